Background: an optimization exercise with open tools, aiming at small area, a short achievable clock period and few clock cycles per item. Do not read the settings as production practice.
Where RTL was checked, it was by simulation tests only, not by an equivalence proof against the original.
The runs stand in the order in which they began. Some may have run side by side, so a run need not build on the results above it, and the first need not be the original design.
Not every run is shown, and edits may drop behaviour that the tests do not exercise.
Function not checked in runs 1 to 9, 14, 19, 21 to 25, 27, 30, 31, 38 and 39: the RTL went through the layout flow alone.

**design.v**
```verilog
module pow_stream #(
  parameter int DATA_W = 32,
  parameter int EXP_W  = 3,
  parameter int ID_W   = 1
) (
  input  logic              clk,
  input  logic              aresetn,
  input  logic              s_tvalid,
  output logic              s_tready,
  input  logic [DATA_W-1:0] s_tdata,
  input  logic [EXP_W-1:0]  s_texp,
  input  logic [ID_W-1:0]   s_tid,
  input  logic              s_tlast,
  output logic              m_tvalid,
  input  logic              m_tready,
  output logic [DATA_W-1:0] m_tdata,
  output logic [ID_W-1:0]   m_tid,
  output logic              m_tlast,
  output logic              m_tovf
);
  logic              r_busy;
  logic [2:0]        r_ops;     
  logic [3:0]        r_sel;     
  logic [DATA_W-1:0] r_p;
  logic [DATA_W-1:0] r_x;
  logic [ID_W-1:0]   r_id;
  logic              r_last;
  logic              o_v;
  logic [DATA_W-1:0] o_data;
  logic [ID_W-1:0]   o_id;
  logic              o_last;
  logic              w_out_free;
  logic              w_done;
  logic              w_take;
  logic [DATA_W-1:0] w_prod;
  logic [2:0]        w_ops;
  logic [3:0]        w_sel;
  assign w_out_free = ~o_v | m_tready;
  assign w_done     = r_busy & (r_ops <= 3'd1) & w_out_free;
  assign w_take     = s_tvalid & s_tready;
  assign s_tready   = aresetn & (~r_busy | w_done);
  assign w_prod = r_p * (r_sel[0] ? r_x : r_p);
  always_comb begin
    case (s_texp)
      3'd2:    begin w_ops = 3'd1; w_sel = 4'b0000; end
      3'd3:    begin w_ops = 3'd2; w_sel = 4'b0010; end
      3'd4:    begin w_ops = 3'd2; w_sel = 4'b0000; end
      3'd5:    begin w_ops = 3'd3; w_sel = 4'b0100; end
      3'd6:    begin w_ops = 3'd3; w_sel = 4'b0010; end
      3'd7:    begin w_ops = 3'd4; w_sel = 4'b1010; end
      default: begin w_ops = 3'd0; w_sel = 4'b0000; end
    endcase
  end
  always_ff @(posedge clk or negedge aresetn) begin
    if (!aresetn) begin
      r_busy <= 1'b0;
      o_v    <= 1'b0;
    end else begin
      if (w_take)      r_busy <= 1'b1;
      else if (w_done) r_busy <= 1'b0;
      if (w_done)          o_v <= 1'b1;
      else if (m_tready)   o_v <= 1'b0;
    end
  end
  always_ff @(posedge clk) begin
    if (w_take) begin
      r_ops  <= w_ops;
      r_sel  <= w_sel;
      r_p    <= (s_texp == '0) ? DATA_W'(1) : s_tdata;
      r_x    <= s_tdata;
      r_id   <= s_tid;
      r_last <= s_tlast;
    end else if (r_busy && r_ops > 3'd1) begin
      r_ops  <= r_ops - 3'd1;
      r_sel  <= {1'b0, r_sel[3:1]};
      r_p    <= w_prod;
    end
    if (w_done) begin
      o_data <= (r_ops == 3'd0) ? r_p : w_prod;
      o_id   <= r_id;
      o_last <= r_last;
    end
  end
  assign m_tvalid = o_v;
  assign m_tdata  = o_data;
  assign m_tid    = o_id;
  assign m_tlast  = o_last;
  assign m_tovf   = 1'b0;
endmodule
```
**run.sh**
```bash
#!/bin/bash
# synth_recipe.tcl (not shown) runs the flow's synth.tcl, then flattens the netlist and writes it again
# the make line also repeats each setting of config.mk as NAME=value (left out here)
make -C /OpenROAD-flow-scripts/flow DESIGN_CONFIG=/design/flow/config.mk WORK_HOME=/design/flow/orfs CLKGATE_MAP_FILE= SYNTH_SCRIPT=/design/flow/synth_recipe.tcl finish
```
**config.mk**
```make
export PLATFORM = sky130hd
export DESIGN_NAME = pow_stream
export DESIGN_NICKNAME = pow_stream
export VERILOG_FILES = /design/flow/design.v
export SDC_FILE = /design/flow/constraint.sdc
export NUM_CORES = 4
export LEC_CHECK = 0
export CAP_MARGIN = 20
export CORE_MARGIN = 2
export CORE_UTILIZATION = 40
export SLEW_MARGIN = 20
```
**constraint.sdc**
```tcl
create_clock -name core_clock -period 7.6 [get_ports {clk}]
set_input_delay 1.5200 -clock core_clock [delete_from_list [all_inputs] [get_ports {clk}]]
set_output_delay 1.5200 -clock core_clock [all_outputs]
set_load 0.01 [all_outputs]
```
==> out/qor.yml, run 1 <==
worst_setup_path:
  cp_max_fo: 20
  path_class: "reg -> reg"
  cp_data_arrival_time_ns: 7.56
  path_cells: "buf_12 -> mux2_2 -> buf_12 -> and2_1 -> fa_1 -> inv_1 -> fa_1 -> fa_1 -> fa_1 -> fa_1 -> inv_1 -> fa_1 -> fa_1 -> fa_1 -> ha_4 -> nand2_1 -> nor2_2 -> nand4_1 -> o221ai_2 -> o21ai_2 -> nand2b_1 -> a21oi_1 -> xnor2_1 -> mux2_2"
  cp-start-kind: "register"
  critPathSlowestCell: "fa_1"
  rr_startpoint: "r_sel[0]"
  cp_slowest_stage_delay_ns: 0.58
  required_ns: 7.72
  cpLargestDelayFamily: "adder cells"
  cp-end-kind: "register"
  path_common_cell: "fa_1"
  crit_buf_inv: 4
  crit_start: "r_sel[0]"
sta:
  fin_skew_ns: 0.008082
  max_freq_mhz: 134.3
  fin_hold_ws_ns: 0.4397
  tightestPinTransition_ns: 1.060
  rsz0062_at_grt: "true"
  timing.slew.headroom: 0.2908
  setup_violations: 0
  period_needed_ns: 7.448
  hold_violations: 0
  drv_slew: 0
  fin_crit_sh: 0.9801
routing:
  viasPerCell: 5.174
  drtIter0Drc: 1190
  met2_length_um: 28280
  drt_pass1_iterations: 5
  met3_length_um: 4023
  ant_nets: 0
  dr.max_layer_used: "met4"
  finalWirelength_um: 61260
  vias: 14650
  drc_errors: 0
  drt-wirelength-per-cell_um: 21.63
  met1_length_um: 26660
floorplan:
  die_x_um: 230.2
  core.rowCount: 82
  fp.dieArea_sq_um: 53000
  core-area_sq_um: 50380
  io_pins: 78
  die_height_um: 230.2
  initial_core_util: 0.4063
run:
  drv_cap: 0
synthesis:
  synth_seq_area_share: 0.1594
  synthCells: 2062
  synth_edf_count: 107
  yosysWarnings: 1
  post-synth-top-area-cell: "fa_1"
  async_flop_share: 0.01835
  synth_top_area_share: 0.3990
  netlist_area_sq_um: 20470
  synth_flop_cell: "edfxtp_1"
  ys_ff_latch: 109
  synth_top_cells_by_area: "fa_1, edfxtp_1, and2_1"
  syn_avg_cell_area_sq_um: 9.927
  synth_cell_types: 60
grt:
  antenna_found_initial: 1
  grt_pass1_vias: 15850
  grt_pass1_wl_um: 94450
  grt_max_degree: 45
  overflow: 0
  track_usage: 0.2360
final_layout:
  nets: 2729
  mostFrequentLayoutCells: "fa_1, inv_1, nand2_1, and2_1, ha_1"
  drive_gt1_frac: 0.09264
  areaGrowthSynthToFinish_pct: 12.93
  final_common_cell: "fa_1"
worst_hold_path:
  hold_class: "reg -> reg"
  min_from: "r_id"
clock_network:
  htree_levels: 3
  clock_path_buffers: 2
  cts_sinks: 109
  cts_tree: "built"
  cts_buffers: 9
  cts-root-buf: "clkbuf_16"
  clk-insertion-delay-late_ns: 0.36
  path_clk_slew_ns: 0.08
placed_design:
  hpwl_um: 45830
  io_buffers: 76
  gp_congestion: 0.9491
run_status:
  outcome: "no timing/DRC/antenna violations"
metrics by stage:
| stage | std cells | util | setup slack, ns | area, sq um | TNS (ns) |
|---|---|---|---|---|---|
| 6_report | 2832 | 0.4589 | 0.1515 | 23120 | 0 |
| 5_1_grt | 2831 | 0.4588 | -0.1126 | 23110 | -0.6451 |
| 4_1_cts | 2812 | 0.4520 | 0.001801 | 22770 | 0 |
| 3_5_place_dp | 2792 | 0.4450 | -0.1646 | 22420 | -0.7591 |
| 3_3_place_gp | 2792 | 0.4450 | -0.02122 | 22420 | -0.05815 |
| 2_1_floorplan | 2062 | - | 0.05667 | 20480 | 0 |
layout make-up:
class / count / area [sq um]
diodes: 1 / 2.502
clock buffers: 9 / 225.2
clock inverters: 7 / 63.81
fillers: 4727 / 27260
inverters: 383 / 1438
multi-input cells: 1468 / 15590
flip-flops and latches: 109 / 3263
well taps: 672 / 840.8
repair buffers: 183 / 1692
Yosys cell counts (3+ instances only):
master and number:
mux2_1 3, and2_1 279, edfxtp_1 107, inv_1 382
o21ai_0 30, nor2b_1 27, o21a_1 14, mux2_2 18
o21bai_1 3, mux2i_1 4, xnor2_1 64, nor3_1 4
a21oi_1 29, a211oi_1 3, a21o_1 10, o31a_1 3
a211o_1 3, o211ai_1 5, a22o_1 26, fa_1 408
nand4_1 3, nand2b_1 12, nand3_1 8, nand2_1 288
nor2_1 30, a31oi_1 3, ha_1 126, clkbuf_1 103
buf_6 3, xor2_1 14, mux2_4 12
per-layer routing:
layer,GRT usage,vias up
met5,0,-
met4,0.08185,0
met1,0.3294,7572
li1,-,6421
met2,0.3866,570
met3,0.02083,90
repair_timing:
action                                  CTS  global route
hold buffers                              0             0
cloned                                    2             6
endpoints found under the setup margin   10            20
setup buffers                             2            12
gates resized for setup                   9            41
pin swaps                                 0            11
kinds of logic after synthesis:
family / Yosys count / synth area share
compound gates: 145 / 0.04780
xor+xnor: 82 / 0.03716
fa+ha+maj: 534 / 0.4760
buf+inv: 493 / 0.09254
flops: 109 / 0.1594
mux: 39 / 0.02408
other cells: 1 / 0.0001832
simple gates: 659 / 0.1628
worst reg2reg max path: stages (launching register included):
cell and delay, ns:
edfxtp_1 0.40, buf_12 0.19, mux2_2 0.38, buf_12 0.17
and2_1 0.21, fa_1 0.53, inv_1 0.05, fa_1 0.48
fa_1 0.58, fa_1 0.47, fa_1 0.57, inv_1 0.05
fa_1 0.45, fa_1 0.56, fa_1 0.47, ha_4 0.30
nand2_1 0.08, nor2_2 0.17, nand4_1 0.13, o221ai_2 0.28
o21ai_2 0.09, nand2b_1 0.08, a21oi_1 0.08, xnor2_1 0.15
mux2_2 0.28
path summary, 6_finish.rpt:
check	end	slack (ns)	cells after the start
min in group asynchronous	r_busy	1.33	1
worst min-delay path	o_id	0.44	0
max in group asynchronous	o_v	6.14	1
worst max register to register	o_data[29]	0.15	24
worst max-delay path	o_data[29]	0.15	24
worst min register to register	o_id	0.44	0
sequential cells by signal, summed over array words and instances, names as in the netlist:
signal,cells
r_busy,1
r_x,32
o_id,1
r_ops,3
o_data,32
r_last,1
o_last,1
o_v,1
r_sel,4
r_id,1
r_p,32
Power of run 1 is left out: the tool's default activity adds up to more than one toggle a clock period on the data nets, which glitch-free logic cannot reach.
--- run 2: outline of the changes from run 1 ---
design.v: 89 -> 2956 lines; modules unchanged: 0
  pow_stream: edited, 89 -> 2956 lines, shown in part
==> module pow_stream, changes in run 2, first 88 of 2935 lines <==
@@ -20,8 +20,9 @@
 );
   logic              r_busy;
-  logic [2:0]        r_ops;     
-  logic [3:0]        r_sel;     
-  logic [DATA_W-1:0] r_p;
-  logic [DATA_W-1:0] r_x;
+  logic [1:0]        r_ops;     
+  logic [2:0]        r_sel;     
+  logic [DATA_W-1:0] r_p;       
+  logic [DATA_W-1:0] r_q;       
+  logic [DATA_W-1:0] r_x;       
   logic [ID_W-1:0]   r_id;
   logic              r_last;
@@ -32,22 +33,2886 @@
   logic              w_out_free;
   logic              w_done;
+  logic              w_step;
   logic              w_take;
   logic [DATA_W-1:0] w_prod;
-  logic [2:0]        w_ops;
-  logic [3:0]        w_sel;
+  logic [1:0]        w_ops;
+  logic [2:0]        w_sel;
+  logic [DATA_W-1:0] mm_a, mm_b, mm_y;
+  logic mm_n0;
+  logic mm_n1;
+  logic mm_n2;
+  logic mm_n3;
+  logic mm_n4;
+  logic mm_n5;
+  logic mm_n6;
+  logic mm_n7;
+  logic mm_n8;
+  logic mm_n9;
+  logic mm_n10;
+  logic mm_n11;
+  logic mm_n12;
+  logic mm_n13;
+  logic mm_n14;
+  logic mm_n15;
+  logic mm_n16;
+  logic mm_n17;
+  logic mm_n18;
+  logic mm_n19;
+  logic mm_n20;
+  logic mm_n21;
+  logic mm_n22;
+  logic mm_n23;
+  logic mm_n24;
+  logic mm_n25;
+  logic mm_n26;
+  logic mm_n27;
+  logic mm_n28;
+  logic mm_n29;
+  logic mm_n30;
+  logic mm_n31;
+  logic mm_n32;
+  logic mm_n33;
+  logic mm_n34;
+  logic mm_n35;
+  logic mm_n36;
+  logic mm_n37;
+  logic mm_n38;
+  logic mm_n39;
+  logic mm_n40;
+  logic mm_n41;
+  logic mm_n42;
+  logic mm_n43;
+  logic mm_n44;
+  logic mm_n45;
+  logic mm_n46;
+  logic mm_n47;
+  logic mm_n48;
+  logic mm_n49;
+  logic mm_n50;
+  logic mm_n51;
+  logic mm_n52;
+  logic mm_n53;
+  logic mm_n54;
+  logic mm_n55;
+  logic mm_n56;
+  logic mm_n57;
+  logic mm_n58;
+  logic mm_n59;
+  logic mm_n60;
+  logic mm_n61;
+  logic mm_n62;
--- a/config.mk
+++ b/config.mk
@@ -9,3 +9,4 @@
 export CORE_MARGIN = 2
 export CORE_UTILIZATION = 40
+export SETUP_SLACK_MARGIN = 2.5
 export SLEW_MARGIN = 20
==> run 2 against run 1 <==
  * Clock skew grew 0.0020 ns
  * Still clean on timing, DRC and antenna
  * Via count up 8.5%
  * Core utilization increased by 6.4 points
  * Largest cell class unchanged
  * Global-route usage up 2.8 points
  * First-iteration DRC count rose by 21%
  * Setup slack improved by 0.89 ns
  * Maximum frequency increased by 14%
  * Final cell count grew 8.0%
  * Sequential share of layout area up 1.4 points
  * Non-clock buffer count increased by 190
  * Register-to-register slack better by 0.89 ns
  * Clock-buffer cell count is 8 higher
==> out/qor.yml, run 2 <==
synthesis:
  synth_cell_types: 68  # +13%
  synthCells: 2084  # +1.1%
  synth_seq_area_share: 0.2017  # +0.04230
  synth_edf_count: 137  # +28%
  yosysWarnings: 1  # unchanged
  syn_avg_cell_area_sq_um: 9.906  # -0.21%
  async_flop_share: 0.01439  # -0.003960
  netlist_area_sq_um: 20640  # +0.85%
  synth_top_area_share: 0.3947  # -0.004331
  post-synth-top-area-cell: "fa_1"
  synth_top_cells_by_area: "fa_1, edfxtp_1, and2_1"
  synth_most_common_cell: "inv_1"
  ys_ff_latch: 139  # +28%
  synth_flop_cell: "edfxtp_1"
  synth_commonest_cells: "inv_1, fa_1, and2_1"
sta:
  setup_violations: 0  # unchanged
  fin_crit_sh: 0.8630  # -0.1170
  max_freq_mhz: 152.5  # +14%
  rsz0062_at_grt: "true"
  tightestPinTransition_ns: 0.8616  # -0.1985 ns
  hold_violations: 0  # unchanged
  fin_tns_setup_ns: 0  # unchanged
  period_needed_ns: 6.559  # -0.8896 ns
  fin_skew_ns: 0.01011  # +0.002026 ns
  timing.slew.headroom: 0.4256  # +0.1349
  drv_slew: 0  # unchanged
worst_setup_path:
  cp-end-kind: "register"
  cp_max_fo: 5  # -75%
  cp_data_arrival_time_ns: 6.74  # -0.82 ns
  critPathSlowestCell: "fa_1"
  path_class: "reg -> reg"
  required_ns: 7.78  # +0.06 ns
  cp_slowest_stage_delay_ns: 0.54  # -0.04 ns
  path_common_cell: "fa_1"
  cp-start-kind: "register"
clock_network:
  htree_levels: 4  # +1
  path_clk_slew_ns: 0.06  # -0.02 ns
  cts-root-buf: "clkbuf_16"
  cts_tree: "built"
  cts_sinks: 139  # +28%
  clk-insertion-delay-late_ns: 0.43  # +0.07 ns
  clock_path_buffers: 2  # unchanged
  cts_buffers: 17  # +8
final_layout:
  areaGrowthSynthToFinish_pct: 29.72
  drive_gt1_frac: 0.2742  # +0.1815
  final_area_sq_um: 26780  # +16%
  final_common_cell: "inv_1"
  diodes: 0  # -1
  nFillCells: 4469  # -5.5%
  mostFrequentLayoutCells: "inv_1, fa_1, and2_1, nand2_1, buf_4"
  nets: 2873  # +5.3%
routing:
  vias: 15900  # +8.5%
  drtIter0Drc: 1440  # +21%
  drt-wirelength-per-cell_um: 22.41  # +3.6%
  viasPerCell: 5.199  # +0.48%
  finalWirelength_um: 68520  # +12%
  ant_nets: 0  # unchanged
  drc_errors: 0  # unchanged
  drt_pass1_iterations: 6  # +1
floorplan:
  fp.dieArea_sq_um: 53440  # +0.84%
  initial_core_util: 0.4032  # -0.003127
  io_pins: 78  # unchanged
  die_height_um: 231.2  # +0.42%
  core.rowCount: 83  # +1.2%
  die_x_um: 231.2  # +0.42%
  core-area_sq_um: 51200  # +1.6%
grt:
  grt_max_degree: 65  # +44%
  antenna_found_initial: 1  # unchanged
  overflow: 0  # unchanged
  grt_pass1_wl_um: 104800  # +11%
  grt_pass1_vias: 17480  # +10%
  track_usage: 0.2641  # +0.02807
placed_design:
  postPlaceCellArea_sq_um: 23040  # +2.8%
  io_buffers: 76  # unchanged
  hpwl_um: 48960  # +6.8%
  gp_congestion: 0.9172  # -3.4%
run:
  drv_cap: 0  # unchanged
run_status:
  outcome: "no timing/DRC/antenna violations"
worst_hold_path:
  hold_class: "reg -> reg"
run 2: changes by cell type after synthesis, sizes merged, moves of 13 or more:
| cell | delta |
|---|---|
| o21a | -13 |
| mux2i | +20 |
| inv | +66 |
| ha | -66 |
| o21ai | +14 |
| nand2 | -26 |
| nor2b | -24 |
| edfxtp | +30 |
| mux2 | -33 |
| and2 | +16 |
| nand3 | +28 |
run 2: cell type report:
class | count | area [sq um] | area share
Tap cell | 680 | 850.8 | 0.03177
Sequential cell | 139 | 4164 | 0.1555
Inverter | 448 | 1688 | 0.06303
Multi-Input combinational cell | 1386 | 15790 | 0.5895
Timing Repair Buffer | 373 | 3702 | 0.1383
Clock inverter | 15 | 162.7 | 0.006074
Clock buffer | 17 | 425.4 | 0.01589
run 2: critical path, delay by kind of cell (launching register included):
kind | cells | cell delay (ns)
adder cells (fa/ha/maj) | 8 | 3.33
AO/OA/AOI/OAI | 7 | 1.32
buffers and inverters | 7 | 0.63
AND/OR/NAND/NOR | 3 | 0.58
flip-flops | 1 | 0.44
run 2: kinds of logic (layout without fill, tap and decap cells):
group | after synthesis | after routing | synth area share
other | 1 | 1 | 0.0001817
AOI/OAI and AO/OA | 161 | 161 | 0.05437
DFF | 139 | 139 | 0.2017
muxes | 26 | 26 | 0.01261
buffers and inverters | 559 | 853 | 0.1038
and+or+nand+nor | 647 | 647 | 0.1600
xor gates and xnor gates | 84 | 84 | 0.03631
adders and majority gates | 467 | 467 | 0.4311
run 2: repair_timing:
item,4_1_cts,5_1_grt
setup buffers,172,34
pin swaps,140,88
resized for setup,242,111
endpoints found under the setup margin,66,58
gates cloned,1,0
hold buffers,0,0
run 2: through the flow:
stage,instances,hold WS (ns),setup WS (ns),utilization
after CTS,3024,0.4301,1.098,0.5107
after detailed placement,2819,0.4063,0.5355,0.4501
after floorplan,2084,0.4003,1.527,-
after global routing,3058,0.4409,0.8850,0.5230
final,3058,0.4282,1.041,0.5230
after global placement,2819,0.4198,0.4896,0.4501
run 2: worst paths after layout:
| kind | from | end | slack (ns) | cells past startpoint |
|---|---|---|---|---|
| hold reg to reg | r_id | o_id | 0.43 | 0 |
| hold / removal | r_id | o_id | 0.43 | 0 |
| min in group asynchronous | aresetn | r_busy | 1.27 | 1 |
| setup reg to reg | r_q[4] | r_p[29] | 1.04 | 25 |
| setup / recovery | r_q[4] | r_p[29] | 1.04 | 25 |
| max in group asynchronous | aresetn | o_v | 6.19 | 1 |
run 2: routing by layer:
layer  share of wire  vias to the layer above  global-route usage  wire, um
met2            0.48                      749              0.4336     32770
met1            0.40                     8191              0.3511     27520
met4           0.045                        0              0.1161      3091
met3           0.075                      147             0.03531      5138
met5               0                        -                   0         0
li1                -                     6812                   -         -
Power of run 2 is left out for the same reason.
## Run 3: large edit since run 2, in outline
design.v: 2956 -> 1664 lines; modules unchanged: 0
  pow_stream: edited, 2956 -> 1664 lines, shown in part
==> module pow_stream as of run 3, first 76 of 1664 lines <==
module pow_stream #(
  parameter int DATA_W = 32,
  parameter int EXP_W  = 3,
  parameter int ID_W   = 1
) (
  input  logic              clk,
  input  logic              aresetn,
  input  logic              s_tvalid,
  output logic              s_tready,
  input  logic [DATA_W-1:0] s_tdata,
  input  logic [EXP_W-1:0]  s_texp,
  input  logic [ID_W-1:0]   s_tid,
  input  logic              s_tlast,
  output logic              m_tvalid,
  input  logic              m_tready,
  output logic [DATA_W-1:0] m_tdata,
  output logic [ID_W-1:0]   m_tid,
  output logic              m_tlast,
  output logic              m_tovf
);
  logic              r_busy;
  logic [1:0]        r_ops;     
  logic [2:0]        r_sel;     
  logic [DATA_W-1:0] r_p;       
  logic [DATA_W-1:0] r_q;       
  logic [DATA_W-1:0] r_x;       
  logic [ID_W-1:0]   r_id;
  logic              r_last;
  logic              o_v;
  logic [DATA_W-1:0] o_data;
  logic [ID_W-1:0]   o_id;
  logic              o_last;
  logic              w_out_free;
  logic              w_done;
  logic              w_step;
  logic              w_take;
  logic [DATA_W-1:0] w_prod;
  logic [1:0]        w_ops;
  logic [2:0]        w_sel;
  logic [DATA_W-1:0] mm_a, mm_b, mm_y;
  logic mm_n0;
  logic mm_n1;
  logic mm_n2;
  logic mm_n3;
  logic mm_n4;
  logic mm_n5;
  logic mm_n6;
  logic mm_n7;
  logic mm_n8;
  logic mm_n9;
  logic mm_n10;
  logic mm_n11;
  logic mm_n12;
  logic mm_n13;
  logic mm_n14;
  logic mm_n15;
  logic mm_n16;
  logic mm_n17;
  logic mm_n18;
  logic mm_n19;
  logic mm_n20;
  logic mm_n21;
  logic mm_n22;
  logic mm_n23;
  logic mm_n24;
  logic mm_n25;
  logic mm_n26;
  logic mm_n27;
  logic mm_n28;
  logic mm_n29;
  logic mm_n30;
  logic mm_n31;
  logic mm_n32;
  logic mm_n33;
  logic mm_n34;
  logic mm_n35;
==> run 3 against run 2 <==
  * Largest cell class unchanged
  * Still clean on timing, DRC and antenna
  * Area after synthesis increased by 11%
  * Final area up 17%
  * Final cell count increased by 25%
  * Synthesized cell count rose by 37%
==> out/qor.yml, run 3 <==
synthesis:
  async_flop_share: 0.01439  # unchanged
  synth_commonest_cells: "clkbuf_1, nand2_1, a21oi_1"
  synth_top_area_share: 0.1794  # -0.2153
  yosysWarnings: 1  # unchanged
  synth_top_cells_by_area: "edfxtp_1, fa_1, a21oi_1"
  synth_edf_count: 137  # unchanged
  synth_most_common_cell: "clkbuf_1"
  post-synth-top-area-cell: "edfxtp_1"
  synthCells: 2865  # +37%
  syn_avg_cell_area_sq_um: 8.005  # -19%
  netlist_area_sq_um: 22940  # +11%
  synth_seq_area_share: 0.1816  # -0.02016
  synth_cell_types: 73  # +7.4%
  ys_ff_latch: 139  # unchanged
  synth_flop_cell: "edfxtp_1"
final_layout:
  areaGrowthSynthToFinish_pct: 36.34
  final_common_cell: "buf_4"
  nFillCells: 4821  # +7.9%
  fin_cells: 3814  # +25%
  regArea_sq_um: 4164  # unchanged
  diodes: 0  # unchanged
  multi_input_area_sq_um: 19030  # +21%
  mostFrequentLayoutCells: "buf_4, nand2_1, a21oi_1, inv_1, edfxtp_1"
  drive_gt1_frac: 0.3067  # +0.03256
  nets: 3341  # +16%
placed_design:
  hpwl_um: 61840  # +26%
  gp_congestion: 0.9351  # +2.0%
  numPlacedInstances: 3456  # +23%
  io_buffers: 76  # unchanged
worst_setup_path:
  critPathSlowestCell: "fa_1"
  required_ns: 7.82  # +0.04 ns
  cpLargestDelayFamily: "adder cells"
  cp_max_fo: 5  # unchanged
  path_class: "reg -> reg"
  cp_slowest_stage_delay_ns: 0.58  # +0.04 ns
  crit_buf_inv: 9  # +2
  cp-start-kind: "register"
  cp_data_arrival_time_ns: 6.53  # -0.21 ns
  cp-end-kind: "register"
floorplan:
  io_pins: 78  # unchanged
  fp.dieArea_sq_um: 59270  # +11%
  core-area_sq_um: 56500  # +10%
  initial_core_util: 0.4060  # +0.002764
  core.rowCount: 87  # +4.8%
  die_x_um: 243.5  # +5.3%
  die_height_um: 243.5  # +5.3%
sta:
  period_needed_ns: 6.307  # -0.2515 ns
  fin_skew_ns: 0.03128  # +0.02117 ns
  drv_slew: 0  # unchanged
  setup_violations: 0  # unchanged
  max_freq_mhz: 158.5  # +4.0%
  fin_tns_setup_ns: 0  # unchanged
  hold_violations: 0  # unchanged
  fin_crit_sh: 0.8299  # -0.03309
  timing.slew.headroom: 0.2481  # -0.1775
  rsz0062_at_grt: "true"
  tightestPinTransition_ns: 1.128  # +0.2663 ns
grt:
  grt_pass1_wl_um: 145400  # +39%
  antenna_found_initial: 1  # unchanged
  grt_max_degree: 72  # +11%
  track_usage: 0.3201  # +0.05599
  grt_pass1_vias: 22760  # +30%
  overflow: 0  # unchanged
run_status:
  outcome: "no timing/DRC/antenna violations"
routing:
  ant_nets: 0  # unchanged
  drt-wirelength-per-cell_um: 27.00  # +20%
  drtIter0Drc: 3609  # +150%
  drt_pass1_iterations: 6  # unchanged
  finalWirelength_um: 103000  # +50%
  viasPerCell: 6.588  # +27%
  drc_errors: 0  # unchanged
  vias: 25130  # +58%
clock_network:
  clk-insertion-delay-late_ns: 0.47  # +0.04 ns
  cts_tree: "built"
  cts_sinks: 139  # unchanged
  cts_buffers: 17  # unchanged
  cts-root-buf: "clkbuf_16"
  path_clk_slew_ns: 0.09  # +0.03 ns
  hold_buffers: 0  # unchanged
  htree_levels: 4  # unchanged
  clock_path_buffers: 2  # unchanged
worst_hold_path:
  hold_class: "reg -> reg"
run:
  drv_cap: 0  # unchanged
run 3: cell types whose count changed after synthesis, sizes merged, moves of 106 or more:
cell    before  now
and2       295   22
a21oi       33  246
fa         407  195
inv        448  239
clkbuf      99  289
o22ai        1  142
maj3         0  123
o21ai       46  152
run 3: logic make-up (layout without fill, tap and decap cells):
logic type / Yosys count / after routing / share of synthesized area
adder cells (fa/ha/maj): 378 / 378 / 0.2566
buffers and inverters: 591 / 783 / 0.09770
AO/OA/AOI/OAI: 985 / 985 / 0.2826
AND/OR/NAND/NOR: 654 / 655 / 0.1323
other: 1 / 1 / 0.0001635
XOR/XNOR: 93 / 93 / 0.03851
flip-flops: 139 / 139 / 0.1816
multiplexers: 24 / 24 / 0.01053
run 3: metal layers:
| metal | up-vias | global-route usage | share of wire |
|---|---|---|---|
| li1 | 10620 | - | - |
| met4 | 0 | 0.1370 | 0.069 |
| met5 | - | 0 | 0 |
| met2 | 1913 | 0.4904 | 0.43 |
| met3 | 470 | 0.07436 | 0.12 |
| met1 | 12130 | 0.4320 | 0.38 |
run 3: timing repair:
action | in CTS | in global routing
resized for setup | 302 | 326
endpoints found under the setup margin | 71 | 66
setup buffers | 196 | 94
pin swaps | 64 | 128
gates cloned | 25 | 11
run 3: worst paths after layout:
path | depth (start not counted) | from | endpoint | slack (ns)
setup / recovery | 28 | r_p[2] | r_p[28] | 1.29
hold / removal | 0 | r_id | o_id | 0.43
setup reg to reg | 28 | r_p[2] | r_p[28] | 1.29
hold reg to reg | 0 | r_id | o_id | 0.43
max in group asynchronous | 1 | aresetn | r_busy | 6.25
min in group asynchronous | 1 | aresetn | o_v | 1.23
run 3: metrics by stage:
stage	utilization	setup WS (ns)	cell area, sq um	hold WS [ns]
floorplan	-	1.657	23650	0.4003
CTS	0.5123	1.445	28940	0.4362
global placement	0.4374	0.6917	24710	0.4057
detailed placement	0.4374	0.6394	24710	0.4077
finish	0.5535	1.293	31270	0.4285
global route	0.5535	1.148	31270	0.4420
run 3: cell type report:
class,instances,share of cell area
clock buffer,19,0.01384
clock inverter,13,0.004601
inverter,242,0.03001
multi-input combinational,2136,0.6086
sequential,139,0.1332
tap,756,0.03025
timing repair buffer,508,0.1793
timing repair inverter,1,0.0002401
Power of run 3 is left out for the same reason.
==> run 4: changes to the inputs <==
==> design.v: back to that of run 2 <==
--- a/config.mk
+++ b/config.mk
@@ -9,4 +9,3 @@
 export CORE_MARGIN = 2
 export CORE_UTILIZATION = 40
-export SETUP_SLACK_MARGIN = 2.5
 export SLEW_MARGIN = 20
==> run 4 against run 3 <==
  * Maximum frequency shrank 15%
  * Setup slack got worse by 1.1 ns
  * Final area decreased by 27%
  * Register-to-register slack got worse by 1.1 ns
  * Via count decreased by 42%
  * Area after synthesis down 10%
==> out/qor.yml, run 4 <==
worst_setup_path:
  required_ns: 7.76  # -0.06 ns
  r2r_slack_ns: 0.18  # -1.11 ns
  cp_max_fo: 13  # +8
  reg2regPathDepth: 21  # -25%
  path_class: "reg -> reg"
  cp_data_arrival_time_ns: 7.58  # +1.05 ns
  cp-start-kind: "register"
  crit_end: "r_q[24]"
  cp-end-kind: "register"
  critPathSlowestCell: "a2111oi_0"
  cpLargestDelayFamily: "adder cells"
  path_cells: "buf_4 -> nand2_1 -> fa_1 -> fa_1 -> inv_1 -> fa_1 -> inv_1 -> fa_1 -> inv_1 -> fa_1 -> inv_1 -> fa_1 -> inv_1 -> ha_1 -> ha_1 -> ha_1 -> and3_2 -> a2111oi_0 -> nor2_1 -> mux2i_1 -> o21ai_0"
  crit_buf_inv: 6  # -3
  rr_startpoint: "r_p[9]"
  reg2reg_to: "r_q[24]"
  crit_start: "r_p[9]"
  worst-path-stages: 21  # -25%
  cp_slowest_stage_delay_ns: 1.01  # +0.43 ns
  path_common_cell: "fa_1"
routing:
  drt_pass1_iterations: 6  # unchanged
  finalWirelength_um: 64670  # -37%
  drtIter0Drc: 1083  # -70%
  viasPerCell: 5.157  # -22%
  drc_errors: 0  # unchanged
  ant_nets: 0  # unchanged
  drt-wirelength-per-cell_um: 22.85  # -15%
  vias: 14590  # -42%
clock_network:
  cts_buffers: 17  # unchanged
  clock_path_buffers: 2  # unchanged
  cts-root-buf: "clkbuf_16"
  hold_buffers: 0  # unchanged
  clk-insertion-delay-late_ns: 0.44  # -0.03 ns
  cts_setup_buffers: 0  # -100%
  path_clk_slew_ns: 0.06  # -0.03 ns
  htree_levels: 4  # unchanged
  cts_tree: "built"
  post_cts_resized: 0  # -100%
  cts_sinks: 139  # unchanged
floorplan:
  initial_core_util: 0.4032  # -0.002764
  io_pins: 78  # unchanged
  fp.dieArea_sq_um: 53440  # -9.8%
  core.rowCount: 83  # -4.6%
  die_height_um: 231.2  # -5.0%
  core-area_sq_um: 51200  # -9.4%
  die_x_um: 231.2  # -5.0%
final_layout:
  mostFrequentLayoutCells: "inv_1, fa_1, and2_1, nand2_1, edfxtp_1"
  drive_gt1_frac: 0.05860  # -0.2481
  nFillCells: 4872  # +1.1%
  diodes: 0  # unchanged
  areaGrowthSynthToFinish_pct: 10.94
  nets: 2645  # -21%
  final_common_cell: "inv_1"
sta:
  drv_slew: 0  # unchanged
  timing.slew.headroom: 0.2110  # -0.03708
  rsz0062_at_grt: "false"
  tightestPinTransition_ns: 1.154  # +0.02579 ns
  max_freq_mhz: 134.8  # -15%
  fin_crit_sh: 0.9760  # +0.1461
  hold_violations: 0  # unchanged
  fin_skew_ns: 0.007898  # -0.02338 ns
  setup_violations: 0  # unchanged
  period_needed_ns: 7.417  # +1.110 ns
  fin_tns_setup_ns: 0  # unchanged
grt:
  grt_max_degree: 63  # -13%
  grt_pass1_wl_um: 99210  # -32%
  overflow: 0  # unchanged
  antenna_found_initial: 2  # +1
  grt_pass1_vias: 16150  # -29%
  track_usage: 0.2537  # -0.06634
worst_hold_path:
  hold_class: "reg -> reg"
  min_from: "r_id"
  whs_path_depth: 0  # unchanged
run_status:
  outcome: "no timing/DRC/antenna violations"
placed_design:
  gp_congestion: 0.9675  # +3.5%
  hpwl_um: 51230  # -17%
  io_buffers: 76  # unchanged
synthesis:
  synth_top_cells_by_area: "fa_1, edfxtp_1, and2_1"
  ys_ff_latch: 139  # unchanged
  synth_commonest_cells: "inv_1, fa_1, and2_1"
  yosysWarnings: 1  # unchanged
  synth_most_common_cell: "inv_1"
  post-synth-top-area-cell: "fa_1"
  syn_avg_cell_area_sq_um: 9.906  # +24%
  synth_top_area_share: 0.3947  # +0.2153
  async_flop_share: 0.01439  # unchanged
  synth_seq_area_share: 0.2017  # +0.02016
  synth_cell_types: 68  # -6.8%
  synthCells: 2084  # -27%
  synth_edf_count: 137  # unchanged
  synth_flop_cell: "edfxtp_1"
  netlist_area_sq_um: 20640  # -10%
run:
  drv_cap: 0  # unchanged
==> run 4: worst reg2reg max path, cell delays in order, from the launching register on <==
cell and delay, ns:
edfxtp_1 0.88, buf_4 0.35, nand2_1 0.11, fa_1 0.58
fa_1 0.19, inv_1 0.05, fa_1 0.49, inv_1 0.06
fa_1 0.53, inv_1 0.06, fa_1 0.54, inv_1 0.09
fa_1 0.55, inv_1 0.06, ha_1 0.19, ha_1 0.29
ha_1 0.32, and3_2 0.24, a2111oi_0 1.01, nor2_1 0.26
mux2i_1 0.19, o21ai_0 0.09
==> run 4: kinds of logic after synthesis <==
| group | count (synthesis) | synth area share |
|---|---|---|
| compound gates | 161 | 0.05437 |
| xor+xnor | 84 | 0.03631 |
| fa+ha+maj | 467 | 0.4311 |
| buf+inv | 559 | 0.1038 |
| flops | 139 | 0.2017 |
| mux | 26 | 0.01261 |
| other cells | 1 | 0.0001817 |
| simple gates | 647 | 0.1600 |
==> run 4: area by class of cell <==
type / count / area, sq um / share of cell area
clock buffer: 18 / 429.2 / 0.01874
clock inverter: 14 / 112.6 / 0.004917
inverter: 448 / 1683 / 0.07348
multi-input combinational: 1386 / 14360 / 0.6270
sequential: 139 / 4164 / 0.1818
tap: 680 / 850.8 / 0.03715
timing repair buffer: 145 / 1304 / 0.05693
==> run 4: per-layer routing <==
metal	vias up	track usage	wire length (um)
met5	-	0	0
met4	0	0.09960	2579
met3	131	0.06951	6000
met2	630	0.4115	30200
met1	7481	0.3229	25880
li1	6352	-	-
==> run 4: worst min path at each step <==
stage                        end  slack, ns
final                       o_id       0.42
after global placement    o_last       0.42
after global routing        o_id       0.44
after floorplan             o_id       0.40
after CTS                   o_id       0.42
after detailed placement  o_last       0.42
==> run 4: through the flow <==
stage | hold WS [ns] | util | std cells | instance area (sq um) | setup WS [ns]
3_5_place_dp | 0.4165 | 0.4367 | 2798 | 22360 | 0.3679
4_1_cts | 0.4195 | 0.4473 | 2830 | 22900 | 0.3314
2_1_floorplan | 0.4003 | - | 2084 | 20640 | 0.6561
6_report | 0.4196 | 0.4473 | 2830 | 22900 | 0.1826
3_3_place_gp | 0.4205 | 0.4367 | 2798 | 22360 | 0.4534
5_1_grt | 0.4410 | 0.4473 | 2830 | 22900 | 0.01440
Power of run 4 is left out for the same reason.
==> run 5: changes to the inputs <==
--- a/design.v
+++ b/design.v
@@ -21,8 +21,7 @@
   logic              r_busy;
   logic [1:0]        r_ops;     
-  logic [2:0]        r_sel;     
-  logic [DATA_W-1:0] r_p;       
-  logic [DATA_W-1:0] r_q;       
-  logic [DATA_W-1:0] r_x;       
+  logic [3:0]        r_sel;     
+  logic [DATA_W-1:0] r_p;
+  logic [DATA_W-1:0] r_x;
   logic [ID_W-1:0]   r_id;
   logic              r_last;
@@ -37,5 +36,5 @@
   logic [DATA_W-1:0] w_prod;
   logic [1:0]        w_ops;
-  logic [2:0]        w_sel;
+  logic [3:0]        w_sel;
   logic [DATA_W-1:0] mm_a, mm_b, mm_y;
   logic mm_n0;
@@ -2904,15 +2903,16 @@
   assign w_take     = s_tvalid & s_tready;
   assign s_tready   = aresetn & (~r_busy | w_done);
-  assign mm_a = r_q;
-  assign mm_b = r_p;
+  assign mm_a   = r_sel[0] ? r_x : r_p;
+  assign mm_b   = r_p;
   assign w_prod = mm_y;
   always_comb begin
     case (s_texp)
-      3'd3:    begin w_ops = 2'd1; w_sel = 3'b001; end
-      3'd4:    begin w_ops = 2'd1; w_sel = 3'b000; end
-      3'd5:    begin w_ops = 2'd2; w_sel = 3'b010; end
-      3'd6:    begin w_ops = 2'd2; w_sel = 3'b001; end
-      3'd7:    begin w_ops = 2'd3; w_sel = 3'b101; end
-      default: begin w_ops = 2'd0; w_sel = 3'b000; end
+      3'd2:    begin w_ops = 2'd0; w_sel = 4'b0000; end
+      3'd3:    begin w_ops = 2'd1; w_sel = 4'b0010; end
+      3'd4:    begin w_ops = 2'd1; w_sel = 4'b0000; end
+      3'd5:    begin w_ops = 2'd2; w_sel = 4'b0100; end
+      3'd6:    begin w_ops = 2'd2; w_sel = 4'b0010; end
+      3'd7:    begin w_ops = 2'd3; w_sel = 4'b1010; end
+      default: begin w_ops = 2'd0; w_sel = 4'b0001; end
     endcase
   end
@@ -2933,13 +2933,11 @@
       r_sel  <= w_sel;
       r_p    <= (s_texp == 3'd0) ? DATA_W'(1) : s_tdata;
-      r_q    <= (s_texp <= 3'd1) ? DATA_W'(1) : s_tdata;
-      r_x    <= s_tdata;
+      r_x    <= (s_texp[2:1] == 2'd0) ? DATA_W'(1) : s_tdata;
       r_id   <= s_tid;
       r_last <= s_tlast;
     end else if (w_step) begin
       r_ops  <= r_ops - 2'd1;
-      r_sel  <= {1'b0, r_sel[2:1]};
+      r_sel  <= {1'b0, r_sel[3:1]};
       r_p    <= w_prod;
-      r_q    <= r_sel[0] ? r_x : w_prod;
     end
     if (w_done) begin
==> run 5 against run 4 <==
  * Setup slack improved by 0.052 ns
  * Hold slack improved by 0.020 ns
  * Non-clock buffer count increased by 9
  * First-iteration DRC count increased by 2.5%
  * Final area decreased by 3.3%
  * Critical path type unchanged
  * Highest routed layer unchanged
==> out/qor.yml, run 5 <==
grt:
  grt_pass1_vias: 15850  # -1.8%
  track_usage: 0.2626  # +0.008864
  overflow: 0  # unchanged
  grt_pass1_wl_um: 98700  # -0.51%
  antenna_found_initial: 1  # -1
  grt_max_degree: 49  # -22%
worst_setup_path:
  path_common_cell: "fa_1"
  cp_max_fo: 23  # +10
  crit_start: "r_sel[0]"
  cp-end-kind: "register"
  path_cells: "buf_12 -> mux2_2 -> buf_4 -> nand2_1 -> fa_1 -> fa_1 -> inv_1 -> fa_1 -> inv_1 -> fa_1 -> fa_1 -> inv_1 -> fa_1 -> ha_1 -> ha_1 -> o21ai_0 -> a211oi_1 -> a21oi_1 -> buf_4 -> and3_1 -> a21oi_1 -> a311oi_1 -> xnor3_1 -> a22o_1"
  crit_buf_inv: 6  # unchanged
  critPathSlowestCell: "fa_1"
  required_ns: 7.73  # -0.03 ns
  path_class: "reg -> reg"
  rr_startpoint: "r_sel[0]"
  cp_data_arrival_time_ns: 7.50  # -0.08 ns
  cpLargestDelayFamily: "adder cells"
  cp-start-kind: "register"
  cp_slowest_stage_delay_ns: 0.56  # -0.45 ns
clock_network:
  path_clk_slew_ns: 0.08  # +0.02 ns
  htree_levels: 3  # -1
  cts-root-buf: "clkbuf_16"
  clk-insertion-delay-late_ns: 0.37  # -0.07 ns
  clock_path_buffers: 2  # unchanged
  cts_sinks: 108  # -22%
  hold_buffers: 0  # unchanged
  cts_buffers: 9  # -8
  cts_tree: "built"
run:
  drv_cap: 0  # unchanged
sta:
  max_freq_mhz: 135.8  # +0.70%
  setup_violations: 0  # unchanged
  rsz0062_at_grt: "false"
  drv_slew: 0  # unchanged
  tightestPinTransition_ns: 0.9720  # -0.1817 ns
  timing.slew.headroom: 0.3452  # +0.1342
  fin_crit_sh: 0.9692  # -0.006806
  hold_violations: 0  # unchanged
  period_needed_ns: 7.366  # -0.05173 ns
  fin_tns_setup_ns: 0  # unchanged
  fin_skew_ns: 0.009425  # +0.001527 ns
synthesis:
  async_flop_share: 0.01852  # +0.004130
  syn_avg_cell_area_sq_um: 9.699  # -2.1%
  synthCells: 2062  # -1.1%
  synth_top_area_share: 0.4074  # +0.01272
  yosysWarnings: 1  # unchanged
  synth_flop_cell: "edfxtp_1"
  synth_commonest_cells: "inv_1, fa_1, and2_1"
  synth_cell_types: 65  # -4.4%
  ys_ff_latch: 108  # -22%
  post-synth-top-area-cell: "fa_1"
  synth_edf_count: 106  # -23%
  synth_most_common_cell: "inv_1"
  synth_top_cells_by_area: "fa_1, edfxtp_1, and2_1"
  synth_seq_area_share: 0.1617  # -0.04005
  netlist_area_sq_um: 20000  # -3.1%
floorplan:
  initial_core_util: 0.4069  # +0.003662
  die_x_um: 227.6  # -1.5%
  fp.dieArea_sq_um: 51800  # -3.1%
  io_pins: 78  # unchanged
  core.rowCount: 81  # -2.4%
  core-area_sq_um: 49150  # -4.0%
  die_height_um: 227.6  # -1.5%
worst_hold_path:
  min_from: "r_last"
  hold_class: "reg -> reg"
placed_design:
  hpwl_um: 49050  # -4.2%
  gp_congestion: 0.9360  # -3.3%
  io_buffers: 76  # unchanged
run_status:
  outcome: "no timing/DRC/antenna violations"
final_layout:
  diodes: 0  # unchanged
  final_common_cell: "inv_1"
  areaGrowthSynthToFinish_pct: 10.78
  drive_gt1_frac: 0.06770  # +0.009096
  nets: 2630  # -0.57%
  top_regs: "o_data x32, r_p x32, r_x x32"
  mostFrequentLayoutCells: "inv_1, fa_1, and2_1, nand2_1, edfxtp_1"
routing:
  drt-wirelength-per-cell_um: 22.94  # +0.40%
  finalWirelength_um: 64030  # -0.98%
  drtIter0Drc: 1110  # +2.5%
  ant_nets: 0  # unchanged
  viasPerCell: 5.249  # +1.8%
  vias: 14650  # +0.38%
  drc_errors: 0  # unchanged
  drt_pass1_iterations: 6  # unchanged
-- run 5: changes by cell type in the layout (fill, tap and decap cells not counted), sizes merged, moves of 23 or more --
cell    change
edfxtp     -31
nand2      -29
nand3      -27
mux2       +29
nor2b      +43
mux2i      -23
-- run 5: path summary, 6_finish.rpt --
path	to	depth (start not counted)	slack (ns)
hold reg to reg	o_last	0	0.44
setup / recovery	r_p[31]	24	0.23
max in group asynchronous	r_busy	1	6.16
setup reg to reg	r_p[31]	24	0.23
hold / removal	o_last	0	0.44
min in group asynchronous	o_v	1	1.31
-- run 5: per-layer routing --
layer | track usage | part of all wire
met1 | 0.3606 | 0.42
met2 | 0.4155 | 0.46
met3 | 0.04685 | 0.086
met4 | 0.1008 | 0.040
met5 | 0 | 0
-- run 5: stage by stage --
stage          area (sq um)  setup WS [ns]  utilization  hold WS, ns  instances
5_1_grt               22160       0.009457       0.4507       0.4454       2791
3_5_place_dp          21710         0.1985       0.4417       0.4223       2765
4_1_cts               22020         0.1741       0.4479       0.4373       2781
3_3_place_gp          21710         0.2867       0.4417       0.4056       2765
2_1_floorplan         20000         0.4204            -       0.4003       2062
6_report              22160         0.2343       0.4507       0.4400       2791
-- run 5: timing repair --
item                                    in CTS  in global routing
setup buffers                                0                  9
endpoints found under the hold margin        0                  0
resized for setup                            0                 13
endpoints found under the setup margin       0                  7
-- run 5: logic make-up (layout without fill, tap and decap cells) --
| logic type | count (synthesis) | after routing | share of synthesized area |
|---|---|---|---|
| buffers and inverters | 574 | 639 | 0.1105 |
| flip-flops | 108 | 108 | 0.1617 |
| AND/OR/NAND/NOR | 639 | 639 | 0.1685 |
| XOR/XNOR | 80 | 80 | 0.03754 |
| other | 1 | 1 | 0.0001875 |
| multiplexers | 32 | 32 | 0.02090 |
| adder cells (fa/ha/maj) | 467 | 467 | 0.4449 |
| AO/OA/AOI/OAI | 161 | 161 | 0.05581 |
-- run 5: cell type report --
type	instances	area, sq um
clock inverter	7	78.83
sequential	108	3233
tap	664	830.8
multi-input combinational	1380	14630
clock buffer	9	225.2
inverter	469	1760
fill	4770	27000
timing repair buffer	154	1400
Power of run 5 is left out for the same reason.
--- run 6: outline of the changes from run 5 ---
design.v: 2954 -> 1662 lines; modules unchanged: 0
  pow_stream: edited, 2954 -> 1662 lines, shown in part
==> module pow_stream as of run 6, first 78 of 1662 lines <==
module pow_stream #(
  parameter int DATA_W = 32,
  parameter int EXP_W  = 3,
  parameter int ID_W   = 1
) (
  input  logic              clk,
  input  logic              aresetn,
  input  logic              s_tvalid,
  output logic              s_tready,
  input  logic [DATA_W-1:0] s_tdata,
  input  logic [EXP_W-1:0]  s_texp,
  input  logic [ID_W-1:0]   s_tid,
  input  logic              s_tlast,
  output logic              m_tvalid,
  input  logic              m_tready,
  output logic [DATA_W-1:0] m_tdata,
  output logic [ID_W-1:0]   m_tid,
  output logic              m_tlast,
  output logic              m_tovf
);
  logic              r_busy;
  logic [1:0]        r_ops;     
  logic [3:0]        r_sel;     
  logic [DATA_W-1:0] r_p;
  logic [DATA_W-1:0] r_x;
  logic [ID_W-1:0]   r_id;
  logic              r_last;
  logic              o_v;
  logic [DATA_W-1:0] o_data;
  logic [ID_W-1:0]   o_id;
  logic              o_last;
  logic              w_out_free;
  logic              w_done;
  logic              w_step;
  logic              w_take;
  logic [DATA_W-1:0] w_prod;
  logic [1:0]        w_ops;
  logic [3:0]        w_sel;
  logic [DATA_W-1:0] mm_a, mm_b, mm_y;
  logic mm_n0;
  logic mm_n1;
  logic mm_n2;
  logic mm_n3;
  logic mm_n4;
  logic mm_n5;
  logic mm_n6;
  logic mm_n7;
  logic mm_n8;
  logic mm_n9;
  logic mm_n10;
  logic mm_n11;
  logic mm_n12;
  logic mm_n13;
  logic mm_n14;
  logic mm_n15;
  logic mm_n16;
  logic mm_n17;
  logic mm_n18;
  logic mm_n19;
  logic mm_n20;
  logic mm_n21;
  logic mm_n22;
  logic mm_n23;
  logic mm_n24;
  logic mm_n25;
  logic mm_n26;
  logic mm_n27;
  logic mm_n28;
  logic mm_n29;
  logic mm_n30;
  logic mm_n31;
  logic mm_n32;
  logic mm_n33;
  logic mm_n34;
  logic mm_n35;
  logic mm_n36;
  logic mm_n37;
  logic mm_n38;
==> run 6 against run 5 <==
  * Maximum frequency about the same
  * Wire length is 37% higher
  * Clock skew increased by 0.0027 ns
  * Area after synthesis up 5.6%
  * Critical path depth is 4 lower
  * Non-clock buffer count increased by 88
  * First-iteration DRC count rose to 2.9 times the previous value
  * Die area is 5.5% higher
  * Via count up 49%
  * Critical path type unchanged
  * Critical endpoint unchanged
  * Final area increased by 4.4%
==> out/qor.yml, run 6 <==
floorplan:
  fp.dieArea_sq_um: 54660  # +5.5%
  initial_core_util: 0.4036  # -0.003306
  io_pins: 78  # unchanged
  die_x_um: 233.8  # +2.7%
  core.rowCount: 84  # +3.7%
  die_height_um: 233.8  # +2.7%
  core-area_sq_um: 52340  # +6.5%
grt:
  grt_pass1_wl_um: 132700  # +34%
  antenna_found_initial: 1  # unchanged
  grt_max_degree: 70  # +43%
  overflow: 0  # unchanged
  track_usage: 0.3223  # +0.05966
  grt_pass1_vias: 20530  # +30%
placed_design:
  io_buffers: 76  # unchanged
  gp_congestion: 0.9803  # +4.7%
  postPlaceCellArea_sq_um: 22840  # +5.2%
  hpwl_um: 66260  # +35%
synthesis:
  synth_top_cells_by_area: "fa_1, edfxtp_1, o22ai_1"
  synth_most_common_cell: "clkbuf_1"
  yosysWarnings: 1  # unchanged
  netlist_area_sq_um: 21120  # +5.6%
  synth_seq_area_share: 0.1531  # -0.008599
  synth_flop_cell: "edfxtp_1"
  synth_edf_count: 106  # unchanged
  synthCells: 2737  # +33%
  ys_ff_latch: 108  # unchanged
  synth_cell_types: 75  # +15%
  synth_commonest_cells: "clkbuf_1, nor2_1, a21oi_1, nand2_1, inv_1"
  post-synth-top-area-cell: "fa_1"
  syn_avg_cell_area_sq_um: 7.717  # -20%
  synth_top_area_share: 0.1848  # -0.2226
  async_flop_share: 0.01852  # unchanged
sta:
  period_needed_ns: 7.368  # +0.002154 ns
  tightestPinTransition_ns: 1.024  # +0.05249 ns
  fin_tns_setup_ns: 0  # unchanged
  max_freq_mhz: 135.7  # about the same
  timing.slew.headroom: 0.3156  # -0.02959
  fin_crit_sh: 0.9695  # about the same
  fin_skew_ns: 0.01210  # +0.002678 ns
  hold_violations: 0  # unchanged
  setup_violations: 0  # unchanged
  fin_hold_ws_ns: 0.4265  # -0.01352 ns
  drv_slew: 0  # unchanged
  rsz0062_at_grt: "false"
final_layout:
  fin_util: 0.4419  # -0.008845
  top_regs: "o_data x32, r_p x32, r_x x32"
  final_area_sq_um: 23130  # +4.4%
  final_common_cell: "nor2_1"
  mostFrequentLayoutCells: "nor2_1, nand2_1, a21oi_1, inv_1, fa_1"
  diodes: 0  # unchanged
  nets: 2962  # +13%
  areaGrowthSynthToFinish_pct: 9.495
  nFillCells: 5221  # +9.5%
  drive_gt1_frac: 0.09064  # +0.02294
routing:
  drt_pass1_iterations: 6  # unchanged
  drt-wirelength-per-cell_um: 26.19  # +14%
  ant_nets: 0  # unchanged
  viasPerCell: 6.484  # +24%
  finalWirelength_um: 87950  # +37%
  drtIter0Drc: 3184  # +190%
  drc_errors: 0  # unchanged
  vias: 21770  # +49%
clock_network:
  clk-insertion-delay-late_ns: 0.36  # about the same
  hold_buffers: 0  # unchanged
  cts_setup_buffers: 0  # unchanged
  cts_sinks: 108  # unchanged
  path_clk_slew_ns: 0.07  # about the same
  post_cts_resized: 0  # unchanged
  htree_levels: 3  # unchanged
  cts-root-buf: "clkbuf_16"
  cts_tree: "built"
  clock_path_buffers: 2  # unchanged
  cts_buffers: 9  # unchanged
worst_setup_path:
  cp-end-kind: "register"
  cp_max_fo: 10  # -57%
  crit_start: "r_p[11]"
  rr_startpoint: "r_p[11]"
  path_class: "reg -> reg"
  cp-start-kind: "register"
  required_ns: 7.72  # about the same
  cp_data_arrival_time_ns: 7.49  # about the same
run_status:
  outcome: "no timing/DRC/antenna violations"
run:
  drv_cap: 0  # unchanged
worst_hold_path:
  hold_class: "reg -> reg"
  min_from: "r_last"
## run 6: cell types whose count changed in the layout (fill, tap and decap cells not counted), moves of 49 or more
cell | before | now
a21oi_1 | 36 | 225
a221oi_1 | 0 | 58
a22oi_1 | 2 | 93
and2_1 | 296 | 37
buf_4 | 73 | 157
fa_1 | 407 | 195
inv_1 | 468 | 223
maj3_1 | 0 | 69
nor2_1 | 15 | 253
o21ai_0 | 22 | 194
o221ai_1 | 1 | 50
o22ai_1 | 1 | 183
## run 6: layout make-up
type / instances / area, sq um / area share
timing repair buffer: 242 / 2120 / 0.09164
tap: 688 / 860.8 / 0.03722
inverter: 227 / 852.1 / 0.03684
multi-input combinational: 2078 / 15790 / 0.6828
sequential: 108 / 3233 / 0.1398
clock buffer: 9 / 225.2 / 0.009738
clock inverter: 6 / 46.29 / 0.002002
## run 6: per-layer routing
layer / wire length (um) / part of all wire / GRT usage
met2: 39190 / 0.45 / 0.5000
met3: 10050 / 0.11 / 0.07259
met1: 34900 / 0.40 / 0.4364
met4: 3812 / 0.043 / 0.1252
met5: 0 / 0 / 0
## run 6: critical path, stage by stage (launching register included)
cell and delay, ns:
edfxtp_1 0.61, xnor2_1 0.30, nor2b_1 0.80, a221oi_1 0.24, fa_1 0.57, fa_1 0.49, fa_1 0.46, fa_1 0.40
inv_1 0.09, fa_1 0.42, fa_1 0.47, fa_1 0.45, xor2_1 0.16, xnor2_1 0.20, xnor2_1 0.17, xnor2_1 0.17
xnor2_1 0.16, xnor2_1 0.14, xnor3_1 0.47, xnor2_1 0.17, a22o_1 0.21
## run 6: kinds of logic after synthesis
group | Yosys count | synth area share
xor gates and xnor gates | 102 | 0.04330
DFF | 108 | 0.1531
and+or+nand+nor | 640 | 0.1295
muxes | 52 | 0.02944
adders and majority gates | 325 | 0.2536
other | 1 | 0.0001775
buffers and inverters | 551 | 0.1028
AOI/OAI and AO/OA | 958 | 0.2882
## run 6: path summary, 6_finish.rpt
kind / slack, ns / cells past startpoint / to
max: 0.23 / 20 / r_p[31]
min: 0.43 / 0 / o_last
max reg2reg: 0.23 / 20 / r_p[31]
min reg2reg: 0.43 / 0 / o_last
max in group asynchronous: 6.15 / 1 / r_busy
min in group asynchronous: 1.32 / 1 / o_v
## run 6: per-stage QoR
step           instances  setup slack (ns)
2_1_floorplan       2737            0.7403
3_3_place_gp        3343            0.3625
3_5_place_dp        3343            0.3166
4_1_cts             3358            0.2889
5_1_grt             3358           0.03875
6_report            3358            0.2322
Power of run 6 is left out for the same reason.
==> run 7: changes to the inputs <==
==> design.v: back to that of run 5 <==
--- a/config.mk
+++ b/config.mk
@@ -6,4 +6,5 @@
 export NUM_CORES = 4
 export LEC_CHECK = 0
+export ABC_AREA = 1
 export CAP_MARGIN = 20
 export CORE_MARGIN = 2
==> run 7 against run 6 <==
  * Still clean on timing, DRC and antenna
  * Wire length down 15%
  * First-iteration DRC count down 44%
  * Core utilization up 1.5 points
  * Via count down 23%
  * Sequential share of layout area up 0.49 points
  * Final cell count down 3.9%
  * Flip-flop and latch count unchanged
==> out/qor.yml, run 7 <==
run_status:
  outcome: "no timing/DRC/antenna violations"
sta:
  fin_skew_ns: 0.01547  # +0.003368 ns
  timing.slew.headroom: 0.3138  # -0.001750
  tightestPinTransition_ns: 1.028  # +0.003665 ns
  setup_violations: 0  # unchanged
  max_freq_mhz: 137.1  # +1.0%
  fin_hold_ws_ns: 0.4233  # -0.003113 ns
  hold_violations: 0  # unchanged
  fin_crit_sh: 0.9594  # -0.01001
  period_needed_ns: 7.292  # -0.07611 ns
  drv_slew: 0  # unchanged
final_layout:
  top_regs: "o_data x32, r_p x32, r_x x32"
  fin_util: 0.4564  # +0.01452
  mostFrequentLayoutCells: "inv_1, nand2_1, fa_1, nor2_1, edfxtp_1"
  final_common_cell: "inv_1"
  final_area_sq_um: 22340  # -3.4%
  drive_gt1_frac: 0.06825  # -0.02238
  nets: 3068  # +3.6%
  diodes: 0  # unchanged
  nFillCells: 4838  # -7.3%
  areaGrowthSynthToFinish_pct: 12.63
synthesis:
  post-synth-top-area-cell: "fa_1"
  synth_top_area_share: 0.4108  # +0.2260
  netlist_area_sq_um: 19840  # -6.1%
  synth_cell_types: 43  # -43%
  async_flop_share: 0.01852  # unchanged
  synth_commonest_cells: "inv_1, nand2_1, fa_1"
  synth_most_common_cell: "inv_1"
  yosysWarnings: 1  # unchanged
  synth_flop_cell: "edfxtp_1"
  synth_seq_area_share: 0.1630  # +0.009935
  synthCells: 2445  # -11%
  syn_avg_cell_area_sq_um: 8.113  # +5.1%
  synth_edf_count: 106  # unchanged
  synth_top_cells_by_area: "fa_1, edfxtp_1, inv_1"
  ys_ff_latch: 108  # unchanged
placed_design:
  hpwl_um: 59830  # -9.7%
  postPlaceCellArea_sq_um: 21870  # -4.2%
  gp_congestion: 1.059  # +8.0%
  io_buffers: 76  # unchanged
floorplan:
  die_x_um: 226.7  # -3.0%
  core-area_sq_um: 48950  # -6.5%
  core.rowCount: 81  # -3.6%
  die_height_um: 226.7  # -3.0%
  initial_core_util: 0.4052  # +0.001643
  fp.dieArea_sq_um: 51390  # -6.0%
  io_pins: 78  # unchanged
clock_network:
  clock_path_buffers: 2  # unchanged
  cts-root-buf: "clkbuf_16"
  path_clk_slew_ns: 0.08  # about the same
  cts_sinks: 108  # unchanged
  cts_buffers: 9  # unchanged
  htree_levels: 3  # unchanged
  cts_tree: "built"
  hold_buffers: 0  # unchanged
  clk-insertion-delay-late_ns: 0.37  # about the same
worst_hold_path:
  hold_class: "reg -> reg"
  min_from: "r_last"
routing:
  drc_errors: 0  # unchanged
  viasPerCell: 5.184  # -20%
  vias: 16740  # -23%
  drt_pass1_iterations: 6  # unchanged
  ant_nets: 0  # unchanged
  drt-wirelength-per-cell_um: 23.17  # -12%
  drtIter0Drc: 1798  # -44%
  finalWirelength_um: 74810  # -15%
worst_setup_path:
  required_ns: 7.68  # -0.04 ns
  cp_max_fo: 36  # +26
  cp-end-kind: "register"
  critPathSlowestCell: "fa_1"
  crit_start: "r_sel[0]"
  cp-start-kind: "register"
  crit_end: "r_p[30]"
  reg2regPathDepth: 31  # +55%
  path_class: "reg -> reg"
  cp_data_arrival_time_ns: 7.38  # -0.11 ns
  rr_startpoint: "r_sel[0]"
  cp_slowest_stage_delay_ns: 0.63  # -0.17 ns
  r2r_slack_ns: 0.31  # +0.08 ns
  reg2reg_to: "r_p[30]"
grt:
  overflow: 0  # unchanged
  track_usage: 0.3038  # -0.01847
  grt_pass1_wl_um: 111600  # -16%
  antenna_found_initial: 0  # -1
  grt_max_degree: 41  # -41%
  grt_pass1_vias: 17810  # -13%
run:
  drv_cap: 0  # unchanged
-- run 7: metal layers --
layer / track usage / up-vias / part of all wire
li1: - / 7237 / -
met2: 0.4727 / 928 / 0.45
met1: 0.4008 / 8353 / 0.40
met3: 0.07412 / 217 / 0.10
met4: 0.1394 / 0 / 0.055
met5: 0 / - / 0
-- run 7: stage by stage --
step                      setup TNS, ns  setup WS (ns)  cells
after floorplan                       0         0.9371   2445
after global placement                0        0.08543   3211
after detailed placement       -0.09438       -0.05477   3211
after CTS                             0        0.01821   3226
after global routing          -0.001680      -0.001680   3228
final                                 0         0.3083   3228
-- run 7: worst min path at each step --
stage | endpoint | slack, ns | cells after the start
after CTS | o_last | 0.43 | 0
after global placement | o_id | 0.40 | 0
after floorplan | o_id | 0.40 | 0
final | o_last | 0.42 | 0
after detailed placement | o_last | 0.41 | 0
after global routing | o_last | 0.43 | 0
-- run 7: area by class of cell --
cell class	instances	area [sq um]	share of cell area
flip-flops and latches	108	3233	0.1447
multi-input cells	1602	13860	0.6202
inverters	660	2516	0.1126
clock inverters	6	105.1	0.004704
clock buffers	9	225.2	0.01008
well taps	664	830.8	0.03719
repair buffers	179	1574	0.07045
-- run 7: kinds of logic (layout without fill, tap and decap cells) --
kind of cell | after synthesis | after routing | synth area share
AO/OA/AOI/OAI | 118 | 118 | 0.03413
adder cells (fa/ha/maj) | 467 | 467 | 0.4486
XOR/XNOR | 40 | 40 | 0.01766
flip-flops | 108 | 108 | 0.1630
AND/OR/NAND/NOR | 976 | 976 | 0.1938
buffers and inverters | 735 | 854 | 0.1426
other | 1 | 1 | 0.0001891
-- run 7: worst max-delay path: cells and delay by family, from the launching register on --
family | cells | cell delay (ns)
adder cells (fa/ha/maj) | 8 | 3.59
buffers and inverters | 8 | 1.05
flip-flops | 1 | 0.42
AND/OR/NAND/NOR | 14 | 1.83
AO/OA/AOI/OAI | 1 | 0.08
-- run 7: what timing repair did --
| action | CTS | global route |
|---|---|---|
| pin swaps | 0 | 1 |
| resized for setup | 2 | 29 |
| setup endpoints to repair | 2 | 12 |
| setup buffers | 0 | 2 |
Power of run 7 is left out for the same reason.
--- run 8: outline of the changes from run 7 ---
design.v: 2954 -> 1822 lines; modules unchanged: 0
  pow_stream: edited, 2954 -> 1822 lines, shown in part
==> module pow_stream as of run 8, first 78 of 1822 lines <==
module pow_stream #(
  parameter int DATA_W = 32,
  parameter int EXP_W  = 3,
  parameter int ID_W   = 1
) (
  input  logic              clk,
  input  logic              aresetn,
  input  logic              s_tvalid,
  output logic              s_tready,
  input  logic [DATA_W-1:0] s_tdata,
  input  logic [EXP_W-1:0]  s_texp,
  input  logic [ID_W-1:0]   s_tid,
  input  logic              s_tlast,
  output logic              m_tvalid,
  input  logic              m_tready,
  output logic [DATA_W-1:0] m_tdata,
  output logic [ID_W-1:0]   m_tid,
  output logic              m_tlast,
  output logic              m_tovf
);
  logic              r_busy;
  logic [1:0]        r_ops;     
  logic [3:0]        r_sel;     
  logic [DATA_W-1:0] r_p;
  logic [DATA_W-1:0] r_x;
  logic [ID_W-1:0]   r_id;
  logic              r_last;
  logic              o_v;
  logic [DATA_W-1:0] o_data;
  logic [ID_W-1:0]   o_id;
  logic              o_last;
  logic              w_out_free;
  logic              w_done;
  logic              w_step;
  logic              w_take;
  logic [DATA_W-1:0] w_prod;
  logic [1:0]        w_ops;
  logic [3:0]        w_sel;
  logic [DATA_W-1:0] mm_a, mm_b, mm_y;
  logic mm_n0;
  logic mm_n1;
  logic mm_n2;
  logic mm_n3;
  logic mm_n4;
  logic mm_n5;
  logic mm_n6;
  logic mm_n7;
  logic mm_n8;
  logic mm_n9;
  logic mm_n10;
  logic mm_n11;
  logic mm_n12;
  logic mm_n13;
  logic mm_n14;
  logic mm_n15;
  logic mm_n16;
  logic mm_n17;
  logic mm_n18;
  logic mm_n19;
  logic mm_n20;
  logic mm_n21;
  logic mm_n22;
  logic mm_n23;
  logic mm_n24;
  logic mm_n25;
  logic mm_n26;
  logic mm_n27;
  logic mm_n28;
  logic mm_n29;
  logic mm_n30;
  logic mm_n31;
  logic mm_n32;
  logic mm_n33;
  logic mm_n34;
  logic mm_n35;
  logic mm_n36;
  logic mm_n37;
  logic mm_n38;
--- a/config.mk
+++ b/config.mk
@@ -6,5 +6,4 @@
 export NUM_CORES = 4
 export LEC_CHECK = 0
-export ABC_AREA = 1
 export CAP_MARGIN = 20
 export CORE_MARGIN = 2
==> run 8 against run 7 <==
  * Flip-flop and latch count unchanged
  * Register-to-register slack worse by 0.06 ns
  * Critical path depth decreased by 8
  * Sequential share of layout area grew 1.3 points
  * Clock skew down 0.0027 ns
  * Final area shrank 8.0%
  * Non-clock buffer count increased by 8
  * Setup slack worse by 0.063 ns
  * Maximum frequency down 0.86%
==> out/qor.yml, run 8 <==
clock_network:
  clk-insertion-delay-late_ns: 0.38  # about the same
  cts_tree: "built"
  path_clk_slew_ns: 0.08  # about the same
  clock_path_buffers: 2  # unchanged
  cts-root-buf: "clkbuf_16"
  cts_buffers: 9  # unchanged
  htree_levels: 3  # unchanged
  cts_sinks: 108  # unchanged
synthesis:
  post-synth-top-area-cell: "fa_1"
  synth_cell_types: 67  # +56%
  synth_flop_cell: "edfxtp_1"
  synthCells: 2025  # -17%
  synth_top_area_share: 0.2118  # -0.1990
  synth_edf_count: 106  # unchanged
  syn_avg_cell_area_sq_um: 9.150  # +13%
  netlist_area_sq_um: 18530  # -6.6%
  async_flop_share: 0.01852  # unchanged
  ys_ff_latch: 108  # unchanged
  yosysWarnings: 1  # unchanged
  synth_seq_area_share: 0.1745  # +0.01149
  synth_top_cells_by_area: "fa_1, edfxtp_1, xnor2_1"
  synth_commonest_cells: "nor2_1, inv_1, fa_1"
  synth_most_common_cell: "nor2_1"
routing:
  ant_nets: 0  # unchanged
  drt-wirelength-per-cell_um: 24.78  # +6.9%
  drc_errors: 0  # unchanged
  vias: 15760  # -5.8%
  drt_pass1_iterations: 8  # +2
  viasPerCell: 5.978  # +15%
  drtIter0Drc: 1852  # +3.0%
  finalWirelength_um: 65340  # -13%
floorplan:
  initial_core_util: 0.4066  # +0.001341
  fp.dieArea_sq_um: 48060  # -6.5%
  die_height_um: 219.2  # -3.3%
  io_pins: 78  # unchanged
  die_x_um: 219.2  # -3.3%
  core.rowCount: 78  # -3.7%
  core-area_sq_um: 45580  # -6.9%
placed_design:
  gp_congestion: 0.9927  # -6.3%
  hpwl_um: 50160  # -16%
  io_buffers: 76  # unchanged
grt:
  track_usage: 0.2749  # -0.02886
  grt_pass1_wl_um: 97980  # -12%
  antenna_found_initial: 1  # +1
  grt_max_degree: 41  # unchanged
  overflow: 0  # unchanged
  grt_pass1_vias: 15240  # -14%
sta:
  timing.slew.headroom: 0.3412  # +0.02736
  fin_skew_ns: 0.01281  # -0.002657 ns
  max_freq_mhz: 136.0  # -0.86%
  tightestPinTransition_ns: 0.9882  # -0.03990 ns
  setup_violations: 0  # unchanged
  fin_crit_sh: 0.9677  # +0.008280
  period_needed_ns: 7.355  # +0.06293 ns
  drv_slew: 0  # unchanged
  hold_violations: 0  # unchanged
worst_hold_path:
  whs_path_depth: 0  # unchanged
  hold_class: "reg -> reg"
  min_from: "r_last"
  hold_path_end: "o_last"
worst_setup_path:
  rr_startpoint: "r_sel[0]"
  r2r_slack_ns: 0.25  # -0.06 ns
  crit_buf_inv: 5  # -3
  cp-start-kind: "register"
  cp_max_fo: 21  # -42%
  reg2reg_to: "r_p[31]"
  cpLargestDelayFamily: "adder cells"
  required_ns: 7.73  # +0.05 ns
  critPathSlowestCell: "o21ai_4"
  path_cells: "buf_12 -> o21ai_4 -> buf_4 -> nor2_1 -> a221o_1 -> fa_1 -> inv_1 -> fa_1 -> fa_1 -> fa_1 -> inv_1 -> ha_1 -> ha_1 -> o21ai_0 -> o21ai_0 -> o21a_1 -> nor2b_1 -> a211o_1 -> o21bai_1 -> a31oi_1 -> buf_4 -> xor2_1 -> a22o_1"
  cp_data_arrival_time_ns: 7.48  # +0.10 ns
  cp-end-kind: "register"
  cp_slowest_stage_delay_ns: 0.75  # +0.12 ns
  path_common_cell: "fa_1"
  reg2regPathDepth: 23  # -26%
  path_class: "reg -> reg"
final_layout:
  final_common_cell: "nor2_1"
  fin_util: 0.4512  # -0.005191
  drive_gt1_frac: 0.09475  # +0.02649
  nets: 2344  # -24%
  top_regs: "o_data x32, r_p x32, r_x x32"
  areaGrowthSynthToFinish_pct: 10.99
  nFillCells: 4327  # -11%
  mostFrequentLayoutCells: "nor2_1, inv_1, fa_1, xnor2_1, xor2_1"
  diodes: 0  # unchanged
run:
  drv_cap: 0  # unchanged
run_status:
  outcome: "no timing/DRC/antenna violations"
run 8: routing by layer:
metal / up-vias / global-route usage / wire (um)
li1: 6973 / - / -
met1: 7852 / 0.3860 / 27570
met2: 817 / 0.4151 / 28910
met3: 122 / 0.03520 / 5401
met4: 0 / 0.1405 / 3453
met5: - / 0 / 0
run 8: logic make-up (layout without fill, tap and decap cells):
family | count (synthesis) | after routing | synth area share
buffers and inverters | 431 | 443 | 0.09075
AND/OR/NAND/NOR | 437 | 437 | 0.1076
other | 1 | 1 | 0.0002024
XOR/XNOR | 288 | 288 | 0.1380
multiplexers | 56 | 56 | 0.03586
flip-flops | 108 | 108 | 0.1745
AO/OA/AOI/OAI | 433 | 433 | 0.1907
adder cells (fa/ha/maj) | 271 | 271 | 0.2624
run 8: repair_timing:
| action | in CTS | in global routing |
|---|---|---|
| setup endpoints to repair | 0 | 3 |
| gates resized for setup | 0 | 3 |
| setup buffers | 0 | 0 |
| hold buffers | 0 | 0 |
run 8: area by class of cell:
| cell class | instances | area [sq um] | share of cell area |
|---|---|---|---|
| Clock buffer | 10 | 229.0 | 0.01113 |
| Clock inverter | 6 | 48.80 | 0.002373 |
| Inverter | 240 | 900.9 | 0.04381 |
| Multi-Input combinational cell | 1486 | 13730 | 0.6678 |
| Sequential cell | 108 | 3233 | 0.1572 |
| Tap cell | 600 | 750.7 | 0.03651 |
| Timing Repair Buffer | 187 | 1669 | 0.08116 |
run 8: worst max-delay path by stage:
stage,from,to,slack [ns],cells past startpoint
4_1_cts,r_p[15],r_p[31],0.26,20
3_3_place_gp,r_sel[0],r_p[25],0.42,22
3_5_place_dp,r_p[15],r_p[31],0.29,20
2_1_floorplan,r_sel[0],r_p[31],0.52,26
6_report,r_sel[0],r_p[31],0.25,23
5_1_grt,r_p[13],r_p[31],-0.003,21
run 8: worst reg2reg max path, stage by stage (launching register included):
cell      delay, ns
edfxtp_1       0.65
buf_12         0.27
o21ai_4        0.76
buf_4          0.35
nor2_1         0.07
a221o_1        0.30
fa_1           0.55
inv_1          0.05
fa_1           0.40
fa_1           0.53
fa_1           0.51
inv_1          0.04
ha_1           0.28
ha_1           0.42
o21ai_0        0.12
o21ai_0        0.16
o21a_1         0.17
nor2b_1        0.06
a211o_1        0.45
o21bai_1       0.29
a31oi_1        0.14
buf_4          0.17
xor2_1         0.16
a22o_1         0.21
run 8: metrics by stage:
| step | hold WS (ns) | instances | area, sq um | setup slack (ns) | TNS (ns) |
|---|---|---|---|---|---|
| final | 0.4278 | 2637 | 20560 | 0.2453 | 0 |
| after global routing | 0.4289 | 2637 | 20560 | -0.003102 | -0.003102 |
| after CTS | 0.4249 | 2637 | 20550 | 0.2561 | 0 |
| after detailed placement | 0.4066 | 2621 | 20270 | 0.2890 | 0 |
| after global placement | 0.4027 | 2621 | 20270 | 0.4243 | 0 |
| after floorplan | 0.4003 | 2025 | 18530 | 0.5221 | 0 |
Power of run 8 is left out for the same reason.
==> run 9: changes to the inputs <==
==> design.v: back to that of run 5 <==
--- a/config.mk
+++ b/config.mk
@@ -9,3 +9,4 @@
 export CORE_MARGIN = 2
 export CORE_UTILIZATION = 40
+export SETUP_SLACK_MARGIN = 1.0
 export SLEW_MARGIN = 20
==> run 9 against run 8 <==
  * Still clean
  * Maximum frequency is 3.4% higher
  * Setup slack better by 0.24 ns
  * Global-route usage is 1.4 points higher
  * Wire length is 11% higher
  * Final area is 19% higher
  * Die area is 7.8% higher
  * Final cell count is 9.7% higher
  * Sequential share of layout area is 2.5 points lower
  * Clock-buffer cell count is 1 lower
  * Flip-flop and latch count stayed put
  * First-iteration DRC count is 24% lower
  * Critical path type unchanged
  * Critical endpoint unchanged
  * Largest cell class unchanged
  * Highest routed layer unchanged
==> out/qor.yml, run 9 <==
run_status:
  outcome: "no timing/DRC/antenna violations"
routing:
  drtIter0Drc: 1405  # -24%
  vias: 15700  # -0.39%
  drt_pass1_iterations: 5  # -3
  drc_errors: 0  # unchanged
  viasPerCell: 5.430  # -9.2%
  finalWirelength_um: 72600  # +11%
  drt-wirelength-per-cell_um: 25.10  # +1.3%
  ant_nets: 0  # unchanged
sta:
  rsz0062_at_grt: "true"
  timing.slew.headroom: 0.5221  # +0.1810
  drv_slew: 0  # unchanged
  fin_skew_ns: 0.006479  # -0.006335 ns
  period_needed_ns: 7.112  # -0.2424 ns
  max_freq_mhz: 140.6  # +3.4%
  setup_violations: 0  # unchanged
  tightestPinTransition_ns: 0.7158  # -0.2725 ns
  hold_violations: 0  # unchanged
  fin_tns_setup_ns: 0  # unchanged
  fin_crit_sh: 0.9358  # -0.03190
synthesis:
  syn_avg_cell_area_sq_um: 9.699  # +6.0%
  synth_commonest_cells: "inv_1, fa_1, and2_1"
  yosysWarnings: 1  # unchanged
  synth_top_area_share: 0.4074  # +0.1956
  ys_ff_latch: 108  # unchanged
  netlist_area_sq_um: 20000  # +7.9%
  synth_edf_count: 106  # unchanged
  synth_flop_cell: "edfxtp_1"
  synthCells: 2062  # +1.8%
  synth_top_cells_by_area: "fa_1, edfxtp_1, and2_1"
  synth_cell_types: 65  # -3.0%
  post-synth-top-area-cell: "fa_1"
  synth_seq_area_share: 0.1617  # -0.01283
  synth_most_common_cell: "inv_1"
  async_flop_share: 0.01852  # unchanged
clock_network:
  cts_tree: "built"
  path_clk_slew_ns: 0.08  # about the same
  htree_levels: 3  # unchanged
  cts_sinks: 108  # unchanged
  clk-insertion-delay-late_ns: 0.37  # about the same
  clock_path_buffers: 2  # unchanged
  cts-root-buf: "clkbuf_16"
  cts_buffers: 9  # unchanged
floorplan:
  core.rowCount: 81  # +3.8%
  core-area_sq_um: 49150  # +7.8%
  die_height_um: 227.6  # +3.8%
  fp.dieArea_sq_um: 51800  # +7.8%
  initial_core_util: 0.4069  # about the same
  io_pins: 78  # unchanged
  die_x_um: 227.6  # +3.8%
grt:
  use_met1: 0.3828  # -0.003190
  track_usage: 0.2884  # +0.01351
  use_met2: 0.4548  # +0.03968
  overflow: 0  # unchanged
  grt_pass1_vias: 16990  # +11%
  grt_pass1_wl_um: 108300  # +10%
  top_usage_layer: "met2"
  grt_max_degree: 42  # +2.4%
  antenna_found_initial: 2  # +1
  met3_usage: 0.07021  # +0.03501
worst_setup_path:
  cp-end-kind: "register"
  cp-start-kind: "register"
  required_ns: 7.72  # about the same
  path_class: "reg -> reg"
  cp_max_fo: 5  # -76%
  rr_startpoint: "r_sel[0]"
  cp_data_arrival_time_ns: 7.23  # -0.25 ns
  crit_start: "r_sel[0]"
run:
  drv_cap: 0  # unchanged
final_layout:
  top_regs: "o_data x32, r_p x32, r_x x32"
  areaGrowthSynthToFinish_pct: 22.29
  nets: 2730  # +16%
  mostFrequentLayoutCells: "inv_1, fa_1, and2_1, nand2_1, buf_4"
  regArea_sq_um: 3233  # unchanged
  final_common_cell: "inv_1"
  drive_gt1_frac: 0.2164  # +0.1217
  nFillCells: 4399  # +1.7%
  multi_input_area_sq_um: 15970  # +16%
placed_design:
  io_buffers: 76  # unchanged
  gp_congestion: 0.9216  # -7.2%
  hpwl_um: 48850  # -2.6%
worst_hold_path:
  min_from: "r_id"
  hold_class: "reg -> reg"
-- run 9: changes by cell type after synthesis, moves of 24 or more --
cell	delta
xnor2_1	-88
xor2_1	-122
fa_1	+211
a221oi_1	-110
and2_1	+260
a221o_1	-94
nand2_1	+149
clkbuf_1	-43
nor2b_1	+24
nor2_1	-222
inv_1	+235
buf_1	-31
-- run 9: logic make-up after synthesis --
family / Yosys count / synth area share
other: 1 / 0.0001875
buffers and inverters: 574 / 0.1105
XOR/XNOR: 80 / 0.03754
flip-flops: 108 / 0.1617
AO/OA/AOI/OAI: 161 / 0.05581
multiplexers: 32 / 0.02090
adder cells (fa/ha/maj): 467 / 0.4449
AND/OR/NAND/NOR: 639 / 0.1685
-- run 9: metrics by stage --
step	utilization	cell area, sq um	setup slack [ns]	std cells	hold slack, ns
3_5_place_dp	0.4441	21830	0.2487	2749	0.4104
3_3_place_gp	0.4441	21830	0.3766	2749	0.4189
2_1_floorplan	-	20400	0.7747	2062	0.4003
6_report	0.4976	24460	0.4877	2892	0.4404
4_1_cts	0.4830	23740	0.5130	2861	0.4417
5_1_grt	0.4975	24450	0.3171	2891	0.4560
-- run 9: final timing paths --
kind	endpoint	slack (ns)	cells past startpoint
worst max-delay path	r_p[31]	0.49	24
worst min-delay path	o_id	0.44	0
worst max register to register	r_p[31]	0.49	24
worst min register to register	o_id	0.44	0
max in group asynchronous	o_v	6.15	1
min in group asynchronous	r_busy	1.32	1
-- run 9: cell type report --
cell class                 instances  area share
clock buffer                       9    0.009209
multi-input combinational       1390      0.6529
clock inverter                     7    0.002098
sequential                       108      0.1322
tap                              664     0.03397
inverter                         469     0.07213
timing repair buffer             244     0.09741
antenna                            1   0.0001023
-- run 9: layer usage --
layer | wire, um | share of wire | vias up
met4 | 3829 | 0.053 | 0
met5 | 0 | 0 | -
met3 | 7553 | 0.10 | 234
met1 | 28720 | 0.40 | 8029
li1 | - | - | 6456
met2 | 32490 | 0.45 | 984
-- run 9: critical path, cell delays in order, from the launching register on --
cell and delay [ns]:
edfxtp_1 0.43, buf_6 0.15, buf_8 0.13, buf_16 0.15, mux2_4 0.34, buf_6 0.15
buf_4 0.13, and2_1 0.16, fa_1 0.35, inv_1 0.08, fa_1 0.47, fa_1 0.44
fa_1 0.51, inv_1 0.06, fa_2 0.38, fa_1 0.56, inv_1 0.06, fa_1 0.56
inv_1 0.05, ha_1 0.32, ha_4 0.26, and3_1 0.17, a311oi_2 0.30, xnor3_1 0.39
a22o_1 0.25
-- run 9: repair_timing --
action / CTS / global route
hold buffers: 0 / 0
gates resized for setup: 179 / 121
setup buffers: 84 / 27
hold endpoints to repair: 0 / 0
gates cloned: 12 / 3
endpoints found under the setup margin: 30 / 33
pin swaps: 63 / 52
Power of run 9 is left out for the same reason.
--- run 10: outline of the changes from run 9 ---
design.v: 2954 -> 2242 lines; modules unchanged: 0
  pow_stream: edited, 2954 -> 2242 lines, shown in part
==> module pow_stream as of run 10, first 78 of 2242 lines <==
module pow_stream #(
  parameter int DATA_W = 32,
  parameter int EXP_W  = 3,
  parameter int ID_W   = 1
) (
  input  logic              clk,
  input  logic              aresetn,
  input  logic              s_tvalid,
  output logic              s_tready,
  input  logic [DATA_W-1:0] s_tdata,
  input  logic [EXP_W-1:0]  s_texp,
  input  logic [ID_W-1:0]   s_tid,
  input  logic              s_tlast,
  output logic              m_tvalid,
  input  logic              m_tready,
  output logic [DATA_W-1:0] m_tdata,
  output logic [ID_W-1:0]   m_tid,
  output logic              m_tlast,
  output logic              m_tovf
);
  logic              r_busy;
  logic [1:0]        r_ops;     
  logic [3:0]        r_sel;     
  logic [DATA_W-1:0] r_p;
  logic [DATA_W-1:0] r_x;
  logic [ID_W-1:0]   r_id;
  logic              r_last;
  logic              o_v;
  logic [DATA_W-1:0] o_data;
  logic [ID_W-1:0]   o_id;
  logic              o_last;
  logic              w_out_free;
  logic              w_done;
  logic              w_step;
  logic              w_take;
  logic [DATA_W-1:0] w_prod;
  logic [1:0]        w_ops;
  logic [3:0]        w_sel;
  logic [DATA_W-1:0] mm_a, mm_b, mm_y;
  logic mm_n0;
  logic mm_n1;
  logic mm_n2;
  logic mm_n3;
  logic mm_n4;
  logic mm_n5;
  logic mm_n6;
  logic mm_n7;
  logic mm_n8;
  logic mm_n9;
  logic mm_n10;
  logic mm_n11;
  logic mm_n12;
  logic mm_n13;
  logic mm_n14;
  logic mm_n15;
  logic mm_n16;
  logic mm_n17;
  logic mm_n18;
  logic mm_n19;
  logic mm_n20;
  logic mm_n21;
  logic mm_n22;
  logic mm_n23;
  logic mm_n24;
  logic mm_n25;
  logic mm_n26;
  logic mm_n27;
  logic mm_n28;
  logic mm_n29;
  logic mm_n30;
  logic mm_n31;
  logic mm_n32;
  logic mm_n33;
  logic mm_n34;
  logic mm_n35;
  logic mm_n36;
  logic mm_n37;
  logic mm_n38;
--- a/config.mk
+++ b/config.mk
@@ -9,4 +9,3 @@
 export CORE_MARGIN = 2
 export CORE_UTILIZATION = 40
-export SETUP_SLACK_MARGIN = 1.0
 export SLEW_MARGIN = 20
==> run 10 against run 9 <==
  * Still clean on timing, DRC and antenna
  * Final cell count is 14% lower
  * Via count is 4.5% lower
  * Clock-buffer cell count stayed put
  * Maximum frequency is 3.6% lower
  * Non-clock buffer count is 3 lower
  * Final area is 18% lower
  * Die area is 11% lower
  * Wire length is 12% lower
  * Global-route usage is 1.1 points lower
  * Sequential share of layout area is 2.9 points higher
  * Critical path depth is 4 lower
  * Setup slack worse by 0.26 ns
==> out/qor.yml, run 10 <==
grt:
  grt_pass1_wl_um: 96000  # -11%
  grt_pass1_vias: 14890  # -12%
  use_met1: 0.3779  # -0.004857
  grt_max_degree: 45  # +7.1%
  antenna_found_initial: 0  # -2
  top_usage_layer: "met2"
  overflow: 0  # unchanged
  track_usage: 0.2777  # -0.01078
  met3_usage: 0.04950  # -0.02071
  use_met2: 0.4321  # -0.02262
synthesis:
  synth_edf_count: 106  # unchanged
  synth_most_common_cell: "xnor2_1"
  synth_top_area_share: 0.2219  # -0.1855
  synth_seq_area_share: 0.1828  # +0.02117
  synth_commonest_cells: "xnor2_1, nor2_1, a221oi_1"
  synth_flop_cell: "edfxtp_1"
  ys_ff_latch: 108  # unchanged
  post-synth-top-area-cell: "fa_1"
  synthCells: 1829  # -11%
  synth_cell_types: 65  # unchanged
  async_flop_share: 0.01852  # unchanged
  netlist_area_sq_um: 17680  # -12%
  syn_avg_cell_area_sq_um: 9.668  # -0.32%
  synth_top_cells_by_area: "fa_1, edfxtp_1, xnor2_1"
  yosysWarnings: 1  # unchanged
final_layout:
  drive_gt1_frac: 0.1220  # -0.09448
  diodes: 0  # -1
  top_regs: "o_data x32, r_p x32, r_x x32"
  areaGrowthSynthToFinish_pct: 13.65
  nFillCells: 4274  # -2.8%
  nets: 2194  # -20%
  final_common_cell: "xnor2_1"
  mostFrequentLayoutCells: "xnor2_1, nor2_1, a221oi_1, fa_1, buf_4"
  fin_util: 0.4575  # -0.04012
clock_network:
  cts_setup_buffers: 0  # -100%
  cts_sinks: 108  # unchanged
  clk-insertion-delay-late_ns: 0.39  # +0.02 ns
  cts_tree: "built"
  hold_buffers: 0  # unchanged
  post_cts_resized: 0  # -100%
  path_clk_slew_ns: 0.08  # about the same
  htree_levels: 3  # unchanged
  cts_buffers: 9  # unchanged
  clock_path_buffers: 2  # unchanged
  cts-root-buf: "clkbuf_16"
worst_setup_path:
  cp-start-kind: "register"
  r2r_slack_ns: 0.22  # -0.26 ns
  path_class: "reg -> reg"
  critPathSlowestCell: "a221oi_1"
  worst-path-stages: 20  # -17%
  reg2regPathDepth: 20  # -17%
  crit_buf_inv: 5  # -4
  path_cells: "buf_12 -> mux2_2 -> buf_4 -> xnor2_1 -> a221oi_1 -> fa_1 -> fa_1 -> inv_1 -> fa_1 -> ha_1 -> ha_1 -> a21o_1 -> a21o_1 -> a221oi_1 -> buf_4 -> o31a_1 -> or3_1 -> o311ai_0 -> buf_4 -> a22o_1"
  cp-end-kind: "register"
  cp_data_arrival_time_ns: 7.51  # +0.28 ns
  cpLargestDelayFamily: "compound AO/OA/AOI/OAI gates"
  required_ns: 7.74  # +0.02 ns
  cp_slowest_stage_delay_ns: 1.02  # +0.46 ns
  cp_max_fo: 16  # +11
sta:
  max_freq_mhz: 135.6  # -3.6%
  period_needed_ns: 7.375  # +0.2630 ns
  setup_violations: 0  # unchanged
  fin_tns_setup_ns: 0  # unchanged
  fin_skew_ns: 0.01822  # +0.01174 ns
  fin_crit_sh: 0.9704  # +0.03461
  drv_slew: 0  # unchanged
  fin_hold_ws_ns: 0.4237  # -0.01672 ns
  timing.slew.headroom: 0.1749  # -0.3472
  tightestPinTransition_ns: 1.238  # +0.5219 ns
  rsz0062_at_grt: "false"
  hold_violations: 0  # unchanged
floorplan:
  die_x_um: 214.3  # -5.9%
  core.rowCount: 77  # -4.9%
  core-area_sq_um: 43930  # -11%
  die_height_um: 214.3  # -5.9%
  fp.dieArea_sq_um: 45910  # -11%
  initial_core_util: 0.4025  # -0.004361
  io_pins: 78  # unchanged
routing:
  drt-wirelength-per-cell_um: 25.64  # +2.1%
  vias: 15000  # -4.5%
  viasPerCell: 6.052  # +11%
  drt_pass1_iterations: 6  # +1
  ant_nets: 0  # unchanged
  drtIter0Drc: 1851  # +32%
  finalWirelength_um: 63540  # -12%
  drc_errors: 0  # unchanged
placed_design:
  io_buffers: 76  # unchanged
  gp_congestion: 0.9448  # +2.5%
  hpwl_um: 50250  # +2.9%
worst_hold_path:
  whs_path_depth: 0  # unchanged
  hold_class: "reg -> reg"
run:
  drv_cap: 0  # unchanged
run_status:
  outcome: "no timing/DRC/antenna violations"
run 10: final cells by class:
cell class | instances | area (sq um) | share of cell area
sequential | 108 | 3233 | 0.1609
timing repair buffer | 241 | 2150 | 0.1070
clock buffer | 9 | 225.2 | 0.01121
inverter | 85 | 319.1 | 0.01588
multi-input combinational | 1437 | 13360 | 0.6647
tap | 592 | 740.7 | 0.03686
clock inverter | 6 | 71.32 | 0.003549
run 10: worst paths after layout:
kind | startpoint | endpoint
hold / removal | r_last | o_last
setup / recovery | r_sel[0] | r_p[28]
max in group asynchronous | aresetn | o_v
min in group asynchronous | aresetn | r_busy
setup reg to reg | r_sel[0] | r_p[28]
hold reg to reg | r_last | o_last
run 10: through the flow:
step | cells | cell area, sq um | worst slack, ns
2_1_floorplan | 1829 | 17680 | 0.3494
3_3_place_gp | 2463 | 19800 | 0.4157
3_5_place_dp | 2463 | 19800 | 0.4511
4_1_cts | 2478 | 20100 | 0.4132
5_1_grt | 2478 | 20100 | 0.05975
6_report | 2478 | 20100 | 0.2247
run 10: metal layers:
metal,up-vias,routed length [um]
met3,108,5339
met2,725,28560
met1,7540,26580
met5,-,0
met4,0,3058
li1,6625,-
run 10: logic make-up (layout without fill, tap and decap cells):
group,Yosys count,in the layout,share of synthesized area
other,1,1,0.0002121
AOI/OAI and AO/OA,424,424,0.1940
xor gates and xnor gates,295,295,0.1477
DFF,108,108,0.1828
muxes,62,62,0.03821
adders and majority gates,271,271,0.2750
buffers and inverters,284,341,0.06502
and+or+nand+nor,384,384,0.09708
Testbench counts for the RTL of run 10, summed over its fixed seeds: cycles 16,916, items 8,000.
Power of run 10 is left out for the same reason.
==> run 11: changes to the inputs <==
--- a/design.v
+++ b/design.v
@@ -1111,4 +1111,259 @@
   logic mm_n1071;
   logic [31:0] mm_r0, mm_r1;
+  logic mm_n1072;
+  logic mm_n1073;
+  logic mm_n1074;
+  logic mm_n1075;
+  logic mm_n1076;
+  logic mm_n1077;
+  logic mm_n1078;
+  logic mm_n1079;
+  logic mm_n1080;
+  logic mm_n1081;
+  logic mm_n1082;
+  logic mm_n1083;
+  logic mm_n1084;
+  logic mm_n1085;
+  logic mm_n1086;
+  logic mm_n1087;
+  logic mm_n1088;
+  logic mm_n1089;
+  logic mm_n1090;
+  logic mm_n1091;
+  logic mm_n1092;
+  logic mm_n1093;
+  logic mm_n1094;
+  logic mm_n1095;
+  logic mm_n1096;
+  logic mm_n1097;
+  logic mm_n1098;
+  logic mm_n1099;
+  logic mm_n1100;
+  logic mm_n1101;
+  logic mm_n1102;
+  logic mm_n1103;
+  logic mm_n1104;
+  logic mm_n1105;
+  logic mm_n1106;
+  logic mm_n1107;
+  logic mm_n1108;
+  logic mm_n1109;
+  logic mm_n1110;
+  logic mm_n1111;
+  logic mm_n1112;
+  logic mm_n1113;
+  logic mm_n1114;
+  logic mm_n1115;
+  logic mm_n1116;
+  logic mm_n1117;
+  logic mm_n1118;
+  logic mm_n1119;
+  logic mm_n1120;
+  logic mm_n1121;
+  logic mm_n1122;
+  logic mm_n1123;
+  logic mm_n1124;
+  logic mm_n1125;
+  logic mm_n1126;
+  logic mm_n1127;
+  logic mm_n1128;
+  logic mm_n1129;
+  logic mm_n1130;
+  logic mm_n1131;
+  logic mm_n1132;
+  logic mm_n1133;
+  logic mm_n1134;
+  logic mm_n1135;
+  logic mm_n1136;
+  logic mm_n1137;
+  logic mm_n1138;
+  logic mm_n1139;
+  logic mm_n1140;
+  logic mm_n1141;
+  logic mm_n1142;
+  logic mm_n1143;
+  logic mm_n1144;
+  logic mm_n1145;
+  logic mm_n1146;
+  logic mm_n1147;
+  logic mm_n1148;
+  logic mm_n1149;
+  logic mm_n1150;
+  logic mm_n1151;
+  logic mm_n1152;
+  logic mm_n1153;
+  logic mm_n1154;
+  logic mm_n1155;
+  logic mm_n1156;
+  logic mm_n1157;
+  logic mm_n1158;
+  logic mm_n1159;
+  logic mm_n1160;
+  logic mm_n1161;
+  logic mm_n1162;
+  logic mm_n1163;
+  logic mm_n1164;
+  logic mm_n1165;
+  logic mm_n1166;
+  logic mm_n1167;
+  logic mm_n1168;
+  logic mm_n1169;
+  logic mm_n1170;
+  logic mm_n1171;
+  logic mm_n1172;
+  logic mm_n1173;
+  logic mm_n1174;
+  logic mm_n1175;
+  logic mm_n1176;
+  logic mm_n1177;
+  logic mm_n1178;
+  logic mm_n1179;
+  logic mm_n1180;
+  logic mm_n1181;
+  logic mm_n1182;
+  logic mm_n1183;
+  logic mm_n1184;
+  logic mm_n1185;
+  logic mm_n1186;
+  logic mm_n1187;
+  logic mm_n1188;
+  logic mm_n1189;
+  logic mm_n1190;
+  logic mm_n1191;
+  logic mm_n1192;
+  logic mm_n1193;
+  logic mm_n1194;
+  logic mm_n1195;
+  logic mm_n1196;
+  logic mm_n1197;
+  logic mm_n1198;
+  logic mm_n1199;
+  logic mm_n1200;
+  logic mm_n1201;
+  logic mm_n1202;
+  logic mm_n1203;
+  logic mm_n1204;
+  logic mm_n1205;
+  logic mm_n1206;
+  logic mm_n1207;
+  logic mm_n1208;
+  logic mm_n1209;
+  logic mm_n1210;
+  logic mm_n1211;
+  logic mm_n1212;
+  logic mm_n1213;
+  logic mm_n1214;
+  logic mm_n1215;
+  logic mm_n1216;
+  logic mm_n1217;
+  logic mm_n1218;
+  logic mm_n1219;
+  logic mm_n1220;
+  logic mm_n1221;
+  logic mm_n1222;
+  logic mm_n1223;
+  logic mm_n1224;
+  logic mm_n1225;
+  logic mm_n1226;
+  logic mm_n1227;
+  logic mm_n1228;
+  logic mm_n1229;
+  logic mm_n1230;
+  logic mm_n1231;
+  logic mm_n1232;
+  logic mm_n1233;
+  logic mm_n1234;
+  logic mm_n1235;
+  logic mm_n1236;
+  logic mm_n1237;
+  logic mm_n1238;
+  logic mm_n1239;
+  logic mm_n1240;
+  logic mm_n1241;
+  logic mm_n1242;
+  logic mm_n1243;
+  logic mm_n1244;
+  logic mm_n1245;
+  logic mm_n1246;
+  logic mm_n1247;
+  logic mm_n1248;
+  logic mm_n1249;
+  logic mm_n1250;
+  logic mm_n1251;
+  logic mm_n1252;
+  logic mm_n1253;
+  logic mm_n1254;
+  logic mm_n1255;
+  logic mm_n1256;
+  logic mm_n1257;
+  logic mm_n1258;
+  logic mm_n1259;
+  logic mm_n1260;
+  logic mm_n1261;
+  logic mm_n1262;
+  logic mm_n1263;
+  logic mm_n1264;
+  logic mm_n1265;
+  logic mm_n1266;
+  logic mm_n1267;
+  logic mm_n1268;
+  logic mm_n1269;
+  logic mm_n1270;
+  logic mm_n1271;
+  logic mm_n1272;
+  logic mm_n1273;
+  logic mm_n1274;
+  logic mm_n1275;
+  logic mm_n1276;
+  logic mm_n1277;
+  logic mm_n1278;
+  logic mm_n1279;
+  logic mm_n1280;
+  logic mm_n1281;
+  logic mm_n1282;
+  logic mm_n1283;
+  logic mm_n1284;
+  logic mm_n1285;
+  logic mm_n1286;
+  logic mm_n1287;
+  logic mm_n1288;
+  logic mm_n1289;
+  logic mm_n1290;
+  logic mm_n1291;
+  logic mm_n1292;
+  logic mm_n1293;
+  logic mm_n1294;
+  logic mm_n1295;
+  logic mm_n1296;
+  logic mm_n1297;
+  logic mm_n1298;
+  logic mm_n1299;
+  logic mm_n1300;
+  logic mm_n1301;
+  logic mm_n1302;
+  logic mm_n1303;
+  logic mm_n1304;
+  logic mm_n1305;
+  logic mm_n1306;
+  logic mm_n1307;
+  logic mm_n1308;
+  logic mm_n1309;
+  logic mm_n1310;
+  logic mm_n1311;
+  logic mm_n1312;
+  logic mm_n1313;
+  logic mm_n1314;
+  logic mm_n1315;
+  logic mm_n1316;
+  logic mm_n1317;
+  logic mm_n1318;
+  logic mm_n1319;
+  logic mm_n1320;
+  logic mm_n1321;
+  logic mm_n1322;
+  logic mm_n1323;
+  logic mm_n1324;
+  logic mm_n1325;
+  logic mm_n1326;
   assign mm_n0 = mm_b[0] ^ 1'b0;
   assign mm_n1 = (mm_b[1] & ~mm_b[0] & ~1'b0) | (~mm_b[1] & mm_b[0] & 1'b0);
@@ -2185,5 +2440,260 @@
   assign mm_r0 = {mm_n1071, mm_n1001, mm_n960, mm_n957, mm_n881, mm_n843, mm_n808, mm_n773, mm_n741, mm_n709, mm_n680, mm_n651, mm_n625, mm_n599, mm_n576, mm_n553, mm_n533, mm_n513, mm_n510, mm_n479, mm_n465, mm_n451, mm_n448, mm_n429, mm_n421, mm_n418, mm_n408, mm_n405, mm_n401, mm_n48, mm_n9, mm_n3};
   assign mm_r1 = {mm_n1043, mm_n1042, mm_n1000, mm_n959, mm_n918, mm_n880, mm_n842, mm_n807, mm_n772, mm_n740, mm_n708, mm_n679, mm_n650, mm_n624, mm_n598, mm_n575, mm_n552, mm_n532, mm_n512, mm_n495, mm_n478, mm_n464, mm_n450, mm_n439, mm_n428, mm_n420, mm_n412, mm_n407, mm_n402, mm_n400, 1'b0, mm_n8};
-  assign mm_y = mm_r0 + mm_r1;
+  assign mm_n1072 = mm_r0[0] & mm_r1[0];
+  assign mm_n1073 = mm_r0[1] & mm_r1[1];
+  assign mm_n1074 = mm_r0[2] & mm_r1[2];
+  assign mm_n1075 = mm_r0[3] & mm_r1[3];
+  assign mm_n1076 = mm_r0[4] & mm_r1[4];
+  assign mm_n1077 = mm_r0[5] & mm_r1[5];
+  assign mm_n1078 = mm_r0[6] & mm_r1[6];
+  assign mm_n1079 = mm_r0[7] & mm_r1[7];
+  assign mm_n1080 = mm_r0[8] & mm_r1[8];
+  assign mm_n1081 = mm_r0[9] & mm_r1[9];
+  assign mm_n1082 = mm_r0[10] & mm_r1[10];
+  assign mm_n1083 = mm_r0[11] & mm_r1[11];
+  assign mm_n1084 = mm_r0[12] & mm_r1[12];
+  assign mm_n1085 = mm_r0[13] & mm_r1[13];
+  assign mm_n1086 = mm_r0[14] & mm_r1[14];
+  assign mm_n1087 = mm_r0[15] & mm_r1[15];
+  assign mm_n1088 = mm_r0[16] & mm_r1[16];
+  assign mm_n1089 = mm_r0[17] & mm_r1[17];
+  assign mm_n1090 = mm_r0[18] & mm_r1[18];
+  assign mm_n1091 = mm_r0[19] & mm_r1[19];
+  assign mm_n1092 = mm_r0[20] & mm_r1[20];
+  assign mm_n1093 = mm_r0[21] & mm_r1[21];
+  assign mm_n1094 = mm_r0[22] & mm_r1[22];
+  assign mm_n1095 = mm_r0[23] & mm_r1[23];
+  assign mm_n1096 = mm_r0[24] & mm_r1[24];
+  assign mm_n1097 = mm_r0[25] & mm_r1[25];
+  assign mm_n1098 = mm_r0[26] & mm_r1[26];
+  assign mm_n1099 = mm_r0[27] & mm_r1[27];
+  assign mm_n1100 = mm_r0[28] & mm_r1[28];
+  assign mm_n1101 = mm_r0[29] & mm_r1[29];
+  assign mm_n1102 = mm_r0[30] & mm_r1[30];
+  assign mm_n1103 = mm_r0[31] & mm_r1[31];
+  assign mm_n1104 = mm_r0[0] ^ mm_r1[0];
+  assign mm_n1105 = mm_r0[1] ^ mm_r1[1];
+  assign mm_n1106 = mm_r0[2] ^ mm_r1[2];
+  assign mm_n1107 = mm_r0[3] ^ mm_r1[3];
+  assign mm_n1108 = mm_r0[4] ^ mm_r1[4];
+  assign mm_n1109 = mm_r0[5] ^ mm_r1[5];
+  assign mm_n1110 = mm_r0[6] ^ mm_r1[6];
+  assign mm_n1111 = mm_r0[7] ^ mm_r1[7];
+  assign mm_n1112 = mm_r0[8] ^ mm_r1[8];
+  assign mm_n1113 = mm_r0[9] ^ mm_r1[9];
+  assign mm_n1114 = mm_r0[10] ^ mm_r1[10];
+  assign mm_n1115 = mm_r0[11] ^ mm_r1[11];
+  assign mm_n1116 = mm_r0[12] ^ mm_r1[12];
+  assign mm_n1117 = mm_r0[13] ^ mm_r1[13];
+  assign mm_n1118 = mm_r0[14] ^ mm_r1[14];
+  assign mm_n1119 = mm_r0[15] ^ mm_r1[15];
+  assign mm_n1120 = mm_r0[16] ^ mm_r1[16];
+  assign mm_n1121 = mm_r0[17] ^ mm_r1[17];
+  assign mm_n1122 = mm_r0[18] ^ mm_r1[18];
+  assign mm_n1123 = mm_r0[19] ^ mm_r1[19];
+  assign mm_n1124 = mm_r0[20] ^ mm_r1[20];
+  assign mm_n1125 = mm_r0[21] ^ mm_r1[21];
+  assign mm_n1126 = mm_r0[22] ^ mm_r1[22];
+  assign mm_n1127 = mm_r0[23] ^ mm_r1[23];
+  assign mm_n1128 = mm_r0[24] ^ mm_r1[24];
+  assign mm_n1129 = mm_r0[25] ^ mm_r1[25];
+  assign mm_n1130 = mm_r0[26] ^ mm_r1[26];
+  assign mm_n1131 = mm_r0[27] ^ mm_r1[27];
+  assign mm_n1132 = mm_r0[28] ^ mm_r1[28];
+  assign mm_n1133 = mm_r0[29] ^ mm_r1[29];
+  assign mm_n1134 = mm_r0[30] ^ mm_r1[30];
+  assign mm_n1135 = mm_r0[31] ^ mm_r1[31];
+  assign mm_n1136 = mm_n1073 | (mm_n1105 & mm_n1072);
+  assign mm_n1137 = mm_n1105 & mm_n1104;
+  assign mm_n1138 = mm_n1075 | (mm_n1107 & mm_n1074);
+  assign mm_n1139 = mm_n1107 & mm_n1106;
+  assign mm_n1140 = mm_n1077 | (mm_n1109 & mm_n1076);
+  assign mm_n1141 = mm_n1109 & mm_n1108;
+  assign mm_n1142 = mm_n1079 | (mm_n1111 & mm_n1078);
+  assign mm_n1143 = mm_n1111 & mm_n1110;
+  assign mm_n1144 = mm_n1081 | (mm_n1113 & mm_n1080);
+  assign mm_n1145 = mm_n1113 & mm_n1112;
+  assign mm_n1146 = mm_n1083 | (mm_n1115 & mm_n1082);
+  assign mm_n1147 = mm_n1115 & mm_n1114;
+  assign mm_n1148 = mm_n1085 | (mm_n1117 & mm_n1084);
+  assign mm_n1149 = mm_n1117 & mm_n1116;
+  assign mm_n1150 = mm_n1087 | (mm_n1119 & mm_n1086);
+  assign mm_n1151 = mm_n1119 & mm_n1118;
+  assign mm_n1152 = mm_n1089 | (mm_n1121 & mm_n1088);
+  assign mm_n1153 = mm_n1121 & mm_n1120;
+  assign mm_n1154 = mm_n1091 | (mm_n1123 & mm_n1090);
+  assign mm_n1155 = mm_n1123 & mm_n1122;
+  assign mm_n1156 = mm_n1093 | (mm_n1125 & mm_n1092);
+  assign mm_n1157 = mm_n1125 & mm_n1124;
+  assign mm_n1158 = mm_n1095 | (mm_n1127 & mm_n1094);
+  assign mm_n1159 = mm_n1127 & mm_n1126;
+  assign mm_n1160 = mm_n1097 | (mm_n1129 & mm_n1096);
+  assign mm_n1161 = mm_n1129 & mm_n1128;
+  assign mm_n1162 = mm_n1099 | (mm_n1131 & mm_n1098);
+  assign mm_n1163 = mm_n1131 & mm_n1130;
+  assign mm_n1164 = mm_n1101 | (mm_n1133 & mm_n1100);
+  assign mm_n1165 = mm_n1133 & mm_n1132;
+  assign mm_n1166 = mm_n1103 | (mm_n1135 & mm_n1102);
+  assign mm_n1167 = mm_n1135 & mm_n1134;
+  assign mm_n1168 = mm_n1074 | (mm_n1106 & mm_n1136);
+  assign mm_n1169 = mm_n1106 & mm_n1137;
+  assign mm_n1170 = mm_n1138 | (mm_n1139 & mm_n1136);
+  assign mm_n1171 = mm_n1139 & mm_n1137;
+  assign mm_n1172 = mm_n1078 | (mm_n1110 & mm_n1140);
+  assign mm_n1173 = mm_n1110 & mm_n1141;
+  assign mm_n1174 = mm_n1142 | (mm_n1143 & mm_n1140);
+  assign mm_n1175 = mm_n1143 & mm_n1141;
+  assign mm_n1176 = mm_n1082 | (mm_n1114 & mm_n1144);
+  assign mm_n1177 = mm_n1114 & mm_n1145;
+  assign mm_n1178 = mm_n1146 | (mm_n1147 & mm_n1144);
+  assign mm_n1179 = mm_n1147 & mm_n1145;
+  assign mm_n1180 = mm_n1086 | (mm_n1118 & mm_n1148);
+  assign mm_n1181 = mm_n1118 & mm_n1149;
+  assign mm_n1182 = mm_n1150 | (mm_n1151 & mm_n1148);
+  assign mm_n1183 = mm_n1151 & mm_n1149;
+  assign mm_n1184 = mm_n1090 | (mm_n1122 & mm_n1152);
+  assign mm_n1185 = mm_n1122 & mm_n1153;
+  assign mm_n1186 = mm_n1154 | (mm_n1155 & mm_n1152);
+  assign mm_n1187 = mm_n1155 & mm_n1153;
+  assign mm_n1188 = mm_n1094 | (mm_n1126 & mm_n1156);
+  assign mm_n1189 = mm_n1126 & mm_n1157;
+  assign mm_n1190 = mm_n1158 | (mm_n1159 & mm_n1156);
+  assign mm_n1191 = mm_n1159 & mm_n1157;
+  assign mm_n1192 = mm_n1098 | (mm_n1130 & mm_n1160);
+  assign mm_n1193 = mm_n1130 & mm_n1161;
+  assign mm_n1194 = mm_n1162 | (mm_n1163 & mm_n1160);
+  assign mm_n1195 = mm_n1163 & mm_n1161;
+  assign mm_n1196 = mm_n1102 | (mm_n1134 & mm_n1164);
+  assign mm_n1197 = mm_n1134 & mm_n1165;
+  assign mm_n1198 = mm_n1166 | (mm_n1167 & mm_n1164);
+  assign mm_n1199 = mm_n1167 & mm_n1165;
+  assign mm_n1200 = mm_n1076 | (mm_n1108 & mm_n1170);
+  assign mm_n1201 = mm_n1108 & mm_n1171;
+  assign mm_n1202 = mm_n1140 | (mm_n1141 & mm_n1170);
+  assign mm_n1203 = mm_n1141 & mm_n1171;
+  assign mm_n1204 = mm_n1172 | (mm_n1173 & mm_n1170);
+  assign mm_n1205 = mm_n1173 & mm_n1171;
+  assign mm_n1206 = mm_n1174 | (mm_n1175 & mm_n1170);
+  assign mm_n1207 = mm_n1175 & mm_n1171;
+  assign mm_n1208 = mm_n1084 | (mm_n1116 & mm_n1178);
+  assign mm_n1209 = mm_n1116 & mm_n1179;
+  assign mm_n1210 = mm_n1148 | (mm_n1149 & mm_n1178);
+  assign mm_n1211 = mm_n1149 & mm_n1179;
+  assign mm_n1212 = mm_n1180 | (mm_n1181 & mm_n1178);
+  assign mm_n1213 = mm_n1181 & mm_n1179;
+  assign mm_n1214 = mm_n1182 | (mm_n1183 & mm_n1178);
+  assign mm_n1215 = mm_n1183 & mm_n1179;
+  assign mm_n1216 = mm_n1092 | (mm_n1124 & mm_n1186);
+  assign mm_n1217 = mm_n1124 & mm_n1187;
+  assign mm_n1218 = mm_n1156 | (mm_n1157 & mm_n1186);
+  assign mm_n1219 = mm_n1157 & mm_n1187;
+  assign mm_n1220 = mm_n1188 | (mm_n1189 & mm_n1186);
+  assign mm_n1221 = mm_n1189 & mm_n1187;
+  assign mm_n1222 = mm_n1190 | (mm_n1191 & mm_n1186);
+  assign mm_n1223 = mm_n1191 & mm_n1187;
+  assign mm_n1224 = mm_n1100 | (mm_n1132 & mm_n1194);
+  assign mm_n1225 = mm_n1132 & mm_n1195;
+  assign mm_n1226 = mm_n1164 | (mm_n1165 & mm_n1194);
+  assign mm_n1227 = mm_n1165 & mm_n1195;
+  assign mm_n1228 = mm_n1196 | (mm_n1197 & mm_n1194);
+  assign mm_n1229 = mm_n1197 & mm_n1195;
+  assign mm_n1230 = mm_n1198 | (mm_n1199 & mm_n1194);
+  assign mm_n1231 = mm_n1199 & mm_n1195;
+  assign mm_n1232 = mm_n1080 | (mm_n1112 & mm_n1206);
+  assign mm_n1233 = mm_n1112 & mm_n1207;
+  assign mm_n1234 = mm_n1144 | (mm_n1145 & mm_n1206);
+  assign mm_n1235 = mm_n1145 & mm_n1207;
+  assign mm_n1236 = mm_n1176 | (mm_n1177 & mm_n1206);
+  assign mm_n1237 = mm_n1177 & mm_n1207;
+  assign mm_n1238 = mm_n1178 | (mm_n1179 & mm_n1206);
+  assign mm_n1239 = mm_n1179 & mm_n1207;
+  assign mm_n1240 = mm_n1208 | (mm_n1209 & mm_n1206);
+  assign mm_n1241 = mm_n1209 & mm_n1207;
+  assign mm_n1242 = mm_n1210 | (mm_n1211 & mm_n1206);
+  assign mm_n1243 = mm_n1211 & mm_n1207;
+  assign mm_n1244 = mm_n1212 | (mm_n1213 & mm_n1206);
+  assign mm_n1245 = mm_n1213 & mm_n1207;
+  assign mm_n1246 = mm_n1214 | (mm_n1215 & mm_n1206);
+  assign mm_n1247 = mm_n1215 & mm_n1207;
+  assign mm_n1248 = mm_n1096 | (mm_n1128 & mm_n1222);
+  assign mm_n1249 = mm_n1128 & mm_n1223;
+  assign mm_n1250 = mm_n1160 | (mm_n1161 & mm_n1222);
+  assign mm_n1251 = mm_n1161 & mm_n1223;
+  assign mm_n1252 = mm_n1192 | (mm_n1193 & mm_n1222);
+  assign mm_n1253 = mm_n1193 & mm_n1223;
+  assign mm_n1254 = mm_n1194 | (mm_n1195 & mm_n1222);
+  assign mm_n1255 = mm_n1195 & mm_n1223;
+  assign mm_n1256 = mm_n1224 | (mm_n1225 & mm_n1222);
+  assign mm_n1257 = mm_n1225 & mm_n1223;
+  assign mm_n1258 = mm_n1226 | (mm_n1227 & mm_n1222);
+  assign mm_n1259 = mm_n1227 & mm_n1223;
+  assign mm_n1260 = mm_n1228 | (mm_n1229 & mm_n1222);
+  assign mm_n1261 = mm_n1229 & mm_n1223;
+  assign mm_n1262 = mm_n1230 | (mm_n1231 & mm_n1222);
+  assign mm_n1263 = mm_n1231 & mm_n1223;
+  assign mm_n1264 = mm_n1088 | (mm_n1120 & mm_n1246);
+  assign mm_n1265 = mm_n1120 & mm_n1247;
+  assign mm_n1266 = mm_n1152 | (mm_n1153 & mm_n1246);
+  assign mm_n1267 = mm_n1153 & mm_n1247;
+  assign mm_n1268 = mm_n1184 | (mm_n1185 & mm_n1246);
+  assign mm_n1269 = mm_n1185 & mm_n1247;
+  assign mm_n1270 = mm_n1186 | (mm_n1187 & mm_n1246);
+  assign mm_n1271 = mm_n1187 & mm_n1247;
+  assign mm_n1272 = mm_n1216 | (mm_n1217 & mm_n1246);
+  assign mm_n1273 = mm_n1217 & mm_n1247;
+  assign mm_n1274 = mm_n1218 | (mm_n1219 & mm_n1246);
+  assign mm_n1275 = mm_n1219 & mm_n1247;
+  assign mm_n1276 = mm_n1220 | (mm_n1221 & mm_n1246);
+  assign mm_n1277 = mm_n1221 & mm_n1247;
+  assign mm_n1278 = mm_n1222 | (mm_n1223 & mm_n1246);
+  assign mm_n1279 = mm_n1223 & mm_n1247;
+  assign mm_n1280 = mm_n1248 | (mm_n1249 & mm_n1246);
+  assign mm_n1281 = mm_n1249 & mm_n1247;
+  assign mm_n1282 = mm_n1250 | (mm_n1251 & mm_n1246);
+  assign mm_n1283 = mm_n1251 & mm_n1247;
+  assign mm_n1284 = mm_n1252 | (mm_n1253 & mm_n1246);
+  assign mm_n1285 = mm_n1253 & mm_n1247;
+  assign mm_n1286 = mm_n1254 | (mm_n1255 & mm_n1246);
+  assign mm_n1287 = mm_n1255 & mm_n1247;
+  assign mm_n1288 = mm_n1256 | (mm_n1257 & mm_n1246);
+  assign mm_n1289 = mm_n1257 & mm_n1247;
+  assign mm_n1290 = mm_n1258 | (mm_n1259 & mm_n1246);
+  assign mm_n1291 = mm_n1259 & mm_n1247;
+  assign mm_n1292 = mm_n1260 | (mm_n1261 & mm_n1246);
+  assign mm_n1293 = mm_n1261 & mm_n1247;
+  assign mm_n1294 = mm_n1262 | (mm_n1263 & mm_n1246);
+  assign mm_n1295 = mm_n1263 & mm_n1247;
+  assign mm_n1296 = mm_n1105 ^ mm_n1072;
+  assign mm_n1297 = mm_n1106 ^ mm_n1136;
+  assign mm_n1298 = mm_n1107 ^ mm_n1168;
+  assign mm_n1299 = mm_n1108 ^ mm_n1170;
+  assign mm_n1300 = mm_n1109 ^ mm_n1200;
+  assign mm_n1301 = mm_n1110 ^ mm_n1202;
+  assign mm_n1302 = mm_n1111 ^ mm_n1204;
+  assign mm_n1303 = mm_n1112 ^ mm_n1206;
+  assign mm_n1304 = mm_n1113 ^ mm_n1232;
+  assign mm_n1305 = mm_n1114 ^ mm_n1234;
+  assign mm_n1306 = mm_n1115 ^ mm_n1236;
+  assign mm_n1307 = mm_n1116 ^ mm_n1238;
+  assign mm_n1308 = mm_n1117 ^ mm_n1240;
+  assign mm_n1309 = mm_n1118 ^ mm_n1242;
+  assign mm_n1310 = mm_n1119 ^ mm_n1244;
+  assign mm_n1311 = mm_n1120 ^ mm_n1246;
+  assign mm_n1312 = mm_n1121 ^ mm_n1264;
+  assign mm_n1313 = mm_n1122 ^ mm_n1266;
+  assign mm_n1314 = mm_n1123 ^ mm_n1268;
+  assign mm_n1315 = mm_n1124 ^ mm_n1270;
+  assign mm_n1316 = mm_n1125 ^ mm_n1272;
+  assign mm_n1317 = mm_n1126 ^ mm_n1274;
+  assign mm_n1318 = mm_n1127 ^ mm_n1276;
+  assign mm_n1319 = mm_n1128 ^ mm_n1278;
+  assign mm_n1320 = mm_n1129 ^ mm_n1280;
+  assign mm_n1321 = mm_n1130 ^ mm_n1282;
+  assign mm_n1322 = mm_n1131 ^ mm_n1284;
+  assign mm_n1323 = mm_n1132 ^ mm_n1286;
+  assign mm_n1324 = mm_n1133 ^ mm_n1288;
+  assign mm_n1325 = mm_n1134 ^ mm_n1290;
+  assign mm_n1326 = mm_n1135 ^ mm_n1292;
+  assign mm_y = {mm_n1326, mm_n1325, mm_n1324, mm_n1323, mm_n1322, mm_n1321, mm_n1320, mm_n1319, mm_n1318, mm_n1317, mm_n1316, mm_n1315, mm_n1314, mm_n1313, mm_n1312, mm_n1311, mm_n1310, mm_n1309, mm_n1308, mm_n1307, mm_n1306, mm_n1305, mm_n1304, mm_n1303, mm_n1302, mm_n1301, mm_n1300, mm_n1299, mm_n1298, mm_n1297, mm_n1296, mm_n1104};
   assign w_out_free = ~o_v | m_tready;
   assign w_done     = r_busy & (r_ops == 2'd0) & w_out_free;
--- a/config.mk
+++ b/config.mk
@@ -9,3 +9,5 @@
 export CORE_MARGIN = 2
 export CORE_UTILIZATION = 40
+export SETUP_SLACK_MARGIN = 2.5
 export SLEW_MARGIN = 20
+export TNS_END_PERCENT = 0
==> run 11 against run 10 <==
  * Final area rose by 15%
  * Wire length rose by 19%
  * Clock skew fell by 0.0048 ns
  * Setup slack improved by 0.66 ns
  * Non-clock buffer count rose by 131
  * Critical path depth rose by 5
  * Via count rose by 10%
  * Critical endpoint is now r_p[27]
==> out/qor.yml, run 11 <==
run_status:
  outcome: "no timing/DRC/antenna violations"
synthesis:
  syn_avg_cell_area_sq_um: 9.595  # -0.75%
  synth_flop_cell: "edfxtp_1"
  synth_cell_types: 69  # +6.2%
  post-synth-top-area-cell: "fa_1"
  async_flop_share: 0.01852  # unchanged
  synth_edf_count: 106  # unchanged
  netlist_area_sq_um: 17600  # -0.48%
  synth_top_area_share: 0.2275  # +0.005623
  synth_seq_area_share: 0.1837  # +0.0008839
  synth_commonest_cells: "xnor2_1, nor2_1, fa_1"
  synth_top_cells_by_area: "fa_1, edfxtp_1, xnor2_1"
  yosysWarnings: 1  # unchanged
  synth_most_common_cell: "xnor2_1"
  synthCells: 1834  # +0.27%
  ys_ff_latch: 108  # unchanged
final_layout:
  nets: 2357  # +7.4%
  fin_util: 0.5358  # +0.07832
  nFillCells: 3741  # -12%
  mostFrequentLayoutCells: "xnor2_1, nor2_1, buf_4, fa_1, a221oi_1"
  final_area_sq_um: 23180  # +15%
  drive_gt1_frac: 0.2928  # +0.1708
  diodes: 0  # unchanged
  final_common_cell: "xnor2_1"
  top_regs: "o_data x32, r_p x32, r_x x32"
  areaGrowthSynthToFinish_pct: 31.72
grt:
  grt_max_degree: 43  # -4.4%
  track_usage: 0.3355  # +0.05778
  overflow: 0  # unchanged
  grt_pass1_vias: 16310  # +9.6%
  antenna_found_initial: 1  # +1
  grt_pass1_wl_um: 109400  # +14%
routing:
  drtIter0Drc: 2028  # +9.6%
  ant_nets: 0  # unchanged
  viasPerCell: 6.295  # +4.0%
  drc_errors: 0  # unchanged
  finalWirelength_um: 75480  # +19%
  vias: 16560  # +10%
  drt_pass1_iterations: 8  # +2
  drt-wirelength-per-cell_um: 28.69  # +12%
sta:
  drv_slew: 0  # unchanged
  fin_skew_ns: 0.01342  # -0.004801 ns
  max_freq_mhz: 149.0  # +9.9%
  fin_tns_setup_ns: 0  # unchanged
  setup_violations: 0  # unchanged
  rsz0062_at_grt: "true"
  timing.slew.headroom: 0.3044  # +0.1295
  tightestPinTransition_ns: 1.043  # -0.1942 ns
  fin_crit_sh: 0.8830  # -0.08746
  hold_violations: 0  # unchanged
  period_needed_ns: 6.711  # -0.6647 ns
placed_design:
  io_buffers: 76  # unchanged
  gp_congestion: 0.9760  # +3.3%
  hpwl_um: 49270  # -1.9%
  postPlaceCellArea_sq_um: 19380  # -2.1%
worst_hold_path:
  whs_path_depth: 0  # unchanged
  min_from: "r_id"
  hold_class: "reg -> reg"
worst_setup_path:
  cp_data_arrival_time_ns: 6.86  # -0.65 ns
  r2r_slack_ns: 0.89  # +0.66 ns
  cp-end-kind: "register"
  cp-start-kind: "register"
  rr_startpoint: "r_sel[0]"
  path_class: "reg -> reg"
  crit_start: "r_sel[0]"
  reg2regPathDepth: 25  # +25%
  cp_max_fo: 7  # -9
  required_ns: 7.75  # about the same
clock_network:
  cts-root-buf: "clkbuf_16"
  cts_buffers: 9  # unchanged
  clock_path_buffers: 2  # unchanged
  htree_levels: 3  # unchanged
  clk-insertion-delay-late_ns: 0.40  # about the same
  hold_buffers: 0  # unchanged
  cts_tree: "built"
  cts_sinks: 108  # unchanged
  path_clk_slew_ns: 0.08  # about the same
floorplan:
  initial_core_util: 0.4067  # +0.004226
  core.rowCount: 76  # -1.3%
  core-area_sq_um: 43270  # -1.5%
  io_pins: 78  # unchanged
  die_x_um: 213.8  # -0.24%
  fp.dieArea_sq_um: 45690  # -0.47%
  die_height_um: 213.8  # -0.24%
run:
  drv_cap: 0  # unchanged
-- run 11: cell type report --
| cell class | count | area [sq um] | area share |
|---|---|---|---|
| Clock buffer | 9 | 225.2 | 0.009716 |
| Clock inverter | 7 | 66.31 | 0.002861 |
| Inverter | 99 | 385.4 | 0.01662 |
| Multi-Input combinational cell | 1451 | 14860 | 0.6409 |
| Sequential cell | 108 | 3233 | 0.1395 |
| Tap cell | 585 | 732.0 | 0.03158 |
| Timing Repair Buffer | 372 | 3682 | 0.1588 |
-- run 11: critical path: stages, from the launching register on --
cell and delay (ns):
edfxtp_1 0.38, buf_6 0.17, buf_8 0.15, buf_16 0.16
mux2_4 0.42, buf_6 0.16, buf_12 0.12, xor2_1 0.14
a221oi_2 0.30, fa_2 0.52, fa_1 0.43, fa_1 0.55
inv_1 0.05, fa_1 0.56, ha_4 0.22, ha_4 0.22
a21o_1 0.18, a21o_1 0.16, a221o_1 0.38, a21oi_4 0.27
buf_6 0.16, nand2_4 0.05, a31o_4 0.24, buf_4 0.14
xor2_2 0.14, a22o_1 0.18
-- run 11: per-stage QoR --
step                hold WS, ns  cells  worst slack (ns)
finish                   0.4268   2631            0.8894
global route             0.4267   2631            0.7599
CTS                      0.4244   2592            0.9115
detailed placement       0.4056   2418            0.1071
global placement         0.4009   2418            0.2203
floorplan                0.4003   1834             1.339
-- run 11: kinds of logic (layout without fill, tap and decap cells) --
logic type,Yosys count,after routing,share of synthesized area
AO/OA/AOI/OAI,426,427,0.1860
XOR/XNOR,290,290,0.1463
adder cells (fa/ha/maj),275,275,0.2808
buffers and inverters,286,487,0.06505
flip-flops,108,108,0.1837
multiplexers,54,62,0.03576
other,1,1,0.0002131
AND/OR/NAND/NOR,394,396,0.1021
-- run 11: path summary, 6_finish.rpt --
path,endpoint
max in group asynchronous,o_v
worst max register to register,r_p[27]
min in group asynchronous,r_busy
worst max-delay path,r_p[27]
worst min register to register,o_id
worst min-delay path,o_id
-- run 11: repair_timing --
action | CTS | global route
pin swaps | 51 | 69
gates resized for setup | 210 | 103
setup buffers | 141 | 38
cloned | 17 | 1
setup endpoints to repair | 45 | 44
-- run 11: routing by layer --
| layer | vias up | part of all wire | GRT usage |
|---|---|---|---|
| met1 | 8171 | 0.38 | 0.4322 |
| met4 | 2 | 0.072 | 0.1949 |
| met2 | 1111 | 0.43 | 0.5012 |
| li1 | 6933 | - | - |
| met3 | 344 | 0.12 | 0.09944 |
| met5 | - | 0.00015 | 0 |
Testbench counts for the RTL of run 11, summed over its fixed seeds: cycles 16,916, items 8,000.
Power of run 11 is left out for the same reason.
==> run 12: changes to the inputs <==
--- a/config.mk
+++ b/config.mk
@@ -9,5 +9,5 @@
 export CORE_MARGIN = 2
 export CORE_UTILIZATION = 40
-export SETUP_SLACK_MARGIN = 2.5
+export SETUP_SLACK_MARGIN = 1.5
 export SLEW_MARGIN = 20
 export TNS_END_PERCENT = 0
==> run 12 against run 11 <==
  * Still clean on timing, DRC and antenna
  * Highest routed layer unchanged
  * Non-clock buffer count unchanged
  * Synthesized cell count is the same
  * Flip-flop and latch count is the same
  * Global-route usage is the same
==> out/qor.yml, run 12 <==
run_status:
  outcome: "no timing/DRC/antenna violations"
worst_setup_path:
  critPathSlowestCell: "fa_1"
  cp_data_arrival_time_ns: 6.86  # about the same
  crit_end: "r_p[27]"
  required_ns: 7.75  # about the same
  rr_startpoint: "r_sel[0]"
  reg2reg_to: "r_p[27]"
  crit_start: "r_sel[0]"
  cp-start-kind: "register"
  cp-end-kind: "register"
  path_class: "reg -> reg"
  reg2regPathDepth: 25  # unchanged
  cp_max_fo: 7  # unchanged
  r2r_slack_ns: 0.89  # about the same
  cp_slowest_stage_delay_ns: 0.56  # about the same
clock_network:
  cts_buffers: 9  # unchanged
  clock_path_buffers: 2  # unchanged
  hold_buffers: 0  # unchanged
  clk-insertion-delay-late_ns: 0.40  # about the same
  path_clk_slew_ns: 0.08  # about the same
  htree_levels: 3  # unchanged
  cts_tree: "built"
  cts-root-buf: "clkbuf_16"
  cts_sinks: 108  # unchanged
sta:
  rsz0062_at_grt: "true"
  hold_violations: 0  # unchanged
  fin_crit_sh: 0.8830  # unchanged
  period_needed_ns: 6.711  # unchanged
  max_freq_mhz: 149.0  # unchanged
  setup_violations: 0  # unchanged
  fin_tns_setup_ns: 0  # unchanged
  timing.slew.headroom: 0.3044  # unchanged
  tightestPinTransition_ns: 1.043  # unchanged
  drv_slew: 0  # unchanged
  fin_skew_ns: 0.01342  # unchanged
synthesis:
  synth_top_cells_by_area: "fa_1, edfxtp_1, xnor2_1"
  yosysWarnings: 1  # unchanged
  synthXorXnorAreaFrac: 0.1463  # unchanged
  ys_ff_latch: 108  # unchanged
  synth-compound-area-share: 0.1860  # unchanged
  synthMuxAreaShare: 0.03576  # unchanged
  netlist_area_sq_um: 17600  # unchanged
  synth_commonest_cells: "xnor2_1, nor2_1, fa_1"
  synthAdderAreaFrac: 0.2808  # unchanged
  synth_edf_count: 106  # unchanged
  synthCells: 1834  # unchanged
  synth_flop_cell: "edfxtp_1"
  synth_seq_area_share: 0.1837  # unchanged
  synth_top_area_share: 0.2275  # unchanged
  syn_avg_cell_area_sq_um: 9.595  # unchanged
  synth_comb_area_leader: "adder cells"
  synth_cell_types: 69  # unchanged
  synthSimpleGateAreaFrac: 0.1021  # unchanged
  synth_most_common_cell: "xnor2_1"
  async_flop_share: 0.01852  # unchanged
  post-synth-top-area-cell: "fa_1"
final_layout:
  diodes: 0  # unchanged
  areaGrowthSynthToFinish_pct: 31.72  # unchanged
  multi_input_area_sq_um: 14860  # unchanged
  final_common_cell: "xnor2_1"
  mostFrequentLayoutCells: "xnor2_1, nor2_1, buf_4, fa_1, a221oi_1"
  drive_gt1_frac: 0.2928  # unchanged
  nets: 2357  # unchanged
  regArea_sq_um: 3233  # unchanged
  top_regs: "o_data x32, r_p x32, r_x x32"
  nFillCells: 3741  # unchanged
grt:
  grt_max_degree: 43  # unchanged
  track_usage: 0.3355  # unchanged
  antenna_found_initial: 1  # unchanged
  grt_pass1_vias: 16310  # unchanged
  grt_pass1_wl_um: 109400  # unchanged
  overflow: 0  # unchanged
floorplan:
  fp.dieArea_sq_um: 45690  # unchanged
  die_height_um: 213.8  # unchanged
  core.rowCount: 76  # unchanged
  io_pins: 78  # unchanged
  die_x_um: 213.8  # unchanged
  initial_core_util: 0.4067  # unchanged
  core-area_sq_um: 43270  # unchanged
routing:
  drtIter0Drc: 2028  # unchanged
  drt-wirelength-per-cell_um: 28.69  # unchanged
  vias: 16560  # unchanged
  viasPerCell: 6.295  # unchanged
  drt_pass1_iterations: 8  # unchanged
  finalWirelength_um: 75480  # unchanged
  drc_errors: 0  # unchanged
  ant_nets: 0  # unchanged
placed_design:
  hpwl_um: 49270  # unchanged
  io_buffers: 76  # unchanged
  gp_congestion: 0.9760  # unchanged
run:
  drv_cap: 0  # unchanged
worst_hold_path:
  hold_class: "reg -> reg"
[run 12: cell counts in the layout (fill, tap and decap cells not counted)]
No cell type changed its count.
[run 12: cell families after synthesis]
| family | count (synthesis) |
|---|---|
| XOR/XNOR | 290 |
| adder cells (fa/ha/maj) | 275 |
| AND/OR/NAND/NOR | 394 |
| multiplexers | 54 |
| other | 1 |
| buffers and inverters | 286 |
| AO/OA/AOI/OAI | 426 |
| flip-flops | 108 |
[run 12: area by class of cell]
cell class | count | share of cell area
Multi-Input combinational cell | 1451 | 0.6409
Timing Repair Buffer | 372 | 0.1588
Sequential cell | 108 | 0.1395
Tap cell | 585 | 0.03158
Inverter | 99 | 0.01662
Clock buffer | 9 | 0.009716
Clock inverter | 7 | 0.002861
[run 12: how the worst min path moves through the flow]
stage / start / to / slack, ns / depth (start not counted)
global route: r_id / o_id / 0.43 / 0
detailed placement: r_id / o_id / 0.41 / 0
finish: r_id / o_id / 0.43 / 0
global placement: r_id / o_id / 0.40 / 0
floorplan: r_id / o_id / 0.40 / 0
CTS: r_id / o_id / 0.42 / 0
[run 12: per-layer routing]
layer,vias up,GRT usage,part of all wire
met4,2,0.1949,0.072
li1,6933,-,-
met1,8171,0.4322,0.38
met5,-,0,0.00015
met2,1111,0.5012,0.43
met3,344,0.09944,0.12
[run 12: timing repair]
action,CTS,global route
setup endpoints to repair,37,36
cloned,17,1
pin swaps,51,69
resized for setup,210,103
setup buffers,141,38
[run 12: through the flow]
stage / area (sq um) / util / std cells / hold WS, ns / worst slack (ns)
after global routing: 23180 / 0.5358 / 2631 / 0.4267 / 0.7599
after CTS: 22260 / 0.5146 / 2592 / 0.4244 / 0.9115
after global placement: 19380 / 0.4478 / 2418 / 0.4009 / 0.2203
after detailed placement: 19380 / 0.4478 / 2418 / 0.4056 / 0.1071
after floorplan: 17770 / - / 1834 / 0.4003 / 1.339
final: 23180 / 0.5358 / 2631 / 0.4268 / 0.8894
[run 12: critical path: cells and delay by family (launching register included)]
kind	cells	cell delay [ns]
adders and majority gates	6	2.50
AOI/OAI and AO/OA	7	1.71
buffers and inverters	8	1.11
muxes	1	0.42
DFF	1	0.38
xor gates and xnor gates	2	0.28
and+or+nand+nor	1	0.05
Power of run 12 is left out for the same reason.
==> run 13: changes to the inputs <==
--- a/config.mk
+++ b/config.mk
@@ -9,5 +9,5 @@
 export CORE_MARGIN = 2
 export CORE_UTILIZATION = 40
-export SETUP_SLACK_MARGIN = 1.5
+export SETUP_SLACK_MARGIN = 2.0
 export SLEW_MARGIN = 20
 export TNS_END_PERCENT = 0
==> run 13 against run 12 <==
  * Maximum frequency unchanged
  * Sequential share of layout area unchanged
  * Still clean on timing, DRC and antenna
  * Clock-buffer cell count unchanged
  * Non-clock buffer count unchanged
==> out/qor.yml, run 13 <==
run_status:
  outcome: "no timing/DRC/antenna violations"
clock_network:
  clk-insertion-delay-late_ns: 0.40  # about the same
  clock_path_buffers: 2  # unchanged
  cts_tree: "built"
  hold_buffers: 0  # unchanged
  path_clk_slew_ns: 0.08  # about the same
  cts-root-buf: "clkbuf_16"
  cts_buffers: 9  # unchanged
  cts_sinks: 108  # unchanged
  htree_levels: 3  # unchanged
sta:
  max_freq_mhz: 149.0  # unchanged
  tightestPinTransition_ns: 1.043  # unchanged
  fin_tns_setup_ns: 0  # unchanged
  rsz0062_at_grt: "true"
  fin_hold_ws_ns: 0.4268  # unchanged
  period_needed_ns: 6.711  # unchanged
  fin_crit_sh: 0.8830  # unchanged
  timing.slew.headroom: 0.3044  # unchanged
  drv_slew: 0  # unchanged
  hold_violations: 0  # unchanged
  fin_skew_ns: 0.01342  # unchanged
  setup_violations: 0  # unchanged
routing:
  vias: 16560  # unchanged
  viasPerCell: 6.295  # unchanged
  ant_nets: 0  # unchanged
  drt_pass1_iterations: 8  # unchanged
  drc_errors: 0  # unchanged
  drt-wirelength-per-cell_um: 28.69  # unchanged
  drtIter0Drc: 2028  # unchanged
  finalWirelength_um: 75480  # unchanged
final_layout:
  top_regs: "o_data x32, r_p x32, r_x x32"
  mostFrequentLayoutCells: "xnor2_1, nor2_1, buf_4, fa_1, a221oi_1"
  diodes: 0  # unchanged
  final_area_sq_um: 23180  # unchanged
  final_common_cell: "xnor2_1"
  areaGrowthSynthToFinish_pct: 31.72  # unchanged
  nets: 2357  # unchanged
  nFillCells: 3741  # unchanged
  drive_gt1_frac: 0.2928  # unchanged
floorplan:
  initial_core_util: 0.4067  # unchanged
  core-area_sq_um: 43270  # unchanged
  fp.dieArea_sq_um: 45690  # unchanged
  core.rowCount: 76  # unchanged
  die_height_um: 213.8  # unchanged
  die_x_um: 213.8  # unchanged
  io_pins: 78  # unchanged
synthesis:
  synth_edf_count: 106  # unchanged
  synth_commonest_cells: "xnor2_1, nor2_1, fa_1"
  async_flop_share: 0.01852  # unchanged
  yosysWarnings: 1  # unchanged
  synth_top_area_share: 0.2275  # unchanged
  synth_most_common_cell: "xnor2_1"
  synth_cell_types: 69  # unchanged
  synthXorXnorAreaFrac: 0.1463  # unchanged
  synthCells: 1834  # unchanged
  synth-compound-area-share: 0.1860  # unchanged
  syn_avg_cell_area_sq_um: 9.595  # unchanged
  synthMuxAreaShare: 0.03576  # unchanged
  ys_ff_latch: 108  # unchanged
  synth_seq_area_share: 0.1837  # unchanged
  synthAdderAreaFrac: 0.2808  # unchanged
  netlist_area_sq_um: 17600  # unchanged
  synthSimpleGateAreaFrac: 0.1021  # unchanged
  synth_top_cells_by_area: "fa_1, edfxtp_1, xnor2_1"
  synth_comb_area_leader: "adder cells"
  post-synth-top-area-cell: "fa_1"
  synth_flop_cell: "edfxtp_1"
worst_setup_path:
  reg2regPathDepth: 25  # unchanged
  cp_data_arrival_time_ns: 6.86  # about the same
  cp_max_fo: 7  # unchanged
  cp-end-kind: "register"
  required_ns: 7.75  # about the same
  reg2reg_to: "r_p[27]"
  path_class: "reg -> reg"
  r2r_slack_ns: 0.89  # about the same
  cp-start-kind: "register"
  rr_startpoint: "r_sel[0]"
grt:
  track_usage: 0.3355  # unchanged
  grt_pass1_vias: 16310  # unchanged
  overflow: 0  # unchanged
  antenna_found_initial: 1  # unchanged
  grt_max_degree: 43  # unchanged
  grt_pass1_wl_um: 109400  # unchanged
placed_design:
  io_buffers: 76  # unchanged
  hpwl_um: 49270  # unchanged
  gp_congestion: 0.9760  # unchanged
  postPlaceCellArea_sq_um: 19380  # unchanged
worst_hold_path:
  hold_path_end: "o_id"
  whs_path_depth: 0  # unchanged
  hold_class: "reg -> reg"
  min_from: "r_id"
run:
  drv_cap: 0  # unchanged
run 13: cell counts after synthesis:
Identical to the previous run, type by type.
run 13: layout make-up:
| class | instances | area (sq um) | area share |
|---|---|---|---|
| multi-input combinational | 1451 | 14860 | 0.6409 |
| timing repair buffer | 372 | 3682 | 0.1588 |
| sequential | 108 | 3233 | 0.1395 |
| tap | 585 | 732.0 | 0.03158 |
| inverter | 99 | 385.4 | 0.01662 |
| clock buffer | 9 | 225.2 | 0.009716 |
| clock inverter | 7 | 66.31 | 0.002861 |
run 13: repair_timing:
item	in CTS	in global routing
gates cloned	17	1
resized for setup	210	103
endpoints found under the setup margin	44	43
setup buffers	141	38
pin swaps	51	69
run 13: worst max path at each step:
stage	slack, ns	startpoint	cells after the start	to
3_5_place_dp	0.11	r_p[3]	22	r_p[28]
2_1_floorplan	1.34	r_p[12]	24	r_p[31]
6_report	0.89	r_sel[0]	25	r_p[27]
4_1_cts	0.91	r_p[11]	24	r_p[31]
5_1_grt	0.76	r_sel[0]	24	r_p[31]
3_3_place_gp	0.22	r_p[5]	22	r_p[28]
run 13: worst max-delay path: stages, from the launching register on:
cell      delay (ns)
edfxtp_1        0.38
buf_6           0.17
buf_8           0.15
buf_16          0.16
mux2_4          0.42
buf_6           0.16
buf_12          0.12
xor2_1          0.14
a221oi_2        0.30
fa_2            0.52
fa_1            0.43
fa_1            0.55
inv_1           0.05
fa_1            0.56
ha_4            0.22
ha_4            0.22
a21o_1          0.18
a21o_1          0.16
a221o_1         0.38
a21oi_4         0.27
buf_6           0.16
nand2_4         0.05
a31o_4          0.24
buf_4           0.14
xor2_2          0.14
a22o_1          0.18
run 13: cells by family (layout without fill, tap and decap cells):
group                    Yosys count  after routing
adder cells (fa/ha/maj)          275            275
flip-flops                       108            108
XOR/XNOR                         290            290
AND/OR/NAND/NOR                  394            396
buffers and inverters            286            487
AO/OA/AOI/OAI                    426            427
multiplexers                      54             62
other                              1              1
run 13: metrics by stage:
step,utilization,worst slack (ns),cells
6_report,0.5358,0.8894,2631
5_1_grt,0.5358,0.7599,2631
4_1_cts,0.5146,0.9115,2592
3_5_place_dp,0.4478,0.1071,2418
3_3_place_gp,0.4478,0.2203,2418
2_1_floorplan,-,1.339,1834
run 13: per-layer routing:
layer / share of wire / track usage / vias up
met5: 0.00015 / 0 / -
met4: 0.072 / 0.1949 / 2
met3: 0.12 / 0.09944 / 344
met2: 0.43 / 0.5012 / 1111
met1: 0.38 / 0.4322 / 8171
li1: - / - / 6933
Power of run 13 is left out for the same reason.
==> run 14: changes to the inputs <==
--- a/design.v
+++ b/design.v
@@ -1366,4 +1366,5 @@
   logic mm_n1325;
   logic mm_n1326;
+  logic mm_n1327;
   assign mm_n0 = mm_b[0] ^ 1'b0;
   assign mm_n1 = (mm_b[1] & ~mm_b[0] & ~1'b0) | (~mm_b[1] & mm_b[0] & 1'b0);
@@ -2472,36 +2473,36 @@
   assign mm_n1102 = mm_r0[30] & mm_r1[30];
   assign mm_n1103 = mm_r0[31] & mm_r1[31];
-  assign mm_n1104 = mm_r0[0] ^ mm_r1[0];
-  assign mm_n1105 = mm_r0[1] ^ mm_r1[1];
-  assign mm_n1106 = mm_r0[2] ^ mm_r1[2];
-  assign mm_n1107 = mm_r0[3] ^ mm_r1[3];
-  assign mm_n1108 = mm_r0[4] ^ mm_r1[4];
-  assign mm_n1109 = mm_r0[5] ^ mm_r1[5];
-  assign mm_n1110 = mm_r0[6] ^ mm_r1[6];
-  assign mm_n1111 = mm_r0[7] ^ mm_r1[7];
-  assign mm_n1112 = mm_r0[8] ^ mm_r1[8];
-  assign mm_n1113 = mm_r0[9] ^ mm_r1[9];
-  assign mm_n1114 = mm_r0[10] ^ mm_r1[10];
-  assign mm_n1115 = mm_r0[11] ^ mm_r1[11];
-  assign mm_n1116 = mm_r0[12] ^ mm_r1[12];
-  assign mm_n1117 = mm_r0[13] ^ mm_r1[13];
-  assign mm_n1118 = mm_r0[14] ^ mm_r1[14];
-  assign mm_n1119 = mm_r0[15] ^ mm_r1[15];
-  assign mm_n1120 = mm_r0[16] ^ mm_r1[16];
-  assign mm_n1121 = mm_r0[17] ^ mm_r1[17];
-  assign mm_n1122 = mm_r0[18] ^ mm_r1[18];
-  assign mm_n1123 = mm_r0[19] ^ mm_r1[19];
-  assign mm_n1124 = mm_r0[20] ^ mm_r1[20];
-  assign mm_n1125 = mm_r0[21] ^ mm_r1[21];
-  assign mm_n1126 = mm_r0[22] ^ mm_r1[22];
-  assign mm_n1127 = mm_r0[23] ^ mm_r1[23];
-  assign mm_n1128 = mm_r0[24] ^ mm_r1[24];
-  assign mm_n1129 = mm_r0[25] ^ mm_r1[25];
-  assign mm_n1130 = mm_r0[26] ^ mm_r1[26];
-  assign mm_n1131 = mm_r0[27] ^ mm_r1[27];
-  assign mm_n1132 = mm_r0[28] ^ mm_r1[28];
-  assign mm_n1133 = mm_r0[29] ^ mm_r1[29];
-  assign mm_n1134 = mm_r0[30] ^ mm_r1[30];
-  assign mm_n1135 = mm_r0[31] ^ mm_r1[31];
+  assign mm_n1104 = mm_r0[0] | mm_r1[0];
+  assign mm_n1105 = mm_r0[1] | mm_r1[1];
+  assign mm_n1106 = mm_r0[2] | mm_r1[2];
+  assign mm_n1107 = mm_r0[3] | mm_r1[3];
+  assign mm_n1108 = mm_r0[4] | mm_r1[4];
+  assign mm_n1109 = mm_r0[5] | mm_r1[5];
+  assign mm_n1110 = mm_r0[6] | mm_r1[6];
+  assign mm_n1111 = mm_r0[7] | mm_r1[7];
+  assign mm_n1112 = mm_r0[8] | mm_r1[8];
+  assign mm_n1113 = mm_r0[9] | mm_r1[9];
+  assign mm_n1114 = mm_r0[10] | mm_r1[10];
+  assign mm_n1115 = mm_r0[11] | mm_r1[11];
+  assign mm_n1116 = mm_r0[12] | mm_r1[12];
+  assign mm_n1117 = mm_r0[13] | mm_r1[13];
+  assign mm_n1118 = mm_r0[14] | mm_r1[14];
+  assign mm_n1119 = mm_r0[15] | mm_r1[15];
+  assign mm_n1120 = mm_r0[16] | mm_r1[16];
+  assign mm_n1121 = mm_r0[17] | mm_r1[17];
+  assign mm_n1122 = mm_r0[18] | mm_r1[18];
+  assign mm_n1123 = mm_r0[19] | mm_r1[19];
+  assign mm_n1124 = mm_r0[20] | mm_r1[20];
+  assign mm_n1125 = mm_r0[21] | mm_r1[21];
+  assign mm_n1126 = mm_r0[22] | mm_r1[22];
+  assign mm_n1127 = mm_r0[23] | mm_r1[23];
+  assign mm_n1128 = mm_r0[24] | mm_r1[24];
+  assign mm_n1129 = mm_r0[25] | mm_r1[25];
+  assign mm_n1130 = mm_r0[26] | mm_r1[26];
+  assign mm_n1131 = mm_r0[27] | mm_r1[27];
+  assign mm_n1132 = mm_r0[28] | mm_r1[28];
+  assign mm_n1133 = mm_r0[29] | mm_r1[29];
+  assign mm_n1134 = mm_r0[30] | mm_r1[30];
+  assign mm_n1135 = mm_r0[31] | mm_r1[31];
   assign mm_n1136 = mm_n1073 | (mm_n1105 & mm_n1072);
   assign mm_n1137 = mm_n1105 & mm_n1104;
@@ -2664,36 +2665,37 @@
   assign mm_n1294 = mm_n1262 | (mm_n1263 & mm_n1246);
   assign mm_n1295 = mm_n1263 & mm_n1247;
-  assign mm_n1296 = mm_n1105 ^ mm_n1072;
-  assign mm_n1297 = mm_n1106 ^ mm_n1136;
-  assign mm_n1298 = mm_n1107 ^ mm_n1168;
-  assign mm_n1299 = mm_n1108 ^ mm_n1170;
-  assign mm_n1300 = mm_n1109 ^ mm_n1200;
-  assign mm_n1301 = mm_n1110 ^ mm_n1202;
-  assign mm_n1302 = mm_n1111 ^ mm_n1204;
-  assign mm_n1303 = mm_n1112 ^ mm_n1206;
-  assign mm_n1304 = mm_n1113 ^ mm_n1232;
-  assign mm_n1305 = mm_n1114 ^ mm_n1234;
-  assign mm_n1306 = mm_n1115 ^ mm_n1236;
-  assign mm_n1307 = mm_n1116 ^ mm_n1238;
-  assign mm_n1308 = mm_n1117 ^ mm_n1240;
-  assign mm_n1309 = mm_n1118 ^ mm_n1242;
-  assign mm_n1310 = mm_n1119 ^ mm_n1244;
-  assign mm_n1311 = mm_n1120 ^ mm_n1246;
-  assign mm_n1312 = mm_n1121 ^ mm_n1264;
-  assign mm_n1313 = mm_n1122 ^ mm_n1266;
-  assign mm_n1314 = mm_n1123 ^ mm_n1268;
-  assign mm_n1315 = mm_n1124 ^ mm_n1270;
-  assign mm_n1316 = mm_n1125 ^ mm_n1272;
-  assign mm_n1317 = mm_n1126 ^ mm_n1274;
-  assign mm_n1318 = mm_n1127 ^ mm_n1276;
-  assign mm_n1319 = mm_n1128 ^ mm_n1278;
-  assign mm_n1320 = mm_n1129 ^ mm_n1280;
-  assign mm_n1321 = mm_n1130 ^ mm_n1282;
-  assign mm_n1322 = mm_n1131 ^ mm_n1284;
-  assign mm_n1323 = mm_n1132 ^ mm_n1286;
-  assign mm_n1324 = mm_n1133 ^ mm_n1288;
-  assign mm_n1325 = mm_n1134 ^ mm_n1290;
-  assign mm_n1326 = mm_n1135 ^ mm_n1292;
-  assign mm_y = {mm_n1326, mm_n1325, mm_n1324, mm_n1323, mm_n1322, mm_n1321, mm_n1320, mm_n1319, mm_n1318, mm_n1317, mm_n1316, mm_n1315, mm_n1314, mm_n1313, mm_n1312, mm_n1311, mm_n1310, mm_n1309, mm_n1308, mm_n1307, mm_n1306, mm_n1305, mm_n1304, mm_n1303, mm_n1302, mm_n1301, mm_n1300, mm_n1299, mm_n1298, mm_n1297, mm_n1296, mm_n1104};
+  assign mm_n1296 = mm_r0[0] ^ mm_r1[0];
+  assign mm_n1297 = mm_r0[1] ^ (mm_r1[1] ^ mm_n1072);
+  assign mm_n1298 = mm_r0[2] ^ (mm_r1[2] ^ mm_n1136);
+  assign mm_n1299 = mm_r0[3] ^ (mm_r1[3] ^ mm_n1168);
+  assign mm_n1300 = mm_r0[4] ^ (mm_r1[4] ^ mm_n1170);
+  assign mm_n1301 = mm_r0[5] ^ (mm_r1[5] ^ mm_n1200);
+  assign mm_n1302 = mm_r0[6] ^ (mm_r1[6] ^ mm_n1202);
+  assign mm_n1303 = mm_r0[7] ^ (mm_r1[7] ^ mm_n1204);
+  assign mm_n1304 = mm_r0[8] ^ (mm_r1[8] ^ mm_n1206);
+  assign mm_n1305 = mm_r0[9] ^ (mm_r1[9] ^ mm_n1232);
+  assign mm_n1306 = mm_r0[10] ^ (mm_r1[10] ^ mm_n1234);
+  assign mm_n1307 = mm_r0[11] ^ (mm_r1[11] ^ mm_n1236);
+  assign mm_n1308 = mm_r0[12] ^ (mm_r1[12] ^ mm_n1238);
+  assign mm_n1309 = mm_r0[13] ^ (mm_r1[13] ^ mm_n1240);
+  assign mm_n1310 = mm_r0[14] ^ (mm_r1[14] ^ mm_n1242);
+  assign mm_n1311 = mm_r0[15] ^ (mm_r1[15] ^ mm_n1244);
+  assign mm_n1312 = mm_r0[16] ^ (mm_r1[16] ^ mm_n1246);
+  assign mm_n1313 = mm_r0[17] ^ (mm_r1[17] ^ mm_n1264);
+  assign mm_n1314 = mm_r0[18] ^ (mm_r1[18] ^ mm_n1266);
+  assign mm_n1315 = mm_r0[19] ^ (mm_r1[19] ^ mm_n1268);
+  assign mm_n1316 = mm_r0[20] ^ (mm_r1[20] ^ mm_n1270);
+  assign mm_n1317 = mm_r0[21] ^ (mm_r1[21] ^ mm_n1272);
+  assign mm_n1318 = mm_r0[22] ^ (mm_r1[22] ^ mm_n1274);
+  assign mm_n1319 = mm_r0[23] ^ (mm_r1[23] ^ mm_n1276);
+  assign mm_n1320 = mm_r0[24] ^ (mm_r1[24] ^ mm_n1278);
+  assign mm_n1321 = mm_r0[25] ^ (mm_r1[25] ^ mm_n1280);
+  assign mm_n1322 = mm_r0[26] ^ (mm_r1[26] ^ mm_n1282);
+  assign mm_n1323 = mm_r0[27] ^ (mm_r1[27] ^ mm_n1284);
+  assign mm_n1324 = mm_r0[28] ^ (mm_r1[28] ^ mm_n1286);
+  assign mm_n1325 = mm_r0[29] ^ (mm_r1[29] ^ mm_n1288);
+  assign mm_n1326 = mm_r0[30] ^ (mm_r1[30] ^ mm_n1290);
+  assign mm_n1327 = mm_r0[31] ^ (mm_r1[31] ^ mm_n1292);
+  assign mm_y = {mm_n1327, mm_n1326, mm_n1325, mm_n1324, mm_n1323, mm_n1322, mm_n1321, mm_n1320, mm_n1319, mm_n1318, mm_n1317, mm_n1316, mm_n1315, mm_n1314, mm_n1313, mm_n1312, mm_n1311, mm_n1310, mm_n1309, mm_n1308, mm_n1307, mm_n1306, mm_n1305, mm_n1304, mm_n1303, mm_n1302, mm_n1301, mm_n1300, mm_n1299, mm_n1298, mm_n1297, mm_n1296};
   assign w_out_free = ~o_v | m_tready;
   assign w_done     = r_busy & (r_ops == 2'd0) & w_out_free;
--- a/config.mk
+++ b/config.mk
@@ -9,5 +9,5 @@
 export CORE_MARGIN = 2
 export CORE_UTILIZATION = 40
-export SETUP_SLACK_MARGIN = 2.0
+export SETUP_SLACK_MARGIN = 1.0
 export SLEW_MARGIN = 20
 export TNS_END_PERCENT = 0
==> run 14 against run 13 <==
  * Flip-flop and latch count is the same
  * First-iteration DRC count shrank 13%
  * Critical endpoint is now r_p[30]
  * Final area shrank 7.3%
  * Final cell count shrank 4.2%
  * Hold slack gained 0.0022 ns
  * Largest cell class unchanged
==> out/qor.yml, run 14 <==
run_status:
  outcome: "no timing/DRC/antenna violations"
worst_setup_path:
  critPathSlowestCell: "fa_1"
  cpLargestDelayFamily: "adder cells"
  cp_data_arrival_time_ns: 6.79  # -0.07 ns
  crit_buf_inv: 4  # -4
  cp_max_fo: 24  # +17
  cp-end-kind: "register"
  path_common_cell: "fa_1"
  required_ns: 7.75  # about the same
  cp-start-kind: "register"
  path_class: "reg -> reg"
  path_cells: "buf_4 -> buf_16 -> mux2_4 -> buf_4 -> xnor2_1 -> a221oi_1 -> fa_1 -> fa_1 -> fa_1 -> inv_1 -> ha_1 -> and2_1 -> a311oi_2 -> o21bai_1 -> a41oi_2 -> o32a_1 -> o211ai_4 -> o21a_1 -> maj3_2 -> xnor2_1 -> a22o_1"
  cp_slowest_stage_delay_ns: 0.52  # -0.04 ns
routing:
  drt-wirelength-per-cell_um: 26.53  # -7.5%
  viasPerCell: 6.261  # -0.54%
  finalWirelength_um: 66880  # -11%
  ant_nets: 0  # unchanged
  vias: 15780  # -4.7%
  drtIter0Drc: 1773  # -13%
  drt_pass1_iterations: 8  # unchanged
  drc_errors: 0  # unchanged
synthesis:
  synth_top_cells_by_area: "fa_1, edfxtp_1, xnor2_1"
  post-synth-top-area-cell: "fa_1"
  synthCells: 1852  # +0.98%
  ys_ff_latch: 108  # unchanged
  synth_flop_cell: "edfxtp_1"
  synth_top_area_share: 0.2255  # -0.001987
  yosysWarnings: 1  # unchanged
  synth_commonest_cells: "nor2_1, xnor2_1, fa_1"
  synth_seq_area_share: 0.1830  # -0.0006897
  synth_cell_types: 79  # +14%
  netlist_area_sq_um: 17660  # +0.38%
  async_flop_share: 0.01852  # unchanged
  synth_most_common_cell: "nor2_1"
  synth_edf_count: 106  # unchanged
  syn_avg_cell_area_sq_um: 9.538  # -0.60%
grt:
  grt_pass1_wl_um: 97840  # -11%
  track_usage: 0.2812  # -0.05421
  antenna_found_initial: 2  # +1
  grt_pass1_vias: 15260  # -6.4%
  overflow: 0  # unchanged
  grt_max_degree: 41  # -4.7%
floorplan:
  die_x_um: 214.1  # +0.18%
  initial_core_util: 0.4074  # +0.0006374
  io_pins: 78  # unchanged
  core-area_sq_um: 43360  # +0.22%
  core.rowCount: 76  # unchanged
  fp.dieArea_sq_um: 45860  # +0.37%
  die_height_um: 214.1  # +0.18%
final_layout:
  top_regs: "o_data x32, r_p x32, r_x x32"
  fin_util: 0.4954  # -0.04036
  final_common_cell: "nor2_1"
  fin_cells: 2521  # -4.2%
  mostFrequentLayoutCells: "nor2_1, xnor2_1, fa_1, buf_4, a221oi_1"
  areaGrowthSynthToFinish_pct: 21.61
  drive_gt1_frac: 0.2111  # -0.08170
  nets: 2215  # -6.0%
clock_network:
  cts-root-buf: "clkbuf_16"
  cts_buffers: 9  # unchanged
  cts_tree: "built"
  htree_levels: 3  # unchanged
  cts_sinks: 108  # unchanged
  path_clk_slew_ns: 0.09  # about the same
  clock_path_buffers: 2  # unchanged
  hold_buffers: 0  # unchanged
  clk-insertion-delay-late_ns: 0.39  # about the same
sta:
  tightestPinTransition_ns: 0.8671  # -0.1763 ns
  timing.slew.headroom: 0.4219  # +0.1175
  drv_slew: 0  # unchanged
  max_freq_mhz: 150.4  # +0.96%
  hold_violations: 0  # unchanged
  setup_violations: 0  # unchanged
  period_needed_ns: 6.647  # -0.06379 ns
  setup_slack_ns: 0.9532  # +0.06380 ns
  fin_crit_sh: 0.8746  # -0.008394
  fin_skew_ns: 0.01603  # +0.002614 ns
  fin_tns_setup_ns: 0  # unchanged
  rsz0062_at_grt: "true"
placed_design:
  post-place-ws_ns: 0.4958  # +0.3888 ns
  gp_congestion: 0.9354  # -4.2%
  numPlacedInstances: 2400  # -0.74%
  io_buffers: 76  # unchanged
  hpwl_um: 46020  # -6.6%
run:
  drv_cap: 0  # unchanged
worst_hold_path:
  hold_class: "reg -> reg"
==> run 14: per-stage QoR <==
stage | hold slack [ns] | instance area, sq um
2_1_floorplan | 0.4003 | 17670
3_3_place_gp | 0.4032 | 19090
3_5_place_dp | 0.4065 | 19090
4_1_cts | 0.4283 | 20630
5_1_grt | 0.4379 | 21480
6_report | 0.4289 | 21480
==> run 14: cell type report <==
class                   instances  area [sq um]
diodes                          3         7.507
repair buffers                249          2377
clock buffers                   9         225.2
multi-input cells            1475         14510
inverters                      85         319.1
well taps                     585         732.0
flip-flops and latches        108          3233
fillers                      4029         21880
clock inverters                 7         80.08
==> run 14: final timing paths <==
kind	end	cells past startpoint	start	slack [ns]
max	r_p[30]	21	r_sel[0]	0.95
min	o_last	0	r_last	0.43
max reg2reg	r_p[30]	21	r_sel[0]	0.95
min reg2reg	o_last	0	r_last	0.43
max in group asynchronous	o_v	1	aresetn	6.19
min in group asynchronous	r_busy	1	aresetn	1.29
==> run 14: cells by family after synthesis <==
family | Yosys count | synth area share
AOI/OAI and AO/OA | 421 | 0.1880
xor gates and xnor gates | 317 | 0.1584
adders and majority gates | 259 | 0.2665
buffers and inverters | 281 | 0.06410
DFF | 108 | 0.1830
muxes | 60 | 0.03676
other | 1 | 0.0002123
and+or+nand+nor | 405 | 0.1031
==> run 14: routing by layer <==
layer	global-route usage	wire, um	vias to the layer above
li1	-	-	6729
met1	0.3828	26940	7881
met2	0.4278	29480	977
met3	0.06298	7214	196
met4	0.1269	3243	0
met5	0	0	-
==> run 14: what timing repair did <==
item / 4_1_cts / 5_1_grt
pin swaps: 21 / 33
setup buffers: 49 / 38
endpoints found under the setup margin: 28 / 21
resized for setup: 122 / 95
cloned: 10 / 5
==> run 14: worst register-to-register path, delay by kind of cell (launching register included) <==
family / cells / cell delay (ns)
AND/OR/NAND/NOR: 1 / 0.20
flip-flops: 1 / 0.50
XOR/XNOR: 2 / 0.33
buffers and inverters: 4 / 0.70
AO/OA/AOI/OAI: 8 / 2.08
adder cells (fa/ha/maj): 5 / 2.16
multiplexers: 1 / 0.44
Power of run 14 is left out for the same reason.
==> run 15: changes to the inputs <==
==> design.v: back to that of run 11 <==
--- a/config.mk
+++ b/config.mk
@@ -9,5 +9,5 @@
 export CORE_MARGIN = 2
 export CORE_UTILIZATION = 40
-export SETUP_SLACK_MARGIN = 1.0
+export SETUP_SLACK_MARGIN = 0.5
 export SLEW_MARGIN = 20
 export TNS_END_PERCENT = 0
==> run 15 against run 14 <==
  * Still clean on timing, DRC and antenna
  * Maximum frequency is 4.8% lower
  * Setup slack worse by 0.33 ns
  * Sequential share of layout area is 0.79 points higher
  * Final cell count is 0.24% lower
  * Area after synthesis is 0.38% lower
  * Flip-flop and latch count stayed put
  * Final area is 5.0% lower
  * Highest routed layer is now met5
==> out/qor.yml, run 15 <==
worst_setup_path:
  path_common_cell: "fa_1"
  cp_data_arrival_time_ns: 7.13  # +0.34 ns
  reg2regPathDepth: 24  # +14%
  critPathSlowestCell: "fa_1"
  path_class: "reg -> reg"
  cp_max_fo: 15  # -38%
  cpLargestDelayFamily: "adder cells"
  rr_startpoint: "r_p[17]"
  cp-end-kind: "register"
  cp-start-kind: "register"
  path_cells: "ha_1 -> nand2b_1 -> buf_4 -> xnor2_1 -> a221oi_2 -> fa_1 -> fa_1 -> fa_1 -> fa_1 -> inv_1 -> fa_1 -> ha_1 -> ha_1 -> inv_1 -> nor2_1 -> a221o_1 -> a21oi_1 -> buf_4 -> a21oi_1 -> nand2b_1 -> buf_4 -> xor2_1 -> buf_4 -> a22o_1"
  worst-path-stages: 24  # +14%
  crit_start: "r_p[17]"
  required_ns: 7.75  # about the same
  cp_slowest_stage_delay_ns: 0.56  # +0.04 ns
  crit_buf_inv: 6  # +2
placed_design:
  gp_congestion: 0.9885  # +5.7%
  io_buffers: 76  # unchanged
  hpwl_um: 51360  # +12%
  numPlacedInstances: 2475  # +3.1%
floorplan:
  initial_core_util: 0.4067  # -0.0006374
  die_height_um: 213.8  # -0.18%
  die_x_um: 213.8  # -0.18%
  core-area_sq_um: 43270  # -0.22%
  fp.dieArea_sq_um: 45690  # -0.37%
  core.rowCount: 76  # unchanged
  io_pins: 78  # unchanged
synthesis:
  synth_edf_count: 106  # unchanged
  synth_cell_types: 69  # -13%
  synthAdderAreaFrac: 0.2808  # +0.01437
  async_flop_share: 0.01852  # unchanged
  synthSimpleGateAreaFrac: 0.1021  # -0.0009625
  synth-compound-area-share: 0.1860  # -0.001993
  ys_ff_latch: 108  # unchanged
  post-synth-top-area-cell: "fa_1"
  synthXorXnorAreaFrac: 0.1463  # -0.01206
  yosysWarnings: 1  # unchanged
  synth_most_common_cell: "xnor2_1"
  synth_top_area_share: 0.2275  # +0.001987
  synth_top_cells_by_area: "fa_1, edfxtp_1, xnor2_1"
  synth_comb_area_leader: "adder cells"
  syn_avg_cell_area_sq_um: 9.595  # +0.60%
  synth_seq_area_share: 0.1837  # +0.0006897
  netlist_area_sq_um: 17600  # -0.38%
  synth_flop_cell: "edfxtp_1"
  synthMuxAreaShare: 0.03576  # -0.0009990
  synthCells: 1834  # -0.97%
  synth_commonest_cells: "xnor2_1, nor2_1, fa_1"
clock_network:
  cts_sinks: 108  # unchanged
  cts_buffers: 9  # unchanged
  clk-insertion-delay-late_ns: 0.39  # about the same
  clock_path_buffers: 2  # unchanged
  path_clk_slew_ns: 0.08  # about the same
  cts_tree: "built"
  hold_buffers: 0  # unchanged
  htree_levels: 3  # unchanged
  cts-root-buf: "clkbuf_16"
grt:
  grt_pass1_vias: 14660  # -3.9%
  overflow: 0  # unchanged
  use_met2: 0.4502  # +0.02237
  top_usage_layer: "met2"
  antenna_found_initial: 0  # -2
  use_met1: 0.4068  # +0.02404
  met3_usage: 0.05756  # -0.005422
  grt_max_degree: 43  # +4.9%
  track_usage: 0.2941  # +0.01286
  grt_pass1_wl_um: 97060  # -0.80%
routing:
  ant_nets: 0  # unchanged
  drc_errors: 0  # unchanged
  viasPerCell: 6.075  # -3.0%
  vias: 15280  # -3.2%
  drtIter0Drc: 1867  # +5.3%
  drt_pass1_iterations: 6  # -2
  finalWirelength_um: 66380  # -0.75%
  drt-wirelength-per-cell_um: 26.39  # -0.51%
sta:
  max_freq_mhz: 143.3  # -4.8%
  fin_crit_sh: 0.9184  # +0.04384
  tightestPinTransition_ns: 0.8397  # -0.02746 ns
  rsz0062_at_grt: "true"
  drv_slew: 0  # unchanged
  fin_skew_ns: 0.01028  # -0.005752 ns
  fin_tns_setup_ns: 0  # unchanged
  period_needed_ns: 6.980  # +0.3332 ns
  hold_violations: 0  # unchanged
  setup_violations: 0  # unchanged
  timing.slew.headroom: 0.4402  # +0.01831
final_layout:
  areaGrowthSynthToFinish_pct: 15.96
  mostFrequentLayoutCells: "xnor2_1, nor2_1, fa_1, buf_4, a221oi_1"
  nets: 2241  # +1.2%
  fin_cells: 2515  # -0.24%
  diodes: 0  # -3
  final_common_cell: "xnor2_1"
  fin_util: 0.4717  # -0.02375
  top_regs: "o_data x32, r_p x32, r_x x32"
  drive_gt1_frac: 0.1534  # -0.05770
worst_hold_path:
  min_from: "r_last"
  hold_class: "reg -> reg"
  whs_path_depth: 0  # unchanged
run:
  drv_cap: 0  # unchanged
run_status:
  outcome: "no timing/DRC/antenna violations"
run 15: per-layer routing:
layer / wire (um) / part of all wire / up-vias
met5: 101 / 0.0015 / -
met4: 2733 / 0.041 / 2
met3: 6407 / 0.097 / 148
met2: 29650 / 0.45 / 879
met1: 27480 / 0.41 / 7600
li1: - / - / 6650
run 15: logic make-up after synthesis:
kind of cell             Yosys count
AND/OR/NAND/NOR                  394
adder cells (fa/ha/maj)          275
buffers and inverters            286
other                              1
XOR/XNOR                         290
AO/OA/AOI/OAI                    426
multiplexers                      54
flip-flops                       108
run 15: layout make-up:
type	instances	area, sq um
fillers	4071	22860
inverters	99	379.1
clock inverters	7	91.34
repair buffers	267	2297
flip-flops and latches	108	3233
clock buffers	9	225.2
multi-input cells	1440	13450
well taps	585	732.0
run 15: final timing paths:
check                      endpoint  slack, ns
max reg2reg                 r_p[29]       0.62
max in group asynchronous       o_v       6.18
max                         r_p[29]       0.62
min in group asynchronous    r_busy       1.29
min reg2reg                  o_last       0.43
min                          o_last       0.43
run 15: what timing repair did:
item	4_1_cts	5_1_grt
resized for setup	1	37
setup endpoints to repair	13	12
setup buffers	8	16
pin swaps	0	2
run 15: through the flow:
| step | cell area, sq um | hold WS [ns] | setup WS, ns |
|---|---|---|---|
| finish | 20410 | 0.4263 | 0.6201 |
| CTS | 20130 | 0.4263 | 0.5069 |
| global placement | 19750 | 0.4015 | 0.3832 |
| global route | 20410 | 0.4479 | 0.4551 |
| floorplan | 17600 | 0.4003 | 0.6233 |
| detailed placement | 19750 | 0.4061 | 0.2601 |
Testbench counts for the RTL of run 15, summed over its fixed seeds: cycles 16,916, items 8,000.
Power of run 15 is left out for the same reason.
==> run 16: changes to the inputs <==
--- a/config.mk
+++ b/config.mk
@@ -8,6 +8,6 @@
 export CAP_MARGIN = 20
 export CORE_MARGIN = 2
-export CORE_UTILIZATION = 40
-export SETUP_SLACK_MARGIN = 0.5
+export CORE_UTILIZATION = 60
+export SETUP_SLACK_MARGIN = 1.0
 export SLEW_MARGIN = 20
 export TNS_END_PERCENT = 0
==> run 16 against run 15 <==
  * Still clean on timing, DRC and antenna
  * Clock-buffer cell count rose by 1
  * Hold slack better by 0.010 ns
  * Critical path depth shrank 3
  * Synthesized cell count is the same
  * Register-to-register slack improved by 0.28 ns
  * Wire length is 5.4% higher
  * Critical path type unchanged
  * Critical endpoint is now r_p[22]
  * Largest cell class unchanged
==> out/qor.yml, run 16 <==
run_status:
  outcome: "no timing/DRC/antenna violations"
final_layout:
  drive_gt1_frac: 0.2437  # +0.09038
  fin_cells: 2384  # -5.2%
  areaGrowthSynthToFinish_pct: 24.51
  nFillCells: 1962  # -52%
  nets: 2309  # +3.0%
  regArea_sq_um: 3233  # unchanged
  multi_input_area_sq_um: 14310  # +6.4%
  mostFrequentLayoutCells: "xnor2_1, nor2_1, buf_4, fa_1, a221oi_1"
  top_regs: "o_data x32, r_p x32, r_x x32"
  final_common_cell: "xnor2_1"
floorplan:
  fp.dieArea_sq_um: 30720  # -33%
  die_height_um: 175.3  # -18%
  io_pins: 78  # unchanged
  initial_core_util: 0.6115  # +0.2047
  core-area_sq_um: 28780  # -33%
  die_x_um: 175.3  # -18%
  core.rowCount: 62  # -18%
worst_setup_path:
  rr_startpoint: "r_p[11]"
  cp-start-kind: "register"
  reg2reg_to: "r_p[22]"
  cp-end-kind: "register"
  path_common_cell: "fa_1"
  r2r_slack_ns: 0.90  # +0.28 ns
  cp_slowest_stage_delay_ns: 0.62  # +0.06 ns
  path_class: "reg -> reg"
  cpLargestDelayFamily: "adder cells"
  path_cells: "buf_4 -> nor2b_1 -> a32o_2 -> buf_4 -> a221oi_1 -> fa_1 -> fa_1 -> fa_1 -> fa_1 -> inv_1 -> fa_1 -> ha_1 -> ha_4 -> and4_2 -> o2111a_1 -> o21a_1 -> o31a_1 -> o21a_1 -> nor2_1 -> xnor2_1 -> a22o_1"
  reg2regPathDepth: 21  # -13%
  required_ns: 7.85  # +0.10 ns
  cp_max_fo: 12  # -3
  critPathSlowestCell: "xnor2_1"
  crit_start: "r_p[11]"
  crit_buf_inv: 3  # -3
  cp_data_arrival_time_ns: 6.95  # -0.18 ns
routing:
  drc_errors: 0  # unchanged
  finalWirelength_um: 69980  # +5.4%
  vias: 16540  # +8.2%
  drtIter0Drc: 2814  # +51%
  drt_pass1_iterations: 7  # +1
  viasPerCell: 6.938  # +14%
  ant_nets: 0  # unchanged
  drt-wirelength-per-cell_um: 29.36  # +11%
sta:
  setup_slack_ns: 0.8999  # +0.2798 ns
  setup_violations: 0  # unchanged
  fin_tns_setup_ns: 0  # unchanged
  max_freq_mhz: 149.3  # +4.2%
  tightestPinTransition_ns: 1.061  # +0.2212 ns
  timing.slew.headroom: 0.2928  # -0.1474
  hold_violations: 0  # unchanged
  period_needed_ns: 6.700  # -0.2798 ns
  rsz0062_at_grt: "true"
  fin_crit_sh: 0.8816  # -0.03682
  fin_skew_ns: 0.02319  # +0.01291 ns
  drv_slew: 0  # unchanged
synthesis:
  ys_ff_latch: 108  # unchanged
  synth_edf_count: 106  # unchanged
  post-synth-top-area-cell: "fa_1"
  synth_most_common_cell: "xnor2_1"
  synth_flop_cell: "edfxtp_1"
  synthMuxAreaShare: 0.03576  # unchanged
  synth_comb_area_leader: "adder cells"
  synth_top_area_share: 0.2275  # unchanged
  synth_commonest_cells: "xnor2_1, nor2_1, fa_1"
  synthXorXnorAreaFrac: 0.1463  # unchanged
  synthSimpleGateAreaFrac: 0.1021  # unchanged
  synth_top_cells_by_area: "fa_1, edfxtp_1, xnor2_1"
  synthCells: 1834  # unchanged
  netlist_area_sq_um: 17600  # unchanged
  synthAdderAreaFrac: 0.2808  # unchanged
  syn_avg_cell_area_sq_um: 9.595  # unchanged
  synth_seq_area_share: 0.1837  # unchanged
  synth_cell_types: 69  # unchanged
  yosysWarnings: 1  # unchanged
  synth-compound-area-share: 0.1860  # unchanged
  async_flop_share: 0.01852  # unchanged
placed_design:
  gp_congestion: 0.9930  # +0.46%
  post-place-ws_ns: 0.5817  # +0.3216 ns
  numPlacedInstances: 2215  # -11%
  hpwl_um: 46870  # -8.7%
  io_buffers: 76  # unchanged
worst_hold_path:
  hold_path_end: "o_last"
  min_from: "r_last"
  hold_class: "reg -> reg"
  whs_path_depth: 0  # unchanged
grt:
  grt_pass1_vias: 15720  # +7.3%
  antenna_found_initial: 1  # +1
  grt_pass1_wl_um: 99930  # +2.9%
  overflow: 0  # unchanged
  track_usage: 0.4433  # +0.1492
  grt_max_degree: 43  # unchanged
clock_network:
  path_clk_slew_ns: 0.09  # about the same
  clk-insertion-delay-late_ns: 0.39  # about the same
  cts_buffers: 9  # unchanged
  cts-root-buf: "clkbuf_16"
  hold_buffers: 0  # unchanged
  cts_sinks: 108  # unchanged
  htree_levels: 3  # unchanged
  cts_tree: "built"
  clock_path_buffers: 2  # unchanged
run:
  drv_cap: 0  # unchanged
[run 16: worst max-delay path by stage]
stage / endpoint / cells past startpoint
after CTS: r_p[30] / 24
after floorplan: r_p[31] / 24
after global placement: r_p[30] / 21
final: r_p[22] / 21
after detailed placement: r_p[30] / 21
after global routing: r_p[30] / 22
[run 16: layer usage]
layer	share of wire	wire length, um	global-route usage	vias to the layer above
li1	-	-	-	6819
met1	0.36	25120	0.5722	8008
met2	0.42	29220	0.6549	1303
met3	0.14	9527	0.1361	409
met4	0.087	6114	0.2715	0
met5	0	0	0	-
[run 16: cell families after synthesis]
| family | count (synthesis) |
|---|---|
| buf+inv | 286 |
| fa+ha+maj | 275 |
| simple gates | 394 |
| compound gates | 426 |
| mux | 54 |
| other cells | 1 |
| xor+xnor | 290 |
| flops | 108 |
[run 16: what timing repair did]
| item | in CTS | in global routing |
|---|---|---|
| pin swaps | 28 | 46 |
| gates resized for setup | 134 | 100 |
| setup buffers | 84 | 53 |
| endpoints found under the setup margin | 27 | 23 |
| cloned | 9 | 5 |
[run 16: stage by stage]
| step | utilization | instance area, sq um | hold slack (ns) |
|---|---|---|---|
| after CTS | 0.7262 | 20900 | 0.4398 |
| after global placement | 0.6631 | 19080 | 0.4030 |
| after floorplan | - | 17640 | 0.4003 |
| after detailed placement | 0.6631 | 19080 | 0.4106 |
| final | 0.7613 | 21910 | 0.4366 |
| after global routing | 0.7612 | 21910 | 0.4591 |
[run 16: layout make-up]
type	instances	share of cell area
multi-input cells	1445	0.6529
flip-flops and latches	108	0.1476
repair buffers	330	0.1457
well taps	384	0.02193
inverters	99	0.01770
clock buffers	10	0.01091
clock inverters	6	0.003084
diodes	2	0.0002284
[run 16: worst register-to-register path: stages (launching register included)]
cell and delay, ns:
edfxtp_1 0.47, buf_4 0.20, nor2b_1 0.16, a32o_2 0.36, buf_4 0.30, a221oi_1 0.15
fa_1 0.48, fa_1 0.42, fa_1 0.41, fa_1 0.51, inv_1 0.05, fa_1 0.43
ha_1 0.35, ha_4 0.32, and4_2 0.28, o2111a_1 0.27, o21a_1 0.22, o31a_1 0.16
o21a_1 0.13, nor2_1 0.05, xnor2_1 0.62, a22o_1 0.22
Power of run 16 is left out for the same reason.
==> run 17: changes to the inputs <==
--- a/config.mk
+++ b/config.mk
@@ -8,6 +8,6 @@
 export CAP_MARGIN = 20
 export CORE_MARGIN = 2
-export CORE_UTILIZATION = 60
-export SETUP_SLACK_MARGIN = 1.0
+export CORE_UTILIZATION = 40
+export SETUP_SLACK_MARGIN = 0.75
 export SLEW_MARGIN = 20
 export TNS_END_PERCENT = 0
==> run 17 against run 16 <==
  * Wire length down 1.6%
  * Setup slack improved by 0.024 ns
  * Area after synthesis stayed put
  * Highest routed layer unchanged
==> out/qor.yml, run 17 <==
grt:
  grt_max_degree: 43  # unchanged
  antenna_found_initial: 0  # -1
  grt_pass1_vias: 15420  # -1.9%
  grt_pass1_wl_um: 100500  # +0.55%
  track_usage: 0.3053  # -0.1380
  overflow: 0  # unchanged
sta:
  timing.slew.headroom: 0.2909  # -0.001851
  fin_crit_sh: 0.8784  # -0.003166
  setup_violations: 0  # unchanged
  tightestPinTransition_ns: 1.064  # +0.002777 ns
  drv_slew: 0  # unchanged
  max_freq_mhz: 149.8  # +0.36%
  fin_skew_ns: 0.01866  # -0.004533 ns
  hold_violations: 0  # unchanged
  period_needed_ns: 6.676  # -0.02406 ns
  fin_tns_setup_ns: 0  # unchanged
  rsz0062_at_grt: "true"
clock_network:
  cts_sinks: 108  # unchanged
  cts_buffers: 9  # unchanged
  clk-insertion-delay-late_ns: 0.41  # +0.02 ns
  clock_path_buffers: 2  # unchanged
  hold_buffers: 0  # unchanged
  cts-root-buf: "clkbuf_16"
  htree_levels: 3  # unchanged
  path_clk_slew_ns: 0.09  # about the same
  cts_tree: "built"
synthesis:
  synth_edf_count: 106  # unchanged
  synth_cell_types: 69  # unchanged
  synth_top_area_share: 0.2275  # unchanged
  synth_top_cells_by_area: "fa_1, edfxtp_1, xnor2_1"
  synth_comb_area_leader: "adder cells"
  synth_commonest_cells: "xnor2_1, nor2_1, fa_1"
  yosysWarnings: 1  # unchanged
  synth_seq_area_share: 0.1837  # unchanged
  synth-compound-area-share: 0.1860  # unchanged
  synthSimpleGateAreaFrac: 0.1021  # unchanged
  synth_most_common_cell: "xnor2_1"
  synthAdderAreaFrac: 0.2808  # unchanged
  synthXorXnorAreaFrac: 0.1463  # unchanged
  synthMuxAreaShare: 0.03576  # unchanged
  async_flop_share: 0.01852  # unchanged
  syn_avg_cell_area_sq_um: 9.595  # unchanged
  post-synth-top-area-cell: "fa_1"
  synthCells: 1834  # unchanged
  ys_ff_latch: 108  # unchanged
  netlist_area_sq_um: 17600  # unchanged
  synth_flop_cell: "edfxtp_1"
routing:
  vias: 15530  # -6.1%
  viasPerCell: 6.093  # -12%
  drtIter0Drc: 1731  # -38%
  ant_nets: 0  # unchanged
  drc_errors: 0  # unchanged
  drt-wirelength-per-cell_um: 27.01  # -8.0%
  drt_pass1_iterations: 6  # -1
  finalWirelength_um: 68860  # -1.6%
placed_design:
  gp_congestion: 0.9829  # -1.0%
  io_buffers: 76  # unchanged
  hpwl_um: 51970  # +11%
worst_setup_path:
  cp-start-kind: "register"
  crit_buf_inv: 5  # +2
  crit_end: "r_p[31]"
  r2r_slack_ns: 0.92  # +0.02 ns
  reg2reg_to: "r_p[31]"
  cp-end-kind: "register"
  worst-path-stages: 23  # +9.5%
  crit_start: "r_sel[0]"
  path_common_cell: "fa_1"
  reg2regPathDepth: 23  # +9.5%
  critPathSlowestCell: "fa_1"
  cp_slowest_stage_delay_ns: 0.54  # -0.08 ns
  path_cells: "buf_12 -> buf_4 -> mux2_4 -> buf_12 -> xnor2_1 -> a221oi_1 -> fa_1 -> fa_1 -> fa_1 -> fa_1 -> inv_1 -> fa_1 -> ha_1 -> ha_1 -> a21o_1 -> a21o_1 -> a21o_1 -> a21oi_2 -> nand2_1 -> o221ai_1 -> buf_4 -> xnor2_1 -> a22o_1"
  cp_max_fo: 31  # +19
  cpLargestDelayFamily: "adder cells"
  required_ns: 7.77  # -0.08 ns
  path_class: "reg -> reg"
  cp_data_arrival_time_ns: 6.85  # -0.10 ns
  rr_startpoint: "r_sel[0]"
floorplan:
  fp.dieArea_sq_um: 45690  # +49%
  die_height_um: 213.8  # +22%
  core.rowCount: 76  # +23%
  io_pins: 78  # unchanged
  initial_core_util: 0.4067  # -0.2047
  core-area_sq_um: 43270  # +50%
  die_x_um: 213.8  # +22%
final_layout:
  top_regs: "o_data x32, r_p x32, r_x x32"
  fin_util: 0.4908  # -0.2705
  diodes: 0  # -2
  drive_gt1_frac: 0.2001  # -0.04364
  mostFrequentLayoutCells: "xnor2_1, nor2_1, buf_4, fa_1, a221oi_1"
  areaGrowthSynthToFinish_pct: 20.67
  nets: 2275  # -1.5%
  final_common_cell: "xnor2_1"
run_status:
  outcome: "no timing/DRC/antenna violations"
worst_hold_path:
  hold_class: "reg -> reg"
run:
  drv_cap: 0  # unchanged
## run 17: layer usage
layer | wire length (um) | global-route usage | vias up
li1 | - | - | 6733
met4 | 3494 | 0.1394 | 0
met3 | 6933 | 0.07762 | 192
met2 | 30770 | 0.4720 | 888
met5 | 0 | 0 | -
met1 | 27660 | 0.4032 | 7719
## run 17: per-stage QoR
stage	instances	hold slack, ns	cell area (sq um)	setup WS, ns
finish	2549	0.4375	21240	0.9240
global route	2549	0.4467	21240	0.7120
CTS	2515	0.4379	20440	0.7456
detailed placement	2477	0.4193	19840	0.4108
global placement	2477	0.4241	19840	0.5044
floorplan	1834	0.4003	17610	0.7505
## run 17: worst min path at each step
stage	from	endpoint	slack [ns]	cells past startpoint
4_1_cts	r_id	o_id	0.44	0
5_1_grt	r_id	o_id	0.45	0
3_3_place_gp	r_id	o_id	0.42	0
6_report	r_id	o_id	0.44	0
2_1_floorplan	r_id	o_id	0.40	0
3_5_place_dp	r_id	o_id	0.42	0
## run 17: final cells by class
type | count | area [sq um]
fillers | 4007 | 22030
multi-input cells | 1440 | 13860
flip-flops and latches | 108 | 3233
repair buffers | 301 | 2713
well taps | 585 | 732.0
inverters | 99 | 381.6
clock buffers | 9 | 225.2
clock inverters | 7 | 92.59
## run 17: worst register-to-register path: stages, from the launching register on
cell	delay (ns)
edfxtp_1	0.43
buf_12	0.17
buf_4	0.17
mux2_4	0.38
buf_12	0.19
xnor2_1	0.21
a221oi_1	0.36
fa_1	0.54
fa_1	0.48
fa_1	0.42
fa_1	0.52
inv_1	0.05
fa_1	0.44
ha_1	0.30
ha_1	0.30
a21o_1	0.16
a21o_1	0.20
a21o_1	0.19
a21oi_2	0.21
nand2_1	0.07
o221ai_1	0.19
buf_4	0.17
xnor2_1	0.10
a22o_1	0.19
## run 17: what timing repair did
item / CTS / global route
setup buffers: 22 / 33
pin swaps: 1 / 14
resized for setup: 27 / 116
setup endpoints to repair: 17 / 17
gates cloned: 0 / 1
## run 17: cell families after synthesis
logic type	count (synthesis)
compound gates	426
simple gates	394
xor+xnor	290
buf+inv	286
fa+ha+maj	275
flops	108
mux	54
other cells	1
Power of run 17 is left out for the same reason.
==> run 18: changes to the inputs <==
--- a/config.mk
+++ b/config.mk
@@ -9,5 +9,5 @@
 export CORE_MARGIN = 2
 export CORE_UTILIZATION = 40
-export SETUP_SLACK_MARGIN = 0.75
+export SETUP_SLACK_MARGIN = 1.25
 export SLEW_MARGIN = 20
 export TNS_END_PERCENT = 0
==> run 18 against run 17 <==
  * Global-route usage is 1.3 points higher
  * First-iteration DRC count is 22% higher
  * Hold slack worse by 0.013 ns
  * Largest cell class unchanged
  * Highest routed layer unchanged
==> out/qor.yml, run 18 <==
run_status:
  outcome: "no timing/DRC/antenna violations"
sta:
  drv_slew: 0  # unchanged
  rsz0062_at_grt: "true"
  tightestPinTransition_ns: 0.8552  # -0.2084 ns
  period_needed_ns: 6.580  # -0.09626 ns
  setup_violations: 0  # unchanged
  max_freq_mhz: 152.0  # +1.5%
  fin_tns_setup_ns: 0  # unchanged
  fin_hold_ws_ns: 0.4249  # -0.01262 ns
  fin_skew_ns: 0.01317  # -0.005486 ns
  fin_crit_sh: 0.8658  # -0.01267
  timing.slew.headroom: 0.4285  # +0.1376
  hold_violations: 0  # unchanged
clock_network:
  cts_buffers: 9  # unchanged
  cts_tree: "built"
  cts-root-buf: "clkbuf_16"
  path_clk_slew_ns: 0.08  # about the same
  htree_levels: 3  # unchanged
  clk-insertion-delay-late_ns: 0.39  # -0.02 ns
  cts_sinks: 108  # unchanged
  clock_path_buffers: 2  # unchanged
grt:
  use_met2: 0.4861  # +0.01411
  grt_max_degree: 41  # -4.7%
  top_usage_layer: "met2"
  met3_usage: 0.09066  # +0.01303
  grt_pass1_wl_um: 104400  # +3.9%
  overflow: 0  # unchanged
  track_usage: 0.3183  # +0.01298
  antenna_found_initial: 0  # unchanged
  grt_pass1_vias: 16120  # +4.5%
  use_met1: 0.3964  # -0.006768
synthesis:
  synth_most_common_cell: "xnor2_1"
  post-synth-top-area-cell: "fa_1"
  synthCells: 1834  # unchanged
  syn_avg_cell_area_sq_um: 9.595  # unchanged
  yosysWarnings: 1  # unchanged
  async_flop_share: 0.01852  # unchanged
  synth_edf_count: 106  # unchanged
  synth_top_area_share: 0.2275  # unchanged
  synth_top_cells_by_area: "fa_1, edfxtp_1, xnor2_1"
  netlist_area_sq_um: 17600  # unchanged
  synth_cell_types: 69  # unchanged
  synth_flop_cell: "edfxtp_1"
  ys_ff_latch: 108  # unchanged
  synth_commonest_cells: "xnor2_1, nor2_1, fa_1"
  synth_seq_area_share: 0.1837  # unchanged
worst_setup_path:
  r2r_slack_ns: 1.02  # +0.10 ns
  rr_startpoint: "r_sel[0]"
  required_ns: 7.74  # -0.03 ns
  reg2regPathDepth: 24  # +4.3%
  cp_data_arrival_time_ns: 6.72  # -0.13 ns
  crit_end: "r_p[28]"
  cp-start-kind: "register"
  crit_start: "r_sel[0]"
  reg2reg_to: "r_p[28]"
  cp_max_fo: 8  # -74%
  cp-end-kind: "register"
  path_class: "reg -> reg"
final_layout:
  nets: 2321  # +2.0%
  top_regs: "o_data x32, r_p x32, r_x x32"
  final_common_cell: "xnor2_1"
  nFillCells: 3816  # -4.8%
  mostFrequentLayoutCells: "xnor2_1, nor2_1, buf_4, fa_1, a221oi_1"
  drive_gt1_frac: 0.2711  # +0.07104
  fin_util: 0.5184  # +0.02756
  diodes: 0  # unchanged
  areaGrowthSynthToFinish_pct: 27.44
floorplan:
  die_x_um: 213.8  # unchanged
  fp.dieArea_sq_um: 45690  # unchanged
  core.rowCount: 76  # unchanged
  die_height_um: 213.8  # unchanged
  core-area_sq_um: 43270  # unchanged
  io_pins: 78  # unchanged
  initial_core_util: 0.4067  # unchanged
worst_hold_path:
  hold_class: "reg -> reg"
  whs_path_depth: 0  # unchanged
routing:
  finalWirelength_um: 72220  # +4.9%
  drt_pass1_iterations: 8  # +2
  ant_nets: 0  # unchanged
  drc_errors: 0  # unchanged
  drt-wirelength-per-cell_um: 27.83  # +3.0%
  vias: 16190  # +4.2%
  drtIter0Drc: 2113  # +22%
  viasPerCell: 6.240  # +2.4%
placed_design:
  hpwl_um: 48270  # -7.1%
  io_buffers: 76  # unchanged
  gp_congestion: 0.9738  # -0.93%
run:
  drv_cap: 0  # unchanged
-- run 18: cell counts after synthesis --
Identical to the previous run, type by type.
-- run 18: worst min-delay path by stage --
stage / slack [ns] / to / startpoint
3_3_place_gp: 0.40 / o_last / r_last
2_1_floorplan: 0.40 / o_id / r_id
6_report: 0.42 / o_last / r_last
4_1_cts: 0.42 / o_last / r_last
5_1_grt: 0.44 / o_id / r_id
3_5_place_dp: 0.40 / o_last / r_last
-- run 18: cell families after synthesis --
logic type | synth area share
other cells | 0.0002131
simple gates | 0.1021
mux | 0.03576
fa+ha+maj | 0.2808
xor+xnor | 0.1463
compound gates | 0.1860
buf+inv | 0.06505
flops | 0.1837
-- run 18: critical path, cell delays in order, from the launching register on --
cell	delay, ns
edfxtp_1	0.41
buf_8	0.19
buf_16	0.17
mux2i_4	0.36
buf_4	0.20
xnor2_1	0.07
a221oi_1	0.36
fa_2	0.31
fa_2	0.44
fa_2	0.34
fa_1	0.50
inv_1	0.06
fa_1	0.49
ha_4	0.30
ha_4	0.20
a21o_1	0.15
a21o_1	0.18
a221o_1	0.36
a21oi_4	0.28
buf_6	0.17
nand2_1	0.09
a31o_1	0.25
a21oi_2	0.16
xnor2_1	0.10
a22o_1	0.19
-- run 18: layout make-up --
class / instances / area (sq um) / share of cell area
timing repair buffer: 335 / 3089 / 0.1377
inverter: 99 / 395.4 / 0.01763
sequential: 108 / 3233 / 0.1442
multi-input combinational: 1452 / 14670 / 0.6542
clock inverter: 7 / 81.33 / 0.003626
clock buffer: 9 / 225.2 / 0.01004
tap: 585 / 732.0 / 0.03264
-- run 18: layer usage --
layer | up-vias | part of all wire | wire length (um)
met5 | - | 0 | 0
met4 | 0 | 0.077 | 5543
met3 | 322 | 0.12 | 8411
met2 | 1083 | 0.43 | 31410
met1 | 7941 | 0.37 | 26850
li1 | 6846 | - | -
-- run 18: repair_timing --
| item | in CTS | in global routing |
|---|---|---|
| setup buffers | 108 | 42 |
| setup endpoints to repair | 32 | 28 |
| resized for setup | 184 | 96 |
| hold buffers | 0 | 0 |
| gates cloned | 15 | 2 |
| pin swaps | 29 | 45 |
-- run 18: metrics by stage --
step / cells / setup WS [ns] / area [sq um]
floorplan: 1834 / 1.246 / 17700
global placement: 2412 / 0.3652 / 19280
detailed placement: 2412 / 0.3353 / 19280
CTS: 2551 / 1.109 / 21630
global route: 2595 / 0.8544 / 22430
finish: 2595 / 1.020 / 22430
Power of run 18 is left out for the same reason.
==> run 19: changes to the inputs <==
--- a/design.v
+++ b/design.v
@@ -21,7 +21,8 @@
   logic              r_busy;
   logic [1:0]        r_ops;     
-  logic [3:0]        r_sel;     
-  logic [DATA_W-1:0] r_p;
-  logic [DATA_W-1:0] r_x;
+  logic [2:0]        r_sel;     
+  logic [DATA_W-1:0] r_p;       
+  logic [DATA_W-1:0] r_q;       
+  logic [DATA_W-1:0] r_x;       
   logic [ID_W-1:0]   r_id;
   logic              r_last;
@@ -36,5 +37,5 @@
   logic [DATA_W-1:0] w_prod;
   logic [1:0]        w_ops;
-  logic [3:0]        w_sel;
+  logic [2:0]        w_sel;
   logic [DATA_W-1:0] mm_a, mm_b, mm_y;
   logic mm_n0;
@@ -2701,16 +2702,15 @@
   assign w_take     = s_tvalid & s_tready;
   assign s_tready   = aresetn & (~r_busy | w_done);
-  assign mm_a   = r_sel[0] ? r_x : r_p;
-  assign mm_b   = r_p;
+  assign mm_a = r_q;
+  assign mm_b = r_p;
   assign w_prod = mm_y;
   always_comb begin
     case (s_texp)
-      3'd2:    begin w_ops = 2'd0; w_sel = 4'b0000; end
-      3'd3:    begin w_ops = 2'd1; w_sel = 4'b0010; end
-      3'd4:    begin w_ops = 2'd1; w_sel = 4'b0000; end
-      3'd5:    begin w_ops = 2'd2; w_sel = 4'b0100; end
-      3'd6:    begin w_ops = 2'd2; w_sel = 4'b0010; end
-      3'd7:    begin w_ops = 2'd3; w_sel = 4'b1010; end
-      default: begin w_ops = 2'd0; w_sel = 4'b0001; end
+      3'd3:    begin w_ops = 2'd1; w_sel = 3'b001; end
+      3'd4:    begin w_ops = 2'd1; w_sel = 3'b000; end
+      3'd5:    begin w_ops = 2'd2; w_sel = 3'b010; end
+      3'd6:    begin w_ops = 2'd2; w_sel = 3'b001; end
+      3'd7:    begin w_ops = 2'd3; w_sel = 3'b101; end
+      default: begin w_ops = 2'd0; w_sel = 3'b000; end
     endcase
   end
@@ -2731,11 +2731,13 @@
       r_sel  <= w_sel;
       r_p    <= (s_texp == 3'd0) ? DATA_W'(1) : s_tdata;
-      r_x    <= (s_texp[2:1] == 2'd0) ? DATA_W'(1) : s_tdata;
+      r_q    <= (s_texp <= 3'd1) ? DATA_W'(1) : s_tdata;
+      r_x    <= s_tdata;
       r_id   <= s_tid;
       r_last <= s_tlast;
     end else if (w_step) begin
       r_ops  <= r_ops - 2'd1;
-      r_sel  <= {1'b0, r_sel[3:1]};
+      r_sel  <= {1'b0, r_sel[2:1]};
       r_p    <= w_prod;
+      r_q    <= r_sel[0] ? r_x : w_prod;
     end
     if (w_done) begin
--- a/config.mk
+++ b/config.mk
@@ -9,5 +9,5 @@
 export CORE_MARGIN = 2
 export CORE_UTILIZATION = 40
-export SETUP_SLACK_MARGIN = 1.25
+export SETUP_SLACK_MARGIN = 1.0
 export SLEW_MARGIN = 20
 export TNS_END_PERCENT = 0
==> run 19 against run 18 <==
  * First-iteration DRC count down 18%
  * Maximum frequency up 0.68%
  * Flip-flop and latch count up 31
  * Critical path depth down 4
  * Global-route usage down 5.2 points
  * Die area up 4.6%
  * Sequential share of layout area up 4.4 points
  * Synthesized cell count up 2.3%
  * Hold slack better by 0.019 ns
  * Register-to-register slack better by 0.04 ns
  * Via count down 3.5%
  * Critical path type unchanged
==> out/qor.yml, run 19 <==
run_status:
  outcome: "no timing/DRC/antenna violations"
final_layout:
  final_common_cell: "nor2_1"
  mostFrequentLayoutCells: "nor2_1, xnor2_1, a221oi_1, fa_1, buf_4"
  final_area_sq_um: 22180  # -1.1%
  diodes: 0  # unchanged
  drive_gt1_frac: 0.1912  # -0.07992
  nets: 2264  # -2.5%
  areaGrowthSynthToFinish_pct: 20.38
routing:
  ant_nets: 0  # unchanged
  viasPerCell: 6.099  # -2.3%
  drt-wirelength-per-cell_um: 24.95  # -10%
  finalWirelength_um: 63900  # -12%
  drc_errors: 0  # unchanged
  vias: 15620  # -3.5%
  drt_pass1_iterations: 8  # unchanged
  drtIter0Drc: 1732  # -18%
floorplan:
  die_x_um: 218.6  # +2.3%
  core.rowCount: 78  # +2.6%
  core-area_sq_um: 45380  # +4.9%
  die_height_um: 218.6  # +2.3%
  io_pins: 78  # unchanged
  initial_core_util: 0.4061  # -0.0006724
  fp.dieArea_sq_um: 47800  # +4.6%
worst_setup_path:
  cp_max_fo: 6  # -2
  path_common_cell: "fa_1"
  required_ns: 7.78  # +0.04 ns
  cpLargestDelayFamily: "adder cells"
  path_cells: "buf_4 -> or4b_4 -> nor2_1 -> a221oi_1 -> fa_2 -> fa_1 -> fa_2 -> fa_1 -> inv_1 -> fa_1 -> ha_4 -> ha_4 -> a21o_1 -> a21o_1 -> a221o_2 -> o211ai_1 -> o211ai_1 -> xor2_2 -> buf_4 -> a22o_1"
  path_class: "reg -> reg"
  cp-end-kind: "register"
  cp_data_arrival_time_ns: 6.71  # about the same
  crit_buf_inv: 3  # -2
  cp-start-kind: "register"
  critPathSlowestCell: "or4b_4"
  cp_slowest_stage_delay_ns: 0.61  # +0.11 ns
placed_design:
  postPlaceCellArea_sq_um: 19940  # +3.4%
  io_buffers: 76  # unchanged
  hpwl_um: 48060  # -0.44%
  gp_congestion: 0.9329  # -4.2%
grt:
  track_usage: 0.2665  # -0.05183
  grt_pass1_wl_um: 95450  # -8.6%
  use_met2: 0.4128  # -0.07335
  grt_pass1_vias: 15020  # -6.8%
  antenna_found_initial: 0  # unchanged
  overflow: 0  # unchanged
  top_usage_layer: "met2"
  use_met1: 0.3652  # -0.03124
  grt_max_degree: 51  # +24%
  met3_usage: 0.03841  # -0.05224
synthesis:
  synth_cell_types: 60  # -13%
  ys_ff_latch: 139  # +29%
  synth_edf_count: 137  # +29%
  synth_top_cells_by_area: "edfxtp_1, fa_1, xnor2_1"
  yosysWarnings: 1  # unchanged
  synth_flop_cell: "edfxtp_1"
  async_flop_share: 0.01439  # -0.004130
  netlist_area_sq_um: 18430  # +4.7%
  syn_avg_cell_area_sq_um: 9.818  # +2.3%
  synth_top_area_share: 0.2232  # -0.004267
  synthCells: 1877  # +2.3%
  post-synth-top-area-cell: "edfxtp_1"
  synth_most_common_cell: "nor2_1"
  synth_seq_area_share: 0.2260  # +0.04225
  synth_commonest_cells: "nor2_1, xnor2_1, a221oi_1"
sta:
  period_needed_ns: 6.535  # -0.04446 ns
  fin_tns_setup_ns: 0  # unchanged
  tightestPinTransition_ns: 1.043  # +0.1874 ns
  rsz0062_at_grt: "true"
  setup_violations: 0  # unchanged
  hold_violations: 0  # unchanged
  timing.slew.headroom: 0.3049  # -0.1235
  max_freq_mhz: 153.0  # +0.68%
  drv_slew: 0  # unchanged
  fin_crit_sh: 0.8599  # -0.005850
  fin_skew_ns: 0.01369  # +0.0005155 ns
clock_network:
  cts_buffers: 17  # +8
  htree_levels: 4  # +1
  clk-insertion-delay-late_ns: 0.45  # +0.06 ns
  hold_buffers: 0  # unchanged
  cts-root-buf: "clkbuf_16"
  cts_tree: "built"
  cts_sinks: 139  # +29%
  path_clk_slew_ns: 0.06  # -0.02 ns
  clock_path_buffers: 2  # unchanged
run:
  drv_cap: 0  # unchanged
worst_hold_path:
  hold_class: "reg -> reg"
==> run 19: routing by layer <==
layer / wire [um] / part of all wire
met2: 29220 / 0.46
met3: 5426 / 0.085
met1: 25930 / 0.41
met4: 3321 / 0.052
met5: 0 / 0
==> run 19: what timing repair did <==
| item | in CTS | in global routing |
|---|---|---|
| gates resized for setup | 70 | 103 |
| setup buffers | 32 | 62 |
| pin swaps | 7 | 43 |
| gates cloned | 0 | 2 |
| setup endpoints to repair | 31 | 27 |
==> run 19: cells by family (layout without fill, tap and decap cells) <==
kind of cell | Yosys count | in the layout | share of synthesized area
AOI/OAI and AO/OA | 438 | 438 | 0.1867
xor gates and xnor gates | 282 | 282 | 0.1382
adders and majority gates | 275 | 275 | 0.2682
buffers and inverters | 313 | 396 | 0.06484
DFF | 139 | 139 | 0.2260
muxes | 43 | 43 | 0.02336
other | 1 | 1 | 0.0002035
and+or+nand+nor | 386 | 387 | 0.09261
==> run 19: worst paths after layout <==
check,start,endpoint,slack [ns],cells after the start
setup / recovery,r_p[12],r_p[29],1.06,20
hold / removal,r_last,o_last,0.44,0
setup reg to reg,r_p[12],r_p[29],1.06,20
hold reg to reg,r_last,o_last,0.44,0
max in group asynchronous,aresetn,r_busy,6.22,1
min in group asynchronous,aresetn,o_v,1.25,1
==> run 19: final cells by class <==
class,count,area [sq um]
Clock buffer,19,432.9
Clock inverter,13,167.7
Timing Repair Buffer,267,2485
Multi-Input combinational cell,1426,13820
Sequential cell,139,4164
Inverter,97,364.1
Fill cell,4094,23200
Tap cell,600,750.7
==> run 19: worst reg2reg max path: stages, from the launching register on <==
cell and delay [ns]:
edfxtp_1 0.45, buf_4 0.19, or4b_4 0.61, nor2_1 0.13
a221oi_1 0.09, fa_2 0.43, fa_1 0.46, fa_2 0.41
fa_1 0.53, inv_1 0.05, fa_1 0.49, ha_4 0.31
ha_4 0.20, a21o_1 0.15, a21o_1 0.18, a221o_2 0.45
o211ai_1 0.25, o211ai_1 0.24, xor2_2 0.26, buf_4 0.18
a22o_1 0.21
==> run 19: stage by stage <==
step                      hold slack, ns  cells    util  setup slack, ns
after CTS                         0.4368   2497  0.4647           0.9962
after global placement            0.4134   2433  0.4394           0.6326
final                             0.4441   2561  0.4888            1.065
after global routing              0.4545   2561  0.4888           0.9170
after floorplan                   0.4003   1877       -           0.9124
after detailed placement          0.4086   2433  0.4394           0.5484
Power of run 19 is left out for the same reason.
==> run 20: changes to the inputs <==
--- a/design.v
+++ b/design.v
@@ -21,8 +21,7 @@
   logic              r_busy;
   logic [1:0]        r_ops;     
-  logic [2:0]        r_sel;     
-  logic [DATA_W-1:0] r_p;       
-  logic [DATA_W-1:0] r_q;       
-  logic [DATA_W-1:0] r_x;       
+  logic [3:0]        r_sel;     
+  logic [DATA_W-1:0] r_p;
+  logic [DATA_W-1:0] r_x;
   logic [ID_W-1:0]   r_id;
   logic              r_last;
@@ -37,5 +36,5 @@
   logic [DATA_W-1:0] w_prod;
   logic [1:0]        w_ops;
-  logic [2:0]        w_sel;
+  logic [3:0]        w_sel;
   logic [DATA_W-1:0] mm_a, mm_b, mm_y;
   logic mm_n0;
@@ -2702,15 +2701,16 @@
   assign w_take     = s_tvalid & s_tready;
   assign s_tready   = aresetn & (~r_busy | w_done);
-  assign mm_a = r_q;
-  assign mm_b = r_p;
+  assign mm_a   = r_sel[0] ? r_x : r_p;
+  assign mm_b   = r_p;
   assign w_prod = mm_y;
   always_comb begin
     case (s_texp)
-      3'd3:    begin w_ops = 2'd1; w_sel = 3'b001; end
-      3'd4:    begin w_ops = 2'd1; w_sel = 3'b000; end
-      3'd5:    begin w_ops = 2'd2; w_sel = 3'b010; end
-      3'd6:    begin w_ops = 2'd2; w_sel = 3'b001; end
-      3'd7:    begin w_ops = 2'd3; w_sel = 3'b101; end
-      default: begin w_ops = 2'd0; w_sel = 3'b000; end
+      3'd2:    begin w_ops = 2'd0; w_sel = 4'b0000; end
+      3'd3:    begin w_ops = 2'd1; w_sel = 4'b0010; end
+      3'd4:    begin w_ops = 2'd1; w_sel = 4'b0000; end
+      3'd5:    begin w_ops = 2'd2; w_sel = 4'b0100; end
+      3'd6:    begin w_ops = 2'd2; w_sel = 4'b0010; end
+      3'd7:    begin w_ops = 2'd3; w_sel = 4'b1010; end
+      default: begin w_ops = 2'd0; w_sel = 4'b0001; end
     endcase
   end
@@ -2731,13 +2731,11 @@
       r_sel  <= w_sel;
       r_p    <= (s_texp == 3'd0) ? DATA_W'(1) : s_tdata;
-      r_q    <= (s_texp <= 3'd1) ? DATA_W'(1) : s_tdata;
-      r_x    <= s_tdata;
+      r_x    <= (s_texp[2:1] == 2'd0) ? DATA_W'(1) : s_tdata;
       r_id   <= s_tid;
       r_last <= s_tlast;
     end else if (w_step) begin
       r_ops  <= r_ops - 2'd1;
-      r_sel  <= {1'b0, r_sel[2:1]};
+      r_sel  <= {1'b0, r_sel[3:1]};
       r_p    <= w_prod;
-      r_q    <= r_sel[0] ? r_x : w_prod;
     end
     if (w_done) begin
==> run 20 against run 19 <==
  * Still clean on timing, DRC and antenna
  * Flip-flop and latch count is 31 lower
  * First-iteration DRC count is 24% higher
  * Final area is 3.8% lower
  * Sequential share of layout area is 3.6 points lower
  * Die area is 4.4% lower
  * Maximum frequency is 1.6% lower
  * Via count is 0.58% higher
  * Non-clock buffer count is 21 higher
  * Clock-buffer cell count is 9 lower
  * Wire length is 5.7% higher
  * Critical path depth is 4 higher
  * Setup slack worse by 0.11 ns
  * Critical path type unchanged
==> out/qor.yml, run 20 <==
sta:
  hold_violations: 0  # unchanged
  rsz0062_at_grt: "true"
  max_freq_mhz: 150.6  # -1.6%
  fin_skew_ns: 0.01565  # +0.001960 ns
  fin_tns_setup_ns: 0  # unchanged
  tightestPinTransition_ns: 1.167  # +0.1242 ns
  drv_slew: 0  # unchanged
  setup_violations: 0  # unchanged
  period_needed_ns: 6.641  # +0.1056 ns
  timing.slew.headroom: 0.2222  # -0.08278
  fin_crit_sh: 0.8738  # +0.01390
  fin_hold_ws_ns: 0.4276  # -0.01651 ns
synthesis:
  synth_flop_cell: "edfxtp_1"
  synth_commonest_cells: "xnor2_1, nor2_1, fa_1"
  post-synth-top-area-cell: "fa_1"
  syn_avg_cell_area_sq_um: 9.595  # -2.3%
  synthAdderAreaFrac: 0.2808  # +0.01264
  synthSimpleGateAreaFrac: 0.1021  # +0.009485
  synth_most_common_cell: "xnor2_1"
  ys_ff_latch: 108  # -22%
  async_flop_share: 0.01852  # +0.004130
  synth_top_cells_by_area: "fa_1, edfxtp_1, xnor2_1"
  synth_top_area_share: 0.2275  # +0.004267
  synth_comb_area_leader: "adder cells"
  synth_seq_area_share: 0.1837  # -0.04225
  yosysWarnings: 1  # unchanged
  synth-compound-area-share: 0.1860  # -0.0006577
  synth_cell_types: 69  # +15%
  synthCells: 1834  # -2.3%
  netlist_area_sq_um: 17600  # -4.5%
  synthMuxAreaShare: 0.03576  # +0.01241
  synthXorXnorAreaFrac: 0.1463  # +0.008148
  synth_edf_count: 106  # -23%
floorplan:
  die_x_um: 213.8  # -2.2%
  fp.dieArea_sq_um: 45690  # -4.4%
  io_pins: 78  # unchanged
  core.rowCount: 76  # -2.6%
  core-area_sq_um: 43270  # -4.7%
  die_height_um: 213.8  # -2.2%
  initial_core_util: 0.4067  # +0.0006724
routing:
  finalWirelength_um: 67530  # +5.7%
  drt_pass1_iterations: 8  # unchanged
  viasPerCell: 6.182  # +1.4%
  drtIter0Drc: 2151  # +24%
  drt-wirelength-per-cell_um: 26.58  # +6.5%
  drc_errors: 0  # unchanged
  vias: 15710  # +0.58%
  ant_nets: 0  # unchanged
final_layout:
  diodes: 0  # unchanged
  nFillCells: 3945  # -3.6%
  fin_cells: 2541  # -0.78%
  top_regs: "o_data x32, r_p x32, r_x x32"
  mostFrequentLayoutCells: "xnor2_1, nor2_1, buf_4, fa_1, a221oi_1"
  drive_gt1_frac: 0.2071  # +0.01583
  areaGrowthSynthToFinish_pct: 21.32
  final_common_cell: "xnor2_1"
  fin_util: 0.4934  # +0.004630
  nets: 2267  # +0.13%
grt:
  grt_pass1_vias: 15570  # +3.6%
  grt_max_degree: 41  # -20%
  grt_pass1_wl_um: 99790  # +4.5%
  track_usage: 0.2988  # +0.03227
  antenna_found_initial: 2  # +2
  overflow: 0  # unchanged
worst_setup_path:
  r2r_slack_ns: 0.96  # -0.11 ns
  cp-start-kind: "register"
  path_class: "reg -> reg"
  cp_max_fo: 11  # +5
  reg2reg_to: "r_p[28]"
  reg2regPathDepth: 24  # +20%
  crit_start: "r_sel[0]"
  rr_startpoint: "r_sel[0]"
  required_ns: 7.75  # -0.03 ns
  crit_end: "r_p[28]"
  cp_data_arrival_time_ns: 6.79  # +0.08 ns
  cp-end-kind: "register"
clock_network:
  cts_tree: "built"
  cts-root-buf: "clkbuf_16"
  htree_levels: 3  # -1
  cts_sinks: 108  # -22%
  cts_buffers: 9  # -8
  hold_buffers: 0  # unchanged
  path_clk_slew_ns: 0.08  # +0.02 ns
  clock_path_buffers: 2  # unchanged
  clk-insertion-delay-late_ns: 0.40  # -0.05 ns
run:
  drv_cap: 0  # unchanged
placed_design:
  gp_congestion: 0.9497  # +1.8%
  hpwl_um: 48040  # about the same
  numPlacedInstances: 2423  # -0.41%
  io_buffers: 76  # unchanged
worst_hold_path:
  hold_class: "reg -> reg"
  min_from: "r_id"
run_status:
  outcome: "no timing/DRC/antenna violations"
run 20: cell types whose count changed in the layout (fill, tap and decap cells not counted), moves of 19 or more:
cell	previous run	this run
mux2i_1	43	14
buf_4	157	178
mux2_4	0	21
a221oi_1	168	146
xnor2_1	212	242
nand3_1	24	5
and2_1	5	35
edfxtp_1	137	106
a21oi_1	33	72
xor2_1	63	42
run 20: cells by family (layout without fill, tap and decap cells):
kind of cell               Yosys count  in the layout
AOI/OAI and AO/OA                  426            426
and+or+nand+nor                    394            394
xor gates and xnor gates           290            290
buffers and inverters              286            403
adders and majority gates          275            275
DFF                                108            108
muxes                               54             59
other                                1              1
run 20: final cells by class:
| cell class | count | area (sq um) | area share |
|---|---|---|---|
| sequential | 108 | 3233 | 0.1514 |
| tap | 585 | 732.0 | 0.03428 |
| inverter | 99 | 395.4 | 0.01852 |
| clock inverter | 6 | 68.82 | 0.003223 |
| clock buffer | 10 | 229.0 | 0.01072 |
| multi-input combinational | 1445 | 14040 | 0.6577 |
| timing repair buffer | 288 | 2649 | 0.1241 |
run 20: worst min path at each step:
| stage | end | slack (ns) | cells past startpoint |
|---|---|---|---|
| global route | o_id | 0.44 | 0 |
| detailed placement | o_id | 0.41 | 0 |
| floorplan | o_id | 0.40 | 0 |
| finish | o_id | 0.43 | 0 |
| global placement | o_id | 0.41 | 0 |
| CTS | o_id | 0.43 | 0 |
run 20: worst max-delay path: stages, from the launching register on:
cell and delay (ns):
edfxtp_1 0.44, buf_4 0.18, bufbuf_16 0.30, mux2i_4 0.20, buf_12 0.15, buf_4 0.18
xnor2_1 0.15, a221oi_2 0.30, fa_2 0.53, fa_1 0.45, fa_1 0.54, inv_1 0.06
fa_1 0.45, ha_1 0.29, ha_1 0.37, and4_1 0.27, and2_1 0.16, a22o_1 0.22
a21oi_2 0.19, buf_6 0.17, nand2_2 0.09, a31o_1 0.25, a21oi_2 0.16, xnor2_1 0.11
a22o_1 0.19
run 20: through the flow:
step | worst slack (ns) | instance area (sq um)
after floorplan | 1.029 | 17640
after global placement | 0.5385 | 19350
after detailed placement | 0.3901 | 19350
after CTS | 0.9878 | 20810
after global routing | 0.7744 | 21350
final | 0.9590 | 21350
run 20: routing by layer:
layer	track usage	wire, um
met4	0.1504	3926
met3	0.06664	7093
met1	0.4045	26780
met2	0.4506	29710
met5	0	13
run 20: timing repair:
action | CTS | global route
setup buffers | 72 | 20
cloned | 6 | 4
endpoints found under the hold margin | 0 | 0
gates resized for setup | 98 | 68
pin swaps | 12 | 22
endpoints found under the setup margin | 24 | 19
Testbench counts for the RTL of run 20, summed over its fixed seeds: cycles 16,916, items 8,000.
Power of run 20 is left out for the same reason.
--- run 21: outline of the changes from run 20 ---
design.v: 2752 -> 2697 lines; modules unchanged: 0
  pow_stream: edited, 2752 -> 2697 lines, shown in part
==> module pow_stream, changes in run 21, first 55 of 2860 lines <==
@@ -19,23 +19,46 @@
   output logic              m_tovf
 );
-  logic              r_busy;
-  logic [1:0]        r_ops;     
-  logic [3:0]        r_sel;     
-  logic [DATA_W-1:0] r_p;
-  logic [DATA_W-1:0] r_x;
-  logic [ID_W-1:0]   r_id;
-  logic              r_last;
+  localparam int ND = DATA_W / 2;    
+  function automatic logic [3*ND-1:0] booth_enc(input logic [DATA_W-1:0] b);
+    logic [DATA_W:0] bb;
+    logic [ND-1:0]   one, two, neg;
+    bb = {b, 1'b0};
+    for (int k = 0; k < ND; k++) begin
+      one[k] = bb[2*k+1] ^ bb[2*k];
+      two[k] = (bb[2*k+2] & ~bb[2*k+1] & ~bb[2*k]) | (~bb[2*k+2] & bb[2*k+1] & bb[2*k]);
+      neg[k] = bb[2*k+2] & ~(bb[2*k+1] & bb[2*k]);
+    end
+    booth_enc = {neg, two, one};
+  endfunction
+  localparam logic [3*ND-1:0] ENC_ONE = {{ND{1'b0}}, {ND{1'b0}}, {{(ND-1){1'b0}}, 1'b1}};
+  logic              a_v;
+  logic [3*ND-1:0]   a_enc;     
+  logic [DATA_W-1:0] a_mc;      
+  logic [DATA_W-1:0] a_x;       
+  logic [1:0]        a_ops;     
+  logic [2:0]        a_sel;     
+  logic [1:0]        a_tk;
+  logic [ID_W-1:0]   a_id;
+  logic              a_last;
+  logic              c_v;
+  logic [DATA_W-1:0] c_s0, c_s1;  
+  logic [DATA_W-1:0] c_x;
+  logic [1:0]        c_ops;
+  logic [2:0]        c_sel;
+  logic [1:0]        c_tk;
+  logic [ID_W-1:0]   c_id;
+  logic              c_last;
+  logic              h_v;
+  logic [DATA_W-1:0] h_data;
+  logic [1:0]        h_tk;
+  logic [ID_W-1:0]   h_id;
+  logic              h_last;
   logic              o_v;
   logic [DATA_W-1:0] o_data;
   logic [ID_W-1:0]   o_id;
   logic              o_last;
-  logic              w_out_free;
-  logic              w_done;
-  logic              w_step;
-  logic              w_take;
-  logic [DATA_W-1:0] w_prod;
-  logic [1:0]        w_ops;
--- a/config.mk
+++ b/config.mk
@@ -9,5 +9,3 @@
 export CORE_MARGIN = 2
 export CORE_UTILIZATION = 40
-export SETUP_SLACK_MARGIN = 1.0
 export SLEW_MARGIN = 20
-export TNS_END_PERCENT = 0
==> run 21 against run 20 <==
  * First-iteration DRC count increased by 45%
  * Die area increased by 36%
  * Sequential share of layout area rose by 11 points
  * Area after synthesis rose by 37%
  * Synthesized cell count rose by 40%
  * Hold slack worse by 0.11 ns
  * Clock-buffer cell count increased by 41
  * Register-to-register slack better by 1.0 ns
  * Clock skew rose by 0.017 ns
  * Non-clock buffer count is 152 lower
  * Final area increased by 23%
  * Critical endpoint is now c_s0[31]
==> out/qor.yml, run 21 <==
worst_setup_path:
  cp_max_fo: 24  # +13
  cp-end-kind: "register"
  required_ns: 8.12  # +0.37 ns
  r2r_slack_ns: 2.00  # +1.04 ns
  path_class: "reg -> reg"
  cp_data_arrival_time_ns: 6.12  # -0.67 ns
  cp-start-kind: "register"
grt:
  grt_pass1_vias: 19740  # +27%
  track_usage: 0.2779  # -0.02082
  grt_max_degree: 66  # +61%
  overflow: 0  # unchanged
  grt_pass1_wl_um: 131000  # +31%
  antenna_found_initial: 2  # unchanged
floorplan:
  die_x_um: 249.3  # +17%
  initial_core_util: 0.4063  # -0.0004484
  fp.dieArea_sq_um: 62150  # +36%
  core-area_sq_um: 59240  # +37%
  io_pins: 78  # unchanged
  core.rowCount: 89  # +17%
  die_height_um: 249.3  # +17%
sta:
  setup_violations: 0  # unchanged
  fin_crit_sh: 0.7371  # -0.1367
  fin_tns_setup_ns: 0  # unchanged
  rsz0062_at_grt: "false"
  drv_slew: 0  # unchanged
  timing.slew.headroom: 0.2870  # +0.06481
  tightestPinTransition_ns: 1.068  # -0.09868 ns
  max_freq_mhz: 178.5  # +19%
  hold_violations: 0  # unchanged
  fin_skew_ns: 0.03253  # +0.01688 ns
  period_needed_ns: 5.602  # -1.039 ns
synthesis:
  yosysWarnings: 1  # unchanged
  post-synth-top-area-cell: "dfxtp_1"
  synth_most_common_cell: "nand2_1"
  async_flop_share: 0.02640  # +0.007884
  synth_commonest_cells: "nand2_1, clkbuf_1, a221o_1"
  synth_seq_area_share: 0.2828  # +0.09907
  synth_top_cells_by_area: "dfxtp_1, fa_1, a221o_1"
  synthCells: 2560  # +40%
  synth_cell_types: 91  # +32%
  synth_flop_cell: "dfxtp_1"
  ys_ff_latch: 303  # +180%
  synth_top_area_share: 0.1871  # -0.04038
  netlist_area_sq_um: 24070  # +37%
  synth_edf_count: 70  # -34%
  syn_avg_cell_area_sq_um: 9.402  # -2.0%
clock_network:
  clk-insertion-delay-late_ns: 0.58  # +0.18 ns
  path_clk_slew_ns: 0.07  # about the same
  htree_levels: 2  # -1
  cts_tree: "built"
  cts_setup_buffers: 0  # -100%
  post_cts_resized: 0  # -100%
  cts_buffers: 36  # +27
  cts_sinks: 303  # +180%
  clock_path_buffers: 3  # +1
  cts-root-buf: "clkbuf_16"
  hold_buffers: 0  # unchanged
final_layout:
  areaGrowthSynthToFinish_pct: 9.394
  multi_input_area_sq_um: 15500  # +10%
  mostFrequentLayoutCells: "nand2_1, a221o_1, dfxtp_1, fa_1, o221ai_1"
  final_common_cell: "nand2_1"
  drive_gt1_frac: 0.09361  # -0.1134
  regArea_sq_um: 6820  # +110%
  largest_register_ffs: 48
  nets: 2760  # +22%
  fin_cells: 3230  # +27%
  diodes: 0  # unchanged
  regMostFlops: "a_enc"
  nFillCells: 5578  # +41%
placed_design:
  hpwl_um: 65330  # +36%
  gp_congestion: 1.004  # +5.7%
  io_buffers: 76  # unchanged
  numPlacedInstances: 3164  # +31%
routing:
  met1_length_um: 36650  # +37%
  finalWirelength_um: 88100  # +30%
  viasPerCell: 6.606  # +6.9%
  met3_length_um: 8321  # +17%
  drt-wirelength-per-cell_um: 27.28  # +2.6%
  ant_nets: 0  # unchanged
  met2_length_um: 38970  # +31%
  drt_pass1_iterations: 6  # -2
  drc_errors: 0  # unchanged
  vias: 21340  # +36%
  drtIter0Drc: 3116  # +45%
  dr.max_layer_used: "met4"
run_status:
  outcome: "no timing/DRC/antenna violations"
worst_hold_path:
  hold_class: "reg -> reg"
run:
  drv_cap: 0  # unchanged
## run 21: final cells by class
cell class / count / share of cell area
Clock buffer: 51 / 0.03868
Clock inverter: 15 / 0.006795
Inverter: 165 / 0.02352
Multi-Input combinational cell: 1787 / 0.5888
Sequential cell: 303 / 0.2590
Tap cell: 773 / 0.03673
Timing Repair Buffer: 136 / 0.04647
## run 21: path summary, 6_finish.rpt
| path | start | endpoint | depth (start not counted) |
|---|---|---|---|
| worst max-delay path | a_enc[20] | c_s0[31] | 15 |
| worst min-delay path | a_x[7] | c_x[7] | 0 |
| worst max register to register | a_enc[20] | c_s0[31] | 15 |
| worst min register to register | a_x[7] | c_x[7] | 0 |
| max in group asynchronous | aresetn | t_in[0] | 1 |
| min in group asynchronous | aresetn | t_in[1] | 1 |
## run 21: logic make-up (layout without fill, tap and decap cells)
kind of cell / count (synthesis) / in the layout / synth area share
buffers and inverters: 470 / 367 / 0.07460
other: 1 / 1 / 0.0001558
adders and majority gates: 290 / 290 / 0.2131
xor gates and xnor gates: 52 / 52 / 0.02246
muxes: 48 / 48 / 0.02225
and+or+nand+nor: 553 / 553 / 0.09877
AOI/OAI and AO/OA: 843 / 843 / 0.2859
DFF: 303 / 303 / 0.2828
## run 21: metrics by stage
| stage | setup slack [ns] | util | hold slack (ns) | instance area [sq um] |
|---|---|---|---|---|
| floorplan | 2.865 | - | 0.3096 | 24070 |
| CTS | 2.114 | 0.4444 | 0.3253 | 26330 |
| detailed placement | 2.102 | 0.4242 | 0.3128 | 25130 |
| finish | 1.998 | 0.4445 | 0.3196 | 26330 |
| global route | 1.678 | 0.4445 | 0.3287 | 26330 |
| global placement | 2.163 | 0.4241 | 0.3105 | 25130 |
## run 21: critical path, cell delays in order (launching register included)
cell and delay (ns):
dfxtp_1 0.89, inv_1 0.63, o221ai_1 0.34, nand2_1 0.10
fa_1 0.42, fa_1 0.52, fa_1 0.58, fa_1 0.44
fa_1 0.39, xor2_1 0.16, xnor2_1 0.19, xnor2_1 0.15
xnor3_1 0.25, xnor2_1 0.19, xnor2_1 0.15, xnor2_1 0.13
## run 21: routing by layer
layer,track usage,up-vias
li1,-,9277
met1,0.3904,10670
met2,0.4253,1223
met3,0.04232,170
met4,0.1182,0
met5,0,-
Power of run 21 is left out for the same reason.
==> run 22: changes to the inputs <==
--- a/config.mk
+++ b/config.mk
@@ -9,3 +9,5 @@
 export CORE_MARGIN = 2
 export CORE_UTILIZATION = 40
+export SETUP_SLACK_MARGIN = 1.0
 export SLEW_MARGIN = 20
+export TNS_END_PERCENT = 0
==> run 22 against run 21 <==
  * Still clean on timing, DRC and antenna
  * Non-clock buffer count unchanged
  * Register-to-register slack about the same
  * Hold slack unchanged
  * Wire length unchanged
  * Critical path depth unchanged
  * Core utilization unchanged
  * First-iteration DRC count unchanged
  * Clock-buffer cell count unchanged
  * Maximum frequency unchanged
  * Setup slack unchanged
  * Critical endpoint unchanged
==> out/qor.yml, run 22 <==
sta:
  hold_violations: 0  # unchanged
  drv_slew: 0  # unchanged
  rsz0062_at_grt: "false"
  tightestPinTransition_ns: 1.068  # unchanged
  fin_crit_sh: 0.7371  # unchanged
  setup_slack_ns: 1.998  # unchanged
  period_needed_ns: 5.602  # unchanged
  timing.slew.headroom: 0.2870  # unchanged
  max_freq_mhz: 178.5  # unchanged
  fin_skew_ns: 0.03253  # unchanged
  setup_violations: 0  # unchanged
  fin_tns_setup_ns: 0  # unchanged
synthesis:
  synth_top_cells_by_area: "dfxtp_1, fa_1, a221o_1"
  async_flop_share: 0.02640  # unchanged
  netlist_area_sq_um: 24070  # unchanged
  yosysWarnings: 1  # unchanged
  synth-compound-area-share: 0.2859  # unchanged
  synth_comb_area_leader: "compound AO/OA/AOI/OAI gates"
  synth_most_common_cell: "nand2_1"
  synth_top_area_share: 0.1871  # unchanged
  synthMuxAreaShare: 0.02225  # unchanged
  synthSimpleGateAreaFrac: 0.09877  # unchanged
  ys_ff_latch: 303  # unchanged
  synthCells: 2560  # unchanged
  synth_cell_types: 91  # unchanged
  post-synth-top-area-cell: "dfxtp_1"
  synth_commonest_cells: "nand2_1, clkbuf_1, a221o_1"
  synth_seq_area_share: 0.2828  # unchanged
  synthAdderAreaFrac: 0.2131  # unchanged
  synth_flop_cell: "dfxtp_1"
  synthXorXnorAreaFrac: 0.02246  # unchanged
  synth_edf_count: 70  # unchanged
  syn_avg_cell_area_sq_um: 9.402  # unchanged
floorplan:
  die_x_um: 249.3  # unchanged
  core-area_sq_um: 59240  # unchanged
  fp.dieArea_sq_um: 62150  # unchanged
  initial_core_util: 0.4063  # unchanged
  die_height_um: 249.3  # unchanged
  io_pins: 78  # unchanged
  core.rowCount: 89  # unchanged
worst_setup_path:
  path_cells: "inv_1 -> o221ai_1 -> nand2_1 -> fa_1 -> fa_1 -> fa_1 -> fa_1 -> fa_1 -> xor2_1 -> xnor2_1 -> xnor2_1 -> xnor3_1 -> xnor2_1 -> xnor2_1 -> xnor2_1"
  required_ns: 8.12  # about the same
  cp_slowest_stage_delay_ns: 0.89  # about the same
  cp-start-kind: "register"
  cp-end-kind: "register"
  cp_max_fo: 24  # unchanged
  path_class: "reg -> reg"
  critPathSlowestCell: "dfxtp_1"
  r2r_slack_ns: 2.00  # about the same
  cp_data_arrival_time_ns: 6.12  # about the same
final_layout:
  fin_util: 0.4445  # unchanged
  areaGrowthSynthToFinish_pct: 9.394  # unchanged
  nets: 2760  # unchanged
  mostFrequentLayoutCells: "nand2_1, a221o_1, dfxtp_1, fa_1, o221ai_1"
  largest_register_ffs: 48  # unchanged
  diodes: 0  # unchanged
  drive_gt1_frac: 0.09361  # unchanged
  regMostFlops: "a_enc"
  final_common_cell: "nand2_1"
  final_area_sq_um: 26330  # unchanged
routing:
  drt-wirelength-per-cell_um: 27.28  # unchanged
  vias: 21340  # unchanged
  viasPerCell: 6.606  # unchanged
  finalWirelength_um: 88100  # unchanged
  drtIter0Drc: 3116  # unchanged
  drc_errors: 0  # unchanged
  ant_nets: 0  # unchanged
  drt_pass1_iterations: 6  # unchanged
grt:
  antenna_found_initial: 2  # unchanged
  grt_pass1_wl_um: 131000  # unchanged
  grt_max_degree: 66  # unchanged
  overflow: 0  # unchanged
  grt_pass1_vias: 19740  # unchanged
  track_usage: 0.2779  # unchanged
run:
  drv_cap: 0  # unchanged
clock_network:
  clock_path_buffers: 3  # unchanged
  post_cts_resized: 0  # unchanged
  hold_buffers: 0  # unchanged
  cts_buffers: 36  # unchanged
  clk-insertion-delay-late_ns: 0.58  # about the same
  cts_tree: "built"
  cts_sinks: 303  # unchanged
  cts-root-buf: "clkbuf_16"
  cts_setup_buffers: 0  # unchanged
  htree_levels: 2  # unchanged
  path_clk_slew_ns: 0.07  # about the same
placed_design:
  postPlaceCellArea_sq_um: 25130  # unchanged
  gp_congestion: 1.004  # unchanged
  io_buffers: 76  # unchanged
  hpwl_um: 65330  # unchanged
  post-place-ws_ns: 2.102  # unchanged
run_status:
  outcome: "no timing/DRC/antenna violations"
worst_hold_path:
  hold_class: "reg -> reg"
## run 22: cell counts after synthesis
Identical to the previous run, type by type.
## run 22: worst max-delay path: cells and delay by family (launching register included)
| kind | cells | cell delay, ns |
|---|---|---|
| simple gates | 1 | 0.10 |
| compound gates | 1 | 0.34 |
| xor+xnor | 7 | 1.22 |
| fa+ha+maj | 5 | 2.35 |
| buf+inv | 1 | 0.63 |
| flops | 1 | 0.89 |
## run 22: metal layers
| layer | up-vias | GRT usage | share of wire |
|---|---|---|---|
| met3 | 170 | 0.04232 | 0.094 |
| met4 | 0 | 0.1182 | 0.047 |
| met2 | 1223 | 0.4253 | 0.44 |
| li1 | 9277 | - | - |
| met1 | 10670 | 0.3904 | 0.42 |
| met5 | - | 0 | 0 |
## run 22: cell families (layout without fill, tap and decap cells)
kind of cell               Yosys count  count (layout)
DFF                                303             303
buffers and inverters              470             367
AOI/OAI and AO/OA                  843             843
xor gates and xnor gates            52              52
other                                1               1
muxes                               48              48
and+or+nand+nor                    553             553
adders and majority gates          290             290
## run 22: per-stage QoR
stage | hold WS, ns | instances
after floorplan | 0.3096 | 2560
after global placement | 0.3105 | 3164
after detailed placement | 0.3128 | 3164
after CTS | 0.3253 | 3230
after global routing | 0.3287 | 3230
final | 0.3196 | 3230
## run 22: worst paths after layout
kind | startpoint | to | cells after the start
min | a_x[7] | c_x[7] | 0
max in group asynchronous | aresetn | t_in[0] | 1
min in group asynchronous | aresetn | t_in[1] | 1
max | a_enc[20] | c_s0[31] | 15
max reg2reg | a_enc[20] | c_s0[31] | 15
min reg2reg | a_x[7] | c_x[7] | 0
## run 22: area by class of cell
class | count | area, sq um
clock inverters | 15 | 178.9
clock buffers | 51 | 1018
fillers | 5578 | 32910
multi-input cells | 1787 | 15500
well taps | 773 | 967.2
inverters | 165 | 619.3
flip-flops and latches | 303 | 6820
repair buffers | 136 | 1224
Power of run 22 is left out for the same reason.
==> run 23: changes to the inputs <==
--- a/config.mk
+++ b/config.mk
@@ -9,5 +9,5 @@
 export CORE_MARGIN = 2
 export CORE_UTILIZATION = 40
-export SETUP_SLACK_MARGIN = 1.0
+export SETUP_SLACK_MARGIN = 2.0
 export SLEW_MARGIN = 20
 export TNS_END_PERCENT = 0
==> run 23 against run 22 <==
  * Still clean on timing, DRC and antenna
  * Maximum frequency grew 6.2%
  * Clock skew is essentially flat
  * Core utilization grew 0.053 points
  * Final area grew 0.12%
  * Setup slack gained 0.33 ns
  * Global-route usage is the same
  * First-iteration DRC count grew 2.1%
  * Synthesized cell count is the same
  * Clock-buffer cell count is the same
  * Critical endpoint unchanged
  * Largest cell class unchanged
==> out/qor.yml, run 23 <==
final_layout:
  mostFrequentLayoutCells: "nand2_1, a221o_1, dfxtp_1, fa_1, o221ai_1"
  multi_input_area_sq_um: 15500  # unchanged
  nets: 2761  # +0.036%
  diodes: 0  # unchanged
  drive_gt1_frac: 0.09845  # +0.004844
  final_common_cell: "nand2_1"
  areaGrowthSynthToFinish_pct: 9.523
  regArea_sq_um: 6828  # +0.11%
  largest_register_ffs: 48  # unchanged
  regMostFlops: "a_enc"
  nFillCells: 5577  # -0.018%
worst_hold_path:
  hold_class: "reg -> reg"
worst_setup_path:
  cp_data_arrival_time_ns: 5.79  # -0.33 ns
  cp-end-kind: "register"
  path_class: "reg -> reg"
  cp_max_fo: 18  # -25%
  cp-start-kind: "register"
  required_ns: 8.11  # about the same
floorplan:
  core.rowCount: 89  # unchanged
  die_height_um: 249.3  # unchanged
  core-area_sq_um: 59240  # unchanged
  die_x_um: 249.3  # unchanged
  initial_core_util: 0.4063  # unchanged
  io_pins: 78  # unchanged
  fp.dieArea_sq_um: 62150  # unchanged
sta:
  fin_crit_sh: 0.6943  # -0.04277
  setup_violations: 0  # unchanged
  max_freq_mhz: 189.5  # +6.2%
  fin_tns_setup_ns: 0  # unchanged
  fin_hold_ws_ns: 0.3205  # +0.0008930 ns
  fin_skew_ns: 0.03230  # -0.0002321 ns
  hold_violations: 0  # unchanged
  drv_slew: 0  # unchanged
  timing.slew.headroom: 0.2779  # -0.009095
  tightestPinTransition_ns: 1.083  # +0.01510 ns
  rsz0062_at_grt: "false"
  period_needed_ns: 5.277  # -0.3250 ns
routing:
  ant_nets: 0  # unchanged
  finalWirelength_um: 88150  # about the same
  drt-wirelength-per-cell_um: 27.28  # about the same
  drt_pass1_iterations: 6  # unchanged
  drtIter0Drc: 3182  # +2.1%
  viasPerCell: 6.621  # +0.22%
  drc_errors: 0  # unchanged
  vias: 21390  # +0.25%
placed_design:
  io_buffers: 76  # unchanged
  hpwl_um: 65330  # unchanged
  gp_congestion: 1.004  # unchanged
clock_network:
  cts_buffers: 36  # unchanged
  cts_sinks: 303  # unchanged
  htree_levels: 2  # unchanged
  clk-insertion-delay-late_ns: 0.58  # about the same
  clock_path_buffers: 3  # unchanged
  cts-root-buf: "clkbuf_16"
  path_clk_slew_ns: 0.07  # about the same
  cts_tree: "built"
  hold_buffers: 0  # unchanged
synthesis:
  async_flop_share: 0.02640  # unchanged
  synthCells: 2560  # unchanged
  netlist_area_sq_um: 24070  # unchanged
  synth_top_area_share: 0.1871  # unchanged
  synth_flop_cell: "dfxtp_1"
  synth_edf_count: 70  # unchanged
  synth_commonest_cells: "nand2_1, clkbuf_1, a221o_1"
  synth_top_cells_by_area: "dfxtp_1, fa_1, a221o_1"
  yosysWarnings: 1  # unchanged
  post-synth-top-area-cell: "dfxtp_1"
  synth_seq_area_share: 0.2828  # unchanged
  ys_ff_latch: 303  # unchanged
  synth_most_common_cell: "nand2_1"
  synth_cell_types: 91  # unchanged
  syn_avg_cell_area_sq_um: 9.402  # unchanged
grt:
  grt_pass1_wl_um: 131000  # unchanged
  track_usage: 0.2779  # unchanged
  antenna_found_initial: 2  # unchanged
  top_usage_layer: "met2"
  met3_usage: 0.04232  # unchanged
  overflow: 0  # unchanged
  grt_max_degree: 66  # unchanged
  use_met2: 0.4253  # unchanged
  grt_pass1_vias: 19740  # unchanged
  use_met1: 0.3904  # unchanged
run:
  drv_cap: 0  # unchanged
run_status:
  outcome: "no timing/DRC/antenna violations"
[run 23: cell counts after synthesis]
Identical to the previous run, type by type.
[run 23: per-layer routing]
metal  up-vias  share of wire
li1       9276              -
met5         -              0
met1     10810           0.42
met2      1154           0.44
met4         0          0.047
met3       157          0.089
[run 23: per-stage QoR]
step	utilization	worst slack, ns	cell area, sq um	std cells
floorplan	-	2.865	24070	2560
global placement	0.4241	2.163	25130	3164
detailed placement	0.4242	2.102	25130	3164
CTS	0.4444	2.114	26330	3230
global route	0.4450	2.008	26360	3231
finish	0.4450	2.323	26360	3231
[run 23: path summary, 6_finish.rpt]
path                            from        to  slack [ns]  cells after the start
min                           a_x[7]    c_x[7]        0.32                      0
max                        a_enc[23]  c_s0[31]        2.32                     15
max in group asynchronous    aresetn   t_in[0]        6.02                      1
min in group asynchronous    aresetn   t_in[1]        1.26                      1
min reg2reg                   a_x[7]    c_x[7]        0.32                      0
max reg2reg                a_enc[23]  c_s0[31]        2.32                     15
[run 23: layout make-up]
| cell class | count | share of cell area |
|---|---|---|
| multi-input combinational | 1787 | 0.5881 |
| sequential | 303 | 0.2590 |
| clock inverter | 15 | 0.006787 |
| clock buffer | 51 | 0.03864 |
| inverter | 165 | 0.02421 |
| timing repair buffer | 136 | 0.04642 |
| tap | 773 | 0.03669 |
| timing repair inverter | 1 | 0.0001899 |
[run 23: cell families (layout without fill, tap and decap cells)]
group                    after synthesis  in the layout  share of synthesized area
buffers and inverters                470            368                    0.07460
flip-flops                           303            303                     0.2828
AND/OR/NAND/NOR                      553            553                    0.09877
AO/OA/AOI/OAI                        843            843                     0.2859
XOR/XNOR                              52             52                    0.02246
multiplexers                          48             48                    0.02225
other                                  1              1                  0.0001558
adder cells (fa/ha/maj)              290            290                     0.2131
[run 23: worst max-delay path, stage by stage (launching register included)]
cell	delay, ns
dfxtp_1	0.74
clkinvlp_4	0.49
o221ai_1	0.28
nand2_1	0.13
fa_1	0.47
fa_1	0.50
fa_1	0.57
fa_1	0.43
fa_1	0.39
xor2_1	0.16
xnor2_1	0.19
xnor2_1	0.15
xnor3_1	0.25
xnor2_1	0.18
xnor2_1	0.15
xnor2_1	0.13
[run 23: timing repair]
| item | in CTS | in global routing |
|---|---|---|
| endpoints found under the hold margin | 0 | 0 |
| setup buffers | 0 | 0 |
| endpoints found under the setup margin | 0 | 1 |
| resized for setup | 0 | 11 |
Power of run 23 is left out for the same reason.
==> run 24: changes to the inputs <==
--- a/config.mk
+++ b/config.mk
@@ -9,5 +9,5 @@
 export CORE_MARGIN = 2
 export CORE_UTILIZATION = 40
-export SETUP_SLACK_MARGIN = 2.0
+export SETUP_SLACK_MARGIN = 3.0
 export SLEW_MARGIN = 20
 export TNS_END_PERCENT = 0
==> run 24 against run 23 <==
  * Core utilization up 3.0 points
  * Via count up 2.9%
  * Flip-flop and latch count unchanged
  * Non-clock buffer count up 111
  * Still clean
  * Area after synthesis unchanged
  * Synthesized cell count unchanged
==> out/qor.yml, run 24 <==
worst_setup_path:
  crit_start: "a_enc[0]"
  worst-path-stages: 14  # -1
  crit_end: "c_s1[30]"
  path_common_cell: "fa_1"
  reg2reg_to: "c_s1[30]"
  cp_slowest_stage_delay_ns: 0.48  # -0.26 ns
  rr_startpoint: "a_enc[0]"
  cpLargestDelayFamily: "adder cells"
  r2r_slack_ns: 2.94  # +0.62 ns
  cp_data_arrival_time_ns: 5.07  # -0.72 ns
  cp_max_fo: 11  # -7
  cp-end-kind: "register"
  reg2regPathDepth: 14  # -1
  cp-start-kind: "register"
  critPathSlowestCell: "fa_1"
  crit_buf_inv: 5  # +4
  path_class: "reg -> reg"
  required_ns: 8.01  # -0.10 ns
  path_cells: "buf_12 -> clkinvlp_4 -> buf_4 -> buf_4 -> o221ai_1 -> nand2_1 -> fa_1 -> fa_1 -> fa_1 -> fa_1 -> fa_1 -> fa_1 -> inv_1 -> fa_1"
routing:
  drtIter0Drc: 3401  # +6.9%
  drt_pass1_iterations: 8  # +2
  drt-wirelength-per-cell_um: 28.00  # +2.6%
  finalWirelength_um: 93760  # +6.4%
  vias: 22020  # +2.9%
  viasPerCell: 6.576  # -0.68%
  drc_errors: 0  # unchanged
  ant_nets: 0  # unchanged
final_layout:
  areaGrowthSynthToFinish_pct: 16.86
  nFillCells: 5516  # -1.1%
  final_area_sq_um: 28130  # +6.7%
  drive_gt1_frac: 0.1705  # +0.07203
  final_common_cell: "nand2_1"
  mostFrequentLayoutCells: "nand2_1, a221o_1, fa_1, o221ai_1, dfxtp_1"
  regMostFlops: "a_enc"
  largest_register_ffs: 48  # unchanged
  fin_cells: 3348  # +3.6%
  nets: 2879  # +4.3%
  diodes: 0  # unchanged
sta:
  drv_slew: 0  # unchanged
  tightestPinTransition_ns: 1.135  # +0.05162 ns
  max_freq_mhz: 214.6  # +13%
  rsz0062_at_grt: "true"
  setup_violations: 0  # unchanged
  fin_tns_setup_ns: 0  # unchanged
  fin_crit_sh: 0.6132  # -0.08113
  period_needed_ns: 4.660  # -0.6166 ns
  fin_skew_ns: 0.02281  # -0.009490 ns
  timing.slew.headroom: 0.2355  # -0.04241
  hold_violations: 0  # unchanged
clock_network:
  clock_path_buffers: 3  # unchanged
  cts_tree: "built"
  path_clk_slew_ns: 0.06  # about the same
  cts_sinks: 303  # unchanged
  htree_levels: 2  # unchanged
  clk-insertion-delay-late_ns: 0.57  # about the same
  cts_buffers: 35  # -2.8%
  cts-root-buf: "clkbuf_16"
synthesis:
  synth_edf_count: 70  # unchanged
  synthCells: 2560  # unchanged
  synth_commonest_cells: "nand2_1, clkbuf_1, a221o_1"
  synth_flop_cell: "dfxtp_1"
  synth_seq_area_share: 0.2828  # unchanged
  synth_top_cells_by_area: "dfxtp_1, fa_1, a221o_1"
  async_flop_share: 0.02640  # unchanged
  yosysWarnings: 1  # unchanged
  ys_ff_latch: 303  # unchanged
  synth_cell_types: 91  # unchanged
  synth_most_common_cell: "nand2_1"
  synth_top_area_share: 0.1871  # unchanged
  netlist_area_sq_um: 24070  # unchanged
  syn_avg_cell_area_sq_um: 9.402  # unchanged
  post-synth-top-area-cell: "dfxtp_1"
run:
  drv_cap: 0  # unchanged
placed_design:
  numPlacedInstances: 3160  # -0.13%
  postPlaceCellArea_sq_um: 25090  # -0.18%
  gp_congestion: 0.9888  # -1.5%
  io_buffers: 76  # unchanged
  hpwl_um: 65930  # +0.91%
floorplan:
  initial_core_util: 0.4063  # unchanged
  core-area_sq_um: 59240  # unchanged
  die_x_um: 249.3  # unchanged
  io_pins: 78  # unchanged
  core.rowCount: 89  # unchanged
  fp.dieArea_sq_um: 62150  # unchanged
  die_height_um: 249.3  # unchanged
grt:
  track_usage: 0.2866  # +0.008636
  grt_max_degree: 61  # -7.6%
  grt_pass1_vias: 19980  # +1.2%
  overflow: 0  # unchanged
  antenna_found_initial: 2  # unchanged
  grt_pass1_wl_um: 134600  # +2.8%
worst_hold_path:
  hold_class: "reg -> reg"
run_status:
  outcome: "no timing/DRC/antenna violations"
run 24: cell types whose count changed in the layout (fill, tap and decap cells not counted), moves of 14 or more:
cell        delta
inv_1         -20
buf_4         +70
dfxtp_1       -36
clkinvlp_4    +15
buf_12        +14
dfxtp_4       +41
run 24: worst min path at each step:
| stage | from | to | slack [ns] | cells after the start |
|---|---|---|---|---|
| 2_1_floorplan | a_id | c_id | 0.31 | 0 |
| 3_3_place_gp | a_x[21] | c_x[21] | 0.31 | 0 |
| 3_5_place_dp | a_ops[0] | c_ops[0] | 0.31 | 0 |
| 4_1_cts | a_ops[1] | c_ops[1] | 0.33 | 0 |
| 5_1_grt | a_id | c_id | 0.33 | 0 |
| 6_report | a_id | c_id | 0.33 | 0 |
run 24: final cells by class:
class / instances / area, sq um / share of cell area
repair inverters: 9 / 45.04 / 0.001601
multi-input cells: 1787 / 15580 / 0.5539
repair buffers: 247 / 2557 / 0.09093
clock buffers: 41 / 928.4 / 0.03301
well taps: 773 / 967.2 / 0.03439
inverters: 165 / 738.2 / 0.02625
clock inverters: 23 / 336.6 / 0.01197
flip-flops and latches: 303 / 6975 / 0.2480
run 24: per-stage QoR:
step | worst slack, ns | hold slack [ns] | utilization
3_3_place_gp | 2.120 | 0.3101 | 0.4235
4_1_cts | 2.969 | 0.3277 | 0.4621
2_1_floorplan | 3.004 | 0.3096 | -
6_report | 2.940 | 0.3259 | 0.4748
5_1_grt | 2.820 | 0.3303 | 0.4748
3_5_place_dp | 2.027 | 0.3132 | 0.4235
run 24: kinds of logic after synthesis:
kind of cell / after synthesis / synth area share
simple gates: 553 / 0.09877
flops: 303 / 0.2828
buf+inv: 470 / 0.07460
mux: 48 / 0.02225
compound gates: 843 / 0.2859
other cells: 1 / 0.0001558
xor+xnor: 52 / 0.02246
fa+ha+maj: 290 / 0.2131
run 24: timing repair:
item                                    in CTS  in global routing
endpoints found under the setup margin      29                  5
pin swaps                                    6                 16
gates resized for setup                    150                 60
cloned                                      15                  2
hold buffers                                 0                  0
setup buffers                               47                 60
run 24: layer usage:
metal / track usage / wire length [um]
met5: 0 / 16
met1: 0.3960 / 38980
met2: 0.4358 / 40570
met3: 0.04911 / 8710
met4: 0.1355 / 5489
Power of run 24 is left out for the same reason.
==> run 25: changes to the inputs <==
--- a/design.v
+++ b/design.v
@@ -43,4 +43,5 @@
   logic              c_v;
   logic [DATA_W-1:0] c_s0, c_s1;  
+  logic [1:0]        c_t;         
   logic [DATA_W-1:0] c_x;
   logic [1:0]        c_ops;
@@ -61,4 +62,5 @@
   logic [ND-1:0]     mm_one, mm_two, mm_neg;
   logic [DATA_W-1:0] mm_a, mm_r0, mm_r1, mm_s0, mm_s1, mm_y;
+  logic [1:0]        mm_t, mm_st;   
   logic mm_n0;
   logic mm_n1;
@@ -1323,5 +1325,4 @@
   logic mm_n1260;
   logic mm_n1261;
-  logic mm_n1262;
   assign mm_n0 = mm_one[0] & ~mm_neg[0];
   assign mm_n1 = mm_one[0] & mm_neg[0];
@@ -2330,72 +2331,73 @@
   assign mm_n1004 = mm_n1002 ^ mm_n1003;
   assign mm_n1005 = mm_n970 ^ mm_n1004;
-  assign mm_n1006 = mm_n973 ^ mm_n1005;
-  assign mm_n1007 = mm_n1006 ^ mm_n976;
-  assign mm_r0 = {mm_n1007, mm_n937, mm_n896, mm_n893, mm_n817, mm_n779, mm_n744, mm_n709, mm_n677, mm_n645, mm_n616, mm_n587, mm_n561, mm_n535, mm_n512, mm_n489, mm_n469, mm_n449, mm_n446, mm_n415, mm_n401, mm_n387, mm_n384, mm_n365, mm_n357, mm_n354, mm_n344, mm_n341, mm_n337, mm_n6, mm_n5, mm_neg[0]};
-  assign mm_r1 = {mm_n979, mm_n978, mm_n936, mm_n895, mm_n854, mm_n816, mm_n778, mm_n743, mm_n708, mm_n676, mm_n644, mm_n615, mm_n586, mm_n560, mm_n534, mm_n511, mm_n488, mm_n468, mm_n448, mm_n431, mm_n414, mm_n400, mm_n386, mm_n375, mm_n364, mm_n356, mm_n348, mm_n343, mm_n338, mm_n336, 1'b0, mm_n4};
-  assign mm_n1008 = mm_s0[0] & mm_s1[0];
-  assign mm_n1009 = mm_s0[1] & mm_s1[1];
-  assign mm_n1010 = mm_s0[2] & mm_s1[2];
-  assign mm_n1011 = mm_s0[3] & mm_s1[3];
-  assign mm_n1012 = mm_s0[4] & mm_s1[4];
-  assign mm_n1013 = mm_s0[5] & mm_s1[5];
-  assign mm_n1014 = mm_s0[6] & mm_s1[6];
-  assign mm_n1015 = mm_s0[7] & mm_s1[7];
-  assign mm_n1016 = mm_s0[8] & mm_s1[8];
-  assign mm_n1017 = mm_s0[9] & mm_s1[9];
-  assign mm_n1018 = mm_s0[10] & mm_s1[10];
-  assign mm_n1019 = mm_s0[11] & mm_s1[11];
-  assign mm_n1020 = mm_s0[12] & mm_s1[12];
-  assign mm_n1021 = mm_s0[13] & mm_s1[13];
-  assign mm_n1022 = mm_s0[14] & mm_s1[14];
-  assign mm_n1023 = mm_s0[15] & mm_s1[15];
-  assign mm_n1024 = mm_s0[16] & mm_s1[16];
-  assign mm_n1025 = mm_s0[17] & mm_s1[17];
-  assign mm_n1026 = mm_s0[18] & mm_s1[18];
-  assign mm_n1027 = mm_s0[19] & mm_s1[19];
-  assign mm_n1028 = mm_s0[20] & mm_s1[20];
-  assign mm_n1029 = mm_s0[21] & mm_s1[21];
-  assign mm_n1030 = mm_s0[22] & mm_s1[22];
-  assign mm_n1031 = mm_s0[23] & mm_s1[23];
-  assign mm_n1032 = mm_s0[24] & mm_s1[24];
-  assign mm_n1033 = mm_s0[25] & mm_s1[25];
-  assign mm_n1034 = mm_s0[26] & mm_s1[26];
-  assign mm_n1035 = mm_s0[27] & mm_s1[27];
-  assign mm_n1036 = mm_s0[28] & mm_s1[28];
-  assign mm_n1037 = mm_s0[29] & mm_s1[29];
-  assign mm_n1038 = mm_s0[30] & mm_s1[30];
-  assign mm_n1039 = mm_s0[31] & mm_s1[31];
-  assign mm_n1040 = mm_s0[0] ^ mm_s1[0];
-  assign mm_n1041 = mm_s0[1] ^ mm_s1[1];
-  assign mm_n1042 = mm_s0[2] ^ mm_s1[2];
-  assign mm_n1043 = mm_s0[3] ^ mm_s1[3];
-  assign mm_n1044 = mm_s0[4] ^ mm_s1[4];
-  assign mm_n1045 = mm_s0[5] ^ mm_s1[5];
-  assign mm_n1046 = mm_s0[6] ^ mm_s1[6];
-  assign mm_n1047 = mm_s0[7] ^ mm_s1[7];
-  assign mm_n1048 = mm_s0[8] ^ mm_s1[8];
-  assign mm_n1049 = mm_s0[9] ^ mm_s1[9];
-  assign mm_n1050 = mm_s0[10] ^ mm_s1[10];
-  assign mm_n1051 = mm_s0[11] ^ mm_s1[11];
-  assign mm_n1052 = mm_s0[12] ^ mm_s1[12];
-  assign mm_n1053 = mm_s0[13] ^ mm_s1[13];
-  assign mm_n1054 = mm_s0[14] ^ mm_s1[14];
-  assign mm_n1055 = mm_s0[15] ^ mm_s1[15];
-  assign mm_n1056 = mm_s0[16] ^ mm_s1[16];
-  assign mm_n1057 = mm_s0[17] ^ mm_s1[17];
-  assign mm_n1058 = mm_s0[18] ^ mm_s1[18];
-  assign mm_n1059 = mm_s0[19] ^ mm_s1[19];
-  assign mm_n1060 = mm_s0[20] ^ mm_s1[20];
-  assign mm_n1061 = mm_s0[21] ^ mm_s1[21];
-  assign mm_n1062 = mm_s0[22] ^ mm_s1[22];
-  assign mm_n1063 = mm_s0[23] ^ mm_s1[23];
-  assign mm_n1064 = mm_s0[24] ^ mm_s1[24];
-  assign mm_n1065 = mm_s0[25] ^ mm_s1[25];
-  assign mm_n1066 = mm_s0[26] ^ mm_s1[26];
-  assign mm_n1067 = mm_s0[27] ^ mm_s1[27];
-  assign mm_n1068 = mm_s0[28] ^ mm_s1[28];
-  assign mm_n1069 = mm_s0[29] ^ mm_s1[29];
-  assign mm_n1070 = mm_s0[30] ^ mm_s1[30];
-  assign mm_n1071 = mm_s0[31] ^ mm_s1[31];
+  assign mm_t = {mm_n976, mm_n979};
+  assign mm_r0 = {mm_n973, mm_n937, mm_n896, mm_n893, mm_n817, mm_n779, mm_n744, mm_n709, mm_n677, mm_n645, mm_n616, mm_n587, mm_n561, mm_n535, mm_n512, mm_n489, mm_n469, mm_n449, mm_n446, mm_n415, mm_n401, mm_n387, mm_n384, mm_n365, mm_n357, mm_n354, mm_n344, mm_n341, mm_n337, mm_n6, mm_n5, mm_neg[0]};
+  assign mm_r1 = {mm_n1005, mm_n978, mm_n936, mm_n895, mm_n854, mm_n816, mm_n778, mm_n743, mm_n708, mm_n676, mm_n644, mm_n615, mm_n586, mm_n560, mm_n534, mm_n511, mm_n488, mm_n468, mm_n448, mm_n431, mm_n414, mm_n400, mm_n386, mm_n375, mm_n364, mm_n356, mm_n348, mm_n343, mm_n338, mm_n336, 1'b0, mm_n4};
+  assign mm_n1006 = mm_s0[0] & mm_s1[0];
+  assign mm_n1007 = mm_s0[1] & mm_s1[1];
+  assign mm_n1008 = mm_s0[2] & mm_s1[2];
+  assign mm_n1009 = mm_s0[3] & mm_s1[3];
+  assign mm_n1010 = mm_s0[4] & mm_s1[4];
+  assign mm_n1011 = mm_s0[5] & mm_s1[5];
+  assign mm_n1012 = mm_s0[6] & mm_s1[6];
+  assign mm_n1013 = mm_s0[7] & mm_s1[7];
+  assign mm_n1014 = mm_s0[8] & mm_s1[8];
+  assign mm_n1015 = mm_s0[9] & mm_s1[9];
+  assign mm_n1016 = mm_s0[10] & mm_s1[10];
+  assign mm_n1017 = mm_s0[11] & mm_s1[11];
+  assign mm_n1018 = mm_s0[12] & mm_s1[12];
+  assign mm_n1019 = mm_s0[13] & mm_s1[13];
+  assign mm_n1020 = mm_s0[14] & mm_s1[14];
+  assign mm_n1021 = mm_s0[15] & mm_s1[15];
+  assign mm_n1022 = mm_s0[16] & mm_s1[16];
+  assign mm_n1023 = mm_s0[17] & mm_s1[17];
+  assign mm_n1024 = mm_s0[18] & mm_s1[18];
+  assign mm_n1025 = mm_s0[19] & mm_s1[19];
+  assign mm_n1026 = mm_s0[20] & mm_s1[20];
+  assign mm_n1027 = mm_s0[21] & mm_s1[21];
+  assign mm_n1028 = mm_s0[22] & mm_s1[22];
+  assign mm_n1029 = mm_s0[23] & mm_s1[23];
+  assign mm_n1030 = mm_s0[24] & mm_s1[24];
+  assign mm_n1031 = mm_s0[25] & mm_s1[25];
+  assign mm_n1032 = mm_s0[26] & mm_s1[26];
+  assign mm_n1033 = mm_s0[27] & mm_s1[27];
+  assign mm_n1034 = mm_s0[28] & mm_s1[28];
+  assign mm_n1035 = mm_s0[29] & mm_s1[29];
+  assign mm_n1036 = mm_s0[30] & mm_s1[30];
+  assign mm_n1037 = mm_s0[31] & mm_s1[31];
+  assign mm_n1038 = mm_s0[0] ^ mm_s1[0];
+  assign mm_n1039 = mm_s0[1] ^ mm_s1[1];
+  assign mm_n1040 = mm_s0[2] ^ mm_s1[2];
+  assign mm_n1041 = mm_s0[3] ^ mm_s1[3];
+  assign mm_n1042 = mm_s0[4] ^ mm_s1[4];
+  assign mm_n1043 = mm_s0[5] ^ mm_s1[5];
+  assign mm_n1044 = mm_s0[6] ^ mm_s1[6];
+  assign mm_n1045 = mm_s0[7] ^ mm_s1[7];
+  assign mm_n1046 = mm_s0[8] ^ mm_s1[8];
+  assign mm_n1047 = mm_s0[9] ^ mm_s1[9];
+  assign mm_n1048 = mm_s0[10] ^ mm_s1[10];
+  assign mm_n1049 = mm_s0[11] ^ mm_s1[11];
+  assign mm_n1050 = mm_s0[12] ^ mm_s1[12];
+  assign mm_n1051 = mm_s0[13] ^ mm_s1[13];
+  assign mm_n1052 = mm_s0[14] ^ mm_s1[14];
+  assign mm_n1053 = mm_s0[15] ^ mm_s1[15];
+  assign mm_n1054 = mm_s0[16] ^ mm_s1[16];
+  assign mm_n1055 = mm_s0[17] ^ mm_s1[17];
+  assign mm_n1056 = mm_s0[18] ^ mm_s1[18];
+  assign mm_n1057 = mm_s0[19] ^ mm_s1[19];
+  assign mm_n1058 = mm_s0[20] ^ mm_s1[20];
+  assign mm_n1059 = mm_s0[21] ^ mm_s1[21];
+  assign mm_n1060 = mm_s0[22] ^ mm_s1[22];
+  assign mm_n1061 = mm_s0[23] ^ mm_s1[23];
+  assign mm_n1062 = mm_s0[24] ^ mm_s1[24];
+  assign mm_n1063 = mm_s0[25] ^ mm_s1[25];
+  assign mm_n1064 = mm_s0[26] ^ mm_s1[26];
+  assign mm_n1065 = mm_s0[27] ^ mm_s1[27];
+  assign mm_n1066 = mm_s0[28] ^ mm_s1[28];
+  assign mm_n1067 = mm_s0[29] ^ mm_s1[29];
+  assign mm_n1068 = mm_s0[30] ^ mm_s1[30];
+  assign mm_n1069 = mm_s0[31] ^ mm_s1[31];
+  assign mm_n1070 = mm_n1007 | (mm_n1039 & mm_n1006);
+  assign mm_n1071 = mm_n1039 & mm_n1038;
   assign mm_n1072 = mm_n1009 | (mm_n1041 & mm_n1008);
   assign mm_n1073 = mm_n1041 & mm_n1040;
@@ -2428,166 +2430,165 @@
   assign mm_n1100 = mm_n1037 | (mm_n1069 & mm_n1036);
   assign mm_n1101 = mm_n1069 & mm_n1068;
-  assign mm_n1102 = mm_n1039 | (mm_n1071 & mm_n1038);
-  assign mm_n1103 = mm_n1071 & mm_n1070;
-  assign mm_n1104 = mm_n1010 | (mm_n1042 & mm_n1072);
-  assign mm_n1105 = mm_n1042 & mm_n1073;
-  assign mm_n1106 = mm_n1074 | (mm_n1075 & mm_n1072);
-  assign mm_n1107 = mm_n1075 & mm_n1073;
-  assign mm_n1108 = mm_n1014 | (mm_n1046 & mm_n1076);
-  assign mm_n1109 = mm_n1046 & mm_n1077;
-  assign mm_n1110 = mm_n1078 | (mm_n1079 & mm_n1076);
-  assign mm_n1111 = mm_n1079 & mm_n1077;
-  assign mm_n1112 = mm_n1018 | (mm_n1050 & mm_n1080);
-  assign mm_n1113 = mm_n1050 & mm_n1081;
-  assign mm_n1114 = mm_n1082 | (mm_n1083 & mm_n1080);
-  assign mm_n1115 = mm_n1083 & mm_n1081;
-  assign mm_n1116 = mm_n1022 | (mm_n1054 & mm_n1084);
-  assign mm_n1117 = mm_n1054 & mm_n1085;
-  assign mm_n1118 = mm_n1086 | (mm_n1087 & mm_n1084);
-  assign mm_n1119 = mm_n1087 & mm_n1085;
-  assign mm_n1120 = mm_n1026 | (mm_n1058 & mm_n1088);
-  assign mm_n1121 = mm_n1058 & mm_n1089;
-  assign mm_n1122 = mm_n1090 | (mm_n1091 & mm_n1088);
-  assign mm_n1123 = mm_n1091 & mm_n1089;
-  assign mm_n1124 = mm_n1030 | (mm_n1062 & mm_n1092);
-  assign mm_n1125 = mm_n1062 & mm_n1093;
-  assign mm_n1126 = mm_n1094 | (mm_n1095 & mm_n1092);
-  assign mm_n1127 = mm_n1095 & mm_n1093;
-  assign mm_n1128 = mm_n1034 | (mm_n1066 & mm_n1096);
-  assign mm_n1129 = mm_n1066 & mm_n1097;
-  assign mm_n1130 = mm_n1098 | (mm_n1099 & mm_n1096);
-  assign mm_n1131 = mm_n1099 & mm_n1097;
-  assign mm_n1132 = mm_n1038 | (mm_n1070 & mm_n1100);
-  assign mm_n1133 = mm_n1070 & mm_n1101;
-  assign mm_n1134 = mm_n1102 | (mm_n1103 & mm_n1100);
-  assign mm_n1135 = mm_n1103 & mm_n1101;
-  assign mm_n1136 = mm_n1012 | (mm_n1044 & mm_n1106);
-  assign mm_n1137 = mm_n1044 & mm_n1107;
-  assign mm_n1138 = mm_n1076 | (mm_n1077 & mm_n1106);
-  assign mm_n1139 = mm_n1077 & mm_n1107;
-  assign mm_n1140 = mm_n1108 | (mm_n1109 & mm_n1106);
-  assign mm_n1141 = mm_n1109 & mm_n1107;
-  assign mm_n1142 = mm_n1110 | (mm_n1111 & mm_n1106);
-  assign mm_n1143 = mm_n1111 & mm_n1107;
-  assign mm_n1144 = mm_n1020 | (mm_n1052 & mm_n1114);
-  assign mm_n1145 = mm_n1052 & mm_n1115;
-  assign mm_n1146 = mm_n1084 | (mm_n1085 & mm_n1114);
-  assign mm_n1147 = mm_n1085 & mm_n1115;
-  assign mm_n1148 = mm_n1116 | (mm_n1117 & mm_n1114);
-  assign mm_n1149 = mm_n1117 & mm_n1115;
-  assign mm_n1150 = mm_n1118 | (mm_n1119 & mm_n1114);
-  assign mm_n1151 = mm_n1119 & mm_n1115;
-  assign mm_n1152 = mm_n1028 | (mm_n1060 & mm_n1122);
-  assign mm_n1153 = mm_n1060 & mm_n1123;
-  assign mm_n1154 = mm_n1092 | (mm_n1093 & mm_n1122);
-  assign mm_n1155 = mm_n1093 & mm_n1123;
-  assign mm_n1156 = mm_n1124 | (mm_n1125 & mm_n1122);
-  assign mm_n1157 = mm_n1125 & mm_n1123;
-  assign mm_n1158 = mm_n1126 | (mm_n1127 & mm_n1122);
-  assign mm_n1159 = mm_n1127 & mm_n1123;
-  assign mm_n1160 = mm_n1036 | (mm_n1068 & mm_n1130);
-  assign mm_n1161 = mm_n1068 & mm_n1131;
-  assign mm_n1162 = mm_n1100 | (mm_n1101 & mm_n1130);
-  assign mm_n1163 = mm_n1101 & mm_n1131;
-  assign mm_n1164 = mm_n1132 | (mm_n1133 & mm_n1130);
-  assign mm_n1165 = mm_n1133 & mm_n1131;
-  assign mm_n1166 = mm_n1134 | (mm_n1135 & mm_n1130);
-  assign mm_n1167 = mm_n1135 & mm_n1131;
-  assign mm_n1168 = mm_n1016 | (mm_n1048 & mm_n1142);
-  assign mm_n1169 = mm_n1048 & mm_n1143;
-  assign mm_n1170 = mm_n1080 | (mm_n1081 & mm_n1142);
-  assign mm_n1171 = mm_n1081 & mm_n1143;
-  assign mm_n1172 = mm_n1112 | (mm_n1113 & mm_n1142);
-  assign mm_n1173 = mm_n1113 & mm_n1143;
-  assign mm_n1174 = mm_n1114 | (mm_n1115 & mm_n1142);
-  assign mm_n1175 = mm_n1115 & mm_n1143;
-  assign mm_n1176 = mm_n1144 | (mm_n1145 & mm_n1142);
-  assign mm_n1177 = mm_n1145 & mm_n1143;
-  assign mm_n1178 = mm_n1146 | (mm_n1147 & mm_n1142);
-  assign mm_n1179 = mm_n1147 & mm_n1143;
-  assign mm_n1180 = mm_n1148 | (mm_n1149 & mm_n1142);
-  assign mm_n1181 = mm_n1149 & mm_n1143;
-  assign mm_n1182 = mm_n1150 | (mm_n1151 & mm_n1142);
-  assign mm_n1183 = mm_n1151 & mm_n1143;
-  assign mm_n1184 = mm_n1032 | (mm_n1064 & mm_n1158);
-  assign mm_n1185 = mm_n1064 & mm_n1159;
-  assign mm_n1186 = mm_n1096 | (mm_n1097 & mm_n1158);
-  assign mm_n1187 = mm_n1097 & mm_n1159;
-  assign mm_n1188 = mm_n1128 | (mm_n1129 & mm_n1158);
-  assign mm_n1189 = mm_n1129 & mm_n1159;
-  assign mm_n1190 = mm_n1130 | (mm_n1131 & mm_n1158);
-  assign mm_n1191 = mm_n1131 & mm_n1159;
-  assign mm_n1192 = mm_n1160 | (mm_n1161 & mm_n1158);
-  assign mm_n1193 = mm_n1161 & mm_n1159;
-  assign mm_n1194 = mm_n1162 | (mm_n1163 & mm_n1158);
-  assign mm_n1195 = mm_n1163 & mm_n1159;
-  assign mm_n1196 = mm_n1164 | (mm_n1165 & mm_n1158);
-  assign mm_n1197 = mm_n1165 & mm_n1159;
-  assign mm_n1198 = mm_n1166 | (mm_n1167 & mm_n1158);
-  assign mm_n1199 = mm_n1167 & mm_n1159;
-  assign mm_n1200 = mm_n1024 | (mm_n1056 & mm_n1182);
-  assign mm_n1201 = mm_n1056 & mm_n1183;
-  assign mm_n1202 = mm_n1088 | (mm_n1089 & mm_n1182);
-  assign mm_n1203 = mm_n1089 & mm_n1183;
-  assign mm_n1204 = mm_n1120 | (mm_n1121 & mm_n1182);
-  assign mm_n1205 = mm_n1121 & mm_n1183;
-  assign mm_n1206 = mm_n1122 | (mm_n1123 & mm_n1182);
-  assign mm_n1207 = mm_n1123 & mm_n1183;
-  assign mm_n1208 = mm_n1152 | (mm_n1153 & mm_n1182);
-  assign mm_n1209 = mm_n1153 & mm_n1183;
-  assign mm_n1210 = mm_n1154 | (mm_n1155 & mm_n1182);
-  assign mm_n1211 = mm_n1155 & mm_n1183;
-  assign mm_n1212 = mm_n1156 | (mm_n1157 & mm_n1182);
-  assign mm_n1213 = mm_n1157 & mm_n1183;
-  assign mm_n1214 = mm_n1158 | (mm_n1159 & mm_n1182);
-  assign mm_n1215 = mm_n1159 & mm_n1183;
-  assign mm_n1216 = mm_n1184 | (mm_n1185 & mm_n1182);
-  assign mm_n1217 = mm_n1185 & mm_n1183;
-  assign mm_n1218 = mm_n1186 | (mm_n1187 & mm_n1182);
-  assign mm_n1219 = mm_n1187 & mm_n1183;
-  assign mm_n1220 = mm_n1188 | (mm_n1189 & mm_n1182);
-  assign mm_n1221 = mm_n1189 & mm_n1183;
-  assign mm_n1222 = mm_n1190 | (mm_n1191 & mm_n1182);
-  assign mm_n1223 = mm_n1191 & mm_n1183;
-  assign mm_n1224 = mm_n1192 | (mm_n1193 & mm_n1182);
-  assign mm_n1225 = mm_n1193 & mm_n1183;
-  assign mm_n1226 = mm_n1194 | (mm_n1195 & mm_n1182);
-  assign mm_n1227 = mm_n1195 & mm_n1183;
-  assign mm_n1228 = mm_n1196 | (mm_n1197 & mm_n1182);
-  assign mm_n1229 = mm_n1197 & mm_n1183;
-  assign mm_n1230 = mm_n1198 | (mm_n1199 & mm_n1182);
-  assign mm_n1231 = mm_n1199 & mm_n1183;
-  assign mm_n1232 = mm_n1041 ^ mm_n1008;
-  assign mm_n1233 = mm_n1042 ^ mm_n1072;
-  assign mm_n1234 = mm_n1043 ^ mm_n1104;
-  assign mm_n1235 = mm_n1044 ^ mm_n1106;
-  assign mm_n1236 = mm_n1045 ^ mm_n1136;
-  assign mm_n1237 = mm_n1046 ^ mm_n1138;
-  assign mm_n1238 = mm_n1047 ^ mm_n1140;
-  assign mm_n1239 = mm_n1048 ^ mm_n1142;
-  assign mm_n1240 = mm_n1049 ^ mm_n1168;
-  assign mm_n1241 = mm_n1050 ^ mm_n1170;
-  assign mm_n1242 = mm_n1051 ^ mm_n1172;
-  assign mm_n1243 = mm_n1052 ^ mm_n1174;
-  assign mm_n1244 = mm_n1053 ^ mm_n1176;
-  assign mm_n1245 = mm_n1054 ^ mm_n1178;
-  assign mm_n1246 = mm_n1055 ^ mm_n1180;
-  assign mm_n1247 = mm_n1056 ^ mm_n1182;
-  assign mm_n1248 = mm_n1057 ^ mm_n1200;
-  assign mm_n1249 = mm_n1058 ^ mm_n1202;
-  assign mm_n1250 = mm_n1059 ^ mm_n1204;
-  assign mm_n1251 = mm_n1060 ^ mm_n1206;
-  assign mm_n1252 = mm_n1061 ^ mm_n1208;
-  assign mm_n1253 = mm_n1062 ^ mm_n1210;
-  assign mm_n1254 = mm_n1063 ^ mm_n1212;
-  assign mm_n1255 = mm_n1064 ^ mm_n1214;
-  assign mm_n1256 = mm_n1065 ^ mm_n1216;
-  assign mm_n1257 = mm_n1066 ^ mm_n1218;
-  assign mm_n1258 = mm_n1067 ^ mm_n1220;
-  assign mm_n1259 = mm_n1068 ^ mm_n1222;
-  assign mm_n1260 = mm_n1069 ^ mm_n1224;
-  assign mm_n1261 = mm_n1070 ^ mm_n1226;
-  assign mm_n1262 = mm_n1071 ^ mm_n1228;
-  assign mm_y = {mm_n1262, mm_n1261, mm_n1260, mm_n1259, mm_n1258, mm_n1257, mm_n1256, mm_n1255, mm_n1254, mm_n1253, mm_n1252, mm_n1251, mm_n1250, mm_n1249, mm_n1248, mm_n1247, mm_n1246, mm_n1245, mm_n1244, mm_n1243, mm_n1242, mm_n1241, mm_n1240, mm_n1239, mm_n1238, mm_n1237, mm_n1236, mm_n1235, mm_n1234, mm_n1233, mm_n1232, mm_n1040};
+  assign mm_n1102 = mm_n1008 | (mm_n1040 & mm_n1070);
+  assign mm_n1103 = mm_n1040 & mm_n1071;
+  assign mm_n1104 = mm_n1072 | (mm_n1073 & mm_n1070);
+  assign mm_n1105 = mm_n1073 & mm_n1071;
+  assign mm_n1106 = mm_n1012 | (mm_n1044 & mm_n1074);
+  assign mm_n1107 = mm_n1044 & mm_n1075;
+  assign mm_n1108 = mm_n1076 | (mm_n1077 & mm_n1074);
+  assign mm_n1109 = mm_n1077 & mm_n1075;
+  assign mm_n1110 = mm_n1016 | (mm_n1048 & mm_n1078);
+  assign mm_n1111 = mm_n1048 & mm_n1079;
+  assign mm_n1112 = mm_n1080 | (mm_n1081 & mm_n1078);
+  assign mm_n1113 = mm_n1081 & mm_n1079;
+  assign mm_n1114 = mm_n1020 | (mm_n1052 & mm_n1082);
+  assign mm_n1115 = mm_n1052 & mm_n1083;
+  assign mm_n1116 = mm_n1084 | (mm_n1085 & mm_n1082);
+  assign mm_n1117 = mm_n1085 & mm_n1083;
+  assign mm_n1118 = mm_n1024 | (mm_n1056 & mm_n1086);
+  assign mm_n1119 = mm_n1056 & mm_n1087;
+  assign mm_n1120 = mm_n1088 | (mm_n1089 & mm_n1086);
+  assign mm_n1121 = mm_n1089 & mm_n1087;
+  assign mm_n1122 = mm_n1028 | (mm_n1060 & mm_n1090);
+  assign mm_n1123 = mm_n1060 & mm_n1091;
+  assign mm_n1124 = mm_n1092 | (mm_n1093 & mm_n1090);
+  assign mm_n1125 = mm_n1093 & mm_n1091;
+  assign mm_n1126 = mm_n1032 | (mm_n1064 & mm_n1094);
+  assign mm_n1127 = mm_n1064 & mm_n1095;
+  assign mm_n1128 = mm_n1096 | (mm_n1097 & mm_n1094);
+  assign mm_n1129 = mm_n1097 & mm_n1095;
+  assign mm_n1130 = mm_n1036 | (mm_n1068 & mm_n1098);
+  assign mm_n1131 = mm_n1068 & mm_n1099;
+  assign mm_n1132 = mm_n1100 | (mm_n1101 & mm_n1098);
+  assign mm_n1133 = mm_n1101 & mm_n1099;
+  assign mm_n1134 = mm_n1010 | (mm_n1042 & mm_n1104);
+  assign mm_n1135 = mm_n1042 & mm_n1105;
+  assign mm_n1136 = mm_n1074 | (mm_n1075 & mm_n1104);
+  assign mm_n1137 = mm_n1075 & mm_n1105;
+  assign mm_n1138 = mm_n1106 | (mm_n1107 & mm_n1104);
+  assign mm_n1139 = mm_n1107 & mm_n1105;
+  assign mm_n1140 = mm_n1108 | (mm_n1109 & mm_n1104);
+  assign mm_n1141 = mm_n1109 & mm_n1105;
+  assign mm_n1142 = mm_n1018 | (mm_n1050 & mm_n1112);
+  assign mm_n1143 = mm_n1050 & mm_n1113;
+  assign mm_n1144 = mm_n1082 | (mm_n1083 & mm_n1112);
+  assign mm_n1145 = mm_n1083 & mm_n1113;
+  assign mm_n1146 = mm_n1114 | (mm_n1115 & mm_n1112);
+  assign mm_n1147 = mm_n1115 & mm_n1113;
+  assign mm_n1148 = mm_n1116 | (mm_n1117 & mm_n1112);
+  assign mm_n1149 = mm_n1117 & mm_n1113;
+  assign mm_n1150 = mm_n1026 | (mm_n1058 & mm_n1120);
+  assign mm_n1151 = mm_n1058 & mm_n1121;
+  assign mm_n1152 = mm_n1090 | (mm_n1091 & mm_n1120);
+  assign mm_n1153 = mm_n1091 & mm_n1121;
+  assign mm_n1154 = mm_n1122 | (mm_n1123 & mm_n1120);
+  assign mm_n1155 = mm_n1123 & mm_n1121;
+  assign mm_n1156 = mm_n1124 | (mm_n1125 & mm_n1120);
+  assign mm_n1157 = mm_n1125 & mm_n1121;
+  assign mm_n1158 = mm_n1034 | (mm_n1066 & mm_n1128);
+  assign mm_n1159 = mm_n1066 & mm_n1129;
+  assign mm_n1160 = mm_n1098 | (mm_n1099 & mm_n1128);
+  assign mm_n1161 = mm_n1099 & mm_n1129;
+  assign mm_n1162 = mm_n1130 | (mm_n1131 & mm_n1128);
+  assign mm_n1163 = mm_n1131 & mm_n1129;
+  assign mm_n1164 = mm_n1132 | (mm_n1133 & mm_n1128);
+  assign mm_n1165 = mm_n1133 & mm_n1129;
+  assign mm_n1166 = mm_n1014 | (mm_n1046 & mm_n1140);
+  assign mm_n1167 = mm_n1046 & mm_n1141;
+  assign mm_n1168 = mm_n1078 | (mm_n1079 & mm_n1140);
+  assign mm_n1169 = mm_n1079 & mm_n1141;
+  assign mm_n1170 = mm_n1110 | (mm_n1111 & mm_n1140);
+  assign mm_n1171 = mm_n1111 & mm_n1141;
+  assign mm_n1172 = mm_n1112 | (mm_n1113 & mm_n1140);
+  assign mm_n1173 = mm_n1113 & mm_n1141;
+  assign mm_n1174 = mm_n1142 | (mm_n1143 & mm_n1140);
+  assign mm_n1175 = mm_n1143 & mm_n1141;
+  assign mm_n1176 = mm_n1144 | (mm_n1145 & mm_n1140);
+  assign mm_n1177 = mm_n1145 & mm_n1141;
+  assign mm_n1178 = mm_n1146 | (mm_n1147 & mm_n1140);
+  assign mm_n1179 = mm_n1147 & mm_n1141;
+  assign mm_n1180 = mm_n1148 | (mm_n1149 & mm_n1140);
+  assign mm_n1181 = mm_n1149 & mm_n1141;
+  assign mm_n1182 = mm_n1030 | (mm_n1062 & mm_n1156);
+  assign mm_n1183 = mm_n1062 & mm_n1157;
+  assign mm_n1184 = mm_n1094 | (mm_n1095 & mm_n1156);
+  assign mm_n1185 = mm_n1095 & mm_n1157;
+  assign mm_n1186 = mm_n1126 | (mm_n1127 & mm_n1156);
+  assign mm_n1187 = mm_n1127 & mm_n1157;
+  assign mm_n1188 = mm_n1128 | (mm_n1129 & mm_n1156);
+  assign mm_n1189 = mm_n1129 & mm_n1157;
+  assign mm_n1190 = mm_n1158 | (mm_n1159 & mm_n1156);
+  assign mm_n1191 = mm_n1159 & mm_n1157;
+  assign mm_n1192 = mm_n1160 | (mm_n1161 & mm_n1156);
+  assign mm_n1193 = mm_n1161 & mm_n1157;
+  assign mm_n1194 = mm_n1162 | (mm_n1163 & mm_n1156);
+  assign mm_n1195 = mm_n1163 & mm_n1157;
+  assign mm_n1196 = mm_n1164 | (mm_n1165 & mm_n1156);
+  assign mm_n1197 = mm_n1165 & mm_n1157;
+  assign mm_n1198 = mm_n1022 | (mm_n1054 & mm_n1180);
+  assign mm_n1199 = mm_n1054 & mm_n1181;
+  assign mm_n1200 = mm_n1086 | (mm_n1087 & mm_n1180);
+  assign mm_n1201 = mm_n1087 & mm_n1181;
+  assign mm_n1202 = mm_n1118 | (mm_n1119 & mm_n1180);
+  assign mm_n1203 = mm_n1119 & mm_n1181;
+  assign mm_n1204 = mm_n1120 | (mm_n1121 & mm_n1180);
+  assign mm_n1205 = mm_n1121 & mm_n1181;
+  assign mm_n1206 = mm_n1150 | (mm_n1151 & mm_n1180);
+  assign mm_n1207 = mm_n1151 & mm_n1181;
+  assign mm_n1208 = mm_n1152 | (mm_n1153 & mm_n1180);
+  assign mm_n1209 = mm_n1153 & mm_n1181;
+  assign mm_n1210 = mm_n1154 | (mm_n1155 & mm_n1180);
+  assign mm_n1211 = mm_n1155 & mm_n1181;
+  assign mm_n1212 = mm_n1156 | (mm_n1157 & mm_n1180);
+  assign mm_n1213 = mm_n1157 & mm_n1181;
+  assign mm_n1214 = mm_n1182 | (mm_n1183 & mm_n1180);
+  assign mm_n1215 = mm_n1183 & mm_n1181;
+  assign mm_n1216 = mm_n1184 | (mm_n1185 & mm_n1180);
+  assign mm_n1217 = mm_n1185 & mm_n1181;
+  assign mm_n1218 = mm_n1186 | (mm_n1187 & mm_n1180);
+  assign mm_n1219 = mm_n1187 & mm_n1181;
+  assign mm_n1220 = mm_n1188 | (mm_n1189 & mm_n1180);
+  assign mm_n1221 = mm_n1189 & mm_n1181;
+  assign mm_n1222 = mm_n1190 | (mm_n1191 & mm_n1180);
+  assign mm_n1223 = mm_n1191 & mm_n1181;
+  assign mm_n1224 = mm_n1192 | (mm_n1193 & mm_n1180);
+  assign mm_n1225 = mm_n1193 & mm_n1181;
+  assign mm_n1226 = mm_n1194 | (mm_n1195 & mm_n1180);
+  assign mm_n1227 = mm_n1195 & mm_n1181;
+  assign mm_n1228 = mm_n1196 | (mm_n1197 & mm_n1180);
+  assign mm_n1229 = mm_n1197 & mm_n1181;
+  assign mm_n1230 = mm_n1039 ^ mm_n1006;
+  assign mm_n1231 = mm_n1040 ^ mm_n1070;
+  assign mm_n1232 = mm_n1041 ^ mm_n1102;
+  assign mm_n1233 = mm_n1042 ^ mm_n1104;
+  assign mm_n1234 = mm_n1043 ^ mm_n1134;
+  assign mm_n1235 = mm_n1044 ^ mm_n1136;
+  assign mm_n1236 = mm_n1045 ^ mm_n1138;
+  assign mm_n1237 = mm_n1046 ^ mm_n1140;
+  assign mm_n1238 = mm_n1047 ^ mm_n1166;
+  assign mm_n1239 = mm_n1048 ^ mm_n1168;
+  assign mm_n1240 = mm_n1049 ^ mm_n1170;
+  assign mm_n1241 = mm_n1050 ^ mm_n1172;
+  assign mm_n1242 = mm_n1051 ^ mm_n1174;
+  assign mm_n1243 = mm_n1052 ^ mm_n1176;
+  assign mm_n1244 = mm_n1053 ^ mm_n1178;
+  assign mm_n1245 = mm_n1054 ^ mm_n1180;
+  assign mm_n1246 = mm_n1055 ^ mm_n1198;
+  assign mm_n1247 = mm_n1056 ^ mm_n1200;
+  assign mm_n1248 = mm_n1057 ^ mm_n1202;
+  assign mm_n1249 = mm_n1058 ^ mm_n1204;
+  assign mm_n1250 = mm_n1059 ^ mm_n1206;
+  assign mm_n1251 = mm_n1060 ^ mm_n1208;
+  assign mm_n1252 = mm_n1061 ^ mm_n1210;
+  assign mm_n1253 = mm_n1062 ^ mm_n1212;
+  assign mm_n1254 = mm_n1063 ^ mm_n1214;
+  assign mm_n1255 = mm_n1064 ^ mm_n1216;
+  assign mm_n1256 = mm_n1065 ^ mm_n1218;
+  assign mm_n1257 = mm_n1066 ^ mm_n1220;
+  assign mm_n1258 = mm_n1067 ^ mm_n1222;
+  assign mm_n1259 = mm_n1068 ^ mm_n1224;
+  assign mm_n1260 = mm_n1069 ^ mm_n1226;
+  assign mm_n1261 = mm_n1260 ^ (^mm_st);
+  assign mm_y = {mm_n1261, mm_n1259, mm_n1258, mm_n1257, mm_n1256, mm_n1255, mm_n1254, mm_n1253, mm_n1252, mm_n1251, mm_n1250, mm_n1249, mm_n1248, mm_n1247, mm_n1246, mm_n1245, mm_n1244, mm_n1243, mm_n1242, mm_n1241, mm_n1240, mm_n1239, mm_n1238, mm_n1237, mm_n1236, mm_n1235, mm_n1234, mm_n1233, mm_n1232, mm_n1231, mm_n1230, mm_n1038};
   logic              w_o_free, w_fin, w_c_to_o, w_h_to_o, w_c_to_h, w_c_nop, w_take;
   logic [DATA_W-1:0] w_prod;
@@ -2600,4 +2601,5 @@
   assign mm_s0  = c_s0;
   assign mm_s1  = c_s1;
+  assign mm_st  = c_t;
   assign w_prod = mm_y;
   assign w_o_free = ~o_v | m_tready;
@@ -2641,4 +2643,5 @@
     c_s0   <= mm_r0;
     c_s1   <= mm_r1;
+    c_t    <= mm_t;
     c_x    <= a_x;
     c_ops  <= a_ops;
==> run 25 against run 24 <==
  * Wire length is 9.4% lower
  * Via count is 3.3% lower
  * Hold slack worse by 0.0091 ns
  * Largest cell class unchanged
==> out/qor.yml, run 25 <==
clock_network:
  cts_sinks: 305  # +0.66%
  clock_path_buffers: 3  # unchanged
  htree_levels: 2  # unchanged
  cts-root-buf: "clkbuf_16"
  path_clk_slew_ns: 0.06  # about the same
  clk-insertion-delay-late_ns: 0.56  # about the same
  cts_tree: "built"
  cts_buffers: 36  # +2.9%
floorplan:
  die_height_um: 248.2  # -0.44%
  die_x_um: 248.2  # -0.44%
  fp.dieArea_sq_um: 61610  # -0.87%
  core.rowCount: 89  # unchanged
  io_pins: 78  # unchanged
  initial_core_util: 0.4042  # -0.002092
  core-area_sq_um: 59020  # -0.38%
synthesis:
  yosysWarnings: 1  # unchanged
  synth_flop_cell: "dfxtp_1"
  post-synth-top-area-cell: "dfxtp_1"
  synth_top_area_share: 0.1905  # +0.003357
  netlist_area_sq_um: 23860  # -0.89%
  synth_edf_count: 70  # unchanged
  synth_most_common_cell: "nand2_1"
  async_flop_share: 0.02623  # -0.0001731
  syn_avg_cell_area_sq_um: 9.319  # -0.89%
  synthCells: 2560  # unchanged
  ys_ff_latch: 305  # +0.66%
  synth_seq_area_share: 0.2870  # +0.004215
  synth_commonest_cells: "nand2_1, clkbuf_1, dfxtp_1"
  synth_top_cells_by_area: "dfxtp_1, fa_1, a221o_1"
  synth_cell_types: 85  # -6.6%
sta:
  fin_crit_sh: 0.6049  # -0.008353
  timing.slew.headroom: 0.2856  # +0.05015
  period_needed_ns: 4.597  # -0.06348 ns
  max_freq_mhz: 217.5  # +1.4%
  fin_tns_setup_ns: 0  # unchanged
  setup_violations: 0  # unchanged
  tightestPinTransition_ns: 1.072  # -0.06323 ns
  drv_slew: 0  # unchanged
  rsz0062_at_grt: "true"
  fin_skew_ns: 0.03038  # +0.007566 ns
  hold_violations: 0  # unchanged
final_layout:
  final_common_cell: "nand2_1"
  mostFrequentLayoutCells: "nand2_1, a221o_1, dfxtp_1, fa_1, o221ai_1"
  diodes: 0  # unchanged
  nets: 2798  # -2.8%
  largest_register_ffs: 48  # unchanged
  areaGrowthSynthToFinish_pct: 11.35
  regMostFlops: "a_enc"
  drive_gt1_frac: 0.1198  # -0.05065
worst_setup_path:
  required_ns: 8.02  # about the same
  cp_max_fo: 16  # +5
  reg2reg_to: "c_s1[30]"
  reg2regPathDepth: 11  # -3
  cp-start-kind: "register"
  crit_start: "a_enc[24]"
  crit_end: "c_s1[30]"
  rr_startpoint: "a_enc[24]"
  cp_data_arrival_time_ns: 5.01  # -0.06 ns
  r2r_slack_ns: 3.00  # +0.06 ns
  cp-end-kind: "register"
  path_class: "reg -> reg"
grt:
  overflow: 0  # unchanged
  grt_max_degree: 71  # +16%
  track_usage: 0.2751  # -0.01147
  grt_pass1_vias: 20500  # +2.6%
  antenna_found_initial: 0  # -2
  grt_pass1_wl_um: 128700  # -4.4%
placed_design:
  gp_congestion: 0.9312  # -5.8%
  io_buffers: 76  # unchanged
  hpwl_um: 58250  # -12%
routing:
  finalWirelength_um: 84980  # -9.4%
  drt-wirelength-per-cell_um: 26.00  # -7.1%
  drtIter0Drc: 2639  # -22%
  viasPerCell: 6.516  # -0.92%
  drt_pass1_iterations: 8  # unchanged
  drc_errors: 0  # unchanged
  vias: 21290  # -3.3%
  ant_nets: 0  # unchanged
run:
  drv_cap: 0  # unchanged
worst_hold_path:
  hold_class: "reg -> reg"
run_status:
  outcome: "no timing/DRC/antenna violations"
run 25: cell type report:
cell class / instances / area, sq um
Clock inverter: 18 / 176.4
Multi-Input combinational cell: 1783 / 15280
Timing Repair inverter: 5 / 30.03
Inverter: 166 / 670.6
Sequential cell: 305 / 6890
Clock buffer: 48 / 996.0
Timing Repair Buffer: 170 / 1549
Tap cell: 773 / 967.2
Fill cell: 5604 / 32460
run 25: what timing repair did:
item                       4_1_cts  5_1_grt
gates resized for setup         28       35
hold buffers                     0        0
gates cloned                     5        1
setup buffers                    5       18
pin swaps                        2        1
setup endpoints to repair       28       21
run 25: worst min path at each step:
stage	startpoint	cells after the start	slack, ns	to
floorplan	a_id	0	0.31	c_id
global placement	a_sel[1]	0	0.31	c_sel[1]
detailed placement	a_x[31]	0	0.31	c_x[31]
CTS	a_x[13]	0	0.32	c_x[13]
global route	a_x[27]	0	0.33	c_x[27]
finish	a_id	0	0.32	c_id
run 25: kinds of logic after synthesis:
kind of cell / after synthesis / synth area share
other: 1 / 0.0001572
buffers and inverters: 472 / 0.07484
AND/OR/NAND/NOR: 568 / 0.1007
XOR/XNOR: 60 / 0.02628
AO/OA/AOI/OAI: 825 / 0.2778
adder cells (fa/ha/maj): 290 / 0.2150
multiplexers: 39 / 0.01820
flip-flops: 305 / 0.2870
run 25: worst max-delay path, cell delays in order, from the launching register on:
cell and delay (ns):
dfxtp_1 0.32, buf_4 0.27, clkinvlp_4 0.31, o221ai_1 0.39
nand2_1 0.17, fa_1 0.44, fa_1 0.55, fa_1 0.57
inv_1 0.05, fa_1 0.49, fa_1 0.44, fa_1 0.45
run 25: routing by layer:
layer / routed length, um / GRT usage / vias up
met5: 0 / 0 / -
li1: - / - / 9272
met3: 7631 / 0.04546 / 225
met4: 4411 / 0.1325 / 0
met2: 38860 / 0.4397 / 1272
met1: 34080 / 0.3626 / 10530
run 25: through the flow:
step / setup WS, ns / instance area, sq um / hold WS [ns] / utilization / std cells
2_1_floorplan: 3.294 / 23860 / 0.3096 / - / 2560
3_3_place_gp: 2.257 / 24970 / 0.3107 / 0.4232 / 3172
3_5_place_dp: 2.219 / 24990 / 0.3121 / 0.4235 / 3173
4_1_cts: 2.992 / 26300 / 0.3232 / 0.4456 / 3249
5_1_grt: 2.969 / 26560 / 0.3283 / 0.4501 / 3268
6_report: 3.003 / 26560 / 0.3168 / 0.4501 / 3268
Power of run 25 is left out for the same reason.
==> run 26: too many edits to list; what changed since run 25 <==
design.v: 2700 -> 2674 lines; modules unchanged: 0
  pow_stream: edited, 2700 -> 2674 lines, shown in part
==> module pow_stream, changes in run 26, first 50 of 2479 lines <==
@@ -20,18 +20,23 @@
 );
   localparam int ND = DATA_W / 2;    
-  function automatic logic [3*ND-1:0] booth_enc(input logic [DATA_W-1:0] b);
+  function automatic logic [4*ND-1:0] booth_enc(input logic [DATA_W-1:0] b);
     logic [DATA_W:0] bb;
-    logic [ND-1:0]   one, two, neg;
+    logic [ND-1:0]   op, on, tp, tn;
+    logic            one, two, neg;
     bb = {b, 1'b0};
     for (int k = 0; k < ND; k++) begin
-      one[k] = bb[2*k+1] ^ bb[2*k];
-      two[k] = (bb[2*k+2] & ~bb[2*k+1] & ~bb[2*k]) | (~bb[2*k+2] & bb[2*k+1] & bb[2*k]);
-      neg[k] = bb[2*k+2] & ~(bb[2*k+1] & bb[2*k]);
+      one   = bb[2*k+1] ^ bb[2*k];
+      two   = (bb[2*k+2] & ~bb[2*k+1] & ~bb[2*k]) | (~bb[2*k+2] & bb[2*k+1] & bb[2*k]);
+      neg   = bb[2*k+2];
+      op[k] = one & ~neg;
+      on[k] = one & neg;
+      tp[k] = two & ~neg;
+      tn[k] = two & neg;
     end
-    booth_enc = {neg, two, one};
+    booth_enc = {tn, tp, on, op};
   endfunction
-  localparam logic [3*ND-1:0] ENC_ONE = {{ND{1'b0}}, {ND{1'b0}}, {{(ND-1){1'b0}}, 1'b1}};
+  localparam logic [4*ND-1:0] ENC_ONE = {{(3*ND){1'b0}}, {{(ND-1){1'b0}}, 1'b1}};
   logic              a_v;
-  logic [3*ND-1:0]   a_enc;     
+  logic [4*ND-1:0]   a_enc;     
   logic [DATA_W-1:0] a_mc;      
   logic [DATA_W-1:0] a_x;       
@@ -60,5 +65,5 @@
   logic              o_last;
   logic [1:0]        t_in, t_out;
-  logic [ND-1:0]     mm_one, mm_two, mm_neg;
+  logic [ND-1:0]     mm_op, mm_on, mm_tp, mm_tn;
   logic [DATA_W-1:0] mm_a, mm_r0, mm_r1, mm_s0, mm_s1, mm_y;
   logic [1:0]        mm_t, mm_st;   
@@ -1309,1093 +1314,1077 @@
   logic mm_n1244;
   logic mm_n1245;
-  logic mm_n1246;
-  logic mm_n1247;
-  logic mm_n1248;
-  logic mm_n1249;
-  logic mm_n1250;
-  logic mm_n1251;
-  logic mm_n1252;
-  logic mm_n1253;
==> run 26 against run 25 <==
  * Still clean on timing, DRC and antenna
  * Critical path depth stayed put
  * Sequential share of layout area rose by 1.1 points
  * Via count shrank 12%
  * Highest routed layer unchanged
==> out/qor.yml, run 26 <==
synthesis:
  synth_edf_count: 70  # unchanged
  ys_ff_latch: 321  # +5.2%
  synth_commonest_cells: "mux2_2, a211oi_1, dfxtp_1, nor2b_1, fa_1"
  synth_flop_cell: "dfxtp_1"
  yosysWarnings: 1  # unchanged
  synth_top_area_share: 0.2029  # +0.01244
  syn_avg_cell_area_sq_um: 10.15  # +9.0%
  synthCells: 2361  # -7.8%
  synth_top_cells_by_area: "dfxtp_1, fa_1, mux2_2"
  synth_cell_types: 72  # -15%
  post-synth-top-area-cell: "dfxtp_1"
  async_flop_share: 0.02492  # -0.001307
  netlist_area_sq_um: 23970  # +0.49%
  synth_most_common_cell: "mux2_2"
  synth_seq_area_share: 0.2990  # +0.01197
sta:
  max_freq_mhz: 213.7  # -1.8%
  period_needed_ns: 4.679  # +0.08205 ns
  fin_tns_setup_ns: 0  # unchanged
  drv_slew: 0  # unchanged
  setup_violations: 0  # unchanged
  hold_violations: 0  # unchanged
  tightestPinTransition_ns: 1.107  # +0.03511 ns
  timing.slew.headroom: 0.2544  # -0.03120
  fin_crit_sh: 0.6157  # +0.01080
  rsz0062_at_grt: "true"
  fin_skew_ns: 0.04455  # +0.01417 ns
clock_network:
  clk-insertion-delay-late_ns: 0.55  # about the same
  clock_path_buffers: 3  # unchanged
  cts-root-buf: "clkbuf_16"
  path_clk_slew_ns: 0.06  # about the same
  cts_sinks: 321  # +5.2%
  cts_tree: "built"
  htree_levels: 2  # unchanged
  cts_buffers: 36  # unchanged
grt:
  overflow: 0  # unchanged
  grt_pass1_vias: 18980  # -7.5%
  track_usage: 0.2513  # -0.02381
  grt_pass1_wl_um: 119500  # -7.1%
  antenna_found_initial: 0  # unchanged
  grt_max_degree: 68  # -4.2%
routing:
  drt_pass1_iterations: 5  # -3
  ant_nets: 0  # unchanged
  viasPerCell: 5.976  # -8.3%
  vias: 18640  # -12%
  finalWirelength_um: 78350  # -7.8%
  drtIter0Drc: 1739  # -34%
  drt-wirelength-per-cell_um: 25.12  # -3.4%
  drc_errors: 0  # unchanged
worst_setup_path:
  cp-end-kind: "register"
  path_cells: "mux2_2 -> a211oi_1 -> fa_1 -> inv_1 -> fa_1 -> inv_1 -> fa_1 -> inv_1 -> fa_1 -> fa_1 -> fa_1"
  cp_data_arrival_time_ns: 5.09  # +0.08 ns
  cp_max_fo: 12  # -4
  required_ns: 8.01  # about the same
  cp_slowest_stage_delay_ns: 0.70  # +0.13 ns
  path_common_cell: "fa_1"
  critPathSlowestCell: "dfxtp_1"
  path_class: "reg -> reg"
  crit_buf_inv: 3  # unchanged
  cp-start-kind: "register"
  cpLargestDelayFamily: "adder cells"
final_layout:
  fin_cells: 3119  # -4.6%
  nFillCells: 5464  # -2.5%
  fin_util: 0.4501  # about the same
  multi_input_area_sq_um: 15570  # +1.9%
  areaGrowthSynthToFinish_pct: 11.03
  nets: 2618  # -6.4%
  regArea_sq_um: 7186  # +4.3%
  final_common_cell: "mux2_2"
  largest_register_ffs: 64  # +33%
  drive_gt1_frac: 0.1864  # +0.06651
  mostFrequentLayoutCells: "mux2_2, a211oi_1, nor2b_1, dfxtp_1, fa_1"
  regMostFlops: "a_enc"
floorplan:
  initial_core_util: 0.4054  # +0.001207
  fp.dieArea_sq_um: 61900  # +0.48%
  core.rowCount: 89  # unchanged
  die_height_um: 248.8  # +0.24%
  die_x_um: 248.8  # +0.24%
  io_pins: 78  # unchanged
  core-area_sq_um: 59130  # +0.19%
placed_design:
  numPlacedInstances: 3050  # -3.9%
  gp_congestion: 0.9058  # -2.7%
  hpwl_um: 53560  # -8.0%
  io_buffers: 76  # unchanged
run:
  drv_cap: 0  # unchanged
run_status:
  outcome: "no timing/DRC/antenna violations"
worst_hold_path:
  hold_class: "reg -> reg"
run 26: final timing paths:
path / start / endpoint / slack, ns / cells after the start
max in group asynchronous: aresetn / a_v / 6.01 / 1
setup / recovery: a_mc[11] / c_s1[30] / 2.92 / 11
hold reg to reg: a_x[12] / c_x[12] / 0.30 / 0
min in group asynchronous: aresetn / t_in[0] / 1.29 / 1
setup reg to reg: a_mc[11] / c_s1[30] / 2.92 / 11
hold / removal: a_x[12] / c_x[12] / 0.30 / 0
run 26: repair_timing:
item,CTS,global route
pin swaps,2,1
gates resized for setup,5,10
hold buffers,0,0
endpoints found under the setup margin,15,18
setup buffers,2,0
run 26: per-layer routing:
layer,part of all wire,track usage,vias up
li1,-,-,8203
met1,0.42,0.3330,9395
met2,0.47,0.4115,860
met3,0.077,0.04117,181
met5,0,0,-
met4,0.037,0.09628,0
run 26: worst reg2reg max path: cells and delay by family (launching register included):
family          cells  cell delay, ns
compound gates      1            0.51
buf+inv             3            0.18
fa+ha+maj           6            2.76
mux                 1            0.41
flops               1            0.70
run 26: area by class of cell:
type	instances	share of cell area
sequential	321	0.2700
clock buffer	47	0.03770
tap	773	0.03634
clock inverter	19	0.007380
timing repair buffer	140	0.04701
inverter	118	0.01669
multi-input combinational	1700	0.5848
antenna	1	0.00009402
run 26: per-stage QoR:
stage | hold slack [ns] | worst slack (ns) | cell area (sq um)
2_1_floorplan | 0.3096 | 3.129 | 23980
3_3_place_gp | 0.3106 | 2.549 | 25350
3_5_place_dp | 0.3121 | 2.479 | 25350
4_1_cts | 0.2897 | 2.843 | 26580
5_1_grt | 0.3048 | 2.780 | 26610
6_report | 0.2962 | 2.921 | 26620
run 26: cell families (layout without fill, tap and decap cells):
| family | Yosys count | count (layout) | share of synthesized area |
|---|---|---|---|
| DFF | 321 | 321 | 0.2990 |
| muxes | 336 | 336 | 0.1542 |
| adders and majority gates | 260 | 260 | 0.1983 |
| and+or+nand+nor | 540 | 540 | 0.1188 |
| other | 1 | 3 | 0.0001564 |
| AOI/OAI and AO/OA | 471 | 471 | 0.1414 |
| xor gates and xnor gates | 91 | 91 | 0.03419 |
| buffers and inverters | 341 | 324 | 0.05392 |
Testbench counts for the RTL of run 26, summed over its fixed seeds: cycles 18,241, items 8,000.
Power of run 26 is left out for the same reason.
==> run 27: changes to the inputs <==
==> design.v: back to that of run 25 <==
--- a/config.mk
+++ b/config.mk
@@ -9,5 +9,5 @@
 export CORE_MARGIN = 2
 export CORE_UTILIZATION = 40
-export SETUP_SLACK_MARGIN = 3.0
+export SETUP_SLACK_MARGIN = 3.5
 export SLEW_MARGIN = 20
 export TNS_END_PERCENT = 0
==> run 27 against run 26 <==
  * Synthesized cell count increased by 8.4%
  * Setup slack improved by 0.52 ns
  * Core utilization increased by 2.9 points
  * Hold slack improved by 0.027 ns
  * Non-clock buffer count increased by 133
  * Final area increased by 6.3%
  * Sequential share of layout area decreased by 2.2 points
==> out/qor.yml, run 27 <==
synthesis:
  synth_top_cells_by_area: "dfxtp_1, fa_1, a221o_1"
  synth_flop_cell: "dfxtp_1"
  synth_commonest_cells: "nand2_1, clkbuf_1, dfxtp_1"
  synth_edf_count: 70  # unchanged
  async_flop_share: 0.02623  # +0.001307
  post-synth-top-area-cell: "dfxtp_1"
  synth_seq_area_share: 0.2870  # -0.01197
  netlist_area_sq_um: 23860  # -0.49%
  synth_cell_types: 85  # +18%
  ys_ff_latch: 305  # -5.0%
  yosysWarnings: 1  # unchanged
  synthCells: 2560  # +8.4%
  syn_avg_cell_area_sq_um: 9.319  # -8.2%
  synth_top_area_share: 0.1905  # -0.01244
  synth_most_common_cell: "nand2_1"
final_layout:
  mostFrequentLayoutCells: "nand2_1, a221o_1, o221ai_1, fa_1, dfxtp_1"
  fin_cells: 3375  # +8.2%
  nets: 2905  # +11%
  regMostFlops: "a_enc"
  final_area_sq_um: 28300  # +6.3%
  diodes: 0  # -1
  nFillCells: 5432  # -0.59%
  drive_gt1_frac: 0.1883  # +0.001963
  areaGrowthSynthToFinish_pct: 18.62
  final_common_cell: "nand2_1"
  largest_register_ffs: 48  # -25%
grt:
  grt_pass1_wl_um: 129300  # +8.2%
  antenna_found_initial: 0  # unchanged
  grt_max_degree: 71  # +4.4%
  grt_pass1_vias: 20380  # +7.4%
  track_usage: 0.2776  # +0.02634
  overflow: 0  # unchanged
clock_network:
  clk-insertion-delay-late_ns: 0.57  # +0.02 ns
  htree_levels: 2  # unchanged
  cts_sinks: 305  # -5.0%
  path_clk_slew_ns: 0.06  # about the same
  hold_buffers: 0  # unchanged
  clock_path_buffers: 3  # unchanged
  cts-root-buf: "clkbuf_16"
  cts_buffers: 36  # unchanged
  cts_tree: "built"
floorplan:
  initial_core_util: 0.4042  # -0.001207
  fp.dieArea_sq_um: 61610  # -0.48%
  core.rowCount: 89  # unchanged
  die_height_um: 248.2  # -0.24%
  core-area_sq_um: 59020  # -0.19%
  die_x_um: 248.2  # -0.24%
  io_pins: 78  # unchanged
sta:
  period_needed_ns: 4.162  # -0.5167 ns
  drv_slew: 0  # unchanged
  timing.slew.headroom: 0.2898  # +0.03534
  rsz0062_at_grt: "true"
  setup_slack_ns: 3.438  # +0.5167 ns
  setup_violations: 0  # unchanged
  fin_skew_ns: 0.01997  # -0.02458 ns
  fin_tns_setup_ns: 0  # unchanged
  tightestPinTransition_ns: 1.065  # -0.04132 ns
  max_freq_mhz: 240.3  # +12%
  fin_crit_sh: 0.5477  # -0.06799
  hold_violations: 0  # unchanged
worst_setup_path:
  cp_max_fo: 6  # -6
  path_class: "reg -> reg"
  cp_data_arrival_time_ns: 4.60  # -0.49 ns
  required_ns: 8.04  # +0.03 ns
  cp-start-kind: "register"
  cp-end-kind: "register"
worst_hold_path:
  hold_class: "reg -> reg"
placed_design:
  numPlacedInstances: 3163  # +3.7%
  hpwl_um: 57490  # +7.3%
  post-place-ws_ns: 2.210  # -0.2687 ns
  postPlaceCellArea_sq_um: 24910  # -1.7%
  io_buffers: 76  # unchanged
  gp_congestion: 0.8884  # -1.9%
run:
  drv_cap: 0  # unchanged
routing:
  drc_errors: 0  # unchanged
  viasPerCell: 6.449  # +7.9%
  drt_pass1_iterations: 8  # +3
  vias: 21770  # +17%
  finalWirelength_um: 88400  # +13%
  ant_nets: 0  # unchanged
  drt-wirelength-per-cell_um: 26.19  # +4.3%
  drtIter0Drc: 2793  # +61%
run_status:
  outcome: "no timing/DRC/antenna violations"
## run 27: cell types whose count changed in the layout (fill, tap and decap cells not counted), moves of 50 or more
cell | before | now
a211oi_1 | 242 | 1
a221o_1 | 5 | 222
buf_4 | 62 | 135
dfxtp_1 | 230 | 174
mux2_2 | 266 | 35
mux2i_1 | 70 | 4
nand2_1 | 143 | 325
nor2_1 | 61 | 124
nor2b_1 | 242 | 35
o21ai_0 | 68 | 128
o221ai_1 | 0 | 179
o22ai_1 | 11 | 61
## run 27: path summary, 6_finish.rpt
check / start / to / slack, ns / cells after the start
worst max-delay path: a_enc[8] / c_s1[30] / 3.44 / 12
min in group asynchronous: aresetn / c_v / 1.26 / 1
worst max register to register: a_enc[8] / c_s1[30] / 3.44 / 12
max in group asynchronous: aresetn / t_out[0] / 6.03 / 1
worst min-delay path: a_x[26] / c_x[26] / 0.32 / 0
worst min register to register: a_x[26] / c_x[26] / 0.32 / 0
## run 27: layout make-up
class	count	area, sq um	share of cell area
Multi-Input combinational cell	1783	15440	0.5456
Sequential cell	305	7013	0.2478
Timing Repair Buffer	273	2917	0.1031
Clock buffer	50	1025	0.03621
Tap cell	773	967.2	0.03418
Inverter	166	730.7	0.02582
Clock inverter	16	148.9	0.005262
Timing Repair inverter	9	57.56	0.002034
## run 27: logic make-up after synthesis
group / count (synthesis) / synth area share
simple gates: 568 / 0.1007
flops: 305 / 0.2870
other cells: 1 / 0.0001572
fa+ha+maj: 290 / 0.2150
xor+xnor: 60 / 0.02628
buf+inv: 472 / 0.07484
mux: 39 / 0.01820
compound gates: 825 / 0.2778
## run 27: layer usage
layer | GRT usage | wire, um | up-vias
li1 | - | - | 9500
met4 | 0.1360 | 4948 | 0
met2 | 0.4402 | 40000 | 1214
met5 | 0 | 0 | -
met3 | 0.04299 | 8373 | 237
met1 | 0.3697 | 35080 | 10810
## run 27: worst max-delay path, stage by stage, from the launching register on
cell        delay [ns]
dfxtp_4           0.36
buf_12            0.13
clkinvlp_4        0.15
buf_6             0.15
o221ai_4          0.16
nand2_2           0.09
fa_2              0.40
fa_2              0.52
fa_1              0.54
inv_2             0.04
fa_1              0.48
fa_1              0.58
fa_1              0.41
## run 27: stage by stage
stage | utilization | hold slack (ns)
6_report | 0.4795 | 0.3235
3_3_place_gp | 0.4221 | 0.3110
3_5_place_dp | 0.4221 | 0.3121
5_1_grt | 0.4795 | 0.3316
2_1_floorplan | - | 0.3096
4_1_cts | 0.4583 | 0.3178
## run 27: repair_timing
action                     CTS  global route
pin swaps                    4            20
setup endpoints to repair   39            26
setup buffers               49            74
resized for setup          134           137
gates cloned                14             8
Power of run 27 is left out for the same reason.
==> run 28: changes to the inputs <==
==> design.v: back to that of run 26 <==
==> run 28 against run 27 <==
  * Still clean on timing, DRC and antenna
  * Global-route usage decreased by 1.1 points
  * Maximum frequency increased by 2.0%
  * Non-clock buffer count decreased by 28
  * Synthesized cell count decreased by 7.8%
  * Final area increased by 1.4%
  * Area after synthesis increased by 0.49%
  * First-iteration DRC count decreased by 28%
  * Setup slack improved by 0.083 ns
  * Via count decreased by 10%
  * Clock-buffer cell count increased by 1
  * Critical path type unchanged
  * Critical endpoint unchanged
==> out/qor.yml, run 28 <==
final_layout:
  final_common_cell: "mux2_2"
  regMostFlops: "a_enc"
  largest_register_ffs: 64  # +33%
  regArea_sq_um: 7332  # +4.5%
  nets: 2723  # -6.3%
  nFillCells: 5272  # -2.9%
  mostFrequentLayoutCells: "mux2_2, nor2b_1, dfxtp_1, fa_1, a211oi_1"
  areaGrowthSynthToFinish_pct: 19.68
  multi_input_area_sq_um: 16160  # +4.7%
  drive_gt1_frac: 0.2819  # +0.09355
clock_network:
  cts_sinks: 321  # +5.2%
  cts_tree: "built"
  clock_path_buffers: 3  # unchanged
  path_clk_slew_ns: 0.06  # about the same
  htree_levels: 2  # unchanged
  hold_buffers: 0  # unchanged
  clk-insertion-delay-late_ns: 0.56  # about the same
  cts_buffers: 36  # unchanged
  cts-root-buf: "clkbuf_16"
synthesis:
  synth_cell_types: 72  # -15%
  yosysWarnings: 1  # unchanged
  synth_seq_area_share: 0.2990  # +0.01197
  ys_ff_latch: 321  # +5.2%
  synthAdderAreaFrac: 0.1983  # -0.01670
  synth_edf_count: 70  # unchanged
  synthSimpleGateAreaFrac: 0.1188  # +0.01814
  synth-compound-area-share: 0.1414  # -0.1364
  synthMuxAreaShare: 0.1542  # +0.1360
  synth_comb_area_leader: "adder cells"
  async_flop_share: 0.02492  # -0.001307
  synthXorXnorAreaFrac: 0.03419  # +0.007910
  post-synth-top-area-cell: "dfxtp_1"
  synth_most_common_cell: "mux2_2"
  syn_avg_cell_area_sq_um: 10.15  # +9.0%
  synth_top_area_share: 0.2029  # +0.01244
  synth_flop_cell: "dfxtp_1"
  netlist_area_sq_um: 23970  # +0.49%
  synth_commonest_cells: "mux2_2, a211oi_1, dfxtp_1, nor2b_1, fa_1"
  synth_top_cells_by_area: "dfxtp_1, fa_1, mux2_2"
  synthCells: 2361  # -7.8%
worst_setup_path:
  required_ns: 8.04  # about the same
  crit_start: "a_mc[15]"
  rr_startpoint: "a_mc[15]"
  cp_data_arrival_time_ns: 4.52  # -0.08 ns
  cp_max_fo: 10  # +4
  path_class: "reg -> reg"
  path_common_cell: "fa_1"
  path_cells: "buf_12 -> mux2_2 -> a211oi_4 -> fa_2 -> fa_2 -> fa_1 -> inv_2 -> fa_1 -> fa_1 -> fa_1"
  cp-start-kind: "register"
  cp-end-kind: "register"
  critPathSlowestCell: "fa_1"
  cp_slowest_stage_delay_ns: 0.61  # +0.03 ns
grt:
  grt_max_degree: 68  # -4.2%
  overflow: 0  # unchanged
  track_usage: 0.2662  # -0.01147
  antenna_found_initial: 5  # +5
  grt_pass1_wl_um: 124700  # -3.5%
  grt_pass1_vias: 19330  # -5.1%
sta:
  timing.slew.headroom: 0.2465  # -0.04327
  fin_crit_sh: 0.5368  # -0.01090
  period_needed_ns: 4.079  # -0.08281 ns
  fin_tns_setup_ns: 0  # unchanged
  setup_violations: 0  # unchanged
  fin_skew_ns: 0.02813  # +0.008160 ns
  tightestPinTransition_ns: 1.128  # +0.06217 ns
  max_freq_mhz: 245.1  # +2.0%
  drv_slew: 0  # unchanged
  hold_violations: 0  # unchanged
  rsz0062_at_grt: "true"
routing:
  drtIter0Drc: 2005  # -28%
  drt-wirelength-per-cell_um: 26.39  # +0.75%
  drt_pass1_iterations: 6  # -2
  drc_errors: 0  # unchanged
  viasPerCell: 6.079  # -5.7%
  finalWirelength_um: 85020  # -3.8%
  vias: 19590  # -10%
  ant_nets: 0  # unchanged
floorplan:
  io_pins: 78  # unchanged
  core.rowCount: 89  # unchanged
  initial_core_util: 0.4054  # +0.001207
  die_x_um: 248.8  # +0.24%
  core-area_sq_um: 59130  # +0.19%
  fp.dieArea_sq_um: 61900  # +0.48%
  die_height_um: 248.8  # +0.24%
worst_hold_path:
  hold_class: "reg -> reg"
  min_from: "a_x[18]"
placed_design:
  gp_congestion: 0.9010  # +1.4%
  io_buffers: 76  # unchanged
  hpwl_um: 54260  # -5.6%
run:
  drv_cap: 0  # unchanged
run_status:
  outcome: "no timing/DRC/antenna violations"
## run 28: changes by cell type after synthesis, sizes merged, moves of 68 or more
cell    delta
o221ai   -185
clkbuf    -68
a221o    -217
nand2    -188
mux2     +231
a211oi   +244
nor2b    +207
## run 28: cell type report
class	count	share of cell area
multi-input cells	1700	0.5633
flip-flops and latches	321	0.2556
repair buffers	245	0.09346
clock buffers	51	0.03515
well taps	773	0.03371
inverters	118	0.01548
clock inverters	13	0.003227
diodes	1	0.00008723
## run 28: metrics by stage
step	setup slack, ns	area, sq um	std cells	utilization	hold slack (ns)
after floorplan	3.437	24040	2362	-	0.3096
after global placement	2.565	25370	3051	0.4291	0.3116
after detailed placement	2.525	25370	3051	0.4291	0.3136
after CTS	3.429	27360	3151	0.4627	0.3231
after global routing	3.434	28690	3222	0.4852	0.3295
final	3.521	28690	3222	0.4852	0.3179
## run 28: final timing paths
kind                             to  slack [ns]  cells past startpoint
max                        c_s1[30]        3.52                     10
min reg2reg                 c_x[18]        0.32                      0
min                         c_x[18]        0.32                      0
max in group asynchronous   t_in[1]        6.30                      1
max reg2reg                c_s1[30]        3.52                     10
min in group asynchronous   t_in[0]        1.01                      1
## run 28: repair_timing
action / 4_1_cts / 5_1_grt
pin swaps: 14 / 45
cloned: 7 / 5
setup buffers: 29 / 65
gates resized for setup: 142 / 164
setup endpoints to repair: 32 / 28
## run 28: kinds of logic after synthesis
logic type / count (synthesis)
compound gates: 471
xor+xnor: 91
fa+ha+maj: 260
buf+inv: 341
flops: 321
mux: 336
other cells: 1
simple gates: 540
## run 28: critical path, delay by kind of cell, from the launching register on
| family | cells | cell delay [ns] |
|---|---|---|
| mux | 1 | 0.38 |
| buf+inv | 2 | 0.19 |
| compound gates | 1 | 0.25 |
| flops | 1 | 0.36 |
| fa+ha+maj | 6 | 2.78 |
## run 28: layer usage
metal	track usage	share of wire	routed length, um
met2	0.4245	0.46	39030
met1	0.3500	0.40	34230
met4	0.1191	0.048	4062
met3	0.05225	0.090	7649
met5	0	0.00059	50
Testbench counts for the RTL of run 28, summed over its fixed seeds: cycles 18,241, items 8,000.
Power of run 28 is left out for the same reason.
==> run 29: changes to the inputs <==
--- a/config.mk
+++ b/config.mk
@@ -9,5 +9,5 @@
 export CORE_MARGIN = 2
 export CORE_UTILIZATION = 40
-export SETUP_SLACK_MARGIN = 3.5
+export SETUP_SLACK_MARGIN = 4.0
 export SLEW_MARGIN = 20
 export TNS_END_PERCENT = 0
==> run 29 against run 28 <==
  * Clock-buffer cell count is 2 lower
  * Via count fell by 0.19%
  * Non-clock buffer count up 7
  * Area after synthesis unchanged
  * Wire length grew 3.8%
  * Register-to-register slack gained 0.02 ns
  * Final cell count increased by 0.31%
  * Final area grew 1.8%
  * Highest routed layer unchanged
==> out/qor.yml, run 29 <==
synthesis:
  synthAdderAreaFrac: 0.1983  # unchanged
  synth_top_cells_by_area: "dfxtp_1, fa_1, mux2_2"
  synthSimpleGateAreaFrac: 0.1188  # unchanged
  synth_seq_area_share: 0.2990  # unchanged
  synth_most_common_cell: "mux2_2"
  netlist_area_sq_um: 23970  # unchanged
  synthMuxAreaShare: 0.1542  # unchanged
  synth_commonest_cells: "mux2_2, a211oi_1, dfxtp_1, nor2b_1, fa_1"
  synth-compound-area-share: 0.1414  # unchanged
  synthXorXnorAreaFrac: 0.03419  # unchanged
  synthCells: 2361  # unchanged
  yosysWarnings: 1  # unchanged
  syn_avg_cell_area_sq_um: 10.15  # unchanged
  synth_top_area_share: 0.2029  # unchanged
  synth_flop_cell: "dfxtp_1"
  synth_edf_count: 70  # unchanged
  async_flop_share: 0.02492  # unchanged
  synth_comb_area_leader: "adder cells"
  synth_cell_types: 72  # unchanged
  ys_ff_latch: 321  # unchanged
  post-synth-top-area-cell: "dfxtp_1"
routing:
  met2_length_um: 39420  # +1.0%
  finalWirelength_um: 88230  # +3.8%
  dr.max_layer_used: "met5"
  met1_length_um: 35470  # +3.6%
  drt-wirelength-per-cell_um: 27.30  # +3.5%
  drtIter0Drc: 1893  # -5.6%
  drc_errors: 0  # unchanged
  drt_pass1_iterations: 5  # -1
  vias: 19550  # -0.19%
  viasPerCell: 6.049  # -0.50%
  ant_nets: 0  # unchanged
  met3_length_um: 8389  # +9.7%
sta:
  fin_skew_ns: 0.03594  # +0.007808 ns
  tightestPinTransition_ns: 1.179  # +0.05198 ns
  hold_violations: 0  # unchanged
  setup_violations: 0  # unchanged
  timing.slew.headroom: 0.2118  # -0.03473
  fin_crit_sh: 0.5341  # -0.002655
  period_needed_ns: 4.059  # -0.02018 ns
  fin_tns_setup_ns: 0  # unchanged
  max_freq_mhz: 246.3  # +0.50%
  rsz0062_at_grt: "true"
  drv_slew: 0  # unchanged
floorplan:
  die_height_um: 248.8  # unchanged
  fp.dieArea_sq_um: 61900  # unchanged
  io_pins: 78  # unchanged
  die_x_um: 248.8  # unchanged
  core.rowCount: 89  # unchanged
  initial_core_util: 0.4054  # unchanged
  core-area_sq_um: 59130  # unchanged
worst_hold_path:
  min_from: "a_x[26]"
  whs_path_depth: 0  # unchanged
  hold_path_end: "c_x[26]"
  hold_class: "reg -> reg"
worst_setup_path:
  rr_startpoint: "a_mc[10]"
  path_class: "reg -> reg"
  reg2regPathDepth: 12  # +2
  required_ns: 8.05  # about the same
  cp-start-kind: "register"
  r2r_slack_ns: 3.54  # +0.02 ns
  cp-end-kind: "register"
  cp_max_fo: 6  # -4
  cp_data_arrival_time_ns: 4.51  # about the same
  reg2reg_to: "c_s1[29]"
final_layout:
  diodes: 0  # -1
  areaGrowthSynthToFinish_pct: 21.86
  mostFrequentLayoutCells: "mux2_2, nor2b_1, dfxtp_1, fa_1, a211oi_1"
  regMostFlops: "a_enc"
  largest_register_ffs: 64  # unchanged
  final_common_cell: "mux2_2"
  nets: 2731  # +0.29%
  drive_gt1_frac: 0.2916  # +0.009719
run_status:
  outcome: "no timing/DRC/antenna violations"
clock_network:
  cts_buffers: 37  # +2.8%
  cts_tree: "built"
  clock_path_buffers: 3  # unchanged
  cts_sinks: 321  # unchanged
  cts-root-buf: "clkbuf_16"
  clk-insertion-delay-late_ns: 0.58  # +0.02 ns
  path_clk_slew_ns: 0.06  # about the same
  hold_buffers: 0  # unchanged
  htree_levels: 2  # unchanged
placed_design:
  hpwl_um: 53180  # -2.0%
  gp_congestion: 0.9013  # about the same
  io_buffers: 76  # unchanged
grt:
  antenna_found_initial: 1  # -4
  grt_max_degree: 68  # unchanged
  grt_pass1_vias: 19850  # +2.7%
  track_usage: 0.2777  # +0.01155
  grt_pass1_wl_um: 129700  # +4.0%
  overflow: 0  # unchanged
run:
  drv_cap: 0  # unchanged
## run 29: cell counts after synthesis
Identical to the previous run, type by type.
## run 29: layer usage
metal	track usage	up-vias
li1	-	8421
met1	0.3584	9777
met2	0.4337	1062
met3	0.06468	288
met4	0.1455	2
met5	0	-
## run 29: cells by family (layout without fill, tap and decap cells)
| logic type | count (synthesis) | after routing |
|---|---|---|
| muxes | 336 | 336 |
| AOI/OAI and AO/OA | 471 | 471 |
| and+or+nand+nor | 540 | 540 |
| buffers and inverters | 341 | 438 |
| other | 1 | 2 |
| DFF | 321 | 321 |
| adders and majority gates | 260 | 260 |
| xor gates and xnor gates | 91 | 91 |
## run 29: layout make-up
| type | count | area, sq um |
|---|---|---|
| multi-input cells | 1700 | 16210 |
| clock inverters | 19 | 289.0 |
| fillers | 5256 | 29920 |
| flip-flops and latches | 321 | 7347 |
| repair buffers | 252 | 2903 |
| inverters | 118 | 444.2 |
| well taps | 773 | 967.2 |
| clock buffers | 49 | 1054 |
## run 29: worst max path at each step
| stage | slack [ns] | startpoint | endpoint | cells after the start |
|---|---|---|---|---|
| finish | 3.54 | a_mc[10] | c_s1[29] | 12 |
| global route | 3.49 | a_enc[27] | c_s1[30] | 10 |
| CTS | 3.59 | a_enc[4] | c_s1[30] | 10 |
| detailed placement | 2.48 | m_tready | s_tready | 6 |
| global placement | 2.58 | m_tready | s_tready | 6 |
| floorplan | 3.64 | a_mc[22] | c_s1[30] | 11 |
## run 29: per-stage QoR
stage	hold WS [ns]	cells	worst slack (ns)	instance area [sq um]	util
final	0.3192	3232	3.541	29210	0.4940
after floorplan	0.3096	2362	3.638	24250	-
after global routing	0.3235	3232	3.492	29210	0.4940
after detailed placement	0.3121	3044	2.481	25380	0.4292
after global placement	0.3116	3044	2.582	25380	0.4292
after CTS	0.3192	3205	3.585	28610	0.4838
## run 29: what timing repair did
| item | 4_1_cts | 5_1_grt |
|---|---|---|
| cloned | 14 | 5 |
| setup buffers | 79 | 22 |
| resized for setup | 240 | 72 |
| setup endpoints to repair | 120 | 114 |
| pin swaps | 38 | 34 |
## run 29: worst max-delay path, cell delays in order, from the launching register on
cell      delay [ns]
dfxtp_4         0.40
buf_4           0.20
buf_4           0.15
nor2b_1         0.13
a211oi_2        0.06
fa_1            0.46
fa_2            0.39
fa_1            0.47
fa_1            0.41
fa_2            0.54
inv_1           0.05
fa_1            0.40
ha_1            0.31
Power of run 29 is left out for the same reason.
==> run 30: changes to the inputs <==
--- a/design.v
+++ b/design.v
@@ -55,9 +55,9 @@
   logic [ID_W-1:0]   c_id;
   logic              c_last;
-  logic              h_v;
-  logic [DATA_W-1:0] h_data;
-  logic [1:0]        h_tk;
-  logic [ID_W-1:0]   h_id;
-  logic              h_last;
+  logic              h_v    [2];
+  logic [DATA_W-1:0] h_data [2];
+  logic [1:0]        h_tk   [2];
+  logic [ID_W-1:0]   h_id   [2];
+  logic              h_last [2];
   logic              o_v;
   logic [DATA_W-1:0] o_data;
@@ -2564,5 +2564,6 @@
   assign mm_n1245 = mm_n1244 ^ (^mm_st);
   assign mm_y = {mm_n1245, mm_n1243, mm_n1242, mm_n1241, mm_n1240, mm_n1239, mm_n1238, mm_n1237, mm_n1236, mm_n1235, mm_n1234, mm_n1233, mm_n1232, mm_n1231, mm_n1230, mm_n1229, mm_n1228, mm_n1227, mm_n1226, mm_n1225, mm_n1224, mm_n1223, mm_n1222, mm_n1221, mm_n1220, mm_n1219, mm_n1218, mm_n1217, mm_n1216, mm_n1215, mm_n1214, mm_n1022};
-  logic              w_o_free, w_fin, w_c_to_o, w_h_to_o, w_c_to_h, w_c_nop, w_take;
+  logic              w_o_free, w_fin, w_c_to_o, w_c_to_h, w_c_nop, w_take;
+  logic [1:0]        w_h_to_o, w_c_to_hi;
   logic [DATA_W-1:0] w_prod;
   logic [1:0]        w_ops;
@@ -2579,9 +2580,12 @@
   assign w_o_free = ~o_v | m_tready;
   assign w_fin    = c_v & (c_ops == 2'd0);
-  assign w_h_to_o = h_v & (h_tk == t_out) & w_o_free;
+  assign w_h_to_o[0] = h_v[0] & (h_tk[0] == t_out) & w_o_free;
+  assign w_h_to_o[1] = h_v[1] & (h_tk[1] == t_out) & w_o_free;
   assign w_c_to_o = w_fin & (c_tk == t_out) & w_o_free;
-  assign w_c_to_h = w_fin & ~w_c_to_o & ~h_v;
+  assign w_c_to_h = w_fin & ~w_c_to_o & ~(h_v[0] & h_v[1]);
+  assign w_c_to_hi[0] = w_c_to_h & ~h_v[0];
+  assign w_c_to_hi[1] = w_c_to_h & h_v[0];
   assign w_c_nop  = w_fin & ~w_c_to_o & ~w_c_to_h;
-  assign s_tready = aresetn & (~c_v | (w_fin & (~h_v | w_c_to_o)));
+  assign s_tready = aresetn & (~c_v | (w_fin & (~(h_v[0] & h_v[1]) | w_c_to_o)));
   assign w_take   = s_tvalid & s_tready;
   always_comb begin
@@ -2599,5 +2603,6 @@
       a_v   <= 1'b0;
       c_v   <= 1'b0;
-      h_v   <= 1'b0;
+      h_v[0] <= 1'b0;
+      h_v[1] <= 1'b0;
       o_v   <= 1'b0;
       t_in  <= 2'd0;
@@ -2607,8 +2612,10 @@
       a_v   <= (c_v & ~w_fin) | w_c_nop | w_take;
       if (w_take) t_in <= t_in + 2'd1;
-      if (w_c_to_o || w_h_to_o) t_out <= t_out + 2'd1;
-      if (w_c_to_h)      h_v <= 1'b1;
-      else if (w_h_to_o) h_v <= 1'b0;
-      if (w_c_to_o || w_h_to_o) o_v <= 1'b1;
+      if (w_c_to_o || (|w_h_to_o)) t_out <= t_out + 2'd1;
+      for (int i = 0; i < 2; i++) begin
+        if (w_c_to_hi[i])     h_v[i] <= 1'b1;
+        else if (w_h_to_o[i]) h_v[i] <= 1'b0;
+      end
+      if (w_c_to_o || (|w_h_to_o)) o_v <= 1'b1;
       else if (m_tready)        o_v <= 1'b0;
     end
@@ -2651,14 +2658,20 @@
       a_last <= c_last;
     end
-    if (w_c_to_h) begin
-      h_data <= w_prod;
-      h_tk   <= c_tk;
-      h_id   <= c_id;
-      h_last <= c_last;
+    for (int i = 0; i < 2; i++) begin
+      if (w_c_to_hi[i]) begin
+        h_data[i] <= w_prod;
+        h_tk[i]   <= c_tk;
+        h_id[i]   <= c_id;
+        h_last[i] <= c_last;
+      end
     end
-    if (w_h_to_o) begin
-      o_data <= h_data;
-      o_id   <= h_id;
-      o_last <= h_last;
+    if (w_h_to_o[0]) begin
+      o_data <= h_data[0];
+      o_id   <= h_id[0];
+      o_last <= h_last[0];
+    end else if (w_h_to_o[1]) begin
+      o_data <= h_data[1];
+      o_id   <= h_id[1];
+      o_last <= h_last[1];
     end else if (w_c_to_o) begin
       o_data <= w_prod;
==> run 30 against run 29 <==
  * Clock skew fell by 0.010 ns
  * Synthesized cell count rose by 6.0%
  * Die area is 6.6% higher
  * Clock-buffer cell count up 3
  * Via count rose by 6.8%
  * Critical path type unchanged
  * Global-route usage decreased by 0.81 points
  * Highest routed layer is now met4
  * Final area grew 6.0%
  * Final cell count up 6.2%
  * First-iteration DRC count increased by 11%
==> out/qor.yml, run 30 <==
run_status:
  outcome: "no timing/DRC/antenna violations"
synthesis:
  synth_most_common_cell: "mux2_2"
  post-synth-top-area-cell: "dfxtp_1"
  ys_ff_latch: 358  # +12%
  synth_top_cells_by_area: "dfxtp_1, fa_1, edfxtp_1"
  netlist_area_sq_um: 25580  # +6.7%
  synth_edf_count: 106  # +51%
  synth_seq_area_share: 0.3234  # +0.02446
  synth_commonest_cells: "mux2_2, a211oi_1, nor2b_1"
  syn_avg_cell_area_sq_um: 10.22  # +0.69%
  async_flop_share: 0.02514  # +0.0002175
  synth_flop_cell: "dfxtp_1"
  synth_top_area_share: 0.1902  # -0.01275
  synth_cell_types: 74  # +2.8%
  yosysWarnings: 6  # +5
  synthCells: 2502  # +6.0%
clock_network:
  cts_buffers: 39  # +5.4%
  cts_sinks: 358  # +12%
  cts-root-buf: "clkbuf_16"
  htree_levels: 2  # unchanged
  clock_path_buffers: 3  # unchanged
  cts_tree: "built"
  path_clk_slew_ns: 0.06  # about the same
  clk-insertion-delay-late_ns: 0.56  # -0.02 ns
worst_setup_path:
  cp_max_fo: 19  # +13
  reg2reg_to: "c_s1[22]"
  r2r_slack_ns: 3.56  # +0.02 ns
  required_ns: 8.04  # about the same
  reg2regPathDepth: 10  # -2
  cp-end-kind: "register"
  path_class: "reg -> reg"
  crit_end: "c_s1[22]"
  cp-start-kind: "register"
  crit_start: "a_mc[7]"
  cp_data_arrival_time_ns: 4.48  # -0.03 ns
  rr_startpoint: "a_mc[7]"
worst_hold_path:
  min_from: "a_tk[1]"
  hold_class: "reg -> reg"
grt:
  use_met2: 0.4345  # +0.0007660
  overflow: 0  # unchanged
  use_met1: 0.3451  # -0.01330
  met3_usage: 0.05181  # -0.01287
  grt_pass1_wl_um: 135200  # +4.3%
  grt_max_degree: 69  # +1.5%
  top_usage_layer: "met2"
  antenna_found_initial: 2  # +1
  grt_pass1_vias: 21520  # +8.4%
  track_usage: 0.2696  # -0.008077
routing:
  viasPerCell: 6.080  # +0.51%
  finalWirelength_um: 90990  # +3.1%
  drt_pass1_iterations: 5  # unchanged
  drt-wirelength-per-cell_um: 26.50  # -2.9%
  vias: 20870  # +6.8%
  ant_nets: 0  # unchanged
  drc_errors: 0  # unchanged
  drtIter0Drc: 2093  # +11%
floorplan:
  core-area_sq_um: 63200  # +6.9%
  fp.dieArea_sq_um: 65980  # +6.6%
  die_x_um: 256.9  # +3.2%
  io_pins: 78  # unchanged
  die_height_um: 256.9  # +3.2%
  initial_core_util: 0.4047  # -0.0006565
  core.rowCount: 92  # +3.4%
final_layout:
  fin_cells: 3433  # +6.2%
  mostFrequentLayoutCells: "mux2_2, nor2b_1, dfxtp_1, fa_1, a211oi_1"
  nFillCells: 5657  # +7.6%
  diodes: 0  # unchanged
  regArea_sq_um: 8474  # +15%
  final_common_cell: "mux2_2"
  areaGrowthSynthToFinish_pct: 21.08
  drive_gt1_frac: 0.2818  # -0.009788
  multi_input_area_sq_um: 16850  # +4.0%
  nets: 2858  # +4.7%
  top_regs: "a_enc x64, h_data x64"
sta:
  fin_crit_sh: 0.5317  # -0.002439
  rsz0062_at_grt: "true"
  setup_violations: 0  # unchanged
  fin_hold_ws_ns: 0.3185  # -0.0006270 ns
  hold_violations: 0  # unchanged
  tightestPinTransition_ns: 1.207  # +0.02742 ns
  fin_tns_setup_ns: 0  # unchanged
  timing.slew.headroom: 0.1924  # -0.01935
  setup_slack_ns: 3.559  # +0.01854 ns
  max_freq_mhz: 247.5  # +0.46%
  fin_skew_ns: 0.02558  # -0.01036 ns
  drv_slew: 0  # unchanged
  period_needed_ns: 4.041  # -0.01854 ns
placed_design:
  io_buffers: 76  # unchanged
  gp_congestion: 0.9078  # +0.72%
  numPlacedInstances: 3259  # +7.1%
  hpwl_um: 57310  # +7.8%
  post-place-ws_ns: 2.146  # -0.3355 ns
run:
  drv_cap: 0  # unchanged
## run 30: stage by stage
step | utilization | instance area, sq um
floorplan | - | 25740
global placement | 0.4283 | 27070
detailed placement | 0.4286 | 27090
CTS | 0.4779 | 30200
global route | 0.4901 | 30970
finish | 0.4901 | 30970
## run 30: metal layers
metal	wire length [um]	part of all wire	up-vias
met1	36060	0.40	10500
met2	41990	0.46	1124
met5	0	0	-
li1	-	-	8924
met3	7925	0.087	325
met4	5004	0.055	0
## run 30: timing repair
item / 4_1_cts / 5_1_grt
setup endpoints to repair: 156 / 123
setup buffers: 64 / 24
gates resized for setup: 268 / 108
cloned: 11 / 4
hold buffers: 0 / 0
pin swaps: 44 / 48
## run 30: logic make-up (layout without fill, tap and decap cells)
kind of cell               Yosys count  after routing  synth area share
DFF                                358            358            0.3234
other                                1              2         0.0001466
buffers and inverters              352            436           0.05185
and+or+nand+nor                    597            597            0.1211
muxes                              328            328            0.1408
AOI/OAI and AO/OA                  519            519            0.1459
xor gates and xnor gates            87             87           0.03092
adders and majority gates          260            260            0.1859
## run 30: critical path: stages (launching register included)
cell      delay, ns
dfxtp_4        0.49
buf_4          0.33
mux2_2         0.38
a211oi_1       0.30
fa_1           0.27
fa_1           0.44
fa_1           0.40
fa_1           0.41
fa_1           0.56
inv_1          0.06
ha_1           0.27
## run 30: worst min path at each step
stage | to | slack (ns) | cells past startpoint
global placement | c_sel[1] | 0.31 | 0
floorplan | c_id | 0.31 | 0
finish | c_tk[1] | 0.32 | 0
global route | c_x[24] | 0.33 | 0
detailed placement | c_x[27] | 0.31 | 0
CTS | c_tk[1] | 0.32 | 0
## run 30: area by class of cell
| cell class | instances | share of cell area |
|---|---|---|
| Multi-Input combinational cell | 1793 | 0.5441 |
| Sequential cell | 358 | 0.2736 |
| Timing Repair Buffer | 243 | 0.09045 |
| Clock buffer | 52 | 0.03575 |
| Tap cell | 846 | 0.03418 |
| Inverter | 122 | 0.01479 |
| Clock inverter | 19 | 0.007070 |
Power of run 30 is left out for the same reason.
==> run 31: changes to the inputs <==
--- a/config.mk
+++ b/config.mk
@@ -9,5 +9,5 @@
 export CORE_MARGIN = 2
 export CORE_UTILIZATION = 40
-export SETUP_SLACK_MARGIN = 4.0
+export SETUP_SLACK_MARGIN = 3.5
 export SLEW_MARGIN = 20
 export TNS_END_PERCENT = 0
==> run 31 against run 30 <==
  * Still clean
  * Register-to-register slack worse by 0.08 ns
  * Hold slack worse by 0.00077 ns
  * First-iteration DRC count fell by 7.4%
  * Clock skew is 0.0041 ns higher
  * Sequential share of layout area up 0.26 points
  * Die area unchanged
  * Non-clock buffer count is 2 lower
  * Flip-flop and latch count unchanged
  * Clock-buffer cell count down 8
  * Area after synthesis is the same
  * Final cell count barely moved
  * Wire length fell by 1.6%
  * Critical endpoint is now c_s1[30]
  * Highest routed layer is now met5
==> out/qor.yml, run 31 <==
run_status:
  outcome: "no timing/DRC/antenna violations"
final_layout:
  drive_gt1_frac: 0.2578  # -0.02395
  final_area_sq_um: 30570  # -1.3%
  top_regs: "a_enc x64, h_data x64"
  fin_cells: 3431  # -0.058%
  mostFrequentLayoutCells: "mux2_2, nor2b_1, a211oi_1, fa_1, dfxtp_1"
  final_common_cell: "mux2_2"
  multi_input_area_sq_um: 16550  # -1.8%
  nFillCells: 5587  # -1.2%
  areaGrowthSynthToFinish_pct: 19.53
  regArea_sq_um: 8444  # -0.35%
  nets: 2855  # -0.10%
floorplan:
  initial_core_util: 0.4047  # unchanged
  core.rowCount: 92  # unchanged
  core-area_sq_um: 63200  # unchanged
  die_x_um: 256.9  # unchanged
  io_pins: 78  # unchanged
  fp.dieArea_sq_um: 65980  # unchanged
  die_height_um: 256.9  # unchanged
synthesis:
  ys_ff_latch: 358  # unchanged
  synth_commonest_cells: "mux2_2, a211oi_1, nor2b_1"
  synth_seq_area_share: 0.3234  # unchanged
  synth_edf_count: 106  # unchanged
  synth_cell_types: 74  # unchanged
  async_flop_share: 0.02514  # unchanged
  synth_flop_cell: "dfxtp_1"
  yosysWarnings: 6  # unchanged
  synth_top_cells_by_area: "dfxtp_1, fa_1, edfxtp_1"
  syn_avg_cell_area_sq_um: 10.22  # unchanged
  post-synth-top-area-cell: "dfxtp_1"
  synth_most_common_cell: "mux2_2"
  synth_top_area_share: 0.1902  # unchanged
  synthCells: 2502  # unchanged
  netlist_area_sq_um: 25580  # unchanged
worst_setup_path:
  r2r_slack_ns: 3.48  # -0.08 ns
  cp-start-kind: "register"
  cp_max_fo: 25  # +6
  cp-end-kind: "register"
  path_common_cell: "fa_1"
  path_class: "reg -> reg"
  critPathSlowestCell: "fa_1"
  cp_data_arrival_time_ns: 4.55  # +0.07 ns
  required_ns: 8.04  # about the same
  rr_startpoint: "a_enc[20]"
  path_cells: "buf_12 -> mux2_2 -> a211oi_4 -> fa_2 -> fa_2 -> fa_1 -> fa_2 -> fa_1 -> fa_1 -> inv_1 -> fa_1"
  cp_slowest_stage_delay_ns: 0.54  # -0.02 ns
  reg2regPathDepth: 11  # +1
  reg2reg_to: "c_s1[30]"
routing:
  viasPerCell: 6.007  # -1.2%
  drc_errors: 0  # unchanged
  ant_nets: 0  # unchanged
  finalWirelength_um: 89490  # -1.6%
  vias: 20610  # -1.3%
  drtIter0Drc: 1939  # -7.4%
  drt_pass1_iterations: 5  # unchanged
  drt-wirelength-per-cell_um: 26.08  # -1.6%
sta:
  drv_slew: 0  # unchanged
  fin_skew_ns: 0.02966  # +0.004086 ns
  fin_crit_sh: 0.5420  # +0.01035
  setup_violations: 0  # unchanged
  fin_tns_setup_ns: 0  # unchanged
  tightestPinTransition_ns: 1.162  # -0.04506 ns
  timing.slew.headroom: 0.2226  # +0.03015
  rsz0062_at_grt: "true"
  hold_violations: 0  # unchanged
  max_freq_mhz: 242.8  # -1.9%
  period_needed_ns: 4.119  # +0.07866 ns
  fin_hold_ws_ns: 0.3178  # -0.0007700 ns
grt:
  grt_max_degree: 70  # +1.4%
  antenna_found_initial: 4  # +2
  grt_pass1_vias: 20650  # -4.0%
  track_usage: 0.2601  # -0.009540
  overflow: 0  # unchanged
  grt_pass1_wl_um: 130500  # -3.5%
worst_hold_path:
  min_from: "a_x[8]"
  whs_path_depth: 0  # unchanged
  hold_path_end: "c_x[8]"
  hold_class: "reg -> reg"
clock_network:
  clock_path_buffers: 3  # unchanged
  clk-insertion-delay-late_ns: 0.57  # about the same
  htree_levels: 2  # unchanged
  cts-root-buf: "clkbuf_16"
  cts_sinks: 358  # unchanged
  cts_tree: "built"
  cts_buffers: 38  # -2.6%
  path_clk_slew_ns: 0.07  # about the same
  hold_buffers: 0  # unchanged
placed_design:
  io_buffers: 76  # unchanged
  postPlaceCellArea_sq_um: 27050  # -0.14%
  gp_congestion: 0.8835  # -2.7%
  hpwl_um: 56730  # -1.0%
  numPlacedInstances: 3259  # unchanged
run:
  drv_cap: 0  # unchanged
[run 31: cell types whose count changed in the layout (fill, tap and decap cells not counted), sizes merged]
| cell | delta |
|---|---|
| diode | +2 |
| dlygate4sd2 | +1 |
| inv | -3 |
| clkbuf | -3 |
| clkinv | +1 |
| clkinvlp | +2 |
| buf | -1 |
| bufbuf | -7 |
| bufinv | +6 |
[run 31: final cells by class]
cell class / instances / share of cell area
timing repair buffer: 241 / 0.08578
antenna: 2 / 0.0001637
clock inverter: 25 / 0.01371
inverter: 122 / 0.01498
multi-input combinational: 1793 / 0.5414
sequential: 358 / 0.2762
clock buffer: 44 / 0.03315
tap: 846 / 0.03462
[run 31: worst max-delay path by stage]
stage	start	end	slack, ns
2_1_floorplan	a_mc[12]	c_s1[30]	3.09
3_3_place_gp	m_tready	s_tready	2.19
6_report	a_enc[20]	c_s1[30]	3.48
4_1_cts	a_enc[19]	c_s1[30]	3.42
3_5_place_dp	m_tready	s_tready	2.20
5_1_grt	a_enc[20]	c_s1[30]	3.41
[run 31: cells by family (layout without fill, tap and decap cells)]
group                      after synthesis  in the layout  synth area share
DFF                                    358            358            0.3234
buffers and inverters                  352            432           0.05185
other                                    1              4         0.0001466
adders and majority gates              260            260            0.1859
muxes                                  328            328            0.1408
xor gates and xnor gates                87             87           0.03092
AOI/OAI and AO/OA                      519            519            0.1459
and+or+nand+nor                        597            597            0.1211
[run 31: per-layer routing]
metal,wire length (um),global-route usage
met4,4085,0.1127
met2,40890,0.4143
met5,72,0
met3,8076,0.05812
met1,36370,0.3398
[run 31: what timing repair did]
| item | CTS | global route |
|---|---|---|
| setup endpoints to repair | 45 | 50 |
| gates resized for setup | 146 | 157 |
| endpoints found under the hold margin | 0 | 0 |
| setup buffers | 38 | 50 |
| pin swaps | 5 | 27 |
| gates cloned | 4 | 9 |
[run 31: stage by stage]
stage | worst slack, ns | utilization
2_1_floorplan | 3.090 | -
3_3_place_gp | 2.190 | 0.4280
3_5_place_dp | 2.202 | 0.4280
4_1_cts | 3.418 | 0.4641
5_1_grt | 3.414 | 0.4838
6_report | 3.481 | 0.4838
[run 31: critical path, delay by kind of cell, from the launching register on]
family | cells | cell delay, ns
fa+ha+maj | 7 | 3.03
flops | 1 | 0.37
buf+inv | 2 | 0.27
mux | 1 | 0.22
compound gates | 1 | 0.05
Power of run 31 is left out for the same reason.
==> run 32: changes to the inputs <==
==> design.v: back to that of run 26 <==
--- a/config.mk
+++ b/config.mk
@@ -9,5 +9,5 @@
 export CORE_MARGIN = 2
 export CORE_UTILIZATION = 40
-export SETUP_SLACK_MARGIN = 3.5
+export SETUP_SLACK_MARGIN = 4.5
 export SLEW_MARGIN = 20
 export TNS_END_PERCENT = 0
==> run 32 against run 31 <==
  * Flip-flop and latch count is 37 lower
  * Critical path depth unchanged
  * First-iteration DRC count fell by 6.5%
  * Final area shrank 6.5%
  * Critical path type unchanged
==> out/qor.yml, run 32 <==
grt:
  track_usage: 0.2700  # +0.009870
  overflow: 0  # unchanged
  grt_max_degree: 68  # -2.9%
  grt_pass1_vias: 19660  # -4.8%
  antenna_found_initial: 3  # -1
  grt_pass1_wl_um: 126400  # -3.2%
routing:
  drt_pass1_iterations: 6  # +1
  ant_nets: 0  # unchanged
  finalWirelength_um: 84700  # -5.4%
  viasPerCell: 5.994  # -0.23%
  drc_errors: 0  # unchanged
  drtIter0Drc: 1812  # -6.5%
  vias: 19230  # -6.7%
  drt-wirelength-per-cell_um: 26.40  # +1.2%
floorplan:
  initial_core_util: 0.4054  # +0.0006565
  core.rowCount: 89  # -3.3%
  core-area_sq_um: 59130  # -6.4%
  die_x_um: 248.8  # -3.1%
  io_pins: 78  # unchanged
  fp.dieArea_sq_um: 61900  # -6.2%
  die_height_um: 248.8  # -3.1%
worst_setup_path:
  rr_startpoint: "a_mc[21]"
  cp-start-kind: "register"
  cp-end-kind: "register"
  reg2regPathDepth: 11  # unchanged
  cp_max_fo: 5  # -80%
  r2r_slack_ns: 3.51  # +0.03 ns
  reg2reg_to: "c_s1[28]"
  path_class: "reg -> reg"
  cp_data_arrival_time_ns: 4.55  # about the same
  required_ns: 8.06  # +0.02 ns
sta:
  hold_violations: 0  # unchanged
  fin_tns_setup_ns: 0  # unchanged
  drv_slew: 0  # unchanged
  timing.slew.headroom: 0.2906  # +0.06804
  period_needed_ns: 4.085  # -0.03414 ns
  fin_hold_ws_ns: 0.3121  # -0.005702 ns
  tightestPinTransition_ns: 1.053  # -0.1089 ns
  rsz0062_at_grt: "true"
  fin_crit_sh: 0.5375  # -0.004492
  max_freq_mhz: 244.8  # +0.84%
  fin_skew_ns: 0.02491  # -0.004754 ns
  setup_violations: 0  # unchanged
final_layout:
  final_common_cell: "mux2_2"
  largest_register_ffs: 64
  regMostFlops: "a_enc"
  drive_gt1_frac: 0.2773  # +0.01941
  areaGrowthSynthToFinish_pct: 19.22
  nets: 2704  # -5.3%
  mostFrequentLayoutCells: "mux2_2, nor2b_1, dfxtp_1, fa_1, a211oi_1"
clock_network:
  clk-insertion-delay-late_ns: 0.57  # about the same
  cts_sinks: 321  # -10%
  htree_levels: 2  # unchanged
  cts_buffers: 36  # -5.3%
  cts_tree: "built"
  path_clk_slew_ns: 0.06  # about the same
  cts-root-buf: "clkbuf_16"
  clock_path_buffers: 3  # unchanged
run:
  drv_cap: 0  # unchanged
synthesis:
  synth_seq_area_share: 0.2990  # -0.02446
  syn_avg_cell_area_sq_um: 10.15  # -0.68%
  synth_most_common_cell: "mux2_2"
  synth_flop_cell: "dfxtp_1"
  synth_top_area_share: 0.2029  # +0.01275
  post-synth-top-area-cell: "dfxtp_1"
  netlist_area_sq_um: 23970  # -6.3%
  synth_top_cells_by_area: "dfxtp_1, fa_1, mux2_2"
  synth_cell_types: 72  # -2.7%
  synth_edf_count: 70  # -34%
  synth_commonest_cells: "mux2_2, a211oi_1, dfxtp_1, nor2b_1, fa_1"
  synthCells: 2361  # -5.6%
  yosysWarnings: 1  # -5
  ys_ff_latch: 321  # -10%
  async_flop_share: 0.02492  # -0.0002175
run_status:
  outcome: "no timing/DRC/antenna violations"
worst_hold_path:
  hold_path_end: "c_x[19]"
  whs_path_depth: 0  # unchanged
  min_from: "a_x[19]"
  hold_class: "reg -> reg"
placed_design:
  gp_congestion: 0.8819  # -0.18%
  hpwl_um: 54040  # -4.7%
  io_buffers: 76  # unchanged
-- run 32: worst max-delay path, cell delays in order (launching register included) --
cell and delay (ns):
dfxtp_4 0.40, buf_12 0.13, mux2_2 0.33, a211oi_1 0.58, fa_1 0.31, fa_1 0.44, fa_1 0.45, fa_1 0.45
fa_1 0.41, inv_1 0.09, ha_2 0.17, ha_1 0.21
-- run 32: final cells by class --
type                    instances  area (sq um)
fillers                      5274         30550
multi-input cells            1700         16160
flip-flops and latches        321          7336
repair buffers                226          2439
clock buffers                  49          1051
well taps                     773         967.2
inverters                     118         444.2
clock inverters                17         171.4
diodes                          5         12.51
-- run 32: stage by stage --
step	util	instances	cell area, sq um	setup slack (ns)
final	0.4833	3209	28580	3.515
after global routing	0.4832	3205	28570	3.421
after CTS	0.4806	3199	28420	3.568
after detailed placement	0.4326	3039	25580	2.620
after global placement	0.4326	3039	25580	2.664
after floorplan	-	2362	24700	3.743
-- run 32: cell families after synthesis --
logic type | after synthesis | share of synthesized area
buffers and inverters | 341 | 0.05392
other | 1 | 0.0001564
adder cells (fa/ha/maj) | 260 | 0.1983
flip-flops | 321 | 0.2990
AND/OR/NAND/NOR | 540 | 0.1188
multiplexers | 336 | 0.1542
AO/OA/AOI/OAI | 471 | 0.1414
XOR/XNOR | 91 | 0.03419
-- run 32: worst max path at each step --
stage          startpoint       end  cells past startpoint
3_3_place_gp     m_tready  s_tready                      6
5_1_grt          a_mc[21]  c_s1[28]                     11
6_report         a_mc[21]  c_s1[28]                     11
4_1_cts          a_enc[3]  c_s1[30]                     10
3_5_place_dp     m_tready  s_tready                      6
2_1_floorplan     a_mc[4]  c_s1[28]                     12
-- run 32: repair_timing --
| action | CTS | global route |
|---|---|---|
| gates cloned | 7 | 0 |
| hold buffers | 0 | 0 |
| endpoints found under the setup margin | 243 | 185 |
| pin swaps | 28 | 5 |
| resized for setup | 190 | 19 |
| setup buffers | 87 | 5 |
-- run 32: per-layer routing --
metal  routed length (um)  share of wire  global-route usage  up-vias
met3                 7184          0.085             0.06082      232
met2                38620           0.46              0.4262      918
met1                35060           0.41              0.3523     9705
met5                   12        0.00014                   0        -
li1                     -              -                   -     8377
met4                 3828          0.045              0.1245        2
Testbench counts for the RTL of run 32, summed over its fixed seeds: cycles 18,241, items 8,000.
Power of run 32 is left out for the same reason.
==> run 33: changes to the inputs <==
--- a/config.mk
+++ b/config.mk
@@ -6,4 +6,5 @@
 export NUM_CORES = 4
 export LEC_CHECK = 0
+export ABC_AREA = 1
 export CAP_MARGIN = 20
 export CORE_MARGIN = 2
==> run 33 against run 32 <==
  * Largest cell class unchanged
  * Maximum frequency decreased by 1.5%
  * Core utilization rose by 3.3 points
  * Flip-flop and latch count is the same
  * Final area is 4.3% higher
  * First-iteration DRC count grew 99%
  * Hold slack gained 0.013 ns
  * Non-clock buffer count increased by 87
  * Highest routed layer unchanged
  * Area after synthesis fell by 2.5%
  * Final cell count rose by 21%
  * Via count up 23%
  * Synthesized cell count rose by 25%
  * Register-to-register slack got worse by 0.06 ns
==> out/qor.yml, run 33 <==
run_status:
  outcome: "no timing/DRC/antenna violations"
synthesis:
  netlist_area_sq_um: 23360  # -2.5%
  synth_cell_types: 46  # -36%
  synth_top_area_share: 0.2082  # +0.005282
  syn_avg_cell_area_sq_um: 7.912  # -22%
  post-synth-top-area-cell: "dfxtp_1"
  synth_seq_area_share: 0.3068  # +0.007781
  synth_edf_count: 70  # unchanged
  ys_ff_latch: 321  # unchanged
  synth_flop_cell: "dfxtp_1"
  synth_most_common_cell: "nand2_1"
  synthCells: 2953  # +25%
  synth_top_cells_by_area: "dfxtp_1, fa_1, nand2_1"
  yosysWarnings: 1  # unchanged
  async_flop_share: 0.02492  # unchanged
  synth_commonest_cells: "nand2_1, o21ai_0, inv_1"
floorplan:
  io_pins: 78  # unchanged
  fp.dieArea_sq_um: 60360  # -2.5%
  die_height_um: 245.7  # -1.3%
  die_x_um: 245.7  # -1.3%
  initial_core_util: 0.4049  # -0.0004554
  core-area_sq_um: 57700  # -2.4%
  core.rowCount: 88  # -1.1%
final_layout:
  areaGrowthSynthToFinish_pct: 27.56
  fin_util: 0.5165  # +0.03321
  drive_gt1_frac: 0.1990  # -0.07828
  regMostFlops: "a_enc"
  largest_register_ffs: 64  # unchanged
  final_common_cell: "nand2_1"
  final_area_sq_um: 29800  # +4.3%
  mostFrequentLayoutCells: "nand2_1, o21ai_0, inv_1, dfxtp_1, buf_4"
  nets: 3379  # +25%
placed_design:
  io_buffers: 76  # unchanged
  gp_congestion: 0.9428  # +6.9%
  hpwl_um: 64020  # +18%
  postPlaceCellArea_sq_um: 24910  # -2.6%
worst_setup_path:
  reg2reg_to: "c_s1[21]"
  required_ns: 8.07  # about the same
  reg2regPathDepth: 12  # +1
  cp-start-kind: "register"
  cp_max_fo: 5  # unchanged
  cp-end-kind: "register"
  rr_startpoint: "a_mc[16]"
  path_class: "reg -> reg"
  r2r_slack_ns: 3.45  # -0.06 ns
  cp_data_arrival_time_ns: 4.62  # +0.07 ns
routing:
  vias: 23700  # +23%
  ant_nets: 0  # unchanged
  finalWirelength_um: 103100  # +22%
  drt-wirelength-per-cell_um: 26.63  # +0.89%
  drtIter0Drc: 3601  # +99%
  viasPerCell: 6.120  # +2.1%
  drc_errors: 0  # unchanged
  drt_pass1_iterations: 10  # +4
sta:
  tightestPinTransition_ns: 0.9928  # -0.06015 ns
  rsz0062_at_grt: "true"
  drv_slew: 0  # unchanged
  fin_crit_sh: 0.5458  # +0.008261
  fin_skew_ns: 0.02008  # -0.004833 ns
  max_freq_mhz: 241.1  # -1.5%
  setup_violations: 0  # unchanged
  hold_violations: 0  # unchanged
  period_needed_ns: 4.148  # +0.06278 ns
  timing.slew.headroom: 0.3374  # +0.04680
  fin_tns_setup_ns: 0  # unchanged
clock_network:
  hold_buffers: 0  # unchanged
  cts_buffers: 39  # +8.3%
  clk-insertion-delay-late_ns: 0.60  # +0.03 ns
  htree_levels: 2  # unchanged
  cts_tree: "built"
  cts_sinks: 321  # unchanged
  clock_path_buffers: 3  # unchanged
  cts-root-buf: "clkbuf_16"
  path_clk_slew_ns: 0.06  # about the same
worst_hold_path:
  hold_class: "reg -> reg"
  whs_path_depth: 0  # unchanged
  min_from: "a_x[7]"
  hold_path_end: "c_x[7]"
grt:
  track_usage: 0.3385  # +0.06854
  overflow: 0  # unchanged
  grt_max_degree: 73  # +7.4%
  antenna_found_initial: 3  # unchanged
  grt_pass1_wl_um: 150500  # +19%
  grt_pass1_vias: 22930  # +17%
run:
  drv_cap: 0  # unchanged
==> run 33: changes by cell type after synthesis, moves of 70 or more <==
cell	previous run	this run
nand2_1	144	699
mux2_2	266	0
o21ai_0	68	331
nor2b_1	243	0
a211oi_1	243	24
inv_1	114	312
a221oi_1	4	184
nand3_1	23	137
mux2i_1	70	0
==> run 33: layout make-up <==
| type | count | area, sq um |
|---|---|---|
| Timing Repair inverter | 4 | 25.02 |
| Sequential cell | 321 | 7333 |
| Multi-Input combinational cell | 2073 | 15160 |
| Clock inverter | 18 | 230.2 |
| Inverter | 326 | 1394 |
| Fill cell | 5257 | 27890 |
| Timing Repair Buffer | 313 | 3622 |
| Antenna cell | 1 | 2.502 |
| Clock buffer | 51 | 1082 |
| Tap cell | 765 | 957.2 |
==> run 33: cells by family (layout without fill, tap and decap cells) <==
logic type,count (synthesis),after routing,synth area share
AND/OR/NAND/NOR,1023,1023,0.1805
other,1,3,0.0001605
adder cells (fa/ha/maj),260,260,0.2035
flip-flops,321,321,0.3068
XOR/XNOR,21,21,0.007872
AO/OA/AOI/OAI,767,767,0.2091
buffers and inverters,560,712,0.09211
==> run 33: worst max-delay path by stage <==
stage,end,slack [ns],cells past startpoint,from
5_1_grt,c_s1[21],3.45,12,a_mc[16]
4_1_cts,c_s1[30],3.59,10,a_mc[16]
3_3_place_gp,s_tready,2.35,9,m_tready
2_1_floorplan,c_s1[28],3.82,13,a_mc[17]
6_report,c_s1[21],3.45,12,a_mc[16]
3_5_place_dp,s_tready,2.28,9,m_tready
==> run 33: metrics by stage <==
| stage | worst slack (ns) | hold WS [ns] | instances |
|---|---|---|---|
| 2_1_floorplan | 3.819 | 0.3096 | 2954 |
| 3_3_place_gp | 2.346 | 0.3111 | 3619 |
| 3_5_place_dp | 2.280 | 0.3121 | 3619 |
| 4_1_cts | 3.593 | 0.3147 | 3853 |
| 5_1_grt | 3.447 | 0.3235 | 3871 |
| 6_report | 3.452 | 0.3249 | 3872 |
==> run 33: routing by layer <==
layer	global-route usage	up-vias	part of all wire
li1	-	10290	-
met1	0.4342	11160	0.38
met2	0.4979	1763	0.42
met3	0.1007	487	0.12
met4	0.2094	4	0.080
met5	0.01062	-	0.0010
==> run 33: worst max-delay path: stages (launching register included) <==
cell and delay, ns:
dfxtp_4 0.40, buf_12 0.14, clkinvlp_4 0.22, buf_4 0.21, buf_4 0.15, a221oi_2 0.49, fa_1 0.30, fa_1 0.43
fa_1 0.41, fa_1 0.47, fa_1 0.50, inv_1 0.04, ha_1 0.26
==> run 33: what timing repair did <==
action / in CTS / in global routing
cloned: 28 / 2
pin swaps: 42 / 46
resized for setup: 307 / 102
endpoints found under the setup margin: 183 / 233
setup buffers: 137 / 16
Power of run 33 is left out for the same reason.
==> run 34: changes to the inputs <==
--- a/config.mk
+++ b/config.mk
@@ -6,8 +6,7 @@
 export NUM_CORES = 4
 export LEC_CHECK = 0
-export ABC_AREA = 1
 export CAP_MARGIN = 20
 export CORE_MARGIN = 2
-export CORE_UTILIZATION = 40
+export CORE_UTILIZATION = 55
 export SETUP_SLACK_MARGIN = 4.5
 export SLEW_MARGIN = 20
==> run 34 against run 33 <==
  * Clock-buffer cell count is 6 lower
  * Critical path depth is 1 lower
  * Die area is 25% lower
  * Hold slack worse by 0.019 ns
  * Global-route usage is 4.8 points higher
  * Critical endpoint is now c_s1[30]
  * Largest cell class unchanged
  * Highest routed layer unchanged
==> out/qor.yml, run 34 <==
run_status:
  outcome: "no timing/DRC/antenna violations"
grt:
  grt_pass1_vias: 20120  # -12%
  track_usage: 0.3868  # +0.04834
  antenna_found_initial: 1  # -2
  overflow: 0  # unchanged
  grt_max_degree: 68  # -6.8%
  grt_pass1_wl_um: 127500  # -15%
floorplan:
  initial_core_util: 0.5565  # +0.1515
  die_height_um: 212.8  # -13%
  die_x_um: 212.8  # -13%
  io_pins: 78  # unchanged
  core.rowCount: 76  # -14%
  core-area_sq_um: 43080  # -25%
  fp.dieArea_sq_um: 45270  # -25%
synthesis:
  async_flop_share: 0.02492  # unchanged
  synth_most_common_cell: "mux2_2"
  synth_edf_count: 70  # unchanged
  synth_commonest_cells: "mux2_2, a211oi_1, dfxtp_1, nor2b_1, fa_1"
  synth_seq_area_share: 0.2990  # -0.007781
  synth_flop_cell: "dfxtp_1"
  post-synth-top-area-cell: "dfxtp_1"
  synth_top_cells_by_area: "dfxtp_1, fa_1, mux2_2"
  syn_avg_cell_area_sq_um: 10.15  # +28%
  synthCells: 2361  # -20%
  ys_ff_latch: 321  # unchanged
  yosysWarnings: 1  # unchanged
  netlist_area_sq_um: 23970  # +2.6%
  synth_cell_types: 72  # +57%
  synth_top_area_share: 0.2029  # -0.005282
sta:
  fin_tns_setup_ns: 0  # unchanged
  setup_violations: 0  # unchanged
  rsz0062_at_grt: "true"
  fin_skew_ns: 0.03674  # +0.01667 ns
  tightestPinTransition_ns: 1.170  # +0.1772 ns
  max_freq_mhz: 245.1  # +1.7%
  period_needed_ns: 4.079  # -0.06891 ns
  setup_slack_ns: 3.521  # +0.06891 ns
  fin_hold_ws_ns: 0.3062  # -0.01870 ns
  drv_slew: 0  # unchanged
  hold_violations: 0  # unchanged
  fin_crit_sh: 0.5367  # -0.009067
  timing.slew.headroom: 0.2174  # -0.1200
routing:
  viasPerCell: 6.500  # +6.2%
  drtIter0Drc: 2172  # -40%
  drc_errors: 0  # unchanged
  vias: 19690  # -17%
  ant_nets: 0  # unchanged
  drt-wirelength-per-cell_um: 28.61  # +7.4%
  drt_pass1_iterations: 5  # -5
  finalWirelength_um: 86650  # -16%
final_layout:
  regMostFlops: "a_enc"
  final_common_cell: "mux2_2"
  nets: 2715  # -20%
  drive_gt1_frac: 0.2792  # +0.08020
  areaGrowthSynthToFinish_pct: 19.23
  mostFrequentLayoutCells: "mux2_2, nor2b_1, dfxtp_1, fa_1, a211oi_1"
  nFillCells: 3400  # -35%
  final_area_sq_um: 28580  # -4.1%
  largest_register_ffs: 64  # unchanged
worst_setup_path:
  cp-start-kind: "register"
  r2r_slack_ns: 3.52  # +0.07 ns
  cp_data_arrival_time_ns: 4.54  # -0.08 ns
  path_class: "reg -> reg"
  cp_max_fo: 6  # +1
  required_ns: 8.06  # about the same
  reg2reg_to: "c_s1[30]"
  reg2regPathDepth: 11  # -1
  rr_startpoint: "a_enc[20]"
  cp-end-kind: "register"
worst_hold_path:
  hold_path_end: "c_x[28]"
  hold_class: "reg -> reg"
  whs_path_depth: 0  # unchanged
  min_from: "a_x[28]"
clock_network:
  clock_path_buffers: 3  # unchanged
  cts_buffers: 38  # -2.6%
  cts-root-buf: "clkbuf_16"
  clk-insertion-delay-late_ns: 0.58  # -0.02 ns
  cts_sinks: 321  # unchanged
  cts_tree: "built"
  path_clk_slew_ns: 0.06  # about the same
  htree_levels: 2  # unchanged
placed_design:
  gp_congestion: 0.8974  # -4.8%
  io_buffers: 76  # unchanged
  postPlaceCellArea_sq_um: 25390  # +1.9%
  hpwl_um: 53420  # -17%
  post-place-ws_ns: 2.667  # +0.3873 ns
run:
  drv_cap: 0  # unchanged
==> run 34: changes by cell type after synthesis, sizes merged, moves of 52 or more <==
cell | previous run | this run
nor2b | 0 | 243
inv | 319 | 117
o21ai | 340 | 70
a221oi | 184 | 5
nor2 | 122 | 63
mux2 | 0 | 266
mux2i | 0 | 70
nand2 | 733 | 144
a211oi | 24 | 245
a21oi | 94 | 42
xnor2 | 10 | 64
nand3 | 140 | 23
==> run 34: metal layers <==
metal  vias to the layer above  global-route usage  part of all wire
met5                         -                   0           0.00021
met4                         2              0.2407             0.065
met3                       327             0.08266             0.095
met2                      1166              0.6041              0.45
met1                      9807              0.4915              0.39
li1                       8387                   -                 -
==> run 34: cell families (layout without fill, tap and decap cells) <==
| logic type | count (synthesis) | after routing | synth area share |
|---|---|---|---|
| flip-flops | 321 | 321 | 0.2990 |
| adder cells (fa/ha/maj) | 260 | 260 | 0.1983 |
| multiplexers | 336 | 336 | 0.1542 |
| AND/OR/NAND/NOR | 540 | 540 | 0.1188 |
| buffers and inverters | 341 | 422 | 0.05392 |
| AO/OA/AOI/OAI | 471 | 471 | 0.1414 |
| other | 1 | 3 | 0.0001564 |
| XOR/XNOR | 91 | 91 | 0.03419 |
==> run 34: worst max-delay path: stages (launching register included) <==
cell,delay (ns)
dfxtp_4,0.36
buf_4,0.16
clkbuf_16,0.17
buf_4,0.14
mux2_2,0.26
a211oi_1,0.26
fa_1,0.50
fa_1,0.54
fa_1,0.56
inv_1,0.08
fa_1,0.53
fa_1,0.40
==> run 34: through the flow <==
stage,instances,util
6_report,3029,0.6635
5_1_grt,3028,0.6635
4_1_cts,3015,0.6572
3_5_place_dp,2856,0.5893
3_3_place_gp,2856,0.5893
2_1_floorplan,2362,-
==> run 34: final cells by class <==
cell class | instances | area, sq um | share of cell area
diodes | 1 | 2.502 | 0.00008755
clock buffers | 45 | 997.2 | 0.03489
clock inverters | 24 | 197.7 | 0.006916
repair buffers | 235 | 2705 | 0.09464
flip-flops and latches | 321 | 7332 | 0.2565
well taps | 585 | 732.0 | 0.02561
multi-input cells | 1700 | 16170 | 0.5658
inverters | 118 | 444.2 | 0.01554
==> run 34: repair_timing <==
action                     4_1_cts  5_1_grt
hold endpoints to repair         0        0
hold buffers                     0        0
setup endpoints to repair      226      193
pin swaps                       44       16
setup buffers                   79        9
gates resized for setup        200       25
gates cloned                    11        4
==> run 34: worst max-delay path by stage <==
stage                     slack (ns)      start  cells past startpoint        to
after floorplan                 3.74    a_mc[4]                     12  c_s1[28]
after global placement          2.67   m_tready                      6  s_tready
after detailed placement        2.67   m_tready                      6  s_tready
after CTS                       3.58    a_mc[8]                     11  c_s1[28]
after global routing            3.45  a_enc[20]                     11  c_s1[28]
final                           3.52  a_enc[20]                     11  c_s1[30]
Power of run 34 is left out for the same reason.
==> run 35: changes to the inputs <==
--- a/config.mk
+++ b/config.mk
@@ -8,5 +8,6 @@
 export CAP_MARGIN = 20
 export CORE_MARGIN = 2
-export CORE_UTILIZATION = 55
+export CORE_UTILIZATION = 40
+export PLACE_DENSITY = 0.75
 export SETUP_SLACK_MARGIN = 4.5
 export SLEW_MARGIN = 20
==> run 35 against run 34 <==
  * Die area increased by 37%
  * First-iteration DRC count increased by 8.9%
  * Clock-buffer cell count is 1 lower
==> out/qor.yml, run 35 <==
synthesis:
  synth_commonest_cells: "mux2_2, a211oi_1, dfxtp_1, nor2b_1, fa_1"
  ys_ff_latch: 321  # unchanged
  synth_cell_types: 72  # unchanged
  synth_seq_area_share: 0.2990  # unchanged
  synth_top_cells_by_area: "dfxtp_1, fa_1, mux2_2"
  syn_avg_cell_area_sq_um: 10.15  # unchanged
  netlist_area_sq_um: 23970  # unchanged
  synth_top_area_share: 0.2029  # unchanged
  synth_edf_count: 70  # unchanged
  post-synth-top-area-cell: "dfxtp_1"
  yosysWarnings: 1  # unchanged
  synth_flop_cell: "dfxtp_1"
  async_flop_share: 0.02492  # unchanged
  synth_most_common_cell: "mux2_2"
  synthCells: 2361  # unchanged
floorplan:
  die_x_um: 248.8  # +17%
  io_pins: 78  # unchanged
  core.rowCount: 89  # +17%
  core-area_sq_um: 59130  # +37%
  fp.dieArea_sq_um: 61900  # +37%
  initial_core_util: 0.4054  # -0.1511
  die_height_um: 248.8  # +17%
clock_network:
  cts_sinks: 321  # unchanged
  cts_tree: "built"
  hold_buffers: 0  # unchanged
  cts_buffers: 34  # -11%
  clock_path_buffers: 3  # unchanged
  cts-root-buf: "clkbuf_16"
  path_clk_slew_ns: 0.07  # about the same
  htree_levels: 2  # unchanged
  clk-insertion-delay-late_ns: 0.57  # about the same
placed_design:
  hpwl_um: 51300  # -4.0%
  io_buffers: 76  # unchanged
  gp_congestion: 0.9394  # +4.7%
routing:
  ant_nets: 0  # unchanged
  finalWirelength_um: 83180  # -4.0%
  drtIter0Drc: 2366  # +8.9%
  drt_pass1_iterations: 6  # +1
  drc_errors: 0  # unchanged
  vias: 20050  # +1.8%
  drt-wirelength-per-cell_um: 25.86  # -9.6%
  viasPerCell: 6.231  # -4.1%
worst_setup_path:
  worst-path-stages: 12  # +1
  required_ns: 8.08  # +0.02 ns
  path_class: "reg -> reg"
  cp-start-kind: "register"
  path_cells: "ha_1 -> ha_1 -> a211oi_2 -> o211ai_2 -> a221o_1 -> a21oi_1 -> inv_1 -> fa_1 -> xor2_1 -> xor2_1 -> nand3b_1 -> o21ai_0"
  crit_buf_inv: 1  # -3
  cp_slowest_stage_delay_ns: 0.94  # +0.38 ns
  cp-end-kind: "register"
  cpLargestDelayFamily: "compound AO/OA/AOI/OAI gates"
  critPathSlowestCell: "xor2_1"
  cp_max_fo: 7  # +1
  reg2regPathDepth: 12  # +1
  cp_data_arrival_time_ns: 4.54  # about the same
grt:
  grt_max_degree: 68  # unchanged
  overflow: 0  # unchanged
  grt_pass1_wl_um: 125100  # -1.9%
  track_usage: 0.2625  # -0.1244
  grt_pass1_vias: 20650  # +2.6%
  antenna_found_initial: 0  # -1
sta:
  timing.slew.headroom: 0.1889  # -0.02850
  fin_crit_sh: 0.5347  # -0.001984
  period_needed_ns: 4.064  # -0.01508 ns
  tightestPinTransition_ns: 1.213  # +0.04261 ns
  rsz0062_at_grt: "true"
  fin_tns_setup_ns: 0  # unchanged
  drv_slew: 0  # unchanged
  setup_violations: 0  # unchanged
  fin_skew_ns: 0.02212  # -0.01462 ns
  hold_violations: 0  # unchanged
  max_freq_mhz: 246.1  # +0.37%
final_layout:
  nets: 2719  # +0.15%
  diodes: 0  # -1
  drive_gt1_frac: 0.2860  # +0.006842
  mostFrequentLayoutCells: "mux2_2, nor2b_1, dfxtp_1, fa_1, a211oi_1"
  largest_register_ffs: 64  # unchanged
  regMostFlops: "a_enc"
  final_common_cell: "mux2_2"
  nFillCells: 4980  # +46%
  areaGrowthSynthToFinish_pct: 20.27
worst_hold_path:
  hold_class: "reg -> reg"
  whs_path_depth: 0  # unchanged
run:
  drv_cap: 0  # unchanged
run_status:
  outcome: "no timing/DRC/antenna violations"
[run 35: cell types whose count changed in the layout (fill, tap and decap cells not counted), sizes merged]
cell	delta
clkbuf	-5
bufinv	+2
buf	+11
diode	-1
clkinv	-6
bufbuf	+1
inv	-2
[run 35: final cells by class]
class / count / area [sq um] / share of cell area
Inverter: 118 / 444.2 / 0.01541
Multi-Input combinational cell: 1700 / 16240 / 0.5633
Tap cell: 773 / 967.2 / 0.03355
Sequential cell: 321 / 7306 / 0.2534
Timing Repair Buffer: 243 / 2678 / 0.09287
Clock inverter: 18 / 255.2 / 0.008853
Clock buffer: 44 / 939.7 / 0.03259
[run 35: what timing repair did]
| item | CTS | global route |
|---|---|---|
| setup buffers | 98 | 3 |
| gates cloned | 13 | 0 |
| resized for setup | 197 | 15 |
| pin swaps | 50 | 2 |
| setup endpoints to repair | 267 | 248 |
[run 35: cell families after synthesis]
kind of cell	Yosys count	synth area share
AND/OR/NAND/NOR	540	0.1188
AO/OA/AOI/OAI	471	0.1414
buffers and inverters	341	0.05392
multiplexers	336	0.1542
flip-flops	321	0.2990
adder cells (fa/ha/maj)	260	0.1983
XOR/XNOR	91	0.03419
other	1	0.0001564
[run 35: path summary, 6_finish.rpt]
| check | start | endpoint | slack (ns) |
|---|---|---|---|
| max | c_s0[0] | a_enc[25] | 3.54 |
| min | a_x[22] | c_x[22] | 0.33 |
| max reg2reg | c_s0[0] | a_enc[25] | 3.54 |
| min reg2reg | a_x[22] | c_x[22] | 0.33 |
| max in group asynchronous | aresetn | t_in[1] | 6.36 |
| min in group asynchronous | aresetn | o_v | 0.97 |
[run 35: metal layers]
metal	track usage	up-vias	wire length (um)
met4	0.1704	2	6188
li1	-	8387	-
met1	0.3219	9773	30070
met2	0.4042	1459	36520
met3	0.07513	424	10360
met5	0	-	46
[run 35: metrics by stage]
step                        util  instance area (sq um)  worst slack (ns)  cells  hold slack, ns
after floorplan                -                  24700             3.743   2362          0.3096
after global placement    0.4327                  25590             2.689   3040          0.3106
after detailed placement  0.4327                  25590             2.643   3040          0.3136
after CTS                 0.4849                  28670             3.591   3213          0.3147
after global routing      0.4876                  28830             3.449   3217          0.3217
final                     0.4876                  28830             3.536   3217          0.3271
Power of run 35 is left out for the same reason.
--- run 36: outline of the changes from run 35 ---
design.v: 2674 -> 3240 lines; modules unchanged: 0
  pow_stream: edited, 2674 -> 3240 lines, shown in part
==> module pow_stream, changes in run 36, first 45 of 3127 lines <==
@@ -20,23 +20,18 @@
 );
   localparam int ND = DATA_W / 2;    
-  function automatic logic [4*ND-1:0] booth_enc(input logic [DATA_W-1:0] b);
+  function automatic logic [3*ND-1:0] booth_enc(input logic [DATA_W-1:0] b);
     logic [DATA_W:0] bb;
-    logic [ND-1:0]   op, on, tp, tn;
-    logic            one, two, neg;
+    logic [ND-1:0]   one, two, neg;
     bb = {b, 1'b0};
     for (int k = 0; k < ND; k++) begin
-      one   = bb[2*k+1] ^ bb[2*k];
-      two   = (bb[2*k+2] & ~bb[2*k+1] & ~bb[2*k]) | (~bb[2*k+2] & bb[2*k+1] & bb[2*k]);
-      neg   = bb[2*k+2];
-      op[k] = one & ~neg;
-      on[k] = one & neg;
-      tp[k] = two & ~neg;
-      tn[k] = two & neg;
+      one[k] = bb[2*k+1] ^ bb[2*k];
+      two[k] = (bb[2*k+2] & ~bb[2*k+1] & ~bb[2*k]) | (~bb[2*k+2] & bb[2*k+1] & bb[2*k]);
+      neg[k] = bb[2*k+2] & ~(bb[2*k+1] & bb[2*k]);
     end
-    booth_enc = {tn, tp, on, op};
+    booth_enc = {neg, two, one};
   endfunction
-  localparam logic [4*ND-1:0] ENC_ONE = {{(3*ND){1'b0}}, {{(ND-1){1'b0}}, 1'b1}};
+  localparam logic [3*ND-1:0] ENC_ONE = {{ND{1'b0}}, {ND{1'b0}}, {{(ND-1){1'b0}}, 1'b1}};
   logic              a_v;
-  logic [4*ND-1:0]   a_enc;     
+  logic [3*ND-1:0]   a_enc;     
   logic [DATA_W-1:0] a_mc;      
   logic [DATA_W-1:0] a_x;       
@@ -65,5 +60,5 @@
   logic              o_last;
   logic [1:0]        t_in, t_out;
-  logic [ND-1:0]     mm_op, mm_on, mm_tp, mm_tn;
+  logic [ND-1:0]     mm_one, mm_two, mm_neg;
   logic [DATA_W-1:0] mm_a, mm_r0, mm_r1, mm_s0, mm_s1, mm_y;
   logic [1:0]        mm_t, mm_st;   
@@ -1314,1262 +1309,1833 @@
   logic mm_n1244;
   logic mm_n1245;
-  assign mm_n0 = mm_op[0] | mm_on[0];
-  assign mm_n1 = mm_tp[0] | mm_tn[0];
-  assign mm_n2 = mm_on[0] | mm_tn[0];
--- a/config.mk
+++ b/config.mk
@@ -9,6 +9,5 @@
 export CORE_MARGIN = 2
 export CORE_UTILIZATION = 40
-export PLACE_DENSITY = 0.75
-export SETUP_SLACK_MARGIN = 4.5
+export SETUP_SLACK_MARGIN = 3.5
 export SLEW_MARGIN = 20
 export TNS_END_PERCENT = 0
==> run 36 against run 35 <==
  * First-iteration DRC count fell by 14%
  * Clock-buffer cell count increased by 5
  * Register-to-register slack got worse by 0.06 ns
  * Critical path type is now in -> out
  * Critical endpoint is now s_tready
  * Largest cell class unchanged
  * Highest routed layer is now met4
==> out/qor.yml, run 36 <==
run_status:
  outcome: "no timing/DRC/antenna violations"
grt:
  antenna_found_initial: 0  # unchanged
  grt_max_degree: 71  # +4.4%
  overflow: 0  # unchanged
  track_usage: 0.2510  # -0.01143
  grt_pass1_wl_um: 110100  # -12%
  grt_pass1_vias: 17930  # -13%
worst_setup_path:
  required_ns: 6.08  # -2.00 ns
  path_class: "in -> out"
  cp-start-kind: "input port"
  rr_startpoint: "a_enc[25]"
  r2r_slack_ns: 3.48  # -0.06 ns
  reg2reg_to: "c_s1[30]"
  crit_end: "s_tready"
  cp_data_arrival_time_ns: 2.63  # -1.91 ns
  cp-end-kind: "primary output"
  crit_start: "m_tready"
  reg2regPathDepth: 14  # +2
  cp_max_fo: 2  # -5
synthesis:
  async_flop_share: 0.02623  # +0.001307
  synthAdderAreaFrac: 0.2290  # +0.03068
  synth_commonest_cells: "dfxtp_1, fa_1, nand2_1"
  syn_avg_cell_area_sq_um: 9.955  # -2.0%
  synthCells: 2250  # -4.7%
  synth_seq_area_share: 0.3057  # +0.006692
  synth_top_area_share: 0.2029  # about the same
  synthMuxAreaShare: 0.01938  # -0.1348
  synth_flop_cell: "dfxtp_1"
  synth_most_common_cell: "dfxtp_1"
  synth_edf_count: 70  # unchanged
  post-synth-top-area-cell: "dfxtp_1"
  synth_top_cells_by_area: "dfxtp_1, fa_1, edfxtp_1"
  synthXorXnorAreaFrac: 0.09692  # +0.06273
  synth_cell_types: 86  # +19%
  synthSimpleGateAreaFrac: 0.07619  # -0.04265
  synth_comb_area_leader: "adder cells"
  yosysWarnings: 1  # unchanged
  netlist_area_sq_um: 22400  # -6.6%
  synth-compound-area-share: 0.2115  # +0.07014
  ys_ff_latch: 305  # -5.0%
floorplan:
  die_height_um: 240.6  # -3.3%
  io_pins: 78  # unchanged
  fp.dieArea_sq_um: 57910  # -6.5%
  die_x_um: 240.6  # -3.3%
  core.rowCount: 86  # -3.4%
  core-area_sq_um: 55200  # -6.6%
  initial_core_util: 0.4058  # about the same
sta:
  fin_tns_setup_ns: 0  # unchanged
  max_freq_mhz: 241.2  # -2.0%
  fin_crit_sh: 0.5456  # +0.01081
  fin_hold_ws_ns: 0.3247  # -0.002449 ns
  rsz0062_at_grt: "true"
  timing.slew.headroom: 0.2705  # +0.08164
  setup_violations: 0  # unchanged
  drv_slew: 0  # unchanged
  hold_violations: 0  # unchanged
  period_needed_ns: 4.146  # +0.08217 ns
  tightestPinTransition_ns: 1.094  # -0.1183 ns
  fin_skew_ns: 0.02750  # +0.005378 ns
final_layout:
  regMostFlops: "a_enc"
  nets: 2630  # -3.3%
  mostFrequentLayoutCells: "nand2_1, fa_1, dfxtp_1, xor2_1, a22oi_1"
  fin_util: 0.4847  # -0.002892
  largest_register_ffs: 48  # -25%
  fin_cells: 3075  # -4.4%
  final_common_cell: "nand2_1"
  diodes: 0  # unchanged
  drive_gt1_frac: 0.1771  # -0.1090
  areaGrowthSynthToFinish_pct: 19.44
routing:
  drtIter0Drc: 2032  # -14%
  drc_errors: 0  # unchanged
  ant_nets: 0  # unchanged
  drt-wirelength-per-cell_um: 23.72  # -8.2%
  drt_pass1_iterations: 7  # +1
  viasPerCell: 5.915  # -5.1%
  finalWirelength_um: 72950  # -12%
  vias: 18190  # -9.3%
placed_design:
  gp_congestion: 0.9265  # -1.4%
  hpwl_um: 50020  # -2.5%
  io_buffers: 76  # unchanged
  numPlacedInstances: 2907  # -4.4%
clock_network:
  clk-insertion-delay-late_ns: 0.57  # about the same
  cts_tree: "built"
  cts_buffers: 36  # +5.9%
  cts-root-buf: "clkbuf_16"
  path_clk_slew_ns: 0.06  # about the same
  cts_sinks: 305  # -5.0%
  hold_buffers: 0  # unchanged
  clock_path_buffers: 3  # unchanged
  htree_levels: 2  # unchanged
run:
  drv_cap: 0  # unchanged
worst_hold_path:
  hold_class: "reg -> reg"
run 36: cell types whose count changed after synthesis, sizes merged, moves of 31 or more:
cell	before	now
a211oi	245	1
a221o	5	84
a22o	0	31
a22oi	4	163
mux2	266	35
mux2i	70	4
nand2	144	200
nor2b	243	36
o21ai	70	112
o221ai	0	62
xor2	27	194
run 36: logic make-up after synthesis:
logic type                 count (synthesis)
AOI/OAI and AO/OA                        632
xor gates and xnor gates                 241
adders and majority gates                290
buffers and inverters                    358
DFF                                      305
muxes                                     39
other                                      1
and+or+nand+nor                          384
run 36: cell type report:
class                           count  area (sq um)
Multi-Input combinational cell   1587         14520
Timing Repair inverter              3         20.02
Clock buffer                       49         999.7
Timing Repair Buffer              222          2394
Fill cell                        4934         28450
Clock inverter                     17         305.3
Sequential cell                   305          6994
Tap cell                          748         935.9
Inverter                          144         584.3
run 36: worst max-delay path, stage by stage:
cell and delay [ns]:
dlygate4sd2_1 0.23, nand2b_4 0.14, nand4_1 0.10, and3_4 0.22, buf_12 0.11, nor2_4 0.03
and2_4 0.17, buf_6 0.11
run 36: metal layers:
layer / GRT usage / vias up / part of all wire
met4: 0.1018 / 0 / 0.045
met2: 0.4111 / 890 / 0.46
li1: - / 8053 / -
met1: 0.3292 / 9077 / 0.41
met5: 0 / - / 0
met3: 0.04358 / 169 / 0.081
run 36: repair_timing:
action | CTS | global route
pin swaps | 7 | 21
endpoints found under the setup margin | 39 | 19
gates resized for setup | 167 | 69
cloned | 8 | 5
setup buffers | 64 | 23
run 36: per-stage QoR:
| stage | cell area [sq um] | setup WS [ns] |
|---|---|---|
| 5_1_grt | 26750 | 3.411 |
| 3_3_place_gp | 23650 | 2.243 |
| 6_report | 26750 | 3.454 |
| 3_5_place_dp | 23650 | 2.187 |
| 2_1_floorplan | 22510 | 3.499 |
| 4_1_cts | 26140 | 3.480 |
run 36: worst min-delay path by stage:
stage	cells after the start	to	slack, ns	from
after floorplan	0	c_id	0.31	a_id
after detailed placement	0	c_x[30]	0.31	a_x[30]
after global placement	0	c_x[9]	0.31	a_x[9]
after global routing	0	c_x[20]	0.33	a_x[20]
final	0	c_x[20]	0.32	a_x[20]
after CTS	0	c_x[30]	0.33	a_x[30]
Testbench counts for the RTL of run 36, summed over its fixed seeds: cycles 18,241, items 8,000.
Power of run 36 is left out for the same reason.
==> run 37: changes to the inputs <==
--- a/config.mk
+++ b/config.mk
@@ -9,5 +9,5 @@
 export CORE_MARGIN = 2
 export CORE_UTILIZATION = 40
-export SETUP_SLACK_MARGIN = 3.5
+export SETUP_SLACK_MARGIN = 4.5
 export SLEW_MARGIN = 20
 export TNS_END_PERCENT = 0
==> run 37 against run 36 <==
  * Clock-buffer cell count is 3 lower
  * Highest routed layer unchanged
  * Critical endpoint is now c_s1[29]
  * Critical path depth is 5 higher
  * Via count is 0.71% higher
  * Still clean on timing, DRC and antenna
  * Non-clock buffer count is 3 higher
  * Clock skew is 0.0065 ns lower
  * Flip-flop and latch count stayed put
==> out/qor.yml, run 37 <==
grt:
  antenna_found_initial: 0  # unchanged
  use_met1: 0.3362  # +0.006992
  top_usage_layer: "met2"
  met3_usage: 0.05387  # +0.01029
  grt_max_degree: 71  # unchanged
  track_usage: 0.2610  # +0.01001
  overflow: 0  # unchanged
  grt_pass1_wl_um: 113800  # +3.3%
  grt_pass1_vias: 18720  # +4.4%
  use_met2: 0.4198  # +0.008646
synthesis:
  synth_top_cells_by_area: "dfxtp_1, fa_1, edfxtp_1"
  synth_flop_cell: "dfxtp_1"
  synth_cell_types: 86  # unchanged
  synth_edf_count: 70  # unchanged
  async_flop_share: 0.02623  # unchanged
  netlist_area_sq_um: 22400  # unchanged
  synth_commonest_cells: "dfxtp_1, fa_1, nand2_1"
  synthCells: 2250  # unchanged
  ys_ff_latch: 305  # unchanged
  synth_seq_area_share: 0.3057  # unchanged
  syn_avg_cell_area_sq_um: 9.955  # unchanged
  synth_most_common_cell: "dfxtp_1"
  yosysWarnings: 1  # unchanged
  synth_top_area_share: 0.2029  # unchanged
  post-synth-top-area-cell: "dfxtp_1"
placed_design:
  gp_congestion: 0.9088  # -1.9%
  io_buffers: 76  # unchanged
  hpwl_um: 49930  # -0.18%
clock_network:
  cts_tree: "built"
  clock_path_buffers: 3  # unchanged
  cts_sinks: 305  # unchanged
  path_clk_slew_ns: 0.06  # about the same
  clk-insertion-delay-late_ns: 0.56  # about the same
  cts-root-buf: "clkbuf_16"
  cts_buffers: 35  # -2.8%
  hold_buffers: 0  # unchanged
  htree_levels: 2  # unchanged
worst_setup_path:
  cp_max_fo: 7  # +5
  rr_startpoint: "a_enc[22]"
  r2r_slack_ns: 3.55  # +0.07 ns
  path_cells: "buf_12 -> clkinvlp_4 -> buf_4 -> o221ai_2 -> nand2_1 -> fa_2 -> fa_2 -> fa_1 -> fa_2 -> fa_1 -> fa_2 -> inv_1 -> ha_1"
  crit_buf_inv: 4  # +1
  cp-end-kind: "register"
  required_ns: 8.06  # +1.98 ns
  cp_data_arrival_time_ns: 4.51  # +1.88 ns
  critPathSlowestCell: "fa_2"
  cp_slowest_stage_delay_ns: 0.54  # +0.31 ns
  path_class: "reg -> reg"
  cpLargestDelayFamily: "adder cells"
  path_common_cell: "fa_2"
  cp-start-kind: "register"
  reg2reg_to: "c_s1[29]"
  reg2regPathDepth: 13  # -1
final_layout:
  regArea_sq_um: 6985  # -0.13%
  nets: 2632  # +0.076%
  final_common_cell: "nand2_1"
  fin_util: 0.4865  # +0.001791
  nFillCells: 4964  # +0.61%
  areaGrowthSynthToFinish_pct: 19.89
  multi_input_area_sq_um: 14560  # +0.27%
  mostFrequentLayoutCells: "nand2_1, fa_1, dfxtp_1, xor2_1, a22oi_1"
  drive_gt1_frac: 0.1834  # +0.006367
  largest_register_ffs: 48  # unchanged
  regMostFlops: "a_enc"
sta:
  hold_violations: 0  # unchanged
  timing.slew.headroom: 0.2812  # +0.01065
  fin_tns_setup_ns: 0  # unchanged
  max_freq_mhz: 246.8  # +2.3%
  rsz0062_at_grt: "true"
  drv_slew: 0  # unchanged
  setup_violations: 0  # unchanged
  tightestPinTransition_ns: 1.078  # -0.01598 ns
  fin_crit_sh: 0.5331  # -0.01248
  fin_skew_ns: 0.02100  # -0.006499 ns
  period_needed_ns: 4.051  # -0.09488 ns
run:
  drv_cap: 0  # unchanged
worst_hold_path:
  hold_class: "reg -> reg"
  hold_path_end: "c_x[8]"
  min_from: "a_x[8]"
  whs_path_depth: 0  # unchanged
floorplan:
  die_height_um: 240.6  # unchanged
  core.rowCount: 86  # unchanged
  io_pins: 78  # unchanged
  die_x_um: 240.6  # unchanged
  fp.dieArea_sq_um: 57910  # unchanged
  initial_core_util: 0.4058  # unchanged
  core-area_sq_um: 55200  # unchanged
routing:
  drt_pass1_iterations: 7  # unchanged
  drtIter0Drc: 1805  # -11%
  vias: 18320  # +0.71%
  finalWirelength_um: 73890  # +1.3%
  drc_errors: 0  # unchanged
  drt-wirelength-per-cell_um: 24.01  # +1.2%
  viasPerCell: 5.953  # +0.64%
  ant_nets: 0  # unchanged
run_status:
  outcome: "no timing/DRC/antenna violations"
## run 37: cell counts after synthesis
No cell type changed its count.
## run 37: how the worst max path moves through the flow
stage          startpoint        to  slack (ns)  cells past startpoint
5_1_grt         a_enc[22]  c_s1[30]        3.47                     11
3_3_place_gp     m_tready  s_tready        2.38                      8
3_5_place_dp     m_tready  s_tready        2.32                      8
2_1_floorplan   a_enc[33]  c_s1[30]        3.67                     12
6_report        a_enc[22]  c_s1[29]        3.55                     13
4_1_cts          a_enc[9]  c_s1[30]        3.56                     12
## run 37: routing by layer
metal,wire (um),vias up,share of wire
met5,0,-,0
met4,3900,0,0.053
met3,6633,228,0.090
met2,33970,922,0.46
met1,29380,9090,0.40
li1,-,8078,-
## run 37: layout make-up
| class | count | area share |
|---|---|---|
| Antenna cell | 1 | 0.00009319 |
| Clock buffer | 46 | 0.03606 |
| Clock inverter | 18 | 0.006803 |
| Inverter | 144 | 0.02255 |
| Multi-Input combinational cell | 1587 | 0.5422 |
| Sequential cell | 305 | 0.2601 |
| Tap cell | 748 | 0.03485 |
| Timing Repair Buffer | 225 | 0.09664 |
| Timing Repair inverter | 3 | 0.0006523 |
## run 37: stage by stage
| step | setup WS (ns) | cells | instance area [sq um] | hold WS (ns) |
|---|---|---|---|---|
| 6_report | 3.549 | 3077 | 26850 | 0.3241 |
| 5_1_grt | 3.467 | 3076 | 26850 | 0.3296 |
| 4_1_cts | 3.564 | 3056 | 26480 | 0.3229 |
| 3_5_place_dp | 2.324 | 2908 | 23720 | 0.3121 |
| 3_3_place_gp | 2.377 | 2908 | 23720 | 0.3110 |
| 2_1_floorplan | 3.669 | 2250 | 22780 | 0.3096 |
## run 37: kinds of logic after synthesis
logic type,Yosys count,synth area share
simple gates,384,0.07619
buf+inv,358,0.06111
mux,39,0.01938
xor+xnor,241,0.09692
other cells,1,0.0001674
flops,305,0.3057
fa+ha+maj,290,0.2290
compound gates,632,0.2115
## run 37: repair_timing
action,in CTS,in global routing
pin swaps,27,15
resized for setup,192,33
endpoints found under the setup margin,239,172
setup buffers,69,15
gates cloned,15,3
## run 37: worst register-to-register path, cell delays in order (launching register included)
cell and delay [ns]:
dfxtp_4 0.36, buf_12 0.12, clkinvlp_4 0.17, buf_4 0.19, o221ai_2 0.14, nand2_1 0.09
fa_2 0.36, fa_2 0.36, fa_1 0.48, fa_2 0.38, fa_1 0.48, fa_2 0.54
inv_1 0.04, ha_1 0.26
Power of run 37 is left out for the same reason.
==> run 38: changes to the inputs <==
--- a/design.v
+++ b/design.v
@@ -50,9 +50,9 @@
   logic [ID_W-1:0]   c_id;
   logic              c_last;
-  logic              h_v;
-  logic [DATA_W-1:0] h_data;
-  logic [1:0]        h_tk;
-  logic [ID_W-1:0]   h_id;
-  logic              h_last;
+  logic              h_v    [2];
+  logic [DATA_W-1:0] h_data [2];
+  logic [1:0]        h_tk   [2];
+  logic [ID_W-1:0]   h_id   [2];
+  logic              h_last [2];
   logic              o_v;
   logic [DATA_W-1:0] o_data;
@@ -3131,5 +3131,6 @@
   assign mm_n1531 = mm_n1530 ^ (^mm_st);
   assign mm_y = {mm_n1531, mm_n1529, mm_n1528, mm_n1527, mm_n1526, mm_n1525, mm_n1524, mm_n1523, mm_n1522, mm_n1521, mm_n1520, mm_n1519, mm_n1518, mm_n1517, mm_n1516, mm_n1515, mm_n1514, mm_n1513, mm_n1512, mm_n1511, mm_n1510, mm_n1509, mm_n1508, mm_n1507, mm_n1506, mm_n1505, mm_n1504, mm_n1503, mm_n1502, mm_n1501, mm_n1500, mm_n1308};
-  logic              w_o_free, w_fin, w_c_to_o, w_h_to_o, w_c_to_h, w_c_nop, w_take;
+  logic              w_o_free, w_fin, w_c_to_o, w_c_to_h, w_c_nop, w_take;
+  logic [1:0]        w_h_to_o, w_c_to_hi;
   logic [DATA_W-1:0] w_prod;
   logic [1:0]        w_ops;
@@ -3145,9 +3146,12 @@
   assign w_o_free = ~o_v | m_tready;
   assign w_fin    = c_v & (c_ops == 2'd0);
-  assign w_h_to_o = h_v & (h_tk == t_out) & w_o_free;
+  assign w_h_to_o[0] = h_v[0] & (h_tk[0] == t_out) & w_o_free;
+  assign w_h_to_o[1] = h_v[1] & (h_tk[1] == t_out) & w_o_free;
   assign w_c_to_o = w_fin & (c_tk == t_out) & w_o_free;
-  assign w_c_to_h = w_fin & ~w_c_to_o & ~h_v;
+  assign w_c_to_h = w_fin & ~w_c_to_o & ~(h_v[0] & h_v[1]);
+  assign w_c_to_hi[0] = w_c_to_h & ~h_v[0];
+  assign w_c_to_hi[1] = w_c_to_h & h_v[0];
   assign w_c_nop  = w_fin & ~w_c_to_o & ~w_c_to_h;
-  assign s_tready = aresetn & (~c_v | (w_fin & (~h_v | w_c_to_o)));
+  assign s_tready = aresetn & (~c_v | (w_fin & (~(h_v[0] & h_v[1]) | w_c_to_o)));
   assign w_take   = s_tvalid & s_tready;
   always_comb begin
@@ -3165,5 +3169,6 @@
       a_v   <= 1'b0;
       c_v   <= 1'b0;
-      h_v   <= 1'b0;
+      h_v[0] <= 1'b0;
+      h_v[1] <= 1'b0;
       o_v   <= 1'b0;
       t_in  <= 2'd0;
@@ -3173,8 +3178,10 @@
       a_v   <= (c_v & ~w_fin) | w_c_nop | w_take;
       if (w_take) t_in <= t_in + 2'd1;
-      if (w_c_to_o || w_h_to_o) t_out <= t_out + 2'd1;
-      if (w_c_to_h)      h_v <= 1'b1;
-      else if (w_h_to_o) h_v <= 1'b0;
-      if (w_c_to_o || w_h_to_o) o_v <= 1'b1;
+      if (w_c_to_o || (|w_h_to_o)) t_out <= t_out + 2'd1;
+      for (int i = 0; i < 2; i++) begin
+        if (w_c_to_hi[i])     h_v[i] <= 1'b1;
+        else if (w_h_to_o[i]) h_v[i] <= 1'b0;
+      end
+      if (w_c_to_o || (|w_h_to_o)) o_v <= 1'b1;
       else if (m_tready)        o_v <= 1'b0;
     end
@@ -3217,14 +3224,20 @@
       a_last <= c_last;
     end
-    if (w_c_to_h) begin
-      h_data <= w_prod;
-      h_tk   <= c_tk;
-      h_id   <= c_id;
-      h_last <= c_last;
+    for (int i = 0; i < 2; i++) begin
+      if (w_c_to_hi[i]) begin
+        h_data[i] <= w_prod;
+        h_tk[i]   <= c_tk;
+        h_id[i]   <= c_id;
+        h_last[i] <= c_last;
+      end
     end
-    if (w_h_to_o) begin
-      o_data <= h_data;
-      o_id   <= h_id;
-      o_last <= h_last;
+    if (w_h_to_o[0]) begin
+      o_data <= h_data[0];
+      o_id   <= h_id[0];
+      o_last <= h_last[0];
+    end else if (w_h_to_o[1]) begin
+      o_data <= h_data[1];
+      o_id   <= h_id[1];
+      o_last <= h_last[1];
     end else if (w_c_to_o) begin
       o_data <= w_prod;
--- a/config.mk
+++ b/config.mk
@@ -9,5 +9,5 @@
 export CORE_MARGIN = 2
 export CORE_UTILIZATION = 40
-export SETUP_SLACK_MARGIN = 4.5
+export SETUP_SLACK_MARGIN = 3.5
 export SLEW_MARGIN = 20
 export TNS_END_PERCENT = 0
==> run 38 against run 37 <==
  * Via count is 5.9% higher
  * Final cell count is 3.4% higher
  * Critical endpoint is now c_s1[30]
  * Register-to-register slack worse by 0.12 ns
  * Highest routed layer unchanged
  * Largest cell class unchanged
  * First-iteration DRC count is 1.5% lower
==> out/qor.yml, run 38 <==
run_status:
  outcome: "no timing/DRC/antenna violations"
worst_setup_path:
  path_common_cell: "fa_1"
  cp_slowest_stage_delay_ns: 0.56  # +0.02 ns
  cp_max_fo: 6  # -1
  crit_start: "a_enc[22]"
  path_cells: "buf_12 -> clkinvlp_4 -> o221ai_2 -> nand2_2 -> fa_2 -> fa_1 -> fa_1 -> inv_2 -> fa_1 -> fa_1 -> fa_1"
  critPathSlowestCell: "fa_1"
  cpLargestDelayFamily: "adder cells"
  cp_data_arrival_time_ns: 4.60  # +0.09 ns
  path_class: "reg -> reg"
  cp-end-kind: "register"
  required_ns: 8.03  # -0.03 ns
  rr_startpoint: "a_enc[22]"
  crit_buf_inv: 3  # -1
  cp-start-kind: "register"
final_layout:
  final_common_cell: "dfxtp_1"
  areaGrowthSynthToFinish_pct: 16.23
  largest_register_ffs: 64  # +33%
  drive_gt1_frac: 0.1440  # -0.03944
  nets: 2711  # +3.0%
  diodes: 0  # -1
  mostFrequentLayoutCells: "dfxtp_1, xor2_1, fa_1, a22oi_1, nor2_1"
  nFillCells: 5398  # +8.7%
  regArea_sq_um: 8020  # +15%
  top_regs: "h_data x64, a_enc x48"
  multi_input_area_sq_um: 14890  # +2.3%
  regMostFlops: "h_data"
sta:
  timing.slew.headroom: 0.1968  # -0.08440
  fin_skew_ns: 0.04037  # +0.01936 ns
  setup_violations: 0  # unchanged
  period_needed_ns: 4.167  # +0.1159 ns
  hold_violations: 0  # unchanged
  drv_slew: 0  # unchanged
  fin_tns_setup_ns: 0  # unchanged
  tightestPinTransition_ns: 1.196  # +0.1180 ns
  rsz0062_at_grt: "true"
  fin_crit_sh: 0.5483  # +0.01525
  max_freq_mhz: 240.0  # -2.8%
floorplan:
  die_height_um: 248.8  # +3.4%
  io_pins: 78  # unchanged
  die_x_um: 248.8  # +3.4%
  core.rowCount: 89  # +3.5%
  initial_core_util: 0.4054  # about the same
  core-area_sq_um: 59130  # +7.1%
  fp.dieArea_sq_um: 61910  # +6.9%
grt:
  track_usage: 0.2492  # -0.01187
  overflow: 0  # unchanged
  grt_max_degree: 74  # +4.2%
  grt_pass1_wl_um: 119400  # +4.9%
  grt_pass1_vias: 19790  # +5.7%
  antenna_found_initial: 1  # +1
synthesis:
  synth_top_area_share: 0.1896  # -0.01332
  synth_commonest_cells: "dfxtp_1, fa_1, xor2_1"
  synthXorXnorAreaFrac: 0.08789  # -0.009025
  synth_top_cells_by_area: "dfxtp_1, fa_1, edfxtp_1"
  synth_most_common_cell: "dfxtp_1"
  synthSimpleGateAreaFrac: 0.07761  # +0.001417
  synthMuxAreaShare: 0.02150  # +0.002120
  synthAdderAreaFrac: 0.2140  # -0.01504
  synth_seq_area_share: 0.3317  # +0.02607
  yosysWarnings: 6  # +5
  syn_avg_cell_area_sq_um: 10.13  # +1.8%
  synth_flop_cell: "dfxtp_1"
  netlist_area_sq_um: 23970  # +7.0%
  ys_ff_latch: 342  # +12%
  synth_comb_area_leader: "adder cells"
  synth_cell_types: 78  # -9.3%
  synth_edf_count: 106  # +51%
  synth-compound-area-share: 0.2085  # -0.003085
  post-synth-top-area-cell: "dfxtp_1"
  async_flop_share: 0.02632  # +0.00008628
  synthCells: 2366  # +5.2%
clock_network:
  cts_sinks: 342  # +12%
  htree_levels: 2  # unchanged
  clock_path_buffers: 3  # unchanged
  hold_buffers: 0  # unchanged
  clk-insertion-delay-late_ns: 0.58  # +0.02 ns
  cts-root-buf: "clkbuf_16"
  cts_buffers: 38  # +8.6%
  cts_tree: "built"
  path_clk_slew_ns: 0.06  # about the same
routing:
  ant_nets: 0  # unchanged
  drc_errors: 0  # unchanged
  finalWirelength_um: 78720  # +6.5%
  vias: 19390  # +5.9%
  drt-wirelength-per-cell_um: 24.73  # +3.0%
  drt_pass1_iterations: 6  # -1
  drtIter0Drc: 1778  # -1.5%
  viasPerCell: 6.092  # +2.3%
placed_design:
  gp_congestion: 0.9473  # +4.2%
  io_buffers: 76  # unchanged
  hpwl_um: 52630  # +5.4%
worst_hold_path:
  min_from: "a_x[2]"
  hold_class: "reg -> reg"
run:
  drv_cap: 0  # unchanged
## run 38: cells by family (layout without fill, tap and decap cells)
family / count (synthesis) / after routing
AOI/OAI and AO/OA: 666 / 666
and+or+nand+nor: 410 / 412
buffers and inverters: 372 / 414
DFF: 342 / 342
adders and majority gates: 290 / 290
xor gates and xnor gates: 238 / 238
muxes: 47 / 47
other: 1 / 1
## run 38: stage by stage
step	utilization	cells	area [sq um]	setup WS, ns	hold slack, ns
3_3_place_gp	0.4292	3052	25380	1.710	0.3106
5_1_grt	0.4712	3183	27860	3.333	0.3095
3_5_place_dp	0.4292	3052	25380	1.675	0.3121
4_1_cts	0.4655	3166	27530	3.411	0.2979
2_1_floorplan	-	2366	23980	2.897	0.3096
6_report	0.4712	3183	27860	3.433	0.2992
## run 38: worst register-to-register path, cell delays in order, from the launching register on
cell        delay, ns
dfxtp_4          0.36
buf_12           0.12
clkinvlp_4       0.27
o221ai_2         0.29
nand2_2          0.10
fa_2             0.38
fa_1             0.47
fa_1             0.56
inv_2            0.05
fa_1             0.55
fa_1             0.44
fa_1             0.45
## run 38: repair_timing
action                                  CTS  global route
cloned                                   10             2
resized for setup                       121            54
setup buffers                            34            15
endpoints found under the setup margin   62            29
pin swaps                                11            22
## run 38: metal layers
| layer | vias to the layer above | GRT usage | share of wire |
|---|---|---|---|
| met5 | - | 0 | 0 |
| met4 | 0 | 0.1034 | 0.038 |
| met3 | 186 | 0.04316 | 0.077 |
| met2 | 915 | 0.4107 | 0.48 |
| met1 | 9785 | 0.3238 | 0.41 |
| li1 | 8505 | - | - |
## run 38: worst paths after layout
path,endpoint,slack (ns),cells after the start
min in group asynchronous,t_out[1],1.02,1
setup / recovery,c_s1[30],3.43,11
setup reg to reg,c_s1[30],3.43,11
hold / removal,c_x[2],0.30,0
max in group asynchronous,t_in[0],6.26,1
hold reg to reg,c_x[2],0.30,0
## run 38: cell type report
type,count,area share
repair inverters,4,0.0008981
clock inverters,20,0.009430
clock buffers,50,0.03830
multi-input cells,1654,0.5346
repair buffers,195,0.07369
flip-flops and latches,342,0.2878
inverters,145,0.02057
well taps,773,0.03471
Power of run 38 is left out for the same reason.
==> run 39: changes to the inputs <==
--- a/config.mk
+++ b/config.mk
@@ -9,5 +9,5 @@
 export CORE_MARGIN = 2
 export CORE_UTILIZATION = 40
-export SETUP_SLACK_MARGIN = 3.5
+export SETUP_SLACK_MARGIN = 4.5
 export SLEW_MARGIN = 20
 export TNS_END_PERCENT = 0
==> run 39 against run 38 <==
  * Maximum frequency increased by 0.71%
  * Core utilization grew 0.37 points
  * Final cell count grew 0.19%
  * Flip-flop and latch count is the same
  * Area after synthesis is the same
  * Clock skew down 0.016 ns
  * Wire length up 0.41%
  * Global-route usage rose by 0.38 points
  * Non-clock buffer count is the same
==> out/qor.yml, run 39 <==
sta:
  rsz0062_at_grt: "true"
  hold_violations: 0  # unchanged
  drv_slew: 0  # unchanged
  setup_violations: 0  # unchanged
  fin_skew_ns: 0.02477  # -0.01560 ns
  timing.slew.headroom: 0.3078  # +0.1110
  fin_tns_setup_ns: 0  # unchanged
  fin_crit_sh: 0.5445  # -0.003863
  tightestPinTransition_ns: 1.034  # -0.1619 ns
  max_freq_mhz: 241.7  # +0.71%
  period_needed_ns: 4.138  # -0.02936 ns
routing:
  met3_length_um: 6329  # +4.6%
  vias: 19340  # -0.28%
  drt-wirelength-per-cell_um: 24.79  # +0.22%
  finalWirelength_um: 79040  # +0.41%
  drc_errors: 0  # unchanged
  ant_nets: 0  # unchanged
  viasPerCell: 6.063  # -0.47%
  drt_pass1_iterations: 6  # unchanged
  met1_length_um: 32240  # +0.47%
  dr.max_layer_used: "met4"
  met2_length_um: 37060  # -1.4%
  drtIter0Drc: 1917  # +7.8%
floorplan:
  core-area_sq_um: 59130  # unchanged
  core.rowCount: 89  # unchanged
  die_height_um: 248.8  # unchanged
  fp.dieArea_sq_um: 61910  # unchanged
  initial_core_util: 0.4054  # unchanged
  die_x_um: 248.8  # unchanged
  io_pins: 78  # unchanged
clock_network:
  cts_buffers: 38  # unchanged
  clock_path_buffers: 3  # unchanged
  clk-insertion-delay-late_ns: 0.58  # about the same
  htree_levels: 2  # unchanged
  cts_sinks: 342  # unchanged
  path_clk_slew_ns: 0.06  # about the same
  cts-root-buf: "clkbuf_16"
  cts_tree: "built"
synthesis:
  syn_avg_cell_area_sq_um: 10.13  # unchanged
  synth_most_common_cell: "dfxtp_1"
  synth_commonest_cells: "dfxtp_1, fa_1, xor2_1"
  synth_edf_count: 106  # unchanged
  synth_top_area_share: 0.1896  # unchanged
  netlist_area_sq_um: 23970  # unchanged
  post-synth-top-area-cell: "dfxtp_1"
  async_flop_share: 0.02632  # unchanged
  ys_ff_latch: 342  # unchanged
  synth_seq_area_share: 0.3317  # unchanged
  synth_flop_cell: "dfxtp_1"
  synthCells: 2366  # unchanged
  synth_cell_types: 78  # unchanged
  synth_top_cells_by_area: "dfxtp_1, fa_1, edfxtp_1"
  yosysWarnings: 6  # unchanged
final_layout:
  regMostFlops: "h_data"
  regArea_sq_um: 8044  # +0.30%
  areaGrowthSynthToFinish_pct: 17.13
  largest_register_ffs: 64  # unchanged
  nets: 2715  # +0.15%
  multi_input_area_sq_um: 14950  # +0.35%
  top_regs: "h_data x64, a_enc x48"
  drive_gt1_frac: 0.1520  # +0.008046
  nFillCells: 5412  # +0.26%
  mostFrequentLayoutCells: "xor2_1, dfxtp_1, fa_1, a22oi_1, nor2_1"
  fin_cells: 3189  # +0.19%
grt:
  track_usage: 0.2530  # +0.003815
  antenna_found_initial: 2  # +1
  grt_pass1_wl_um: 120700  # +1.1%
  overflow: 0  # unchanged
  grt_pass1_vias: 19540  # -1.3%
  grt_max_degree: 74  # unchanged
run_status:
  outcome: "no timing/DRC/antenna violations"
worst_hold_path:
  hold_class: "reg -> reg"
run:
  drv_cap: 0  # unchanged
placed_design:
  io_buffers: 76  # unchanged
  hpwl_um: 52170  # -0.86%
  numPlacedInstances: 3047  # -0.16%
  gp_congestion: 0.9169  # -3.2%
worst_setup_path:
  required_ns: 8.04  # about the same
  cp_data_arrival_time_ns: 4.57  # -0.03 ns
  cp-start-kind: "register"
  path_class: "reg -> reg"
  cp_max_fo: 16  # +10
  cp-end-kind: "register"
==> run 39: what timing repair did <==
action,4_1_cts,5_1_grt
hold buffers,0,0
pin swaps,27,6
gates resized for setup,178,17
setup endpoints to repair,232,217
gates cloned,20,1
setup buffers,44,4
==> run 39: worst paths after layout <==
check                              start       end  slack, ns  cells past startpoint
worst max register to register  a_enc[8]  c_s1[30]       3.46                      9
worst min-delay path                a_id      c_id       0.32                      0
worst max-delay path            a_enc[8]  c_s1[30]       3.46                      9
worst min register to register      a_id      c_id       0.32                      0
max in group asynchronous        aresetn       c_v       6.30                      1
min in group asynchronous        aresetn       a_v       0.99                      1
==> run 39: through the flow <==
| stage | instance area [sq um] | hold slack [ns] | setup slack, ns | utilization |
|---|---|---|---|---|
| after global routing | 28080 | 0.3279 | 3.356 | 0.4749 |
| after floorplan | 24390 | 0.3096 | 3.668 | - |
| after CTS | 27920 | 0.3258 | 3.483 | 0.4722 |
| final | 28080 | 0.3240 | 3.462 | 0.4749 |
| after detailed placement | 25410 | 0.3121 | 1.889 | 0.4297 |
| after global placement | 25410 | 0.3111 | 1.897 | 0.4297 |
==> run 39: final cells by class <==
type	count	area share
Multi-Input combinational cell	1654	0.5323
Sequential cell	342	0.2865
Timing Repair Buffer	195	0.07998
Clock buffer	54	0.03743
Tap cell	773	0.03444
Inverter	145	0.02161
Clock inverter	16	0.005659
Timing Repair inverter	8	0.001961
Antenna cell	2	0.0001782
==> run 39: cells by family after synthesis <==
family	synth area share
DFF	0.3317
buffers and inverters	0.05866
and+or+nand+nor	0.07761
muxes	0.02150
other	0.0001564
AOI/OAI and AO/OA	0.2085
xor gates and xnor gates	0.08789
adders and majority gates	0.2140
==> run 39: metal layers <==
metal / vias up / GRT usage
met5: - / 0
li1: 8519 / -
met4: 0 / 0.1086
met2: 950 / 0.4118
met1: 9666 / 0.3269
met3: 201 / 0.05141
==> run 39: worst max-delay path, stage by stage, from the launching register on <==
cell	delay, ns
dfxtp_1	0.83
a22oi_1	0.22
fa_2	0.44
fa_1	0.42
fa_2	0.36
fa_2	0.37
fa_1	0.49
fa_1	0.37
inv_1	0.07
fa_1	0.41
Power of run 39 is left out for the same reason.
==> run 40: changes to the inputs <==
==> design.v: back to that of run 36 <==
--- a/config.mk
+++ b/config.mk
@@ -9,5 +9,5 @@
 export CORE_MARGIN = 2
 export CORE_UTILIZATION = 40
-export SETUP_SLACK_MARGIN = 4.5
+export SETUP_SLACK_MARGIN = 5.0
 export SLEW_MARGIN = 20
 export TNS_END_PERCENT = 0
==> run 40 against run 39 <==
  * Critical endpoint is now c_s1[29]
  * Core utilization up 1.2 points
  * Wire length down 6.5%
  * Largest cell class unchanged
  * Area after synthesis down 6.6%
  * Flip-flop and latch count down 37
  * Still clean
  * Maximum frequency up 2.1%
==> out/qor.yml, run 40 <==
synthesis:
  async_flop_share: 0.02623  # -0.00008628
  synth_flop_cell: "dfxtp_1"
  yosysWarnings: 1  # -5
  synth_top_area_share: 0.2029  # +0.01332
  netlist_area_sq_um: 22400  # -6.6%
  ys_ff_latch: 305  # -11%
  syn_avg_cell_area_sq_um: 9.955  # -1.7%
  synth_cell_types: 86  # +10%
  synth_top_cells_by_area: "dfxtp_1, fa_1, edfxtp_1"
  post-synth-top-area-cell: "dfxtp_1"
  synth_edf_count: 70  # -34%
  synth_seq_area_share: 0.3057  # -0.02607
  synth_commonest_cells: "dfxtp_1, fa_1, nand2_1"
  synth_most_common_cell: "dfxtp_1"
  synthCells: 2250  # -4.9%
worst_setup_path:
  crit_buf_inv: 4  # +3
  crit_end: "c_s1[29]"
  cpLargestDelayFamily: "adder cells"
  reg2reg_to: "c_s1[29]"
  r2r_slack_ns: 3.55  # +0.09 ns
  crit_start: "a_enc[22]"
  reg2regPathDepth: 13  # +4
  cp_slowest_stage_delay_ns: 0.54  # -0.29 ns
  rr_startpoint: "a_enc[22]"
  critPathSlowestCell: "fa_2"
  cp_data_arrival_time_ns: 4.51  # -0.06 ns
  path_cells: "buf_12 -> clkinvlp_4 -> buf_4 -> o221ai_2 -> nand2_1 -> fa_2 -> fa_2 -> fa_1 -> fa_2 -> fa_1 -> fa_2 -> inv_1 -> ha_1"
  path_common_cell: "fa_2"
  worst-path-stages: 13  # +4
  cp_max_fo: 7  # -9
  cp-start-kind: "register"
  required_ns: 8.06  # +0.02 ns
  cp-end-kind: "register"
  path_class: "reg -> reg"
final_layout:
  nFillCells: 4964  # -8.3%
  largest_register_ffs: 48  # -25%
  final_common_cell: "nand2_1"
  drive_gt1_frac: 0.1834  # +0.03139
  multi_input_area_sq_um: 14560  # -2.6%
  mostFrequentLayoutCells: "nand2_1, fa_1, dfxtp_1, xor2_1, a22oi_1"
  nets: 2632  # -3.1%
  regMostFlops: "a_enc"
  regArea_sq_um: 6985  # -13%
  areaGrowthSynthToFinish_pct: 19.89
run:
  drv_cap: 0  # unchanged
sta:
  drv_slew: 0  # unchanged
  fin_crit_sh: 0.5331  # -0.01139
  rsz0062_at_grt: "true"
  fin_hold_ws_ns: 0.3241  # +0.0001150 ns
  period_needed_ns: 4.051  # -0.08654 ns
  max_freq_mhz: 246.8  # +2.1%
  timing.slew.headroom: 0.2812  # -0.02664
  hold_violations: 0  # unchanged
  fin_skew_ns: 0.02100  # -0.003764 ns
  tightestPinTransition_ns: 1.078  # +0.04388 ns
  setup_violations: 0  # unchanged
  fin_tns_setup_ns: 0  # unchanged
grt:
  track_usage: 0.2610  # +0.008052
  grt_pass1_vias: 18720  # -4.2%
  overflow: 0  # unchanged
  grt_max_degree: 71  # -4.1%
  antenna_found_initial: 0  # -2
  grt_pass1_wl_um: 113800  # -5.7%
routing:
  drtIter0Drc: 1805  # -5.8%
  drt_pass1_iterations: 7  # +1
  vias: 18320  # -5.3%
  ant_nets: 0  # unchanged
  drc_errors: 0  # unchanged
  drt-wirelength-per-cell_um: 24.01  # -3.1%
  finalWirelength_um: 73890  # -6.5%
  viasPerCell: 5.953  # -1.8%
placed_design:
  gp_congestion: 0.9088  # -0.88%
  io_buffers: 76  # unchanged
  hpwl_um: 49930  # -4.3%
clock_network:
  cts_sinks: 305  # -11%
  htree_levels: 2  # unchanged
  clock_path_buffers: 3  # unchanged
  path_clk_slew_ns: 0.06  # about the same
  clk-insertion-delay-late_ns: 0.56  # -0.02 ns
  cts-root-buf: "clkbuf_16"
  cts_tree: "built"
  cts_buffers: 35  # -7.9%
floorplan:
  die_height_um: 240.6  # -3.3%
  core.rowCount: 86  # -3.4%
  fp.dieArea_sq_um: 57910  # -6.5%
  initial_core_util: 0.4058  # about the same
  io_pins: 78  # unchanged
  die_x_um: 240.6  # -3.3%
  core-area_sq_um: 55200  # -6.6%
run_status:
  outcome: "no timing/DRC/antenna violations"
worst_hold_path:
  whs_path_depth: 0  # unchanged
  hold_class: "reg -> reg"
==> run 40: cell type report <==
type / count / area share
Antenna cell: 1 / 0.00009319
Clock buffer: 46 / 0.03606
Clock inverter: 18 / 0.006803
Inverter: 144 / 0.02255
Multi-Input combinational cell: 1587 / 0.5422
Sequential cell: 305 / 0.2601
Tap cell: 748 / 0.03485
Timing Repair Buffer: 225 / 0.09664
Timing Repair inverter: 3 / 0.0006523
==> run 40: worst min-delay path by stage <==
| stage | from | endpoint | slack [ns] |
|---|---|---|---|
| final | a_x[8] | c_x[8] | 0.32 |
| after global routing | a_x[11] | c_x[11] | 0.33 |
| after CTS | a_x[8] | c_x[8] | 0.32 |
| after detailed placement | a_x[18] | c_x[18] | 0.31 |
| after global placement | a_sel[0] | c_sel[0] | 0.31 |
| after floorplan | a_id | c_id | 0.31 |
==> run 40: through the flow <==
step / util / instances / area [sq um] / setup slack [ns]
2_1_floorplan: - / 2250 / 22780 / 3.669
3_3_place_gp: 0.4297 / 2908 / 23720 / 2.377
3_5_place_dp: 0.4297 / 2908 / 23720 / 2.324
4_1_cts: 0.4796 / 3056 / 26480 / 3.564
5_1_grt: 0.4864 / 3076 / 26850 / 3.467
6_report: 0.4865 / 3077 / 26850 / 3.549
==> run 40: logic make-up (layout without fill, tap and decap cells) <==
logic type      after synthesis  count (layout)  synth area share
buf+inv                     358             436           0.06111
fa+ha+maj                   290             290            0.2290
simple gates                384             384           0.07619
flops                       305             305            0.3057
xor+xnor                    241             241           0.09692
compound gates              632             632            0.2115
mux                          39              39           0.01938
other cells                   1               2         0.0001674
==> run 40: timing repair <==
action | in CTS | in global routing
endpoints found under the setup margin | 342 | 328
hold buffers | 0 | 0
gates cloned | 15 | 3
pin swaps | 27 | 15
gates resized for setup | 192 | 33
setup buffers | 69 | 15
==> run 40: routing by layer <==
layer / vias to the layer above / global-route usage / part of all wire
li1: 8078 / - / -
met2: 922 / 0.4198 / 0.46
met4: 0 / 0.1248 / 0.053
met5: - / 0 / 0
met3: 228 / 0.05387 / 0.090
met1: 9090 / 0.3362 / 0.40
Testbench counts for the RTL of run 40, summed over its fixed seeds: cycles 18,241, items 8,000.
Power of run 40 is left out for the same reason.
==> run 41: changes to the inputs <==
--- a/config.mk
+++ b/config.mk
@@ -8,6 +8,6 @@
 export CAP_MARGIN = 20
 export CORE_MARGIN = 2
-export CORE_UTILIZATION = 40
-export SETUP_SLACK_MARGIN = 5.0
+export CORE_UTILIZATION = 30
+export SETUP_SLACK_MARGIN = 4.5
 export SLEW_MARGIN = 20
 export TNS_END_PERCENT = 0
==> run 41 against run 40 <==
  * Non-clock buffer count fell by 11
  * Wire length increased by 2.2%
  * Synthesized cell count unchanged
  * Critical endpoint is now c_s1[30]
  * Flip-flop and latch count unchanged
  * Final cell count rose by 6.8%
  * Via count grew 0.99%
  * Die area increased by 33%
  * Setup slack improved by 0.014 ns
  * Maximum frequency up 0.36%
  * Hold slack got worse by 0.0065 ns
  * Clock skew is 0.00090 ns lower
  * Register-to-register slack about the same
  * Still clean on timing, DRC and antenna
==> out/qor.yml, run 41 <==
clock_network:
  clock_path_buffers: 3  # unchanged
  cts-root-buf: "clkbuf_16"
  hold_buffers: 0  # unchanged
  htree_levels: 2  # unchanged
  clk-insertion-delay-late_ns: 0.55  # about the same
  cts_sinks: 305  # unchanged
  cts_buffers: 35  # unchanged
  path_clk_slew_ns: 0.06  # about the same
  cts_tree: "built"
worst_hold_path:
  hold_class: "reg -> reg"
final_layout:
  nets: 2622  # -0.38%
  nFillCells: 7182  # +45%
  fin_cells: 3287  # +6.8%
  regMostFlops: "a_enc"
  drive_gt1_frac: 0.1833  # about the same
  final_area_sq_um: 27040  # +0.71%
  areaGrowthSynthToFinish_pct: 20.73
  mostFrequentLayoutCells: "nand2_1, dfxtp_1, fa_1, xor2_1, a22oi_1"
  diodes: 0  # -1
  largest_register_ffs: 48  # unchanged
  final_common_cell: "nand2_1"
synthesis:
  synth_edf_count: 70  # unchanged
  synth_top_cells_by_area: "dfxtp_1, fa_1, edfxtp_1"
  synth_cell_types: 86  # unchanged
  synth_top_area_share: 0.2029  # unchanged
  synth_seq_area_share: 0.3057  # unchanged
  async_flop_share: 0.02623  # unchanged
  synth_commonest_cells: "dfxtp_1, fa_1, nand2_1"
  ys_ff_latch: 305  # unchanged
  yosysWarnings: 1  # unchanged
  syn_avg_cell_area_sq_um: 9.955  # unchanged
  synthCells: 2250  # unchanged
  synth_flop_cell: "dfxtp_1"
  synth_most_common_cell: "dfxtp_1"
  post-synth-top-area-cell: "dfxtp_1"
  netlist_area_sq_um: 22400  # unchanged
placed_design:
  hpwl_um: 50330  # +0.80%
  io_buffers: 76  # unchanged
  numPlacedInstances: 3128  # +7.6%
  postPlaceCellArea_sq_um: 23990  # +1.1%
  gp_congestion: 0.9117  # +0.32%
worst_setup_path:
  cp_data_arrival_time_ns: 4.45  # -0.06 ns
  path_class: "reg -> reg"
  cp_max_fo: 6  # -1
  cp-end-kind: "register"
  required_ns: 8.01  # -0.05 ns
  cp-start-kind: "register"
floorplan:
  fp.dieArea_sq_um: 76860  # +33%
  die_height_um: 277.2  # +15%
  die_x_um: 277.2  # +15%
  initial_core_util: 0.3019  # -0.1039
  io_pins: 78  # unchanged
  core-area_sq_um: 74200  # +34%
  core.rowCount: 100  # +16%
grt:
  grt_max_degree: 71  # unchanged
  overflow: 0  # unchanged
  antenna_found_initial: 1  # +1
  track_usage: 0.1930  # -0.06799
  grt_pass1_wl_um: 114700  # +0.81%
  grt_pass1_vias: 18790  # +0.36%
run_status:
  outcome: "no timing/DRC/antenna violations"
routing:
  viasPerCell: 5.628  # -5.5%
  finalWirelength_um: 75520  # +2.2%
  drt-wirelength-per-cell_um: 22.98  # -4.3%
  drc_errors: 0  # unchanged
  vias: 18500  # +0.99%
  drt_pass1_iterations: 8  # +1
  drtIter0Drc: 2392  # +33%
  ant_nets: 0  # unchanged
sta:
  hold_violations: 0  # unchanged
  fin_crit_sh: 0.5312  # -0.001887
  setup_violations: 0  # unchanged
  max_freq_mhz: 247.7  # +0.36%
  drv_slew: 0  # unchanged
  fin_skew_ns: 0.02010  # -0.0009024 ns
  period_needed_ns: 4.037  # -0.01434 ns
  rsz0062_at_grt: "true"
  fin_tns_setup_ns: 0  # unchanged
  tightestPinTransition_ns: 1.091  # +0.01294 ns
  timing.slew.headroom: 0.2718  # -0.009406
run:
  drv_cap: 0  # unchanged
==> run 41: area by class of cell <==
cell class,instances,area (sq um),area share
clock buffer,45,984.7,0.03641
inverter,144,594.3,0.02198
timing repair buffer,214,2449,0.09054
multi-input combinational,1587,14660,0.5422
sequential,305,6975,0.2579
clock inverter,19,142.6,0.005274
timing repair inverter,4,22.52,0.0008328
tap,969,1212,0.04483
==> run 41: final timing paths <==
| path | start | end | slack (ns) | cells after the start |
|---|---|---|---|---|
| hold reg to reg | a_ops[0] | c_ops[0] | 0.32 | 0 |
| setup / recovery | a_enc[36] | c_s1[30] | 3.56 | 12 |
| max in group asynchronous | aresetn | t_in[1] | 6.29 | 1 |
| setup reg to reg | a_enc[36] | c_s1[30] | 3.56 | 12 |
| min in group asynchronous | aresetn | t_in[0] | 1.01 | 1 |
| hold / removal | a_ops[0] | c_ops[0] | 0.32 | 0 |
==> run 41: kinds of logic (layout without fill, tap and decap cells) <==
group / after synthesis / in the layout / synth area share
buffers and inverters: 358 / 426 / 0.06111
AND/OR/NAND/NOR: 384 / 384 / 0.07619
multiplexers: 39 / 39 / 0.01938
other: 1 / 1 / 0.0001674
AO/OA/AOI/OAI: 632 / 632 / 0.2115
flip-flops: 305 / 305 / 0.3057
adder cells (fa/ha/maj): 290 / 290 / 0.2290
XOR/XNOR: 241 / 241 / 0.09692
==> run 41: stage by stage <==
stage,worst slack (ns),util,hold WS [ns]
floorplan,3.669,-,0.3096
global placement,2.391,0.3234,0.3108
detailed placement,2.335,0.3234,0.3121
CTS,3.571,0.3577,0.3195
global route,3.452,0.3645,0.3252
finish,3.563,0.3645,0.3175
==> run 41: critical path, cell delays in order (launching register included) <==
cell	delay, ns
dfxtp_4	0.47
buf_12	0.14
xor2_1	0.20
a22oi_1	0.13
fa_1	0.45
fa_1	0.55
inv_1	0.06
fa_1	0.49
inv_1	0.06
fa_1	0.51
fa_2	0.34
inv_1	0.08
fa_1	0.42
==> run 41: timing repair <==
item	CTS	global route
endpoints found under the setup margin	260	141
resized for setup	189	52
pin swaps	14	21
cloned	14	3
setup buffers	56	21
==> run 41: routing by layer <==
metal | vias up | part of all wire | GRT usage
met1 | 9164 | 0.40 | 0.2460
met4 | 2 | 0.057 | 0.09727
met2 | 1035 | 0.46 | 0.3139
met5 | - | 0.00013 | 0
li1 | 8040 | - | -
met3 | 259 | 0.088 | 0.03434
Power of run 41 is left out for the same reason.
==> run 42: changes to the inputs <==
--- a/config.mk
+++ b/config.mk
@@ -6,8 +6,8 @@
 export NUM_CORES = 4
 export LEC_CHECK = 0
-export CAP_MARGIN = 20
+export CAP_MARGIN = 0
 export CORE_MARGIN = 2
-export CORE_UTILIZATION = 30
+export CORE_UTILIZATION = 40
 export SETUP_SLACK_MARGIN = 4.5
-export SLEW_MARGIN = 20
+export SLEW_MARGIN = 0
 export TNS_END_PERCENT = 0
==> run 42 against run 41 <==
  * Die area is 25% lower
  * Setup slack worse by 0.011 ns
  * Core utilization is 12 points higher
  * Register-to-register slack hardly changed
  * Area after synthesis stayed put
  * Highest routed layer is now met4
==> out/qor.yml, run 42 <==
worst_hold_path:
  hold_path_end: "c_x[8]"
  whs_path_depth: 0  # unchanged
  min_from: "a_x[8]"
  hold_class: "reg -> reg"
final_layout:
  nets: 2630  # +0.31%
  mostFrequentLayoutCells: "nand2_1, fa_1, dfxtp_1, xor2_1, a22oi_1"
  largest_register_ffs: 48  # unchanged
  final_common_cell: "nand2_1"
  regMostFlops: "a_enc"
  areaGrowthSynthToFinish_pct: 19.75
  drive_gt1_frac: 0.1827  # -0.0006306
sta:
  setup_violations: 0  # unchanged
  rsz0062_at_grt: "true"
  fin_crit_sh: 0.5326  # +0.001416
  max_freq_mhz: 247.0  # -0.27%
  fin_tns_setup_ns: 0  # unchanged
  hold_violations: 0  # unchanged
  tightestPinTransition_ns: 1.108  # +0.01692 ns
  timing.slew.headroom: 0.2586  # -0.01311
  drv_slew: 0  # unchanged
  fin_skew_ns: 0.02144  # +0.001343 ns
  period_needed_ns: 4.048  # +0.01076 ns
routing:
  drt_pass1_iterations: 6  # -2
  ant_nets: 0  # unchanged
  finalWirelength_um: 73970  # -2.1%
  drc_errors: 0  # unchanged
  vias: 18250  # -1.4%
  drt-wirelength-per-cell_um: 24.05  # +4.7%
  drtIter0Drc: 1908  # -20%
  viasPerCell: 5.934  # +5.4%
clock_network:
  cts-root-buf: "clkbuf_16"
  cts_buffers: 35  # unchanged
  htree_levels: 2  # unchanged
  path_clk_slew_ns: 0.06  # about the same
  cts_sinks: 305  # unchanged
  clock_path_buffers: 3  # unchanged
  clk-insertion-delay-late_ns: 0.57  # +0.02 ns
  hold_buffers: 0  # unchanged
  cts_tree: "built"
worst_setup_path:
  path_cells: "buf_12 -> a221o_1 -> o21ai_2 -> fa_2 -> fa_2 -> fa_1 -> inv_2 -> fa_1 -> fa_1 -> fa_1"
  reg2regPathDepth: 10  # -2
  r2r_slack_ns: 3.55  # about the same
  required_ns: 8.04  # +0.03 ns
  path_class: "reg -> reg"
  reg2reg_to: "c_s1[30]"
  cp-start-kind: "register"
  rr_startpoint: "a_enc[19]"
  cp_slowest_stage_delay_ns: 0.56  # about the same
  critPathSlowestCell: "fa_1"
  cp_max_fo: 8  # +2
  cp-end-kind: "register"
  cp_data_arrival_time_ns: 4.49  # +0.04 ns
  path_common_cell: "fa_1"
synthesis:
  synth_top_area_share: 0.2029  # unchanged
  async_flop_share: 0.02623  # unchanged
  ys_ff_latch: 305  # unchanged
  yosysWarnings: 1  # unchanged
  synth_edf_count: 70  # unchanged
  syn_avg_cell_area_sq_um: 9.955  # unchanged
  netlist_area_sq_um: 22400  # unchanged
  synth_flop_cell: "dfxtp_1"
  synth_seq_area_share: 0.3057  # unchanged
  post-synth-top-area-cell: "dfxtp_1"
  synth_commonest_cells: "dfxtp_1, fa_1, nand2_1"
  synth_cell_types: 86  # unchanged
  synth_most_common_cell: "dfxtp_1"
  synth_top_cells_by_area: "dfxtp_1, fa_1, edfxtp_1"
  synthCells: 2250  # unchanged
floorplan:
  io_pins: 78  # unchanged
  initial_core_util: 0.4058  # +0.1039
  core-area_sq_um: 55200  # -26%
  die_height_um: 240.6  # -13%
  die_x_um: 240.6  # -13%
  fp.dieArea_sq_um: 57910  # -25%
  core.rowCount: 86  # -14%
run_status:
  outcome: "no timing/DRC/antenna violations"
placed_design:
  hpwl_um: 49930  # -0.79%
  io_buffers: 76  # unchanged
  gp_congestion: 0.9088  # -0.32%
run:
  drv_cap: 0  # unchanged
grt:
  overflow: 0  # unchanged
  antenna_found_initial: 0  # -1
  grt_pass1_vias: 18720  # -0.36%
  grt_pass1_wl_um: 113800  # -0.81%
  track_usage: 0.2610  # +0.06799
  grt_max_degree: 71  # unchanged
==> run 42: repair_timing <==
action,in CTS,in global routing
pin swaps,27,15
gates cloned,15,3
resized for setup,192,33
endpoints found under the setup margin,239,225
setup buffers,69,15
==> run 42: logic make-up after synthesis <==
group / after synthesis / synth area share
compound gates: 632 / 0.2115
xor+xnor: 241 / 0.09692
fa+ha+maj: 290 / 0.2290
buf+inv: 358 / 0.06111
flops: 305 / 0.3057
mux: 39 / 0.01938
other cells: 1 / 0.0001674
simple gates: 384 / 0.07619
==> run 42: per-layer routing <==
layer / global-route usage / share of wire
met1: 0.3362 / 0.40
met3: 0.05387 / 0.088
met5: 0 / 0
met4: 0.1248 / 0.053
met2: 0.4198 / 0.46
==> run 42: worst max path at each step <==
| stage | depth (start not counted) | to | start |
|---|---|---|---|
| finish | 10 | c_s1[30] | a_enc[19] |
| global route | 11 | c_s1[30] | a_enc[22] |
| floorplan | 12 | c_s1[30] | a_enc[33] |
| detailed placement | 8 | s_tready | m_tready |
| global placement | 8 | s_tready | m_tready |
| CTS | 12 | c_s1[30] | a_enc[9] |
==> run 42: worst max-delay path: cells and delay by family, from the launching register on <==
kind                       cells  cell delay [ns]
AOI/OAI and AO/OA              2             0.43
adders and majority gates      6             2.94
buffers and inverters          2             0.18
DFF                            1             0.38
==> run 42: area by class of cell <==
class | instances | area, sq um
Antenna cell | 1 | 2.502
Clock buffer | 46 | 968.4
Clock inverter | 18 | 182.7
Fill cell | 4965 | 28380
Inverter | 144 | 605.6
Multi-Input combinational cell | 1587 | 14560
Sequential cell | 305 | 6985
Tap cell | 748 | 935.9
Timing Repair Buffer | 223 | 2564
Timing Repair inverter | 3 | 17.52
==> run 42: stage by stage <==
stage	util	instances	cell area, sq um	setup WS [ns]	hold WS (ns)
2_1_floorplan	-	2250	22780	3.669	0.3096
3_3_place_gp	0.4297	2908	23720	2.377	0.3110
3_5_place_dp	0.4297	2908	23720	2.324	0.3121
4_1_cts	0.4796	3056	26480	3.564	0.3229
5_1_grt	0.4859	3074	26820	3.467	0.3296
6_report	0.4859	3075	26820	3.552	0.3214
Power of run 42 is left out for the same reason.

==> re-timing with driven ports <==
In the flow no input, the clock included, has a driving cell. The finished layouts below were timed again as built, in two steps.
Step 1 (the two cells are an assumption about what drives the block):
set clk [get_ports {clk}]
set_driving_cell -lib_cell sky130_fd_sc_hd__clkbuf_16 $clk
set_driving_cell -lib_cell sky130_fd_sc_hd__buf_2 [delete_from_list [all_inputs] $clk]
Step 2, shift: input delay + t, output delay - t, t = (earliest + latest rising clock arrival at the registers) / 2. This alone moves slack from input paths to output paths.
a / b / c = ideal / step 1 / step 2; a / b = the first two.
run | t, ns | setup slack, ns | worst register clock-pin slew, ns | worst slew at a driven data input, ns | cell pins on the clock port's net
run 1 | 0.405 | 0.152 / 0.152 / 0.152 | 0.08 / 0.08 | 0.05 | 1
run 2 | 0.466 | 1.041 / 1.041 / 1.041 | 0.07 / 0.07 | 0.06 | 1
run 3 | 0.513 | 1.293 / 1.293 / 1.293 | 0.09 / 0.09 | 0.06 | 1
run 4 | 0.487 | 0.183 / 0.183 / 0.183 | 0.07 / 0.07 | 0.06 | 1
run 5 | 0.410 | 0.234 / 0.234 / 0.234 | 0.08 / 0.08 | 0.04 | 1
run 6 | 0.405 | 0.232 / 0.232 / 0.232 | 0.08 / 0.08 | 0.05 | 1
run 7 | 0.408 | 0.308 / 0.308 / 0.308 | 0.08 / 0.08 | 0.04 | 1
run 8 | 0.421 | 0.245 / 0.245 / 0.245 | 0.08 / 0.08 | 0.06 | 1
run 9 | 0.406 | 0.488 / 0.488 / 0.488 | 0.08 / 0.08 | 0.05 | 1
run 10 | 0.430 | 0.225 / 0.225 / 0.225 | 0.09 / 0.09 | 0.05 | 1
run 11 | 0.447 | 0.889 / 0.889 / 0.889 | 0.08 / 0.08 | 0.06 | 1
run 12 | 0.447 | 0.889 / 0.889 / 0.889 | 0.08 / 0.08 | 0.06 | 1
run 13 | 0.447 | 0.889 / 0.889 / 0.889 | 0.08 / 0.08 | 0.06 | 1
run 14 | 0.440 | 0.953 / 0.953 / 0.953 | 0.09 / 0.09 | 0.06 | 1
run 15 | 0.441 | 0.620 / 0.620 / 0.620 | 0.08 / 0.08 | 0.05 | 1
run 16 | 0.423 | 0.900 / 0.900 / 0.900 | 0.09 / 0.09 | 0.05 | 1
run 17 | 0.450 | 0.924 / 0.924 / 0.924 | 0.09 / 0.09 | 0.05 | 1
run 18 | 0.441 | 1.020 / 1.020 / 1.020 | 0.08 / 0.08 | 0.04 | 1
run 19 | 0.487 | 1.065 / 1.065 / 1.065 | 0.06 / 0.06 | 0.07 | 1
run 20 | 0.446 | 0.959 / 0.959 / 0.959 | 0.08 / 0.08 | 0.06 | 1
run 21 | 0.619 | 1.998 / 1.998 / 1.998 | 0.07 / 0.07 | 0.06 | 1
run 22 | 0.619 | 1.998 / 1.998 / 1.998 | 0.07 / 0.07 | 0.06 | 1
run 23 | 0.617 | 2.323 / 2.323 / 2.323 | 0.07 / 0.07 | 0.05 | 1
run 24 | 0.613 | 2.940 / 2.936 / 2.936 | 0.07 / 0.07 | 0.05 | 1
run 25 | 0.599 | 3.003 / 3.003 / 3.003 | 0.08 / 0.08 | 0.05 | 1
run 26 | 0.582 | 2.921 / 2.921 / 2.921 | 0.08 / 0.08 | 0.07 | 1
run 27 | 0.620 | 3.438 / 3.438 / 3.100 | 0.07 / 0.07 | 0.06 | 1
run 28 | 0.599 | 3.521 / 3.521 / 3.118 | 0.07 / 0.07 | 0.08 | 1
run 29 | 0.623 | 3.541 / 3.541 / 3.173 | 0.07 / 0.07 | 0.04 | 1
run 30 | 0.604 | 3.559 / 3.559 / 3.304 | 0.07 / 0.07 | 0.07 | 1
run 31 | 0.619 | 3.481 / 3.481 / 2.932 | 0.07 / 0.07 | 0.08 | 1
run 32 | 0.615 | 3.515 / 3.515 / 3.278 | 0.07 / 0.07 | 0.08 | 1
run 33 | 0.651 | 3.452 / 3.452 / 3.091 | 0.07 / 0.07 | 0.04 | 1
run 34 | 0.625 | 3.521 / 3.521 / 3.167 | 0.07 / 0.07 | 0.06 | 1
run 35 | 0.617 | 3.536 / 3.536 / 3.301 | 0.07 / 0.07 | 0.05 | 1
run 36 | 0.619 | 3.454 / 3.438 / 3.354 | 0.06 / 0.06 | 0.05 | 1
run 37 | 0.613 | 3.549 / 3.549 / 3.270 | 0.06 / 0.06 | 0.06 | 1
run 38 | 0.615 | 3.433 / 3.422 / 3.090 | 0.07 / 0.07 | 0.08 | 1
run 39 | 0.631 | 3.462 / 3.462 / 3.013 | 0.06 / 0.06 | 0.08 | 1
run 40 | 0.613 | 3.549 / 3.549 / 3.270 | 0.06 / 0.06 | 0.06 | 1
run 41 | 0.611 | 3.563 / 3.540 / 3.074 | 0.06 / 0.06 | 0.07 | 1
run 42 | 0.615 | 3.552 / 3.552 / 3.274 | 0.06 / 0.06 | 0.06 | 1
After both steps every run listed still meets setup and hold. For run 31, which loses most, drivers alone change the setup slack by 0.000 ns; drivers and shift together by -0.549 ns.
